Background: an optimization exercise with open tools, aiming at a short achievable clock period, few clock cycles and low power. Do not read the settings as production practice.
RTL that was checked went through simulation tests only; none was proved equivalent to the original.
Order is by start time. A run may have started before the one above it ended, and the first run may already hold edits.
Some runs may be left out. An edit can pass the tests and still lose a function that they never use.
For runs 5, 13 to 15, 18 to 21, 24, 26 and 27, only the layout was checked, not whether the RTL still works.
Power is estimated from default activity; no workload was simulated.

**design/flow/design.v**
```verilog
`default_nettype none
package isa_pkg;
        typedef logic [15:0] word_t;
        typedef logic [3:0] reg_idx_t;
        typedef enum logic [3:0] {
                op_add  = 4'd0,
                op_addi = 4'd1,
                op_sub  = 4'd2,
                op_sw   = 4'd5,
                op_lw   = 4'd6,
                op_nand = 4'd8,
                op_beq  = 4'd14,
                op_jump = 4'd15
        } opcode_t;
        localparam int field_width = 4;
        localparam int opcode_lsb = 12;
        localparam int field_c_lsb = 8;
        localparam int field_b_lsb = 4;
        localparam int field_a_lsb = 0;
        localparam int jump_offset_width = 12;
        localparam int reg_count = 16;
endpackage
`default_nettype wire
`default_nettype none
package core_pkg;
        typedef enum logic [4:0] {
                st_add    = 5'd0,
                st_addi   = 5'd1,
                st_sub    = 5'd2,
                st_sw     = 5'd5,
                st_lw     = 5'd6,
                st_nand   = 5'd8,
                st_beq    = 5'd14,
                st_jump   = 5'd15,
                st_fetch  = 5'd16,
                st_beq2   = 5'd19,
                st_sw2    = 5'd20,
                st_decode = 5'd21,
                st_lw2    = 5'd22,
                st_lw3    = 5'd23,
                st_sw3    = 5'd24,
                st_sw4    = 5'd25,
                st_jump2  = 5'd26,
                st_nop    = 5'd28
        } state_t;
        typedef enum logic [2:0] {
                alu_add  = 3'd0,
                alu_sub  = 3'd1,
                alu_nand = 3'd3
        } alu_op_t;
        localparam logic [15:0] idle_store_data = '1;
endpackage
`default_nettype wire
`timescale 1ns/1ps
`default_nettype none
module cpu_top #(
        parameter logic [15:0] reset_pc = '0
) (
        input  logic        clk,
        input  logic        reset,
        input  logic        run_n,
        input  logic [15:0] sram_d,
        output logic [15:0] sram_addr,
        output logic [15:0] sram_q,
        output logic        sram_we_n
);
        logic [15:0] pc;
        logic        e_alu, e_lw, e_sw, e_beq;    
        logic        e_sub, e_nand, e_addi;       
        logic [3:0]  e_dst;
        logic [3:0]  e_imm;
        logic [15:0] op_a, op_b;
        logic [15:0] rf [16];
        logic [15:0] rv;                          
        logic        e_mem;
        logic [15:0] e_x;
        logic [15:0] alu_res;
        logic [15:0] ea;
        logic        taken;
        assign e_mem = e_lw | e_sw;
        assign e_x   = e_addi ? {12'd0, e_imm} : op_a;
        always_comb begin
                if (e_nand)
                        alu_res = ~(op_a & op_b);
                else if (e_sub)
                        alu_res = op_a - op_b;
                else
                        alu_res = e_x + op_b;
        end
        assign ea    = op_b + {12'd0, e_imm};
        assign taken = e_beq & (op_a == op_b);
        assign sram_addr = e_mem ? ea : pc;
        assign sram_q    = op_a;
        assign sram_we_n = ~e_sw | run_n;
        logic        rf_we;
        logic [15:0] rf_wd;
        assign rf_we = ~run_n & (e_alu | e_lw);
        assign rf_wd = e_lw ? sram_d : alu_res;
        for (genvar i = 0; i < 16; i++) begin : g_rf
                always_ff @(posedge clk) begin
                        if (rf_we && e_dst == i)
                                rf[i] <= rf_wd;
                end
                always_ff @(posedge clk or negedge reset) begin
                        if (!reset)
                                rv[i] <= 1'b0;
                        else if (rf_we && e_dst == i)
                                rv[i] <= 1'b1;
                end
        end
        logic [3:0]  f_op, f_c, f_b, f_a;
        logic        f_en;
        logic        f_alu, f_lw, f_sw, f_beq, f_jmp;
        logic [3:0]  idx_a;
        logic [15:0] rd_a, rd_b;
        assign f_op = sram_d[15:12];
        assign f_c  = sram_d[11:8];
        assign f_b  = sram_d[7:4];
        assign f_a  = sram_d[3:0];
        assign f_en = ~e_mem & ~taken;
        assign f_alu = (f_op == 4'd0) | (f_op == 4'd1) | (f_op == 4'd2) | (f_op == 4'd8);
        assign f_sw  = (f_op == 4'd5);
        assign f_lw  = (f_op == 4'd6);
        assign f_beq = (f_op == 4'd14);
        assign f_jmp = (f_op == 4'd15);
        assign idx_a = (f_sw | f_beq) ? f_c : f_a;
        always_comb begin
                if (e_alu && e_dst == idx_a)
                        rd_a = alu_res;
                else
                        rd_a = rf[idx_a] & {16{rv[idx_a]}};
                if (e_alu && e_dst == f_b)
                        rd_b = alu_res;
                else
                        rd_b = rf[f_b] & {16{rv[f_b]}};
        end
        always_ff @(posedge clk) begin
                if (!run_n) begin
                        op_a   <= rd_a;
                        op_b   <= rd_b;
                        e_dst  <= f_c;
                        e_imm  <= f_a;
                        e_sub  <= (f_op == 4'd2);
                        e_nand <= (f_op == 4'd8);
                        e_addi <= (f_op == 4'd1);
                end
        end
        always_ff @(posedge clk or negedge reset) begin
                if (!reset) begin
                        e_alu <= 1'b0;
                        e_lw  <= 1'b0;
                        e_sw  <= 1'b0;
                        e_beq <= 1'b0;
                        pc    <= reset_pc;
                end else if (!run_n) begin
                        e_alu <= f_en & f_alu;
                        e_lw  <= f_en & f_lw;
                        e_sw  <= f_en & f_sw;
                        e_beq <= f_en & f_beq;
                        if (taken)
                                pc <= pc + {12'd0, e_imm} - 16'd1;
                        else if (f_en) begin
                                if (f_jmp)
                                        pc <= pc + {{4{sram_d[11]}}, sram_d[11:0]};
                                else
                                        pc <= pc + 16'd1;
                        end
                end
        end
endmodule
`default_nettype wire
```
**design/flow/run.sh**
```bash
#!/bin/bash
# synth_recipe.tcl (not shown) runs the flow's synth.tcl, then flattens the netlist and writes it again
# the make line also repeats each setting of config.mk as NAME=value (left out here)
make -C /OpenROAD-flow-scripts/flow DESIGN_CONFIG=/design/flow/config.mk WORK_HOME=/design/flow/orfs CLKGATE_MAP_FILE= SYNTH_SCRIPT=/design/flow/synth_recipe.tcl finish
```
**design/flow/config.mk**
```make
export PLATFORM = sky130hd
export DESIGN_NAME = cpu_top
export DESIGN_NICKNAME = cpu_top
export VERILOG_FILES = /design/flow/design.v
export SDC_FILE = /design/flow/constraint.sdc
export NUM_CORES = 4
export LEC_CHECK = 0
export CAP_MARGIN = 20
export CORE_MARGIN = 2
export CORE_UTILIZATION = 40
export SLEW_MARGIN = 20
```
**design/flow/constraint.sdc**
```tcl
create_clock -name core_clock -period 9.0 [get_ports {clk}]
set_input_delay 1.8000 -clock core_clock [delete_from_list [all_inputs] [get_ports {clk}]]
set_output_delay 1.8000 -clock core_clock [all_outputs]
set_load 0.01 [all_outputs]
```
==> out/metrics.yaml, run 1 <==
yosys:
  syn_inst: 1656
  synth_compound_area_share_pct: 20.80
  synth_area_per_cell_um2: 11.46
  synth_comb_area_leader: "compound AO/OA/AOI/OAI gates"
  async_flop_share_pct: 10.75
  netlist_area_mm2: 0.01898
  synth_warnings: 2
  synth_adder_area_share_pct: 6.051
  synth_nets: 1763
  yosys.area_share.simple_pct: 12.52
  synth_top_cell_area_share_pct: 47.30
  ys_top_cells_by_area: "edfxtp_1, ha_1, dfrtp_1"
  ys_seq_area_share_pct: 52.05
  ys_ff_latch: 335
  synth_ff_type: "edfxtp_1"
  synthXorXnorAreaFrac_pct: 3.184
  yosys.cell_types.count: 91
  yosysTopAreaCell: "edfxtp_1"
  synth_edf_count: 299
  muxShareOfSynthArea_pct: 1.635
power_and_ir_drop:
  p_per_area_mw_per_mm2: 232.7
  p_switching_uw: 1670
  p_leak_uw: 0.007641
  clkPwrFrac_pct: 31.0
  irDropWorstVdd_uv: 102.5
  swShare_pct: 33.10
  p_seq_share_pct: 39.5
  comb_power_share_pct: 29.5
  p_int_uw: 3375
worst_setup_path:
  start_kind: "input pin"
  crit_type: "input pin to output port"
  crit_arrival_ns: 3.64
  startpoint: "run_n"
  timing.rr.start: "e_addi"
  end_kind: "output port"
  path_max_fanout: 47
  cp.required_ns: 7.20
floorplanning:
  dieHeight_um: 221.8
  die-area_mm2: 0.04921
  row_count: 79
  fp.dieW_um: 221.8
  ios: 52
  coreArea_mm2: 0.04665
  initial_utilization_pct: 40.68
cts:
  clk_pin_slew_worst_paths_ns: 0.06
  postCtsHoldBufs: 0
  cts_buffers: 37
  post_cts_resize_count: 0
  cts_max_level: 2
  cts.sinks: 335
  cts_setup_buffers: 0
  clk_path_buf_depth: 3
  cts-root-buf: "clkbuf_16"
  worstSkewPairLatency_ns: 0.57
  cts_tree: "built"
run:
  maxCapViolCount: 0
grt:
  track_usage_pct: 27.20
  grt_max_degree: 48
  grt_pass1_wl_um: 99870
  overflow: 0
  first_global_vias: 15330
  antenna_found_initial: 2
finish:
  fin_nets: 1836
  layout-drive-gt1-share_pct: 12.68
  area_delta_synth_final_pct: 14.19
  final_common_cell: "edfxtp_1"
  layout.cells.most_common_list: "edfxtp_1, a22oi_1, nand2_1, o21ai_0, ha_1"
  final_cells: 2366
  fillers: 4250
sta:
  post-route-period-util_pct: 60.41
  finalSetupTns_ns: 0
  finalSetupViolations: 0
  skew_ns: 0.02253
  tightest_slew_ns: 1.206
  fmax_mhz: 183.9
  finalHoldViolations: 0
  relSlewSlack_pct: 19.32
  rsz0062_at_grt: "false"
  finalMaxSlewViolations: 0
  setup_slack_ns: 3.563
  worst_hold_slack_ns: 0.4785
  fin_crit_ns: 5.437
route:
  vias: 15590
  avgRoutedWirePerCell_um: 28.67
  route.detailed.drc: 0
  via_per_inst: 6.590
  drt_iter0_markers: 2053
  drt_first_pass_iters: 7
  ant_nets: 0
  postRouteWirelength_um: 67830
placement:
  pre_cts_slack_ns: 3.034
  place_hpwl_um: 45050
  dp_cells: 2296
  numPortBuffers: 51
  place.gp.congestion: 0.9687
min_path:
  hold_path_class: "flop to flop"
  min-delay-start: "pc[15]"
status:
  status: "complete, no violations"
## through the flow
step | total power (uW) | instance area, um2 | util [%]
2_1_floorplan | 2994 | 18980 | -
3_3_place_gp | 3450 | 20390 | 43.71
3_5_place_dp | 3482 | 20400 | 43.72
4_1_cts | 5038 | 21650 | 46.41
5_1_grt | 5278 | 21670 | 46.45
6_report | 5044 | 21670 | 46.45
## cell usage after synthesis, drive strengths merged (5+ instances only)
cell       n
a221oi    38
o21bai     8
mux2       6
o211ai    11
o21a      12
nand2b    20
dfrtp     36
a32oi      8
nand2    110
xor2      26
a211oi    14
o22ai     41
ha        83
nor4      14
o2111ai    6
edfxtp   299
nor2b     23
a22oi    115
mux4       5
nor4b      6
and3       7
mux2i     13
or3        7
a31oi      8
fa         5
and2      14
clkbuf    48
nand3     53
inv       64
nor2      96
a21oi     75
o32ai      9
buf       39
xnor2     43
nor3      34
a21o      19
o21ai     95
a222oi    11
a22o      37
nand4     24
or2       19
## final timing paths
path / end / slack, ns / cells after the start
worst max-delay path: sram_we_n / 3.56 / 5
worst min-delay path: pc[15] / 0.48 / 1
worst max register to register: rf[15][13] / 4.33 / 11
worst min register to register: pc[15] / 0.48 / 1
max in group asynchronous: pc[0] / 7.01 / 1
min in group asynchronous: rv[5] / 1.38 / 1
## layout make-up
| type | instances | area [um2] | area share, % |
|---|---|---|---|
| repair buffers | 121 | 1035 | 4.774 |
| diodes | 1 | 2.502 | 0.01155 |
| inverters | 64 | 240.2 | 1.108 |
| flip-flops and latches | 335 | 9879 | 45.58 |
| multi-input cells | 1170 | 8503 | 39.23 |
| clock buffers | 41 | 962.2 | 4.439 |
| clock inverters | 27 | 291.5 | 1.345 |
| well taps | 607 | 759.5 | 3.504 |
## per-layer routing
layer | global-route usage [%] | share of wire (%)
met3 | 5.871 | 11
met2 | 42.71 | 44
met1 | 35.39 | 39
met5 | 0 | 0
met4 | 14.30 | 6.0
## state kept, by name, summed over array words and instances, names as in the netlist
signal and count:
e_addi 1, e_alu 1, e_beq 1, e_dst 4
e_imm 4, e_lw 1, e_nand 1, e_sub 1
e_sw 1, op_a 16, op_b 16, pc 16
rf 256, rv 16
## power by group through the flow
stage | Sequential [uW] | Clock [uW] | Combinational (uW)
after floorplan | 1960 | 0 | 1030
after global placement | 2020 | 0 | 1430
after detailed placement | 2020 | 0 | 1460
after CTS | 1990 | 1580 | 1470
after global routing | 2000 | 1640 | 1640
final | 1990 | 1560 | 1490
## critical path, stage by stage
cell	delay (ns)
clkdlybuf4s50_1	0.57
inv_2	0.09
buf_4	0.52
nand2_1	0.13
clkdlybuf4s50_1	0.51
## kinds of logic after synthesis
family,after synthesis
fa+ha+maj,89
simple gates,439
flops,335
mux,24
xor+xnor,69
buf+inv,151
compound gates,549
Testbench counts, summed over its fixed seeds: cycles 32,644.
==> run 2, diff against run 1 <==
--- a/design/flow/config.mk
+++ b/design/flow/config.mk
@@ -8,4 +8,5 @@
 export CAP_MARGIN = 20
 export CORE_MARGIN = 2
 export CORE_UTILIZATION = 40
+export CTS_BUF_LIST = sky130_fd_sc_hd__clkbuf_4 sky130_fd_sc_hd__clkbuf_8
 export SLEW_MARGIN = 20
==> out/metrics.yaml, run 2 <==
status:
  status: "complete, no violations"
route:
  via_per_inst: 6.543  # -0.71%
  ant_nets: 0  # unchanged
  avgRoutedWirePerCell_um: 28.46  # -0.74%
  route.detailed.drc: 0  # unchanged
  drt_iter0_markers: 2200  # +7.2%
  drt_first_pass_iters: 8  # +1
  vias: 15700  # +0.68%
  postRouteWirelength_um: 68270  # +0.65%
floorplanning:
  row_count: 79  # unchanged
  coreArea_mm2: 0.04665  # unchanged
  ios: 52  # unchanged
  die-area_mm2: 0.04921  # unchanged
  fp.dieW_um: 221.8  # unchanged
  initial_utilization_pct: 40.68  # unchanged
  dieHeight_um: 221.8  # unchanged
sta:
  post-route-period-util_pct: 60.52  # +0.12 points
  relSlewSlack_pct: 19.47  # +0.16 points
  skew_ns: 0.03200  # +0.009475 ns
  fmax_mhz: 183.6  # -0.19%
  tightest_slew_ns: 1.203  # -0.002353 ns
  finalMaxSlewViolations: 0  # unchanged
  rsz0062_at_grt: "false"
  finalSetupViolations: 0  # unchanged
  fin_crit_ns: 5.447  # +0.01044 ns
  finalHoldViolations: 0  # unchanged
  finalSetupTns_ns: 0  # unchanged
finish:
  layout-drive-gt1-share_pct: 14.01  # +1.3 points
  layout.cells.most_common_list: "edfxtp_1, a22oi_1, nand2_1, o21ai_0, ha_1"
  regMostFlops: "rf"
  area_delta_synth_final_pct: 13.76
  final_common_cell: "edfxtp_1"
  final_cells: 2399  # +1.4%
  fin_nets: 1855  # +1.0%
  fillers: 4280  # +0.71%
  largest_reg_flops: 256  # unchanged
worst_setup_path:
  start_kind: "input pin"
  end_kind: "output port"
  crit_type: "input pin to output port"
  critical_path.top_delay_family: "buffers and inverters"
  path_max_fanout: 47  # unchanged
  crit_cells: 5  # unchanged
  critPathBufInv: 4  # unchanged
  cp.required_ns: 7.20  # about the same
  cp_cell_sequence: "clkdlybuf4s50_1 -> inv_2 -> buf_4 -> nand2_1 -> clkdlybuf4s50_1"
  r2r_cells: 11  # unchanged
  crit_arrival_ns: 3.65  # about the same
  critPathSlowestCell: "clkdlybuf4s50_1"
  max_stage_delay_ns: 0.57  # about the same
  cpMostUsedCell: "clkdlybuf4s50_1"
cts:
  clk_pin_slew_worst_paths_ns: 0.06  # about the same
  cts_tree: "built"
  worstSkewPairLatency_ns: 0.66  # +0.09 ns
  cts.sinks: 335  # unchanged
  postCtsHoldBufs: 0  # unchanged
  cts_buffers: 56  # +51%
  clk_path_buf_depth: 3  # unchanged
  cts_setup_buffers: 0  # unchanged
  cts_max_level: 2  # unchanged
  cts-root-buf: "clkbuf_8"
  post_cts_resize_count: 0  # unchanged
yosys:
  async_flop_share_pct: 10.75  # unchanged
  synth_area_per_cell_um2: 11.46  # unchanged
  synth_ff_type: "edfxtp_1"
  synth_edf_count: 299  # unchanged
  synth_top_cell_area_share_pct: 47.30  # unchanged
  synth.most_common_cell: "edfxtp_1"
  yosysTopAreaCell: "edfxtp_1"
  ys_top_cells_by_area: "edfxtp_1, ha_1, dfrtp_1"
  yosys.cell_types.count: 91  # unchanged
  synth_nets: 1763  # unchanged
  ys_seq_area_share_pct: 52.05  # unchanged
  netlist_area_mm2: 0.01898  # unchanged
  ys_ff_latch: 335  # unchanged
  syn_inst: 1656  # unchanged
  synth_commonest_cells: "edfxtp_1, a22oi_1, nand2_1, nor2_1, o21ai_0"
  synth_warnings: 2  # unchanged
placement:
  place.gp.congestion: 0.9687  # unchanged
  numPortBuffers: 51  # unchanged
  dp_cells: 2296  # unchanged
  place_hpwl_um: 45050  # unchanged
grt:
  track_usage_pct: 27.33  # +0.13 points
  grt_pass1_wl_um: 100300  # +0.43%
  antenna_found_initial: 1  # -1
  overflow: 0  # unchanged
  grt_max_degree: 48  # unchanged
  first_global_vias: 15510  # +1.2%
power_and_ir_drop:
  p_leak_uw: 0.007666  # +0.33%
  p_per_area_mw_per_mm2: 228.1  # -2.0%
  irDropWorstVdd_uv: 103.3  # +0.75%
run:
  maxCapViolCount: 0  # unchanged
min_path:
  holdPathStages: 1  # unchanged
  hold_path_class: "flop to flop"
run 2: stage by stage:
step,utilization (%),area [um2],setup WS (ns),hold slack [ns],total power [uW]
after floorplan,-,18980,3.905,0.4463,2994
after global placement,43.71,20390,3.177,0.4692,3450
after detailed placement,43.72,20400,3.034,0.4744,3482
after CTS,46.23,21570,3.559,0.4847,4925
after global routing,46.27,21590,3.375,0.4924,5168
final,46.28,21590,3.553,0.4885,4926
run 2: final cells by class:
cell class | instances | area, um2 | area share (%)
diodes | 1 | 2.502 | 0.01159
clock buffers | 66 | 845.8 | 3.917
clock inverters | 35 | 326.6 | 1.512
inverters | 64 | 240.2 | 1.113
multi-input cells | 1170 | 8503 | 39.38
flip-flops and latches | 335 | 9879 | 45.76
well taps | 607 | 759.5 | 3.517
repair buffers | 121 | 1035 | 4.792
run 2: logic make-up (layout without fill, tap and decap cells):
group                      after synthesis  in the layout  synth area share, %
other                                    0              1                    0
buffers and inverters                  151            286                3.757
AOI/OAI and AO/OA                      549            549                20.80
adders and majority gates               89             89                6.051
xor gates and xnor gates                69             69                3.184
DFF                                    335            335                52.05
muxes                                   24             24                1.635
and+or+nand+nor                        439            439                12.52
run 2: final timing paths:
check | startpoint | to | slack [ns]
max | run_n | sram_we_n | 3.55
min | pc[15] | pc[15] | 0.49
max reg2reg | e_addi | rf[11][13] | 4.36
min reg2reg | pc[15] | pc[15] | 0.49
max in group asynchronous | reset | pc[0] | 7.11
min in group asynchronous | reset | rv[2] | 1.29
run 2: per-layer routing:
metal | up-vias | global-route usage [%] | share of wire [%] | routed length [um]
met5 | - | 0 | 0 | 0
met4 | 0 | 14.97 | 5.9 | 4039
met3 | 298 | 6.480 | 10 | 7084
met2 | 1131 | 42.64 | 44 | 30380
met1 | 7582 | 35.17 | 39 | 26770
li1 | 6686 | - | - | -
run 2: worst register-to-register path: stages (launching register included):
cell and delay [ns]:
edfxtp_1 0.81, mux2i_1 0.33, inv_1 0.08, ha_1 0.29
a211oi_1 0.20, nor2_1 0.11, o41a_1 0.39, o41ai_4 0.35
o21ai_2 0.17, or4_1 0.49, a32oi_1 0.64, mux2_2 0.55
run 2: report_power, final:
part / internal (uW) / switching (uW)
Sequential: 1860 / 131
Clock: 798 / 646
Combinational: 612 / 877
Total: 3270 / 1650
==> run 3, diff against run 2 <==
--- a/design/flow/config.mk
+++ b/design/flow/config.mk
@@ -9,4 +9,5 @@
 export CORE_MARGIN = 2
 export CORE_UTILIZATION = 40
 export CTS_BUF_LIST = sky130_fd_sc_hd__clkbuf_4 sky130_fd_sc_hd__clkbuf_8
+export SETUP_SLACK_MARGIN = 4.5
 export SLEW_MARGIN = 20
==> out/metrics.yaml, run 3 <==
sta:
  finalSetupTns_ns: 0  # unchanged
  post-route-period-util_pct: 51.92  # -8.6 points
  skew_ns: 0.03246  # +0.0004566 ns
  worst_hold_slack_ns: 0.4892  # +0.0006950 ns
  relSlewSlack_pct: 15.00  # -4.5 points
  tightest_slew_ns: 1.271  # +0.06742 ns
  fin_crit_ns: 4.673  # -0.7739 ns
  fmax_mhz: 214.0  # +17%
  rsz0062_at_grt: "true"
  finalSetupViolations: 0  # unchanged
  finalHoldViolations: 0  # unchanged
  finalMaxSlewViolations: 0  # unchanged
worst_setup_path:
  cp_cell_sequence: "ha_2 -> inv_2 -> fa_2 -> nor2b_1 -> o21ai_1 -> nand2b_1 -> buf_6 -> nor2b_4 -> nand3_2 -> xnor2_2 -> o21ai_1 -> buf_2"
  r2r_slack_ns: 4.81  # +0.45 ns
  timing.rr.end: "rf[14][14]"
  crit_arrival_ns: 2.87  # -0.78 ns
  critical_path.top_delay_family: "simple AND/OR/NAND/NOR gates"
  end_kind: "output port"
  critPathBufInv: 3  # -1
  cpMostUsedCell: "o21ai_1"
  path_max_fanout: 3  # -94%
  cp.required_ns: 7.20  # about the same
  max_stage_delay_ns: 0.39  # -0.18 ns
  r2r_cells: 13  # +2
  critPathSlowestCell: "edfxtp_1"
  timing.rr.start: "e_addi"
  crit_type: "flop to output port"
  start_kind: "flop"
finish:
  largest_reg_flops: 256  # unchanged
  final_common_cell: "edfxtp_1"
  seq_area_mm2: 0.009879  # unchanged
  multi_input_area_mm2: 0.008886  # +4.5%
  diodes: 0  # -1
  final_cells: 2424  # +1.0%
  fin_nets: 1876  # +1.1%
  fillers: 4236  # -1.0%
  layout.cells.most_common_list: "edfxtp_1, a22oi_1, nand2_1, ha_1, nor2_1"
  regMostFlops: "rf"
  layout-drive-gt1-share_pct: 18.82  # +4.8 points
  utilization_pct: 47.65  # +1.4 points
  area_delta_synth_final_pct: 17.11
yosys:
  synth_commonest_cells: "edfxtp_1, a22oi_1, nand2_1, nor2_1, o21ai_0"
  yosysTopAreaCell: "edfxtp_1"
  synth_nets: 1763  # unchanged
  synth.most_common_cell: "edfxtp_1"
  syn_inst: 1656  # unchanged
  synth_area_per_cell_um2: 11.46  # unchanged
  async_flop_share_pct: 10.75  # unchanged
  ys_seq_area_share_pct: 52.05  # unchanged
  ys_top_cells_by_area: "edfxtp_1, ha_1, dfrtp_1"
  synth_ff_type: "edfxtp_1"
  synth_edf_count: 299  # unchanged
  ys_ff_latch: 335  # unchanged
  synth_top_cell_area_share_pct: 47.30  # unchanged
  synth_warnings: 2  # unchanged
  yosys.cell_types.count: 91  # unchanged
  netlist_area_mm2: 0.01898  # unchanged
power_and_ir_drop:
  p_int_uw: 3362  # +2.7%
  clkPwrFrac_pct: 30.4  # +1.1 points
  comb_power_share_pct: 30.3  # about the same
  swShare_pct: 33.59  # about the same
  p_seq_share_pct: 39.3  # -1.2 points
  p_per_area_mw_per_mm2: 227.8  # -0.15%
  p_leak_uw: 0.007949  # +3.7%
  irDropWorstVdd_uv: 123.6  # +20%
  p_switching_uw: 1701  # +2.9%
run:
  maxCapViolCount: 0  # unchanged
status:
  status: "complete, no violations"
route:
  vias: 15690  # -0.076%
  ant_nets: 0  # unchanged
  top_layer_used: "met4"
  met3_length_um: 7755  # +9.5%
  avgRoutedWirePerCell_um: 28.63  # +0.59%
  m1WireLength_um: 26920  # +0.56%
  drt_iter0_markers: 2381  # +8.2%
  wl_met2_um: 30690  # +1.0%
  route.detailed.drc: 0  # unchanged
  drt_first_pass_iters: 6  # -2
  via_per_inst: 6.471  # -1.1%
  postRouteWirelength_um: 69390  # +1.6%
floorplanning:
  row_count: 79  # unchanged
  coreArea_mm2: 0.04665  # unchanged
  ios: 52  # unchanged
  die-area_mm2: 0.04921  # unchanged
  dieHeight_um: 221.8  # unchanged
  fp.dieW_um: 221.8  # unchanged
  initial_utilization_pct: 40.68  # unchanged
cts:
  cts.sinks: 335  # unchanged
  postCtsHoldBufs: 0  # unchanged
  cts-root-buf: "clkbuf_8"
  clk_pin_slew_worst_paths_ns: 0.06  # about the same
  cts_buffers: 57  # +1.8%
  clk_path_buf_depth: 3  # unchanged
  worstSkewPairLatency_ns: 0.68  # +0.02 ns
  cts_tree: "built"
  cts_max_level: 2  # unchanged
grt:
  antenna_found_initial: 0  # -1
  grt_pass1_wl_um: 101500  # +1.1%
  first_global_vias: 15420  # -0.59%
  overflow: 0  # unchanged
  grt_max_degree: 37  # -23%
  track_usage_pct: 27.79  # +0.46 points
placement:
  numPortBuffers: 51  # unchanged
  place.gp.congestion: 0.9299  # -4.0%
  place_hpwl_um: 45020  # about the same
  dp_cells: 2285  # -0.48%
min_path:
  min-delay-start: "pc[15]"
  hold_path_class: "flop to flop"
  holdPathStages: 1  # unchanged
  hold_end: "pc[15]"
## run 3: metal layers
metal,GRT usage (%),vias to the layer above
li1,-,6767
met1,35.72,7522
met2,43.34,1106
met3,7.395,290
met4,14.01,0
met5,0,-
## run 3: cell type report
cell class	count	area share, %
Sequential cell	335	44.44
Multi-Input combinational cell	1170	39.98
Timing Repair Buffer	139	5.280
Clock buffer	74	4.131
Tap cell	607	3.417
Clock inverter	33	1.587
Inverter	64	1.109
Timing Repair inverter	2	0.05629
## run 3: power by group through the flow
stage | clock (uW) | combinational (uW) | sequential [uW]
global placement | 0 | 1440 | 2020
floorplan | 0 | 1040 | 1960
global route | 1630 | 1690 | 2000
detailed placement | 0 | 1470 | 2020
CTS | 1550 | 1490 | 1990
finish | 1540 | 1530 | 1990
## run 3: worst register-to-register path: cells and delay by family (launching register included)
kind | cells | cell delay [ns]
compound gates | 7 | 1.74
fa+ha+maj | 2 | 0.62
buf+inv | 2 | 0.26
flops | 1 | 0.49
mux | 1 | 0.58
simple gates | 1 | 0.21
## run 3: through the flow
stage | power (uW) | area (um2) | worst slack [ns]
finish | 5063 | 22230 | 4.327
global route | 5320 | 22230 | 4.156
CTS | 5040 | 22010 | 4.257
detailed placement | 3493 | 20420 | 2.860
global placement | 3463 | 20410 | 2.996
floorplan | 3004 | 19050 | 4.489
## run 3: kinds of logic (layout without fill, tap and decap cells)
| group | after synthesis | count (layout) | synth area share, % |
|---|---|---|---|
| adders and majority gates | 89 | 89 | 6.051 |
| xor gates and xnor gates | 69 | 69 | 3.184 |
| and+or+nand+nor | 439 | 439 | 12.52 |
| AOI/OAI and AO/OA | 549 | 549 | 20.80 |
| DFF | 335 | 335 | 52.05 |
| muxes | 24 | 24 | 1.635 |
| buffers and inverters | 151 | 312 | 3.757 |
## run 3: worst max path at each step
stage | from | cells past startpoint | slack, ns | to
after global routing | op_b[0] | 12 | 4.16 | sram_addr[12]
final | op_b[0] | 12 | 4.33 | sram_addr[12]
after CTS | op_b[0] | 12 | 4.26 | sram_addr[14]
after global placement | sram_d[13] | 11 | 3.00 | op_a[14]
after detailed placement | sram_d[13] | 11 | 2.86 | op_a[14]
after floorplan | sram_d[15] | 15 | 4.49 | pc[15]
## run 3: timing repair
item	in CTS	in global routing
pin swaps	16	15
setup buffers	19	11
endpoints found under the setup margin	76	83
gates resized for setup	115	51
gates cloned	2	0
==> run 4, diff against run 3 <==
--- a/design/flow/config.mk
+++ b/design/flow/config.mk
@@ -9,5 +9,5 @@
 export CORE_MARGIN = 2
 export CORE_UTILIZATION = 40
 export CTS_BUF_LIST = sky130_fd_sc_hd__clkbuf_4 sky130_fd_sc_hd__clkbuf_8
-export SETUP_SLACK_MARGIN = 4.5
+export SETUP_SLACK_MARGIN = 5
 export SLEW_MARGIN = 20
==> out/metrics.yaml, run 4 <==
status:
  status: "complete, no violations"
sta:
  fmax_mhz: 215.6  # +0.77%
  setup_slack_ns: 4.362  # +0.03552 ns
  tightest_slew_ns: 1.023  # -0.2482 ns
  post-route-period-util_pct: 51.53  # -0.39 points
  finalMaxSlewViolations: 0  # unchanged
  fin_crit_ns: 4.638  # -0.03552 ns
  relSlewSlack_pct: 31.57  # +17 points
  finalHoldViolations: 0  # unchanged
  finalSetupViolations: 0  # unchanged
  skew_ns: 0.03382  # +0.001364 ns
  rsz0062_at_grt: "true"
  finalSetupTns_ns: 0  # unchanged
grt:
  first_global_vias: 15620  # +1.3%
  track_usage_pct: 27.71  # -0.076 points
  antenna_found_initial: 0  # unchanged
  grt_pass1_wl_um: 101600  # +0.11%
  overflow: 0  # unchanged
  grt_max_degree: 37  # unchanged
yosys:
  synth_ff_type: "edfxtp_1"
  ys_seq_area_share_pct: 52.05  # unchanged
  yosys.area_share.simple_pct: 12.52  # unchanged
  synthXorXnorAreaFrac_pct: 3.184  # unchanged
  ys_top_cells_by_area: "edfxtp_1, ha_1, dfrtp_1"
  synth_warnings: 2  # unchanged
  synth_nets: 1763  # unchanged
  synth_area_per_cell_um2: 11.46  # unchanged
  synth_comb_area_leader: "compound AO/OA/AOI/OAI gates"
  async_flop_share_pct: 10.75  # unchanged
  muxShareOfSynthArea_pct: 1.635  # unchanged
  ys_ff_latch: 335  # unchanged
  synth_compound_area_share_pct: 20.80  # unchanged
  synth_top_cell_area_share_pct: 47.30  # unchanged
  netlist_area_mm2: 0.01898  # unchanged
  synth_commonest_cells: "edfxtp_1, a22oi_1, nand2_1, nor2_1, o21ai_0"
  yosys.cell_types.count: 91  # unchanged
  synth_adder_area_share_pct: 6.051  # unchanged
  synth_edf_count: 299  # unchanged
  yosysTopAreaCell: "edfxtp_1"
  synth.most_common_cell: "edfxtp_1"
  syn_inst: 1656  # unchanged
finish:
  fin_nets: 1931  # +2.9%
  multi_input_area_mm2: 0.009105  # +2.5%
  seq_area_mm2: 0.009883  # about the same
  largest_reg_flops: 256  # unchanged
  regMostFlops: "rf"
  area_delta_synth_final_pct: 20.39
  layout.cells.most_common_list: "edfxtp_1, buf_4, a22oi_1, nand2_1, ha_1"
  utilization_pct: 48.98  # +1.3 points
  fillers: 4139  # -2.3%
  final_cells: 2473  # +2.0%
  final_common_cell: "edfxtp_1"
  layout-drive-gt1-share_pct: 23.06  # +4.2 points
power_and_ir_drop:
  p_per_area_mw_per_mm2: 217.8  # -4.4%
  irDropWorstVdd_uv: 108.3  # -12%
  p_leak_uw: 0.008247  # +3.7%
min_path:
  holdPathStages: 1  # unchanged
  hold_path_class: "flop to flop"
route:
  avgRoutedWirePerCell_um: 28.57  # -0.20%
  postRouteWirelength_um: 70650  # +1.8%
  ant_nets: 0  # unchanged
  vias: 16110  # +2.7%
  via_per_inst: 6.514  # +0.67%
  drt_iter0_markers: 2381  # unchanged
  route.detailed.drc: 0  # unchanged
  drt_first_pass_iters: 10  # +4
worst_setup_path:
  start_kind: "flop"
  r2r_cells: 11  # -2
  path_max_fanout: 3  # unchanged
  crit_arrival_ns: 2.84  # -0.03 ns
  cp.required_ns: 7.20  # about the same
  crit_type: "flop to output port"
  end_kind: "output port"
cts:
  cts_max_level: 2  # unchanged
  cts_tree: "built"
  clk_path_buf_depth: 3  # unchanged
  postCtsHoldBufs: 0  # unchanged
  worstSkewPairLatency_ns: 0.66  # -0.02 ns
  cts.sinks: 335  # unchanged
  clk_pin_slew_worst_paths_ns: 0.07  # about the same
  cts_buffers: 55  # -3.5%
  cts-root-buf: "clkbuf_8"
placement:
  place.gp.congestion: 0.9850  # +5.9%
  numPortBuffers: 51  # unchanged
  pre_cts_slack_ns: 2.895  # +0.03505 ns
  dp_cells: 2291  # +0.26%
  place_hpwl_um: 46470  # +3.2%
floorplanning:
  dieHeight_um: 221.8  # unchanged
  die-area_mm2: 0.04921  # unchanged
  initial_utilization_pct: 40.68  # unchanged
  ios: 52  # unchanged
  row_count: 79  # unchanged
  coreArea_mm2: 0.04665  # unchanged
  fp.dieW_um: 221.8  # unchanged
run:
  maxCapViolCount: 0  # unchanged
run 4: changes by cell type in the layout (fill, tap and decap cells not counted), moves of 5 or more:
cell / previous run / this run
o21ai_0: 74 / 68
clkdlybuf4s50_1: 25 / 17
buf_2: 12 / 17
nor2_4: 11 / 5
nor2_2: 6 / 16
dlygate4sd2_1: 5 / 0
buf_12: 4 / 13
buf_4: 78 / 124
run 4: cells by family after synthesis:
family          count (synthesis)
buf+inv                       151
simple gates                  439
flops                         335
xor+xnor                       69
fa+ha+maj                      89
mux                            24
compound gates                549
run 4: repair_timing:
action                     4_1_cts  5_1_grt
setup endpoints to repair      324      109
gates cloned                     3        4
setup buffers                   39       36
pin swaps                       22       34
gates resized for setup        194       74
run 4: per-layer routing:
layer / global-route usage [%] / vias to the layer above / share of wire (%)
met5: 0 / - / 0
met4: 14.82 / 0 / 5.8
met3: 6.348 / 299 / 10
met2: 43.97 / 1147 / 46
met1: 35.31 / 7794 / 39
li1: - / 6869 / -
run 4: worst paths after layout:
check | from | to | slack [ns]
min | pc[15] | pc[15] | 0.48
max | op_b[0] | sram_addr[14] | 4.36
min in group asynchronous | reset | rv[7] | 1.30
min reg2reg | pc[15] | pc[15] | 0.48
max reg2reg | op_b[11] | rf[8][13] | 5.18
max in group asynchronous | reset | e_lw | 7.00
run 4: per-stage QoR:
step	hold WS [ns]	total power, uW	instance area [um2]
2_1_floorplan	0.4463	3011	19130
3_3_place_gp	0.4642	3462	20490
3_5_place_dp	0.4756	3498	20490
4_1_cts	0.4842	4906	22300
5_1_grt	0.4934	5216	22850
6_report	0.4826	4977	22850
run 4: layout make-up:
cell class / count / area share (%)
repair buffers: 195 / 7.638
clock inverters: 28 / 1.057
multi-input cells: 1173 / 39.85
inverters: 64 / 1.068
well taps: 607 / 3.324
diodes: 1 / 0.01095
clock buffers: 70 / 3.806
flip-flops and latches: 335 / 43.25
run 4: report_power, final:
| group | total [uW] | internal (uW) | switching, uW |
|---|---|---|---|
| Sequential | 1990 | 1860 | 128 |
| Combinational | 1610 | 674 | 938 |
| Clock | 1370 | 749 | 625 |
| Total | 4980 | 3290 | 1690 |
run 4: critical path, stage by stage (launching register included):
cell,delay (ns)
edfxtp_1,0.39
ha_2,0.20
inv_2,0.04
fa_2,0.33
nor2b_1,0.13
o21ai_1,0.07
nand2b_1,0.17
nor2b_4,0.25
nand3_4,0.12
xnor2_4,0.24
o21ai_1,0.07
buf_2,0.16
==> run 5, diff against run 4 <==
--- a/design/flow/design.v
+++ b/design/flow/design.v
@@ -71,7 +71,7 @@
         logic [3:0]  e_imm;
         logic [15:0] op_a, op_b;
         logic [15:0] rf [16];
-        logic [15:0] rv;                          
+        logic        clr;                         
         logic        e_mem;
         logic [15:0] e_x;
         logic [15:0] alu_res;
@@ -79,15 +79,26 @@
         logic        taken;
         assign e_mem = e_lw | e_sw;
         assign e_x   = e_addi ? {12'd0, e_imm} : op_a;
+        logic [15:0] sum;
+        assign sum = e_x + (op_b ^ {16{e_sub}}) + {15'd0, e_sub};
+        assign alu_res = e_nand ? ~(op_a & op_b) : sum;
+        logic [3:0]  ea_g, ea_p;
+        logic [4:0]  ea_c;
+        logic [11:0] ea_pre;
+        assign ea_g = op_b[3:0] & e_imm;
+        assign ea_p = op_b[3:0] ^ e_imm;
+        assign ea_c[0] = 1'b0;
+        assign ea_c[1] = ea_g[0];
+        assign ea_c[2] = ea_g[1] | (ea_p[1] & ea_g[0]);
+        assign ea_c[3] = ea_g[2] | (ea_p[2] & ea_g[1]) | (ea_p[2] & ea_p[1] & ea_g[0]);
+        assign ea_c[4] = ea_g[3] | (ea_p[3] & ea_g[2]) | (ea_p[3] & ea_p[2] & ea_g[1])
+                       | (ea_p[3] & ea_p[2] & ea_p[1] & ea_g[0]);
         always_comb begin
-                if (e_nand)
-                        alu_res = ~(op_a & op_b);
-                else if (e_sub)
-                        alu_res = op_a - op_b;
-                else
-                        alu_res = e_x + op_b;
+                ea_pre[0] = 1'b1;
+                for (int i = 1; i < 12; i++)
+                        ea_pre[i] = ea_pre[i-1] & op_b[3+i];
         end
-        assign ea    = op_b + {12'd0, e_imm};
+        assign ea = {op_b[15:4] ^ (ea_pre & {12{ea_c[4]}}), ea_p ^ ea_c[3:0]};
         assign taken = e_beq & (op_a == op_b);
         assign sram_addr = e_mem ? ea : pc;
         assign sram_q    = op_a;
@@ -95,44 +106,50 @@
         logic        rf_we;
         logic [15:0] rf_wd;
         assign rf_we = ~run_n & (e_alu | e_lw);
-        assign rf_wd = e_lw ? sram_d : alu_res;
+        assign rf_wd = clr ? 16'd0 : e_lw ? sram_d : alu_res;
         for (genvar i = 0; i < 16; i++) begin : g_rf
                 always_ff @(posedge clk) begin
-                        if (rf_we && e_dst == i)
+                        if (clr || (rf_we && e_dst == i))
                                 rf[i] <= rf_wd;
                 end
-                always_ff @(posedge clk or negedge reset) begin
-                        if (!reset)
-                                rv[i] <= 1'b0;
-                        else if (rf_we && e_dst == i)
-                                rv[i] <= 1'b1;
-                end
+        end
+        always_ff @(posedge clk or negedge reset) begin
+                if (!reset)
+                        clr <= 1'b1;
+                else if (!run_n)
+                        clr <= 1'b0;
         end
         logic [3:0]  f_op, f_c, f_b, f_a;
         logic        f_en;
-        logic        f_alu, f_lw, f_sw, f_beq, f_jmp;
+        logic        f_alu, f_lw, f_sw, f_beq, f_jmp, f_bsame, f_redir;
+        logic [15:0] f_off, add_b, pc_tgt;
         logic [3:0]  idx_a;
         logic [15:0] rd_a, rd_b;
         assign f_op = sram_d[15:12];
         assign f_c  = sram_d[11:8];
         assign f_b  = sram_d[7:4];
         assign f_a  = sram_d[3:0];
-        assign f_en = ~e_mem & ~taken;
+        assign f_en = ~e_mem & ~taken & ~clr;
         assign f_alu = (f_op == 4'd0) | (f_op == 4'd1) | (f_op == 4'd2) | (f_op == 4'd8);
         assign f_sw  = (f_op == 4'd5);
         assign f_lw  = (f_op == 4'd6);
         assign f_beq = (f_op == 4'd14);
         assign f_jmp = (f_op == 4'd15);
+        assign f_bsame = f_beq & (f_c == f_b);
+        assign f_redir = f_jmp | f_bsame;
+        assign f_off  = {f_jmp ? {{4{sram_d[11]}}, sram_d[11:4]} : 12'd0, sram_d[3:0]};
+        assign add_b  = taken ? {12'd0, e_imm} - 16'd1 : f_off;
+        assign pc_tgt = pc + add_b;
         assign idx_a = (f_sw | f_beq) ? f_c : f_a;
         always_comb begin
                 if (e_alu && e_dst == idx_a)
                         rd_a = alu_res;
                 else
-                        rd_a = rf[idx_a] & {16{rv[idx_a]}};
+                        rd_a = rf[idx_a];
                 if (e_alu && e_dst == f_b)
                         rd_b = alu_res;
                 else
-                        rd_b = rf[f_b] & {16{rv[f_b]}};
+                        rd_b = rf[f_b];
         end
         always_ff @(posedge clk) begin
                 if (!run_n) begin
@@ -156,15 +173,11 @@
                         e_alu <= f_en & f_alu;
                         e_lw  <= f_en & f_lw;
                         e_sw  <= f_en & f_sw;
-                        e_beq <= f_en & f_beq;
-                        if (taken)
-                                pc <= pc + {12'd0, e_imm} - 16'd1;
-                        else if (f_en) begin
-                                if (f_jmp)
-                                        pc <= pc + {{4{sram_d[11]}}, sram_d[11:0]};
-                                else
-                                        pc <= pc + 16'd1;
-                        end
+                        e_beq <= f_en & f_beq & ~f_bsame;
+                        if (taken | (f_en & f_redir))
+                                pc <= pc_tgt;
+                        else if (f_en)
+                                pc <= pc + 16'd1;
                 end
         end
 endmodule
--- a/design/flow/config.mk
+++ b/design/flow/config.mk
@@ -7,7 +7,7 @@
 export LEC_CHECK = 0
 export CAP_MARGIN = 20
 export CORE_MARGIN = 2
-export CORE_UTILIZATION = 40
+export CORE_UTILIZATION = 60
 export CTS_BUF_LIST = sky130_fd_sc_hd__clkbuf_4 sky130_fd_sc_hd__clkbuf_8
 export SETUP_SLACK_MARGIN = 5
 export SLEW_MARGIN = 20
==> out/metrics.yaml, run 5 <==
status:
  status: "complete, no violations"
cts:
  clk_path_buf_depth: 3  # unchanged
  worstSkewPairLatency_ns: 0.63  # -0.03 ns
  postCtsHoldBufs: 0  # unchanged
  cts-root-buf: "clkbuf_8"
  clk_pin_slew_worst_paths_ns: 0.07  # about the same
  cts_tree: "built"
  cts_max_level: 2  # unchanged
  cts_buffers: 51  # -7.3%
  cts.sinks: 320  # -4.5%
worst_setup_path:
  crit_cells: 10  # -1
  critPathBufInv: 1  # -1
  path_max_fanout: 4  # +1
  critical_path.top_delay_family: "simple AND/OR/NAND/NOR gates"
  crit_arrival_ns: 2.88  # +0.04 ns
  r2r_slack_ns: 4.47  # -0.71 ns
  end_kind: "output port"
  max_stage_delay_ns: 0.43  # +0.04 ns
  startpoint: "op_b[1]"
  critPathSlowestCell: "edfxtp_1"
  r2r_cells: 24  # +13
  crit_type: "flop to output port"
  cp_cell_sequence: "ha_1 -> a21o_1 -> a21o_1 -> a21oi_4 -> nor3b_2 -> and3_4 -> nand4_1 -> xor2_2 -> a21oi_1 -> buf_2"
  start_kind: "flop"
  timing.rr.start: "op_a[2]"
  cpMostUsedCell: "a21o_1"
  cp.required_ns: 7.20  # about the same
yosys:
  ys_seq_area_share_pct: 53.63  # +1.6 points
  synth_compound_area_share_pct: 19.63  # -1.2 points
  synth_area_per_cell_um2: 11.22  # -2.1%
  yosysTopAreaCell: "edfxtp_1"
  yosys.area_share.simple_pct: 12.28  # -0.23 points
  async_flop_share_pct: 6.563  # -4.2 points
  synth_adder_area_share_pct: 3.939  # -2.1 points
  synthXorXnorAreaFrac_pct: 3.014  # -0.17 points
  synth_warnings: 2  # unchanged
  muxShareOfSynthArea_pct: 4.003  # +2.4 points
  synth_ff_type: "edfxtp_1"
  yosys.cell_types.count: 88  # -3.3%
  synth_edf_count: 299  # unchanged
  synth_nets: 1653  # -6.2%
  synth_commonest_cells: "edfxtp_1, nand2_1, nor2_1, a21oi_1, a22oi_1"
  netlist_area_mm2: 0.01772  # -6.6%
  synth.most_common_cell: "edfxtp_1"
  synth_top_cell_area_share_pct: 50.66  # +3.4 points
  syn_inst: 1580  # -4.6%
  ys_ff_latch: 320  # -4.5%
  ys_top_cells_by_area: "edfxtp_1, ha_1, a22oi_1"
  synth_comb_area_leader: "compound AO/OA/AOI/OAI gates"
floorplanning:
  initial_utilization_pct: 61.42  # +21 points
  die-area_mm2: 0.03093  # -37%
  coreArea_mm2: 0.02886  # -38%
  fp.dieW_um: 175.9  # -21%
  row_count: 62  # -22%
  dieHeight_um: 175.9  # -21%
  ios: 52  # unchanged
sta:
  post-route-period-util_pct: 51.96  # +0.44 points
  tightest_slew_ns: 1.317  # +0.2938 ns
  fmax_mhz: 213.8  # -0.84%
  finalSetupTns_ns: 0  # unchanged
  finalMaxSlewViolations: 0  # unchanged
  rsz0062_at_grt: "true"
  worst_hold_slack_ns: 0.5300  # +0.04738 ns
  finalSetupViolations: 0  # unchanged
  skew_ns: 0.04879  # +0.01496 ns
  finalHoldViolations: 0  # unchanged
  relSlewSlack_pct: 11.91  # -20 points
  fin_crit_ns: 4.677  # +0.03918 ns
power_and_ir_drop:
  p_int_uw: 3004  # -8.6%
  swShare_pct: 32.38  # -1.6 points
  irDropWorstVdd_uv: 173.2  # +60%
  p_per_area_mw_per_mm2: 205.7  # -5.5%
  power.total_uw: 4442  # -11%
  p_switching_uw: 1438  # -15%
  p_seq_share_pct: 42.0  # +2.0 points
  p_leak_uw: 0.007827  # -5.1%
  clkPwrFrac_pct: 31.3  # +3.7 points
  comb_power_share_pct: 26.6  # -5.8 points
route:
  via_per_inst: 7.675  # +18%
  postRouteWirelength_um: 72570  # +2.7%
  drt_first_pass_iters: 11  # +1
  ant_nets: 0  # unchanged
  drt_iter0_markers: 3649  # +53%
  vias: 16400  # +1.8%
  avgRoutedWirePerCell_um: 33.96  # +19%
  route.detailed.drc: 0  # unchanged
grt:
  grt_max_degree: 39  # +5.4%
  first_global_vias: 15110  # -3.3%
  antenna_found_initial: 1  # +1
  overflow: 0  # unchanged
  track_usage_pct: 45.32  # +18 points
  grt_pass1_wl_um: 100900  # -0.60%
min_path:
  holdPathStages: 1  # unchanged
  hold_path_class: "flop to flop"
  min-delay-start: "pc[15]"
finish:
  final_cell_area_mm2: 0.02159  # -5.5%
  layout.cells.most_common_list: "edfxtp_1, nand2_1, buf_4, nor2_1, a22oi_1"
  layout-drive-gt1-share_pct: 24.94  # +1.9 points
  fin_nets: 1783  # -7.7%
  area_delta_synth_final_pct: 21.83
  final_common_cell: "edfxtp_1"
  utilization_pct: 74.82  # +26 points
  regMostFlops: "rf"
  largest_reg_flops: 256  # unchanged
placement:
  numPortBuffers: 51  # unchanged
  postPlaceCellArea_mm2: 0.01866  # -9.0%
  place_hpwl_um: 43140  # -7.2%
  place.gp.congestion: 1.058  # +7.4%
run:
  maxCapViolCount: 0  # unchanged
## run 5: timing repair
action	CTS	global route
cloned	9	2
setup endpoints to repair	160	113
resized for setup	256	113
pin swaps	54	36
setup buffers	51	28
endpoints found under the hold margin	0	0
## run 5: cell type report
| cell class | instances | area, um2 |
|---|---|---|
| diodes | 1 | 2.502 |
| clock buffers | 66 | 820.8 |
| clock inverters | 29 | 299.0 |
| fillers | 1908 | 7266 |
| inverters | 27 | 105.1 |
| multi-input cells | 1130 | 8559 |
| flip-flops and latches | 320 | 9505 |
| well taps | 384 | 480.5 |
| repair buffers | 180 | 1819 |
## run 5: path summary, 6_finish.rpt
check                           endpoint
setup / recovery           sram_addr[15]
hold / removal                    pc[15]
setup reg to reg                   pc[6]
hold reg to reg                   pc[15]
max in group asynchronous            clr
min in group asynchronous          pc[8]
## run 5: power groups by stage
stage / logic, uW / clock network, uW / registers [uW]
floorplan: 602 / 0 / 1860
global placement: 915 / 0 / 1890
detailed placement: 930 / 0 / 1890
CTS: 1030 / 1380 / 1860
global route: 1230 / 1450 / 1870
finish: 1180 / 1390 / 1870
## run 5: cells by family (layout without fill, tap and decap cells)
| logic type | count (synthesis) | count (layout) |
|---|---|---|
| adders and majority gates | 54 | 54 |
| AOI/OAI and AO/OA | 497 | 497 |
| and+or+nand+nor | 448 | 451 |
| xor gates and xnor gates | 61 | 61 |
| muxes | 67 | 67 |
| DFF | 320 | 320 |
| buffers and inverters | 133 | 302 |
| other | 0 | 1 |
## run 5: metal layers
layer  routed length [um]  track usage [%]  vias to the layer above  part of all wire (%)
met5                    0            1.122                        -                     0
met4                 7345            30.58                        0                    10
met3                12070            17.47                      594                    17
met2                30040            66.57                     1778                    41
met1                23120            55.48                     7554                    32
li1                     -                -                     6476                     -
## run 5: per-stage QoR
stage / cells / worst slack [ns]
after floorplan: 1580 / 4.136
final: 2137 / 4.323
after global placement: 1950 / 3.081
after CTS: 2105 / 4.423
after global routing: 2136 / 4.169
after detailed placement: 1950 / 2.941
==> run 6, diff against run 5 <==
--- a/design/flow/design.v
+++ b/design/flow/design.v
@@ -93,12 +93,13 @@
         assign ea_c[3] = ea_g[2] | (ea_p[2] & ea_g[1]) | (ea_p[2] & ea_p[1] & ea_g[0]);
         assign ea_c[4] = ea_g[3] | (ea_p[3] & ea_g[2]) | (ea_p[3] & ea_p[2] & ea_g[1])
                        | (ea_p[3] & ea_p[2] & ea_p[1] & ea_g[0]);
-        always_comb begin
-                ea_pre[0] = 1'b1;
-                for (int i = 1; i < 12; i++)
-                        ea_pre[i] = ea_pre[i-1] & op_b[3+i];
+        assign ea_pre[0] = 1'b1;
+        for (genvar i = 1; i < 12; i++) begin : g_ea_pre
+                assign ea_pre[i] = &op_b[3+i:4];
         end
-        assign ea = {op_b[15:4] ^ (ea_pre & {12{ea_c[4]}}), ea_p ^ ea_c[3:0]};
+        logic [11:0] ea_hi_inc;
+        assign ea_hi_inc = op_b[15:4] ^ ea_pre;
+        assign ea = {ea_c[4] ? ea_hi_inc : op_b[15:4], ea_p ^ ea_c[3:0]};
         assign taken = e_beq & (op_a == op_b);
         assign sram_addr = e_mem ? ea : pc;
         assign sram_q    = op_a;
@@ -140,6 +141,12 @@
         assign f_off  = {f_jmp ? {{4{sram_d[11]}}, sram_d[11:4]} : 12'd0, sram_d[3:0]};
         assign add_b  = taken ? {12'd0, e_imm} - 16'd1 : f_off;
         assign pc_tgt = pc + add_b;
+        logic [15:0] pc_pre, pc_inc;
+        assign pc_pre[0] = 1'b1;
+        for (genvar i = 1; i < 16; i++) begin : g_pc_pre
+                assign pc_pre[i] = &pc[i-1:0];
+        end
+        assign pc_inc = pc ^ pc_pre;
         assign idx_a = (f_sw | f_beq) ? f_c : f_a;
         always_comb begin
                 if (e_alu && e_dst == idx_a)
@@ -177,7 +184,7 @@
                         if (taken | (f_en & f_redir))
                                 pc <= pc_tgt;
                         else if (f_en)
-                                pc <= pc + 16'd1;
+                                pc <= pc_inc;
                 end
         end
 endmodule
==> out/metrics.yaml, run 6 <==
route:
  via_per_inst: 7.566  # -1.4%
  drt_first_pass_iters: 11  # unchanged
  vias: 16620  # +1.3%
  avgRoutedWirePerCell_um: 32.60  # -4.0%
  ant_nets: 0  # unchanged
  drt_iter0_markers: 3136  # -14%
  route.detailed.drc: 0  # unchanged
  postRouteWirelength_um: 71600  # -1.3%
sta:
  tightest_slew_ns: 1.226  # -0.09016 ns
  worst_hold_slack_ns: 0.5614  # +0.03138 ns
  finalSetupTns_ns: 0  # unchanged
  fmax_mhz: 227.4  # +6.3%
  fin_crit_ns: 4.398  # -0.2787 ns
  finalHoldViolations: 0  # unchanged
  finalMaxSlewViolations: 0  # unchanged
  finalSetupViolations: 0  # unchanged
  skew_ns: 0.03001  # -0.01878 ns
  rsz0062_at_grt: "true"
  setup_slack_ns: 4.602  # +0.2787 ns
  post-route-period-util_pct: 48.87  # -3.1 points
  relSlewSlack_pct: 18.24  # +6.3 points
finish:
  largest_reg_flops: 256  # unchanged
  area_delta_synth_final_pct: 20.61
  diodes: 0  # -1
  layout.cells.most_common_list: "edfxtp_1, buf_4, nor2_1, nand2_1, a21oi_1"
  final_common_cell: "edfxtp_1"
  regMostFlops: "rf"
  fin_nets: 1851  # +3.8%
  layout-drive-gt1-share_pct: 23.75  # -1.2 points
floorplanning:
  row_count: 63  # +1.6%
  dieHeight_um: 177.1  # +0.70%
  ios: 52  # unchanged
  initial_utilization_pct: 60.83  # -0.59 points
  fp.dieW_um: 177.1  # +0.70%
  coreArea_mm2: 0.02956  # +2.4%
  die-area_mm2: 0.03137  # +1.4%
power_and_ir_drop:
  irDropWorstVdd_uv: 135.6  # -22%
  p_leak_uw: 0.007961  # +1.7%
  p_per_area_mw_per_mm2: 195.1  # -5.2%
  power.total_uw: 4231  # -4.8%
grt:
  grt_pass1_wl_um: 101700  # +0.71%
  met3_usage_pct: 15.94  # -1.5 points
  overflow: 0  # unchanged
  first_global_vias: 15540  # +2.8%
  grt-busiest-layer: "met2"
  track_usage_pct: 44.86  # -0.46 points
  met2_usage_pct: 68.06  # +1.5 points
  grt_max_degree: 38  # -2.6%
  antenna_found_initial: 1  # unchanged
  use_met1_pct: 56.16  # +0.68 points
worst_setup_path:
  critPathSlowestCell: "edfxtp_1"
  max_stage_delay_ns: 0.43  # about the same
  crit_type: "flop to output port"
  cp_cell_sequence: "ha_1 -> a21o_1 -> a21oi_2 -> o21bai_1 -> buf_4 -> buf_6 -> mux2i_2 -> a21oi_1 -> clkdlybuf4s15_2"
  end_kind: "output port"
  start_kind: "flop"
  cp.required_ns: 7.20  # about the same
  crit_arrival_ns: 2.60  # -0.28 ns
  path_max_fanout: 10  # +6
cts:
  cts-root-buf: "clkbuf_8"
  cts.sinks: 320  # unchanged
  worstSkewPairLatency_ns: 0.60  # -0.03 ns
  cts_max_level: 2  # unchanged
  postCtsHoldBufs: 0  # unchanged
  cts_tree: "built"
  clk_path_buf_depth: 3  # unchanged
  clk_pin_slew_worst_paths_ns: 0.07  # about the same
  cts_buffers: 50  # -2.0%
yosys:
  synth_area_per_cell_um2: 11.14  # -0.69%
  netlist_area_mm2: 0.01798  # +1.4%
  synth_ff_type: "edfxtp_1"
  synth_compound_area_share_pct: 20.22  # +0.60 points
  synthXorXnorAreaFrac_pct: 3.166  # +0.15 points
  synth_top_cell_area_share_pct: 49.94  # -0.72 points
  synth_warnings: 2  # unchanged
  ys_top_cells_by_area: "edfxtp_1, ha_1, a22oi_1"
  synth_commonest_cells: "edfxtp_1, nor2_1, nand2_1, a21oi_1"
  synth_edf_count: 299  # unchanged
  syn_inst: 1614  # +2.2%
  muxShareOfSynthArea_pct: 4.071  # +0.068 points
  synth.most_common_cell: "edfxtp_1"
  ys_seq_area_share_pct: 52.87  # -0.77 points
  synth_adder_area_share_pct: 4.426  # +0.49 points
  yosys.cell_types.count: 83  # -5.7%
  synth_nets: 1694  # +2.5%
  synth_comb_area_leader: "compound AO/OA/AOI/OAI gates"
  ys_ff_latch: 320  # unchanged
  yosysTopAreaCell: "edfxtp_1"
  async_flop_share_pct: 6.563  # unchanged
  yosys.area_share.simple_pct: 12.31  # +0.027 points
run:
  maxCapViolCount: 0  # unchanged
min_path:
  hold_path_class: "flop to flop"
placement:
  numPortBuffers: 51  # unchanged
  pre_cts_slack_ns: 2.737  # -0.2047 ns
  place.gp.congestion: 1.056  # -0.20%
  place_hpwl_um: 43630  # +1.2%
status:
  status: "complete, no violations"
==> run 6: through the flow <==
step	std cells	util [%]	cell area, um2
after global placement	1994	64.45	19050
after detailed placement	1995	64.52	19070
after floorplan	1614	-	18200
after CTS	2154	71.23	21060
after global routing	2196	73.36	21690
final	2196	73.36	21690
==> run 6: what timing repair did <==
action	in CTS	in global routing
setup endpoints to repair	273	87
pin swaps	35	28
setup buffers	65	38
cloned	7	2
resized for setup	185	74
==> run 6: area by class of cell <==
| class | count | area [um2] |
|---|---|---|
| well taps | 390 | 488.0 |
| repair buffers | 202 | 1848 |
| inverters | 22 | 86.33 |
| repair inverters | 2 | 10.01 |
| flip-flops and latches | 320 | 9507 |
| clock buffers | 57 | 747.0 |
| fillers | 2063 | 7874 |
| multi-input cells | 1173 | 8797 |
| clock inverters | 30 | 202.7 |
==> run 6: worst paths after layout <==
check                           startpoint            to  slack (ns)  cells after the start
worst min-delay path                  e_sw          e_sw        0.56                      2
max in group asynchronous            reset          e_lw        7.45                      1
worst max register to register     op_a[2]        pc[15]        5.14                     16
worst max-delay path               op_b[1]  sram_addr[5]        4.60                      9
worst min register to register        e_sw          e_sw        0.56                      2
min in group asynchronous            reset        pc[13]        1.17                      1
==> run 6: power breakdown <==
group	switching, uW	internal [uW]
sequential	92.5	1790
combinational	710	429
clock	595	613
==> run 6: kinds of logic after synthesis <==
family | Yosys count
buffers and inverters | 126
flip-flops | 320
adder cells (fa/ha/maj) | 62
AO/OA/AOI/OAI | 525
AND/OR/NAND/NOR | 450
XOR/XNOR | 65
multiplexers | 66
==> run 6: worst max-delay path, delay by kind of cell (launching register included) <==
family                   cells  cell delay [ns]
flip-flops                   1             0.43
buffers and inverters        3             0.54
adder cells (fa/ha/maj)      1             0.31
multiplexers                 1             0.16
AO/OA/AOI/OAI                4             0.56
==> run 6: metal layers <==
layer / vias up / wire length (um)
li1: 6675 / -
met1: 7795 / 24140
met2: 1648 / 30560
met3: 495 / 11110
met4: 2 / 5778
met5: - / 11
Testbench counts for the RTL of run 6, summed over its fixed seeds: cycles 32,452.
==> run 7, diff against run 6 <==
==> design/flow/flow/run.sh (new file) <==
#!/bin/bash
# The standard layout (standard.sh, every step), except for the
# clock tree's settings: no dummy loads, and larger sink clusters.
export CTS_ARGS="-sink_clustering_enable -repair_clock_nets -dont_use_dummy_load -sink_clustering_size 30 -sink_clustering_max_diameter 80 -buf_list {sky130_fd_sc_hd__clkbuf_8 sky130_fd_sc_hd__clkbuf_16}"
bash standard.sh > standard.log 2>&1
==> design/flow/standard.sh (new file) <==
#!/bin/bash
# synth_recipe.tcl (not shown) runs the flow's synth.tcl, then flattens the netlist and writes it again
# the make line also repeats each setting of config.mk as NAME=value (left out here)
make -C /OpenROAD-flow-scripts/flow DESIGN_CONFIG=/design/flow/config.mk WORK_HOME=/design/flow/orfs CLKGATE_MAP_FILE= SYNTH_SCRIPT=/design/flow/synth_recipe.tcl "${@:-finish}"
--- a/design/flow/config.mk
+++ b/design/flow/config.mk
@@ -7,7 +7,6 @@
 export LEC_CHECK = 0
 export CAP_MARGIN = 20
 export CORE_MARGIN = 2
-export CORE_UTILIZATION = 60
-export CTS_BUF_LIST = sky130_fd_sc_hd__clkbuf_4 sky130_fd_sc_hd__clkbuf_8
+export CORE_UTILIZATION = 50
 export SETUP_SLACK_MARGIN = 5
 export SLEW_MARGIN = 20
removed: design/flow/run.sh
==> out/metrics.yaml, run 7 <==
status:
  status: "complete, no violations"
floorplanning:
  coreArea_mm2: 0.03548  # +20%
  ios: 52  # unchanged
  fp.dieW_um: 193.6  # +9.3%
  initial_utilization_pct: 50.67  # -10 points
  row_count: 69  # +9.5%
  die-area_mm2: 0.03749  # +20%
  dieHeight_um: 193.6  # +9.3%
sta:
  finalHoldViolations: 0  # unchanged
  worst_hold_slack_ns: 0.5636  # +0.002205 ns
  relSlewSlack_pct: 23.30  # +5.1 points
  skew_ns: 0.05867  # +0.02866 ns
  rsz0062_at_grt: "true"
  finalMaxSlewViolations: 0  # unchanged
  finalSetupViolations: 0  # unchanged
  post-route-period-util_pct: 48.12  # -0.75 points
  fmax_mhz: 230.9  # +1.5%
  finalSetupTns_ns: 0  # unchanged
  tightest_slew_ns: 1.146  # -0.08009 ns
  fin_crit_ns: 4.331  # -0.06710 ns
cts:
  cts-root-buf: "clkbuf_16"
  cts_buffers: 21  # -58%
  clk_path_buf_depth: 3  # unchanged
  cts_max_level: 1  # -1
  clk_pin_slew_worst_paths_ns: 0.08  # about the same
  cts_tree: "built"
  worstSkewPairLatency_ns: 0.56  # -0.04 ns
  cts.sinks: 320  # unchanged
grt:
  first_global_vias: 14910  # -4.0%
  overflow: 0  # unchanged
  antenna_found_initial: 3  # +2
  grt_pass1_wl_um: 103900  # +2.2%
  track_usage_pct: 37.82  # -7.0 points
  grt_max_degree: 46  # +21%
worst_setup_path:
  startpoint: "op_b[1]"
  crit_arrival_ns: 2.53  # -0.07 ns
  end_kind: "output port"
  timing.rr.start: "op_b[4]"
  path_max_fanout: 2  # -8
  critPathSlowestCell: "edfxtp_1"
  crit_type: "flop to output port"
  cpMostUsedCell: "a21oi_2"
  start_kind: "flop"
  max_stage_delay_ns: 0.44  # about the same
  cp_cell_sequence: "ha_1 -> a21o_1 -> a21oi_2 -> o21bai_1 -> buf_4 -> nand4_1 -> or2_4 -> xor2_4 -> a21oi_2 -> buf_2"
  cp.required_ns: 7.20  # about the same
yosys:
  synth_commonest_cells: "edfxtp_1, nor2_1, nand2_1, a21oi_1"
  ys_seq_area_share_pct: 52.87  # unchanged
  synth_warnings: 2  # unchanged
  ys_top_cells_by_area: "edfxtp_1, ha_1, a22oi_1"
  yosys.area_share.simple_pct: 12.31  # unchanged
  syn_inst: 1614  # unchanged
  muxShareOfSynthArea_pct: 4.071  # unchanged
  yosysTopAreaCell: "edfxtp_1"
  synthXorXnorAreaFrac_pct: 3.166  # unchanged
  yosys.cell_types.count: 83  # unchanged
  synth_top_cell_area_share_pct: 49.94  # unchanged
  synth_ff_type: "edfxtp_1"
  synth_edf_count: 299  # unchanged
  netlist_area_mm2: 0.01798  # unchanged
  synth_nets: 1694  # unchanged
  synth_area_per_cell_um2: 11.14  # unchanged
  synth_compound_area_share_pct: 20.22  # unchanged
  synth_comb_area_leader: "compound AO/OA/AOI/OAI gates"
  synth_adder_area_share_pct: 4.426  # unchanged
  ys_ff_latch: 320  # unchanged
  synth.most_common_cell: "edfxtp_1"
  async_flop_share_pct: 6.563  # unchanged
finish:
  utilization_pct: 60.13  # -13 points
  final_cell_area_mm2: 0.02134  # -1.6%
  layout-drive-gt1-share_pct: 21.62  # -2.1 points
  fillers: 2930  # +42%
  fin_nets: 1821  # -1.6%
  layout.cells.most_common_list: "edfxtp_1, buf_4, nor2_1, nand2_1, a21oi_1"
  regMostFlops: "rf"
  area_delta_synth_final_pct: 18.67
  final_common_cell: "edfxtp_1"
  largest_reg_flops: 256  # unchanged
run:
  maxCapViolCount: 0  # unchanged
route:
  via_per_inst: 7.249  # -4.2%
  vias: 15950  # -4.0%
  drt_first_pass_iters: 9  # -2
  ant_nets: 0  # unchanged
  route.detailed.drc: 0  # unchanged
  postRouteWirelength_um: 73440  # +2.6%
  drt_iter0_markers: 2711  # -14%
  avgRoutedWirePerCell_um: 33.37  # +2.3%
min_path:
  hold_path_class: "flop to flop"
  min-delay-start: "e_sw"
placement:
  numPortBuffers: 51  # unchanged
  place.gp.congestion: 1.002  # -5.1%
  postPlaceCellArea_mm2: 0.01921  # +0.71%
  place_hpwl_um: 45660  # +4.6%
power_and_ir_drop:
  p_leak_uw: 0.007700  # -3.3%
  p_per_area_mw_per_mm2: 184.5  # -5.4%
  power.total_uw: 3936  # -7.0%
  irDropWorstVdd_uv: 156.6  # +15%
run 7: cell counts after synthesis:
No cell type changed its count.
run 7: routing by layer:
| layer | wire length (um) | track usage, % | part of all wire [%] |
|---|---|---|---|
| met5 | 26 | 0 | 0.035 |
| met4 | 5072 | 19.14 | 6.9 |
| met3 | 10080 | 10.73 | 14 |
| met2 | 31960 | 58.32 | 44 |
| met1 | 26310 | 48.98 | 36 |
run 7: cells by family after synthesis:
logic type      count (synthesis)
fa+ha+maj                      62
mux                            66
compound gates                525
flops                         320
xor+xnor                       65
buf+inv                       126
simple gates                  450
run 7: repair_timing:
item,in CTS,in global routing
hold buffers,0,0
hold endpoints to repair,0,0
setup endpoints to repair,304,201
gates resized for setup,201,85
gates cloned,7,3
setup buffers,74,20
pin swaps,33,27
run 7: path summary, 6_finish.rpt:
path	cells after the start	slack, ns	end
min in group asynchronous	1	1.25	e_sw
max	10	4.67	sram_addr[15]
max in group asynchronous	1	7.36	e_lw
max reg2reg	19	4.95	pc[15]
min reg2reg	2	0.56	e_sw
min	2	0.56	e_sw
run 7: critical path, delay by kind of cell, from the launching register on:
| kind | cells | cell delay, ns |
|---|---|---|
| flip-flops | 1 | 0.44 |
| AO/OA/AOI/OAI | 4 | 0.43 |
| AND/OR/NAND/NOR | 2 | 0.39 |
| adder cells (fa/ha/maj) | 1 | 0.31 |
| buffers and inverters | 2 | 0.27 |
| XOR/XNOR | 1 | 0.17 |
run 7: cell type report:
cell class / count / area [um2] / share of cell area, %
timing repair buffer: 201 / 1793 / 8.403
sequential: 320 / 9507 / 44.56
multi-input combinational: 1175 / 8846 / 41.46
clock buffer: 21 / 525.5 / 2.463
antenna: 1 / 2.502 / 0.01173
tap: 461 / 576.8 / 2.703
inverter: 22 / 86.33 / 0.4046
run 7: metrics by stage:
step,cells,setup slack (ns)
after floorplan,1614,4.462
after global placement,2074,2.949
after detailed placement,2074,2.853
after CTS,2176,4.667
after global routing,2200,4.528
final,2201,4.669
run 7: power breakdown:
group / internal [uW] / switching (uW)
sequential: 1790 / 93.4
clock: 414 / 479
combinational: 443 / 718
==> run 8, diff against run 7 <==
==> design/flow/flow/run.sh (replaced) <==
#!/bin/bash
# The standard layout (standard.sh, every step), except for the
# clock tree's settings: no dummy loads, and larger sink clusters.
export CTS_ARGS="-sink_clustering_enable -repair_clock_nets -dont_use_dummy_load -sink_clustering_size 20 -sink_clustering_max_diameter 60 -buf_list {sky130_fd_sc_hd__clkbuf_4 sky130_fd_sc_hd__clkbuf_8}"
bash standard.sh > standard.log 2>&1
==> out/metrics.yaml, run 8 <==
status:
  status: "complete, no violations"
worst_setup_path:
  crit_type: "flop to output port"
  timing.rr.start: "op_a[2]"
  timing.rr.end: "pc[15]"
  start_kind: "flop"
  crit_arrival_ns: 2.57  # +0.04 ns
  path_max_fanout: 2  # unchanged
  end_kind: "output port"
  cp.required_ns: 7.20  # about the same
  r2r_cells: 16  # -3
  r2r_slack_ns: 5.01  # +0.06 ns
power_and_ir_drop:
  p_per_area_mw_per_mm2: 179.2  # -2.8%
  irDropWorstVdd_uv: 123.0  # -21%
  p_leak_uw: 0.007599  # -1.3%
cts:
  clk_path_buf_depth: 3  # unchanged
  cts-root-buf: "clkbuf_8"
  cts.sinks: 320  # unchanged
  postCtsHoldBufs: 0  # unchanged
  worstSkewPairLatency_ns: 0.70  # +0.14 ns
  cts_max_level: 1  # unchanged
  cts_tree: "built"
  clk_pin_slew_worst_paths_ns: 0.08  # about the same
  cts_buffers: 28  # +33%
route:
  vias: 15930  # -0.13%
  ant_nets: 0  # unchanged
  postRouteWirelength_um: 73730  # +0.40%
  drt_iter0_markers: 2883  # +6.3%
  route.detailed.drc: 0  # unchanged
  via_per_inst: 7.239  # -0.13%
  avgRoutedWirePerCell_um: 33.50  # +0.40%
  drt_first_pass_iters: 10  # +1
min_path:
  min-delay-start: "e_sw"
  hold_path_class: "flop to flop"
  hold_end: "e_sw"
  holdPathStages: 2  # unchanged
yosys:
  ys_seq_area_share_pct: 52.87  # unchanged
  synth.most_common_cell: "edfxtp_1"
  syn_inst: 1614  # unchanged
  yosysTopAreaCell: "edfxtp_1"
  async_flop_share_pct: 6.563  # unchanged
  synth_edf_count: 299  # unchanged
  ys_ff_latch: 320  # unchanged
  synth_commonest_cells: "edfxtp_1, nor2_1, nand2_1, a21oi_1"
  ys_top_cells_by_area: "edfxtp_1, ha_1, a22oi_1"
  synth_warnings: 2  # unchanged
  synth_nets: 1694  # unchanged
  synth_area_per_cell_um2: 11.14  # unchanged
  yosys.cell_types.count: 83  # unchanged
  synth_ff_type: "edfxtp_1"
  netlist_area_mm2: 0.01798  # unchanged
  synth_top_cell_area_share_pct: 49.94  # unchanged
sta:
  skew_ns: 0.1428  # +0.08412 ns
  post-route-period-util_pct: 48.60  # +0.47 points
  finalHoldViolations: 0  # unchanged
  tightest_slew_ns: 1.228  # +0.08131 ns
  fmax_mhz: 228.6  # -0.97%
  finalSetupViolations: 0  # unchanged
  fin_crit_ns: 4.374  # +0.04263 ns
  finalMaxSlewViolations: 0  # unchanged
  relSlewSlack_pct: 17.86  # -5.4 points
  finalSetupTns_ns: 0  # unchanged
  rsz0062_at_grt: "true"
finish:
  regMostFlops: "rf"
  utilization_pct: 59.54  # -0.59 points
  final_common_cell: "edfxtp_1"
  fin_nets: 1820  # -0.055%
  largest_reg_flops: 256  # unchanged
  layout.cells.most_common_list: "edfxtp_1, buf_4, nor2_1, nand2_1, a21oi_1"
  fillers: 2953  # +0.78%
  layout-drive-gt1-share_pct: 21.63  # about the same
  area_delta_synth_final_pct: 17.51
run:
  maxCapViolCount: 0  # unchanged
floorplanning:
  ios: 52  # unchanged
  row_count: 69  # unchanged
  initial_utilization_pct: 50.67  # unchanged
  fp.dieW_um: 193.6  # unchanged
  dieHeight_um: 193.6  # unchanged
  die-area_mm2: 0.03749  # unchanged
  coreArea_mm2: 0.03548  # unchanged
grt:
  overflow: 0  # unchanged
  antenna_found_initial: 3  # unchanged
  grt_pass1_wl_um: 103100  # -0.84%
  track_usage_pct: 37.48  # -0.34 points
  grt_max_degree: 46  # unchanged
  first_global_vias: 14940  # +0.20%
placement:
  place_hpwl_um: 45660  # unchanged
  numPortBuffers: 51  # unchanged
  place.gp.congestion: 1.002  # unchanged
run 8: cell count changes in the layout (fill, tap and decap cells not counted), sizes merged:
cell,before,now
diode,1,2
buf,165,160
nand4b,4,3
dlygate4sd2,6,4
bufbuf,1,0
clkdlybuf4s15,0,2
clkdlybuf4s50,18,20
dlymetal6s2s,3,4
clkbuf,29,32
run 8: logic make-up after synthesis:
group | after synthesis | share of synthesized area, %
fa+ha+maj | 62 | 4.426
compound gates | 525 | 20.22
flops | 320 | 52.87
xor+xnor | 65 | 3.166
buf+inv | 126 | 2.937
simple gates | 450 | 12.31
mux | 66 | 4.071
run 8: final cells by class:
type                    count  area [um2]  share of cell area, %
diodes                      2       5.005                0.02369
clock buffers              28       385.4                  1.824
inverters                  22       86.33                 0.4086
multi-input cells        1174        8835                  41.82
flip-flops and latches    320        9507                  45.00
well taps                 461       576.8                  2.730
repair buffers            194        1733                  8.202
run 8: per-layer routing:
layer	global-route usage (%)	wire length, um
met4	20.53	5417
met5	0	0
met2	57.31	31900
met1	48.42	26260
met3	10.51	10150
run 8: stage by stage:
step | hold slack (ns) | area, um2 | total power, uW | cells | worst slack [ns]
6_report | 0.5491 | 21130 | 3787 | 2201 | 4.626
5_1_grt | 0.5889 | 21120 | 3912 | 2199 | 4.505
4_1_cts | 0.5509 | 20550 | 3685 | 2170 | 4.589
3_5_place_dp | 0.5365 | 19210 | 2901 | 2074 | 2.853
3_3_place_gp | 0.5318 | 19210 | 2890 | 2074 | 2.949
2_1_floorplan | 0.4395 | 18200 | 2496 | 1614 | 4.462
run 8: timing repair:
item                       4_1_cts  5_1_grt
pin swaps                       35       33
resized for setup              185       84
setup buffers                   63       24
gates cloned                     5        4
setup endpoints to repair      266      138
run 8: worst max path at each step:
stage / startpoint / to / slack [ns] / cells after the start
3_3_place_gp: sram_d[15] / op_a[8] / 2.95 / 9
6_report: op_b[1] / sram_addr[15] / 4.63 / 10
5_1_grt: op_b[1] / sram_addr[15] / 4.50 / 10
4_1_cts: op_b[4] / sram_addr[15] / 4.59 / 9
2_1_floorplan: run_n / sram_we_n / 4.46 / 3
3_5_place_dp: sram_d[15] / op_a[3] / 2.85 / 8
run 8: power breakdown:
part / internal [uW] / switching, uW
combinational: 438 / 717
clock: 276 / 475
sequential: 1790 / 93.0
run 8: worst max-delay path, cell delays in order, from the launching register on:
cell and delay (ns):
edfxtp_1 0.44, ha_1 0.30, a21o_1 0.12, a21oi_2 0.06, o21bai_1 0.12, buf_4 0.14
nand4_1 0.11, or2_4 0.28, xor2_4 0.17, a21oi_2 0.12, buf_2 0.13
==> run 9, diff against run 8 <==
--- a/design/flow/config.mk
+++ b/design/flow/config.mk
@@ -5,6 +5,7 @@
 export SDC_FILE = /design/flow/constraint.sdc
 export NUM_CORES = 4
 export LEC_CHECK = 0
+export ABC_CLOCK_PERIOD_IN_PS = 3500
 export CAP_MARGIN = 20
 export CORE_MARGIN = 2
 export CORE_UTILIZATION = 50
==> out/metrics.yaml, run 9 <==
yosys:
  yosys.cell_types.count: 83  # unchanged
  synth_ff_type: "edfxtp_1"
  ys_seq_area_share_pct: 52.87  # unchanged
  synth_area_per_cell_um2: 11.14  # unchanged
  synth.most_common_cell: "edfxtp_1"
  async_flop_share_pct: 6.563  # unchanged
  netlist_area_mm2: 0.01798  # unchanged
  synth_edf_count: 299  # unchanged
  ys_ff_latch: 320  # unchanged
  yosysTopAreaCell: "edfxtp_1"
  synth_top_cell_area_share_pct: 49.94  # unchanged
  synth_commonest_cells: "edfxtp_1, nor2_1, nand2_1, a21oi_1"
  synth_warnings: 2  # unchanged
  syn_inst: 1614  # unchanged
  ys_top_cells_by_area: "edfxtp_1, ha_1, a22oi_1"
  synth_nets: 1694  # unchanged
cts:
  cts.sinks: 320  # unchanged
  cts_tree: "built"
  cts_max_level: 1  # unchanged
  postCtsHoldBufs: 0  # unchanged
  clk_path_buf_depth: 3  # unchanged
  cts-root-buf: "clkbuf_8"
  clk_pin_slew_worst_paths_ns: 0.08  # about the same
  worstSkewPairLatency_ns: 0.70  # about the same
  cts_buffers: 28  # unchanged
floorplanning:
  coreArea_mm2: 0.03548  # unchanged
  row_count: 69  # unchanged
  ios: 52  # unchanged
  fp.dieW_um: 193.6  # unchanged
  die-area_mm2: 0.03749  # unchanged
  initial_utilization_pct: 50.67  # unchanged
  dieHeight_um: 193.6  # unchanged
grt:
  antenna_found_initial: 3  # unchanged
  first_global_vias: 14940  # unchanged
  grt_max_degree: 46  # unchanged
  grt_pass1_wl_um: 103100  # unchanged
  track_usage_pct: 37.48  # unchanged
  overflow: 0  # unchanged
worst_setup_path:
  r2r_slack_ns: 5.01  # about the same
  crit_type: "flop to output port"
  timing.rr.start: "op_a[2]"
  cp.required_ns: 7.20  # about the same
  end_kind: "output port"
  path_max_fanout: 2  # unchanged
  r2r_cells: 16  # unchanged
  start_kind: "flop"
  timing.rr.end: "pc[15]"
  crit_arrival_ns: 2.57  # about the same
route:
  postRouteWirelength_um: 73730  # unchanged
  ant_nets: 0  # unchanged
  via_per_inst: 7.239  # unchanged
  drt_first_pass_iters: 10  # unchanged
  vias: 15930  # unchanged
  avgRoutedWirePerCell_um: 33.50  # unchanged
  route.detailed.drc: 0  # unchanged
  drt_iter0_markers: 2883  # unchanged
status:
  status: "complete, no violations"
placement:
  place.gp.congestion: 1.002  # unchanged
  place_hpwl_um: 45660  # unchanged
  numPortBuffers: 51  # unchanged
sta:
  fin_crit_ns: 4.374  # unchanged
  relSlewSlack_pct: 17.86  # unchanged
  tightest_slew_ns: 1.228  # unchanged
  skew_ns: 0.1428  # unchanged
  post-route-period-util_pct: 48.60  # unchanged
  finalSetupTns_ns: 0  # unchanged
  finalHoldViolations: 0  # unchanged
  worst_hold_slack_ns: 0.5491  # unchanged
  fmax_mhz: 228.6  # unchanged
  finalMaxSlewViolations: 0  # unchanged
  rsz0062_at_grt: "true"
  finalSetupViolations: 0  # unchanged
finish:
  fin_nets: 1820  # unchanged
  multi_input_area_mm2: 0.008835  # unchanged
  seq_area_mm2: 0.009507  # unchanged
  layout-drive-gt1-share_pct: 21.63  # unchanged
  fillers: 2953  # unchanged
  layout.cells.most_common_list: "edfxtp_1, buf_4, nor2_1, nand2_1, a21oi_1"
  final_common_cell: "edfxtp_1"
  regMostFlops: "rf"
  largest_reg_flops: 256  # unchanged
  area_delta_synth_final_pct: 17.51  # unchanged
  utilization_pct: 59.54  # unchanged
min_path:
  hold_path_class: "flop to flop"
  holdPathStages: 2  # unchanged
  hold_end: "e_sw"
  min-delay-start: "e_sw"
power_and_ir_drop:
  p_leak_uw: 0.007599  # unchanged
  irDropWorstVdd_uv: 123.0  # unchanged
  p_per_area_mw_per_mm2: 179.2  # unchanged
run:
  maxCapViolCount: 0  # unchanged
run 9: cell counts after synthesis:
Identical to the previous run, type by type.
run 9: worst max path at each step:
stage	start	endpoint	slack, ns
after floorplan	run_n	sram_we_n	4.46
after global placement	sram_d[15]	op_a[8]	2.95
after detailed placement	sram_d[15]	op_a[3]	2.85
after CTS	op_b[4]	sram_addr[15]	4.59
after global routing	op_b[1]	sram_addr[15]	4.50
final	op_b[1]	sram_addr[15]	4.63
run 9: cell families (layout without fill, tap and decap cells):
kind of cell	after synthesis	after routing	synth area share (%)
AO/OA/AOI/OAI	525	525	20.22
XOR/XNOR	65	65	3.166
adder cells (fa/ha/maj)	62	62	4.426
buffers and inverters	126	244	2.937
flip-flops	320	320	52.87
multiplexers	66	66	4.071
other	0	2	0
AND/OR/NAND/NOR	450	456	12.31
run 9: critical path: stages, from the launching register on:
cell and delay (ns):
edfxtp_1 0.44, ha_1 0.30, a21o_1 0.12, a21oi_2 0.06
o21bai_1 0.12, buf_4 0.14, nand4_1 0.11, or2_4 0.28
xor2_4 0.17, a21oi_2 0.12, buf_2 0.13
run 9: repair_timing:
| item | 4_1_cts | 5_1_grt |
|---|---|---|
| resized for setup | 185 | 84 |
| hold endpoints to repair | 0 | 0 |
| gates cloned | 5 | 4 |
| setup buffers | 63 | 24 |
| setup endpoints to repair | 266 | 138 |
| pin swaps | 35 | 33 |
run 9: per-stage QoR:
step,setup slack [ns],power [uW],std cells,instance area (um2)
floorplan,4.462,2496,1614,18200
global placement,2.949,2890,2074,19210
detailed placement,2.853,2901,2074,19210
CTS,4.589,3685,2170,20550
global route,4.505,3912,2199,21120
finish,4.626,3787,2201,21130
run 9: area by class of cell:
type / count / area share (%)
Antenna cell: 2 / 0.02369
Sequential cell: 320 / 45.00
Inverter: 22 / 0.4086
Tap cell: 461 / 2.730
Timing Repair Buffer: 194 / 8.202
Clock buffer: 28 / 1.824
Multi-Input combinational cell: 1174 / 41.82
run 9: per-layer routing:
| layer | global-route usage, % | routed length, um | vias to the layer above |
|---|---|---|---|
| met5 | 0 | 0 | - |
| met4 | 20.53 | 5417 | 0 |
| met3 | 10.51 | 10150 | 372 |
| met2 | 57.31 | 31900 | 1377 |
| met1 | 48.42 | 26260 | 7609 |
| li1 | - | - | 6575 |
run 9: report_power, final:
part	total, uW	internal [uW]	switching, uW
combinational	1150	438	717
clock	751	276	475
sequential	1880	1790	93.0
==> run 10, diff against run 9 <==
==> design/flow/flow/run.sh (replaced) <==
#!/bin/bash
# The standard layout (standard.sh, every step), except for the
# clock tree's settings (no dummy loads, larger sink clusters) and the
# cell used to buffer the ports.
export CTS_ARGS="-sink_clustering_enable -repair_clock_nets -dont_use_dummy_load -sink_clustering_size 20 -sink_clustering_max_diameter 60 -buf_list {sky130_fd_sc_hd__clkbuf_4 sky130_fd_sc_hd__clkbuf_8}"
export BUFFER_PORTS_ARGS="-buffer_cell sky130_fd_sc_hd__buf_4"
bash standard.sh > standard.log 2>&1
--- a/design/flow/config.mk
+++ b/design/flow/config.mk
@@ -5,9 +5,9 @@
 export SDC_FILE = /design/flow/constraint.sdc
 export NUM_CORES = 4
 export LEC_CHECK = 0
-export ABC_CLOCK_PERIOD_IN_PS = 3500
 export CAP_MARGIN = 20
 export CORE_MARGIN = 2
 export CORE_UTILIZATION = 50
 export SETUP_SLACK_MARGIN = 5
 export SLEW_MARGIN = 20
+export TNS_END_PERCENT = 10
==> out/metrics.yaml, run 10 <==
status:
  status: "complete, no violations"
grt:
  first_global_vias: 14600  # -2.3%
  grt_max_degree: 47  # +2.2%
  track_usage_pct: 35.67  # -1.8 points
  grt_pass1_wl_um: 98440  # -4.5%
  antenna_found_initial: 2  # -1
  overflow: 0  # unchanged
route:
  route.detailed.drc: 0  # unchanged
  ant_nets: 0  # unchanged
  drt_iter0_markers: 2525  # -12%
  drt_first_pass_iters: 8  # -2
  avgRoutedWirePerCell_um: 32.07  # -4.3%
  via_per_inst: 7.135  # -1.4%
  vias: 15300  # -4.0%
  postRouteWirelength_um: 68760  # -6.7%
worst_setup_path:
  path_max_fanout: 2  # unchanged
  crit_type: "flop to output port"
  max_stage_delay_ns: 0.41  # -0.03 ns
  start_kind: "flop"
  critPathSlowestCell: "edfxtp_1"
  crit_arrival_ns: 2.64  # +0.07 ns
  end_kind: "output port"
  r2r_cells: 15  # -1
  cpMostUsedCell: "and3_4"
  cp.required_ns: 7.20  # about the same
  cp_cell_sequence: "ha_2 -> and3_4 -> and3_4 -> and3_4 -> nand4_1 -> or2_4 -> xor2_2 -> a21oi_1 -> buf_4"
yosys:
  synth_warnings: 2  # unchanged
  yosys.area_share.simple_pct: 12.31  # unchanged
  ys_ff_latch: 320  # unchanged
  synth_adder_area_share_pct: 4.426  # unchanged
  synth_top_cell_area_share_pct: 49.94  # unchanged
  syn_inst: 1614  # unchanged
  synth_commonest_cells: "edfxtp_1, nor2_1, nand2_1, a21oi_1"
  synth_area_per_cell_um2: 11.14  # unchanged
  synth_compound_area_share_pct: 20.22  # unchanged
  netlist_area_mm2: 0.01798  # unchanged
  yosys.cell_types.count: 83  # unchanged
  muxShareOfSynthArea_pct: 4.071  # unchanged
  yosysTopAreaCell: "edfxtp_1"
  synth_nets: 1694  # unchanged
  async_flop_share_pct: 6.563  # unchanged
  synth.most_common_cell: "edfxtp_1"
  ys_seq_area_share_pct: 52.87  # unchanged
  synth_comb_area_leader: "compound AO/OA/AOI/OAI gates"
  ys_top_cells_by_area: "edfxtp_1, ha_1, a22oi_1"
  synth_ff_type: "edfxtp_1"
  synthXorXnorAreaFrac_pct: 3.166  # unchanged
  synth_edf_count: 299  # unchanged
floorplanning:
  coreArea_mm2: 0.03548  # unchanged
  die-area_mm2: 0.03749  # unchanged
  ios: 52  # unchanged
  initial_utilization_pct: 50.67  # unchanged
  row_count: 69  # unchanged
  fp.dieW_um: 193.6  # unchanged
  dieHeight_um: 193.6  # unchanged
cts:
  cts_buffers: 30  # +7.1%
  worstSkewPairLatency_ns: 0.68  # -0.02 ns
  clk_pin_slew_worst_paths_ns: 0.10  # +0.02 ns
  cts_max_level: 1  # unchanged
  clk_path_buf_depth: 3  # unchanged
  cts-root-buf: "clkbuf_8"
  cts_tree: "built"
  cts.sinks: 320  # unchanged
min_path:
  hold_path_class: "flop to flop"
  holdPathStages: 2  # unchanged
sta:
  finalSetupViolations: 0  # unchanged
  fin_crit_ns: 4.445  # +0.07093 ns
  rsz0062_at_grt: "true"
  worst_hold_slack_ns: 0.5456  # -0.003552 ns
  finalSetupTns_ns: 0  # unchanged
  relSlewSlack_pct: 15.59  # -2.3 points
  finalMaxSlewViolations: 0  # unchanged
  finalHoldViolations: 0  # unchanged
  skew_ns: 0.1128  # -0.03000 ns
  fmax_mhz: 225.0  # -1.6%
  post-route-period-util_pct: 49.38  # +0.79 points
  tightest_slew_ns: 1.262  # +0.03449 ns
finish:
  final_common_cell: "edfxtp_1"
  area_delta_synth_final_pct: 12.55
  layout-drive-gt1-share_pct: 17.88  # -3.7 points
  regMostFlops: "rf"
  layout.cells.most_common_list: "edfxtp_1, buf_4, nor2_1, nand2_1, a21oi_1"
  fillers: 3013  # +2.0%
  largest_reg_flops: 256  # unchanged
  final_cell_area_mm2: 0.02024  # -4.2%
  diodes: 0  # -2
  fin_nets: 1765  # -3.0%
  final_cells: 2144  # -2.6%
power_and_ir_drop:
  power.total_uw: 3721  # -1.7%
  irDropWorstVdd_uv: 136.0  # +11%
  p_leak_uw: 0.007228  # -4.9%
  p_per_area_mw_per_mm2: 183.9  # +2.6%
placement:
  postPlaceCellArea_mm2: 0.01904  # -0.87%
  dp_cells: 2064  # -0.48%
  place_hpwl_um: 45550  # -0.24%
  place.gp.congestion: 0.9648  # -3.7%
  numPortBuffers: 51  # unchanged
run:
  maxCapViolCount: 0  # unchanged
-- run 10: cell counts after synthesis --
Identical to the previous run, type by type.
-- run 10: metrics by stage --
stage          worst slack [ns]  util (%)
2_1_floorplan             4.462         -
3_3_place_gp              3.653     53.45
3_5_place_dp              3.595     53.67
4_1_cts                   4.604     56.02
5_1_grt                   4.498     57.03
6_report                  4.555     57.03
-- run 10: worst paths after layout --
kind                               start  slack [ns]            end
min in group asynchronous          reset        1.10         pc[11]
worst max register to register  op_a[15]        5.08         pc[15]
max in group asynchronous          reset        7.61            clr
worst min-delay path                e_sw        0.55           e_sw
worst min register to register      e_sw        0.55           e_sw
worst max-delay path             op_b[5]        4.56  sram_addr[15]
-- run 10: where the power goes --
part	switching (uW)	internal (uW)	leakage (uW)
clock	469	294	0.000216
combinational	675	406	0.00406
sequential	88.6	1790	0.00296
total	1230	2490	0.00723
-- run 10: kinds of logic after synthesis --
family	after synthesis
compound gates	525
simple gates	450
flops	320
buf+inv	126
mux	66
xor+xnor	65
fa+ha+maj	62
-- run 10: area by class of cell --
cell class	instances	area (um2)	share of cell area, %
timing repair buffer	141	1170	5.781
clock buffer	30	412.9	2.040
sequential	320	9505	46.97
inverter	22	86.33	0.4266
multi-input combinational	1170	8486	41.93
tap	461	576.8	2.850
-- run 10: critical path: cells and delay by family, from the launching register on --
family	cells	cell delay (ns)
compound gates	1	0.14
flops	1	0.41
xor+xnor	1	0.16
buf+inv	1	0.14
fa+ha+maj	1	0.20
simple gates	5	0.98
-- run 10: what timing repair did --
action	CTS	global route
gates resized for setup	55	24
setup endpoints to repair	129	183
hold buffers	0	0
cloned	3	0
setup buffers	18	28
hold endpoints to repair	0	0
pin swaps	17	16
-- run 10: per-layer routing --
metal | GRT usage [%] | routed length [um] | vias up
met5 | 0 | 13 | -
met4 | 21.06 | 5093 | 2
met3 | 9.532 | 8357 | 330
met2 | 54.75 | 29840 | 1199
met1 | 45.58 | 25460 | 7324
li1 | - | - | 6442
==> run 11, diff against run 10 <==
--- a/design/flow/config.mk
+++ b/design/flow/config.mk
@@ -7,7 +7,7 @@
 export LEC_CHECK = 0
 export CAP_MARGIN = 20
 export CORE_MARGIN = 2
-export CORE_UTILIZATION = 50
+export CORE_UTILIZATION = 58
 export SETUP_SLACK_MARGIN = 5
 export SLEW_MARGIN = 20
 export TNS_END_PERCENT = 10
==> out/metrics.yaml, run 11 <==
placement:
  dp_cells: 1991  # -3.5%
  numPortBuffers: 51  # unchanged
  place.gp.congestion: 1.040  # +7.8%
  place_hpwl_um: 44310  # -2.7%
route:
  avgRoutedWirePerCell_um: 33.20  # +3.5%
  route.detailed.drc: 0  # unchanged
  drt_iter0_markers: 2829  # +12%
  vias: 15700  # +2.6%
  ant_nets: 0  # unchanged
  via_per_inst: 7.588  # +6.3%
  drt_first_pass_iters: 9  # +1
  postRouteWirelength_um: 68690  # -0.11%
floorplanning:
  ios: 52  # unchanged
  dieHeight_um: 180.1  # -7.0%
  coreArea_mm2: 0.03059  # -14%
  die-area_mm2: 0.03242  # -14%
  fp.dieW_um: 180.1  # -7.0%
  initial_utilization_pct: 58.78  # +8.1 points
  row_count: 64  # -7.2%
yosys:
  netlist_area_mm2: 0.01798  # unchanged
  yosys.cell_types.count: 83  # unchanged
  synth_area_per_cell_um2: 11.14  # unchanged
  ys_top_cells_by_area: "edfxtp_1, ha_1, a22oi_1"
  ys_ff_latch: 320  # unchanged
  synth_nets: 1694  # unchanged
  async_flop_share_pct: 6.563  # unchanged
  synth.most_common_cell: "edfxtp_1"
  synth_commonest_cells: "edfxtp_1, nor2_1, nand2_1, a21oi_1"
  yosysTopAreaCell: "edfxtp_1"
  ys_seq_area_share_pct: 52.87  # unchanged
  synth_warnings: 2  # unchanged
  synth_top_cell_area_share_pct: 49.94  # unchanged
  synth_ff_type: "edfxtp_1"
  syn_inst: 1614  # unchanged
  synth_edf_count: 299  # unchanged
sta:
  finalMaxSlewViolations: 0  # unchanged
  fmax_mhz: 220.6  # -2.0%
  tightest_slew_ns: 1.326  # +0.06352 ns
  finalSetupTns_ns: 0  # unchanged
  finalSetupViolations: 0  # unchanged
  fin_crit_ns: 4.533  # +0.08841 ns
  relSlewSlack_pct: 11.53  # -4.1 points
  skew_ns: 0.05352  # -0.05927 ns
  rsz0062_at_grt: "true"
  post-route-period-util_pct: 50.37  # +0.98 points
  finalHoldViolations: 0  # unchanged
worst_setup_path:
  max_stage_delay_ns: 0.80  # +0.39 ns
  end_kind: "flop"
  crit_arrival_ns: 5.02  # +2.38 ns
  start_kind: "input pin"
  critPathSlowestCell: "nor3_2"
  startpoint: "sram_d[4]"
  r2r_slack_ns: 4.76  # -0.32 ns
  path_max_fanout: 37  # +35
  cp_cell_sequence: "buf_4 -> nand2_1 -> nor3_2 -> buf_4 -> a22o_1 -> a221oi_1 -> and3_1 -> a31oi_1 -> nor2_1 -> a21oi_1"
  cpMostUsedCell: "buf_4"
  cp.required_ns: 9.49  # +2.29 ns
  endpoint: "op_b[3]"
  timing.rr.end: "rf[14][12]"
  timing.rr.start: "op_a[0]"
  r2r_cells: 12  # -3
  crit_type: "input pin to flop"
grt:
  overflow: 0  # unchanged
  antenna_found_initial: 1  # -1
  track_usage_pct: 40.92  # +5.3 points
  grt_pass1_wl_um: 98040  # -0.41%
  first_global_vias: 14790  # +1.3%
  grt_max_degree: 47  # unchanged
power_and_ir_drop:
  irDropWorstVdd_uv: 151.9  # +12%
  p_int_uw: 2465  # -0.92%
  p_per_area_mw_per_mm2: 185.5  # +0.89%
  p_leak_uw: 0.007150  # -1.1%
  p_seq_share_pct: 50.8  # +0.4 points
  clkPwrFrac_pct: 20.4  # about the same
  p_switching_uw: 1245  # +0.98%
  swShare_pct: 33.56  # +0.42 points
  comb_power_share_pct: 28.8  # -0.3 points
cts:
  cts_max_level: 1  # unchanged
  worstSkewPairLatency_ns: 0.64  # -0.04 ns
  clk_path_buf_depth: 3  # unchanged
  cts_buffers: 29  # -3.3%
  postCtsHoldBufs: 0  # unchanged
  cts-root-buf: "clkbuf_8"
  cts.sinks: 320  # unchanged
  cts_tree: "built"
  clk_pin_slew_worst_paths_ns: 0.11  # about the same
finish:
  largest_reg_flops: 256  # unchanged
  utilization_pct: 65.38  # +8.4 points
  final_common_cell: "edfxtp_1"
  layout-drive-gt1-share_pct: 16.98  # -0.91 points
  fin_nets: 1755  # -0.57%
  final_cells: 2069  # -3.5%
  area_delta_synth_final_pct: 11.24
  regMostFlops: "rf"
  diodes: 0  # unchanged
  layout.cells.most_common_list: "edfxtp_1, buf_4, nor2_1, nand2_1, a21oi_1"
run:
  maxCapViolCount: 0  # unchanged
status:
  status: "complete, no violations"
min_path:
  holdPathStages: 2  # unchanged
  hold_path_class: "flop to flop"
## run 11: changes by cell type in the layout (fill, tap and decap cells not counted), moves of 2 or more
cell,delta
buf_12,-2
buf_16,-2
nor2_2,+2
nand2_2,-2
buf_4,-6
mux2i_4,-3
a21oi_2,+2
mux2i_1,+3
xor2_2,-3
nor2_1,-3
xor2_1,+2
nand2_1,+3
## run 11: logic make-up after synthesis
logic type / count (synthesis) / share of synthesized area (%)
XOR/XNOR: 65 / 3.166
flip-flops: 320 / 52.87
buffers and inverters: 126 / 2.937
multiplexers: 66 / 4.071
AND/OR/NAND/NOR: 450 / 12.31
adder cells (fa/ha/maj): 62 / 4.426
AO/OA/AOI/OAI: 525 / 20.22
## run 11: metrics by stage
stage	worst slack, ns	area, um2	power, uW	hold slack, ns
final	4.467	20000	3710	0.5505
after global routing	4.534	20000	3820	0.6083
after CTS	4.594	19680	3631	0.5501
after detailed placement	3.328	18860	2870	0.5351
after global placement	3.430	18850	2857	0.5324
after floorplan	4.462	18150	2492	0.4395
## run 11: metal layers
metal  global-route usage (%)  part of all wire [%]
met2                    62.90                    44
met3                    11.08                    14
met1                    52.06                    35
met5                   0.4444                 0.083
met4                    24.74                   7.9
## run 11: worst max-delay path, delay by kind of cell
family | cells | cell delay, ns
AND/OR/NAND/NOR | 4 | 1.53
buffers and inverters | 2 | 0.85
AO/OA/AOI/OAI | 4 | 0.79
## run 11: area by class of cell
type | instances | area [um2]
clock buffer | 29 | 399.1
fill | 2403 | 10590
inverter | 22 | 86.33
multi-input combinational | 1171 | 8463
sequential | 320 | 9505
tap | 396 | 495.5
timing repair buffer | 131 | 1051
## run 11: timing repair
item	in CTS	in global routing
endpoints found under the setup margin	130	201
gates resized for setup	44	27
gates cloned	4	0
setup buffers	21	24
pin swaps	14	15
## run 11: how the worst min path moves through the flow
stage / startpoint / to / slack (ns)
floorplan: e_beq / e_beq / 0.44
global placement: e_sw / e_sw / 0.53
detailed placement: e_sw / e_sw / 0.54
CTS: e_sw / e_sw / 0.55
global route: e_sw / e_sw / 0.61
finish: e_sw / e_sw / 0.55
## run 11: power by group through the flow
stage	Sequential [uW]	Clock [uW]	Combinational, uW
after global placement	1920	0	936
after CTS	1890	754	992
after floorplan	1870	0	620
final	1890	756	1070
after detailed placement	1920	0	948
after global routing	1890	800	1130
==> run 12, diff against run 11 <==
==> design/flow/flow/run.sh (replaced) <==
#!/bin/bash
# The standard layout (standard.sh, every step), except for the
# clock tree's settings: no dummy loads, and larger sink clusters.
export CTS_ARGS="-sink_clustering_enable -repair_clock_nets -dont_use_dummy_load -sink_clustering_size 20 -sink_clustering_max_diameter 60 -buf_list {sky130_fd_sc_hd__clkbuf_4 sky130_fd_sc_hd__clkbuf_8}"
bash standard.sh > standard.log 2>&1
--- a/design/flow/config.mk
+++ b/design/flow/config.mk
@@ -7,7 +7,6 @@
 export LEC_CHECK = 0
 export CAP_MARGIN = 20
 export CORE_MARGIN = 2
-export CORE_UTILIZATION = 58
-export SETUP_SLACK_MARGIN = 5
+export CORE_UTILIZATION = 55
+export SETUP_SLACK_MARGIN = 4.65
 export SLEW_MARGIN = 20
-export TNS_END_PERCENT = 10
==> out/metrics.yaml, run 12 <==
grt:
  track_usage_pct: 40.07  # -0.86 points
  grt_pass1_wl_um: 98440  # +0.41%
  antenna_found_initial: 0  # -1
  first_global_vias: 14460  # -2.2%
  grt_max_degree: 47  # unchanged
  overflow: 0  # unchanged
floorplanning:
  initial_utilization_pct: 55.54  # -3.2 points
  row_count: 66  # +3.1%
  fp.dieW_um: 184.8  # +2.6%
  die-area_mm2: 0.03415  # +5.3%
  dieHeight_um: 184.8  # +2.6%
  ios: 52  # unchanged
  coreArea_mm2: 0.03237  # +5.8%
power_and_ir_drop:
  comb_power_share_pct: 28.8  # about the same
  clkPwrFrac_pct: 19.8  # -0.6 points
  swShare_pct: 33.47  # -0.081 points
  irDropWorstVdd_uv: 140.1  # -7.8%
  p_leak_uw: 0.007115  # -0.48%
  p_per_area_mw_per_mm2: 182.3  # -1.7%
  p_seq_share_pct: 51.4  # +0.6 points
  p_int_uw: 2438  # -1.1%
  p_switching_uw: 1227  # -1.5%
  power.total_uw: 3665  # -1.2%
route:
  vias: 15540  # -1.0%
  avgRoutedWirePerCell_um: 32.63  # -1.7%
  drt_first_pass_iters: 7  # -2
  m1WireLength_um: 25030  # +4.8%
  drt_iter0_markers: 2668  # -5.7%
  via_per_inst: 7.357  # -3.0%
  postRouteWirelength_um: 68910  # +0.33%
  route.detailed.drc: 0  # unchanged
  ant_nets: 0  # unchanged
  met3_length_um: 9157  # -2.4%
  wl_met2_um: 30050  # +0.47%
  top_layer_used: "met4"
status:
  status: "complete, no violations"
yosys:
  synth_commonest_cells: "edfxtp_1, nor2_1, nand2_1, a21oi_1"
  async_flop_share_pct: 6.563  # unchanged
  synth.most_common_cell: "edfxtp_1"
  ys_top_cells_by_area: "edfxtp_1, ha_1, a22oi_1"
  ys_ff_latch: 320  # unchanged
  yosysTopAreaCell: "edfxtp_1"
  netlist_area_mm2: 0.01798  # unchanged
  synth_edf_count: 299  # unchanged
  synth_ff_type: "edfxtp_1"
  ys_seq_area_share_pct: 52.87  # unchanged
  synth_nets: 1694  # unchanged
  synth_warnings: 2  # unchanged
  syn_inst: 1614  # unchanged
  synth_top_cell_area_share_pct: 49.94  # unchanged
  synth_area_per_cell_um2: 11.14  # unchanged
  yosys.cell_types.count: 83  # unchanged
cts:
  cts_max_level: 1  # unchanged
  cts.sinks: 320  # unchanged
  cts_buffers: 27  # -6.9%
  clk_pin_slew_worst_paths_ns: 0.08  # -0.03 ns
  worstSkewPairLatency_ns: 0.66  # +0.02 ns
  cts-root-buf: "clkbuf_8"
  postCtsHoldBufs: 0  # unchanged
  cts_tree: "built"
  clk_path_buf_depth: 3  # unchanged
worst_setup_path:
  timing.rr.start: "op_b[4]"
  crit_arrival_ns: 4.90  # -0.12 ns
  r2r_cells: 18  # +6
  timing.rr.end: "pc[15]"
  r2r_slack_ns: 4.74  # -0.02 ns
  cp.required_ns: 9.39  # -0.10 ns
  crit_type: "input pin to flop"
  start_kind: "input pin"
  end_kind: "flop"
  path_max_fanout: 13  # -65%
finish:
  multi_input_area_mm2: 0.008481  # +0.21%
  area_delta_synth_final_pct: 11.84
  fin_nets: 1752  # -0.17%
  layout-drive-gt1-share_pct: 14.91  # -2.1 points
  regMostFlops: "rf"
  final_cell_area_mm2: 0.02011  # +0.54%
  final_common_cell: "edfxtp_1"
  fillers: 2668  # +11%
  layout.cells.most_common_list: "edfxtp_1, nor2_1, nand2_1, a21oi_1, a22oi_1"
  diodes: 0  # unchanged
  largest_reg_flops: 256  # unchanged
  seq_area_mm2: 0.009507  # about the same
sta:
  finalHoldViolations: 0  # unchanged
  post-route-period-util_pct: 50.05  # -0.32 points
  rsz0062_at_grt: "true"
  finalMaxSlewViolations: 0  # unchanged
  fin_crit_ns: 4.504  # -0.02862 ns
  finalSetupViolations: 0  # unchanged
  tightest_slew_ns: 1.172  # -0.1533 ns
  finalSetupTns_ns: 0  # unchanged
  skew_ns: 0.1473  # +0.09380 ns
  fmax_mhz: 222.0  # +0.64%
  relSlewSlack_pct: 21.85  # +10 points
placement:
  postPlaceCellArea_mm2: 0.01905  # +1.0%
  place.gp.congestion: 1.003  # -3.6%
  place_hpwl_um: 44730  # +0.96%
  numPortBuffers: 51  # unchanged
min_path:
  holdPathStages: 2  # unchanged
  hold_end: "e_sw"
  hold_path_class: "flop to flop"
  min-delay-start: "e_sw"
run:
  maxCapViolCount: 0  # unchanged
run 12: cell count changes in the layout (fill, tap and decap cells not counted), moves of 5 or more:
cell             delta
a21oi_2             -7
buf_2               +6
buf_4              -52
clkbuf_2            +7
clkdlybuf4s15_2     +5
clkdlybuf4s50_1    +27
ha_1                +5
run 12: critical path, stage by stage:
cell and delay [ns]:
clkdlybuf4s15_2 0.54, buf_4 0.37, nand2b_1 0.25, nor2_1 0.72, buf_4 0.35, a22o_1 0.17
a221oi_1 0.06, a41oi_1 0.38, nor2_1 0.11, a21oi_1 0.12
run 12: final cells by class:
class / instances / share of cell area [%]
tap: 442 / 2.750
multi-input combinational: 1170 / 42.18
sequential: 320 / 47.28
clock buffer: 27 / 1.848
timing repair buffer: 131 / 5.519
inverter: 22 / 0.4293
run 12: metrics by stage:
| step | setup WS [ns] | hold WS, ns | std cells | util [%] |
|---|---|---|---|---|
| after global routing | 4.489 | 0.6175 | 2112 | 62.12 |
| after detailed placement | 2.580 | 0.5371 | 2047 | 58.85 |
| after floorplan | 4.462 | 0.4395 | 1614 | - |
| after global placement | 2.827 | 0.5240 | 2047 | 58.83 |
| after CTS | 4.614 | 0.5592 | 2103 | 61.44 |
| final | 4.496 | 0.5620 | 2112 | 62.12 |
run 12: worst max path at each step:
stage / from / cells after the start / end
after CTS: op_b[4] / 17 / pc[15]
final: sram_d[6] / 10 / op_b[1]
after global routing: op_b[4] / 10 / sram_addr[15]
after global placement: sram_d[15] / 9 / op_a[6]
after floorplan: run_n / 3 / sram_we_n
after detailed placement: sram_d[15] / 9 / op_a[6]
run 12: cells by family (layout without fill, tap and decap cells):
| kind of cell | Yosys count | count (layout) | share of synthesized area (%) |
|---|---|---|---|
| AOI/OAI and AO/OA | 525 | 525 | 20.22 |
| muxes | 66 | 66 | 4.071 |
| and+or+nand+nor | 450 | 452 | 12.31 |
| adders and majority gates | 62 | 62 | 4.426 |
| xor gates and xnor gates | 65 | 65 | 3.166 |
| DFF | 320 | 320 | 52.87 |
| buffers and inverters | 126 | 180 | 2.937 |
run 12: routing by layer:
| metal | up-vias | track usage, % |
|---|---|---|
| met4 | 0 | 20.73 |
| met1 | 7415 | 52.11 |
| met5 | - | 0 |
| li1 | 6428 | - |
| met2 | 1354 | 61.98 |
| met3 | 342 | 10.58 |
run 12: power by group through the flow:
stage               clock network (uW)  registers (uW)  logic, uW
floorplan                            0            1870        611
global placement                     0            1920        953
detailed placement                   0            1920        966
CTS                                724            1880        997
global route                       774            1890       1120
finish                             725            1880       1060
run 12: repair_timing:
action                     CTS  global route
setup buffers               27             7
hold endpoints to repair     0             0
pin swaps                   13            11
setup endpoints to repair  158            77
cloned                       2             1
resized for setup          105            48
==> run 13, diff against run 12 <==
--- a/design/flow/design.v
+++ b/design/flow/design.v
@@ -75,33 +75,24 @@
         logic        e_mem;
         logic [15:0] e_x;
         logic [15:0] alu_res;
-        logic [15:0] ea;
         logic        taken;
         assign e_mem = e_lw | e_sw;
         assign e_x   = e_addi ? {12'd0, e_imm} : op_a;
         logic [15:0] sum;
         assign sum = e_x + (op_b ^ {16{e_sub}}) + {15'd0, e_sub};
         assign alu_res = e_nand ? ~(op_a & op_b) : sum;
-        logic [3:0]  ea_g, ea_p;
-        logic [4:0]  ea_c;
-        logic [11:0] ea_pre;
-        assign ea_g = op_b[3:0] & e_imm;
-        assign ea_p = op_b[3:0] ^ e_imm;
-        assign ea_c[0] = 1'b0;
-        assign ea_c[1] = ea_g[0];
-        assign ea_c[2] = ea_g[1] | (ea_p[1] & ea_g[0]);
-        assign ea_c[3] = ea_g[2] | (ea_p[2] & ea_g[1]) | (ea_p[2] & ea_p[1] & ea_g[0]);
-        assign ea_c[4] = ea_g[3] | (ea_p[3] & ea_g[2]) | (ea_p[3] & ea_p[2] & ea_g[1])
-                       | (ea_p[3] & ea_p[2] & ea_p[1] & ea_g[0]);
-        assign ea_pre[0] = 1'b1;
-        for (genvar i = 1; i < 12; i++) begin : g_ea_pre
-                assign ea_pre[i] = &op_b[3+i:4];
-        end
+        logic [3:0]  ea_lo;
+        logic        ea_c4;
         logic [11:0] ea_hi_inc;
-        assign ea_hi_inc = op_b[15:4] ^ ea_pre;
-        assign ea = {ea_c[4] ? ea_hi_inc : op_b[15:4], ea_p ^ ea_c[3:0]};
+        assign ea_lo = op_b[3:0] + e_imm;
+        cpu_carry4 ea_c4_i (.a(op_b[3:0]), .b(e_imm), .co(ea_c4));
+        cpu_inc12 ea_inc_i (.a(op_b[15:4]), .y(ea_hi_inc));
         assign taken = e_beq & (op_a == op_b);
-        assign sram_addr = e_mem ? ea : pc;
+        assign sram_addr[3:0] = e_mem ? ea_lo : pc[3:0];
+        cpu_addr_hi addr_hi_i (
+                .mem(e_mem), .c4(ea_c4), .base(op_b[15:4]), .base_inc(ea_hi_inc),
+                .pc(pc[15:4]), .y(sram_addr[15:4])
+        );
         assign sram_q    = op_a;
         assign sram_we_n = ~e_sw | run_n;
         logic        rf_we;
@@ -189,3 +180,31 @@
         end
 endmodule
 `default_nettype wire
+`default_nettype none
+module cpu_carry4 (
+        input  logic [3:0] a,
+        input  logic [3:0] b,
+        output logic       co
+);
+        logic [3:0] g, p;
+        assign g = a & b;
+        assign p = a | b;
+        assign co = g[3] | (p[3] & g[2]) | (p[3] & p[2] & g[1]) | (p[3] & p[2] & p[1] & g[0]);
+endmodule
+module cpu_inc12 (
+        input  logic [11:0] a,
+        output logic [11:0] y
+);
+        assign y = a + 12'd1;
+endmodule
+module cpu_addr_hi (
+        input  logic        mem,
+        input  logic        c4,
+        input  logic [11:0] base,
+        input  logic [11:0] base_inc,
+        input  logic [11:0] pc,
+        output logic [11:0] y
+);
+        assign y = !mem ? pc : c4 ? base_inc : base;
+endmodule
+`default_nettype wire
--- a/design/flow/config.mk
+++ b/design/flow/config.mk
@@ -7,6 +7,7 @@
 export LEC_CHECK = 0
 export CAP_MARGIN = 20
 export CORE_MARGIN = 2
-export CORE_UTILIZATION = 55
-export SETUP_SLACK_MARGIN = 4.65
+export CORE_UTILIZATION = 50
+export SETUP_SLACK_MARGIN = 5
 export SLEW_MARGIN = 20
+export SYNTH_HIERARCHICAL = 1
==> out/metrics.yaml, run 13 <==
cts:
  worstSkewPairLatency_ns: 0.71  # +0.05 ns
  clk_path_buf_depth: 3  # unchanged
  cts_tree: "built"
  cts_max_level: 1  # unchanged
  cts.sinks: 320  # unchanged
  clk_pin_slew_worst_paths_ns: 0.08  # about the same
  postCtsHoldBufs: 0  # unchanged
  cts-root-buf: "clkbuf_8"
  cts_buffers: 29  # +7.4%
power_and_ir_drop:
  comb_power_share_pct: 33.5  # +4.7 points
  swShare_pct: 34.01  # +0.54 points
  p_int_uw: 2620  # +7.4%
  p_seq_share_pct: 47.5  # -3.9 points
  clkPwrFrac_pct: 19.0  # -0.8 points
  irDropWorstVdd_uv: 133.2  # -4.9%
  p_leak_uw: 0.007801  # +9.6%
  p_switching_uw: 1350  # +10%
  p_per_area_mw_per_mm2: 181.2  # -0.58%
finish:
  fillers: 2852  # +6.9%
  area_delta_synth_final_pct: 20.92
  layout-drive-gt1-share_pct: 25.24  # +10 points
  layout.cells.most_common_list: "edfxtp_1, buf_4, nor2_1, nand2_1, a22oi_1"
  largest_reg_flops: 256  # unchanged
  fin_nets: 1873  # +6.9%
  final_cell_area_mm2: 0.02191  # +8.9%
  diodes: 0  # unchanged
  regMostFlops: "rf"
  final_common_cell: "edfxtp_1"
yosys:
  ys_seq_area_share_pct: 52.47  # -0.40 points
  synth_ff_type: "edfxtp_1"
  synth_commonest_cells: "edfxtp_1, nor2_1, nand2_1, a21oi_1, a22oi_1"
  synth_top_cell_area_share_pct: 49.56  # -0.38 points
  synth_area_per_cell_um2: 11.17  # +0.27%
  ys_top_cells_by_area: "edfxtp_1, a22oi_1, ha_1"
  synth_warnings: 8  # +6
  yosys.cell_types.count: 90  # +8.4%
  synth_nets: 1698  # +0.24%
  synth.most_common_cell: "edfxtp_1"
  netlist_area_mm2: 0.01812  # +0.77%
  synth_edf_count: 299  # unchanged
  async_flop_share_pct: 6.563  # unchanged
  ys_ff_latch: 320  # unchanged
  syn_inst: 1622  # +0.50%
  yosysTopAreaCell: "edfxtp_1"
placement:
  place_hpwl_um: 48430  # +8.3%
  numPortBuffers: 51  # unchanged
  place.gp.congestion: 1.009  # +0.65%
  postPlaceCellArea_mm2: 0.01938  # +1.7%
worst_setup_path:
  cp_cell_sequence: "ha_1 -> or4_4 -> nor4_4 -> buf_6 -> buf_6 -> buf_6 -> nor2_1 -> a21oi_1 -> ha_1 -> buf_6 -> a21o_1 -> a21o_1 -> nand2_2 -> a21boi_4 -> o31ai_4 -> a21oi_2 -> or4b_1 -> and3_1"
  crit_arrival_ns: 4.82  # -0.08 ns
  timing.rr.start: "op_a[3]"
  crit_type: "flop to flop"
  path_max_fanout: 5  # -8
  startpoint: "op_a[3]"
  start_kind: "flop"
  end_kind: "flop"
  critPathSlowestCell: "edfxtp_1"
  max_stage_delay_ns: 0.55  # -0.17 ns
  cp.required_ns: 9.45  # +0.06 ns
  cpMostUsedCell: "buf_6"
sta:
  fmax_mhz: 228.8  # +3.1%
  finalMaxSlewViolations: 0  # unchanged
  tightest_slew_ns: 1.122  # -0.05043 ns
  post-route-period-util_pct: 48.57  # -1.5 points
  skew_ns: 0.1631  # +0.01576 ns
  relSlewSlack_pct: 25.21  # +3.4 points
  rsz0062_at_grt: "true"
  finalHoldViolations: 0  # unchanged
  finalSetupTns_ns: 0  # unchanged
  finalSetupViolations: 0  # unchanged
  fin_crit_ns: 4.371  # -0.1333 ns
route:
  postRouteWirelength_um: 75190  # +9.1%
  ant_nets: 0  # unchanged
  route.detailed.drc: 0  # unchanged
  vias: 16220  # +4.4%
  drt_iter0_markers: 2848  # +6.7%
  avgRoutedWirePerCell_um: 33.33  # +2.1%
  via_per_inst: 7.191  # -2.3%
  drt_first_pass_iters: 26  # +19
grt:
  overflow: 0  # unchanged
  grt_pass1_wl_um: 108200  # +9.9%
  antenna_found_initial: 1  # +1
  track_usage_pct: 39.27  # -0.79 points
  grt_max_degree: 47  # unchanged
  first_global_vias: 15790  # +9.2%
floorplanning:
  die-area_mm2: 0.03777  # +11%
  dieHeight_um: 194.4  # +5.2%
  fp.dieW_um: 194.4  # +5.2%
  ios: 52  # unchanged
  coreArea_mm2: 0.03566  # +10%
  initial_utilization_pct: 50.81  # -4.7 points
  row_count: 69  # +4.5%
run:
  maxCapViolCount: 0  # unchanged
status:
  status: "complete, no violations"
min_path:
  min-delay-start: "pc[15]"
  hold_path_class: "flop to flop"
run 13: final cells by class:
cell class                 instances  area [um2]  share of cell area, %
clock buffer                      29       399.1                  1.822
inverter                          26       105.1                 0.4798
multi-input combinational       1173        9174                  41.88
sequential                       320        9509                  43.41
tap                              461       576.8                  2.633
timing repair buffer             247        2143                  9.784
run 13: what timing repair did:
action,in CTS,in global routing
resized for setup,238,82
cloned,4,0
setup endpoints to repair,321,143
setup buffers,112,26
pin swaps,55,36
run 13: modules after synthesis (local to each module, per instance):
module       cells inside  flops+latches  area [um2]
cpu_inc12              29              0       198.9
cpu_carry4              6              0       45.04
cpu_addr_hi            39              0       245.2
cpu_top              1548            320       17630
run 13: final timing paths:
kind                       endpoint  slack, ns  cells after the start
min reg2reg                  pc[15]       0.47                      1
min                          pc[15]       0.47                      1
max                          pc[14]       4.63                     18
max reg2reg                  pc[14]       4.63                     18
min in group asynchronous     pc[8]       1.20                      1
max in group asynchronous      e_lw       7.40                      1
run 13: power groups by stage:
stage               combinational (uW)  clock (uW)  sequential [uW]
CTS                               1180         761             1880
detailed placement                1010           0             1930
finish                            1330         755             1890
global placement                   998           0             1930
floorplan                          639           0             1880
global route                      1400         807             1890
run 13: metal layers:
metal | part of all wire (%) | wire length (um) | GRT usage (%) | up-vias
li1 | - | - | - | 6722
met1 | 36 | 27220 | 49.35 | 7788
met4 | 7.4 | 5553 | 23.05 | 2
met2 | 44 | 32750 | 60.37 | 1317
met3 | 13 | 9648 | 11.73 | 393
met5 | 0.021 | 16 | 0.7663 | -
run 13: stage by stage:
step                      std cells  util [%]  setup WS (ns)  hold slack, ns  total power, uW
after floorplan                1622         -          4.459          0.4341             2519
after detailed placement       2085     54.36          3.152          0.4754             2940
after global placement         2085     54.35          3.264          0.4691             2925
after CTS                      2230     60.01          4.686          0.4743             3828
after global routing           2256     61.44          4.570          0.4905             4103
final                          2256     61.44          4.629          0.4706             3970
run 13: kinds of logic after synthesis:
| family | Yosys count | synth area share [%] |
|---|---|---|
| AOI/OAI and AO/OA | 529 | 20.43 |
| and+or+nand+nor | 436 | 12.03 |
| DFF | 320 | 52.47 |
| buffers and inverters | 132 | 3.004 |
| muxes | 79 | 4.669 |
| xor gates and xnor gates | 68 | 3.287 |
| adders and majority gates | 58 | 4.116 |
run 13: worst max-delay path: cells and delay by family, from the launching register on:
family                   cells  cell delay, ns
AND/OR/NAND/NOR              6            1.43
flip-flops                   1            0.55
buffers and inverters        4            0.51
adder cells (fa/ha/maj)      2            0.67
AO/OA/AOI/OAI                6            0.97
==> run 14, diff against run 13 <==
--- a/design/flow/design.v
+++ b/design/flow/design.v
@@ -70,6 +70,7 @@
         logic [3:0]  e_dst;
         logic [3:0]  e_imm;
         logic [15:0] op_a, op_b;
+        logic [3:0]  m_b, m_imm;                  
         logic [15:0] rf [16];
         logic        clr;                         
         logic        e_mem;
@@ -82,16 +83,21 @@
         assign sum = e_x + (op_b ^ {16{e_sub}}) + {15'd0, e_sub};
         assign alu_res = e_nand ? ~(op_a & op_b) : sum;
         logic [3:0]  ea_lo;
-        logic        ea_c4;
+        logic [1:0]  ea_c4;
         logic [11:0] ea_hi_inc;
-        assign ea_lo = op_b[3:0] + e_imm;
-        cpu_carry4 ea_c4_i (.a(op_b[3:0]), .b(e_imm), .co(ea_c4));
+        assign ea_lo = m_b + m_imm;
+        cpu_carry4 ea_c4a_i (.a(m_b), .b(m_imm), .co(ea_c4[0]));
+        cpu_carry4 ea_c4b_i (.a(m_b), .b(m_imm), .co(ea_c4[1]));
         cpu_inc12 ea_inc_i (.a(op_b[15:4]), .y(ea_hi_inc));
         assign taken = e_beq & (op_a == op_b);
         assign sram_addr[3:0] = e_mem ? ea_lo : pc[3:0];
+        cpu_addr_hi addr_lo_i (
+                .mem(e_mem), .c4(ea_c4[0]), .base(op_b[9:4]), .base_inc(ea_hi_inc[5:0]),
+                .pc(pc[9:4]), .y(sram_addr[9:4])
+        );
         cpu_addr_hi addr_hi_i (
-                .mem(e_mem), .c4(ea_c4), .base(op_b[15:4]), .base_inc(ea_hi_inc),
-                .pc(pc[15:4]), .y(sram_addr[15:4])
+                .mem(e_mem), .c4(ea_c4[1]), .base(op_b[15:10]), .base_inc(ea_hi_inc[11:6]),
+                .pc(pc[15:10]), .y(sram_addr[15:10])
         );
         assign sram_q    = op_a;
         assign sram_we_n = ~e_sw | run_n;
@@ -153,6 +159,8 @@
                 if (!run_n) begin
                         op_a   <= rd_a;
                         op_b   <= rd_b;
+                        m_b    <= (f_lw | f_sw) ? rd_b[3:0] : 4'd0;
+                        m_imm  <= (f_lw | f_sw) ? f_a : 4'd0;
                         e_dst  <= f_c;
                         e_imm  <= f_a;
                         e_sub  <= (f_op == 4'd2);
@@ -195,15 +203,18 @@
         input  logic [11:0] a,
         output logic [11:0] y
 );
-        assign y = a + 12'd1;
+        assign y[0] = ~a[0];
+        for (genvar i = 1; i < 12; i++) begin : g_bit
+                assign y[i] = a[i] ^ (&a[i-1:0]);
+        end
 endmodule
 module cpu_addr_hi (
-        input  logic        mem,
-        input  logic        c4,
-        input  logic [11:0] base,
-        input  logic [11:0] base_inc,
-        input  logic [11:0] pc,
-        output logic [11:0] y
+        input  logic       mem,
+        input  logic       c4,
+        input  logic [5:0] base,
+        input  logic [5:0] base_inc,
+        input  logic [5:0] pc,
+        output logic [5:0] y
 );
         assign y = !mem ? pc : c4 ? base_inc : base;
 endmodule
==> out/metrics.yaml, run 14 <==
status:
  status: "complete, no violations"
floorplanning:
  coreArea_mm2: 0.03566  # unchanged
  dieHeight_um: 194.5  # about the same
  initial_utilization_pct: 50.87  # +0.060 points
  die-area_mm2: 0.03782  # +0.11%
  fp.dieW_um: 194.5  # about the same
  row_count: 69  # unchanged
  ios: 52  # unchanged
grt:
  grt_pass1_wl_um: 97170  # -10%
  track_usage_pct: 35.06  # -4.2 points
  antenna_found_initial: 2  # +1
  overflow: 0  # unchanged
  grt_max_degree: 55  # +17%
  first_global_vias: 14580  # -7.7%
placement:
  numPortBuffers: 51  # unchanged
  dp_cells: 2012  # -3.5%
  place_hpwl_um: 42890  # -11%
  place.gp.congestion: 0.9965  # -1.2%
  postPlaceCellArea_mm2: 0.01938  # about the same
cts:
  cts_buffers: 26  # -10%
  cts-root-buf: "clkbuf_8"
  clk_path_buf_depth: 3  # unchanged
  postCtsHoldBufs: 0  # unchanged
  cts.sinks: 328  # +2.5%
  cts_max_level: 1  # unchanged
  worstSkewPairLatency_ns: 0.63  # -0.08 ns
  cts_tree: "built"
  clk_pin_slew_worst_paths_ns: 0.11  # +0.03 ns
sta:
  fin_crit_ns: 4.237  # -0.1336 ns
  post-route-period-util_pct: 47.08  # -1.5 points
  finalMaxSlewViolations: 0  # unchanged
  tightest_slew_ns: 1.198  # +0.07658 ns
  relSlewSlack_pct: 20.10  # -5.1 points
  skew_ns: 0.09539  # -0.06769 ns
  rsz0062_at_grt: "true"
  finalHoldViolations: 0  # unchanged
  finalSetupTns_ns: 0  # unchanged
  finalSetupViolations: 0  # unchanged
  fmax_mhz: 236.0  # +3.2%
yosys:
  synthXorXnorAreaFrac_pct: 2.945  # -0.34 points
  synth_ff_type: "edfxtp_1"
  ys_ff_latch: 328  # +2.5%
  synth_nets: 1621  # -4.5%
  async_flop_share_pct: 6.402  # -0.16 points
  synth_compound_area_share_pct: 19.95  # -0.48 points
  synth_edf_count: 307  # +2.7%
  synth.most_common_cell: "edfxtp_1"
  synth_area_per_cell_um2: 11.76  # +5.3%
  yosysTopAreaCell: "edfxtp_1"
  synth_comb_area_leader: "compound AO/OA/AOI/OAI gates"
  syn_inst: 1542  # -4.9%
  netlist_area_mm2: 0.01814  # +0.12%
  yosys.cell_types.count: 88  # -2.2%
  ys_seq_area_share_pct: 53.73  # +1.3 points
  synth_adder_area_share_pct: 4.263  # +0.15 points
  muxShareOfSynthArea_pct: 2.973  # -1.7 points
  synth_commonest_cells: "edfxtp_1, a22oi_1, nor2_1, a21oi_1, nand2_1"
  ys_top_cells_by_area: "edfxtp_1, a22oi_1, ha_1"
  synth_top_cell_area_share_pct: 50.82  # +1.3 points
  yosys.area_share.simple_pct: 12.89  # +0.86 points
  synth_warnings: 8  # unchanged
worst_setup_path:
  path_max_fanout: 6  # +1
  startpoint: "m_b[2]"
  crit_type: "flop to output port"
  cp_cell_sequence: "buf_4 -> a22oi_2 -> a41oi_2 -> buf_6 -> buf_6 -> mux2i_4 -> a21oi_1 -> buf_2"
  max_stage_delay_ns: 0.52  # -0.03 ns
  r2r_cells: 12  # -6
  endpoint: "sram_addr[10]"
  timing.rr.start: "op_a[0]"
  cpMostUsedCell: "buf_6"
  crit_cells: 8  # -10
  start_kind: "flop"
  end_kind: "output port"
  cp.required_ns: 7.20  # -2.25 ns
  timing.rr.end: "rf[7][14]"
  critical_path.top_delay_family: "buffers and inverters"
  critPathSlowestCell: "edfxtp_1"
  crit_arrival_ns: 2.44  # -2.38 ns
  r2r_slack_ns: 5.13  # +0.50 ns
  critPathBufInv: 4  # unchanged
route:
  avgRoutedWirePerCell_um: 31.43  # -5.7%
  postRouteWirelength_um: 68600  # -8.8%
  route.detailed.drc: 0  # unchanged
  drt_first_pass_iters: 8  # -69%
  drt_iter0_markers: 2444  # -14%
  vias: 15340  # -5.4%
  via_per_inst: 7.027  # -2.3%
  ant_nets: 0  # unchanged
power_and_ir_drop:
  p_leak_uw: 0.007795  # about the same
  irDropWorstVdd_uv: 136.3  # +2.3%
  power.total_uw: 3941  # -0.74%
  p_per_area_mw_per_mm2: 180.9  # -0.17%
finish:
  layout.cells.most_common_list: "edfxtp_1, buf_4, a22oi_1, nor2_1, nand2_1"
  multi_input_area_mm2: 0.008770  # -4.4%
  area_delta_synth_final_pct: 20.09
  final_cell_area_mm2: 0.02178  # -0.57%
  layout-drive-gt1-share_pct: 25.84  # +0.61 points
  regMostFlops: "rf"
  fin_nets: 1803  # -3.7%
  final_common_cell: "edfxtp_1"
  final_cells: 2183  # -3.2%
  seq_area_mm2: 0.009749  # +2.5%
  largest_reg_flops: 256  # unchanged
  fillers: 2799  # -1.9%
  diodes: 0  # unchanged
run:
  maxCapViolCount: 0  # unchanged
min_path:
  hold_path_class: "flop to flop"
  holdPathStages: 1  # unchanged
[run 14: changes by cell type after synthesis, moves of 9 or more]
cell      before  now
a22oi_1       91  134
xnor2_1       32   22
o21ai_0       73   54
o22ai_1       33   18
nand2_1      106   82
buf_6          1   11
clkbuf_1      75   52
mux2i_1       53   37
o32ai_1       10    0
nor2_1       128  105
a222oi_1      18    7
a32oi_1       11    1
nand3_1       57   48
nand4_1       20   38
[run 14: worst min path at each step]
stage,start,endpoint,slack [ns]
4_1_cts,pc[15],pc[15],0.48
3_3_place_gp,pc[15],pc[15],0.46
5_1_grt,pc[15],pc[15],0.51
2_1_floorplan,pc[15],pc[15],0.44
6_report,pc[15],pc[15],0.47
3_5_place_dp,pc[15],pc[15],0.47
[run 14: cells by family (layout without fill, tap and decap cells)]
kind of cell / Yosys count / after routing
AO/OA/AOI/OAI: 504 / 504
XOR/XNOR: 61 / 61
AND/OR/NAND/NOR: 416 / 419
multiplexers: 52 / 52
flip-flops: 328 / 328
buffers and inverters: 121 / 298
adder cells (fa/ha/maj): 60 / 60
[run 14: repair_timing]
| action | in CTS | in global routing |
|---|---|---|
| cloned | 3 | 2 |
| endpoints found under the setup margin | 216 | 80 |
| resized for setup | 227 | 87 |
| setup buffers | 94 | 45 |
| pin swaps | 43 | 35 |
[run 14: per-stage QoR]
stage / utilization [%] / hold slack [ns] / setup slack, ns
3_5_place_dp: 54.35 / 0.4658 / 3.222
5_1_grt: 61.09 / 0.5052 / 4.682
6_report: 61.09 / 0.4748 / 4.763
4_1_cts: 59.02 / 0.4763 / 4.837
2_1_floorplan: - / 0.4385 / 4.350
3_3_place_gp: 54.33 / 0.4562 / 3.328
[run 14: routing by layer]
layer / vias to the layer above / part of all wire (%) / GRT usage, %
met2: 1085 / 46 / 57.25
met3: 312 / 11 / 7.860
met1: 7446 / 36 / 44.01
met5: - / 0.13 / 1.405
li1: 6494 / - / -
met4: 4 / 6.8 / 17.46
[run 14: cell type report]
cell class                 count  area share [%]
timing repair buffer         247           10.22
inverter                      25          0.4653
clock buffer                  26           1.643
multi-input combinational   1096           40.26
sequential                   328           44.76
tap                          461           2.648
[run 14: where the power goes]
group | switching [uW] | leakage [uW] | internal, uW
Clock | 463 | 0.000187 | 258
Combinational | 750 | 0.00456 | 525
Sequential | 101 | 0.00305 | 1840
Total | 1310 | 0.00779 | 2630
[run 14: modules after synthesis, one instance, submodules excluded]
| module | flops+latches | cell area (um2) | cells inside |
|---|---|---|---|
| cpu_top | 328 | 17610 | 1468 |
| cpu_inc12 | 0 | 185.2 | 22 |
| cpu_addr_hi | 0 | 128.9 | 20 |
| cpu_carry4 | 0 | 45.04 | 6 |
==> run 15, diff against run 14 <==
--- a/design/flow/config.mk
+++ b/design/flow/config.mk
@@ -11,3 +11,4 @@
 export SETUP_SLACK_MARGIN = 5
 export SLEW_MARGIN = 20
 export SYNTH_HIERARCHICAL = 1
+export TNS_END_PERCENT = 30
==> out/metrics.yaml, run 15 <==
status:
  status: "complete, no violations"
power_and_ir_drop:
  p_leak_uw: 0.007614  # -2.3%
  swShare_pct: 33.58  # +0.22 points
  irDropWorstVdd_uv: 143.1  # +5.0%
  p_seq_share_pct: 49.8  # +0.4 points
  p_int_uw: 2602  # -0.93%
  clkPwrFrac_pct: 19.5  # +1.2 points
  p_switching_uw: 1315  # about the same
  p_per_area_mw_per_mm2: 183.5  # +1.4%
  comb_power_share_pct: 30.7  # -1.7 points
sta:
  fmax_mhz: 234.8  # -0.52%
  fin_crit_ns: 4.260  # +0.02207 ns
  finalMaxSlewViolations: 0  # unchanged
  tightest_slew_ns: 1.121  # -0.07720 ns
  skew_ns: 0.06407  # -0.03133 ns
  finalSetupViolations: 0  # unchanged
  relSlewSlack_pct: 25.25  # +5.1 points
  post-route-period-util_pct: 47.33  # +0.25 points
  worst_hold_slack_ns: 0.4683  # -0.006509 ns
  rsz0062_at_grt: "true"
  finalHoldViolations: 0  # unchanged
  finalSetupTns_ns: 0  # unchanged
cts:
  cts-root-buf: "clkbuf_8"
  postCtsHoldBufs: 0  # unchanged
  cts_max_level: 1  # unchanged
  clk_pin_slew_worst_paths_ns: 0.08  # -0.03 ns
  clk_path_buf_depth: 3  # unchanged
  cts.sinks: 328  # unchanged
  worstSkewPairLatency_ns: 0.65  # +0.02 ns
  cts_buffers: 29  # +12%
  cts_tree: "built"
worst_setup_path:
  r2r_slack_ns: 4.98  # -0.15 ns
  end_kind: "output port"
  path_max_fanout: 7  # +1
  start_kind: "flop"
  cp.required_ns: 7.20  # about the same
  crit_arrival_ns: 2.46  # +0.02 ns
  crit_type: "flop to output port"
  timing.rr.start: "op_a[11]"
  startpoint: "m_imm[2]"
route:
  route.detailed.drc: 0  # unchanged
  avgRoutedWirePerCell_um: 32.32  # +2.9%
  drt_first_pass_iters: 7  # -1
  postRouteWirelength_um: 69820  # +1.8%
  vias: 15420  # +0.53%
  top_layer_used: "met5"
  wl_met2_um: 31410  # +0.18%
  via_per_inst: 7.140  # +1.6%
  m1WireLength_um: 25460  # +2.2%
  ant_nets: 0  # unchanged
  drt_iter0_markers: 2501  # +2.3%
  met3_length_um: 7878  # +3.5%
yosys:
  synth_ff_type: "edfxtp_1"
  async_flop_share_pct: 6.402  # unchanged
  yosysTopAreaCell: "edfxtp_1"
  ys_seq_area_share_pct: 53.73  # unchanged
  synth_top_cell_area_share_pct: 50.82  # unchanged
  syn_inst: 1542  # unchanged
  synth_warnings: 8  # unchanged
  synth_edf_count: 307  # unchanged
  yosys.cell_types.count: 88  # unchanged
  synth_commonest_cells: "edfxtp_1, a22oi_1, nor2_1, a21oi_1, nand2_1"
  synth.most_common_cell: "edfxtp_1"
  ys_top_cells_by_area: "edfxtp_1, a22oi_1, ha_1"
  synth_nets: 1621  # unchanged
  netlist_area_mm2: 0.01814  # unchanged
  ys_ff_latch: 328  # unchanged
  synth_area_per_cell_um2: 11.76  # unchanged
floorplanning:
  fp.dieW_um: 194.5  # unchanged
  die-area_mm2: 0.03782  # unchanged
  dieHeight_um: 194.5  # unchanged
  ios: 52  # unchanged
  coreArea_mm2: 0.03566  # unchanged
  row_count: 69  # unchanged
  initial_utilization_pct: 50.87  # unchanged
min_path:
  hold_path_class: "flop to flop"
  min-delay-start: "pc[15]"
finish:
  largest_reg_flops: 256  # unchanged
  seq_area_mm2: 0.009746  # about the same
  layout-drive-gt1-share_pct: 23.44  # -2.4 points
  area_delta_synth_final_pct: 17.68
  fillers: 2900  # +3.6%
  multi_input_area_mm2: 0.008660  # -1.3%
  fin_nets: 1779  # -1.3%
  layout.cells.most_common_list: "edfxtp_1, buf_4, a22oi_1, nor2_1, nand2_1"
  final_cell_area_mm2: 0.02135  # -2.0%
  regMostFlops: "rf"
  utilization_pct: 59.87  # -1.2 points
  final_common_cell: "edfxtp_1"
grt:
  first_global_vias: 14710  # +0.90%
  grt_max_degree: 55  # unchanged
  grt_pass1_wl_um: 99530  # +2.4%
  overflow: 0  # unchanged
  track_usage_pct: 35.93  # +0.87 points
  antenna_found_initial: 3  # +1
placement:
  place_hpwl_um: 43530  # +1.5%
  numPortBuffers: 51  # unchanged
  place.gp.congestion: 0.9550  # -4.2%
  postPlaceCellArea_mm2: 0.01938  # about the same
run:
  maxCapViolCount: 0  # unchanged
[run 15: changes by cell type in the layout (fill, tap and decap cells not counted), moves of 3 or more]
| cell | delta |
|---|---|
| buf_4 | -18 |
| buf_12 | -15 |
| buf_8 | +4 |
| a21o_2 | +3 |
| a21oi_2 | -3 |
| buf_2 | -3 |
| clkbuf_8 | +3 |
| nor3_2 | -3 |
| o21ai_1 | +3 |
[run 15: path summary, 6_finish.rpt]
kind                       cells after the start       endpoint
setup reg to reg                              16         pc[14]
hold reg to reg                                1         pc[15]
hold / removal                                 1         pc[15]
min in group asynchronous                      1           e_lw
setup / recovery                               8  sram_addr[14]
max in group asynchronous                      1          pc[4]
[run 15: layout make-up]
class	count	area share (%)
Inverter	25	0.4865
Multi-Input combinational cell	1096	40.57
Antenna cell	1	0.01172
Sequential cell	328	45.66
Clock buffer	29	1.870
Timing Repair Buffer	220	8.705
Tap cell	461	2.702
[run 15: stage by stage]
step | total power [uW] | std cells | setup slack (ns)
after floorplan | 2606 | 1542 | 4.350
after global placement | 2998 | 2014 | 3.101
after CTS | 3824 | 2134 | 4.773
after global routing | 4066 | 2159 | 4.671
final | 3917 | 2160 | 4.741
after detailed placement | 3013 | 2014 | 3.133
[run 15: power by group through the flow]
stage	Combinational (uW)	Sequential, uW	Clock (uW)
final	1200	1950	764
after global routing	1290	1960	819
after CTS	1110	1950	771
after detailed placement	1030	1990	0
after global placement	1010	1990	0
after floorplan	667	1940	0
[run 15: critical path: stages (launching register included)]
cell,delay (ns)
edfxtp_1,0.51
buf_4,0.17
o2111ai_2,0.13
a41oi_4,0.23
buf_12,0.17
buf_6,0.10
mux2i_4,0.29
a21oi_1,0.09
buf_2,0.15
[run 15: cells by family (layout without fill, tap and decap cells)]
group / count (synthesis) / in the layout / share of synthesized area (%)
xor+xnor: 61 / 61 / 2.945
fa+ha+maj: 60 / 60 / 4.263
buf+inv: 121 / 274 / 3.256
compound gates: 504 / 504 / 19.95
other cells: 0 / 1 / 0
flops: 328 / 328 / 53.73
mux: 52 / 52 / 2.973
simple gates: 416 / 419 / 12.89
[run 15: metal layers]
metal | GRT usage, % | vias to the layer above
li1 | - | 6445
met1 | 45.09 | 7478
met2 | 57.28 | 1153
met3 | 8.607 | 340
met4 | 20.31 | 6
met5 | 0.1277 | -
[run 15: timing repair]
item,in CTS,in global routing
cloned,3,0
setup buffers,88,24
pin swaps,40,21
resized for setup,191,83
endpoints found under the hold margin,0,0
setup endpoints to repair,257,179
[run 15: modules after synthesis, one instance, submodules excluded]
module / times used / flops+latches
cpu_top: 1 / 328
cpu_addr_hi: 2 / 0
cpu_carry4: 2 / 0
cpu_inc12: 1 / 0
==> run 16, diff against run 15 <==
==> design/flow/design.v: back to that of run 6 <==
==> design/flow/flow/run.sh (replaced) <==
#!/bin/bash
# The standard layout (standard.sh, every step), except for the
# clock tree's settings: no dummy loads, and larger sink clusters.
export CTS_ARGS="-sink_clustering_enable -repair_clock_nets -dont_use_dummy_load -sink_clustering_size 16 -sink_clustering_max_diameter 50 -buf_list {sky130_fd_sc_hd__clkbuf_4 sky130_fd_sc_hd__clkbuf_8}"
bash standard.sh > standard.log 2>&1
--- a/design/flow/config.mk
+++ b/design/flow/config.mk
@@ -10,5 +10,3 @@
 export CORE_UTILIZATION = 50
 export SETUP_SLACK_MARGIN = 5
 export SLEW_MARGIN = 20
-export SYNTH_HIERARCHICAL = 1
-export TNS_END_PERCENT = 30
==> out/metrics.yaml, run 16 <==
status:
  status: "complete, no violations"
worst_setup_path:
  cp_cell_sequence: "ha_1 -> a21o_1 -> a21oi_2 -> o21bai_1 -> buf_4 -> nand4_1 -> or2_4 -> xor2_4 -> a21oi_2 -> buf_2"
  timing.rr.start: "op_a[2]"
  max_stage_delay_ns: 0.43  # -0.08 ns
  r2r_slack_ns: 4.80  # -0.18 ns
  critPathSlowestCell: "edfxtp_1"
  startpoint: "op_b[1]"
  r2r_cells: 17  # +1
  cpMostUsedCell: "a21oi_2"
  timing.rr.end: "pc[15]"
  path_max_fanout: 2  # -5
  cp.required_ns: 7.20  # about the same
  crit_arrival_ns: 2.60  # +0.14 ns
  end_kind: "output port"
  crit_type: "flop to output port"
  start_kind: "flop"
sta:
  skew_ns: 0.1008  # +0.03678 ns
  finalSetupTns_ns: 0  # unchanged
  finalHoldViolations: 0  # unchanged
  tightest_slew_ns: 1.237  # +0.1158 ns
  finalMaxSlewViolations: 0  # unchanged
  setup_slack_ns: 4.599  # -0.1419 ns
  fmax_mhz: 227.2  # -3.2%
  rsz0062_at_grt: "true"
  relSlewSlack_pct: 17.53  # -7.7 points
  fin_crit_ns: 4.401  # +0.1419 ns
  finalSetupViolations: 0  # unchanged
  post-route-period-util_pct: 48.90  # +1.6 points
grt:
  first_global_vias: 15420  # +4.8%
  overflow: 0  # unchanged
  antenna_found_initial: 0  # -3
  track_usage_pct: 38.49  # +2.6 points
  grt_max_degree: 46  # -16%
  grt_pass1_wl_um: 105400  # +5.9%
yosys:
  ys_top_cells_by_area: "edfxtp_1, ha_1, a22oi_1"
  ys_ff_latch: 320  # -2.4%
  synth_ff_type: "edfxtp_1"
  synth_commonest_cells: "edfxtp_1, nor2_1, nand2_1, a21oi_1"
  synth_edf_count: 299  # -2.6%
  ys_seq_area_share_pct: 52.87  # -0.86 points
  synth_nets: 1694  # +4.5%
  synth.most_common_cell: "edfxtp_1"
  async_flop_share_pct: 6.563  # +0.16 points
  syn_inst: 1614  # +4.7%
  netlist_area_mm2: 0.01798  # -0.88%
  yosysTopAreaCell: "edfxtp_1"
  synth_warnings: 2  # -6
  synth_area_per_cell_um2: 11.14  # -5.3%
  yosys.cell_types.count: 83  # -5.7%
  synth_top_cell_area_share_pct: 49.94  # -0.89 points
route:
  drt_iter0_markers: 2819  # +13%
  route.detailed.drc: 0  # unchanged
  avgRoutedWirePerCell_um: 33.68  # +4.2%
  met3_length_um: 10050  # +28%
  postRouteWirelength_um: 75170  # +7.7%
  top_layer_used: "met4"
  ant_nets: 0  # unchanged
  vias: 16230  # +5.3%
  drt_first_pass_iters: 10  # +3
  wl_met2_um: 32490  # +3.4%
  m1WireLength_um: 26710  # +4.9%
  via_per_inst: 7.273  # +1.9%
floorplanning:
  fp.dieW_um: 193.6  # -0.43%
  ios: 52  # unchanged
  coreArea_mm2: 0.03548  # -0.48%
  initial_utilization_pct: 50.67  # -0.20 points
  dieHeight_um: 193.6  # -0.43%
  row_count: 69  # unchanged
  die-area_mm2: 0.03749  # -0.86%
finish:
  layout-drive-gt1-share_pct: 23.62  # +0.18 points
  largest_reg_flops: 256  # unchanged
  multi_input_area_mm2: 0.008997  # +3.9%
  layout.cells.most_common_list: "edfxtp_1, buf_4, nor2_1, nand2_1, a21oi_1"
  utilization_pct: 61.09  # +1.2 points
  final_cells: 2232  # +3.3%
  fin_nets: 1852  # +4.1%
  area_delta_synth_final_pct: 20.56
  regMostFlops: "rf"
  fillers: 2901  # +0.034%
  final_common_cell: "edfxtp_1"
  seq_area_mm2: 0.009507  # -2.5%
cts:
  clk_pin_slew_worst_paths_ns: 0.07  # about the same
  cts-root-buf: "clkbuf_8"
  clk_path_buf_depth: 3  # unchanged
  cts_tree: "built"
  cts_buffers: 37  # +28%
  cts_max_level: 2  # +1
  worstSkewPairLatency_ns: 0.62  # -0.03 ns
  postCtsHoldBufs: 0  # unchanged
  cts.sinks: 320  # -2.4%
min_path:
  holdPathStages: 2  # +1
  hold_end: "e_sw"
  hold_path_class: "flop to flop"
  min-delay-start: "e_sw"
run:
  maxCapViolCount: 0  # unchanged
placement:
  pre_cts_slack_ns: 2.853  # -0.2794 ns
  place_hpwl_um: 45660  # +4.9%
  place.gp.congestion: 1.002  # +5.0%
  numPortBuffers: 51  # unchanged
  dp_cells: 2074  # +3.0%
power_and_ir_drop:
  irDropWorstVdd_uv: 129.6  # -9.4%
  p_int_uw: 2627  # +0.97%
  swShare_pct: 33.81  # +0.24 points
  power.total_uw: 3969  # +1.3%
  p_switching_uw: 1342  # +2.0%
  clkPwrFrac_pct: 21.9  # +2.4 points
  comb_power_share_pct: 30.7  # about the same
  p_seq_share_pct: 47.4  # -2.4 points
  p_leak_uw: 0.007866  # +3.3%
  p_per_area_mw_per_mm2: 183.1  # -0.21%
run 16: timing repair:
item | CTS | global route
gates cloned | 8 | 5
pin swaps | 49 | 55
resized for setup | 216 | 98
setup endpoints to repair | 275 | 172
setup buffers | 80 | 26
run 16: final cells by class:
cell class                 count  share of cell area (%)
timing repair buffer         216                   9.213
inverter                      22                  0.3983
sequential                   320                   43.86
antenna                        1                 0.01154
tap                          461                   2.661
clock buffer                  37                   2.349
multi-input combinational   1175                   41.51
run 16: worst max path at each step:
stage	to	depth (start not counted)
floorplan	sram_we_n	3
global placement	op_a[8]	9
detailed placement	op_a[3]	8
CTS	sram_addr[15]	9
global route	sram_addr[15]	9
finish	sram_addr[15]	10
run 16: power groups by stage:
| stage | Sequential, uW | Clock, uW | Combinational, uW |
|---|---|---|---|
| floorplan | 1870 | 0 | 623 |
| global placement | 1920 | 0 | 972 |
| detailed placement | 1920 | 0 | 985 |
| CTS | 1880 | 870 | 1090 |
| global route | 1890 | 921 | 1290 |
| finish | 1880 | 871 | 1220 |
run 16: routing by layer:
| metal | track usage, % | vias to the layer above |
|---|---|---|
| met4 | 23.52 | 0 |
| met3 | 11.71 | 442 |
| met2 | 58.48 | 1364 |
| li1 | - | 6640 |
| met1 | 48.44 | 7788 |
| met5 | 0 | - |
run 16: worst max-delay path: cells and delay by family, from the launching register on:
family | cells | cell delay, ns
compound gates | 4 | 0.45
flops | 1 | 0.43
simple gates | 2 | 0.40
fa+ha+maj | 1 | 0.31
buf+inv | 2 | 0.28
xor+xnor | 1 | 0.17
run 16: metrics by stage:
step,hold slack [ns],instance area (um2)
floorplan,0.4395,18200
global placement,0.5318,19210
detailed placement,0.5365,19210
CTS,0.5446,21010
global route,0.5877,21670
finish,0.5473,21680
run 16: cell families after synthesis:
group | Yosys count | synth area share [%]
AOI/OAI and AO/OA | 525 | 20.22
adders and majority gates | 62 | 4.426
and+or+nand+nor | 450 | 12.31
buffers and inverters | 126 | 2.937
muxes | 66 | 4.071
DFF | 320 | 52.87
xor gates and xnor gates | 65 | 3.166
Testbench counts for the RTL of run 16, summed over its fixed seeds: cycles 32,452.
==> run 17, diff against run 16 <==
--- a/design/flow/config.mk
+++ b/design/flow/config.mk
@@ -8,5 +8,5 @@
 export CAP_MARGIN = 20
 export CORE_MARGIN = 2
 export CORE_UTILIZATION = 50
-export SETUP_SLACK_MARGIN = 5
+export SETUP_SLACK_MARGIN = 4.8
 export SLEW_MARGIN = 20
==> out/metrics.yaml, run 17 <==
sta:
  rsz0062_at_grt: "true"
  post-route-period-util_pct: 49.47  # +0.57 points
  skew_ns: 0.1138  # +0.01300 ns
  fin_crit_ns: 4.453  # +0.05111 ns
  finalSetupTns_ns: 0  # unchanged
  finalMaxSlewViolations: 0  # unchanged
  tightest_slew_ns: 1.218  # -0.01907 ns
  fmax_mhz: 224.6  # -1.1%
  relSlewSlack_pct: 18.50  # +0.97 points
  finalHoldViolations: 0  # unchanged
  finalSetupViolations: 0  # unchanged
finish:
  final_cells: 2173  # -2.6%
  fin_nets: 1794  # -3.1%
  final_common_cell: "edfxtp_1"
  area_delta_synth_final_pct: 15.58
  regMostFlops: "rf"
  layout-drive-gt1-share_pct: 19.28  # -4.3 points
  diodes: 0  # -1
  largest_reg_flops: 256  # unchanged
  layout.cells.most_common_list: "edfxtp_1, nor2_1, nand2_1, buf_4, a21oi_1"
yosys:
  ys_top_cells_by_area: "edfxtp_1, ha_1, a22oi_1"
  synth.most_common_cell: "edfxtp_1"
  ys_ff_latch: 320  # unchanged
  yosysTopAreaCell: "edfxtp_1"
  netlist_area_mm2: 0.01798  # unchanged
  synth_area_per_cell_um2: 11.14  # unchanged
  synth_top_cell_area_share_pct: 49.94  # unchanged
  ys_seq_area_share_pct: 52.87  # unchanged
  synth_edf_count: 299  # unchanged
  synth_ff_type: "edfxtp_1"
  yosys.cell_types.count: 83  # unchanged
  syn_inst: 1614  # unchanged
  async_flop_share_pct: 6.563  # unchanged
  synth_warnings: 2  # unchanged
  synth_nets: 1694  # unchanged
  synth_commonest_cells: "edfxtp_1, nor2_1, nand2_1, a21oi_1"
grt:
  grt_pass1_wl_um: 101300  # -3.9%
  first_global_vias: 14770  # -4.2%
  overflow: 0  # unchanged
  antenna_found_initial: 1  # +1
  met2_usage_pct: 56.92  # -1.6 points
  grt_max_degree: 46  # unchanged
  grt-busiest-layer: "met2"
  use_met1_pct: 47.85  # -0.59 points
  track_usage_pct: 36.89  # -1.6 points
  met3_usage_pct: 8.054  # -3.7 points
cts:
  clk_path_buf_depth: 3  # unchanged
  cts.sinks: 320  # unchanged
  cts-root-buf: "clkbuf_8"
  clk_pin_slew_worst_paths_ns: 0.10  # +0.03 ns
  cts_tree: "built"
  worstSkewPairLatency_ns: 0.65  # +0.03 ns
  cts_max_level: 2  # unchanged
  cts_buffers: 37  # unchanged
route:
  drt_first_pass_iters: 6  # -4
  avgRoutedWirePerCell_um: 32.66  # -3.0%
  drt_iter0_markers: 2486  # -12%
  via_per_inst: 7.189  # -1.2%
  route.detailed.drc: 0  # unchanged
  ant_nets: 0  # unchanged
  postRouteWirelength_um: 70970  # -5.6%
  vias: 15620  # -3.8%
floorplanning:
  ios: 52  # unchanged
  dieHeight_um: 193.6  # unchanged
  coreArea_mm2: 0.03548  # unchanged
  fp.dieW_um: 193.6  # unchanged
  die-area_mm2: 0.03749  # unchanged
  row_count: 69  # unchanged
  initial_utilization_pct: 50.67  # unchanged
worst_setup_path:
  crit_type: "flop to output port"
  path_max_fanout: 4  # +2
  cp.required_ns: 7.20  # about the same
  end_kind: "output port"
  cp_cell_sequence: "and3_4 -> and3_4 -> and3_4 -> nand4_1 -> or2_4 -> xor2_4 -> a21oi_2 -> buf_2"
  start_kind: "flop"
  crit_arrival_ns: 2.65  # +0.05 ns
  critPathSlowestCell: "edfxtp_1"
  cpMostUsedCell: "and3_4"
  max_stage_delay_ns: 0.59  # +0.16 ns
placement:
  numPortBuffers: 51  # unchanged
  dp_cells: 2070  # -0.19%
  place.gp.congestion: 0.9851  # -1.7%
  place_hpwl_um: 45750  # +0.19%
power_and_ir_drop:
  p_leak_uw: 0.007439  # -5.4%
  p_seq_share_pct: 49.1  # +1.7 points
  comb_power_share_pct: 28.6  # -2.1 points
  irDropWorstVdd_uv: 165.6  # +28%
  clkPwrFrac_pct: 22.3  # +0.4 points
  p_per_area_mw_per_mm2: 183.8  # +0.38%
  p_switching_uw: 1264  # -5.8%
  swShare_pct: 33.09  # -0.72 points
  p_int_uw: 2556  # -2.7%
min_path:
  hold_path_class: "flop to flop"
run:
  maxCapViolCount: 0  # unchanged
status:
  status: "complete, no violations"
-- run 17: cell types whose count changed in the layout (fill, tap and decap cells not counted), moves of 6 or more --
cell,change
ha_4,-7
ha_1,+8
buf_12,-11
o21ai_0,+8
o21ai_2,-8
buf_4,-37
buf_6,-7
nor2_2,+6
-- run 17: logic make-up (layout without fill, tap and decap cells) --
logic type               after synthesis  after routing  synth area share, %
AO/OA/AOI/OAI                        525            525                20.22
AND/OR/NAND/NOR                      450            458                12.31
flip-flops                           320            320                52.87
buffers and inverters                126            216                2.937
multiplexers                          66             66                4.071
XOR/XNOR                              65             65                3.166
adder cells (fa/ha/maj)               62             62                4.426
-- run 17: worst paths after layout --
check	from	end	slack, ns	cells past startpoint
min in group asynchronous	reset	pc[0]	1.21	1
worst max register to register	op_a[2]	pc[15]	4.95	16
worst max-delay path	op_b[7]	sram_addr[15]	4.55	8
worst min-delay path	pc[2]	pc[2]	0.58	2
max in group asynchronous	reset	e_lw	7.37	1
worst min register to register	pc[2]	pc[2]	0.58	2
-- run 17: area by class of cell --
cell class / instances / area [um2]
well taps: 461 / 576.8
multi-input cells: 1176 / 8771
repair buffers: 157 / 1331
clock buffers: 37 / 509.2
flip-flops and latches: 320 / 9507
inverters: 22 / 86.33
fillers: 2920 / 14700
-- run 17: through the flow --
stage                     util, %  worst slack, ns  total power, uW  hold slack, ns  cell area, um2
after floorplan                 -            4.462             2484          0.4395           18050
after global placement      53.88            2.704             2872          0.5309           19120
after detailed placement    53.89            2.640             2885          0.5375           19120
after CTS                   57.34            4.550             3760          0.5494           20340
after global routing        58.57            4.463             3966          0.6240           20780
final                       58.57            4.547             3820          0.5815           20780
-- run 17: repair_timing --
item,4_1_cts,5_1_grt
setup endpoints to repair,182,77
cloned,5,3
hold buffers,0,0
setup buffers,36,22
pin swaps,26,21
resized for setup,168,60
-- run 17: per-layer routing --
layer | routed length (um) | vias to the layer above
met4 | 4913 | 0
li1 | - | 6521
met3 | 8430 | 316
met1 | 26180 | 7508
met5 | 0 | -
met2 | 31450 | 1276
-- run 17: worst max-delay path: cells and delay by family (launching register included) --
kind / cells / cell delay (ns)
and+or+nand+nor: 5 / 1.06
DFF: 1 / 0.59
buffers and inverters: 1 / 0.13
AOI/OAI and AO/OA: 1 / 0.12
xor gates and xnor gates: 1 / 0.16
-- run 17: power groups by stage --
stage          Clock [uW]  Sequential (uW)  Combinational (uW)
2_1_floorplan           0             1870                 614
3_3_place_gp            0             1910                 963
3_5_place_dp            0             1910                 975
4_1_cts               863             1870                1020
5_1_grt               917             1880                1170
6_report              850             1880                1090
==> run 18, diff against run 17 <==
--- a/design/flow/design.v
+++ b/design/flow/design.v
@@ -120,6 +120,9 @@
                 else if (!run_n)
                         clr <= 1'b0;
         end
+        logic clr_done;
+        always_ff @(posedge clk)
+                clr_done <= ~reset;
         logic [3:0]  f_op, f_c, f_b, f_a;
         logic        f_en;
         logic        f_alu, f_lw, f_sw, f_beq, f_jmp, f_bsame, f_redir;
@@ -130,7 +133,7 @@
         assign f_c  = sram_d[11:8];
         assign f_b  = sram_d[7:4];
         assign f_a  = sram_d[3:0];
-        assign f_en = ~e_mem & ~taken & ~clr;
+        assign f_en = ~e_mem & ~taken & ~(clr & ~clr_done);
         assign f_alu = (f_op == 4'd0) | (f_op == 4'd1) | (f_op == 4'd2) | (f_op == 4'd8);
         assign f_sw  = (f_op == 4'd5);
         assign f_lw  = (f_op == 4'd6);
==> design/flow/flow/run.sh (replaced) <==
#!/bin/bash
# The standard layout (standard.sh, every step), except for the
# clock tree's settings: no dummy loads, and larger sink clusters.
export CTS_ARGS="-sink_clustering_enable -repair_clock_nets -dont_use_dummy_load -sink_clustering_size 20 -sink_clustering_max_diameter 45 -buf_list {sky130_fd_sc_hd__clkbuf_4 sky130_fd_sc_hd__clkbuf_8}"
bash standard.sh > standard.log 2>&1
--- a/design/flow/config.mk
+++ b/design/flow/config.mk
@@ -8,5 +8,5 @@
 export CAP_MARGIN = 20
 export CORE_MARGIN = 2
 export CORE_UTILIZATION = 50
-export SETUP_SLACK_MARGIN = 4.8
+export SETUP_SLACK_MARGIN = 5
 export SLEW_MARGIN = 20
==> out/metrics.yaml, run 18 <==
status:
  status: "complete, no violations"
route:
  drt_first_pass_iters: 9  # +3
  ant_nets: 0  # unchanged
  vias: 16540  # +5.9%
  postRouteWirelength_um: 77670  # +9.4%
  via_per_inst: 7.326  # +1.9%
  route.detailed.drc: 0  # unchanged
  avgRoutedWirePerCell_um: 34.41  # +5.4%
  drt_iter0_markers: 2692  # +8.3%
yosys:
  yosysTopAreaCell: "edfxtp_1"
  synth_warnings: 2  # unchanged
  yosys.cell_types.count: 84  # +1.2%
  synth_ff_type: "edfxtp_1"
  syn_inst: 1644  # +1.9%
  synth_edf_count: 299  # unchanged
  synth_nets: 1724  # +1.8%
  ys_top_cells_by_area: "edfxtp_1, ha_1, nand2_1"
  netlist_area_mm2: 0.01804  # +0.32%
  synth.most_common_cell: "edfxtp_1"
  synth_adder_area_share_pct: 4.412  # -0.014 points
  synth_area_per_cell_um2: 10.97  # -1.5%
  synth_top_cell_area_share_pct: 49.78  # -0.16 points
  async_flop_share_pct: 6.542  # -0.020 points
  synth_commonest_cells: "edfxtp_1, nand2_1, nor2_1, o21ai_0, a21oi_1"
  synthXorXnorAreaFrac_pct: 3.156  # -0.010 points
  muxShareOfSynthArea_pct: 4.245  # +0.17 points
  yosys.area_share.simple_pct: 12.68  # +0.37 points
  synth_compound_area_share_pct: 19.80  # -0.43 points
  synth_comb_area_leader: "compound AO/OA/AOI/OAI gates"
  ys_seq_area_share_pct: 52.81  # -0.058 points
  ys_ff_latch: 321  # +0.31%
cts:
  cts_tree: "built"
  worstSkewPairLatency_ns: 0.63  # -0.02 ns
  cts.sinks: 321  # +0.31%
  cts_buffers: 38  # +2.7%
  clk_pin_slew_worst_paths_ns: 0.09  # about the same
  postCtsHoldBufs: 0  # unchanged
  clk_path_buf_depth: 3  # unchanged
  cts-root-buf: "clkbuf_8"
  cts_max_level: 2  # unchanged
worst_setup_path:
  critPathSlowestCell: "edfxtp_1"
  crit_arrival_ns: 2.57  # -0.08 ns
  cp_cell_sequence: "ha_1 -> a21o_1 -> a21oi_4 -> o21bai_4 -> buf_12 -> nand3_1 -> xor2_2 -> o21ai_0 -> buf_2"
  cp.required_ns: 7.20  # about the same
  path_max_fanout: 8  # +4
  max_stage_delay_ns: 0.44  # -0.15 ns
  startpoint: "op_b[1]"
  start_kind: "flop"
  r2r_slack_ns: 4.90  # -0.05 ns
  critPathBufInv: 2  # +1
  crit_type: "flop to output port"
  end_kind: "output port"
  critical_path.top_delay_family: "compound AO/OA/AOI/OAI gates"
  timing.rr.start: "op_b[4]"
power_and_ir_drop:
  p_int_uw: 2764  # +8.2%
  power.total_uw: 4258  # +11%
  comb_power_share_pct: 34.6  # +6.0 points
  clkPwrFrac_pct: 20.4  # -1.9 points
  p_seq_share_pct: 45.0  # -4.1 points
  p_leak_uw: 0.007988  # +7.4%
  p_per_area_mw_per_mm2: 192.0  # +4.4%
  p_switching_uw: 1494  # +18%
  swShare_pct: 35.08  # +2.0 points
  irDropWorstVdd_uv: 141.5  # -15%
placement:
  postPlaceCellArea_mm2: 0.01940  # +1.4%
  pre_cts_slack_ns: 2.900  # +0.2606 ns
  dp_cells: 2108  # +1.8%
  numPortBuffers: 51  # unchanged
  place_hpwl_um: 47800  # +4.5%
  place.gp.congestion: 1.038  # +5.4%
floorplanning:
  initial_utilization_pct: 50.71  # about the same
  dieHeight_um: 193.9  # +0.16%
  fp.dieW_um: 193.9  # +0.16%
  die-area_mm2: 0.03761  # +0.32%
  row_count: 69  # unchanged
  ios: 52  # unchanged
  coreArea_mm2: 0.03557  # +0.24%
sta:
  setup_slack_ns: 4.633  # +0.08574 ns
  rsz0062_at_grt: "true"
  finalSetupViolations: 0  # unchanged
  finalHoldViolations: 0  # unchanged
  fmax_mhz: 229.0  # +2.0%
  post-route-period-util_pct: 48.52  # -0.95 points
  skew_ns: 0.1174  # +0.003566 ns
  finalSetupTns_ns: 0  # unchanged
  relSlewSlack_pct: 30.91  # +12 points
  fin_crit_ns: 4.367  # -0.08574 ns
  finalMaxSlewViolations: 0  # unchanged
  tightest_slew_ns: 1.032  # -0.1855 ns
run:
  maxCapViolCount: 0  # unchanged
finish:
  final_common_cell: "edfxtp_1"
  fillers: 2811  # -3.7%
  area_delta_synth_final_pct: 22.97
  fin_nets: 1876  # +4.6%
  layout.cells.most_common_list: "edfxtp_1, nand2_1, buf_4, o21ai_0, a21oi_1"
  regMostFlops: "rf"
  final_cell_area_mm2: 0.02218  # +6.7%
  final_cells: 2257  # +3.9%
  largest_reg_flops: 256  # unchanged
  layout-drive-gt1-share_pct: 24.36  # +5.1 points
min_path:
  hold_path_class: "flop to flop"
  min-delay-start: "rf[0][2]"
grt:
  overflow: 0  # unchanged
  grt_max_degree: 48  # +4.3%
  first_global_vias: 15430  # +4.5%
  grt_pass1_wl_um: 107300  # +5.9%
  antenna_found_initial: 1  # unchanged
  track_usage_pct: 39.28  # +2.4 points
## run 18: cell families after synthesis
group	Yosys count
fa+ha+maj	62
simple gates	476
buf+inv	127
xor+xnor	65
flops	321
compound gates	520
mux	73
## run 18: cell type report
class	count	area, um2	area share (%)
clock buffers	38	523.0	2.358
inverters	27	108.9	0.4908
diodes	2	5.005	0.02256
multi-input cells	1198	9278	41.83
well taps	461	576.8	2.601
flip-flops and latches	321	9525	42.95
repair buffers	210	2163	9.753
## run 18: worst min-delay path: cells and delay by family, from the launching register on
family         cells  cell delay, ns
flip-flops         1            0.34
AO/OA/AOI/OAI      2            0.24
## run 18: final timing paths
path / to / cells after the start
min: op_a[2] / 2
min reg2reg: op_a[2] / 2
min in group asynchronous: pc[13] / 2
max reg2reg: pc[15] / 20
max in group asynchronous: clr / 2
max: sram_addr[11] / 9
## run 18: timing repair
item	4_1_cts	5_1_grt
cloned	12	4
setup buffers	59	33
pin swaps	38	51
endpoints found under the setup margin	369	158
gates resized for setup	300	93
## run 18: metrics by stage
stage | hold slack, ns | utilization (%)
4_1_cts | 0.5481 | 60.52
3_5_place_dp | 0.5482 | 54.53
3_3_place_gp | 0.5395 | 54.48
5_1_grt | 0.5778 | 62.34
6_report | 0.5791 | 62.36
2_1_floorplan | 0.4405 | -
## run 18: power groups by stage
stage / combinational, uW / sequential [uW] / clock (uW)
finish: 1470 / 1920 / 869
global route: 1540 / 1920 / 926
CTS: 1300 / 1920 / 869
detailed placement: 1120 / 1950 / 0
global placement: 1110 / 1950 / 0
floorplan: 703 / 1910 / 0
## run 18: layer usage
metal	GRT usage (%)	up-vias	routed length (um)
met1	48.22	7873	27190
met2	60.85	1467	33880
met3	11.24	496	9935
met5	0	-	0
li1	-	6699	-
met4	25.76	0	6661
==> run 19, diff against run 18 <==
==> design/flow/flow/run.sh (replaced) <==
#!/bin/bash
# The standard layout (standard.sh, every step), except for the
# clock tree's settings: no dummy loads, and larger sink clusters.
export CTS_ARGS="-sink_clustering_enable -repair_clock_nets -dont_use_dummy_load -sink_clustering_size 18 -sink_clustering_max_diameter 50 -buf_list {sky130_fd_sc_hd__clkbuf_4 sky130_fd_sc_hd__clkbuf_8}"
bash standard.sh > standard.log 2>&1
==> out/metrics.yaml, run 19 <==
route:
  ant_nets: 0  # unchanged
  avgRoutedWirePerCell_um: 33.75  # -1.9%
  drt_iter0_markers: 2766  # +2.7%
  postRouteWirelength_um: 76010  # -2.1%
  drt_first_pass_iters: 9  # unchanged
  via_per_inst: 7.211  # -1.6%
  vias: 16240  # -1.8%
  route.detailed.drc: 0  # unchanged
cts:
  cts_max_level: 2  # unchanged
  cts-root-buf: "clkbuf_8"
  cts_tree: "built"
  clk_pin_slew_worst_paths_ns: 0.05  # -0.04 ns
  cts.sinks: 321  # unchanged
  cts_buffers: 37  # -2.6%
  postCtsHoldBufs: 0  # unchanged
  clk_path_buf_depth: 3  # unchanged
  worstSkewPairLatency_ns: 0.62  # about the same
worst_setup_path:
  crit_arrival_ns: 2.61  # +0.04 ns
  cp.required_ns: 7.20  # about the same
  timing.rr.end: "pc[15]"
  r2r_slack_ns: 5.03  # +0.13 ns
  r2r_cells: 19  # -5.0%
  timing.rr.start: "op_b[4]"
  crit_type: "flop to output port"
  start_kind: "flop"
  end_kind: "output port"
  path_max_fanout: 3  # -5
yosys:
  ys_top_cells_by_area: "edfxtp_1, ha_1, nand2_1"
  async_flop_share_pct: 6.542  # unchanged
  synth_warnings: 2  # unchanged
  syn_inst: 1644  # unchanged
  synth_nets: 1724  # unchanged
  ys_ff_latch: 321  # unchanged
  synth_ff_type: "edfxtp_1"
  synth.most_common_cell: "edfxtp_1"
  yosys.cell_types.count: 84  # unchanged
  synth_top_cell_area_share_pct: 49.78  # unchanged
  synth_area_per_cell_um2: 10.97  # unchanged
  synth_commonest_cells: "edfxtp_1, nand2_1, nor2_1, o21ai_0, a21oi_1"
  yosysTopAreaCell: "edfxtp_1"
  synth_edf_count: 299  # unchanged
  ys_seq_area_share_pct: 52.81  # unchanged
  netlist_area_mm2: 0.01804  # unchanged
grt:
  track_usage_pct: 39.20  # -0.079 points
  use_met1_pct: 48.43  # +0.22 points
  grt_max_degree: 48  # unchanged
  first_global_vias: 15380  # -0.34%
  grt_pass1_wl_um: 107200  # -0.13%
  overflow: 0  # unchanged
  grt-busiest-layer: "met2"
  met2_usage_pct: 60.99  # +0.15 points
  antenna_found_initial: 1  # unchanged
  met3_usage_pct: 11.79  # +0.56 points
floorplanning:
  row_count: 69  # unchanged
  coreArea_mm2: 0.03557  # unchanged
  die-area_mm2: 0.03761  # unchanged
  fp.dieW_um: 193.9  # unchanged
  ios: 52  # unchanged
  initial_utilization_pct: 50.71  # unchanged
  dieHeight_um: 193.9  # unchanged
sta:
  finalSetupTns_ns: 0  # unchanged
  relSlewSlack_pct: 23.09  # -7.8 points
  skew_ns: 0.1033  # -0.01411 ns
  finalHoldViolations: 0  # unchanged
  rsz0062_at_grt: "true"
  finalMaxSlewViolations: 0  # unchanged
  finalSetupViolations: 0  # unchanged
  post-route-period-util_pct: 49.01  # +0.49 points
  fin_crit_ns: 4.411  # +0.04442 ns
  tightest_slew_ns: 1.149  # +0.1169 ns
  fmax_mhz: 226.7  # -1.0%
  worst_hold_slack_ns: 0.5987  # +0.01959 ns
finish:
  layout-drive-gt1-share_pct: 24.12  # -0.24 points
  largest_reg_flops: 256  # unchanged
  fillers: 2809  # -0.071%
  final_cells: 2252  # -0.22%
  area_delta_synth_final_pct: 22.34
  fin_nets: 1873  # -0.16%
  layout.cells.most_common_list: "edfxtp_1, nand2_1, buf_4, o21ai_0, nor2_1"
  diodes: 0  # -2
  regMostFlops: "rf"
  final_common_cell: "edfxtp_1"
min_path:
  min-delay-start: "pc[15]"
  hold_end: "pc[15]"
  holdPathStages: 2  # unchanged
  hold_path_class: "flop to flop"
placement:
  dp_cells: 2108  # unchanged
  place_hpwl_um: 47800  # unchanged
  place.gp.congestion: 1.038  # unchanged
  numPortBuffers: 51  # unchanged
run:
  maxCapViolCount: 0  # unchanged
status:
  status: "complete, no violations"
power_and_ir_drop:
  p_leak_uw: 0.007958  # -0.38%
  irDropWorstVdd_uv: 128.8  # -9.0%
  p_per_area_mw_per_mm2: 191.3  # -0.38%
  power.total_uw: 4221  # -0.89%
[run 19: cell counts after synthesis]
No cell type changed its count.
[run 19: what timing repair did]
action / CTS / global route
resized for setup: 299 / 80
endpoints found under the hold margin: 0 / 0
endpoints found under the setup margin: 368 / 156
cloned: 12 / 2
setup buffers: 59 / 32
pin swaps: 40 / 47
[run 19: metal layers]
layer / routed length, um / up-vias
li1: - / 6697
met1: 26730 / 7771
met2: 33530 / 1380
met3: 9920 / 390
met4: 5818 / 2
met5: 13 / -
[run 19: worst max-delay path, cell delays in order (launching register included)]
cell,delay [ns]
edfxtp_1,0.45
ha_1,0.32
a21o_1,0.16
a21oi_4,0.08
o21bai_4,0.18
nand4_1,0.18
or2_4,0.29
xor2_2,0.16
o21ai_1,0.11
buf_2,0.14
[run 19: layout make-up]
class                   instances  area, um2  area share (%)
repair buffers                208       2108           9.554
well taps                     461      576.8           2.614
flip-flops and latches        321       9525           43.16
inverters                      27      105.1          0.4763
clock buffers                  37      509.2           2.308
multi-input cells            1198       9243           41.88
[run 19: kinds of logic (layout without fill, tap and decap cells)]
kind of cell | count (synthesis) | after routing | synth area share, %
buf+inv | 127 | 272 | 2.900
flops | 321 | 321 | 52.81
simple gates | 476 | 478 | 12.68
compound gates | 520 | 520 | 19.80
xor+xnor | 65 | 65 | 3.156
mux | 73 | 73 | 4.245
fa+ha+maj | 62 | 62 | 4.412
[run 19: per-stage QoR]
stage | area [um2] | utilization (%) | setup WS (ns)
after detailed placement | 19400 | 54.53 | 2.900
after floorplan | 18250 | - | 4.589
final | 22070 | 62.04 | 4.589
after global placement | 19380 | 54.48 | 2.902
after CTS | 21470 | 60.37 | 4.610
after global routing | 22070 | 62.04 | 4.514
[run 19: worst max-delay path by stage]
stage	start	to	slack, ns	cells past startpoint
after global routing	op_b[1]	sram_addr[15]	4.51	9
after floorplan	run_n	sram_we_n	4.59	2
after detailed placement	sram_d[13]	op_a[9]	2.90	10
after global placement	sram_d[13]	op_a[9]	2.90	10
after CTS	op_b[1]	sram_addr[15]	4.61	9
final	op_b[1]	sram_addr[15]	4.59	9
[run 19: where the power goes]
| part | switching [uW] | internal, uW |
|---|---|---|
| clock network | 495 | 366 |
| logic | 880 | 565 |
| registers | 98.5 | 1820 |
==> run 20, diff against run 19 <==
--- a/design/flow/design.v
+++ b/design/flow/design.v
@@ -64,44 +64,42 @@
         output logic [15:0] sram_q,
         output logic        sram_we_n
 );
+        logic [15:0] pc_q;                        
         logic [15:0] pc;
         logic        e_alu, e_lw, e_sw, e_beq;    
         logic        e_sub, e_nand, e_addi;       
         logic [3:0]  e_dst;
         logic [3:0]  e_imm;
         logic [15:0] op_a, op_b;
+        logic [3:0]  m_b, m_imm;                  
         logic [15:0] rf [16];
         logic        clr;                         
         logic        e_mem;
         logic [15:0] e_x;
         logic [15:0] alu_res;
-        logic [15:0] ea;
         logic        taken;
         assign e_mem = e_lw | e_sw;
         assign e_x   = e_addi ? {12'd0, e_imm} : op_a;
         logic [15:0] sum;
         assign sum = e_x + (op_b ^ {16{e_sub}}) + {15'd0, e_sub};
         assign alu_res = e_nand ? ~(op_a & op_b) : sum;
-        logic [3:0]  ea_g, ea_p;
-        logic [4:0]  ea_c;
-        logic [11:0] ea_pre;
-        assign ea_g = op_b[3:0] & e_imm;
-        assign ea_p = op_b[3:0] ^ e_imm;
-        assign ea_c[0] = 1'b0;
-        assign ea_c[1] = ea_g[0];
-        assign ea_c[2] = ea_g[1] | (ea_p[1] & ea_g[0]);
-        assign ea_c[3] = ea_g[2] | (ea_p[2] & ea_g[1]) | (ea_p[2] & ea_p[1] & ea_g[0]);
-        assign ea_c[4] = ea_g[3] | (ea_p[3] & ea_g[2]) | (ea_p[3] & ea_p[2] & ea_g[1])
-                       | (ea_p[3] & ea_p[2] & ea_p[1] & ea_g[0]);
-        assign ea_pre[0] = 1'b1;
-        for (genvar i = 1; i < 12; i++) begin : g_ea_pre
-                assign ea_pre[i] = &op_b[3+i:4];
-        end
+        logic [3:0]  ea_lo;
+        logic [1:0]  ea_c4;
         logic [11:0] ea_hi_inc;
-        assign ea_hi_inc = op_b[15:4] ^ ea_pre;
-        assign ea = {ea_c[4] ? ea_hi_inc : op_b[15:4], ea_p ^ ea_c[3:0]};
+        assign ea_lo = m_b + m_imm;
+        cpu_carry4 ea_c4a_i (.a(m_b), .b(m_imm), .co(ea_c4[0]));
+        cpu_carry4 ea_c4b_i (.a(m_b), .b(m_imm), .co(ea_c4[1]));
+        cpu_inc12 ea_inc_i (.a(op_b[15:4]), .y(ea_hi_inc));
         assign taken = e_beq & (op_a == op_b);
-        assign sram_addr = e_mem ? ea : pc;
+        assign sram_addr[3:0] = e_mem ? ea_lo : pc[3:0];
+        cpu_addr_hi addr_lo_i (
+                .mem(e_mem), .c4(ea_c4[0]), .base(op_b[9:4]), .base_inc(ea_hi_inc[5:0]),
+                .pc(pc[9:4]), .y(sram_addr[9:4])
+        );
+        cpu_addr_hi addr_hi_i (
+                .mem(e_mem), .c4(ea_c4[1]), .base(op_b[15:10]), .base_inc(ea_hi_inc[11:6]),
+                .pc(pc[15:10]), .y(sram_addr[15:10])
+        );
         assign sram_q    = op_a;
         assign sram_we_n = ~e_sw | run_n;
         logic        rf_we;
@@ -165,6 +163,8 @@
                 if (!run_n) begin
                         op_a   <= rd_a;
                         op_b   <= rd_b;
+                        m_b    <= (f_lw | f_sw) ? rd_b[3:0] : 4'd0;
+                        m_imm  <= (f_lw | f_sw) ? f_a : 4'd0;
                         e_dst  <= f_c;
                         e_imm  <= f_a;
                         e_sub  <= (f_op == 4'd2);
@@ -178,17 +178,54 @@
                         e_lw  <= 1'b0;
                         e_sw  <= 1'b0;
                         e_beq <= 1'b0;
-                        pc    <= reset_pc;
                 end else if (!run_n) begin
                         e_alu <= f_en & f_alu;
                         e_lw  <= f_en & f_lw;
                         e_sw  <= f_en & f_sw;
                         e_beq <= f_en & f_beq & ~f_bsame;
+                end
+        end
+        assign pc = clr ? reset_pc : pc_q;
+        always_ff @(posedge clk) begin
+                if (!run_n) begin
                         if (taken | (f_en & f_redir))
-                                pc <= pc_tgt;
+                                pc_q <= pc_tgt;
                         else if (f_en)
-                                pc <= pc_inc;
-                end
-        end
-endmodule
-`default_nettype wire
+                                pc_q <= pc_inc;
+                        else if (clr)
+                                pc_q <= reset_pc;
+                end
+        end
+endmodule
+`default_nettype wire
+`default_nettype none
+module cpu_carry4 (
+        input  logic [3:0] a,
+        input  logic [3:0] b,
+        output logic       co
+);
+        logic [3:0] g, p;
+        assign g = a & b;
+        assign p = a | b;
+        assign co = g[3] | (p[3] & g[2]) | (p[3] & p[2] & g[1]) | (p[3] & p[2] & p[1] & g[0]);
+endmodule
+module cpu_inc12 (
+        input  logic [11:0] a,
+        output logic [11:0] y
+);
+        assign y[0] = ~a[0];
+        for (genvar i = 1; i < 12; i++) begin : g_bit
+                assign y[i] = a[i] ^ (&a[i-1:0]);
+        end
+endmodule
+module cpu_addr_hi (
+        input  logic       mem,
+        input  logic       c4,
+        input  logic [5:0] base,
+        input  logic [5:0] base_inc,
+        input  logic [5:0] pc,
+        output logic [5:0] y
+);
+        assign y = !mem ? pc : c4 ? base_inc : base;
+endmodule
+`default_nettype wire
==> design/flow/flow/run.sh (replaced) <==
#!/bin/bash
# The standard layout (standard.sh, every step), except for the
# clock tree's settings: no dummy loads, and larger sink clusters.
export CTS_ARGS="-sink_clustering_enable -repair_clock_nets -dont_use_dummy_load -sink_clustering_size 20 -sink_clustering_max_diameter 60 -buf_list {sky130_fd_sc_hd__clkbuf_4 sky130_fd_sc_hd__clkbuf_8}"
bash standard.sh > standard.log 2>&1
--- a/design/flow/config.mk
+++ b/design/flow/config.mk
@@ -8,5 +8,7 @@
 export CAP_MARGIN = 20
 export CORE_MARGIN = 2
 export CORE_UTILIZATION = 50
-export SETUP_SLACK_MARGIN = 5
+export SETUP_SLACK_MARGIN = 4.8
 export SLEW_MARGIN = 20
+export SYNTH_HIERARCHICAL = 1
+export TNS_END_PERCENT = 50
==> out/metrics.yaml, run 20 <==
placement:
  numPortBuffers: 51  # unchanged
  place.gp.congestion: 0.9959  # -4.1%
  place_hpwl_um: 48290  # +1.0%
yosys:
  async_flop_share_pct: 1.520  # -5.0 points
  synth.most_common_cell: "edfxtp_1"
  ys_seq_area_share_pct: 52.19  # -0.62 points
  synth_nets: 1770  # +2.7%
  ys_ff_latch: 329  # +2.5%
  synth_area_per_cell_um2: 11.16  # +1.7%
  netlist_area_mm2: 0.01887  # +4.6%
  syn_inst: 1691  # +2.9%
  synth_top_cell_area_share_pct: 51.41  # +1.6 points
  synth_ff_type: "edfxtp_1"
  muxShareOfSynthArea_pct: 6.194  # +1.9 points
  synth_adder_area_share_pct: 4.098  # -0.31 points
  synthXorXnorAreaFrac_pct: 3.389  # +0.23 points
  synth_warnings: 8  # +6
  synth_comb_area_leader: "compound AO/OA/AOI/OAI gates"
  synth_commonest_cells: "edfxtp_1, nor2_1, nand2_1, a21oi_1, mux2i_1"
  synth_compound_area_share_pct: 18.73  # -1.1 points
  ys_top_cells_by_area: "edfxtp_1, ha_1, mux2i_1"
  yosys.area_share.simple_pct: 12.47  # -0.21 points
  synth_edf_count: 323  # +8.0%
  yosysTopAreaCell: "edfxtp_1"
  yosys.cell_types.count: 90  # +7.1%
sta:
  tightest_slew_ns: 1.202  # +0.05272 ns
  finalMaxSlewViolations: 0  # unchanged
  finalHoldViolations: 0  # unchanged
  rsz0062_at_grt: "true"
  fmax_mhz: 227.3  # +0.28%
  relSlewSlack_pct: 19.67  # -3.4 points
  fin_crit_ns: 4.399  # -0.01230 ns
  post-route-period-util_pct: 48.88  # -0.14 points
  skew_ns: 0.09895  # -0.004356 ns
  worst_hold_slack_ns: 0.6027  # +0.004013 ns
  finalSetupTns_ns: 0  # unchanged
  finalSetupViolations: 0  # unchanged
worst_setup_path:
  end_kind: "output port"
  critPathSlowestCell: "clkdlybuf4s50_1"
  crit_type: "flop to output port"
  cp.required_ns: 7.20  # about the same
  path_max_fanout: 8  # +5
  critical_path.top_delay_family: "buffers and inverters"
  r2r_slack_ns: 4.75  # -0.28 ns
  cp_cell_sequence: "o2111ai_1 -> a41oi_2 -> buf_6 -> mux2i_1 -> a21oi_1 -> clkdlybuf4s50_1"
  crit_arrival_ns: 2.60  # about the same
  critPathBufInv: 2  # +1
  max_stage_delay_ns: 0.56  # +0.11 ns
  start_kind: "flop"
cts:
  worstSkewPairLatency_ns: 0.64  # +0.02 ns
  cts_max_level: 2  # unchanged
  clk_path_buf_depth: 3  # unchanged
  clk_pin_slew_worst_paths_ns: 0.09  # +0.04 ns
  cts.sinks: 329  # +2.5%
  postCtsHoldBufs: 0  # unchanged
  cts_buffers: 34  # -8.1%
  cts_tree: "built"
  cts-root-buf: "clkbuf_8"
route:
  vias: 16140  # -0.64%
  via_per_inst: 6.940  # -3.8%
  drt_first_pass_iters: 9  # unchanged
  m1WireLength_um: 27600  # +3.3%
  top_layer_used: "met4"
  route.detailed.drc: 0  # unchanged
  met3_length_um: 8853  # -11%
  postRouteWirelength_um: 75560  # -0.59%
  drt_iter0_markers: 2610  # -5.6%
  avgRoutedWirePerCell_um: 32.50  # -3.7%
  wl_met2_um: 33200  # -0.98%
  ant_nets: 0  # unchanged
status:
  status: "complete, no violations"
floorplanning:
  row_count: 71  # +2.9%
  coreArea_mm2: 0.03740  # +5.1%
  ios: 52  # unchanged
  fp.dieW_um: 198.3  # +2.2%
  dieHeight_um: 198.3  # +2.2%
  die-area_mm2: 0.03930  # +4.5%
  initial_utilization_pct: 50.45  # -0.26 points
finish:
  fin_nets: 1895  # +1.2%
  regMostFlops: "rf"
  largest_reg_flops: 256  # unchanged
  seq_area_mm2: 0.009849  # +3.4%
  layout-drive-gt1-share_pct: 18.96  # -5.2 points
  area_delta_synth_final_pct: 16.29
  fillers: 3093  # +10%
  final_common_cell: "edfxtp_1"
  multi_input_area_mm2: 0.009050  # -2.1%
  layout.cells.most_common_list: "edfxtp_1, nand2_1, nor2_1, buf_4, a21oi_1"
  diodes: 0  # unchanged
power_and_ir_drop:
  comb_power_share_pct: 29.7  # -4.5 points
  p_per_area_mw_per_mm2: 178.0  # -6.9%
  p_leak_uw: 0.007786  # -2.2%
  irDropWorstVdd_uv: 140.8  # +9.3%
  clkPwrFrac_pct: 21.9  # +1.5 points
  p_int_uw: 2614  # -4.8%
  p_seq_share_pct: 48.4  # +3.0 points
  power.total_uw: 3906  # -7.4%
  swShare_pct: 33.09  # -1.8 points
  p_switching_uw: 1292  # -12%
run:
  maxCapViolCount: 0  # unchanged
grt:
  track_usage_pct: 37.89  # -1.3 points
  overflow: 0  # unchanged
  antenna_found_initial: 1  # unchanged
  grt_pass1_wl_um: 106000  # -1.1%
  first_global_vias: 15370  # -0.039%
  grt_max_degree: 45  # -6.3%
min_path:
  hold_path_class: "flop to flop"
-- run 20: cell count changes after synthesis, moves of 19 or more --
cell	previous run	this run
a21oi_1	92	111
edfxtp_1	299	323
mux2i_1	45	65
nor2_1	112	161
nor2b_1	19	40
o21ai_0	105	55
-- run 20: logic make-up after synthesis --
| family | Yosys count |
|---|---|
| mux | 109 |
| compound gates | 495 |
| buf+inv | 124 |
| simple gates | 501 |
| xor+xnor | 73 |
| fa+ha+maj | 60 |
| flops | 329 |
-- run 20: Yosys stat by module (local to each module, per instance) --
| module | flip-flops and latches | cells | times used |
|---|---|---|---|
| cpu_top | 329 | 1617 | 1 |
| cpu_inc12 | 0 | 22 | 1 |
| cpu_addr_hi | 0 | 20 | 2 |
| cpu_carry4 | 0 | 6 | 2 |
-- run 20: through the flow --
| stage | area, um2 | setup slack, ns | util, % | cells |
|---|---|---|---|---|
| after floorplan | 19070 | 4.147 | - | 1691 |
| after global placement | 20050 | 3.017 | 53.62 | 2200 |
| after detailed placement | 20070 | 3.008 | 53.68 | 2201 |
| after CTS | 21310 | 4.538 | 56.97 | 2286 |
| after global routing | 21940 | 4.527 | 58.67 | 2325 |
| final | 21940 | 4.601 | 58.67 | 2325 |
-- run 20: tightest hold or removal path, delay by kind of cell (launching register included) --
family,cells,cell delay (ns)
AND/OR/NAND/NOR,1,0.08
AO/OA/AOI/OAI,1,0.08
flip-flops,1,0.35
-- run 20: path summary, 6_finish.rpt --
| kind | depth (start not counted) | startpoint | to |
|---|---|---|---|
| max | 6 | m_imm[1] | sram_addr[10] |
| min | 2 | rf[0][2] | op_a[2] |
| max reg2reg | 15 | op_a[3] | pc_q[14] |
| min reg2reg | 2 | rf[0][2] | op_a[2] |
| max in group asynchronous | 1 | reset | clr |
| min in group asynchronous | 1 | reset | e_sw |
-- run 20: power by group through the flow --
stage | clock (uW) | combinational [uW] | sequential (uW)
after floorplan | 0 | 612 | 1920
after global placement | 0 | 950 | 1940
after detailed placement | 0 | 962 | 1940
after CTS | 859 | 1050 | 1890
after global routing | 912 | 1220 | 1900
final | 855 | 1160 | 1890
-- run 20: layer usage --
metal / global-route usage (%) / vias up
li1: - / 6816
met1: 47.28 / 7713
met2: 59.48 / 1257
met3: 9.010 / 350
met4: 23.75 / 0
met5: 0 / -
-- run 20: cell type report --
| type | instances | share of cell area, % |
|---|---|---|
| Clock buffer | 34 | 2.133 |
| Tap cell | 511 | 2.914 |
| Timing Repair Buffer | 186 | 8.286 |
| Timing Repair inverter | 1 | 0.03422 |
| Inverter | 26 | 0.4961 |
| Multi-Input combinational cell | 1238 | 41.25 |
| Sequential cell | 329 | 44.89 |
-- run 20: timing repair --
action / 4_1_cts / 5_1_grt
pin swaps: 8 / 31
resized for setup: 104 / 81
cloned: 5 / 3
setup buffers: 46 / 34
setup endpoints to repair: 139 / 102
==> run 21, diff against run 20 <==
--- a/design/flow/config.mk
+++ b/design/flow/config.mk
@@ -8,7 +8,6 @@
 export CAP_MARGIN = 20
 export CORE_MARGIN = 2
 export CORE_UTILIZATION = 50
-export SETUP_SLACK_MARGIN = 4.8
+export SETUP_SLACK_MARGIN = 5
 export SLEW_MARGIN = 20
 export SYNTH_HIERARCHICAL = 1
-export TNS_END_PERCENT = 50
==> out/metrics.yaml, run 21 <==
status:
  status: "complete, no violations"
worst_setup_path:
  max_stage_delay_ns: 0.51  # -0.05 ns
  critical_path.top_delay_family: "buffers and inverters"
  cp_cell_sequence: "buf_6 -> buf_6 -> o2111ai_4 -> a41oi_4 -> buf_12 -> mux2i_2 -> a21oi_1 -> buf_2"
  end_kind: "output port"
  r2r_slack_ns: 4.79  # +0.04 ns
  critPathBufInv: 4  # +2
  crit_arrival_ns: 2.44  # -0.16 ns
  critPathSlowestCell: "edfxtp_1"
  crit_type: "flop to output port"
  start_kind: "flop"
  cp.required_ns: 7.20  # about the same
  path_max_fanout: 6  # -2
  cpMostUsedCell: "buf_6"
route:
  route.detailed.drc: 0  # unchanged
  avgRoutedWirePerCell_um: 32.47  # about the same
  postRouteWirelength_um: 76810  # +1.7%
  wl_met2_um: 34260  # +3.2%
  m1WireLength_um: 27080  # -1.9%
  met3_length_um: 9634  # +8.8%
  drt_iter0_markers: 2752  # +5.4%
  top_layer_used: "met4"
  via_per_inst: 7.016  # +1.1%
  vias: 16600  # +2.9%
  drt_first_pass_iters: 7  # -2
  ant_nets: 0  # unchanged
finish:
  layout.cells.most_common_list: "edfxtp_1, nand2_1, nor2_1, buf_4, a21oi_1"
  layout-drive-gt1-share_pct: 23.67  # +4.7 points
  final_common_cell: "edfxtp_1"
  largest_reg_flops: 256  # unchanged
  fin_nets: 1936  # +2.2%
  fillers: 3021  # -2.3%
  diodes: 0  # unchanged
  multi_input_area_mm2: 0.009366  # +3.5%
  regMostFlops: "rf"
  area_delta_synth_final_pct: 20.11
  seq_area_mm2: 0.009849  # unchanged
min_path:
  hold_path_class: "flop to flop"
yosys:
  synth_top_cell_area_share_pct: 51.41  # unchanged
  synth.most_common_cell: "edfxtp_1"
  async_flop_share_pct: 1.520  # unchanged
  yosys.cell_types.count: 90  # unchanged
  netlist_area_mm2: 0.01887  # unchanged
  yosysTopAreaCell: "edfxtp_1"
  synth_ff_type: "edfxtp_1"
  synth_commonest_cells: "edfxtp_1, nor2_1, nand2_1, a21oi_1, mux2i_1"
  ys_top_cells_by_area: "edfxtp_1, ha_1, mux2i_1"
  syn_inst: 1691  # unchanged
  synth_nets: 1770  # unchanged
  ys_seq_area_share_pct: 52.19  # unchanged
  synth_warnings: 8  # unchanged
  ys_ff_latch: 329  # unchanged
  synth_area_per_cell_um2: 11.16  # unchanged
  synth_edf_count: 323  # unchanged
sta:
  finalSetupTns_ns: 0  # unchanged
  rsz0062_at_grt: "true"
  fmax_mhz: 235.9  # +3.8%
  post-route-period-util_pct: 47.09  # -1.8 points
  finalHoldViolations: 0  # unchanged
  setup_slack_ns: 4.762  # +0.1606 ns
  relSlewSlack_pct: 24.96  # +5.3 points
  finalMaxSlewViolations: 0  # unchanged
  fin_crit_ns: 4.238  # -0.1606 ns
  finalSetupViolations: 0  # unchanged
  tightest_slew_ns: 1.121  # -0.08060 ns
  skew_ns: 0.09046  # -0.008489 ns
floorplanning:
  dieHeight_um: 198.3  # unchanged
  ios: 52  # unchanged
  fp.dieW_um: 198.3  # unchanged
  row_count: 71  # unchanged
  initial_utilization_pct: 50.45  # unchanged
  coreArea_mm2: 0.03740  # unchanged
  die-area_mm2: 0.03930  # unchanged
cts:
  cts_max_level: 2  # unchanged
  cts.sinks: 329  # unchanged
  clk_pin_slew_worst_paths_ns: 0.08  # about the same
  cts_buffers: 34  # unchanged
  cts_tree: "built"
  postCtsHoldBufs: 0  # unchanged
  cts-root-buf: "clkbuf_8"
  worstSkewPairLatency_ns: 0.65  # about the same
  clk_path_buf_depth: 3  # unchanged
grt:
  grt_max_degree: 43  # -4.4%
  first_global_vias: 15640  # +1.7%
  grt_pass1_wl_um: 107900  # +1.8%
  overflow: 0  # unchanged
  antenna_found_initial: 1  # unchanged
  track_usage_pct: 38.67  # +0.78 points
placement:
  pre_cts_slack_ns: 2.929  # -0.07941 ns
  numPortBuffers: 51  # unchanged
  place_hpwl_um: 48940  # +1.3%
  place.gp.congestion: 1.057  # +6.1%
power_and_ir_drop:
  swShare_pct: 33.14  # +0.058 points
  p_switching_uw: 1317  # +1.9%
  irDropWorstVdd_uv: 124.7  # -11%
  power.total_uw: 3974  # +1.7%
  p_seq_share_pct: 47.6  # -0.8 points
  p_int_uw: 2657  # +1.7%
  clkPwrFrac_pct: 21.4  # -0.5 points
  p_per_area_mw_per_mm2: 175.4  # -1.5%
  p_leak_uw: 0.008055  # +3.5%
  comb_power_share_pct: 31.0  # +1.3 points
run:
  maxCapViolCount: 0  # unchanged
run 21: changes by cell type in the layout (fill, tap and decap cells not counted), moves of 8 or more:
cell | previous run | this run
a21oi_1 | 103 | 95
buf_6 | 4 | 26
buf_2 | 5 | 22
buf_4 | 110 | 127
mux2i_1 | 63 | 54
mux2i_2 | 2 | 11
run 21: what timing repair did:
item	4_1_cts	5_1_grt
gates cloned	6	3
endpoints found under the setup margin	194	102
pin swaps	46	45
setup buffers	87	32
gates resized for setup	223	109
run 21: kinds of logic (layout without fill, tap and decap cells):
| logic type | after synthesis | in the layout | synth area share (%) |
|---|---|---|---|
| simple gates | 501 | 501 | 12.47 |
| compound gates | 495 | 496 | 18.73 |
| flops | 329 | 329 | 52.19 |
| buf+inv | 124 | 287 | 2.931 |
| mux | 109 | 109 | 6.194 |
| xor+xnor | 73 | 73 | 3.389 |
| fa+ha+maj | 60 | 60 | 4.098 |
run 21: modules after synthesis (local to each module, per instance):
module	area, um2	cells	flops+latches	times used
cpu_top	18330	1617	329	1
cpu_inc12	185.2	22	0	1
cpu_carry4	45.04	6	0	2
cpu_addr_hi	128.9	20	0	2
run 21: final timing paths:
check,from,endpoint,cells past startpoint
worst min-delay path,e_alu,e_alu,2
worst max register to register,op_a[13],pc_q[14],16
max in group asynchronous,reset,clr,1
worst max-delay path,m_b[1],sram_addr[7],8
min in group asynchronous,reset,e_lw,1
worst min register to register,e_alu,e_alu,2
run 21: area by class of cell:
cell class	instances	share of cell area, %
clock buffer	34	2.065
sequential	329	43.46
timing repair inverter	1	0.03313
timing repair buffer	226	9.806
inverter	26	0.4803
tap	511	2.821
multi-input combinational	1239	41.33
run 21: power groups by stage:
| stage | registers, uW | logic (uW) | clock network [uW] |
|---|---|---|---|
| finish | 1890 | 1230 | 851 |
| CTS | 1890 | 1110 | 856 |
| global placement | 1940 | 945 | 0 |
| detailed placement | 1940 | 958 | 0 |
| global route | 1900 | 1290 | 908 |
| floorplan | 1920 | 615 | 0 |
run 21: metrics by stage:
stage	cell area [um2]	cells	hold WS (ns)	util (%)
3_5_place_dp	20130	2203	0.5629	53.83
4_1_cts	21960	2330	0.6119	58.73
6_report	22660	2366	0.6079	60.59
3_3_place_gp	20100	2202	0.5626	53.74
5_1_grt	22660	2366	0.6428	60.59
2_1_floorplan	19110	1691	0.4579	-
run 21: worst reg2reg max path, stage by stage, from the launching register on:
cell	delay, ns
edfxtp_1	0.53
ha_4	0.28
nor4_4	0.28
nand3_2	0.14
nor4_4	0.31
buf_4	0.17
a21oi_2	0.05
ha_2	0.21
fa_2	0.39
a21o_1	0.18
a21oi_2	0.16
o21a_1	0.20
o21ai_2	0.09
or4b_4	0.50
a31oi_4	0.16
xor2_1	0.15
o22ai_1	0.09
run 21: per-layer routing:
layer / vias to the layer above / GRT usage, %
met4: 0 / 23.98
met2: 1349 / 60.57
met5: - / 0
met1: 7967 / 48.58
met3: 371 / 9.061
li1: 6913 / -
==> run 22, diff against run 21 <==
--- a/design/flow/design.v
+++ b/design/flow/design.v
@@ -71,35 +71,38 @@
         logic [3:0]  e_dst;
         logic [3:0]  e_imm;
         logic [15:0] op_a, op_b;
-        logic [3:0]  m_b, m_imm;                  
         logic [15:0] rf [16];
         logic        clr;                         
         logic        e_mem;
         logic [15:0] e_x;
         logic [15:0] alu_res;
+        logic [15:0] ea;
         logic        taken;
         assign e_mem = e_lw | e_sw;
         assign e_x   = e_addi ? {12'd0, e_imm} : op_a;
         logic [15:0] sum;
         assign sum = e_x + (op_b ^ {16{e_sub}}) + {15'd0, e_sub};
         assign alu_res = e_nand ? ~(op_a & op_b) : sum;
-        logic [3:0]  ea_lo;
-        logic [1:0]  ea_c4;
+        logic [3:0]  ea_g, ea_p;
+        logic [4:0]  ea_c;
+        logic [11:0] ea_pre;
+        assign ea_g = op_b[3:0] & e_imm;
+        assign ea_p = op_b[3:0] ^ e_imm;
+        assign ea_c[0] = 1'b0;
+        assign ea_c[1] = ea_g[0];
+        assign ea_c[2] = ea_g[1] | (ea_p[1] & ea_g[0]);
+        assign ea_c[3] = ea_g[2] | (ea_p[2] & ea_g[1]) | (ea_p[2] & ea_p[1] & ea_g[0]);
+        assign ea_c[4] = ea_g[3] | (ea_p[3] & ea_g[2]) | (ea_p[3] & ea_p[2] & ea_g[1])
+                       | (ea_p[3] & ea_p[2] & ea_p[1] & ea_g[0]);
+        assign ea_pre[0] = 1'b1;
+        for (genvar i = 1; i < 12; i++) begin : g_ea_pre
+                assign ea_pre[i] = &op_b[3+i:4];
+        end
         logic [11:0] ea_hi_inc;
-        assign ea_lo = m_b + m_imm;
-        cpu_carry4 ea_c4a_i (.a(m_b), .b(m_imm), .co(ea_c4[0]));
-        cpu_carry4 ea_c4b_i (.a(m_b), .b(m_imm), .co(ea_c4[1]));
-        cpu_inc12 ea_inc_i (.a(op_b[15:4]), .y(ea_hi_inc));
+        assign ea_hi_inc = op_b[15:4] ^ ea_pre;
+        assign ea = {ea_c[4] ? ea_hi_inc : op_b[15:4], ea_p ^ ea_c[3:0]};
         assign taken = e_beq & (op_a == op_b);
-        assign sram_addr[3:0] = e_mem ? ea_lo : pc[3:0];
-        cpu_addr_hi addr_lo_i (
-                .mem(e_mem), .c4(ea_c4[0]), .base(op_b[9:4]), .base_inc(ea_hi_inc[5:0]),
-                .pc(pc[9:4]), .y(sram_addr[9:4])
-        );
-        cpu_addr_hi addr_hi_i (
-                .mem(e_mem), .c4(ea_c4[1]), .base(op_b[15:10]), .base_inc(ea_hi_inc[11:6]),
-                .pc(pc[15:10]), .y(sram_addr[15:10])
-        );
+        assign sram_addr = e_mem ? ea : pc;
         assign sram_q    = op_a;
         assign sram_we_n = ~e_sw | run_n;
         logic        rf_we;
@@ -163,8 +166,6 @@
                 if (!run_n) begin
                         op_a   <= rd_a;
                         op_b   <= rd_b;
-                        m_b    <= (f_lw | f_sw) ? rd_b[3:0] : 4'd0;
-                        m_imm  <= (f_lw | f_sw) ? f_a : 4'd0;
                         e_dst  <= f_c;
                         e_imm  <= f_a;
                         e_sub  <= (f_op == 4'd2);
@@ -198,34 +199,3 @@
         end
 endmodule
 `default_nettype wire
-`default_nettype none
-module cpu_carry4 (
-        input  logic [3:0] a,
-        input  logic [3:0] b,
-        output logic       co
-);
-        logic [3:0] g, p;
-        assign g = a & b;
-        assign p = a | b;
-        assign co = g[3] | (p[3] & g[2]) | (p[3] & p[2] & g[1]) | (p[3] & p[2] & p[1] & g[0]);
-endmodule
-module cpu_inc12 (
-        input  logic [11:0] a,
-        output logic [11:0] y
-);
-        assign y[0] = ~a[0];
-        for (genvar i = 1; i < 12; i++) begin : g_bit
-                assign y[i] = a[i] ^ (&a[i-1:0]);
-        end
-endmodule
-module cpu_addr_hi (
-        input  logic       mem,
-        input  logic       c4,
-        input  logic [5:0] base,
-        input  logic [5:0] base_inc,
-        input  logic [5:0] pc,
-        output logic [5:0] y
-);
-        assign y = !mem ? pc : c4 ? base_inc : base;
-endmodule
-`default_nettype wire
--- a/design/flow/config.mk
+++ b/design/flow/config.mk
@@ -7,7 +7,6 @@
 export LEC_CHECK = 0
 export CAP_MARGIN = 20
 export CORE_MARGIN = 2
-export CORE_UTILIZATION = 50
+export CORE_UTILIZATION = 55
 export SETUP_SLACK_MARGIN = 5
 export SLEW_MARGIN = 20
-export SYNTH_HIERARCHICAL = 1
==> out/metrics.yaml, run 22 <==
status:
  status: "complete, no violations"
cts:
  cts.sinks: 321  # -2.4%
  clk_path_buf_depth: 3  # unchanged
  cts_buffers: 28  # -18%
  postCtsHoldBufs: 0  # unchanged
  clk_pin_slew_worst_paths_ns: 0.11  # +0.03 ns
  cts_tree: "built"
  cts_max_level: 1  # -1
  worstSkewPairLatency_ns: 0.62  # -0.03 ns
  cts-root-buf: "clkbuf_8"
yosys:
  ys_seq_area_share_pct: 55.05  # +2.9 points
  synth_top_cell_area_share_pct: 54.21  # +2.8 points
  synth_nets: 1581  # -11%
  ys_ff_latch: 321  # -2.4%
  synth_commonest_cells: "edfxtp_1, a22oi_1, nand2_1, nor2_1, a21oi_1"
  synth_warnings: 2  # -6
  netlist_area_mm2: 0.01745  # -7.5%
  yosysTopAreaCell: "edfxtp_1"
  synth_area_per_cell_um2: 11.62  # +4.2%
  yosys.cell_types.count: 86  # -4.4%
  synth_edf_count: 315  # -2.5%
  async_flop_share_pct: 1.558  # +0.038 points
  ys_top_cells_by_area: "edfxtp_1, a22oi_1, ha_1"
  synth.most_common_cell: "edfxtp_1"
  synth_ff_type: "edfxtp_1"
  syn_inst: 1501  # -11%
grt:
  antenna_found_initial: 1  # unchanged
  grt_pass1_wl_um: 94010  # -13%
  track_usage_pct: 39.32  # +0.66 points
  grt_max_degree: 61  # +42%
  first_global_vias: 13950  # -11%
  overflow: 0  # unchanged
sta:
  finalSetupViolations: 0  # unchanged
  tightest_slew_ns: 1.081  # -0.04091 ns
  finalMaxSlewViolations: 0  # unchanged
  post-route-period-util_pct: 51.08  # +4.0 points
  fmax_mhz: 217.5  # -7.8%
  skew_ns: 0.06841  # -0.02204 ns
  fin_crit_ns: 4.597  # +0.3586 ns
  finalHoldViolations: 0  # unchanged
  rsz0062_at_grt: "true"
  finalSetupTns_ns: 0  # unchanged
  relSlewSlack_pct: 27.69  # +2.7 points
run:
  maxCapViolCount: 0  # unchanged
route:
  drt_iter0_markers: 2313  # -16%
  postRouteWirelength_um: 66680  # -13%
  ant_nets: 0  # unchanged
  avgRoutedWirePerCell_um: 32.94  # +1.5%
  via_per_inst: 7.271  # +3.6%
  vias: 14720  # -11%
  route.detailed.drc: 0  # unchanged
  drt_first_pass_iters: 7  # unchanged
worst_setup_path:
  path_max_fanout: 2  # -4
  end_kind: "flop"
  r2r_cells: 14  # -2
  critPathSlowestCell: "edfxtp_1"
  critPathBufInv: 0  # -4
  crit_type: "flop to flop"
  max_stage_delay_ns: 0.53  # +0.02 ns
  crit_cells: 14  # +6
  crit_arrival_ns: 4.93  # +2.49 ns
  critical_path.top_delay_family: "compound AO/OA/AOI/OAI gates"
  cp_cell_sequence: "ha_1 -> or4_4 -> nor4_4 -> mux2_4 -> ha_4 -> fa_2 -> a21o_1 -> a21oi_2 -> o21ai_2 -> o41ai_4 -> o211a_1 -> a2111oi_4 -> or3_1 -> a31o_2"
  cp.required_ns: 9.34  # +2.14 ns
  start_kind: "flop"
finish:
  final_cell_area_mm2: 0.02053  # -9.4%
  layout-drive-gt1-share_pct: 22.56  # -1.1 points
  fin_nets: 1704  # -12%
  regMostFlops: "rf"
  layout.cells.most_common_list: "edfxtp_1, a22oi_1, buf_4, nand2_1, a21oi_1"
  area_delta_synth_final_pct: 17.66
  final_cells: 2024  # -14%
  diodes: 0  # unchanged
  largest_reg_flops: 256  # unchanged
  utilization_pct: 65.40  # +4.8 points
  final_common_cell: "edfxtp_1"
placement:
  place.gp.congestion: 0.9500  # -10%
  dp_cells: 1901  # -14%
  numPortBuffers: 51  # unchanged
  postPlaceCellArea_mm2: 0.01872  # -7.0%
  place_hpwl_um: 40930  # -16%
floorplanning:
  ios: 52  # unchanged
  row_count: 65  # -8.5%
  die-area_mm2: 0.03316  # -16%
  fp.dieW_um: 182.1  # -8.1%
  coreArea_mm2: 0.03139  # -16%
  dieHeight_um: 182.1  # -8.1%
  initial_utilization_pct: 55.58  # +5.1 points
min_path:
  holdPathStages: 2  # unchanged
  hold_path_class: "flop to flop"
power_and_ir_drop:
  power.total_uw: 3552  # -11%
  p_per_area_mw_per_mm2: 173.0  # -1.3%
  p_leak_uw: 0.007334  # -9.0%
  irDropWorstVdd_uv: 161.3  # +29%
## run 22: cell count changes after synthesis, sizes merged, moves of 18 or more
| cell | before | now |
|---|---|---|
| mux2 | 42 | 15 |
| and3 | 11 | 35 |
| a22oi | 60 | 178 |
| mux2i | 65 | 21 |
| nand2 | 148 | 96 |
| clkbuf | 44 | 64 |
| nand4 | 6 | 46 |
| a32oi | 19 | 1 |
| a21oi | 111 | 74 |
| buf | 54 | 34 |
| nor2 | 164 | 73 |
## run 22: worst paths after layout
path	startpoint	to	slack [ns]
max	op_a[0]	pc_q[14]	4.40
min	e_beq	e_beq	0.57
max reg2reg	op_a[0]	pc_q[14]	4.40
min reg2reg	e_beq	e_beq	0.57
max in group asynchronous	reset	clr	7.24
min in group asynchronous	reset	e_alu	1.46
## run 22: area by class of cell
cell class,instances,area [um2]
Fill cell,2395,10860
Multi-Input combinational cell,1058,8257
Tap cell,402,503.0
Timing Repair Buffer,191,1682
Inverter,24,93.84
Sequential cell,321,9609
Clock buffer,28,385.4
## run 22: tightest hold or removal path, cell delays in order, from the launching register on
cell and delay [ns]:
dfrtp_1 0.41, nand2_1 0.06, o21ai_0 0.06
## run 22: kinds of logic (layout without fill, tap and decap cells)
kind of cell | after synthesis | count (layout) | share of synthesized area, %
compound gates | 458 | 458 | 18.62
xor+xnor | 67 | 67 | 3.363
fa+ha+maj | 62 | 62 | 4.561
buf+inv | 122 | 243 | 2.983
flops | 321 | 321 | 55.05
mux | 36 | 36 | 2.194
simple gates | 435 | 435 | 13.22
## run 22: where the power goes
group / total [uW] / internal, uW / switching, uW
Combinational: 947 / 363 / 584
Clock: 746 / 276 / 470
Sequential: 1860 / 1800 / 60.2
Total: 3550 / 2440 / 1110
## run 22: metal layers
metal | GRT usage [%] | wire length (um) | up-vias
li1 | - | - | 6128
met5 | 0 | 0 | -
met1 | 50.40 | 24100 | 7134
met4 | 19.52 | 3901 | 0
met2 | 62.81 | 30720 | 1153
met3 | 9.759 | 7964 | 301
## run 22: what timing repair did
action                                  4_1_cts  5_1_grt
setup buffers                                66       28
endpoints found under the setup margin      221      188
gates resized for setup                     210       79
gates cloned                                  1        0
pin swaps                                    35       40
## run 22: metrics by stage
step	setup WS (ns)	hold slack, ns
6_report	4.403	0.5653
5_1_grt	4.274	0.6100
4_1_cts	4.448	0.5681
3_5_place_dp	3.015	0.5605
3_3_place_gp	3.164	0.5545
2_1_floorplan	4.254	0.4409
Testbench counts for the RTL of run 22, summed over its fixed seeds: cycles 32,260.
==> run 23, diff against run 22 <==
--- a/design/flow/config.mk
+++ b/design/flow/config.mk
@@ -7,6 +7,6 @@
 export LEC_CHECK = 0
 export CAP_MARGIN = 20
 export CORE_MARGIN = 2
-export CORE_UTILIZATION = 55
+export CORE_UTILIZATION = 50
 export SETUP_SLACK_MARGIN = 5
 export SLEW_MARGIN = 20
==> out/metrics.yaml, run 23 <==
status:
  status: "complete, no violations"
yosys:
  async_flop_share_pct: 1.558  # unchanged
  ys_top_cells_by_area: "edfxtp_1, a22oi_1, ha_1"
  ys_ff_latch: 321  # unchanged
  ys_seq_area_share_pct: 55.05  # unchanged
  syn_inst: 1501  # unchanged
  netlist_area_mm2: 0.01745  # unchanged
  synth_area_per_cell_um2: 11.62  # unchanged
  synth_commonest_cells: "edfxtp_1, a22oi_1, nand2_1, nor2_1, a21oi_1"
  yosysTopAreaCell: "edfxtp_1"
  synth_edf_count: 315  # unchanged
  synth.most_common_cell: "edfxtp_1"
  synth_warnings: 2  # unchanged
  yosys.cell_types.count: 86  # unchanged
  synth_top_cell_area_share_pct: 54.21  # unchanged
  synth_nets: 1581  # unchanged
  synth_ff_type: "edfxtp_1"
worst_setup_path:
  start_kind: "flop"
  cp.required_ns: 9.31  # -0.03 ns
  path_max_fanout: 7  # +5
  crit_type: "flop to flop"
  timing.rr.end: "pc_q[15]"
  end_kind: "flop"
  crit_arrival_ns: 4.89  # -0.04 ns
  r2r_slack_ns: 4.43  # +0.02 ns
  r2r_cells: 18  # +4
  timing.rr.start: "op_a[1]"
sta:
  post-route-period-util_pct: 50.82  # -0.26 points
  finalSetupTns_ns: 0  # unchanged
  setup_slack_ns: 4.427  # +0.02353 ns
  fmax_mhz: 218.7  # +0.51%
  relSlewSlack_pct: 27.16  # -0.52 points
  fin_crit_ns: 4.573  # -0.02353 ns
  finalHoldViolations: 0  # unchanged
  tightest_slew_ns: 1.090  # +0.009320 ns
  rsz0062_at_grt: "true"
  skew_ns: 0.1577  # +0.08928 ns
  finalSetupViolations: 0  # unchanged
  finalMaxSlewViolations: 0  # unchanged
finish:
  utilization_pct: 59.83  # -5.6 points
  area_delta_synth_final_pct: 18.16
  largest_reg_flops: 256  # unchanged
  regMostFlops: "rf"
  layout-drive-gt1-share_pct: 22.09  # -0.47 points
  final_common_cell: "edfxtp_1"
  fin_nets: 1698  # -0.35%
  fillers: 2795  # +17%
  layout.cells.most_common_list: "edfxtp_1, a22oi_1, buf_4, nand2_1, a21oi_1"
min_path:
  hold_end: "e_beq"
  holdPathStages: 2  # unchanged
  min-delay-start: "e_beq"
  hold_path_class: "flop to flop"
route:
  drt_iter0_markers: 2431  # +5.1%
  vias: 14680  # -0.27%
  ant_nets: 0  # unchanged
  postRouteWirelength_um: 66270  # -0.60%
  avgRoutedWirePerCell_um: 31.99  # -2.9%
  via_per_inst: 7.083  # -2.6%
  route.detailed.drc: 0  # unchanged
  drt_first_pass_iters: 7  # unchanged
floorplanning:
  coreArea_mm2: 0.03446  # +9.8%
  ios: 52  # unchanged
  dieHeight_um: 190.8  # +4.8%
  row_count: 68  # +4.6%
  fp.dieW_um: 190.8  # +4.8%
  initial_utilization_pct: 50.64  # -4.9 points
  die-area_mm2: 0.03641  # +9.8%
cts:
  cts_max_level: 1  # unchanged
  clk_path_buf_depth: 3  # unchanged
  postCtsHoldBufs: 0  # unchanged
  worstSkewPairLatency_ns: 0.69  # +0.07 ns
  cts-root-buf: "clkbuf_8"
  cts_tree: "built"
  cts.sinks: 321  # unchanged
  cts_buffers: 28  # unchanged
  clk_pin_slew_worst_paths_ns: 0.08  # -0.03 ns
power_and_ir_drop:
  p_per_area_mw_per_mm2: 173.3  # +0.17%
  irDropWorstVdd_uv: 135.4  # -16%
  p_leak_uw: 0.007308  # -0.35%
grt:
  antenna_found_initial: 1  # unchanged
  grt_max_degree: 61  # unchanged
  track_usage_pct: 35.64  # -3.7 points
  grt_pass1_wl_um: 92890  # -1.2%
  overflow: 0  # unchanged
  first_global_vias: 13930  # -0.18%
placement:
  place_hpwl_um: 40570  # -0.88%
  pre_cts_slack_ns: 3.041  # +0.02636 ns
  place.gp.congestion: 0.9718  # +2.3%
  numPortBuffers: 51  # unchanged
run:
  maxCapViolCount: 0  # unchanged
## run 23: cells by family (layout without fill, tap and decap cells)
| group | after synthesis | in the layout | synth area share [%] |
|---|---|---|---|
| compound gates | 458 | 458 | 18.62 |
| xor+xnor | 67 | 67 | 3.363 |
| fa+ha+maj | 62 | 62 | 4.561 |
| buf+inv | 122 | 236 | 2.983 |
| flops | 321 | 321 | 55.05 |
| mux | 36 | 36 | 2.194 |
| other cells | 0 | 1 | 0 |
| simple gates | 435 | 436 | 13.22 |
## run 23: layout make-up
cell class | instances | area, um2 | share of cell area (%)
Sequential cell | 321 | 9605 | 46.59
Antenna cell | 1 | 2.502 | 0.01214
Tap cell | 455 | 569.3 | 2.761
Clock buffer | 28 | 385.4 | 1.869
Inverter | 24 | 97.59 | 0.4734
Timing Repair Buffer | 184 | 1662 | 8.060
Multi-Input combinational cell | 1059 | 8294 | 40.23
## run 23: worst max-delay path, cell delays in order (launching register included)
cell,delay (ns)
edfxtp_1,0.51
ha_1,0.33
or4_4,0.55
nor4_4,0.15
buf_4,0.19
buf_6,0.10
buf_8,0.12
buf_4,0.12
nor2_1,0.05
a21oi_2,0.16
ha_1,0.28
o21a_1,0.16
a2111oi_4,0.42
o31ai_2,0.09
nand2_1,0.09
nand2b_1,0.12
a311oi_2,0.33
a211oi_1,0.08
or3_1,0.37
## run 23: stage by stage
stage	power, uW	hold slack (ns)	std cells	instance area, um2
finish	3573	0.5670	2072	20620
global placement	2669	0.5626	1948	18730
floorplan	2372	0.4409	1501	17760
global route	3689	0.5965	2071	20610
detailed placement	2680	0.5696	1948	18730
CTS	3471	0.5806	2039	20010
## run 23: worst max-delay path by stage
stage	from	to	depth (start not counted)
finish	op_a[1]	pc_q[15]	18
floorplan	run_n	sram_we_n	3
CTS	op_a[1]	pc_q[14]	15
global placement	sram_d[12]	op_a[11]	9
global route	op_a[1]	pc_q[15]	18
detailed placement	sram_d[12]	op_a[9]	9
## run 23: metal layers
layer	vias to the layer above	wire length (um)	global-route usage [%]
met5	-	0	0
met4	0	4949	20.72
met3	371	7516	9.275
met2	1208	29390	55.53
met1	6978	24420	44.94
li1	6119	-	-
## run 23: repair_timing
action,CTS,global route
resized for setup,209,82
pin swaps,38,41
setup endpoints to repair,199,187
setup buffers,60,32
cloned,3,0
## run 23: power breakdown
part | switching, uW | total (uW) | internal [uW]
registers | 56.1 | 1860 | 1800
logic | 593 | 972 | 379
clock network | 470 | 746 | 275
total | 1120 | 3570 | 2450
==> run 24, diff against run 23 <==
--- a/design/flow/design.v
+++ b/design/flow/design.v
@@ -108,7 +108,7 @@
         logic        rf_we;
         logic [15:0] rf_wd;
         assign rf_we = ~run_n & (e_alu | e_lw);
-        assign rf_wd = clr ? 16'd0 : e_lw ? sram_d : alu_res;
+        assign rf_wd = (clr | ~(e_alu | e_lw)) ? 16'd0 : e_lw ? sram_d : alu_res;
         for (genvar i = 0; i < 16; i++) begin : g_rf
                 always_ff @(posedge clk) begin
                         if (clr || (rf_we && e_dst == i))
@@ -162,12 +162,22 @@
                 else
                         rd_b = rf[f_b];
         end
+        logic f_use_a, f_use_b, f_use_dst, f_use_imm, f_ld;
+        assign f_use_a   = (f_alu & (f_op != 4'd1)) | f_sw | f_beq;
+        assign f_use_b   = f_alu | f_lw | f_sw | f_beq;
+        assign f_use_dst = f_alu | f_lw;
+        assign f_use_imm = (f_op == 4'd1) | f_lw | f_sw | f_beq;
+        assign f_ld      = ~run_n & f_en;
         always_ff @(posedge clk) begin
-                if (!run_n) begin
-                        op_a   <= rd_a;
-                        op_b   <= rd_b;
-                        e_dst  <= f_c;
-                        e_imm  <= f_a;
+                if (f_ld & f_use_a)
+                        op_a <= rd_a;
+                if (f_ld & f_use_b)
+                        op_b <= rd_b;
+                if (f_ld & f_use_dst)
+                        e_dst <= f_c;
+                if (f_ld & f_use_imm)
+                        e_imm <= f_a;
+                if (f_ld & f_alu) begin
                         e_sub  <= (f_op == 4'd2);
                         e_nand <= (f_op == 4'd8);
                         e_addi <= (f_op == 4'd1);
==> design/flow/flow/run.sh (replaced) <==
#!/bin/bash
# The standard layout (standard.sh, every step), except for the
# clock tree's settings: no dummy loads, and larger sink clusters.
export CTS_ARGS="-sink_clustering_enable -repair_clock_nets -dont_use_dummy_load -sink_clustering_size 16 -sink_clustering_max_diameter 60 -buf_list {sky130_fd_sc_hd__clkbuf_4 sky130_fd_sc_hd__clkbuf_8}"
bash standard.sh > standard.log 2>&1
==> out/metrics.yaml, run 24 <==
min_path:
  hold_path_class: "flop to flop"
  min-delay-start: "e_alu"
yosys:
  synth_commonest_cells: "edfxtp_1, nand2_1, nor2_1, a21oi_1, a22oi_1"
  synth_nets: 1749  # +11%
  synth_edf_count: 315  # unchanged
  synth_ff_type: "edfxtp_1"
  async_flop_share_pct: 1.558  # unchanged
  ys_ff_latch: 321  # unchanged
  ys_seq_area_share_pct: 52.24  # -2.8 points
  synth.most_common_cell: "edfxtp_1"
  syn_inst: 1669  # +11%
  yosys.cell_types.count: 96  # +12%
  synth_top_cell_area_share_pct: 51.44  # -2.8 points
  synth_area_per_cell_um2: 11.02  # -5.2%
  ys_top_cells_by_area: "edfxtp_1, ha_1, a22oi_1"
  synth_warnings: 2  # unchanged
  netlist_area_mm2: 0.01839  # +5.4%
  yosysTopAreaCell: "edfxtp_1"
floorplanning:
  initial_utilization_pct: 50.47  # -0.17 points
  coreArea_mm2: 0.03643  # +5.7%
  die-area_mm2: 0.03833  # +5.3%
  row_count: 70  # +2.9%
  ios: 52  # unchanged
  dieHeight_um: 195.8  # +2.6%
  fp.dieW_um: 195.8  # +2.6%
finish:
  layout-drive-gt1-share_pct: 21.18  # -0.92 points
  fin_nets: 1886  # +11%
  largest_reg_flops: 256  # unchanged
  regMostFlops: "rf"
  layout.cells.most_common_list: "edfxtp_1, nand2_1, buf_4, nor2_1, a21oi_1"
  diodes: 0  # -1
  final_common_cell: "edfxtp_1"
  area_delta_synth_final_pct: 17.69
  utilization_pct: 59.39  # -0.44 points
route:
  route.detailed.drc: 0  # unchanged
  vias: 16410  # +12%
  avgRoutedWirePerCell_um: 33.45  # +4.6%
  postRouteWirelength_um: 75990  # +15%
  ant_nets: 0  # unchanged
  drt_iter0_markers: 2764  # +14%
  via_per_inst: 7.224  # +2.0%
  drt_first_pass_iters: 7  # unchanged
status:
  status: "complete, no violations"
placement:
  numPortBuffers: 51  # unchanged
  place.gp.congestion: 1.039  # +6.9%
  place_hpwl_um: 50410  # +24%
  pre_cts_slack_ns: 2.760  # -0.2811 ns
power_and_ir_drop:
  irDropWorstVdd_uv: 124.3  # -8.2%
  p_int_uw: 2312  # -5.8%
  power.total_uw: 3345  # -6.4%
  p_switching_uw: 1033  # -7.7%
  p_leak_uw: 0.007788  # +6.6%
  comb_power_share_pct: 25.0  # -2.2 points
  clkPwrFrac_pct: 23.1  # +2.2 points
  p_seq_share_pct: 52.0  # about the same
  p_per_area_mw_per_mm2: 154.6  # -11%
  swShare_pct: 30.89  # -0.44 points
cts:
  cts-root-buf: "clkbuf_8"
  cts.sinks: 321  # unchanged
  clk_path_buf_depth: 3  # unchanged
  cts_tree: "built"
  worstSkewPairLatency_ns: 0.67  # -0.02 ns
  cts_max_level: 1  # unchanged
  cts_buffers: 30  # +7.1%
  clk_pin_slew_worst_paths_ns: 0.07  # about the same
grt:
  grt_max_degree: 41  # -33%
  grt_pass1_wl_um: 107400  # +16%
  overflow: 0  # unchanged
  first_global_vias: 15450  # +11%
  track_usage_pct: 39.07  # +3.4 points
  antenna_found_initial: 3  # +2
worst_setup_path:
  start_kind: "flop"
  crit_type: "flop to output port"
  critPathBufInv: 3  # -1
  timing.rr.start: "op_a[3]"
  critical_path.top_delay_family: "compound AO/OA/AOI/OAI gates"
  path_max_fanout: 3  # -4
  startpoint: "op_b[1]"
  end_kind: "output port"
  r2r_slack_ns: 5.12  # +0.69 ns
  cp_cell_sequence: "ha_1 -> a21o_1 -> a21oi_4 -> o21bai_4 -> and3_4 -> buf_4 -> buf_6 -> xnor2_4 -> o21ai_2 -> buf_2"
  max_stage_delay_ns: 0.44  # -0.11 ns
  cp.required_ns: 7.20  # -2.11 ns
  critPathSlowestCell: "edfxtp_1"
  crit_arrival_ns: 2.77  # -2.12 ns
sta:
  finalSetupViolations: 0  # unchanged
  relSlewSlack_pct: 16.89  # -10 points
  tightest_slew_ns: 1.237  # +0.1474 ns
  fin_crit_ns: 4.568  # -0.005930 ns
  finalSetupTns_ns: 0  # unchanged
  setup_slack_ns: 4.433  # +0.005930 ns
  skew_ns: 0.07369  # -0.08400 ns
  rsz0062_at_grt: "true"
  post-route-period-util_pct: 50.75  # -0.066 points
  finalMaxSlewViolations: 0  # unchanged
  finalHoldViolations: 0  # unchanged
  fmax_mhz: 218.9  # +0.13%
run:
  maxCapViolCount: 0  # unchanged
run 24: cell count changes in the layout (fill, tap and decap cells not counted), moves of 18 or more:
cell,before,now
nor2_1,57,103
mux2i_1,16,34
nor3_1,20,38
a31oi_1,2,21
o21ai_0,25,66
nand2_1,87,139
nand4_1,46,14
a22oi_1,171,82
a21oi_1,65,87
run 24: layout make-up:
class	instances	area (um2)
well taps	468	585.6
inverters	27	105.1
fillers	2986	14800
clock buffers	30	412.9
flip-flops and latches	321	9609
multi-input cells	1224	9045
repair buffers	202	1882
run 24: repair_timing:
action	in CTS	in global routing
pin swaps	29	35
resized for setup	202	64
hold buffers	0	0
setup buffers	59	37
cloned	5	1
setup endpoints to repair	198	135
run 24: final timing paths:
check	cells past startpoint	end
setup / recovery	10	sram_addr[11]
hold / removal	1	e_alu
setup reg to reg	15	pc_q[15]
hold reg to reg	1	e_alu
max in group asynchronous	1	clr
min in group asynchronous	1	e_alu
run 24: kinds of logic (layout without fill, tap and decap cells):
kind of cell,Yosys count,after routing,share of synthesized area (%)
fa+ha+maj,61,61,4.273
xor+xnor,70,70,3.375
mux,59,59,3.674
buf+inv,129,259,2.987
compound gates,520,520,19.93
simple gates,509,514,13.52
flops,321,321,52.24
run 24: per-stage QoR:
step,instance area (um2),std cells,hold WS [ns]
finish,21640,2272,0.5704
global route,21640,2272,0.5974
CTS,21040,2234,0.5685
detailed placement,19650,2140,0.5434
global placement,19640,2140,0.5494
floorplan,18590,1669,0.4342
run 24: layer usage:
metal | share of wire [%] | global-route usage [%] | vias up
li1 | - | - | 6768
met1 | 36 | 49.71 | 7870
met2 | 43 | 60.03 | 1393
met3 | 13 | 9.747 | 381
met4 | 8.0 | 24.89 | 2
met5 | 0.017 | 0 | -
run 24: power groups by stage:
stage / sequential [uW] / combinational (uW) / clock (uW)
after detailed placement: 1780 / 694 / 0
after global routing: 1740 / 877 / 826
final: 1740 / 836 / 772
after floorplan: 1760 / 440 / 0
after CTS: 1740 / 757 / 779
after global placement: 1770 / 688 / 0
==> run 25, diff against run 24 <==
--- a/design/flow/design.v
+++ b/design/flow/design.v
@@ -127,7 +127,7 @@
         logic [3:0]  f_op, f_c, f_b, f_a;
         logic        f_en;
         logic        f_alu, f_lw, f_sw, f_beq, f_jmp, f_bsame, f_redir;
-        logic [15:0] f_off, add_b, pc_tgt;
+        logic [15:0] f_off, pc_tgt, bt_off, pc_bt;
         logic [3:0]  idx_a;
         logic [15:0] rd_a, rd_b;
         assign f_op = sram_d[15:12];
@@ -143,8 +143,9 @@
         assign f_bsame = f_beq & (f_c == f_b);
         assign f_redir = f_jmp | f_bsame;
         assign f_off  = {f_jmp ? {{4{sram_d[11]}}, sram_d[11:4]} : 12'd0, sram_d[3:0]};
-        assign add_b  = taken ? {12'd0, e_imm} - 16'd1 : f_off;
-        assign pc_tgt = pc + add_b;
+        assign pc_tgt = pc + f_off;
+        assign bt_off = {{12{e_imm == 4'd0}}, e_imm - 4'd1};
+        assign pc_bt  = pc_q + bt_off;
         logic [15:0] pc_pre, pc_inc;
         assign pc_pre[0] = 1'b1;
         for (genvar i = 1; i < 16; i++) begin : g_pc_pre
@@ -199,7 +200,9 @@
         assign pc = clr ? reset_pc : pc_q;
         always_ff @(posedge clk) begin
                 if (!run_n) begin
-                        if (taken | (f_en & f_redir))
+                        if (taken)
+                                pc_q <= pc_bt;
+                        else if (f_en & f_redir)
                                 pc_q <= pc_tgt;
                         else if (f_en)
                                 pc_q <= pc_inc;
==> out/metrics.yaml, run 25 <==
status:
  status: "complete, no violations"
yosys:
  synth_edf_count: 315  # unchanged
  yosysTopAreaCell: "edfxtp_1"
  synth_compound_area_share_pct: 19.53  # -0.40 points
  synthXorXnorAreaFrac_pct: 3.648  # +0.27 points
  yosys.area_share.simple_pct: 14.14  # +0.62 points
  ys_ff_latch: 321  # unchanged
  synth_nets: 1757  # +0.46%
  synth_area_per_cell_um2: 11.11  # +0.83%
  muxShareOfSynthArea_pct: 2.362  # -1.3 points
  synth_top_cell_area_share_pct: 51.17  # -0.27 points
  synth_comb_area_leader: "compound AO/OA/AOI/OAI gates"
  synth_warnings: 2  # unchanged
  yosys.cell_types.count: 88  # -8.3%
  synth_ff_type: "edfxtp_1"
  synth_adder_area_share_pct: 5.225  # +0.95 points
  syn_inst: 1664  # -0.30%
  netlist_area_mm2: 0.01849  # +0.53%
  ys_seq_area_share_pct: 51.96  # -0.28 points
  async_flop_share_pct: 1.558  # unchanged
  synth.most_common_cell: "edfxtp_1"
  ys_top_cells_by_area: "edfxtp_1, a22oi_1, ha_1"
  synth_commonest_cells: "edfxtp_1, a22oi_1, nand2_1, nor2_1, a21oi_1"
grt:
  grt_pass1_wl_um: 103800  # -3.4%
  first_global_vias: 15290  # -1.0%
  overflow: 0  # unchanged
  antenna_found_initial: 3  # unchanged
  track_usage_pct: 37.34  # -1.7 points
  grt_max_degree: 38  # -7.3%
worst_setup_path:
  critPathSlowestCell: "edfxtp_1"
  cp.required_ns: 7.20  # about the same
  critical_path.top_delay_family: "compound AO/OA/AOI/OAI gates"
  cp_cell_sequence: "ha_1 -> a21o_1 -> a21oi_2 -> o21bai_1 -> buf_4 -> nand4_1 -> or2_4 -> xor2_2 -> o21ai_2 -> buf_2"
  path_max_fanout: 2  # -1
  max_stage_delay_ns: 0.45  # about the same
  crit_type: "flop to output port"
  end_kind: "output port"
  critPathBufInv: 2  # -1
  start_kind: "flop"
  crit_arrival_ns: 2.67  # -0.10 ns
cts:
  postCtsHoldBufs: 0  # unchanged
  cts_buffers: 30  # unchanged
  cts_max_level: 1  # unchanged
  cts-root-buf: "clkbuf_8"
  clk_path_buf_depth: 3  # unchanged
  clk_pin_slew_worst_paths_ns: 0.07  # about the same
  cts.sinks: 321  # unchanged
  worstSkewPairLatency_ns: 0.70  # +0.03 ns
  cts_tree: "built"
route:
  postRouteWirelength_um: 73120  # -3.8%
  via_per_inst: 7.114  # -1.5%
  ant_nets: 0  # unchanged
  vias: 16010  # -2.4%
  avgRoutedWirePerCell_um: 32.49  # -2.9%
  drt_iter0_markers: 2279  # -18%
  route.detailed.drc: 0  # unchanged
  drt_first_pass_iters: 6  # -1
floorplanning:
  initial_utilization_pct: 50.61  # +0.15 points
  dieHeight_um: 196.3  # +0.26%
  die-area_mm2: 0.03852  # +0.52%
  ios: 52  # unchanged
  row_count: 70  # unchanged
  coreArea_mm2: 0.03652  # +0.24%
  fp.dieW_um: 196.3  # +0.26%
min_path:
  hold_path_class: "flop to flop"
sta:
  post-route-period-util_pct: 49.63  # -1.1 points
  worst_hold_slack_ns: 0.5899  # +0.01947 ns
  finalSetupViolations: 0  # unchanged
  rsz0062_at_grt: "true"
  finalHoldViolations: 0  # unchanged
  finalSetupTns_ns: 0  # unchanged
  tightest_slew_ns: 1.248  # +0.01036 ns
  relSlewSlack_pct: 16.82  # -0.071 points
  fin_crit_ns: 4.466  # -0.1012 ns
  fmax_mhz: 223.9  # +2.3%
  skew_ns: 0.1635  # +0.08981 ns
  finalMaxSlewViolations: 0  # unchanged
finish:
  utilization_pct: 58.32  # -1.1 points
  fin_nets: 1877  # -0.48%
  layout-drive-gt1-share_pct: 18.29  # -2.9 points
  final_common_cell: "edfxtp_1"
  layout.cells.most_common_list: "edfxtp_1, a22oi_1, buf_4, nand2_1, nor2_1"
  final_cells: 2251  # -0.92%
  regMostFlops: "rf"
  largest_reg_flops: 256  # unchanged
  area_delta_synth_final_pct: 15.22
power_and_ir_drop:
  p_int_uw: 2281  # -1.3%
  power.total_uw: 3251  # -2.8%
  p_per_area_mw_per_mm2: 152.6  # -1.2%
  p_switching_uw: 970.3  # -6.1%
  p_leak_uw: 0.007695  # -1.2%
  irDropWorstVdd_uv: 128.6  # +3.5%
  comb_power_share_pct: 22.7  # -2.3 points
  swShare_pct: 29.85  # -1.0 points
  clkPwrFrac_pct: 23.6  # +0.5 points
  p_seq_share_pct: 53.7  # +1.7 points
placement:
  dp_cells: 2130  # -0.47%
  numPortBuffers: 51  # unchanged
  place_hpwl_um: 46400  # -8.0%
  place.gp.congestion: 0.9598  # -7.6%
run:
  maxCapViolCount: 0  # unchanged
run 25: worst register-to-register path, cell delays in order, from the launching register on:
cell       delay, ns
edfxtp_1        0.57
mux2_2          0.34
ha_1            0.39
nand3_1         0.12
o2111ai_2       0.28
o311ai_2        0.16
a21oi_2         0.27
o21ai_0         0.21
or4b_1          0.50
nand4_1         0.26
o21a_2          0.36
run 25: repair_timing:
action | in CTS | in global routing
endpoints found under the setup margin | 209 | 117
setup buffers | 61 | 28
gates resized for setup | 177 | 60
pin swaps | 18 | 24
run 25: final cells by class:
type,instances,area (um2)
multi-input cells,1207,8922
diodes,1,2.502
clock buffers,30,412.9
flip-flops and latches,321,9609
well taps,468,585.6
inverters,36,138.9
repair buffers,188,1628
fillers,3050,15220
run 25: path summary, 6_finish.rpt:
kind,start,endpoint,slack [ns],cells past startpoint
min in group asynchronous,reset,e_sw,1.55,1
min reg2reg,e_alu,e_alu,0.59,1
max in group asynchronous,reset,clr,7.11,1
min,e_alu,e_alu,0.59,1
max reg2reg,op_a[2],rf[0][15],5.20,10
max,op_b[1],sram_addr[15],4.53,10
run 25: power by group through the flow:
stage / clock network (uW) / registers, uW / logic (uW)
final: 768 / 1750 / 737
after global routing: 818 / 1750 / 786
after CTS: 776 / 1740 / 694
after detailed placement: 0 / 1780 / 655
after global placement: 0 / 1780 / 646
after floorplan: 0 / 1760 / 427
run 25: kinds of logic (layout without fill, tap and decap cells):
group | count (synthesis) | in the layout
multiplexers | 42 | 42
other | 0 | 1
buffers and inverters | 136 | 254
AO/OA/AOI/OAI | 509 | 509
XOR/XNOR | 77 | 77
flip-flops | 321 | 321
adder cells (fa/ha/maj) | 75 | 75
AND/OR/NAND/NOR | 504 | 504
run 25: through the flow:
stage	instance area, um2	setup WS [ns]
after floorplan	18730	4.486
final	21300	4.534
after CTS	20930	4.444
after detailed placement	19810	3.094
after global routing	21300	4.404
after global placement	19790	3.171
run 25: per-layer routing:
layer,routed length (um),vias to the layer above,global-route usage (%),part of all wire (%)
li1,-,6760,-,-
met1,27020,7788,47.79,37
met2,33530,1173,60.31,46
met3,8013,291,7.753,11
met4,4548,2,18.97,6.2
met5,13,-,0,0.018
Testbench counts for the RTL of run 25, summed over its fixed seeds: cycles 32,260.
==> run 26, diff against run 25 <==
--- a/design/flow/design.v
+++ b/design/flow/design.v
@@ -145,7 +145,7 @@
         assign f_off  = {f_jmp ? {{4{sram_d[11]}}, sram_d[11:4]} : 12'd0, sram_d[3:0]};
         assign pc_tgt = pc + f_off;
         assign bt_off = {{12{e_imm == 4'd0}}, e_imm - 4'd1};
-        assign pc_bt  = pc_q + bt_off;
+        assign pc_bt  = (pc_q & {16{e_beq}}) + bt_off;
         logic [15:0] pc_pre, pc_inc;
         assign pc_pre[0] = 1'b1;
         for (genvar i = 1; i < 16; i++) begin : g_pc_pre
==> out/metrics.yaml, run 26 <==
yosys:
  yosysTopAreaCell: "edfxtp_1"
  syn_inst: 1653  # -0.66%
  synth_nets: 1745  # -0.68%
  synth_ff_type: "edfxtp_1"
  synth_adder_area_share_pct: 5.170  # -0.055 points
  netlist_area_mm2: 0.01844  # -0.24%
  synth_compound_area_share_pct: 19.61  # +0.080 points
  synth_warnings: 2  # unchanged
  ys_seq_area_share_pct: 52.09  # +0.12 points
  synth_area_per_cell_um2: 11.16  # +0.43%
  async_flop_share_pct: 1.558  # unchanged
  yosys.cell_types.count: 87  # -1.1%
  ys_ff_latch: 321  # unchanged
  synth_comb_area_leader: "compound AO/OA/AOI/OAI gates"
  synth_edf_count: 315  # unchanged
  synth.most_common_cell: "edfxtp_1"
  synth_top_cell_area_share_pct: 51.29  # +0.12 points
  synth_commonest_cells: "edfxtp_1, a22oi_1, nand2_1, nor2_1, nand3_1"
  synthXorXnorAreaFrac_pct: 3.657  # +0.0087 points
  muxShareOfSynthArea_pct: 1.683  # -0.68 points
  yosys.area_share.simple_pct: 14.61  # +0.47 points
  ys_top_cells_by_area: "edfxtp_1, ha_1, a22oi_1"
route:
  route.detailed.drc: 0  # unchanged
  ant_nets: 0  # unchanged
  postRouteWirelength_um: 68790  # -5.9%
  avgRoutedWirePerCell_um: 31.54  # -2.9%
  drt_first_pass_iters: 7  # +1
  vias: 15550  # -2.9%
  via_per_inst: 7.128  # +0.20%
  drt_iter0_markers: 2531  # +11%
floorplanning:
  fp.dieW_um: 196.1  # -0.11%
  die-area_mm2: 0.03844  # -0.23%
  initial_utilization_pct: 50.61  # about the same
  row_count: 70  # unchanged
  ios: 52  # unchanged
  coreArea_mm2: 0.03643  # -0.24%
  dieHeight_um: 196.1  # -0.11%
grt:
  antenna_found_initial: 3  # unchanged
  overflow: 0  # unchanged
  first_global_vias: 15270  # -0.085%
  grt_pass1_wl_um: 99750  # -3.9%
  track_usage_pct: 35.36  # -2.0 points
  grt_max_degree: 52  # +37%
cts:
  cts.sinks: 321  # unchanged
  clk_path_buf_depth: 3  # unchanged
  cts_buffers: 28  # -6.7%
  worstSkewPairLatency_ns: 0.64  # -0.06 ns
  postCtsHoldBufs: 0  # unchanged
  cts_max_level: 1  # unchanged
  cts-root-buf: "clkbuf_8"
  clk_pin_slew_worst_paths_ns: 0.09  # +0.02 ns
  cts_tree: "built"
finish:
  largest_reg_flops: 256  # unchanged
  layout-drive-gt1-share_pct: 15.13  # -3.2 points
  final_cell_area_mm2: 0.02065  # -3.0%
  utilization_pct: 56.68  # -1.6 points
  area_delta_synth_final_pct: 11.98
  final_common_cell: "edfxtp_1"
  regMostFlops: "rf"
  layout.cells.most_common_list: "edfxtp_1, a22oi_1, nand2_1, nand3_1, nor2_1"
  fillers: 3050  # unchanged
  fin_nets: 1806  # -3.8%
worst_setup_path:
  crit_arrival_ns: 2.81  # +0.14 ns
  critPathSlowestCell: "edfxtp_1"
  cp.required_ns: 7.20  # about the same
  end_kind: "output port"
  crit_type: "flop to output port"
  startpoint: "op_b[1]"
  timing.rr.start: "e_addi"
  max_stage_delay_ns: 0.44  # about the same
  start_kind: "flop"
  cp_cell_sequence: "ha_1 -> a21o_1 -> a21oi_2 -> o21bai_1 -> buf_4 -> nand4_1 -> or2_4 -> xor2_2 -> o21ai_1 -> buf_2"
  path_max_fanout: 4  # +2
sta:
  finalMaxSlewViolations: 0  # unchanged
  rsz0062_at_grt: "true"
  post-route-period-util_pct: 51.22  # +1.6 points
  skew_ns: 0.05390  # -0.1096 ns
  fmax_mhz: 216.9  # -3.1%
  fin_crit_ns: 4.609  # +0.1431 ns
  worst_hold_slack_ns: 0.5868  # -0.003095 ns
  tightest_slew_ns: 1.321  # +0.07365 ns
  finalSetupTns_ns: 0  # unchanged
  finalSetupViolations: 0  # unchanged
  relSlewSlack_pct: 11.91  # -4.9 points
  finalHoldViolations: 0  # unchanged
placement:
  numPortBuffers: 51  # unchanged
  place_hpwl_um: 43740  # -5.7%
  place.gp.congestion: 0.9462  # -1.4%
  postPlaceCellArea_mm2: 0.01951  # -1.5%
power_and_ir_drop:
  irDropWorstVdd_uv: 112.7  # -12%
  p_leak_uw: 0.007473  # -2.9%
  p_per_area_mw_per_mm2: 153.0  # +0.24%
run:
  maxCapViolCount: 0  # unchanged
min_path:
  hold_path_class: "flop to flop"
  min-delay-start: "e_alu"
status:
  status: "complete, no violations"
-- run 26: changes by cell type after synthesis, sizes merged, moves of 13 or more --
cell and delta:
a32oi +52, nor3 -16, nand2 -21, a22o -22, a22oi -44, nand3 +18, buf +13
-- run 26: through the flow --
step           setup slack, ns  instances  total power (uW)
2_1_floorplan            4.861       1653              2142
3_3_place_gp             3.114       2106              2371
4_1_cts                  4.421       2166              3119
5_1_grt                  4.321       2181              3266
6_report                 4.391       2181              3160
3_5_place_dp             2.975       2107              2378
-- run 26: final timing paths --
| check | endpoint | cells past startpoint | slack (ns) |
|---|---|---|---|
| worst max-delay path | sram_addr[15] | 10 | 4.39 |
| worst min-delay path | e_alu | 1 | 0.59 |
| worst max register to register | rf[11][15] | 11 | 5.08 |
| worst min register to register | e_alu | 1 | 0.59 |
| max in group asynchronous | clr | 1 | 7.17 |
| min in group asynchronous | e_beq | 1 | 1.49 |
-- run 26: critical path, delay by kind of cell, from the launching register on --
family / cells / cell delay, ns
AO/OA/AOI/OAI: 4 / 0.52
flip-flops: 1 / 0.44
AND/OR/NAND/NOR: 2 / 0.43
buffers and inverters: 2 / 0.33
adder cells (fa/ha/maj): 1 / 0.31
XOR/XNOR: 1 / 0.15
-- run 26: cell families after synthesis --
family                     count (synthesis)
and+or+nand+nor                          506
adders and majority gates                 74
DFF                                      321
buffers and inverters                    137
muxes                                     30
AOI/OAI and AO/OA                        508
xor gates and xnor gates                  77
-- run 26: routing by layer --
metal | global-route usage [%] | part of all wire, % | vias up
met5 | 0 | 0.016 | -
met4 | 17.73 | 6.2 | 2
met3 | 8.200 | 11 | 335
met2 | 56.75 | 45 | 1131
met1 | 45.18 | 38 | 7433
li1 | - | - | 6646
-- run 26: where the power goes --
| group | internal, uW | switching (uW) |
|---|---|---|
| Combinational | 237 | 442 |
| Sequential | 1710 | 35.5 |
| Clock | 276 | 464 |
| Total | 2220 | 941 |
-- run 26: final cells by class --
| cell class | count | area [um2] | share of cell area, % |
|---|---|---|---|
| inverters | 31 | 120.1 | 0.5816 |
| clock buffers | 28 | 385.4 | 1.866 |
| flip-flops and latches | 321 | 9613 | 46.55 |
| well taps | 468 | 585.6 | 2.836 |
| multi-input cells | 1196 | 8781 | 42.52 |
| repair buffers | 136 | 1164 | 5.635 |
| diodes | 1 | 2.502 | 0.01212 |
-- run 26: repair_timing --
action,CTS,global route
resized for setup,179,77
setup buffers,30,12
pin swaps,16,21
endpoints found under the setup margin,243,171
cloned,1,1
==> run 27, diff against run 26 <==
--- a/design/flow/design.v
+++ b/design/flow/design.v
@@ -71,6 +71,7 @@
         logic [3:0]  e_dst;
         logic [3:0]  e_imm;
         logic [15:0] op_a, op_b;
+        logic        e_c4;                        
         logic [15:0] rf [16];
         logic        clr;                         
         logic        e_mem;
@@ -83,24 +84,15 @@
         logic [15:0] sum;
         assign sum = e_x + (op_b ^ {16{e_sub}}) + {15'd0, e_sub};
         assign alu_res = e_nand ? ~(op_a & op_b) : sum;
-        logic [3:0]  ea_g, ea_p;
-        logic [4:0]  ea_c;
-        logic [11:0] ea_pre;
-        assign ea_g = op_b[3:0] & e_imm;
-        assign ea_p = op_b[3:0] ^ e_imm;
-        assign ea_c[0] = 1'b0;
-        assign ea_c[1] = ea_g[0];
-        assign ea_c[2] = ea_g[1] | (ea_p[1] & ea_g[0]);
-        assign ea_c[3] = ea_g[2] | (ea_p[2] & ea_g[1]) | (ea_p[2] & ea_p[1] & ea_g[0]);
-        assign ea_c[4] = ea_g[3] | (ea_p[3] & ea_g[2]) | (ea_p[3] & ea_p[2] & ea_g[1])
-                       | (ea_p[3] & ea_p[2] & ea_p[1] & ea_g[0]);
+        logic [3:0]  ea_lo;
+        logic [11:0] ea_pre, ea_hi_inc;
+        assign ea_lo = op_b[3:0] + e_imm;
         assign ea_pre[0] = 1'b1;
         for (genvar i = 1; i < 12; i++) begin : g_ea_pre
                 assign ea_pre[i] = &op_b[3+i:4];
         end
-        logic [11:0] ea_hi_inc;
         assign ea_hi_inc = op_b[15:4] ^ ea_pre;
-        assign ea = {ea_c[4] ? ea_hi_inc : op_b[15:4], ea_p ^ ea_c[3:0]};
+        assign ea = {e_c4 ? ea_hi_inc : op_b[15:4], ea_lo};
         assign taken = e_beq & (op_a == op_b);
         assign sram_addr = e_mem ? ea : pc;
         assign sram_q    = op_a;
@@ -163,6 +155,12 @@
                 else
                         rd_b = rf[f_b];
         end
+        logic [3:0] f_g, f_o;
+        logic       f_c4;
+        assign f_g  = rd_b[3:0] & f_a;
+        assign f_o  = rd_b[3:0] | f_a;
+        assign f_c4 = f_g[3] | (f_o[3] & f_g[2]) | (f_o[3] & f_o[2] & f_g[1])
+                    | (f_o[3] & f_o[2] & f_o[1] & f_g[0]);
         logic f_use_a, f_use_b, f_use_dst, f_use_imm, f_ld;
         assign f_use_a   = (f_alu & (f_op != 4'd1)) | f_sw | f_beq;
         assign f_use_b   = f_alu | f_lw | f_sw | f_beq;
@@ -178,6 +176,8 @@
                         e_dst <= f_c;
                 if (f_ld & f_use_imm)
                         e_imm <= f_a;
+                if (f_ld & (f_lw | f_sw))
+                        e_c4 <= f_c4;
                 if (f_ld & f_alu) begin
                         e_sub  <= (f_op == 4'd2);
                         e_nand <= (f_op == 4'd8);
==> out/metrics.yaml, run 27 <==
sta:
  skew_ns: 0.1558  # +0.1019 ns
  finalHoldViolations: 0  # unchanged
  finalSetupViolations: 0  # unchanged
  fmax_mhz: 237.0  # +9.2%
  fin_crit_ns: 4.220  # -0.3896 ns
  finalSetupTns_ns: 0  # unchanged
  rsz0062_at_grt: "true"
  relSlewSlack_pct: 19.71  # +7.8 points
  post-route-period-util_pct: 46.89  # -4.3 points
  finalMaxSlewViolations: 0  # unchanged
  setup_slack_ns: 4.780  # +0.3896 ns
  tightest_slew_ns: 1.201  # -0.1200 ns
  worst_hold_slack_ns: 0.5774  # -0.009376 ns
floorplanning:
  dieHeight_um: 195.5  # -0.30%
  initial_utilization_pct: 50.43  # -0.18 points
  die-area_mm2: 0.03821  # -0.59%
  row_count: 70  # unchanged
  fp.dieW_um: 195.5  # -0.30%
  coreArea_mm2: 0.03635  # -0.24%
  ios: 52  # unchanged
placement:
  place_hpwl_um: 44330  # +1.4%
  dp_cells: 2092  # -0.71%
  place.gp.congestion: 0.9606  # +1.5%
  pre_cts_slack_ns: 3.141  # +0.1666 ns
  numPortBuffers: 51  # unchanged
worst_setup_path:
  end_kind: "output port"
  crit_type: "flop to output port"
  start_kind: "flop"
  cp.required_ns: 7.20  # about the same
  r2r_cells: 13  # +2
  endpoint: "sram_addr[13]"
  timing.rr.start: "e_addi"
  r2r_slack_ns: 5.16  # +0.08 ns
  crit_arrival_ns: 2.42  # -0.39 ns
  path_max_fanout: 3  # -1
  timing.rr.end: "rf[8][8]"
  startpoint: "op_b[5]"
yosys:
  ys_seq_area_share_pct: 52.57  # +0.48 points
  synth.most_common_cell: "edfxtp_1"
  synth_warnings: 2  # unchanged
  ys_ff_latch: 322  # +0.31%
  netlist_area_mm2: 0.01833  # -0.60%
  async_flop_share_pct: 1.553  # -0.0048 points
  synth_ff_type: "edfxtp_1"
  yosys.cell_types.count: 77  # -11%
  synth_area_per_cell_um2: 11.33  # +1.5%
  synth_top_cell_area_share_pct: 51.77  # +0.48 points
  synth_commonest_cells: "edfxtp_1, a22oi_1, nand2_1, o21ai_0, a21oi_1"
  yosysTopAreaCell: "edfxtp_1"
  synth_nets: 1709  # -2.1%
  syn_inst: 1618  # -2.1%
  ys_top_cells_by_area: "edfxtp_1, a22oi_1, ha_1"
  synth_edf_count: 316  # +0.32%
finish:
  diodes: 0  # -1
  layout-drive-gt1-share_pct: 23.11  # +8.0 points
  area_delta_synth_final_pct: 21.73
  layout.cells.most_common_list: "edfxtp_1, buf_4, a22oi_1, nand2_1, a21oi_1"
  regMostFlops: "rf"
  utilization_pct: 61.39  # +4.7 points
  final_cells: 2251  # +3.2%
  largest_reg_flops: 256  # unchanged
  final_common_cell: "edfxtp_1"
  fin_nets: 1876  # +3.9%
route:
  postRouteWirelength_um: 69970  # +1.7%
  ant_nets: 0  # unchanged
  vias: 15820  # +1.8%
  drt_first_pass_iters: 9  # +2
  via_per_inst: 7.028  # -1.4%
  avgRoutedWirePerCell_um: 31.08  # -1.4%
  route.detailed.drc: 0  # unchanged
  drt_iter0_markers: 2538  # +0.28%
min_path:
  min-delay-start: "e_lw"
  hold_path_class: "flop to flop"
grt:
  overflow: 0  # unchanged
  antenna_found_initial: 1  # -2
  track_usage_pct: 35.98  # +0.62 points
  grt_pass1_wl_um: 100500  # +0.78%
  first_global_vias: 15120  # -0.98%
  grt_max_degree: 32  # -38%
status:
  status: "complete, no violations"
cts:
  worstSkewPairLatency_ns: 0.68  # +0.04 ns
  cts_buffers: 30  # +7.1%
  cts_max_level: 1  # unchanged
  postCtsHoldBufs: 0  # unchanged
  cts_tree: "built"
  clk_pin_slew_worst_paths_ns: 0.10  # about the same
  cts.sinks: 322  # +0.31%
  cts-root-buf: "clkbuf_8"
  clk_path_buf_depth: 3  # unchanged
power_and_ir_drop:
  p_leak_uw: 0.007969  # +6.6%
  p_per_area_mw_per_mm2: 147.5  # -3.6%
  irDropWorstVdd_uv: 130.1  # +15%
run:
  maxCapViolCount: 0  # unchanged
-- run 27: power breakdown --
part | internal (uW) | switching, uW | leakage (uW) | total (uW)
clock | 294 | 465 | 0.000216 | 759
sequential | 1720 | 38.2 | 0.00299 | 1750
combinational | 322 | 457 | 0.00477 | 779
total | 2330 | 960 | 0.00797 | 3290
-- run 27: worst max-delay path, stage by stage, from the launching register on --
cell	delay, ns
edfxtp_1	0.45
ha_2	0.22
and3_4	0.18
and3_4	0.19
and3_4	0.18
ha_4	0.16
nand2_4	0.07
xor2_4	0.17
o21ai_1	0.08
buf_2	0.14
-- run 27: through the flow --
| stage | power [uW] | area (um2) |
|---|---|---|
| after floorplan | 2188 | 18720 |
| after global placement | 2418 | 19900 |
| after detailed placement | 2425 | 19910 |
| after CTS | 3226 | 21560 |
| after global routing | 3402 | 22310 |
| final | 3292 | 22310 |
-- run 27: kinds of logic (layout without fill, tap and decap cells) --
logic type | after synthesis | count (layout) | share of synthesized area (%)
adders and majority gates | 75 | 75 | 5.263
and+or+nand+nor | 460 | 461 | 13.95
AOI/OAI and AO/OA | 506 | 506 | 19.04
muxes | 35 | 35 | 1.952
buffers and inverters | 135 | 299 | 3.126
DFF | 322 | 322 | 52.57
xor gates and xnor gates | 85 | 85 | 4.102
-- run 27: repair_timing --
item / CTS / global route
gates resized for setup: 240 / 119
gates cloned: 5 / 4
endpoints found under the setup margin: 228 / 198
pin swaps: 39 / 42
setup buffers: 74 / 46
-- run 27: worst min-delay path by stage --
| stage | depth (start not counted) | slack, ns | end |
|---|---|---|---|
| 3_5_place_dp | 2 | 0.61 | e_sw |
| 6_report | 2 | 0.58 | e_lw |
| 5_1_grt | 2 | 0.60 | e_lw |
| 3_3_place_gp | 2 | 0.59 | e_sw |
| 2_1_floorplan | 2 | 0.51 | e_sw |
| 4_1_cts | 2 | 0.61 | e_sw |
-- run 27: layer usage --
metal / global-route usage [%] / share of wire (%) / vias up / wire length [um]
met5: 0 / 0.013 / - / 9
met4: 19.42 / 6.8 / 2 / 4740
met3: 7.737 / 11 / 351 / 7962
met2: 57.79 / 45 / 1175 / 31600
met1: 45.75 / 37 / 7598 / 25660
li1: - / - / 6694 / -
-- run 27: cell type report --
type,count,area [um2]
sequential,322,9641
fill,2901,14030
multi-input combinational,1162,9153
timing repair buffer,245,2429
tap,468,585.6
inverter,24,93.84
clock buffer,30,412.9
==> run 28, diff against run 27 <==
--- a/design/flow/design.v
+++ b/design/flow/design.v
@@ -71,7 +71,6 @@
         logic [3:0]  e_dst;
         logic [3:0]  e_imm;
         logic [15:0] op_a, op_b;
-        logic        e_c4;                        
         logic [15:0] rf [16];
         logic        clr;                         
         logic        e_mem;
@@ -84,15 +83,24 @@
         logic [15:0] sum;
         assign sum = e_x + (op_b ^ {16{e_sub}}) + {15'd0, e_sub};
         assign alu_res = e_nand ? ~(op_a & op_b) : sum;
-        logic [3:0]  ea_lo;
-        logic [11:0] ea_pre, ea_hi_inc;
-        assign ea_lo = op_b[3:0] + e_imm;
+        logic [3:0]  ea_g, ea_p;
+        logic [4:0]  ea_c;
+        logic [11:0] ea_pre;
+        assign ea_g = op_b[3:0] & e_imm;
+        assign ea_p = op_b[3:0] ^ e_imm;
+        assign ea_c[0] = 1'b0;
+        assign ea_c[1] = ea_g[0];
+        assign ea_c[2] = ea_g[1] | (ea_p[1] & ea_g[0]);
+        assign ea_c[3] = ea_g[2] | (ea_p[2] & ea_g[1]) | (ea_p[2] & ea_p[1] & ea_g[0]);
+        assign ea_c[4] = ea_g[3] | (ea_p[3] & ea_g[2]) | (ea_p[3] & ea_p[2] & ea_g[1])
+                       | (ea_p[3] & ea_p[2] & ea_p[1] & ea_g[0]);
         assign ea_pre[0] = 1'b1;
         for (genvar i = 1; i < 12; i++) begin : g_ea_pre
                 assign ea_pre[i] = &op_b[3+i:4];
         end
+        logic [11:0] ea_hi_inc;
         assign ea_hi_inc = op_b[15:4] ^ ea_pre;
-        assign ea = {e_c4 ? ea_hi_inc : op_b[15:4], ea_lo};
+        assign ea = {ea_c[4] ? ea_hi_inc : op_b[15:4], ea_p ^ ea_c[3:0]};
         assign taken = e_beq & (op_a == op_b);
         assign sram_addr = e_mem ? ea : pc;
         assign sram_q    = op_a;
@@ -134,7 +142,7 @@
         assign f_jmp = (f_op == 4'd15);
         assign f_bsame = f_beq & (f_c == f_b);
         assign f_redir = f_jmp | f_bsame;
-        assign f_off  = {f_jmp ? {{4{sram_d[11]}}, sram_d[11:4]} : 12'd0, sram_d[3:0]};
+        assign f_off  = {f_jmp ? {{4{sram_d[11]}}, sram_d[11:4]} : 12'd0, (f_beq | f_jmp) ? sram_d[3:0] : 4'd0};
         assign pc_tgt = pc + f_off;
         assign bt_off = {{12{e_imm == 4'd0}}, e_imm - 4'd1};
         assign pc_bt  = (pc_q & {16{e_beq}}) + bt_off;
@@ -155,12 +163,6 @@
                 else
                         rd_b = rf[f_b];
         end
-        logic [3:0] f_g, f_o;
-        logic       f_c4;
-        assign f_g  = rd_b[3:0] & f_a;
-        assign f_o  = rd_b[3:0] | f_a;
-        assign f_c4 = f_g[3] | (f_o[3] & f_g[2]) | (f_o[3] & f_o[2] & f_g[1])
-                    | (f_o[3] & f_o[2] & f_o[1] & f_g[0]);
         logic f_use_a, f_use_b, f_use_dst, f_use_imm, f_ld;
         assign f_use_a   = (f_alu & (f_op != 4'd1)) | f_sw | f_beq;
         assign f_use_b   = f_alu | f_lw | f_sw | f_beq;
@@ -176,8 +178,6 @@
                         e_dst <= f_c;
                 if (f_ld & f_use_imm)
                         e_imm <= f_a;
-                if (f_ld & (f_lw | f_sw))
-                        e_c4 <= f_c4;
                 if (f_ld & f_alu) begin
                         e_sub  <= (f_op == 4'd2);
                         e_nand <= (f_op == 4'd8);
==> out/metrics.yaml, run 28 <==
status:
  status: "complete, no violations"
run:
  maxCapViolCount: 0  # unchanged
power_and_ir_drop:
  p_leak_uw: 0.007411  # -7.0%
  p_per_area_mw_per_mm2: 149.9  # +1.6%
  p_int_uw: 2224  # -4.6%
  p_switching_uw: 901.7  # -6.1%
  irDropWorstVdd_uv: 143.2  # +10%
  power.total_uw: 3126  # -5.0%
  swShare_pct: 28.85  # -0.31 points
  clkPwrFrac_pct: 23.7  # +0.6 points
  p_seq_share_pct: 55.5  # +2.2 points
  comb_power_share_pct: 20.8  # -2.9 points
placement:
  place_hpwl_um: 42920  # -3.2%
  postPlaceCellArea_mm2: 0.01955  # -1.8%
  numPortBuffers: 51  # unchanged
  place.gp.congestion: 0.9478  # -1.3%
  pre_cts_slack_ns: 3.344  # +0.2023 ns
floorplanning:
  initial_utilization_pct: 51.01  # +0.58 points
  coreArea_mm2: 0.03574  # -1.7%
  fp.dieW_um: 195.0  # -0.26%
  dieHeight_um: 195.0  # -0.26%
  row_count: 69  # -1.4%
  die-area_mm2: 0.03801  # -0.52%
  ios: 52  # unchanged
finish:
  layout.cells.most_common_list: "edfxtp_1, a22oi_1, nand2_1, buf_4, nor2_1"
  final_common_cell: "edfxtp_1"
  fin_nets: 1760  # -6.2%
  diodes: 0  # unchanged
  largest_reg_flops: 256  # unchanged
  regMostFlops: "rf"
  layout-drive-gt1-share_pct: 18.83  # -4.3 points
  final_cell_area_mm2: 0.02085  # -6.6%
  area_delta_synth_final_pct: 14.35
cts:
  cts_buffers: 28  # -6.7%
  clk_path_buf_depth: 3  # unchanged
  cts.sinks: 321  # -0.31%
  cts_max_level: 1  # unchanged
  clk_pin_slew_worst_paths_ns: 0.10  # about the same
  cts_tree: "built"
  worstSkewPairLatency_ns: 0.64  # -0.04 ns
  cts-root-buf: "clkbuf_8"
grt:
  antenna_found_initial: 1  # unchanged
  grt_pass1_wl_um: 96610  # -3.9%
  grt_max_degree: 33  # +3.1%
  overflow: 0  # unchanged
  first_global_vias: 14520  # -4.0%
  track_usage_pct: 34.72  # -1.3 points
route:
  drt_iter0_markers: 2079  # -18%
  m1WireLength_um: 24570  # -4.2%
  via_per_inst: 7.059  # +0.45%
  drt_first_pass_iters: 8  # -1
  route.detailed.drc: 0  # unchanged
  avgRoutedWirePerCell_um: 31.57  # +1.6%
  vias: 14990  # -5.3%
  wl_met2_um: 31230  # -1.2%
  postRouteWirelength_um: 67020  # -4.2%
  top_layer_used: "met5"
  ant_nets: 0  # unchanged
  met3_length_um: 7118  # -11%
sta:
  finalMaxSlewViolations: 0  # unchanged
  finalSetupTns_ns: 0  # unchanged
  rsz0062_at_grt: "true"
  worst_hold_slack_ns: 0.5636  # -0.01382 ns
  finalSetupViolations: 0  # unchanged
  relSlewSlack_pct: 18.07  # -1.6 points
  skew_ns: 0.07328  # -0.08250 ns
  finalHoldViolations: 0  # unchanged
  setup_slack_ns: 4.539  # -0.2414 ns
  fmax_mhz: 224.2  # -5.4%
  fin_crit_ns: 4.461  # +0.2414 ns
  post-route-period-util_pct: 49.57  # +2.7 points
  tightest_slew_ns: 1.229  # +0.02756 ns
yosys:
  syn_inst: 1555  # -3.9%
  synth_nets: 1651  # -3.4%
  synth_top_cell_area_share_pct: 51.88  # +0.11 points
  yosysTopAreaCell: "edfxtp_1"
  async_flop_share_pct: 1.558  # +0.0048 points
  yosys.cell_types.count: 76  # -1.3%
  synth_ff_type: "edfxtp_1"
  ys_ff_latch: 321  # -0.31%
  netlist_area_mm2: 0.01823  # -0.53%
  synth_area_per_cell_um2: 11.73  # +3.5%
  ys_seq_area_share_pct: 52.68  # +0.12 points
  synth_warnings: 2  # unchanged
  synth_edf_count: 315  # -0.32%
  synth_commonest_cells: "edfxtp_1, a22oi_1, nand2_1, nor2_1, ha_1"
  ys_top_cells_by_area: "edfxtp_1, a22oi_1, ha_1"
  synth.most_common_cell: "edfxtp_1"
worst_setup_path:
  crit_arrival_ns: 2.66  # +0.24 ns
  crit_type: "flop to output port"
  end_kind: "output port"
  max_stage_delay_ns: 0.44  # about the same
  start_kind: "flop"
  critPathBufInv: 1  # unchanged
  cp.required_ns: 7.20  # about the same
  critical_path.top_delay_family: "compound AO/OA/AOI/OAI gates"
  path_max_fanout: 2  # -1
  cp_cell_sequence: "ha_1 -> a21o_1 -> a21oi_4 -> o21bai_4 -> and3_4 -> and4_4 -> nand2_2 -> xor2_1 -> o21ai_1 -> buf_2"
  critPathSlowestCell: "edfxtp_1"
min_path:
  hold_path_class: "flop to flop"
[run 28: cell types whose count changed after synthesis, moves of 13 or more]
cell,change
o21ai_0,-27
nand2b_1,+13
nor4_2,-13
nor4_4,+14
a21oi_1,-27
buf_2,-17
a22oi_1,+24
a222oi_1,-18
clkbuf_1,-16
[run 28: through the flow]
stage / util (%) / cells
final: 58.33 / 2123
after global routing: 58.33 / 2123
after detailed placement: 54.70 / 2034
after global placement: 54.61 / 2032
after floorplan: - / 1555
after CTS: 57.43 / 2105
[run 28: area by class of cell]
type                    count  area (um2)
fillers                  2896       14890
flip-flops and latches    321        9613
multi-input cells        1125        8747
repair buffers            164        1433
well taps                 461       576.8
clock buffers              28       385.4
inverters                  24       93.84
[run 28: worst reg2reg max path: stages, from the launching register on]
cell and delay (ns):
edfxtp_1 0.44, buf_4 0.17, mux2i_4 0.20, mux2i_1 0.15, fa_2 0.46, a211oi_4 0.28
nor2_1 0.08, o21ai_0 0.22, a21boi_1 0.16, a2111o_1 0.44, a31oi_1 0.21, xor2_1 0.28
mux2i_4 0.17, o21a_4 0.30
[run 28: timing repair]
item / CTS / global route
setup buffers: 42 / 13
resized for setup: 150 / 61
gates cloned: 1 / 3
endpoints found under the setup margin: 228 / 183
pin swaps: 22 / 26
hold endpoints to repair: 0 / 0
hold buffers: 0 / 0
[run 28: worst paths after layout]
kind,from,to,slack [ns],cells after the start
max reg2reg,e_addi,rf[1][14],5.11,13
min reg2reg,e_alu,e_alu,0.56,1
min in group asynchronous,reset,e_beq,1.44,1
max,op_b[1],sram_addr[15],4.54,10
min,e_alu,e_alu,0.56,1
max in group asynchronous,reset,clr,7.28,1
[run 28: cells by family after synthesis]
kind of cell	count (synthesis)	synth area share (%)
fa+ha+maj	78	5.504
mux	44	2.718
buf+inv	111	2.779
simple gates	424	13.29
flops	321	52.68
xor+xnor	83	3.987
compound gates	494	19.04
[run 28: power by group through the flow]
| stage | combinational, uW | clock (uW) | sequential [uW] |
|---|---|---|---|
| 3_5_place_dp | 575 | 0 | 1770 |
| 4_1_cts | 607 | 745 | 1730 |
| 6_report | 649 | 741 | 1740 |
| 2_1_floorplan | 371 | 0 | 1750 |
| 3_3_place_gp | 565 | 0 | 1770 |
| 5_1_grt | 691 | 801 | 1740 |
[run 28: layer usage]
layer	vias to the layer above	track usage [%]
met5	-	0
met4	2	16.94
met3	305	6.160
met2	1154	58.10
met1	7170	43.63
li1	6356	-
Testbench counts for the RTL of run 28, summed over its fixed seeds: cycles 32,260.
==> run 29, diff against run 28 <==
--- a/design/flow/design.v
+++ b/design/flow/design.v
@@ -71,6 +71,7 @@
         logic [3:0]  e_dst;
         logic [3:0]  e_imm;
         logic [15:0] op_a, op_b;
+        logic        e_c4;                        
         logic [15:0] rf [16];
         logic        clr;                         
         logic        e_mem;
@@ -83,24 +84,22 @@
         logic [15:0] sum;
         assign sum = e_x + (op_b ^ {16{e_sub}}) + {15'd0, e_sub};
         assign alu_res = e_nand ? ~(op_a & op_b) : sum;
-        logic [3:0]  ea_g, ea_p;
-        logic [4:0]  ea_c;
-        logic [11:0] ea_pre;
-        assign ea_g = op_b[3:0] & e_imm;
-        assign ea_p = op_b[3:0] ^ e_imm;
-        assign ea_c[0] = 1'b0;
-        assign ea_c[1] = ea_g[0];
-        assign ea_c[2] = ea_g[1] | (ea_p[1] & ea_g[0]);
-        assign ea_c[3] = ea_g[2] | (ea_p[2] & ea_g[1]) | (ea_p[2] & ea_p[1] & ea_g[0]);
-        assign ea_c[4] = ea_g[3] | (ea_p[3] & ea_g[2]) | (ea_p[3] & ea_p[2] & ea_g[1])
-                       | (ea_p[3] & ea_p[2] & ea_p[1] & ea_g[0]);
+        logic [3:0]  ea_lo;
+        logic [11:0] ea_pre, ea_hi_inc;
+        assign ea_lo = op_b[3:0] + e_imm;
+        logic [11:0] ea_l0, ea_l1, ea_l2, ea_l3;
+        assign ea_l0 = op_b[15:4];
+        for (genvar i = 0; i < 12; i++) begin : g_ea_pfx
+                assign ea_l1[i] = (i >= 1) ? ea_l0[i] & ea_l0[i-1] : ea_l0[i];
+                assign ea_l2[i] = (i >= 2) ? ea_l1[i] & ea_l1[i-2] : ea_l1[i];
+                assign ea_l3[i] = (i >= 4) ? ea_l2[i] & ea_l2[i-4] : ea_l2[i];
+        end
         assign ea_pre[0] = 1'b1;
         for (genvar i = 1; i < 12; i++) begin : g_ea_pre
-                assign ea_pre[i] = &op_b[3+i:4];
-        end
-        logic [11:0] ea_hi_inc;
+                assign ea_pre[i] = (i - 1 >= 8) ? ea_l3[i-1] & ea_l3[i-9] : ea_l3[i-1];
+        end
         assign ea_hi_inc = op_b[15:4] ^ ea_pre;
-        assign ea = {ea_c[4] ? ea_hi_inc : op_b[15:4], ea_p ^ ea_c[3:0]};
+        assign ea = {e_c4 ? ea_hi_inc : op_b[15:4], ea_lo};
         assign taken = e_beq & (op_a == op_b);
         assign sram_addr = e_mem ? ea : pc;
         assign sram_q    = op_a;
@@ -163,6 +162,12 @@
                 else
                         rd_b = rf[f_b];
         end
+        logic [3:0] f_g, f_o;
+        logic       f_c4;
+        assign f_g  = rd_b[3:0] & f_a;
+        assign f_o  = rd_b[3:0] | f_a;
+        assign f_c4 = f_g[3] | (f_o[3] & f_g[2]) | (f_o[3] & f_o[2] & f_g[1])
+                    | (f_o[3] & f_o[2] & f_o[1] & f_g[0]);
         logic f_use_a, f_use_b, f_use_dst, f_use_imm, f_ld;
         assign f_use_a   = (f_alu & (f_op != 4'd1)) | f_sw | f_beq;
         assign f_use_b   = f_alu | f_lw | f_sw | f_beq;
@@ -178,6 +183,8 @@
                         e_dst <= f_c;
                 if (f_ld & f_use_imm)
                         e_imm <= f_a;
+                if (f_ld & (f_lw | f_sw))
+                        e_c4 <= f_c4;
                 if (f_ld & f_alu) begin
                         e_sub  <= (f_op == 4'd2);
                         e_nand <= (f_op == 4'd8);
==> out/metrics.yaml, run 29 <==
min_path:
  hold_path_class: "flop to flop"
  holdPathStages: 2  # +1
floorplanning:
  fp.dieW_um: 195.0  # about the same
  initial_utilization_pct: 51.04  # about the same
  row_count: 69  # unchanged
  dieHeight_um: 195.0  # about the same
  coreArea_mm2: 0.03574  # unchanged
  ios: 52  # unchanged
  die-area_mm2: 0.03803  # about the same
worst_setup_path:
  crit_type: "flop to output port"
  cp.required_ns: 7.20  # about the same
  path_max_fanout: 3  # +1
  r2r_cells: 15  # +2
  start_kind: "flop"
  cp_cell_sequence: "buf_6 -> ha_4 -> and3_4 -> nand4_1 -> buf_4 -> xor2_2 -> o21ai_1 -> buf_2"
  crit_arrival_ns: 2.32  # -0.34 ns
  end_kind: "output port"
  max_stage_delay_ns: 0.46  # +0.02 ns
  critPathSlowestCell: "edfxtp_1"
power_and_ir_drop:
  p_switching_uw: 951.6  # +5.5%
  p_seq_share_pct: 53.6  # -1.9 points
  swShare_pct: 29.25  # +0.40 points
  clkPwrFrac_pct: 23.7  # about the same
  p_int_uw: 2302  # +3.5%
  comb_power_share_pct: 22.7  # +1.9 points
  irDropWorstVdd_uv: 182.7  # +28%
  p_leak_uw: 0.007860  # +6.1%
  p_per_area_mw_per_mm2: 148.2  # -1.1%
cts:
  clk_pin_slew_worst_paths_ns: 0.10  # about the same
  cts_max_level: 1  # unchanged
  worstSkewPairLatency_ns: 0.68  # +0.04 ns
  cts-root-buf: "clkbuf_8"
  cts_tree: "built"
  clk_path_buf_depth: 3  # unchanged
  cts_buffers: 30  # +7.1%
  cts.sinks: 322  # +0.31%
  postCtsHoldBufs: 0  # unchanged
grt:
  antenna_found_initial: 2  # +1
  grt_max_degree: 33  # unchanged
  track_usage_pct: 35.05  # +0.33 points
  first_global_vias: 14930  # +2.8%
  overflow: 0  # unchanged
  grt_pass1_wl_um: 97890  # +1.3%
finish:
  fin_nets: 1835  # +4.3%
  regMostFlops: "rf"
  area_delta_synth_final_pct: 20.29
  diodes: 0  # unchanged
  layout.cells.most_common_list: "edfxtp_1, a22oi_1, buf_4, nor2_1"
  layout-drive-gt1-share_pct: 23.78  # +4.9 points
  final_common_cell: "edfxtp_1"
  largest_reg_flops: 256  # unchanged
yosys:
  yosysTopAreaCell: "edfxtp_1"
  ys_seq_area_share_pct: 52.82  # +0.13 points
  syn_inst: 1575  # +1.3%
  async_flop_share_pct: 1.553  # -0.0048 points
  synth_warnings: 2  # unchanged
  synth.most_common_cell: "edfxtp_1"
  ys_top_cells_by_area: "edfxtp_1, a22oi_1, ha_1"
  ys_ff_latch: 322  # +0.31%
  yosys.cell_types.count: 85  # +12%
  synth_top_cell_area_share_pct: 52.01  # +0.13 points
  synth_area_per_cell_um2: 11.58  # -1.2%
  synth_commonest_cells: "edfxtp_1, a22oi_1, nor2_1, nand2_1, a21oi_1"
  synth_nets: 1667  # +0.97%
  synth_edf_count: 316  # +0.32%
  synth_ff_type: "edfxtp_1"
  netlist_area_mm2: 0.01824  # about the same
sta:
  finalHoldViolations: 0  # unchanged
  rsz0062_at_grt: "true"
  finalSetupTns_ns: 0  # unchanged
  post-route-period-util_pct: 45.81  # -3.8 points
  relSlewSlack_pct: 25.39  # +7.3 points
  setup_slack_ns: 4.877  # +0.3382 ns
  finalMaxSlewViolations: 0  # unchanged
  fin_crit_ns: 4.123  # -0.3382 ns
  finalSetupViolations: 0  # unchanged
  fmax_mhz: 242.5  # +8.2%
  skew_ns: 0.1156  # +0.04227 ns
  tightest_slew_ns: 1.119  # -0.1098 ns
placement:
  place_hpwl_um: 43030  # +0.26%
  place.gp.congestion: 0.9490  # +0.13%
  numPortBuffers: 51  # unchanged
  pre_cts_slack_ns: 3.133  # -0.2105 ns
route:
  drt_first_pass_iters: 9  # +1
  route.detailed.drc: 0  # unchanged
  vias: 15470  # +3.2%
  postRouteWirelength_um: 68250  # +1.8%
  drt_iter0_markers: 2271  # +9.2%
  ant_nets: 0  # unchanged
  via_per_inst: 7.024  # -0.50%
  avgRoutedWirePerCell_um: 30.99  # -1.8%
run:
  maxCapViolCount: 0  # unchanged
status:
  status: "complete, no violations"
run 29: changes by cell type in the layout (fill, tap and decap cells not counted), moves of 6 or more:
| cell | delta |
|---|---|
| o21ai_0 | -13 |
| o21a_1 | +6 |
| nand2_1 | -24 |
| nor2_2 | +7 |
| nor2_1 | +13 |
| buf_4 | +32 |
| a21oi_1 | +16 |
| o211ai_1 | +7 |
| buf_6 | +23 |
| a22oi_1 | -15 |
| and2_1 | +6 |
| buf_12 | +7 |
run 29: what timing repair did:
action	CTS	global route
setup endpoints to repair	258	195
gates cloned	3	1
hold endpoints to repair	0	0
pin swaps	42	70
setup buffers	74	43
gates resized for setup	223	102
run 29: cell families (layout without fill, tap and decap cells):
family	Yosys count	count (layout)	synth area share (%)
flops	322	322	52.82
buf+inv	115	281	2.661
mux	43	43	2.702
xor+xnor	88	88	4.225
simple gates	429	429	12.84
compound gates	502	502	19.42
fa+ha+maj	76	76	5.343
run 29: path summary, 6_finish.rpt:
check / startpoint / slack [ns] / to
hold / removal: e_sw / 0.55 / e_sw
max in group asynchronous: reset / 7.19 / clr
min in group asynchronous: reset / 1.44 / e_alu
setup / recovery: op_b[4] / 4.88 / sram_addr[10]
setup reg to reg: e_addi / 5.11 / rf[0][14]
hold reg to reg: e_sw / 0.55 / e_sw
run 29: power by group through the flow:
stage / combinational [uW] / clock [uW] / sequential, uW
3_3_place_gp: 589 / 0 / 1780
5_1_grt: 783 / 830 / 1750
4_1_cts: 669 / 780 / 1740
2_1_floorplan: 384 / 0 / 1760
6_report: 740 / 770 / 1740
3_5_place_dp: 594 / 0 / 1780
run 29: final cells by class:
class	count	area, um2
fillers	2835	13800
flip-flops and latches	322	9641
multi-input cells	1138	9102
repair buffers	224	2108
well taps	461	576.8
clock buffers	30	412.9
inverters	27	105.1
run 29: critical path, delay by kind of cell (launching register included):
kind                       cells  cell delay, ns
xor gates and xnor gates       1            0.15
AOI/OAI and AO/OA              1            0.13
and+or+nand+nor                2            0.34
adders and majority gates      1            0.12
DFF                            1            0.46
buffers and inverters          3            0.49
run 29: metal layers:
layer  routed length [um]  track usage [%]  vias up  part of all wire (%)
met1                25920            44.77     7431                    38
met2                30220            55.05     1154                    44
met5                   22                0        -                 0.032
met3                 7452            8.791      329                    11
met4                 4627            19.06        4                   6.8
li1                     -                -     6549                     -
run 29: metrics by stage:
stage | util, % | hold slack, ns | std cells | area [um2] | total power [uW]
after global placement | 55.17 | 0.5869 | 2051 | 19720 | 2370
after CTS | 59.39 | 0.5473 | 2158 | 21230 | 3191
after detailed placement | 55.17 | 0.5882 | 2051 | 19720 | 2375
final | 61.40 | 0.5543 | 2202 | 21950 | 3253
after global routing | 61.40 | 0.5963 | 2202 | 21950 | 3359
after floorplan | - | 0.4941 | 1575 | 18690 | 2147
Testbench counts for the RTL of run 29, summed over its fixed seeds: cycles 32,260.
==> run 30, diff against run 29 <==
--- a/design/flow/design.v
+++ b/design/flow/design.v
@@ -87,16 +87,9 @@
         logic [3:0]  ea_lo;
         logic [11:0] ea_pre, ea_hi_inc;
         assign ea_lo = op_b[3:0] + e_imm;
-        logic [11:0] ea_l0, ea_l1, ea_l2, ea_l3;
-        assign ea_l0 = op_b[15:4];
-        for (genvar i = 0; i < 12; i++) begin : g_ea_pfx
-                assign ea_l1[i] = (i >= 1) ? ea_l0[i] & ea_l0[i-1] : ea_l0[i];
-                assign ea_l2[i] = (i >= 2) ? ea_l1[i] & ea_l1[i-2] : ea_l1[i];
-                assign ea_l3[i] = (i >= 4) ? ea_l2[i] & ea_l2[i-4] : ea_l2[i];
-        end
         assign ea_pre[0] = 1'b1;
         for (genvar i = 1; i < 12; i++) begin : g_ea_pre
-                assign ea_pre[i] = (i - 1 >= 8) ? ea_l3[i-1] & ea_l3[i-9] : ea_l3[i-1];
+                assign ea_pre[i] = &op_b[3+i:4];
         end
         assign ea_hi_inc = op_b[15:4] ^ ea_pre;
         assign ea = {e_c4 ? ea_hi_inc : op_b[15:4], ea_lo};
==> out/metrics.yaml, run 30 <==
status:
  status: "complete, no violations"
cts:
  clk_path_buf_depth: 3  # unchanged
  cts.sinks: 322  # unchanged
  worstSkewPairLatency_ns: 0.63  # -0.05 ns
  cts_buffers: 28  # -6.7%
  cts_tree: "built"
  cts-root-buf: "clkbuf_8"
  cts_max_level: 1  # unchanged
  clk_pin_slew_worst_paths_ns: 0.09  # about the same
  postCtsHoldBufs: 0  # unchanged
worst_setup_path:
  start_kind: "flop"
  critPathSlowestCell: "edfxtp_1"
  cpMostUsedCell: "and3_4"
  timing.rr.end: "e_c4"
  r2r_cells: 8  # -7
  cp.required_ns: 7.20  # about the same
  end_kind: "output port"
  timing.rr.start: "op_a[0]"
  critPathBufInv: 1  # -2
  max_stage_delay_ns: 0.59  # +0.13 ns
  cp_cell_sequence: "and3_4 -> and3_4 -> and3_4 -> ha_4 -> nand2_2 -> xor2_1 -> o21ai_1 -> buf_2"
  crit_type: "flop to output port"
  path_max_fanout: 5  # +2
  critical_path.top_delay_family: "simple AND/OR/NAND/NOR gates"
  crit_arrival_ns: 2.46  # +0.14 ns
  r2r_slack_ns: 5.04  # -0.07 ns
grt:
  first_global_vias: 15040  # +0.76%
  grt_pass1_wl_um: 101200  # +3.4%
  antenna_found_initial: 0  # -2
  grt_max_degree: 30  # -9.1%
  overflow: 0  # unchanged
  track_usage_pct: 35.82  # +0.77 points
yosys:
  ys_seq_area_share_pct: 51.81  # -1.0 points
  syn_inst: 1646  # +4.5%
  synth_top_cell_area_share_pct: 51.02  # -0.99 points
  yosysTopAreaCell: "edfxtp_1"
  synth_area_per_cell_um2: 11.30  # -2.4%
  synth_nets: 1741  # +4.4%
  ys_top_cells_by_area: "edfxtp_1, a22oi_1, ha_1"
  synth_ff_type: "edfxtp_1"
  synth.most_common_cell: "edfxtp_1"
  ys_ff_latch: 322  # unchanged
  synth_edf_count: 316  # unchanged
  synth_warnings: 2  # unchanged
  async_flop_share_pct: 1.553  # unchanged
  yosys.cell_types.count: 83  # -2.4%
  netlist_area_mm2: 0.01860  # +1.9%
  synth_commonest_cells: "edfxtp_1, a22oi_1, nand2_1, nor2_1, clkbuf_1"
sta:
  finalSetupTns_ns: 0  # unchanged
  fin_crit_ns: 4.255  # +0.1322 ns
  skew_ns: 0.06529  # -0.05026 ns
  post-route-period-util_pct: 47.28  # +1.5 points
  setup_slack_ns: 4.745  # -0.1322 ns
  fmax_mhz: 235.0  # -3.1%
  relSlewSlack_pct: 18.67  # -6.7 points
  worst_hold_slack_ns: 0.5723  # +0.01804 ns
  finalSetupViolations: 0  # unchanged
  tightest_slew_ns: 1.220  # +0.1009 ns
  finalMaxSlewViolations: 0  # unchanged
  rsz0062_at_grt: "true"
  finalHoldViolations: 0  # unchanged
finish:
  layout.cells.most_common_list: "edfxtp_1, a22oi_1, nand2_1, buf_4, nor2_1"
  fin_nets: 1843  # +0.44%
  regMostFlops: "rf"
  area_delta_synth_final_pct: 15.81
  diodes: 0  # unchanged
  largest_reg_flops: 256  # unchanged
  final_common_cell: "edfxtp_1"
  layout-drive-gt1-share_pct: 18.61  # -5.2 points
route:
  route.detailed.drc: 0  # unchanged
  avgRoutedWirePerCell_um: 31.62  # +2.0%
  ant_nets: 0  # unchanged
  vias: 15660  # +1.3%
  via_per_inst: 7.075  # +0.72%
  drt_iter0_markers: 2085  # -8.2%
  drt_first_pass_iters: 9  # unchanged
  postRouteWirelength_um: 70010  # +2.6%
power_and_ir_drop:
  comb_power_share_pct: 21.0  # -1.7 points
  irDropWorstVdd_uv: 122.7  # -33%
  swShare_pct: 28.91  # -0.34 points
  p_switching_uw: 909.7  # -4.4%
  clkPwrFrac_pct: 23.5  # -0.2 points
  p_int_uw: 2237  # -2.8%
  p_per_area_mw_per_mm2: 146.1  # -1.5%
  p_leak_uw: 0.007904  # +0.56%
  p_seq_share_pct: 55.5  # +1.9 points
  power.total_uw: 3146  # -3.3%
placement:
  pre_cts_slack_ns: 3.269  # +0.1359 ns
  place.gp.congestion: 0.9691  # +2.1%
  numPortBuffers: 51  # unchanged
  place_hpwl_um: 44420  # +3.2%
run:
  maxCapViolCount: 0  # unchanged
min_path:
  hold_end: "e_alu"
  hold_path_class: "flop to flop"
  holdPathStages: 1  # -1
  min-delay-start: "e_alu"
floorplanning:
  dieHeight_um: 196.9  # +0.95%
  initial_utilization_pct: 50.80  # -0.24 points
  ios: 52  # unchanged
  die-area_mm2: 0.03876  # +1.9%
  fp.dieW_um: 196.9  # +0.95%
  row_count: 70  # +1.4%
  coreArea_mm2: 0.03661  # +2.4%
-- run 30: layout make-up --
| cell class | count | area [um2] |
|---|---|---|
| fill | 2980 | 15070 |
| sequential | 322 | 9643 |
| multi-input combinational | 1195 | 9159 |
| timing repair buffer | 173 | 1653 |
| tap | 468 | 585.6 |
| clock buffer | 28 | 385.4 |
| inverter | 27 | 108.9 |
| timing repair inverter | 1 | 5.005 |
-- run 30: worst max path at each step --
| stage | start | to | cells after the start |
|---|---|---|---|
| after floorplan | sram_d[15] | pc_q[12] | 13 |
| after global placement | run_n | sram_we_n | 4 |
| after detailed placement | run_n | sram_we_n | 4 |
| after CTS | op_b[4] | sram_addr[12] | 8 |
| after global routing | op_b[4] | sram_addr[12] | 8 |
| final | op_b[6] | sram_addr[13] | 8 |
-- run 30: kinds of logic (layout without fill, tap and decap cells) --
kind of cell	count (synthesis)	count (layout)	synth area share [%]
flip-flops	322	322	51.81
AND/OR/NAND/NOR	474	474	13.56
XOR/XNOR	78	78	3.673
multiplexers	57	57	3.162
buffers and inverters	129	229	3.000
AO/OA/AOI/OAI	506	506	19.29
adder cells (fa/ha/maj)	80	80	5.510
-- run 30: what timing repair did --
item	4_1_cts	5_1_grt
setup buffers	44	23
gates cloned	6	0
endpoints found under the setup margin	201	133
endpoints found under the hold margin	0	0
pin swaps	22	27
gates resized for setup	191	69
-- run 30: power groups by stage --
stage               sequential, uW  clock (uW)  combinational [uW]
global route                  1750         792                 701
finish                        1750         740                 661
detailed placement            1780           0                 578
floorplan                     1760           0                 364
CTS                           1740         739                 620
global placement              1780           0                 573
-- run 30: routing by layer --
| layer | routed length [um] | vias to the layer above | track usage [%] |
|---|---|---|---|
| met1 | 26660 | 7555 | 47.62 |
| met4 | 3905 | 0 | 16.76 |
| li1 | - | 6656 | - |
| met5 | 0 | - | 0 |
| met3 | 8233 | 282 | 8.248 |
| met2 | 31210 | 1170 | 55.94 |
-- run 30: stage by stage --
stage / cell area, um2 / util [%] / std cells
final: 21540 / 58.83 / 2214
after global routing: 21540 / 58.83 / 2214
after CTS: 21190 / 57.88 / 2191
after detailed placement: 19930 / 54.44 / 2113
after global placement: 19930 / 54.44 / 2113
after floorplan: 18790 / - / 1646
Testbench counts for the RTL of run 30, summed over its fixed seeds: cycles 32,260.
==> run 31, diff against run 30 <==
--- a/design/flow/design.v
+++ b/design/flow/design.v
@@ -87,9 +87,16 @@
         logic [3:0]  ea_lo;
         logic [11:0] ea_pre, ea_hi_inc;
         assign ea_lo = op_b[3:0] + e_imm;
+        logic [11:0] ea_l0, ea_l1, ea_l2, ea_l3;
+        assign ea_l0 = op_b[15:4];
+        for (genvar i = 0; i < 12; i++) begin : g_ea_pfx
+                assign ea_l1[i] = (i >= 1) ? ea_l0[i] & ea_l0[i-1] : ea_l0[i];
+                assign ea_l2[i] = (i >= 2) ? ea_l1[i] & ea_l1[i-2] : ea_l1[i];
+                assign ea_l3[i] = (i >= 4) ? ea_l2[i] & ea_l2[i-4] : ea_l2[i];
+        end
         assign ea_pre[0] = 1'b1;
         for (genvar i = 1; i < 12; i++) begin : g_ea_pre
-                assign ea_pre[i] = &op_b[3+i:4];
+                assign ea_pre[i] = (i - 1 >= 8) ? ea_l3[i-1] & ea_l3[i-9] : ea_l3[i-1];
         end
         assign ea_hi_inc = op_b[15:4] ^ ea_pre;
         assign ea = {e_c4 ? ea_hi_inc : op_b[15:4], ea_lo};
--- a/design/flow/config.mk
+++ b/design/flow/config.mk
@@ -8,5 +8,5 @@
 export CAP_MARGIN = 20
 export CORE_MARGIN = 2
 export CORE_UTILIZATION = 50
-export SETUP_SLACK_MARGIN = 5
+export SETUP_SLACK_MARGIN = 4.85
 export SLEW_MARGIN = 20
==> out/metrics.yaml, run 31 <==
yosys:
  ys_ff_latch: 322  # unchanged
  synth_ff_type: "edfxtp_1"
  yosys.cell_types.count: 85  # +2.4%
  ys_seq_area_share_pct: 52.82  # +1.0 points
  synth_warnings: 2  # unchanged
  synth_commonest_cells: "edfxtp_1, a22oi_1, nor2_1, nand2_1, a21oi_1"
  ys_top_cells_by_area: "edfxtp_1, a22oi_1, ha_1"
  async_flop_share_pct: 1.553  # unchanged
  synth.most_common_cell: "edfxtp_1"
  synth_top_cell_area_share_pct: 52.01  # +0.99 points
  syn_inst: 1575  # -4.3%
  synth_area_per_cell_um2: 11.58  # +2.5%
  netlist_area_mm2: 0.01824  # -1.9%
  synth_edf_count: 316  # unchanged
  synth_nets: 1667  # -4.3%
  yosysTopAreaCell: "edfxtp_1"
placement:
  place_hpwl_um: 43640  # -1.7%
  place.gp.congestion: 0.9568  # -1.3%
  numPortBuffers: 51  # unchanged
  postPlaceCellArea_mm2: 0.01975  # -0.90%
sta:
  fmax_mhz: 233.2  # -0.77%
  finalSetupTns_ns: 0  # unchanged
  post-route-period-util_pct: 47.65  # +0.37 points
  fin_crit_ns: 4.288  # +0.03319 ns
  finalMaxSlewViolations: 0  # unchanged
  finalSetupViolations: 0  # unchanged
  tightest_slew_ns: 1.165  # -0.05527 ns
  finalHoldViolations: 0  # unchanged
  rsz0062_at_grt: "true"
  relSlewSlack_pct: 22.35  # +3.7 points
  skew_ns: 0.1049  # +0.03964 ns
worst_setup_path:
  crit_arrival_ns: 4.59  # +2.13 ns
  start_kind: "input pin"
  r2r_cells: 12  # +4
  cp.required_ns: 9.31  # +2.11 ns
  critPathSlowestCell: "fa_2"
  cp_cell_sequence: "dlygate4sd2_1 -> and2_1 -> ha_2 -> fa_2 -> a21o_1 -> a21boi_2 -> o211ai_1 -> nand3_1 -> nand4b_1 -> o31ai_2 -> xor2_1 -> o21ai_0 -> mux2_2"
  timing.rr.end: "rf[0][5]"
  critical_path.top_delay_family: "compound AO/OA/AOI/OAI gates"
  path_max_fanout: 6  # +1
  crit_type: "input pin to flop"
  timing.rr.start: "e_addi"
  end_kind: "flop"
  r2r_slack_ns: 4.98  # -0.06 ns
  critPathBufInv: 1  # unchanged
  startpoint: "sram_d[0]"
  max_stage_delay_ns: 0.40  # -0.19 ns
min_path:
  hold_end: "e_sw"
  hold_path_class: "flop to flop"
  min-delay-start: "e_sw"
  holdPathStages: 2  # +1
grt:
  antenna_found_initial: 1  # +1
  track_usage_pct: 34.70  # -1.1 points
  grt_pass1_wl_um: 96750  # -4.4%
  first_global_vias: 14280  # -5.0%
  grt_max_degree: 33  # +10%
  overflow: 0  # unchanged
finish:
  layout-drive-gt1-share_pct: 17.85  # -0.77 points
  final_cell_area_mm2: 0.02103  # -2.4%
  seq_area_mm2: 0.009639  # about the same
  regMostFlops: "rf"
  largest_reg_flops: 256  # unchanged
  final_common_cell: "edfxtp_1"
  area_delta_synth_final_pct: 15.29
  layout.cells.most_common_list: "edfxtp_1, a22oi_1, buf_4, nor2_1, nand2_1"
  fillers: 2962  # -0.60%
  multi_input_area_mm2: 0.008782  # -4.1%
  fin_nets: 1775  # -3.7%
power_and_ir_drop:
  comb_power_share_pct: 21.5  # +0.5 points
  p_per_area_mw_per_mm2: 151.1  # +3.4%
  irDropWorstVdd_uv: 125.0  # +1.8%
  power.total_uw: 3178  # +1.0%
  swShare_pct: 29.06  # +0.15 points
  p_switching_uw: 923.7  # +1.5%
  p_int_uw: 2255  # +0.80%
  p_leak_uw: 0.007487  # -5.3%
  p_seq_share_pct: 54.8  # -0.7 points
  clkPwrFrac_pct: 23.6  # about the same
cts:
  worstSkewPairLatency_ns: 0.66  # +0.03 ns
  cts-root-buf: "clkbuf_8"
  cts_tree: "built"
  cts_buffers: 29  # +3.6%
  clk_path_buf_depth: 3  # unchanged
  cts_max_level: 1  # unchanged
  clk_pin_slew_worst_paths_ns: 0.09  # about the same
  cts.sinks: 322  # unchanged
  postCtsHoldBufs: 0  # unchanged
floorplanning:
  coreArea_mm2: 0.03574  # -2.4%
  row_count: 69  # -1.4%
  dieHeight_um: 195.0  # -0.94%
  ios: 52  # unchanged
  die-area_mm2: 0.03803  # -1.9%
  initial_utilization_pct: 51.04  # +0.24 points
  fp.dieW_um: 195.0  # -0.94%
route:
  ant_nets: 0  # unchanged
  drt_iter0_markers: 2041  # -2.1%
  postRouteWirelength_um: 67290  # -3.9%
  route.detailed.drc: 0  # unchanged
  vias: 14970  # -4.4%
  avgRoutedWirePerCell_um: 31.40  # -0.71%
  via_per_inst: 6.987  # -1.2%
  drt_first_pass_iters: 8  # -1
run:
  maxCapViolCount: 0  # unchanged
status:
  status: "complete, no violations"
run 31: layer usage:
layer	GRT usage, %	up-vias	wire, um
li1	-	6431	-
met1	46.27	7215	26070
met2	55.38	1074	30350
met3	7.375	254	7454
met4	14.45	0	3415
met5	0	-	0
run 31: worst max path at each step:
stage                           end  slack [ns]  cells after the start
after global placement    sram_we_n        3.15                      4
after detailed placement  sram_we_n        3.11                      4
final                      pc_q[14]        4.71                     13
after floorplan            pc_q[14]        4.43                     14
after global routing       pc_q[14]        4.60                     14
after CTS                  pc_q[14]        4.69                     14
run 31: stage by stage:
| stage | worst slack [ns] | std cells | utilization [%] | hold slack, ns |
|---|---|---|---|---|
| 6_report | 4.712 | 2143 | 58.85 | 0.5726 |
| 4_1_cts | 4.686 | 2130 | 58.13 | 0.5738 |
| 5_1_grt | 4.599 | 2142 | 58.84 | 0.6077 |
| 3_3_place_gp | 3.153 | 2051 | 55.16 | 0.5669 |
| 2_1_floorplan | 4.433 | 1575 | - | 0.4951 |
| 3_5_place_dp | 3.111 | 2053 | 55.26 | 0.5485 |
run 31: kinds of logic (layout without fill, tap and decap cells):
group / Yosys count / after routing / synth area share [%]
other: 0 / 1 / 0
and+or+nand+nor: 429 / 429 / 12.84
adders and majority gates: 76 / 76 / 5.343
DFF: 322 / 322 / 52.82
muxes: 43 / 43 / 2.702
xor gates and xnor gates: 88 / 88 / 4.225
AOI/OAI and AO/OA: 502 / 502 / 19.42
buffers and inverters: 115 / 221 / 2.661
run 31: area by class of cell:
type	count	share of cell area (%)
repair buffers	165	7.264
clock buffers	29	1.898
multi-input cells	1138	41.75
diodes	1	0.01190
well taps	461	2.742
flip-flops and latches	322	45.83
inverters	27	0.4997
run 31: worst reg2reg max path: stages (launching register included):
cell	delay (ns)
edfxtp_1	0.38
buf_4	0.24
mux2_2	0.39
ha_1	0.30
and3b_1	0.17
a311o_1	0.37
and2_1	0.19
o21ai_0	0.21
nand2b_1	0.11
a21oi_1	0.20
xor2_1	0.10
mux2i_1	0.55
o21a_1	0.61
run 31: repair_timing:
item                       CTS  global route
resized for setup          110            50
setup endpoints to repair  178           114
pin swaps                   14            14
setup buffers               46            12
cloned                       2             0
run 31: power by group through the flow:
| stage | registers, uW | logic [uW] | clock network [uW] |
|---|---|---|---|
| after CTS | 1740 | 652 | 758 |
| after detailed placement | 1780 | 601 | 0 |
| after global placement | 1780 | 596 | 0 |
| after floorplan | 1760 | 384 | 0 |
| after global routing | 1740 | 727 | 812 |
| final | 1740 | 684 | 751 |
Testbench counts for the RTL of run 31, summed over its fixed seeds: cycles 32,260.
==> run 32, diff against run 31 <==
--- a/design/flow/config.mk
+++ b/design/flow/config.mk
@@ -7,6 +7,6 @@
 export LEC_CHECK = 0
 export CAP_MARGIN = 20
 export CORE_MARGIN = 2
-export CORE_UTILIZATION = 50
-export SETUP_SLACK_MARGIN = 4.85
+export CORE_UTILIZATION = 55
+export SETUP_SLACK_MARGIN = 5
 export SLEW_MARGIN = 20
==> out/metrics.yaml, run 32 <==
grt:
  overflow: 0  # unchanged
  track_usage_pct: 38.85  # +4.1 points
  grt_max_degree: 33  # unchanged
  grt_pass1_wl_um: 96960  # +0.21%
  first_global_vias: 14820  # +3.8%
  antenna_found_initial: 1  # unchanged
min_path:
  hold_path_class: "flop to flop"
yosys:
  netlist_area_mm2: 0.01824  # unchanged
  yosys.cell_types.count: 85  # unchanged
  ys_top_cells_by_area: "edfxtp_1, a22oi_1, ha_1"
  ys_seq_area_share_pct: 52.82  # unchanged
  synth_edf_count: 316  # unchanged
  yosysTopAreaCell: "edfxtp_1"
  async_flop_share_pct: 1.553  # unchanged
  synth_warnings: 2  # unchanged
  synth_area_per_cell_um2: 11.58  # unchanged
  synth_commonest_cells: "edfxtp_1, a22oi_1, nor2_1, nand2_1, a21oi_1"
  synth_ff_type: "edfxtp_1"
  syn_inst: 1575  # unchanged
  synth.most_common_cell: "edfxtp_1"
  synth_top_cell_area_share_pct: 52.01  # unchanged
  synth_nets: 1667  # unchanged
  ys_ff_latch: 322  # unchanged
power_and_ir_drop:
  irDropWorstVdd_uv: 163.7  # +31%
  p_leak_uw: 0.007981  # +6.6%
  comb_power_share_pct: 23.1  # +1.6 points
  p_seq_share_pct: 54.0  # -0.8 points
  p_switching_uw: 940.4  # +1.8%
  swShare_pct: 29.11  # +0.044 points
  clkPwrFrac_pct: 22.9  # -0.7 points
  p_int_uw: 2291  # +1.6%
  p_per_area_mw_per_mm2: 146.8  # -2.8%
placement:
  postPlaceCellArea_mm2: 0.01968  # -0.34%
  numPortBuffers: 51  # unchanged
  place.gp.congestion: 0.9159  # -4.3%
  place_hpwl_um: 41790  # -4.2%
cts:
  postCtsHoldBufs: 0  # unchanged
  clk_pin_slew_worst_paths_ns: 0.10  # about the same
  cts_tree: "built"
  clk_path_buf_depth: 3  # unchanged
  cts_buffers: 28  # -3.4%
  cts.sinks: 322  # unchanged
  cts_max_level: 1  # unchanged
  worstSkewPairLatency_ns: 0.62  # -0.04 ns
  cts-root-buf: "clkbuf_8"
sta:
  rsz0062_at_grt: "true"
  finalMaxSlewViolations: 0  # unchanged
  finalSetupViolations: 0  # unchanged
  finalSetupTns_ns: 0  # unchanged
  tightest_slew_ns: 1.167  # +0.002074 ns
  fmax_mhz: 244.0  # +4.6%
  skew_ns: 0.06543  # -0.03950 ns
  post-route-period-util_pct: 45.55  # -2.1 points
  finalHoldViolations: 0  # unchanged
  fin_crit_ns: 4.099  # -0.1893 ns
  relSlewSlack_pct: 22.21  # -0.14 points
route:
  avgRoutedWirePerCell_um: 30.91  # -1.5%
  vias: 15670  # +4.6%
  drt_iter0_markers: 2494  # +22%
  drt_first_pass_iters: 8  # unchanged
  via_per_inst: 7.108  # +1.7%
  ant_nets: 0  # unchanged
  route.detailed.drc: 0  # unchanged
  postRouteWirelength_um: 68130  # +1.3%
floorplanning:
  initial_utilization_pct: 55.93  # +4.9 points
  ios: 52  # unchanged
  die-area_mm2: 0.03464  # -8.9%
  coreArea_mm2: 0.03262  # -8.7%
  fp.dieW_um: 186.1  # -4.6%
  row_count: 66  # -4.3%
  dieHeight_um: 186.1  # -4.6%
worst_setup_path:
  critPathSlowestCell: "edfxtp_1"
  start_kind: "flop"
  cp_cell_sequence: "buf_6 -> ha_4 -> and3_4 -> nand4_1 -> buf_4 -> nor2_4 -> xnor2_2 -> o21ai_1 -> buf_2"
  crit_type: "flop to output port"
  path_max_fanout: 3  # -3
  crit_arrival_ns: 2.30  # -2.29 ns
  end_kind: "output port"
  cp.required_ns: 7.20  # -2.11 ns
  max_stage_delay_ns: 0.46  # +0.06 ns
finish:
  layout.cells.most_common_list: "edfxtp_1, buf_4, a22oi_1, nor2_1, nand2_1"
  area_delta_synth_final_pct: 20.63
  diodes: 0  # -1
  multi_input_area_mm2: 0.009021  # +2.7%
  fillers: 2461  # -17%
  layout-drive-gt1-share_pct: 23.84  # +6.0 points
  largest_reg_flops: 256  # unchanged
  fin_nets: 1856  # +4.6%
  seq_area_mm2: 0.009639  # unchanged
  final_cell_area_mm2: 0.02201  # +4.6%
  final_common_cell: "edfxtp_1"
  regMostFlops: "rf"
run:
  maxCapViolCount: 0  # unchanged
status:
  status: "complete, no violations"
run 32: final timing paths:
kind | from | endpoint | slack, ns | depth (start not counted)
max in group asynchronous | reset | clr | 7.26 | 1
min | e_sw | e_sw | 0.58 | 2
min in group asynchronous | reset | e_alu | 1.43 | 1
max | op_b[4] | sram_addr[12] | 4.90 | 9
min reg2reg | e_sw | e_sw | 0.58 | 2
max reg2reg | op_a[0] | rf[13][14] | 4.95 | 13
run 32: cell families after synthesis:
logic type / share of synthesized area, %
mux: 2.702
flops: 52.82
xor+xnor: 4.225
compound gates: 19.42
buf+inv: 2.661
simple gates: 12.84
fa+ha+maj: 5.343
run 32: critical path: cells and delay by family, from the launching register on:
kind            cells  cell delay [ns]
xor+xnor            1             0.13
flops               1             0.46
buf+inv             3             0.46
compound gates      1             0.09
simple gates        3             0.41
fa+ha+maj           1             0.12
run 32: metrics by stage:
| step | worst slack, ns | power, uW | util (%) | hold slack [ns] | std cells |
|---|---|---|---|---|---|
| 3_5_place_dp | 3.117 | 2372 | 60.34 | 0.5488 | 2032 |
| 5_1_grt | 4.816 | 3328 | 67.47 | 0.6223 | 2204 |
| 2_1_floorplan | 4.565 | 2147 | - | 0.4941 | 1575 |
| 4_1_cts | 4.792 | 3160 | 65.22 | 0.5823 | 2164 |
| 6_report | 4.901 | 3231 | 67.47 | 0.5817 | 2204 |
| 3_3_place_gp | 3.241 | 2366 | 60.34 | 0.5363 | 2032 |
run 32: repair_timing:
action,in CTS,in global routing
gates cloned,3,2
setup endpoints to repair,274,196
pin swaps,49,55
setup buffers,101,37
gates resized for setup,189,102
hold endpoints to repair,0,0
run 32: power by group through the flow:
stage	Combinational, uW	Clock [uW]	Sequential (uW)
finish	745	741	1740
global route	784	797	1750
CTS	667	750	1740
detailed placement	590	0	1780
global placement	585	0	1780
floorplan	384	0	1760
run 32: layout make-up:
type                       instances  area share (%)
timing repair buffer             247           10.47
inverter                          27          0.4776
tap                              442           2.513
multi-input combinational       1138           40.99
clock buffer                      28           1.751
sequential                       322           43.80
run 32: routing by layer:
layer / global-route usage (%) / vias to the layer above / routed length, um
met2: 60.00 / 1192 / 30260
met1: 50.93 / 7573 / 25620
met3: 9.392 / 312 / 8088
li1: - / 6589 / -
met5: 0 / - / 0
met4: 20.69 / 0 / 4159
==> run 33, diff against run 32 <==
--- a/design/flow/design.v
+++ b/design/flow/design.v
@@ -191,19 +191,19 @@
                         e_addi <= (f_op == 4'd1);
                 end
         end
-        always_ff @(posedge clk or negedge reset) begin
-                if (!reset) begin
-                        e_alu <= 1'b0;
-                        e_lw  <= 1'b0;
-                        e_sw  <= 1'b0;
-                        e_beq <= 1'b0;
-                end else if (!run_n) begin
-                        e_alu <= f_en & f_alu;
-                        e_lw  <= f_en & f_lw;
-                        e_sw  <= f_en & f_sw;
-                        e_beq <= f_en & f_beq & ~f_bsame;
-                end
-        end
+        logic e_alu_q, e_lw_q, e_sw_q, e_beq_q;
+        always_ff @(posedge clk) begin
+                if (!run_n) begin
+                        e_alu_q <= f_en & f_alu;
+                        e_lw_q  <= f_en & f_lw;
+                        e_sw_q  <= f_en & f_sw;
+                        e_beq_q <= f_en & f_beq & ~f_bsame;
+                end
+        end
+        assign e_alu = e_alu_q & ~clr;
+        assign e_lw  = e_lw_q & ~clr;
+        assign e_sw  = e_sw_q & ~clr;
+        assign e_beq = e_beq_q & ~clr;
         assign pc = clr ? reset_pc : pc_q;
         always_ff @(posedge clk) begin
                 if (!run_n) begin
==> out/metrics.yaml, run 33 <==
sta:
  finalHoldViolations: 0  # unchanged
  finalSetupTns_ns: 0  # unchanged
  relSlewSlack_pct: 18.35  # -3.9 points
  finalMaxSlewViolations: 0  # unchanged
  fmax_mhz: 244.1  # about the same
  finalSetupViolations: 0  # unchanged
  rsz0062_at_grt: "true"
  post-route-period-util_pct: 45.51  # about the same
  fin_crit_ns: 4.096  # -0.002920 ns
  skew_ns: 0.04770  # -0.01773 ns
  tightest_slew_ns: 1.225  # +0.05788 ns
grt:
  first_global_vias: 14820  # +0.020%
  overflow: 0  # unchanged
  antenna_found_initial: 2  # +1
  grt_pass1_wl_um: 98530  # +1.6%
  track_usage_pct: 38.08  # -0.77 points
  grt_max_degree: 32  # -3.0%
finish:
  layout-drive-gt1-share_pct: 21.73  # -2.1 points
  final_cell_area_mm2: 0.02177  # -1.1%
  utilization_pct: 66.59  # -0.88 points
  area_delta_synth_final_pct: 18.71
  fillers: 2542  # +3.3%
  multi_input_area_mm2: 0.008970  # -0.57%
  final_common_cell: "edfxtp_1"
  fin_nets: 1829  # -1.5%
  seq_area_mm2: 0.009659  # +0.21%
  layout.cells.most_common_list: "edfxtp_1, a22oi_1, buf_4, nand2_1, nor2_1"
  regMostFlops: "rf"
  final_cells: 2178  # -1.2%
  largest_reg_flops: 256  # unchanged
power_and_ir_drop:
  p_per_area_mw_per_mm2: 137.9  # -6.1%
  power.total_uw: 3003  # -7.0%
  irDropWorstVdd_uv: 139.8  # -15%
  p_leak_uw: 0.007793  # -2.4%
floorplanning:
  coreArea_mm2: 0.03270  # +0.25%
  ios: 52  # unchanged
  fp.dieW_um: 186.6  # +0.27%
  initial_utilization_pct: 56.09  # +0.16 points
  dieHeight_um: 186.6  # +0.27%
  die-area_mm2: 0.03483  # +0.53%
  row_count: 66  # unchanged
yosys:
  synth_nets: 1673  # +0.36%
  netlist_area_mm2: 0.01834  # +0.54%
  async_flop_share_pct: 0.3106  # -1.2 points
  ys_ff_latch: 322  # unchanged
  synth_edf_count: 320  # +1.3%
  ys_top_cells_by_area: "edfxtp_1, a22oi_1, ha_1"
  ys_seq_area_share_pct: 52.64  # -0.18 points
  yosys.cell_types.count: 80  # -5.9%
  yosysTopAreaCell: "edfxtp_1"
  synth_area_per_cell_um2: 11.60  # +0.16%
  synth_ff_type: "edfxtp_1"
  synth.most_common_cell: "edfxtp_1"
  synth_warnings: 2  # unchanged
  syn_inst: 1581  # +0.38%
  synth_commonest_cells: "edfxtp_1, a22oi_1, nor2_1, a21oi_1, nand2_1"
  synth_top_cell_area_share_pct: 52.39  # +0.37 points
worst_setup_path:
  start_kind: "flop"
  crit_arrival_ns: 2.30  # about the same
  critPathSlowestCell: "dfstp_4"
  max_stage_delay_ns: 0.51  # +0.05 ns
  crit_type: "flop to output port"
  critPathBufInv: 3  # unchanged
  critical_path.top_delay_family: "buffers and inverters"
  path_max_fanout: 7  # +4
  r2r_cells: 16  # +3
  end_kind: "output port"
  cp_cell_sequence: "buf_6 -> buf_4 -> nor2b_2 -> nand2_1 -> o21ai_0 -> dlygate4sd2_1"
  crit_cells: 6  # -3
  cp.required_ns: 7.20  # about the same
route:
  wl_met2_um: 29660  # -2.0%
  route.detailed.drc: 0  # unchanged
  postRouteWirelength_um: 68410  # +0.40%
  m1WireLength_um: 24770  # -3.3%
  drt_first_pass_iters: 7  # -1
  drt_iter0_markers: 2958  # +19%
  via_per_inst: 7.205  # +1.4%
  top_layer_used: "met5"
  ant_nets: 0  # unchanged
  vias: 15690  # +0.17%
  avgRoutedWirePerCell_um: 31.41  # +1.6%
  met3_length_um: 9363  # +16%
status:
  status: "complete, no violations"
placement:
  place.gp.congestion: 0.9630  # +5.1%
  dp_cells: 2029  # -0.15%
  place_hpwl_um: 41870  # +0.18%
  postPlaceCellArea_mm2: 0.01982  # +0.68%
  numPortBuffers: 51  # unchanged
cts:
  clk_pin_slew_worst_paths_ns: 0.11  # about the same
  cts-root-buf: "clkbuf_8"
  cts_max_level: 1  # unchanged
  worstSkewPairLatency_ns: 0.62  # about the same
  clk_path_buf_depth: 3  # unchanged
  cts_tree: "built"
  cts.sinks: 322  # unchanged
  cts_buffers: 28  # unchanged
min_path:
  holdPathStages: 2  # unchanged
  hold_path_class: "flop to flop"
run:
  maxCapViolCount: 0  # unchanged
-- run 33: layout make-up --
cell class              count  share of cell area, %
multi-input cells        1145                  41.19
well taps                 442                  2.540
inverters                  21                 0.3620
clock buffers              28                  1.770
repair buffers            219                  9.763
flip-flops and latches    322                  44.36
diodes                      1                0.01149
-- run 33: cells by family (layout without fill, tap and decap cells) --
| group | Yosys count | count (layout) | synth area share, % |
|---|---|---|---|
| muxes | 33 | 34 | 2.196 |
| other | 0 | 1 | 0 |
| buffers and inverters | 117 | 268 | 2.804 |
| adders and majority gates | 77 | 77 | 5.382 |
| DFF | 322 | 322 | 52.64 |
| and+or+nand+nor | 441 | 443 | 13.81 |
| AOI/OAI and AO/OA | 505 | 505 | 19.07 |
| xor gates and xnor gates | 86 | 86 | 4.106 |
-- run 33: worst min-delay path: cells and delay by family (launching register included) --
family          cells  cell delay [ns]
flops               1             0.36
compound gates      2             0.20
-- run 33: through the flow --
step	hold WS, ns	worst slack [ns]
6_report	0.6615	4.904
5_1_grt	0.6796	4.872
4_1_cts	0.6462	4.796
3_5_place_dp	0.6402	3.336
3_3_place_gp	0.6306	3.513
2_1_floorplan	0.5778	4.594
-- run 33: path summary, 6_finish.rpt --
check	startpoint	to	slack (ns)
setup / recovery	clr	sram_addr[8]	4.90
hold / removal	rf[0][9]	op_a[9]	0.66
setup reg to reg	op_b[0]	rf[8][14]	5.07
hold reg to reg	rf[0][9]	op_a[9]	0.66
max in group asynchronous	reset	clr	7.44
min in group asynchronous	reset	clr	1.54
-- run 33: where the power goes --
part	internal (uW)	switching, uW
registers	1690	20.0
logic	218	333
clock network	276	470
-- run 33: what timing repair did --
| action | 4_1_cts | 5_1_grt |
|---|---|---|
| endpoints found under the hold margin | 0 | 0 |
| setup buffers | 71 | 40 |
| endpoints found under the setup margin | 273 | 181 |
| resized for setup | 166 | 89 |
| hold buffers | 0 | 0 |
| pin swaps | 24 | 27 |
| gates cloned | 7 | 2 |
-- run 33: metal layers --
metal / global-route usage (%) / up-vias
met1: 50.02 / 7528
met4: 20.63 / 2
met2: 57.62 / 1267
met5: 0 / -
met3: 10.46 / 331
li1: - / 6565
Testbench counts for the RTL of run 33, summed over its fixed seeds: cycles 32,260.
==> run 34, diff against run 33 <==
--- a/design/flow/config.mk
+++ b/design/flow/config.mk
@@ -7,6 +7,6 @@
 export LEC_CHECK = 0
 export CAP_MARGIN = 20
 export CORE_MARGIN = 2
-export CORE_UTILIZATION = 55
+export CORE_UTILIZATION = 50
 export SETUP_SLACK_MARGIN = 5
 export SLEW_MARGIN = 20
==> out/metrics.yaml, run 34 <==
status:
  status: "complete, no violations"
finish:
  final_common_cell: "edfxtp_1"
  regMostFlops: "rf"
  layout.cells.most_common_list: "edfxtp_1, a22oi_1, buf_4, nand2_1, nor2_1"
  fin_nets: 1820  # -0.49%
  diodes: 0  # -1
  area_delta_synth_final_pct: 18.66  # about the same
  layout-drive-gt1-share_pct: 21.96  # +0.23 points
  utilization_pct: 59.88  # -6.7 points
  largest_reg_flops: 256  # unchanged
cts:
  clk_pin_slew_worst_paths_ns: 0.09  # -0.02 ns
  cts.sinks: 322  # unchanged
  cts_max_level: 1  # unchanged
  cts-root-buf: "clkbuf_8"
  worstSkewPairLatency_ns: 0.62  # about the same
  clk_path_buf_depth: 3  # unchanged
  cts_buffers: 28  # unchanged
  cts_tree: "built"
grt:
  track_usage_pct: 34.93  # -3.2 points
  antenna_found_initial: 1  # -1
  grt_pass1_wl_um: 97640  # -0.90%
  overflow: 0  # unchanged
  first_global_vias: 14870  # +0.35%
  grt_max_degree: 32  # unchanged
route:
  avgRoutedWirePerCell_um: 31.00  # -1.3%
  postRouteWirelength_um: 68010  # -0.58%
  ant_nets: 0  # unchanged
  via_per_inst: 7.039  # -2.3%
  drt_iter0_markers: 2101  # -29%
  route.detailed.drc: 0  # unchanged
  vias: 15440  # -1.6%
  drt_first_pass_iters: 6  # -1
sta:
  rsz0062_at_grt: "true"
  finalMaxSlewViolations: 0  # unchanged
  finalSetupTns_ns: 0  # unchanged
  tightest_slew_ns: 1.152  # -0.07236 ns
  relSlewSlack_pct: 23.18  # +4.8 points
  finalHoldViolations: 0  # unchanged
  fin_crit_ns: 4.092  # -0.004230 ns
  post-route-period-util_pct: 45.47  # -0.047 points
  skew_ns: 0.05186  # +0.004156 ns
  fmax_mhz: 244.4  # +0.10%
  finalSetupViolations: 0  # unchanged
min_path:
  hold_path_class: "flop to flop"
floorplanning:
  fp.dieW_um: 195.5  # +4.8%
  coreArea_mm2: 0.03635  # +11%
  die-area_mm2: 0.03823  # +9.8%
  row_count: 70  # +6.1%
  initial_utilization_pct: 50.46  # -5.6 points
  dieHeight_um: 195.5  # +4.8%
  ios: 52  # unchanged
yosys:
  synth_nets: 1673  # unchanged
  yosys.cell_types.count: 80  # unchanged
  yosysTopAreaCell: "edfxtp_1"
  syn_inst: 1581  # unchanged
  synth_warnings: 2  # unchanged
  synth.most_common_cell: "edfxtp_1"
  async_flop_share_pct: 0.3106  # unchanged
  synth_area_per_cell_um2: 11.60  # unchanged
  ys_ff_latch: 322  # unchanged
  synth_top_cell_area_share_pct: 52.39  # unchanged
  synth_ff_type: "edfxtp_1"
  netlist_area_mm2: 0.01834  # unchanged
  synth_edf_count: 320  # unchanged
  synth_commonest_cells: "edfxtp_1, a22oi_1, nor2_1, a21oi_1, nand2_1"
  ys_top_cells_by_area: "edfxtp_1, a22oi_1, ha_1"
  ys_seq_area_share_pct: 52.64  # unchanged
worst_setup_path:
  crit_type: "flop to output port"
  end_kind: "output port"
  r2r_slack_ns: 5.14  # +0.07 ns
  crit_arrival_ns: 2.29  # about the same
  path_max_fanout: 15  # +8
  start_kind: "flop"
  cp.required_ns: 7.20  # about the same
power_and_ir_drop:
  irDropWorstVdd_uv: 124.3  # -11%
  p_leak_uw: 0.007740  # -0.68%
  p_per_area_mw_per_mm2: 137.2  # -0.53%
run:
  maxCapViolCount: 0  # unchanged
placement:
  numPortBuffers: 51  # unchanged
  place.gp.congestion: 0.9489  # -1.5%
  place_hpwl_um: 42600  # +1.8%
[run 34: cell counts after synthesis]
Identical to the previous run, type by type.
[run 34: critical path: stages, from the launching register on]
cell and delay [ns]:
dfstp_4 0.73, buf_12 0.19, nand2b_1 0.17, o21ai_1 0.10, clkdlybuf4s50_1 0.49
[run 34: final cells by class]
type | count | area [um2]
fill | 2874 | 14580
sequential | 322 | 9659
multi-input combinational | 1145 | 9010
timing repair buffer | 210 | 2046
tap | 468 | 585.6
clock buffer | 28 | 385.4
inverter | 21 | 78.83
[run 34: through the flow]
stage          hold WS [ns]  power, uW  cell area [um2]  setup slack [ns]  instances
6_report             0.6697       2986            21760             4.908       2194
5_1_grt              0.6815       3076            21760             4.855       2194
4_1_cts              0.6687       2953            21260             4.761       2151
3_5_place_dp         0.6334       2201            19860             3.242       2052
3_3_place_gp         0.6168       2196            19800             3.429       2050
2_1_floorplan        0.5778       2030            18770             4.594       1581
[run 34: path summary, 6_finish.rpt]
check,startpoint,to,cells past startpoint
min in group asynchronous,reset,clr,1
hold / removal,rf[0][4],op_a[4],2
max in group asynchronous,reset,clr,1
hold reg to reg,rf[0][4],op_a[4],2
setup reg to reg,op_b[1],rf[0][13],14
setup / recovery,clr,sram_addr[0],4
[run 34: logic make-up (layout without fill, tap and decap cells)]
family	Yosys count	count (layout)	share of synthesized area, %
DFF	322	322	52.64
buffers and inverters	117	259	2.804
adders and majority gates	77	77	5.382
AOI/OAI and AO/OA	505	505	19.07
and+or+nand+nor	441	444	13.81
xor gates and xnor gates	86	86	4.106
muxes	33	33	2.196
[run 34: layer usage]
layer,wire (um),track usage (%)
met1,25630,44.52
met2,29970,55.15
met3,7516,7.617
met4,4895,20.44
met5,0,0
[run 34: timing repair]
item	CTS	global route
hold buffers	0	0
pin swaps	21	29
cloned	7	1
resized for setup	170	76
endpoints found under the setup margin	257	179
setup buffers	64	41
[run 34: report_power, final]
part	total [uW]	internal, uW	switching (uW)
registers	1710	1690	20.3
logic	543	216	326
clock network	736	276	460
==> run 35, diff against run 34 <==
==> design/flow/flow/run.sh (replaced) <==
#!/bin/bash
# The standard layout (standard.sh, every step), except for the
# clock tree's settings: no dummy loads, and larger sink clusters.
export CTS_ARGS="-sink_clustering_enable -repair_clock_nets -dont_use_dummy_load -sink_clustering_size 16 -sink_clustering_max_diameter 80 -buf_list {sky130_fd_sc_hd__clkbuf_4 sky130_fd_sc_hd__clkbuf_8}"
bash standard.sh > standard.log 2>&1
==> out/metrics.yaml, run 35 <==
floorplanning:
  fp.dieW_um: 195.5  # unchanged
  die-area_mm2: 0.03823  # unchanged
  dieHeight_um: 195.5  # unchanged
  initial_utilization_pct: 50.46  # unchanged
  row_count: 70  # unchanged
  coreArea_mm2: 0.03635  # unchanged
  ios: 52  # unchanged
worst_setup_path:
  crit_arrival_ns: 2.24  # -0.05 ns
  critPathSlowestCell: "dfstp_4"
  crit_type: "flop to output port"
  cp_cell_sequence: "buf_4 -> nor2b_1 -> nand2_1 -> o21ai_0 -> dlygate4sd2_1"
  end_kind: "output port"
  timing.rr.start: "op_a[0]"
  max_stage_delay_ns: 0.53  # -0.20 ns
  start_kind: "flop"
  path_max_fanout: 10  # -5
  startpoint: "clr"
  cp.required_ns: 7.20  # about the same
finish:
  largest_reg_flops: 256  # unchanged
  final_cells: 2181  # -0.59%
  final_cell_area_mm2: 0.02163  # -0.63%
  area_delta_synth_final_pct: 17.91
  fin_nets: 1807  # -0.71%
  final_common_cell: "edfxtp_1"
  diodes: 0  # unchanged
  layout.cells.most_common_list: "edfxtp_1, a22oi_1, buf_4, nand2_1, nor2_1"
  layout-drive-gt1-share_pct: 21.25  # -0.71 points
  regMostFlops: "rf"
yosys:
  yosys.cell_types.count: 80  # unchanged
  muxShareOfSynthArea_pct: 2.196  # unchanged
  synth_ff_type: "edfxtp_1"
  async_flop_share_pct: 0.3106  # unchanged
  synth_top_cell_area_share_pct: 52.39  # unchanged
  syn_inst: 1581  # unchanged
  synth_nets: 1673  # unchanged
  yosysTopAreaCell: "edfxtp_1"
  synthXorXnorAreaFrac_pct: 4.106  # unchanged
  synth_comb_area_leader: "compound AO/OA/AOI/OAI gates"
  ys_seq_area_share_pct: 52.64  # unchanged
  netlist_area_mm2: 0.01834  # unchanged
  synth_commonest_cells: "edfxtp_1, a22oi_1, nor2_1, a21oi_1, nand2_1"
  ys_top_cells_by_area: "edfxtp_1, a22oi_1, ha_1"
  synth_warnings: 2  # unchanged
  synth.most_common_cell: "edfxtp_1"
  yosys.area_share.simple_pct: 13.81  # unchanged
  synth_adder_area_share_pct: 5.382  # unchanged
  synth_area_per_cell_um2: 11.60  # unchanged
  ys_ff_latch: 322  # unchanged
  synth_compound_area_share_pct: 19.07  # unchanged
  synth_edf_count: 320  # unchanged
power_and_ir_drop:
  clkPwrFrac_pct: 23.4  # -1.3 points
  p_int_uw: 2138  # -1.9%
  p_seq_share_pct: 58.3  # +1.1 points
  irDropWorstVdd_uv: 121.1  # -2.6%
  p_per_area_mw_per_mm2: 135.4  # -1.3%
  comb_power_share_pct: 18.3  # about the same
  p_switching_uw: 790.9  # -1.9%
  swShare_pct: 27.00  # about the same
  power.total_uw: 2929  # -1.9%
  p_leak_uw: 0.007638  # -1.3%
route:
  avgRoutedWirePerCell_um: 30.90  # -0.33%
  drt_first_pass_iters: 9  # +3
  vias: 15220  # -1.5%
  drt_iter0_markers: 2024  # -3.7%
  postRouteWirelength_um: 67380  # -0.92%
  ant_nets: 0  # unchanged
  via_per_inst: 6.977  # -0.88%
  route.detailed.drc: 0  # unchanged
placement:
  dp_cells: 2052  # unchanged
  postPlaceCellArea_mm2: 0.01986  # unchanged
  numPortBuffers: 51  # unchanged
  place.gp.congestion: 0.9489  # unchanged
  place_hpwl_um: 42600  # unchanged
sta:
  finalMaxSlewViolations: 0  # unchanged
  relSlewSlack_pct: 23.73  # +0.55 points
  finalHoldViolations: 0  # unchanged
  post-route-period-util_pct: 44.91  # -0.56 points
  fmax_mhz: 247.4  # +1.2%
  skew_ns: 0.07326  # +0.02141 ns
  rsz0062_at_grt: "true"
  fin_crit_ns: 4.042  # -0.05005 ns
  finalSetupTns_ns: 0  # unchanged
  worst_hold_slack_ns: 0.6707  # +0.001000 ns
  finalSetupViolations: 0  # unchanged
  tightest_slew_ns: 1.144  # -0.008235 ns
grt:
  track_usage_pct: 34.69  # -0.24 points
  overflow: 0  # unchanged
  antenna_found_initial: 1  # unchanged
  grt_pass1_wl_um: 97320  # -0.32%
  first_global_vias: 14790  # -0.58%
  grt_max_degree: 32  # unchanged
cts:
  cts.sinks: 322  # unchanged
  cts_buffers: 24  # -14%
  clk_path_buf_depth: 3  # unchanged
  cts-root-buf: "clkbuf_8"
  worstSkewPairLatency_ns: 0.62  # about the same
  cts_max_level: 1  # unchanged
  cts_tree: "built"
  clk_pin_slew_worst_paths_ns: 0.11  # +0.02 ns
status:
  status: "complete, no violations"
min_path:
  min-delay-start: "rf[0][4]"
  hold_path_class: "flop to flop"
run:
  maxCapViolCount: 0  # unchanged
-- run 35: final cells by class --
type | instances | area, um2
fill | 2888 | 14720
sequential | 322 | 9659
multi-input combinational | 1145 | 9004
timing repair buffer | 201 | 1969
tap | 468 | 585.6
clock buffer | 24 | 330.3
inverter | 21 | 78.83
-- run 35: timing repair --
item                                    in CTS  in global routing
pin swaps                                   25                 21
cloned                                       7                  0
endpoints found under the setup margin     262                192
resized for setup                          179                 66
hold buffers                                 0                  0
setup buffers                               61                 37
-- run 35: kinds of logic (layout without fill, tap and decap cells) --
group / count (synthesis) / count (layout)
buffers and inverters: 117 / 246
AND/OR/NAND/NOR: 441 / 444
AO/OA/AOI/OAI: 505 / 505
flip-flops: 322 / 322
XOR/XNOR: 86 / 86
multiplexers: 33 / 33
adder cells (fa/ha/maj): 77 / 77
-- run 35: path summary, 6_finish.rpt --
kind	endpoint	cells past startpoint	slack, ns
setup reg to reg	rf[5][2]	8	5.09
max in group asynchronous	clr	1	7.41
hold / removal	op_a[4]	2	0.67
hold reg to reg	op_a[4]	2	0.67
setup / recovery	sram_addr[12]	5	4.96
min in group asynchronous	clr	1	1.57
-- run 35: worst max-delay path: cells and delay by family (launching register included) --
kind                   cells  cell delay (ns)
AO/OA/AOI/OAI              1             0.09
buffers and inverters      2             0.45
flip-flops                 1             0.53
AND/OR/NAND/NOR            2             0.60
-- run 35: per-layer routing --
layer | up-vias | GRT usage, % | part of all wire [%]
met3 | 309 | 7.133 | 11
met2 | 1132 | 54.72 | 44
met4 | 0 | 20.13 | 7.2
met1 | 7270 | 44.62 | 37
li1 | 6506 | - | -
met5 | - | 0 | 0
-- run 35: metrics by stage --
step                      worst slack [ns]  utilization (%)
after floorplan                      4.594                -
after global placement               3.429            54.48
after detailed placement             3.242            54.63
after CTS                            4.767            58.24
after global routing                 4.907            59.50
final                                4.958            59.50
-- run 35: power groups by stage --
stage / combinational, uW / sequential [uW] / clock [uW]
final: 537 / 1710 / 685
after global routing: 568 / 1710 / 744
after CTS: 503 / 1710 / 689
after detailed placement: 459 / 1740 / 0
after global placement: 453 / 1740 / 0
after floorplan: 299 / 1730 / 0
==> run 36, diff against run 35 <==
==> design/flow/flow/run.sh (replaced) <==
#!/bin/bash
# The standard layout (standard.sh, every step), except for the
# clock tree's settings: no dummy loads, and larger sink clusters.
export CTS_ARGS="-sink_clustering_enable -repair_clock_nets -dont_use_dummy_load -sink_clustering_size 16 -sink_clustering_max_diameter 100 -buf_list {sky130_fd_sc_hd__clkbuf_4 sky130_fd_sc_hd__clkbuf_8}"
bash standard.sh > standard.log 2>&1
==> out/metrics.yaml, run 36 <==
floorplanning:
  fp.dieW_um: 195.5  # unchanged
  coreArea_mm2: 0.03635  # unchanged
  row_count: 70  # unchanged
  die-area_mm2: 0.03823  # unchanged
  initial_utilization_pct: 50.46  # unchanged
  ios: 52  # unchanged
  dieHeight_um: 195.5  # unchanged
route:
  avgRoutedWirePerCell_um: 31.18  # +0.91%
  postRouteWirelength_um: 67710  # +0.49%
  route.detailed.drc: 0  # unchanged
  drt_first_pass_iters: 7  # -2
  ant_nets: 0  # unchanged
  vias: 15340  # +0.80%
  via_per_inst: 7.062  # +1.2%
  drt_iter0_markers: 2137  # +5.6%
grt:
  use_met1_pct: 44.37  # -0.25 points
  first_global_vias: 14880  # +0.62%
  met3_usage_pct: 7.513  # +0.38 points
  met2_usage_pct: 55.26  # +0.54 points
  grt-busiest-layer: "met2"
  overflow: 0  # unchanged
  grt_max_degree: 32  # unchanged
  antenna_found_initial: 1  # unchanged
  grt_pass1_wl_um: 97680  # +0.37%
  track_usage_pct: 34.85  # +0.16 points
finish:
  largest_reg_flops: 256  # unchanged
  regMostFlops: "rf"
  layout.cells.most_common_list: "edfxtp_1, a22oi_1, buf_4, nand2_1, nor2_1"
  area_delta_synth_final_pct: 18.02  # about the same
  final_cell_area_mm2: 0.02165  # about the same
  fin_nets: 1797  # -0.55%
  final_common_cell: "edfxtp_1"
  layout-drive-gt1-share_pct: 21.32  # +0.066 points
  utilization_pct: 59.56  # about the same
  final_cells: 2172  # -0.41%
worst_setup_path:
  r2r_cells: 13  # +5
  max_stage_delay_ns: 0.13  # -0.40 ns
  end_kind: "output port"
  endpoint: "sram_we_n"
  r2r_slack_ns: 5.09  # about the same
  critical_path.top_delay_family: "buffers and inverters"
  path_max_fanout: 2  # -8
  cp_cell_sequence: "buf_8 -> nor2_4 -> nand2_2 -> buf_6"
  timing.rr.end: "rf[13][9]"
  cp.required_ns: 7.20  # about the same
  critPathBufInv: 2  # unchanged
  crit_arrival_ns: 2.23  # about the same
  timing.rr.start: "op_b[1]"
  startpoint: "run_n"
  start_kind: "input pin"
  critPathSlowestCell: "buf_6"
  crit_cells: 4  # -1
  crit_type: "input pin to output port"
yosys:
  synth_warnings: 2  # unchanged
  yosysTopAreaCell: "edfxtp_1"
  netlist_area_mm2: 0.01834  # unchanged
  ys_seq_area_share_pct: 52.64  # unchanged
  synth_area_per_cell_um2: 11.60  # unchanged
  yosys.cell_types.count: 80  # unchanged
  synth_edf_count: 320  # unchanged
  ys_ff_latch: 322  # unchanged
  synth_top_cell_area_share_pct: 52.39  # unchanged
  synth.most_common_cell: "edfxtp_1"
  synth_commonest_cells: "edfxtp_1, a22oi_1, nor2_1, a21oi_1, nand2_1"
  async_flop_share_pct: 0.3106  # unchanged
  synth_ff_type: "edfxtp_1"
  syn_inst: 1581  # unchanged
  ys_top_cells_by_area: "edfxtp_1, a22oi_1, ha_1"
  synth_nets: 1673  # unchanged
cts:
  cts_buffers: 24  # unchanged
  clk_pin_slew_worst_paths_ns: 0.10  # about the same
  cts_tree: "built"
  clk_path_buf_depth: 3  # unchanged
  cts.sinks: 322  # unchanged
  cts-root-buf: "clkbuf_8"
  cts_max_level: 1  # unchanged
  postCtsHoldBufs: 0  # unchanged
  worstSkewPairLatency_ns: 0.64  # +0.02 ns
min_path:
  hold_path_class: "flop to flop"
sta:
  relSlewSlack_pct: 21.10  # -2.6 points
  finalSetupViolations: 0  # unchanged
  skew_ns: 0.1030  # +0.02978 ns
  finalHoldViolations: 0  # unchanged
  fin_crit_ns: 4.032  # -0.009880 ns
  finalSetupTns_ns: 0  # unchanged
  fmax_mhz: 248.0  # +0.24%
  post-route-period-util_pct: 44.80  # -0.11 points
  tightest_slew_ns: 1.183  # +0.03934 ns
  finalMaxSlewViolations: 0  # unchanged
  worst_hold_slack_ns: 0.6744  # +0.003750 ns
  rsz0062_at_grt: "true"
power_and_ir_drop:
  irDropWorstVdd_uv: 121.3  # +0.12%
  p_leak_uw: 0.007595  # -0.57%
  p_per_area_mw_per_mm2: 135.7  # +0.21%
placement:
  numPortBuffers: 51  # unchanged
  place_hpwl_um: 42600  # unchanged
  postPlaceCellArea_mm2: 0.01986  # unchanged
  dp_cells: 2052  # unchanged
  place.gp.congestion: 0.9489  # unchanged
status:
  status: "complete, no violations"
run:
  maxCapViolCount: 0  # unchanged
==> run 36: cell counts after synthesis <==
Identical to the previous run, type by type.
==> run 36: repair_timing <==
item | CTS | global route
cloned | 7 | 1
pin swaps | 26 | 27
hold endpoints to repair | 0 | 0
setup buffers | 66 | 21
resized for setup | 181 | 87
endpoints found under the setup margin | 260 | 187
==> run 36: power breakdown <==
group	leakage (uW)	internal [uW]	total [uW]	switching [uW]
combinational	0.00446	214	541	326
sequential	0.00296	1690	1710	20.4
clock	0.000173	238	691	452
total	0.00759	2140	2940	799
==> run 36: metal layers <==
metal	wire length, um	share of wire (%)
met1	25240	37
met2	30300	45
met3	7549	11
met4	4621	6.8
met5	0	0
==> run 36: layout make-up <==
cell class,count,area (um2)
well taps,468,585.6
clock buffers,24,330.3
diodes,1,2.502
fillers,2884,14700
flip-flops and latches,322,9659
repair buffers,191,1952
multi-input cells,1145,9040
inverters,21,78.83
==> run 36: how the worst min path moves through the flow <==
| stage | startpoint | to | slack (ns) | depth (start not counted) |
|---|---|---|---|---|
| 2_1_floorplan | rf[0][13] | op_b[13] | 0.58 | 2 |
| 4_1_cts | rf[0][4] | op_a[4] | 0.67 | 2 |
| 5_1_grt | rf[0][13] | op_b[13] | 0.69 | 2 |
| 6_report | rf[0][13] | op_b[13] | 0.67 | 2 |
| 3_3_place_gp | rf[0][13] | op_b[13] | 0.62 | 2 |
| 3_5_place_dp | rf[0][13] | op_b[13] | 0.63 | 2 |
==> run 36: through the flow <==
step | total power (uW) | setup WS, ns
floorplan | 2030 | 4.594
global placement | 2196 | 3.429
detailed placement | 2201 | 3.242
CTS | 2903 | 4.900
global route | 3027 | 4.862
finish | 2938 | 4.968
==> run 36: kinds of logic after synthesis <==
kind of cell             after synthesis  share of synthesized area (%)
XOR/XNOR                              86                          4.106
flip-flops                           322                          52.64
multiplexers                          33                          2.196
AO/OA/AOI/OAI                        505                          19.07
AND/OR/NAND/NOR                      441                          13.81
buffers and inverters                117                          2.804
adder cells (fa/ha/maj)               77                          5.382
==> run 36: tightest hold or removal path, stage by stage (launching register included) <==
cell and delay (ns):
edfxtp_1 0.37, o211ai_1 0.11, o21ai_0 0.09

[what the ideal ports hide]
In the flow no input, the clock included, has a driving cell. The finished layouts below were timed again as built, in two steps.
Step 1 (the two cells are an assumption about what drives the block):
set clk [get_ports {clk}]
set_driving_cell -lib_cell sky130_fd_sc_hd__clkbuf_16 $clk
set_driving_cell -lib_cell sky130_fd_sc_hd__buf_2 [delete_from_list [all_inputs] $clk]
Step 2, shift: input delay + t, output delay - t, t = (earliest + latest rising clock arrival at the registers) / 2. This alone moves slack from input paths to output paths.
a / b / c = ideal / step 1 / step 2; a / b = the first two.
run | t (ns) | setup slack, ns | hold WS [ns] | worst setup path at the end | worst register clock-pin slew, ns
run 1 | 0.618 | 3.563 / 3.538 / 2.974 | 0.478 / 0.478 / 0.478 | input to register | 0.07 / 0.07
run 2 | 0.701 | 3.553 / 3.527 / 2.968 | 0.489 / 0.489 / 0.489 | input to register | 0.08 / 0.08
run 3 | 0.720 | 4.327 / 4.273 / 3.837 | 0.489 / 0.489 / 0.489 | input to register | 0.07 / 0.07
run 4 | 0.694 | 4.362 / 4.313 / 4.351 | 0.483 / 0.483 / 0.483 | input to register | 0.07 / 0.07
run 5 | 0.657 | 4.323 / 4.269 / 3.686 | 0.530 / 0.530 / 0.530 | input to register | 0.07 / 0.07
run 6 | 0.636 | 4.602 / 4.550 / 4.280 | 0.561 / 0.561 / 0.561 | input to register | 0.07 / 0.07
run 7 | 0.583 | 4.669 / 4.614 / 4.458 | 0.564 / 0.564 / 0.564 | input to register | 0.11 / 0.11
run 8 | 0.678 | 4.626 / 4.576 / 4.308 | 0.549 / 0.549 / 0.549 | input to register | 0.11 / 0.11
run 9 | 0.678 | 4.626 / 4.576 / 4.308 | 0.549 / 0.549 / 0.549 | input to register | 0.11 / 0.11
run 10 | 0.678 | 4.555 / 4.502 / 3.974 | 0.546 / 0.546 / 0.546 | input to register | 0.11 / 0.11
run 11 | 0.663 | 4.467 / 4.493 / 3.830 | 0.550 / 0.550 / 0.550 | input to register | 0.11 / 0.11
run 12 | 0.635 | 4.496 / 4.520 / 3.885 | 0.562 / 0.562 / 0.562 | input to register | 0.11 / 0.11
run 13 | 0.676 | 4.629 / 4.605 / 4.072 | 0.471 / 0.471 / 0.471 | input to register | 0.12 / 0.12
run 14 | 0.635 | 4.763 / 4.713 / 4.352 | 0.475 / 0.475 / 0.475 | input to register | 0.12 / 0.12
run 15 | 0.668 | 4.740 / 4.688 / 4.158 | 0.468 / 0.468 / 0.468 | input to register | 0.12 / 0.12
run 16 | 0.617 | 4.599 / 4.548 / 4.384 | 0.547 / 0.547 / 0.547 | input to register | 0.10 / 0.10
run 17 | 0.642 | 4.547 / 4.496 / 4.191 | 0.582 / 0.582 / 0.582 | input to register | 0.10 / 0.10
run 18 | 0.626 | 4.633 / 4.581 / 4.321 | 0.579 / 0.579 / 0.579 | input to register | 0.10 / 0.10
run 19 | 0.617 | 4.589 / 4.538 / 4.273 | 0.599 / 0.599 / 0.599 | input to register | 0.10 / 0.10
run 20 | 0.639 | 4.601 / 4.550 / 4.093 | 0.603 / 0.603 / 0.603 | input to register | 0.11 / 0.11
run 21 | 0.653 | 4.762 / 4.709 / 4.231 | 0.608 / 0.608 / 0.608 | input to register | 0.11 / 0.11
run 22 | 0.637 | 4.403 / 4.403 / 3.980 | 0.565 / 0.565 / 0.565 | input to register | 0.11 / 0.11
run 23 | 0.661 | 4.427 / 4.406 / 4.010 | 0.567 / 0.567 / 0.567 | input to register | 0.12 / 0.12
run 24 | 0.688 | 4.432 / 4.380 / 4.342 | 0.570 / 0.570 / 0.570 | input to register | 0.10 / 0.10
run 25 | 0.673 | 4.534 / 4.483 / 4.279 | 0.590 / 0.590 / 0.590 | input to register | 0.10 / 0.10
run 26 | 0.659 | 4.391 / 4.343 / 4.479 | 0.587 / 0.587 / 0.587 | input to register | 0.11 / 0.11
run 27 | 0.650 | 4.780 / 4.730 / 4.319 | 0.577 / 0.577 / 0.577 | input to register | 0.11 / 0.11
run 28 | 0.654 | 4.539 / 4.488 / 4.390 | 0.564 / 0.564 / 0.564 | input to register | 0.11 / 0.11
run 29 | 0.670 | 4.877 / 4.827 / 4.254 | 0.554 / 0.554 / 0.554 | input to register | 0.10 / 0.10
run 30 | 0.651 | 4.745 / 4.693 / 4.387 | 0.572 / 0.572 / 0.572 | input to register | 0.11 / 0.11
run 31 | 0.653 | 4.712 / 4.720 / 4.067 | 0.573 / 0.573 / 0.573 | input to register | 0.10 / 0.10
run 32 | 0.650 | 4.901 / 4.851 / 4.295 | 0.582 / 0.582 / 0.582 | input to register | 0.11 / 0.11
run 33 | 0.647 | 4.904 / 4.854 / 4.380 | 0.662 / 0.662 / 0.662 | input to register | 0.11 / 0.11
run 34 | 0.647 | 4.908 / 4.859 / 4.384 | 0.670 / 0.670 / 0.670 | input to register | 0.10 / 0.10
run 35 | 0.631 | 4.958 / 4.906 / 4.349 | 0.671 / 0.671 / 0.671 | input to register | 0.11 / 0.11
run 36 | 0.635 | 4.968 / 4.921 / 4.349 | 0.674 / 0.674 / 0.674 | input to register | 0.11 / 0.11
After both steps setup and hold are still met in every run listed. The setup slack of run 31, which loses most, moves by +0.008 ns with the drivers and by -0.645 ns with both steps.
